This design comes from an exercise in tuning for small area, a short achievable clock period and few clock cycles on the open sky130 flow, not from production work.
In this exercise RTL edits were held to simulation tests only and were not proved equivalent to the original.
Order is by start time. A run may have started before the one above it ended, and the first run may already hold edits.
Some runs may be left out. An edit can pass the tests and still lose a function that they never use.

<file path="flow/design.v">
module hilo_muldiv #(
  parameter int MUL_LAT = 5
) (
  input  logic        clk,
  input  logic        rst_n,
  input  logic [3:0]  mul_func,
  input  logic [31:0] in_a,
  input  logic [31:0] in_b,
  output logic [31:0] hi,
  output logic [31:0] lo,
  output logic        busy
);
  typedef enum logic [1:0] {
    S_IDLE,
    S_MUL,
    S_DIV
  } state_t;
  localparam logic [5:0] MUL_CNT_INIT = 6'(MUL_LAT - 1);
  localparam logic [5:0] DIV_CNT_INIT = 6'd32;
  state_t      state;
  logic [5:0]  cnt;
  logic [63:0] prod;
  logic [31:0] div_rem;
  logic [31:0] div_quo;
  logic [31:0] div_dsr;
  logic [31:0] div_a;
  logic        neg_q;
  logic        neg_r;
  logic        div_zero;
  logic        dec_mul;
  logic        dec_div;
  logic        dec_sgn;
  logic        dec_sethi;
  logic        dec_setlo;
  logic [1:0]  dec_op;
  logic [1:0]  acc_op;
  logic [63:0] ext_a;
  logic [63:0] ext_b;
  logic [63:0] mul_prod;
  logic [31:0] a_mag;
  logic [31:0] b_mag;
  logic [32:0] div_shl;
  logic [32:0] div_trial;
  logic [31:0] rem_next;
  logic [31:0] quo_next;
  logic [31:0] q_fix;
  logic [31:0] r_fix;
  logic [63:0] acc;
  always_comb begin
    dec_mul   = 1'b0;
    dec_div   = 1'b0;
    dec_sgn   = 1'b0;
    dec_sethi = 1'b0;
    dec_setlo = 1'b0;
    dec_op    = 2'd0;
    case (mul_func)
      4'd1: begin dec_mul = 1'b1; dec_sgn = 1'b1; end
      4'd2: begin dec_mul = 1'b1; end
      4'd3: begin dec_div = 1'b1; dec_sgn = 1'b1; end
      4'd4: begin dec_div = 1'b1; end
      4'd5: begin dec_sethi = 1'b1; end
      4'd6: begin dec_setlo = 1'b1; end
      4'd7:  begin dec_mul = 1'b1; dec_sgn = 1'b1; dec_op = 2'd1; end
      4'd8:  begin dec_mul = 1'b1; dec_op = 2'd1; end
      4'd9:  begin dec_mul = 1'b1; dec_sgn = 1'b1; dec_op = 2'd2; end
      4'd10: begin dec_mul = 1'b1; dec_op = 2'd2; end
      default: begin end
    endcase
  end
  always_comb begin
    ext_a    = {{32{dec_sgn & in_a[31]}}, in_a};
    ext_b    = {{32{dec_sgn & in_b[31]}}, in_b};
    mul_prod = ext_a * ext_b;
  end
  always_comb begin
    a_mag = (dec_sgn && in_a[31]) ? (~in_a + 32'd1) : in_a;
    b_mag = (dec_sgn && in_b[31]) ? (~in_b + 32'd1) : in_b;
  end
  always_comb begin
    div_shl   = {div_rem, div_quo[31]};
    div_trial = div_shl - {1'b0, div_dsr};
    if (!div_trial[32]) begin
      rem_next = div_trial[31:0];
      quo_next = {div_quo[30:0], 1'b1};
    end else begin
      rem_next = div_shl[31:0];
      quo_next = {div_quo[30:0], 1'b0};
    end
  end
  always_comb begin
    q_fix = neg_q ? (~div_quo + 32'd1) : div_quo;
    r_fix = neg_r ? (~div_rem + 32'd1) : div_rem;
  end
  always_comb begin
    case (acc_op)
      2'd1:    acc = {hi, lo} + prod;
      2'd2:    acc = {hi, lo} - prod;
      default: acc = prod;
    endcase
  end
  always_ff @(posedge clk or negedge rst_n) begin
    if (!rst_n) begin
      state    <= S_IDLE;
      cnt      <= 6'd0;
      prod     <= 64'd0;
      div_rem  <= 32'd0;
      div_quo  <= 32'd0;
      div_dsr  <= 32'd0;
      div_a    <= 32'd0;
      neg_q    <= 1'b0;
      neg_r    <= 1'b0;
      div_zero <= 1'b0;
      hi       <= 32'd0;
      lo       <= 32'd0;
      busy     <= 1'b0;
      acc_op   <= 2'd0;
    end else begin
      case (state)
        S_IDLE: begin
          if (dec_sethi) begin
            hi <= in_a;
          end
          if (dec_setlo) begin
            lo <= in_a;
          end
          if (dec_mul) begin
            prod  <= mul_prod;
            cnt   <= MUL_CNT_INIT;
            state <= S_MUL;
            busy  <= 1'b1;
            acc_op <= dec_op;
          end
          if (dec_div) begin
            div_rem  <= 32'd0;
            div_quo  <= a_mag;
            div_dsr  <= b_mag;
            div_a    <= in_a;
            neg_q    <= dec_sgn & (in_a[31] ^ in_b[31]);
            neg_r    <= dec_sgn & in_a[31];
            div_zero <= (in_b == 32'd0);
            cnt      <= DIV_CNT_INIT;
            state    <= S_DIV;
            busy     <= 1'b1;
          end
        end
        S_MUL: begin
          if (cnt == 6'd0) begin
            hi    <= acc[63:32];
            lo    <= acc[31:0];
            state <= S_IDLE;
            busy  <= 1'b0;
          end else begin
            cnt <= cnt - 6'd1;
          end
        end
        S_DIV: begin
          if (cnt == 6'd0) begin
            if (div_zero) begin
              lo <= 32'hFFFF_FFFF;
              hi <= div_a;
            end else begin
              lo <= q_fix;
              hi <= r_fix;
            end
            state <= S_IDLE;
            busy  <= 1'b0;
          end else begin
            div_rem <= rem_next;
            div_quo <= quo_next;
            cnt     <= cnt - 6'd1;
          end
        end
        default: begin
          state <= S_IDLE;
          busy  <= 1'b0;
        end
      endcase
    end
  end
endmodule
</file>
<file path="flow/run.sh">
#!/bin/bash
# synth_recipe.tcl (not shown) runs the flow's synth.tcl, then flattens the netlist and writes it again
# the make line also repeats each setting of config.mk as NAME=value (left out here)
make -C /OpenROAD-flow-scripts/flow DESIGN_CONFIG=/design/flow/config.mk WORK_HOME=/design/flow/orfs CLKGATE_MAP_FILE= SYNTH_SCRIPT=/design/flow/synth_recipe.tcl finish
</file>
<file path="flow/config.mk">
export PLATFORM = sky130hd
export DESIGN_NAME = hilo_muldiv
export DESIGN_NICKNAME = hilo_muldiv
export VERILOG_FILES = /design/flow/design.v
export SDC_FILE = /design/flow/constraint.sdc
export NUM_CORES = 4
export LEC_CHECK = 0
export CAP_MARGIN = 20
export CORE_MARGIN = 2
export CORE_UTILIZATION = 40
export SLEW_MARGIN = 20
</file>
<file path="flow/constraint.sdc">
create_clock -name core_clock -period 12.0 [get_ports {clk}]
set_input_delay 2.4000 -clock core_clock [delete_from_list [all_inputs] [get_ports {clk}]]
set_output_delay 2.4000 -clock core_clock [all_outputs]
set_load 0.01 [all_outputs]
</file>
==> run_summary.xml, run 1 <==
<?xml version="1.0" encoding="UTF-8"?>
<metrics>
  <group name="synthesis">
    <metric name="synth_edf_count" unit="">0</metric>
    <metric name="synthesis.nets" unit="">8601</metric>
    <metric name="synth-seq-cells" unit="">270</metric>
    <metric name="synthDistinctLibCells" unit="">84</metric>
    <metric name="netlist_area" unit="um2">59900</metric>
    <metric name="synth-async-reset-ratio" unit="%">100</metric>
    <metric name="synth_ff_type" unit="">sky130_fd_sc_hd__dfrtp_1</metric>
    <metric name="ys.warnings.count" unit="">1</metric>
    <metric name="synth_cells" unit="">7079</metric>
    <metric name="avgSynthCellArea" unit="um2">8.46</metric>
    <metric name="synth_sequential_area_ratio" unit="%">11.3</metric>
  </group>
  <group name="critical_path">
    <metric name="rr_endpoint" unit="">hi[31]$_DFFE_PN0P_</metric>
    <metric name="worst_ep_required_time" unit="ns">12.48</metric>
    <metric name="timing.reg2reg.worst_path_depth" unit="">20</metric>
    <metric name="critical-path-top-delay-family" unit="">adder cells</metric>
    <metric name="worst-r2r-setup-slack" unit="ns">6.06</metric>
    <metric name="cp_common_cell" unit="">sky130_fd_sc_hd__fa_1</metric>
    <metric name="crit_buf_inv" unit="">5</metric>
    <metric name="crit_end" unit="">prod[60]$_DFFE_PN0P_</metric>
    <metric name="cp_num_cells" unit="">29</metric>
    <metric name="worst_path_largest_cell_delay" unit="ns">0.63</metric>
    <metric name="setup.worst_path.class" unit="">in -&gt; reg</metric>
    <metric name="setup.worst_path.start_class" unit="">input pin</metric>
    <metric name="critical_path.reg2reg.startpoint" unit="">prod[8]$_DFFE_PN0P_</metric>
    <metric name="startpoint" unit="">mul_func[0]</metric>
    <metric name="critPathMaxFanout" unit="">10</metric>
    <metric name="cp_max_stage_cell" unit="">sky130_fd_sc_hd__fa_1</metric>
    <metric name="endpoint_kind" unit="">register</metric>
    <metric name="worst-endpoint-arrival" unit="ns">11.57</metric>
  </group>
  <group name="clock_network">
    <metric name="clock_tree.htree_level_count" unit="">1</metric>
    <metric name="cts_hold_buf" unit="">0</metric>
    <metric name="clk_pin_slew_worst_paths" unit="ns">0.07</metric>
    <metric name="tritoncts.num_buffers" unit="">30</metric>
    <metric name="cts_tree" unit="">built</metric>
    <metric name="cts_post_setup_buffers_inserted" unit="">0</metric>
    <metric name="cts-root-buf" unit="">sky130_fd_sc_hd__clkbuf_16</metric>
    <metric name="worstSkewPairLatency" unit="ns">0.62</metric>
    <metric name="clkSinkCount" unit="">270</metric>
    <metric name="cts-root-to-sink-buffers" unit="">3</metric>
    <metric name="post_cts_resize_count" unit="">0</metric>
  </group>
  <group name="final_layout">
    <metric name="synthToLayoutAreaGrowth" unit="%">6.93</metric>
    <metric name="multi_input_area" unit="um2">46900</metric>
    <metric name="post_route_cells_drive_above_1_share" unit="%">4.10</metric>
    <metric name="area.sequential" unit="um2">6760</metric>
    <metric name="number_of_nets_in_the_layout" unit="">8474</metric>
    <metric name="nFillCells" unit="">14800</metric>
  </group>
  <group name="floorplanning">
    <metric name="die_h" unit="um">391</metric>
    <metric name="initial_cell_density_of_the_core" unit="%">40.4</metric>
    <metric name="io_pins" unit="">135</metric>
    <metric name="dieWidth" unit="um">391</metric>
    <metric name="area_of_the_die" unit="um2">153000</metric>
    <metric name="coreArea" unit="um2">148000</metric>
    <metric name="floorplan.rows" unit="">141</metric>
  </group>
  <group name="detailed_routing">
    <metric name="avgViaCountPerCell" unit="">5.46</metric>
    <metric name="route.vias.total" unit="">48700</metric>
    <metric name="route.detailed.wl_per_inst" unit="um">22.4</metric>
    <metric name="drt_first_iter_violations" unit="">4166</metric>
    <metric name="route.antenna.remaining_nets" unit="">0</metric>
    <metric name="drc" unit="">0</metric>
    <metric name="drt-pass1-iter-count" unit="">6</metric>
    <metric name="routed_wl" unit="mm">200</metric>
  </group>
  <group name="global_routing">
    <metric name="grt_start_max_net_pins" unit="">105</metric>
    <metric name="first_global_vias" unit="">49900</metric>
    <metric name="gr-usage-all-layers" unit="%">26.5</metric>
    <metric name="grt_first_pass_wirelength" unit="mm">309</metric>
    <metric name="grt.overflow.total" unit="">0</metric>
    <metric name="antenna_found_initial" unit="">14</metric>
  </group>
  <group name="timing">
    <metric name="rsz0062_at_grt" unit="">no</metric>
    <metric name="fin_skew" unit="ns">0.0150</metric>
    <metric name="final_max_slew_viol_count" unit="">0</metric>
    <metric name="timing.setup.tns" unit="ns">0</metric>
    <metric name="fmaxAchievable" unit="MHz">90.2</metric>
    <metric name="worstMarginPinSlew" unit="ns">1.18</metric>
    <metric name="period_share" unit="%">92.4</metric>
    <metric name="worst_slew_margin_rel" unit="%">21.1</metric>
    <metric name="fin_worst_hold_slack" unit="ns">0.478</metric>
    <metric name="period_minus_slack" unit="ns">11.09</metric>
    <metric name="hold_viol" unit="">0</metric>
    <metric name="final-setup-viol-count" unit="">0</metric>
  </group>
  <group name="placement">
    <metric name="io_buffer_count" unit="">134</metric>
    <metric name="detailedPlacementHpwl" unit="mm">164</metric>
    <metric name="place.gp.congestion" unit="">0.953</metric>
  </group>
  <group name="flow_run">
    <metric name="max-cap-violations" unit="">0</metric>
  </group>
  <group name="min_path">
    <metric name="kind_of_path_behind_the_tightest_hold_check" unit="">reg -&gt; reg</metric>
  </group>
  <group name="outcome">
    <metric name="result_of_the_run" unit="">timing/DRC/antenna clean</metric>
  </group>
</metrics>
## metal layers
metal,global-route usage (%),share of wire [%]
met1,37.9,44
met2,41.8,45
met3,3.51,7.5
met4,8.02,3.4
met5,0,0.033
## cells in the final DEF, fill, tap and decap left out, drive strengths merged, types with 8 or more instances in the layout
| cell | netlist | layout |
|---|---|---|
| mux2i | 36 | 36 |
| clkdlybuf4s50 | 0 | 93 |
| or4 | 21 | 21 |
| a21o | 85 | 85 |
| nor4 | 25 | 25 |
| a31oi | 36 | 36 |
| a221oi | 36 | 36 |
| ha | 325 | 325 |
| or3 | 22 | 22 |
| fa | 1127 | 1127 |
| nor3 | 64 | 64 |
| clkinv | 0 | 13 |
| o211ai | 24 | 24 |
| nor3b | 11 | 11 |
| o31ai | 84 | 84 |
| a211oi | 27 | 27 |
| nor2 | 256 | 256 |
| and2 | 308 | 308 |
| buf | 69 | 176 |
| nand2b | 31 | 31 |
| a21oi | 272 | 272 |
| nand3 | 60 | 60 |
| nand4 | 32 | 32 |
| and4 | 10 | 10 |
| and3 | 37 | 37 |
| o21bai | 38 | 38 |
| o41ai | 23 | 23 |
| o21a | 32 | 32 |
| o21ai | 355 | 355 |
| inv | 1233 | 1234 |
| nand2 | 1301 | 1301 |
| xnor2 | 212 | 212 |
| dfrtp | 270 | 270 |
| diode | 0 | 8 |
| nor2b | 16 | 16 |
| xor2 | 122 | 122 |
| a311oi | 12 | 12 |
| nand3b | 11 | 11 |
| mux2 | 8 | 8 |
| clkbuf | 360 | 34 |
## layout make-up
cell class	instances	area share [%]
flip-flops and latches	270	10.6
repair buffers	270	3.46
diodes	8	0.0313
inverters	1233	7.23
clock buffers	33	1.24
clock inverters	23	0.414
well taps	1930	3.77
multi-input cells	5147	73.3
## worst min path at each step
stage | endpoint | cells after the start | from | slack (ns)
finish | div_a[31]$_DFFE_PN0P_ | 2 | div_a[31]$_DFFE_PN0P_ | 0.48
global route | div_a[29]$_DFFE_PN0P_ | 2 | div_a[29]$_DFFE_PN0P_ | 0.50
CTS | div_a[10]$_DFFE_PN0P_ | 2 | div_a[10]$_DFFE_PN0P_ | 0.48
detailed placement | div_a[24]$_DFFE_PN0P_ | 2 | div_a[24]$_DFFE_PN0P_ | 0.46
global placement | div_a[26]$_DFFE_PN0P_ | 2 | div_a[26]$_DFFE_PN0P_ | 0.45
floorplan | div_a[26]$_DFFE_PN0P_ | 2 | div_a[26]$_DFFE_PN0P_ | 0.44
## Yosys cell counts (all sizes together), types with 5 or more instances
| library cell | n | share of area, % |
|---|---|---|
| and4 | 10 | 0.15 |
| o211ai | 24 | 0.30 |
| o31ai | 84 | 1.1 |
| o311ai | 6 | 0.10 |
| inv | 1233 | 7.7 |
| nand3b | 11 | 0.14 |
| nor2b | 16 | 0.17 |
| a31oi | 36 | 0.39 |
| or4 | 21 | 0.28 |
| a211oi | 27 | 0.34 |
| dfrtp | 270 | 11 |
| o21a | 32 | 0.40 |
| fa | 1127 | 38 |
| a221oi | 36 | 0.53 |
| xnor2 | 212 | 3.1 |
| or3 | 22 | 0.23 |
| a21oi | 272 | 2.3 |
| nand2 | 1301 | 8.2 |
| a211o | 5 | 0.073 |
| mux2 | 8 | 0.15 |
| o22ai | 7 | 0.073 |
| and2 | 308 | 3.2 |
| and3 | 37 | 0.40 |
| nand4 | 32 | 0.33 |
| o21bai | 38 | 0.48 |
| a21o | 85 | 1.1 |
| nand3 | 60 | 0.50 |
| xor2 | 122 | 1.8 |
| nor3b | 11 | 0.16 |
| o31a | 6 | 0.088 |
| a221o | 6 | 0.10 |
| mux2i | 36 | 0.60 |
| nor3 | 64 | 0.55 |
| clkbuf | 360 | 2.3 |
| nor2 | 256 | 1.6 |
| or2 | 7 | 0.073 |
| ha | 325 | 6.8 |
| nor4 | 25 | 0.26 |
| nand2b | 31 | 0.32 |
| a311oi | 12 | 0.18 |
| o2111ai | 5 | 0.073 |
| o21ai | 355 | 3.0 |
| buf | 69 | 0.49 |
| o41ai | 23 | 0.34 |
## per-stage QoR
stage / utilization, % / area [um2] / worst slack [ns] / cells
floorplan: - / 59900 / 1.32 / 7079
global placement: 42.4 / 62900 / 0.421 / 8849
detailed placement: 42.4 / 62900 / 0.276 / 8849
CTS: 43.2 / 64000 / 0.908 / 8905
global route: 43.2 / 64000 / 0.399 / 8906
finish: 43.2 / 64000 / 0.908 / 8914
## cell families after synthesis
group                      synth area share, %
DFF                                       11.3
and+or+nand+nor                           16.7
muxes                                    0.753
buffers and inverters                     10.5
xor gates and xnor gates                  4.90
AOI/OAI and AO/OA                         11.4
adders and majority gates                 44.5
## worst register-to-register path, delay by kind of cell, from the launching register on
kind	cells	cell delay (ns)
DFF	1	0.42
adders and majority gates	1	0.46
AOI/OAI and AO/OA	7	1.58
xor gates and xnor gates	2	0.36
buffers and inverters	1	0.19
and+or+nand+nor	9	2.85
## sequential cells by signal (all words and copies together), names as in the netlist
name,flops
prod,64
div_a,32
div_dsr,32
div_quo,32
div_rem,32
hi,32
lo,32
cnt,6
acc_op,2
state,2
busy,1
div_zero,1
neg_q,1
neg_r,1
Testbench counts, summed over its fixed seeds: cycles 107,288.
Power of run 1 is left out: the tool's default activity adds up to more than one toggle a clock period on the data nets, which glitch-free logic cannot reach.
==> inputs of run 2 (changes only) <==
==> flow/design.v (replaced) <==
module hilo_muldiv (
  input  logic        clk,
  input  logic        rst_n,
  input  logic [3:0]  mul_func,
  input  logic [31:0] in_a,
  input  logic [31:0] in_b,
  output logic [31:0] hi,
  output logic [31:0] lo,
  output logic        busy
);
  localparam logic [2:0] S_IDLE = 3'd0;
  localparam logic [2:0] S_MUL  = 3'd1;
  localparam logic [2:0] S_DSET = 3'd2;
  localparam logic [2:0] S_DIV  = 3'd3;
  localparam logic [2:0] S_DFIX = 3'd4;
  logic [2:0]  state;
  logic [4:0]  cnt;
  logic [32:0] opa;       
  logic [32:0] opb;       
  logic        msub;      
  logic        mub;       
  logic [2:0]  pend;      
  logic        dsgn;
  logic        neg_q;
  logic        neg_r;
  logic dec_mul, dec_div, dec_sgn, dec_acc, dec_sub;
  always_comb begin
    dec_mul = 1'b0; dec_div = 1'b0; dec_sgn = 1'b0; dec_acc = 1'b0; dec_sub = 1'b0;
    case (mul_func)
      4'd1:  begin dec_mul = 1'b1; dec_sgn = 1'b1; end
      4'd2:  begin dec_mul = 1'b1; end
      4'd3:  begin dec_div = 1'b1; dec_sgn = 1'b1; end
      4'd4:  begin dec_div = 1'b1; end
      4'd7:  begin dec_mul = 1'b1; dec_sgn = 1'b1; dec_acc = 1'b1; end
      4'd8:  begin dec_mul = 1'b1; dec_acc = 1'b1; end
      4'd9:  begin dec_mul = 1'b1; dec_sgn = 1'b1; dec_acc = 1'b1; dec_sub = 1'b1; end
      4'd10: begin dec_mul = 1'b1; dec_acc = 1'b1; dec_sub = 1'b1; end
      default: ;
    endcase
  end
  localparam logic [42:0] KMUL = 43'd0 - (43'd1 << 33) - (43'd1 << 35) - (43'd1 << 37)
                                 - (43'd1 << 39) - (43'd1 << 40) - (43'd1 << 34);
  logic [42:0] row [0:6];
  logic [39:0] win;
  logic        last_mul;
  logic [42:0] msum;
  always_comb begin
    logic b2, b1, b0, ng, one, two;
    logic [33:0] mag, pp;
    logic [32:0] xr;
    logic [8:0]  negs;
    win      = {lo[7:0], hi};
    last_mul = (cnt[1:0] == 2'd0);
    negs     = 9'd0;
    for (int i = 0; i < 4; i++) begin
      b2  = opb[2*i+2];
      b1  = opb[2*i+1];
      b0  = opb[2*i];
      ng  = b2 ^ msub;
      one = b1 ^ b0;
      two = (b2 & ~b1 & ~b0) | (~b2 & b1 & b0);
      mag = one ? {opa[32], opa} : (two ? {opa, 1'b0} : 34'd0);
      pp  = mag ^ {34{ng}};
      row[i + 1] = 43'({~pp[33], pp[32:0]}) << (2 * i);
      negs[2 * i] = ng;
    end
    xr     = (last_mul & mub) ? (opa ^ {33{msub}}) : 33'd0;
    row[5] = 43'({~xr[32], xr[31:0]}) << 8;
    negs[8] = last_mul & mub & msub;
    row[0] = {3'd0, win};
    row[6] = 43'({~pend[2], pend[1:0]}) << 32 | 43'(negs);
  end
  logic [42:0] s1a, c1a, s1b, c1b, s2a, c2a, s3a, c3a, s4a, c4a;
  always_comb begin
    s1a = row[0] ^ row[1] ^ row[2];
    c1a = ((row[0] & row[1]) | (row[0] & row[2]) | (row[1] & row[2])) << 1;
    s1b = row[3] ^ row[4] ^ row[5];
    c1b = ((row[3] & row[4]) | (row[3] & row[5]) | (row[4] & row[5])) << 1;
    s2a = s1a ^ c1a ^ s1b;
    c2a = ((s1a & c1a) | (s1a & s1b) | (c1a & s1b)) << 1;
    s3a = c1b ^ row[6] ^ KMUL;
    c3a = ((c1b & row[6]) | (c1b & KMUL) | (row[6] & KMUL)) << 1;
    s4a = s2a ^ c2a ^ s3a;
    c4a = ((s2a & c2a) | (s2a & s3a) | (c2a & s3a)) << 1;
    msum = s4a + c4a + c3a;
  end
  function automatic logic [5:0] clz32(input logic [31:0] x);
    logic [15:0] y16;
    logic [7:0]  y8;
    logic [3:0]  y4;
    logic [1:0]  y2;
    logic v16, v8, v4, v2, v1;
    v16 = |x[31:16];  y16 = v16 ? x[31:16] : x[15:0];
    v8  = |y16[15:8]; y8  = v8 ? y16[15:8] : y16[7:0];
    v4  = |y8[7:4];   y4  = v4 ? y8[7:4] : y8[3:0];
    v2  = |y4[3:2];   y2  = v2 ? y4[3:2] : y4[1:0];
    v1  = y2[1];
    clz32 = (x == 32'd0) ? 6'd32 : {1'b0, ~v16, ~v8, ~v4, ~v2, ~v1};
  endfunction
  logic        sa, sb;
  logic [31:0] negl, negh;      
  logic        ngl, ngh;
  logic [6:0]  dn;              
  logic [5:0]  dn4;             
  logic [31:0] drot, dmask;
  logic        bzero;
  logic [32:0] dtrial;
  always_comb begin
    sa    = dsgn & lo[31];
    sb    = dsgn & hi[31];
    ngl   = (state == S_DSET) ? sa : neg_q;
    ngh   = (state == S_DSET) ? sb : neg_r;
    negl  = (lo ^ {32{ngl}}) + {31'd0, ngl};
    negh  = (hi ^ {32{ngh}}) + {31'd0, ngh};
    bzero = (hi == 32'd0);
    dn    = 7'(clz32(hi ^ {32{sb}})) - 7'(clz32(lo ^ {32{sa}})) + 7'(sa) + 7'd1;
    dn4   = (dn > 7'sd32 && !dn[6]) ? 6'd32 : (6'(dn) + 6'd3) & 6'b111100;
    drot  = 32'({negl, negl} >> dn4);
    dmask = 32'(33'h0_ffff_ffff >> dn4);
    dtrial = {hi, lo[31]} - {1'b0, opa[31:0]};
  end
  always_ff @(posedge clk or negedge rst_n) begin
    if (!rst_n) begin
      state <= S_IDLE;
      hi    <= 32'd0;
      lo    <= 32'd0;
      busy  <= 1'b0;
    end else begin
      case (state)
        S_IDLE: begin
          if (mul_func == 4'd5) hi <= in_a;
          if (mul_func == 4'd6) lo <= in_a;
          if (dec_mul) begin
            hi    <= dec_acc ? lo : 32'd0;
            lo    <= dec_acc ? hi : 32'd0;
            state <= S_MUL;
            busy  <= 1'b1;
          end
          if (dec_div) begin
            hi    <= in_b;
            lo    <= in_a;
            state <= S_DSET;
            busy  <= 1'b1;
          end
        end
        S_MUL: begin
          hi <= {msum[39:32], msum[31:8]};
          lo <= {msum[7:0], lo[31:8]};
          if (cnt[1:0] == 2'd0) begin
            state <= S_IDLE;
            busy  <= 1'b0;
          end
        end
        S_DSET: begin
          if (bzero) begin
            hi    <= lo;
            lo    <= 32'hFFFF_FFFF;
            state <= S_IDLE;
            busy  <= 1'b0;
          end else if (dn[6] || dn == 7'd0) begin
            hi    <= lo;
            lo    <= 32'd0;
            state <= S_IDLE;
            busy  <= 1'b0;
          end else begin
            hi    <= drot & dmask;
            lo    <= drot & ~dmask;
            state <= S_DIV;
          end
        end
        S_DIV: begin
          if (!dtrial[32]) begin
            hi <= dtrial[31:0];
            lo <= {lo[30:0], 1'b1};
          end else begin
            hi <= {hi[30:0], lo[31]};
            lo <= {lo[30:0], 1'b0};
          end
          if (cnt == 5'd0) begin
            if (neg_q | neg_r) begin
              state <= S_DFIX;
            end else begin
              state <= S_IDLE;
              busy  <= 1'b0;
            end
          end
        end
        S_DFIX: begin
          hi    <= negh;
          lo    <= negl;
          state <= S_IDLE;
          busy  <= 1'b0;
        end
        default: begin
          state <= S_IDLE;
          busy  <= 1'b0;
        end
      endcase
    end
  end
  always_ff @(posedge clk) begin
    case (state)
      S_IDLE: begin
        if (dec_mul) begin
          opa  <= {dec_sgn & in_a[31], in_a};
          opb  <= {in_b, 1'b0};
          msub <= dec_sub;
          mub  <= ~dec_sgn & in_b[31];
          pend <= 3'd0;
          cnt  <= 5'd3;
        end
        if (dec_div) begin
          dsgn <= dec_sgn;
        end
      end
      S_MUL: begin
        opb  <= {8'd0, opb[32:8]};
        pend <= msum[42:40];
        cnt  <= cnt - 5'd1;
      end
      S_DSET: begin
        opa   <= {1'b0, negh};
        neg_q <= sa ^ sb;
        neg_r <= sa;
        cnt   <= 5'(dn4 - 6'd1);
      end
      S_DIV: begin
        cnt <= cnt - 5'd1;
      end
      default: ;
    endcase
  end
endmodule
==> run 2 against run 1 <==
Count of clock-buffer cells in the layout decreased by 16. Still clean on timing, DRC and antenna. Routed wire length decreased by 24%. First-iteration DRC count increased by 0.26%. Register-to-register slack got worse by 3.3 ns. Synthesized cell count decreased by 45%.
==> run_summary.xml, run 2 <==
<?xml version="1.0" encoding="UTF-8"?>
<metrics>
  <group name="clock_network">
    <metric name="cts-root-buf" unit="">sky130_fd_sc_hd__clkbuf_16</metric>
    <metric name="cts-root-to-sink-buffers" unit="">2</metric>
    <metric name="clkSinkCount" unit="">147</metric>
    <metric name="cts_hold_buf" unit="">0</metric>
    <metric name="cts_post_setup_buffers_inserted" unit="">0</metric>
    <metric name="tritoncts.num_buffers" unit="">17</metric>
    <metric name="cts_tree" unit="">built</metric>
    <metric name="clk_pin_slew_worst_paths" unit="ns">0.08</metric>
    <metric name="post_cts_resize_count" unit="">0</metric>
    <metric name="worstSkewPairLatency" unit="ns">0.51</metric>
    <metric name="clock_tree.htree_level_count" unit="">4</metric>
  </group>
  <group name="critical_path">
    <metric name="setup.worst_path.class" unit="">reg -&gt; reg</metric>
    <metric name="endpoint_kind" unit="">register</metric>
    <metric name="critPathMaxFanout" unit="">31</metric>
    <metric name="worst-endpoint-arrival" unit="ns">9.62</metric>
    <metric name="setup.worst_path.start_class" unit="">register</metric>
    <metric name="worst_ep_required_time" unit="ns">12.42</metric>
  </group>
  <group name="final_layout">
    <metric name="synthToLayoutAreaGrowth" unit="%">10.6</metric>
    <metric name="post_route_cells_drive_above_1_share" unit="%">6.08</metric>
    <metric name="nFillCells" unit="">7320</metric>
    <metric name="mostFrequentLayoutCells" unit="">sky130_fd_sc_hd__nand2_1, sky130_fd_sc_hd__inv_1, sky130_fd_sc_hd__a21oi_1, sky130_fd_sc_hd__xnor2_1, sky130_fd_sc_hd__nor2_1</metric>
    <metric name="layout_commonest_cell" unit="">sky130_fd_sc_hd__nand2_1</metric>
    <metric name="area.sequential" unit="um2">4080</metric>
    <metric name="number_of_nets_in_the_layout" unit="">4188</metric>
    <metric name="layout_top_registers" unit="">opa (33), opb (33)</metric>
    <metric name="multi_input_area" unit="um2">21800</metric>
  </group>
  <group name="global_routing">
    <metric name="antenna_found_initial" unit="">9</metric>
    <metric name="grt_start_max_net_pins" unit="">78</metric>
    <metric name="grt.overflow.total" unit="">0</metric>
    <metric name="grt_first_pass_wirelength" unit="mm">216</metric>
    <metric name="gr-usage-all-layers" unit="%">40.8</metric>
    <metric name="first_global_vias" unit="">29400</metric>
  </group>
  <group name="synthesis">
    <metric name="synth-seq-cells" unit="">147</metric>
    <metric name="synth_compound_area_share" unit="%">25.2</metric>
    <metric name="synth_top_area_share" unit="%">10.0</metric>
    <metric name="synth_cells" unit="">3898</metric>
    <metric name="ys.warnings.count" unit="">2</metric>
    <metric name="ys_top_cells_by_area" unit="">sky130_fd_sc_hd__fa_1, sky130_fd_sc_hd__edfxtp_1, sky130_fd_sc_hd__xnor2_1</metric>
    <metric name="synth_simple_gate_area_share" unit="%">20.9</metric>
    <metric name="yosysTopAreaCell" unit="">sky130_fd_sc_hd__fa_1</metric>
    <metric name="combinational_family_with_the_most_area_after_synthesis" unit="">compound AO/OA/AOI/OAI gates</metric>
    <metric name="synthAdderAreaFrac" unit="%">16.5</metric>
    <metric name="synth.most_common_cell" unit="">sky130_fd_sc_hd__nand2_1</metric>
    <metric name="synthXorXnorAreaFrac" unit="%">10.7</metric>
    <metric name="synth_edf_count" unit="">79</metric>
    <metric name="synth_sequential_area_ratio" unit="%">14.4</metric>
    <metric name="netlist_area" unit="um2">28200</metric>
    <metric name="synthDistinctLibCells" unit="">91</metric>
    <metric name="synth_ff_type" unit="">sky130_fd_sc_hd__edfxtp_1</metric>
    <metric name="synth.mux.area_fraction" unit="%">3.16</metric>
    <metric name="synth-async-reset-ratio" unit="%">46.3</metric>
    <metric name="synthesis.nets" unit="">4253</metric>
    <metric name="synth_commonest_cells" unit="">sky130_fd_sc_hd__nand2_1, sky130_fd_sc_hd__inv_1, sky130_fd_sc_hd__a21oi_1</metric>
    <metric name="avgSynthCellArea" unit="um2">7.23</metric>
  </group>
  <group name="placement">
    <metric name="detailedPlacementHpwl" unit="mm">112</metric>
    <metric name="place.gp.congestion" unit="">1.08</metric>
    <metric name="io_buffer_count" unit="">134</metric>
  </group>
  <group name="detailed_routing">
    <metric name="route.antenna.remaining_nets" unit="">0</metric>
    <metric name="route.detailed.wl_per_inst" unit="um">31.6</metric>
    <metric name="drt-pass1-iter-count" unit="">9</metric>
    <metric name="routed_wl" unit="mm">152</metric>
    <metric name="drt_first_iter_violations" unit="">4177</metric>
    <metric name="drc" unit="">0</metric>
    <metric name="avgViaCountPerCell" unit="">6.58</metric>
    <metric name="route.vias.total" unit="">31500</metric>
  </group>
  <group name="timing">
    <metric name="hold_viol" unit="">0</metric>
    <metric name="worstMarginPinSlew" unit="ns">1.16</metric>
    <metric name="period_share" unit="%">76.7</metric>
    <metric name="final_max_slew_viol_count" unit="">0</metric>
    <metric name="worst_slew_margin_rel" unit="%">22.4</metric>
    <metric name="rsz0062_at_grt" unit="">no</metric>
    <metric name="timing.setup.tns" unit="ns">0</metric>
    <metric name="fmaxAchievable" unit="MHz">109</metric>
    <metric name="final-setup-viol-count" unit="">0</metric>
    <metric name="fin_skew" unit="ns">0.0173</metric>
    <metric name="period_minus_slack" unit="ns">9.20</metric>
  </group>
  <group name="flow_run">
    <metric name="max-cap-violations" unit="">0</metric>
  </group>
  <group name="floorplanning">
    <metric name="dieWidth" unit="um">269</metric>
    <metric name="die_h" unit="um">269</metric>
    <metric name="area_of_the_die" unit="um2">72600</metric>
    <metric name="coreArea" unit="um2">69900</metric>
    <metric name="floorplan.rows" unit="">97</metric>
    <metric name="initial_cell_density_of_the_core" unit="%">40.3</metric>
    <metric name="io_pins" unit="">135</metric>
  </group>
  <group name="outcome">
    <metric name="result_of_the_run" unit="">timing/DRC/antenna clean</metric>
  </group>
  <group name="min_path">
    <metric name="kind_of_path_behind_the_tightest_hold_check" unit="">reg -&gt; reg</metric>
  </group>
</metrics>
==> run 2: worst paths after layout <==
check | slack, ns | endpoint | depth (start not counted) | startpoint
max in group asynchronous | 8.97 | hi[22]$_DFFE_PN0P_ | 2 | rst_n
worst max-delay path | 2.80 | lo[4]$_DFFE_PN0P_ | 25 | lo[31]$_DFFE_PN0P_
worst min-delay path | 0.51 | opb[2]$_DFFE_PP_ | 2 | opb[10]$_DFFE_PP_
min in group asynchronous | 1.74 | lo[12]$_DFFE_PN0P_ | 1 | rst_n
worst min register to register | 0.51 | opb[2]$_DFFE_PP_ | 2 | opb[10]$_DFFE_PP_
worst max register to register | 2.80 | lo[4]$_DFFE_PN0P_ | 25 | lo[31]$_DFFE_PN0P_
==> run 2: metal layers <==
layer  up-vias  GRT usage (%)  share of wire (%)
met3       648           12.2                 11
met5         -              0              0.015
met1     15100           50.1                 37
li1      13600              -                  -
met2      2210           60.2                 42
met4         4           30.4                9.2
==> run 2: logic make-up (layout without fill, tap and decap cells) <==
logic type,count (synthesis),count (layout)
XOR/XNOR,337,337
AND/OR/NAND/NOR,1287,1287
multiplexers,83,83
AO/OA/AOI/OAI,1081,1081
flip-flops,147,147
buffers and inverters,676,624
adder cells (fa/ha/maj),287,287
other,0,7
==> run 2: through the flow <==
| step | setup WS [ns] | instance area (um2) | hold slack [ns] | cells | utilization, % |
|---|---|---|---|---|---|
| 4_1_cts | 3.03 | 31100 | 0.510 | 4785 | 44.5 |
| 6_report | 2.80 | 31200 | 0.505 | 4793 | 44.6 |
| 2_1_floorplan | 5.30 | 28200 | 0.484 | 3898 | - |
| 3_3_place_gp | 3.09 | 30500 | 0.488 | 4753 | 43.7 |
| 5_1_grt | 2.32 | 31200 | 0.532 | 4788 | 44.6 |
| 3_5_place_dp | 3.06 | 30500 | 0.494 | 4753 | 43.7 |
==> run 2: cell type report <==
cell class | count | share of cell area (%)
Multi-Input combinational cell | 3075 | 69.9
Sequential cell | 147 | 13.1
Tap cell | 940 | 3.77
Inverter | 337 | 4.06
Antenna cell | 7 | 0.0562
Clock inverter | 15 | 0.598
Clock buffer | 17 | 1.36
Timing Repair Buffer | 255 | 7.21
==> run 2: worst max-delay path: stages, from the launching register on <==
cell and delay [ns]:
sky130_fd_sc_hd__dfrtp_1 0.64, sky130_fd_sc_hd__nand2_1 0.48, sky130_fd_sc_hd__inv_1 0.49, sky130_fd_sc_hd__nand2_1 0.21, sky130_fd_sc_hd__a221o_1 0.65, sky130_fd_sc_hd__o21a_1 0.18
sky130_fd_sc_hd__o21ai_0 0.12, sky130_fd_sc_hd__nor4_1 0.71, sky130_fd_sc_hd__buf_4 0.27, sky130_fd_sc_hd__a21oi_1 0.07, sky130_fd_sc_hd__a22o_1 0.29, sky130_fd_sc_hd__a31oi_1 0.19
sky130_fd_sc_hd__o21bai_1 0.11, sky130_fd_sc_hd__fa_1 0.37, sky130_fd_sc_hd__ha_1 0.23, sky130_fd_sc_hd__a211oi_1 0.43, sky130_fd_sc_hd__nor4b_1 0.13, sky130_fd_sc_hd__nor3_1 0.78
sky130_fd_sc_hd__o31a_1 0.66, sky130_fd_sc_hd__buf_4 0.45, sky130_fd_sc_hd__nand2_1 0.32, sky130_fd_sc_hd__nor3_1 0.25, sky130_fd_sc_hd__nor2_1 0.06, sky130_fd_sc_hd__a32oi_1 0.62
sky130_fd_sc_hd__a211oi_1 0.18, sky130_fd_sc_hd__a211oi_1 0.21
Testbench counts for the RTL of run 2, summed over its fixed seeds: cycles 44,368.
Power of run 2 is left out for the same reason.
==> inputs of run 3 (changes only) <==
==> flow/design.v (replaced) <==
module hilo_muldiv (
  input  logic        clk,
  input  logic        rst_n,
  input  logic [3:0]  mul_func,
  input  logic [31:0] in_a,
  input  logic [31:0] in_b,
  output logic [31:0] hi,
  output logic [31:0] lo,
  output logic        busy
);
  localparam logic [2:0] S_IDLE = 3'd0;
  localparam logic [2:0] S_MUL  = 3'd1;
  localparam logic [2:0] S_DABS = 3'd2;    
  localparam logic [2:0] S_DALN = 3'd3;    
  localparam logic [2:0] S_DIV  = 3'd4;    
  localparam logic [2:0] S_DFXQ = 3'd5;    
  localparam logic [2:0] S_DFXR = 3'd6;    
  logic [2:0]  state;
  logic [4:0]  cnt;
  logic [32:0] opa;       
  logic [32:0] opb;       
  logic        msub;      
  logic        mub;       
  logic [2:0]  pend;      
  logic        dsgn;
  logic        neg_q;
  logic        neg_r;
  logic dec_mul, dec_div, dec_sgn, dec_acc, dec_sub;
  always_comb begin
    dec_mul = 1'b0; dec_div = 1'b0; dec_sgn = 1'b0; dec_acc = 1'b0; dec_sub = 1'b0;
    case (mul_func)
      4'd1:  begin dec_mul = 1'b1; dec_sgn = 1'b1; end
      4'd2:  begin dec_mul = 1'b1; end
      4'd3:  begin dec_div = 1'b1; dec_sgn = 1'b1; end
      4'd4:  begin dec_div = 1'b1; end
      4'd7:  begin dec_mul = 1'b1; dec_sgn = 1'b1; dec_acc = 1'b1; end
      4'd8:  begin dec_mul = 1'b1; dec_acc = 1'b1; end
      4'd9:  begin dec_mul = 1'b1; dec_sgn = 1'b1; dec_acc = 1'b1; dec_sub = 1'b1; end
      4'd10: begin dec_mul = 1'b1; dec_acc = 1'b1; dec_sub = 1'b1; end
      default: ;
    endcase
  end
  localparam logic [42:0] KMUL = 43'd0 - (43'd1 << 33) - (43'd1 << 35) - (43'd1 << 37)
                                 - (43'd1 << 39) - (43'd1 << 40) - (43'd1 << 34);
  logic [42:0] r0, r1, r2, r3, r4, r5, r6;
  logic [39:0] win;
  logic        last_mul;
  logic [42:0] msum;
  always_comb begin
    logic b2, b1, b0, ng, one, two;
    logic [33:0] mag, pp;
    logic [32:0] xr;
    logic [8:0]  negs;
    logic [42:0] rr [0:3];
    win[39:32] = (state == S_MUL) ? lo[7:0] : 8'd0;
    win[31:0]  = (state == S_MUL || state == S_DIV) ? hi : 32'd0;
    last_mul = (cnt[1:0] == 2'd0);
    negs     = 9'd0;
    for (int i = 0; i < 4; i++) begin
      b2  = opb[2*i+2];
      b1  = opb[2*i+1];
      b0  = opb[2*i];
      ng  = b2 ^ msub;
      one = b1 ^ b0;
      two = (b2 & ~b1 & ~b0) | (~b2 & b1 & b0);
      mag = one ? {opa[32], opa} : (two ? {opa, 1'b0} : 34'd0);
      pp  = mag ^ {34{ng}};
      rr[i] = 43'({~pp[33], pp[32:0]}) << (2 * i);
      negs[2 * i] = ng;
    end
    xr      = (last_mul & mub) ? (opa ^ {33{msub}}) : 33'd0;
    negs[8] = last_mul & mub & msub;
    r0 = {3'd0, win};
    r1 = rr[0];
    r2 = rr[1];
    r3 = rr[2];
    r4 = rr[3];
    r5 = 43'({~xr[32], xr[31:0]}) << 8;
    r6 = (43'({~pend[2], pend[1:0]}) << 32) | 43'(negs);
  end
  logic [42:0] s1, c1, s2, c2, s3, c3, s4, c4, s5, c5, s6, c6;
  always_comb begin
    s1 = r0 ^ r1 ^ r2;
    c1 = ((r0 & r1) | (r0 & r2) | (r1 & r2)) << 1;
    s2 = r3 ^ r4 ^ r5;
    c2 = ((r3 & r4) | (r3 & r5) | (r4 & r5)) << 1;
    s3 = s1 ^ c1 ^ s2;
    c3 = ((s1 & c1) | (s1 & s2) | (c1 & s2)) << 1;
    s4 = c2 ^ r6 ^ KMUL;
    c4 = ((c2 & r6) | (c2 & KMUL) | (r6 & KMUL)) << 1;
    s5 = s3 ^ c3 ^ s4;
    c5 = ((s3 & c3) | (s3 & s4) | (c3 & s4)) << 1;
    s6 = s5 ^ c5 ^ c4;
    c6 = ((s5 & c5) | (s5 & c4) | (c5 & c4)) << 1;
    msum = s6 + c6;
  end
  function automatic logic [5:0] clz32(input logic [31:0] x);
    logic [15:0] y16;
    logic [7:0]  y8;
    logic [3:0]  y4;
    logic [1:0]  y2;
    logic v16, v8, v4, v2, v1;
    v16 = |x[31:16];  y16 = v16 ? x[31:16] : x[15:0];
    v8  = |y16[15:8]; y8  = v8 ? y16[15:8] : y16[7:0];
    v4  = |y8[7:4];   y4  = v4 ? y8[7:4] : y8[3:0];
    v2  = |y4[3:2];   y2  = v2 ? y4[3:2] : y4[1:0];
    v1  = y2[1];
    clz32 = (x == 32'd0) ? 6'd32 : {1'b0, ~v16, ~v8, ~v4, ~v2, ~v1};
  endfunction
  logic        sa, sb;
  logic        ngl;
  logic [31:0] negl;            
  logic [6:0]  dsh;             
  logic [31:0] dali;            
  always_comb begin
    sa    = dsgn & lo[31];
    sb    = dsgn & opa[31];
    ngl   = (state == S_DABS) ? sa : neg_q;
    negl  = (lo ^ {32{ngl}}) + {31'd0, ngl};
    dsh   = 7'(clz32(opa[31:0])) - 7'(clz32(hi));
    dali  = opa[31:0] << dsh[4:0];
  end
  always_ff @(posedge clk or negedge rst_n) begin
    if (!rst_n) begin
      state <= S_IDLE;
      hi    <= 32'd0;
      lo    <= 32'd0;
      busy  <= 1'b0;
    end else begin
      case (state)
        S_IDLE: begin
          if (mul_func == 4'd5) hi <= in_a;
          if (mul_func == 4'd6) lo <= in_a;
          if (dec_mul) begin
            hi    <= dec_acc ? lo : 32'd0;
            lo    <= dec_acc ? hi : 32'd0;
            state <= S_MUL;
            busy  <= 1'b1;
          end
          if (dec_div) begin
            lo    <= in_a;
            state <= S_DABS;
            busy  <= 1'b1;
          end
        end
        S_MUL: begin
          hi <= {msum[39:32], msum[31:8]};
          lo <= {msum[7:0], lo[31:8]};
          if (cnt[1:0] == 2'd0) begin
            state <= S_IDLE;
            busy  <= 1'b0;
          end
        end
        S_DABS: begin
          if (opa[31:0] == 32'd0) begin
            hi    <= lo;
            lo    <= 32'hFFFF_FFFF;
            state <= S_IDLE;
            busy  <= 1'b0;
          end else begin
            hi    <= negl;
            state <= S_DALN;
          end
        end
        S_DALN: begin
          hi <= dsh[6] ? lo : hi;
          lo <= 32'd0;
          if (dsh[6]) begin
            state <= S_IDLE;
            busy  <= 1'b0;
          end else begin
            state <= S_DIV;
          end
        end
        S_DIV: begin
          if (!msum[42]) hi <= msum[31:0];
          lo <= {lo[30:0], ~msum[42]};
          if (cnt == 5'd0) begin
            if (neg_q | neg_r) begin
              state <= S_DFXQ;
            end else begin
              state <= S_IDLE;
              busy  <= 1'b0;
            end
          end
        end
        S_DFXQ: begin
          lo <= negl;
          if (neg_r) begin
            state <= S_DFXR;
          end else begin
            state <= S_IDLE;
            busy  <= 1'b0;
          end
        end
        S_DFXR: begin
          hi    <= msum[31:0];
          state <= S_IDLE;
          busy  <= 1'b0;
        end
        default: begin
          state <= S_IDLE;
          busy  <= 1'b0;
        end
      endcase
    end
  end
  always_ff @(posedge clk) begin
    case (state)
      S_IDLE: begin
        pend <= 3'd0;
        mub  <= ~dec_sgn & in_b[31] & dec_mul;
        dsgn <= dec_sgn;
        if (dec_mul) begin
          opa  <= {dec_sgn & in_a[31], in_a};
          opb  <= {in_b, 1'b0};
          msub <= dec_sub;
          cnt  <= 5'd3;
        end else begin
          opa  <= {dec_sgn & in_b[31], in_b};
          opb  <= 33'd1;
          msub <= dec_sgn & in_b[31];
        end
      end
      S_MUL: begin
        opb  <= {8'd0, opb[32:8]};
        pend <= msum[42:40];
        cnt  <= cnt - 5'd1;
      end
      S_DABS: begin
        opa   <= msum[32:0];
        msub  <= 1'b1;
        neg_q <= sa ^ sb;
        neg_r <= sa;
      end
      S_DALN: begin
        opa <= {1'b0, dali};
        cnt <= dsh[4:0];
      end
      S_DIV: begin
        opa <= {1'b0, opa[32:1]};
        cnt <= cnt - 5'd1;
      end
      S_DFXQ: begin
        opa <= {1'b0, hi};
      end
      default: ;
    endcase
  end
endmodule
--- a/flow/config.mk
+++ b/flow/config.mk
@@ -5,7 +5,9 @@
 export SDC_FILE = /design/flow/constraint.sdc
 export NUM_CORES = 4
 export LEC_CHECK = 0
+export ABC_CLOCK_PERIOD_IN_PS = 4000
 export CAP_MARGIN = 20
 export CORE_MARGIN = 2
 export CORE_UTILIZATION = 40
+export SETUP_SLACK_MARGIN = 5
 export SLEW_MARGIN = 20
==> run 3 against run 2 <==
Non-clock buffer count is 16 lower. Worst setup slack improved by 2.3 ns. Cell count shrank 26%. Count of clock-buffer cells in the layout rose by 1. Die area shrank 19%. Critical path type unchanged.
==> run_summary.xml, run 3 <==
<?xml version="1.0" encoding="UTF-8"?>
<metrics>
  <group name="timing">
    <metric name="final_max_slew_viol_count" unit="">0</metric>
    <metric name="worstMarginPinSlew" unit="ns">1.19</metric>
    <metric name="fin_skew" unit="ns">0.0150</metric>
    <metric name="period_share" unit="%">57.9</metric>
    <metric name="rsz0062_at_grt" unit="">no</metric>
    <metric name="worst_slew_margin_rel" unit="%">20.4</metric>
    <metric name="timing.setup.tns" unit="ns">0</metric>
    <metric name="hold_viol" unit="">0</metric>
    <metric name="fmaxAchievable" unit="MHz">144</metric>
    <metric name="final-setup-viol-count" unit="">0</metric>
    <metric name="period_minus_slack" unit="ns">6.94</metric>
    <metric name="worst_slack" unit="ns">5.06</metric>
    <metric name="fin_worst_hold_slack" unit="ns">0.513</metric>
  </group>
  <group name="final_layout">
    <metric name="layout_top_registers" unit="">opa (33), opb (33)</metric>
    <metric name="post_route_cells_drive_above_1_share" unit="%">9.36</metric>
    <metric name="synthToLayoutAreaGrowth" unit="%">13.6</metric>
    <metric name="stdcell_count" unit="">3557</metric>
    <metric name="mostFrequentLayoutCells" unit="">sky130_fd_sc_hd__nand2_1, sky130_fd_sc_hd__inv_1, sky130_fd_sc_hd__nor2_1, sky130_fd_sc_hd__a21oi_1, sky130_fd_sc_hd__xnor2_1</metric>
    <metric name="layout_commonest_cell" unit="">sky130_fd_sc_hd__nand2_1</metric>
    <metric name="number_of_nets_in_the_layout" unit="">3106</metric>
  </group>
  <group name="detailed_routing">
    <metric name="avgViaCountPerCell" unit="">6.64</metric>
    <metric name="drt-pass1-iter-count" unit="">9</metric>
    <metric name="drc" unit="">0</metric>
    <metric name="route.antenna.remaining_nets" unit="">0</metric>
    <metric name="routed_wl" unit="mm">108</metric>
    <metric name="drt_first_iter_violations" unit="">3110</metric>
    <metric name="route.detailed.wl_per_inst" unit="um">30.3</metric>
    <metric name="route.vias.total" unit="">23600</metric>
  </group>
  <group name="synthesis">
    <metric name="synth_sequential_area_ratio" unit="%">18.0</metric>
    <metric name="ys.warnings.count" unit="">2</metric>
    <metric name="netlist_area" unit="um2">22700</metric>
    <metric name="avgSynthCellArea" unit="um2">8.15</metric>
    <metric name="yosysTopAreaCell" unit="">sky130_fd_sc_hd__fa_1</metric>
    <metric name="synth_edf_count" unit="">79</metric>
    <metric name="synth-seq-cells" unit="">147</metric>
    <metric name="synth.most_common_cell" unit="">sky130_fd_sc_hd__nand2_1</metric>
    <metric name="synth_commonest_cells" unit="">sky130_fd_sc_hd__nand2_1, sky130_fd_sc_hd__inv_1, sky130_fd_sc_hd__clkbuf_1</metric>
    <metric name="synthesis.nets" unit="">3099</metric>
    <metric name="synth_cells" unit="">2781</metric>
    <metric name="synth_ff_type" unit="">sky130_fd_sc_hd__edfxtp_1</metric>
    <metric name="synth_top_area_share" unit="%">12.3</metric>
    <metric name="synthDistinctLibCells" unit="">85</metric>
    <metric name="ys_top_cells_by_area" unit="">sky130_fd_sc_hd__fa_1, sky130_fd_sc_hd__edfxtp_1, sky130_fd_sc_hd__dfrtp_1</metric>
    <metric name="synth-async-reset-ratio" unit="%">46.3</metric>
  </group>
  <group name="floorplanning">
    <metric name="floorplan.rows" unit="">87</metric>
    <metric name="io_pins" unit="">135</metric>
    <metric name="coreArea" unit="um2">56200</metric>
    <metric name="initial_cell_density_of_the_core" unit="%">40.4</metric>
    <metric name="dieWidth" unit="um">242</metric>
    <metric name="die_h" unit="um">242</metric>
    <metric name="area_of_the_die" unit="um2">58600</metric>
  </group>
  <group name="placement">
    <metric name="place.gp.congestion" unit="">1.06</metric>
    <metric name="placed_cells" unit="">3490</metric>
    <metric name="detailedPlacementHpwl" unit="mm">79.4</metric>
    <metric name="placement.setup.worst_slack" unit="ns">4.28</metric>
    <metric name="io_buffer_count" unit="">134</metric>
  </group>
  <group name="critical_path">
    <metric name="worst_path_largest_cell_delay" unit="ns">0.91</metric>
    <metric name="endpoint_kind" unit="">register</metric>
    <metric name="setup.worst_path.class" unit="">reg -&gt; reg</metric>
    <metric name="cp_common_cell" unit="">sky130_fd_sc_hd__fa_1</metric>
    <metric name="worst_ep_required_time" unit="ns">12.39</metric>
    <metric name="critPathMaxFanout" unit="">33</metric>
    <metric name="cp_max_stage_cell" unit="">sky130_fd_sc_hd__xor2_1</metric>
    <metric name="worst-endpoint-arrival" unit="ns">7.33</metric>
    <metric name="setup.worst_path.start_class" unit="">register</metric>
    <metric name="crit_path_cell_trace" unit="">buf_8, nor2_4, nand2_1, buf_6, nand2_1, buf_12, and2_1, fa_1, inv_1, fa_1, fa_1, fa_1, inv_1, ha_2, o21ai_0, a211oi_2, nand2_1, o211a_1, o21ai_0, xor2_1, a221oi_1, nor2_1, mux2_4</metric>
  </group>
  <group name="flow_run">
    <metric name="max-cap-violations" unit="">0</metric>
  </group>
  <group name="clock_network">
    <metric name="clock_tree.htree_level_count" unit="">4</metric>
    <metric name="cts_tree" unit="">built</metric>
    <metric name="worstSkewPairLatency" unit="ns">0.46</metric>
    <metric name="cts-root-buf" unit="">sky130_fd_sc_hd__clkbuf_16</metric>
    <metric name="cts_hold_buf" unit="">0</metric>
    <metric name="clk_pin_slew_worst_paths" unit="ns">0.07</metric>
    <metric name="cts-root-to-sink-buffers" unit="">2</metric>
    <metric name="clkSinkCount" unit="">147</metric>
    <metric name="tritoncts.num_buffers" unit="">17</metric>
  </group>
  <group name="global_routing">
    <metric name="grt_first_pass_wirelength" unit="mm">157</metric>
    <metric name="antenna_found_initial" unit="">3</metric>
    <metric name="first_global_vias" unit="">22900</metric>
    <metric name="gr-usage-all-layers" unit="%">36.0</metric>
    <metric name="grt.overflow.total" unit="">0</metric>
    <metric name="grt_start_max_net_pins" unit="">97</metric>
  </group>
  <group name="min_path">
    <metric name="kind_of_path_behind_the_tightest_hold_check" unit="">reg -&gt; reg</metric>
  </group>
  <group name="outcome">
    <metric name="result_of_the_run" unit="">timing/DRC/antenna clean</metric>
  </group>
</metrics>
run 3: per-layer routing:
metal  track usage [%]  up-vias  wire length (um)
met5                 0        -                65
met4              20.2        4              6920
met3              9.33      328             12300
met2              53.8     1519             46600
met1              47.2    11800             42100
li1                  -    10000                 -
run 3: cell families (layout without fill, tap and decap cells):
kind of cell | Yosys count | count (layout) | share of synthesized area [%]
other | 0 | 1 | 0
adders and majority gates | 249 | 249 | 18.3
and+or+nand+nor | 724 | 724 | 14.4
DFF | 147 | 147 | 18.0
buffers and inverters | 471 | 489 | 8.03
AOI/OAI and AO/OA | 830 | 831 | 25.1
muxes | 111 | 111 | 6.47
xor gates and xnor gates | 249 | 249 | 9.62
run 3: worst paths after layout:
path                                      start                 end  slack, ns  cells past startpoint
min                            busy$_DFFE_PN0P_    busy$_DFFE_PN0P_       0.51                      1
min in group asynchronous                 rst_n  lo[13]$_DFFE_PN0P_       2.14                      1
min reg2reg                    busy$_DFFE_PN0P_    busy$_DFFE_PN0P_       0.51                      1
max in group asynchronous                 rst_n  hi[29]$_DFFE_PN0P_       9.21                      1
max                        state[2]$_DFFE_PN0P_  hi[12]$_DFFE_PN0P_       5.06                     23
max reg2reg                state[2]$_DFFE_PN0P_  hi[12]$_DFFE_PN0P_       5.06                     23
run 3: final cells by class:
class                           instances  area, um2
Timing Repair Buffer                  239       2310
Clock buffer                           18        429
Clock inverter                         13       85.1
Tap cell                              756        946
Multi-Input combinational cell       2164      17100
Antenna cell                            1       2.50
Fill cell                            5631      30400
Inverter                              219        830
Sequential cell                       147       4070
run 3: through the flow:
step | area, um2 | utilization [%]
after global routing | 25800 | 45.8
after floorplan | 22700 | -
after detailed placement | 24700 | 44.0
after global placement | 24700 | 43.9
final | 25800 | 45.9
after CTS | 25500 | 45.4
run 3: timing repair:
action                                  in CTS  in global routing
setup buffers                               15                 18
gates cloned                                 2                  0
pin swaps                                    3                  3
resized for setup                           27                 36
endpoints found under the setup margin      44                 44
run 3: worst max-delay path, delay by kind of cell (launching register included):
kind	cells	cell delay (ns)
adders and majority gates	5	2.29
AOI/OAI and AO/OA	5	1.50
xor gates and xnor gates	1	0.91
and+or+nand+nor	6	0.80
buffers and inverters	5	0.77
DFF	1	0.38
muxes	1	0.15
Testbench counts for the RTL of run 3, summed over its fixed seeds: cycles 44,690.
Power of run 3 is left out for the same reason.
==> inputs of run 4 (changes only) <==
==> flow/flow/run.sh (new file) <==
#!/bin/bash
sed -i '/SETUP_SLACK_MARGIN/d' config.mk
echo "export SETUP_SLACK_MARGIN = 7.5" >> config.mk
bash standard.sh > standard.log 2>&1
==> flow/standard.sh (new file) <==
#!/bin/bash
# synth_recipe.tcl (not shown) runs the flow's synth.tcl, then flattens the netlist and writes it again
# the make line also repeats each setting of config.mk as NAME=value (left out here)
make -C /OpenROAD-flow-scripts/flow DESIGN_CONFIG=/design/flow/config.mk WORK_HOME=/design/flow/orfs CLKGATE_MAP_FILE= SYNTH_SCRIPT=/design/flow/synth_recipe.tcl "${@:-finish}"
--- a/flow/config.mk
+++ b/flow/config.mk
@@ -5,9 +5,8 @@
 export SDC_FILE = /design/flow/constraint.sdc
 export NUM_CORES = 4
 export LEC_CHECK = 0
-export ABC_CLOCK_PERIOD_IN_PS = 4000
 export CAP_MARGIN = 20
 export CORE_MARGIN = 2
 export CORE_UTILIZATION = 40
-export SETUP_SLACK_MARGIN = 5
 export SLEW_MARGIN = 20
+export SETUP_SLACK_MARGIN = 7.5
removed: flow/run.sh
==> run 4 against run 3 <==
Clock skew is 0.0056 ns lower. Fmax rose by 6.5%. Core utilization is 7.5 points higher. Highest routed layer unchanged.
==> run_summary.xml, run 4 <==
<?xml version="1.0" encoding="UTF-8"?>
<metrics>
  <group name="synthesis">
    <metric name="synth_cells" unit="">2781</metric>
    <metric name="synth.most_common_cell" unit="">sky130_fd_sc_hd__nand2_1</metric>
    <metric name="avgSynthCellArea" unit="um2">8.15</metric>
    <metric name="synth_ff_type" unit="">sky130_fd_sc_hd__edfxtp_1</metric>
    <metric name="synth_edf_count" unit="">79</metric>
    <metric name="netlist_area" unit="um2">22700</metric>
    <metric name="synth_sequential_area_ratio" unit="%">18.0</metric>
    <metric name="yosysTopAreaCell" unit="">sky130_fd_sc_hd__fa_1</metric>
    <metric name="synth-async-reset-ratio" unit="%">46.3</metric>
    <metric name="synthDistinctLibCells" unit="">85</metric>
    <metric name="synthesis.nets" unit="">3099</metric>
    <metric name="synth_top_area_share" unit="%">12.3</metric>
    <metric name="synth-seq-cells" unit="">147</metric>
    <metric name="ys.warnings.count" unit="">2</metric>
    <metric name="ys_top_cells_by_area" unit="">sky130_fd_sc_hd__fa_1, sky130_fd_sc_hd__edfxtp_1, sky130_fd_sc_hd__dfrtp_1</metric>
    <metric name="synth_commonest_cells" unit="">sky130_fd_sc_hd__nand2_1, sky130_fd_sc_hd__inv_1, sky130_fd_sc_hd__clkbuf_1</metric>
  </group>
  <group name="placement">
    <metric name="detailedPlacementHpwl" unit="mm">78.7</metric>
    <metric name="place.gp.congestion" unit="">1.05</metric>
    <metric name="io_buffer_count" unit="">134</metric>
    <metric name="placed_cells" unit="">3481</metric>
  </group>
  <group name="floorplanning">
    <metric name="area_of_the_die" unit="um2">58600</metric>
    <metric name="io_pins" unit="">135</metric>
    <metric name="initial_cell_density_of_the_core" unit="%">40.4</metric>
    <metric name="die_h" unit="um">242</metric>
    <metric name="dieWidth" unit="um">242</metric>
    <metric name="coreArea" unit="um2">56200</metric>
    <metric name="floorplan.rows" unit="">87</metric>
  </group>
  <group name="timing">
    <metric name="period_minus_slack" unit="ns">6.52</metric>
    <metric name="timing.setup.tns" unit="ns">0</metric>
    <metric name="period_share" unit="%">54.3</metric>
    <metric name="fmaxAchievable" unit="MHz">153</metric>
    <metric name="rsz0062_at_grt" unit="">yes</metric>
    <metric name="worst_slew_margin_rel" unit="%">27.1</metric>
    <metric name="fin_skew" unit="ns">0.00939</metric>
    <metric name="final_max_slew_viol_count" unit="">0</metric>
    <metric name="worstMarginPinSlew" unit="ns">1.09</metric>
    <metric name="hold_viol" unit="">0</metric>
    <metric name="final-setup-viol-count" unit="">0</metric>
  </group>
  <group name="detailed_routing">
    <metric name="drt_first_iter_violations" unit="">3172</metric>
    <metric name="avgViaCountPerCell" unit="">6.73</metric>
    <metric name="drt-pass1-iter-count" unit="">6</metric>
    <metric name="route.antenna.remaining_nets" unit="">0</metric>
    <metric name="route.detailed.wl_per_inst" unit="um">31.4</metric>
    <metric name="route.vias.total" unit="">25100</metric>
    <metric name="routed_wl" unit="mm">117</metric>
    <metric name="drc" unit="">0</metric>
  </group>
  <group name="critical_path">
    <metric name="worst_ep_required_time" unit="ns">12.40</metric>
    <metric name="worst-endpoint-arrival" unit="ns">6.92</metric>
    <metric name="endpoint_kind" unit="">register</metric>
    <metric name="setup.worst_path.class" unit="">reg -&gt; reg</metric>
    <metric name="setup.worst_path.start_class" unit="">register</metric>
    <metric name="critPathMaxFanout" unit="">33</metric>
  </group>
  <group name="flow_run">
    <metric name="max-cap-violations" unit="">0</metric>
  </group>
  <group name="final_layout">
    <metric name="layout_commonest_cell" unit="">sky130_fd_sc_hd__nand2_1</metric>
    <metric name="mostFrequentLayoutCells" unit="">sky130_fd_sc_hd__nand2_1, sky130_fd_sc_hd__inv_1, sky130_fd_sc_hd__nor2_1, sky130_fd_sc_hd__buf_4, sky130_fd_sc_hd__fa_1</metric>
    <metric name="layout_top_registers" unit="">opa (33), opb (33)</metric>
    <metric name="stdcell_count" unit="">3727</metric>
    <metric name="synthToLayoutAreaGrowth" unit="%">32.2</metric>
    <metric name="number_of_nets_in_the_layout" unit="">3272</metric>
    <metric name="post_route_cells_drive_above_1_share" unit="%">23.9</metric>
  </group>
  <group name="clock_network">
    <metric name="cts-root-to-sink-buffers" unit="">2</metric>
    <metric name="tritoncts.num_buffers" unit="">17</metric>
    <metric name="cts-root-buf" unit="">sky130_fd_sc_hd__clkbuf_16</metric>
    <metric name="cts_tree" unit="">built</metric>
    <metric name="clk_pin_slew_worst_paths" unit="ns">0.07</metric>
    <metric name="clock_tree.htree_level_count" unit="">4</metric>
    <metric name="worstSkewPairLatency" unit="ns">0.46</metric>
    <metric name="cts_hold_buf" unit="">0</metric>
    <metric name="clkSinkCount" unit="">147</metric>
  </group>
  <group name="global_routing">
    <metric name="grt.overflow.total" unit="">0</metric>
    <metric name="first_global_vias" unit="">24200</metric>
    <metric name="gr-usage-all-layers" unit="%">38.7</metric>
    <metric name="grt_start_max_net_pins" unit="">69</metric>
    <metric name="antenna_found_initial" unit="">7</metric>
    <metric name="grt_first_pass_wirelength" unit="mm">168</metric>
  </group>
  <group name="min_path">
    <metric name="kind_of_path_behind_the_tightest_hold_check" unit="">reg -&gt; reg</metric>
  </group>
  <group name="outcome">
    <metric name="result_of_the_run" unit="">timing/DRC/antenna clean</metric>
  </group>
</metrics>
run 4: cell counts after synthesis:
Identical to the previous run, type by type.
run 4: layout make-up:
cell class	instances	area, um2
fillers	5170	26200
multi-input cells	2168	19100
repair buffers	400	4320
flip-flops and latches	147	4100
well taps	756	946
inverters	219	873
clock buffers	18	429
clock inverters	14	144
diodes	4	10.0
repair inverters	1	8.76
run 4: logic make-up (layout without fill, tap and decap cells):
family	count (synthesis)	count (layout)	synth area share, %
AO/OA/AOI/OAI	830	831	25.1
AND/OR/NAND/NOR	724	728	14.4
buffers and inverters	471	652	8.03
adder cells (fa/ha/maj)	249	249	18.3
XOR/XNOR	249	249	9.62
flip-flops	147	147	18.0
multiplexers	111	111	6.47
other	0	4	0
run 4: layer usage:
layer	track usage [%]	part of all wire [%]
met5	0	0.022
met4	25.4	8.4
met3	12.3	13
met2	57.9	43
met1	47.9	36
run 4: repair_timing:
action,in CTS,in global routing
setup buffers,137,51
endpoints found under the setup margin,115,105
pin swaps,93,97
cloned,19,3
gates resized for setup,340,176
run 4: metrics by stage:
stage                     util, %  hold WS (ns)  instance area (um2)  worst slack, ns
after floorplan                 -         0.496                23200             6.06
after CTS                    51.1         0.526                28700             5.64
after detailed placement     44.3         0.506                24900             4.59
after global routing         53.3         0.546                30000             5.44
final                        53.3         0.519                30000             5.48
after global placement       44.3         0.498                24900             4.37
run 4: critical path: stages (launching register included):
cell and delay [ns]:
sky130_fd_sc_hd__edfxtp_1 0.42, sky130_fd_sc_hd__buf_12 0.17, sky130_fd_sc_hd__xor2_2 0.23, sky130_fd_sc_hd__buf_12 0.23, sky130_fd_sc_hd__a22oi_2 0.13, sky130_fd_sc_hd__xnor2_2 0.21
sky130_fd_sc_hd__fa_1 0.51, sky130_fd_sc_hd__fa_1 0.59, sky130_fd_sc_hd__fa_1 0.45, sky130_fd_sc_hd__fa_1 0.51, sky130_fd_sc_hd__inv_2 0.05, sky130_fd_sc_hd__ha_4 0.28
sky130_fd_sc_hd__buf_6 0.10, sky130_fd_sc_hd__buf_6 0.08, sky130_fd_sc_hd__nand4_1 0.14, sky130_fd_sc_hd__o221ai_2 0.27, sky130_fd_sc_hd__a21oi_4 0.09, sky130_fd_sc_hd__or4_4 0.49
sky130_fd_sc_hd__a2111oi_4 0.46, sky130_fd_sc_hd__o41ai_2 0.14, sky130_fd_sc_hd__xnor2_1 0.37, sky130_fd_sc_hd__nand2_1 0.16, sky130_fd_sc_hd__a21oi_2 0.18, sky130_fd_sc_hd__mux2_1 0.15
run 4: path summary, 6_finish.rpt:
kind	start	end	slack [ns]	depth (start not counted)
setup reg to reg	opb[6]$_DFFE_PP_	hi[31]$_DFFE_PN0P_	5.48	23
hold reg to reg	opb[28]$_SDFFCE_PP0P_	opb[20]$_DFFE_PP_	0.52	2
setup / recovery	opb[6]$_DFFE_PP_	hi[31]$_DFFE_PN0P_	5.48	23
hold / removal	opb[28]$_SDFFCE_PP0P_	opb[20]$_DFFE_PP_	0.52	2
max in group asynchronous	rst_n	hi[18]$_DFFE_PN0P_	9.08	1
min in group asynchronous	rst_n	lo[12]$_DFFE_PN0P_	2.10	1
Power of run 4 is left out for the same reason.
==> inputs of run 5 (changes only) <==
--- a/flow/design.v
+++ b/flow/design.v
@@ -13,8 +13,7 @@
   localparam logic [2:0] S_DABS = 3'd2;    
   localparam logic [2:0] S_DALN = 3'd3;    
   localparam logic [2:0] S_DIV  = 3'd4;    
-  localparam logic [2:0] S_DFXQ = 3'd5;    
-  localparam logic [2:0] S_DFXR = 3'd6;    
+  localparam logic [2:0] S_DFIX = 3'd5;    
   logic [2:0]  state;
   logic [4:0]  cnt;
   logic [32:0] opa;       
@@ -25,6 +24,9 @@
   logic        dsgn;
   logic        neg_q;
   logic        neg_r;
+  logic        wen_h;     
+  logic        wen_l;     
+  logic        xen;       
   logic dec_mul, dec_div, dec_sgn, dec_acc, dec_sub;
   always_comb begin
     dec_mul = 1'b0; dec_div = 1'b0; dec_sgn = 1'b0; dec_acc = 1'b0; dec_sub = 1'b0;
@@ -44,7 +46,6 @@
                                  - (43'd1 << 39) - (43'd1 << 40) - (43'd1 << 34);
   logic [42:0] r0, r1, r2, r3, r4, r5, r6;
   logic [39:0] win;
-  logic        last_mul;
   logic [42:0] msum;
   always_comb begin
     logic b2, b1, b0, ng, one, two;
@@ -52,9 +53,8 @@
     logic [32:0] xr;
     logic [8:0]  negs;
     logic [42:0] rr [0:3];
-    win[39:32] = (state == S_MUL) ? lo[7:0] : 8'd0;
-    win[31:0]  = (state == S_MUL || state == S_DIV) ? hi : 32'd0;
-    last_mul = (cnt[1:0] == 2'd0);
+    win[39:32] = wen_l ? lo[7:0] : 8'd0;
+    win[31:0]  = wen_h ? hi : 32'd0;
     negs     = 9'd0;
     for (int i = 0; i < 4; i++) begin
       b2  = opb[2*i+2];
@@ -68,8 +68,8 @@
       rr[i] = 43'({~pp[33], pp[32:0]}) << (2 * i);
       negs[2 * i] = ng;
     end
-    xr      = (last_mul & mub) ? (opa ^ {33{msub}}) : 33'd0;
-    negs[8] = last_mul & mub & msub;
+    xr      = xen ? (opa ^ {33{msub}}) : 33'd0;
+    negs[8] = xen & msub;
     r0 = {3'd0, win};
     r1 = rr[0];
     r2 = rr[1];
@@ -120,102 +120,89 @@
     dsh   = 7'(clz32(opa[31:0])) - 7'(clz32(hi));
     dali  = opa[31:0] << dsh[4:0];
   end
+  logic [2:0] state_n;
+  logic       mul_last;
+  logic       div_last;
+  logic       qbit;
+  always_comb begin
+    mul_last = (cnt[1:0] == 2'd0);
+    div_last = (cnt == 5'd0);
+    qbit     = ~msum[42];
+    state_n  = state;
+    case (state)
+      S_IDLE: begin
+        if (dec_mul) state_n = S_MUL;
+        if (dec_div) state_n = S_DABS;
+      end
+      S_MUL:  if (mul_last) state_n = S_IDLE;
+      S_DABS: state_n = (opa[31:0] == 32'd0) ? S_IDLE : S_DALN;
+      S_DALN: state_n = dsh[6] ? S_IDLE : S_DIV;
+      S_DIV:  if (div_last) state_n = (neg_q | neg_r) ? S_DFIX : S_IDLE;
+      default: state_n = S_IDLE;
+    endcase
+  end
   always_ff @(posedge clk or negedge rst_n) begin
     if (!rst_n) begin
       state <= S_IDLE;
       hi    <= 32'd0;
       lo    <= 32'd0;
       busy  <= 1'b0;
+      wen_h <= 1'b0;
+      wen_l <= 1'b0;
     end else begin
+      state <= state_n;
+      busy  <= (state_n != S_IDLE);
+      wen_h <= (state_n == S_MUL) || (state_n == S_DIV);
+      wen_l <= (state_n == S_MUL);
       case (state)
         S_IDLE: begin
           if (mul_func == 4'd5) hi <= in_a;
-          if (mul_func == 4'd6) lo <= in_a;
+          if (mul_func == 4'd6 || dec_div) lo <= in_a;
           if (dec_mul) begin
-            hi    <= dec_acc ? lo : 32'd0;
-            lo    <= dec_acc ? hi : 32'd0;
-            state <= S_MUL;
-            busy  <= 1'b1;
-          end
-          if (dec_div) begin
-            lo    <= in_a;
-            state <= S_DABS;
-            busy  <= 1'b1;
+            hi <= dec_acc ? lo : 32'd0;
+            lo <= dec_acc ? hi : 32'd0;
           end
         end
         S_MUL: begin
           hi <= {msum[39:32], msum[31:8]};
           lo <= {msum[7:0], lo[31:8]};
-          if (cnt[1:0] == 2'd0) begin
-            state <= S_IDLE;
-            busy  <= 1'b0;
-          end
         end
         S_DABS: begin
           if (opa[31:0] == 32'd0) begin
-            hi    <= lo;
-            lo    <= 32'hFFFF_FFFF;
-            state <= S_IDLE;
-            busy  <= 1'b0;
+            hi <= lo;
+            lo <= 32'hFFFF_FFFF;
           end else begin
-            hi    <= negl;
-            state <= S_DALN;
+            hi <= negl;
           end
         end
         S_DALN: begin
-          hi <= dsh[6] ? lo : hi;
+          if (dsh[6]) hi <= lo;
           lo <= 32'd0;
-          if (dsh[6]) begin
-            state <= S_IDLE;
-            busy  <= 1'b0;
-          end else begin
-            state <= S_DIV;
-          end
         end
         S_DIV: begin
-          if (!msum[42]) hi <= msum[31:0];
-          lo <= {lo[30:0], ~msum[42]};
-          if (cnt == 5'd0) begin
-            if (neg_q | neg_r) begin
-              state <= S_DFXQ;
-            end else begin
-              state <= S_IDLE;
-              busy  <= 1'b0;
-            end
-          end
-        end
-        S_DFXQ: begin
+          if (qbit) hi <= msum[31:0];
+          lo <= {lo[30:0], qbit};
+        end
+        S_DFIX: begin
+          if (neg_r) hi <= msum[31:0];
           lo <= negl;
-          if (neg_r) begin
-            state <= S_DFXR;
-          end else begin
-            state <= S_IDLE;
-            busy  <= 1'b0;
-          end
-        end
-        S_DFXR: begin
-          hi    <= msum[31:0];
-          state <= S_IDLE;
-          busy  <= 1'b0;
-        end
-        default: begin
-          state <= S_IDLE;
-          busy  <= 1'b0;
-        end
+        end
+        default: ;
       endcase
     end
   end
   always_ff @(posedge clk) begin
+    xen <= 1'b0;
     case (state)
       S_IDLE: begin
         pend <= 3'd0;
-        mub  <= ~dec_sgn & in_b[31] & dec_mul;
+        mub  <= ~dec_sgn & in_b[31];
         dsgn <= dec_sgn;
+        cnt  <= 5'd3;
         if (dec_mul) begin
           opa  <= {dec_sgn & in_a[31], in_a};
           opb  <= {in_b, 1'b0};
           msub <= dec_sub;
-          cnt  <= 5'd3;
         end else begin
           opa  <= {dec_sgn & in_b[31], in_b};
           opb  <= 33'd1;
@@ -226,25 +213,28 @@
         opb  <= {8'd0, opb[32:8]};
         pend <= msum[42:40];
         cnt  <= cnt - 5'd1;
+        xen  <= mub & (cnt[1:0] == 2'd1);
       end
       S_DABS: begin
+        opb   <= 33'd1;
         opa   <= msum[32:0];
         msub  <= 1'b1;
         neg_q <= sa ^ sb;
         neg_r <= sa;
       end
       S_DALN: begin
+        opb <= 33'd1;
         opa <= {1'b0, dali};
         cnt <= dsh[4:0];
       end
       S_DIV: begin
-        opa <= {1'b0, opa[32:1]};
+        opb <= 33'd1;
+        if (!div_last)  opa <= {1'b0, opa[32:1]};
+        else if (qbit)  opa <= msum[32:0];
+        else            opa <= {1'b0, hi};
         cnt <= cnt - 5'd1;
       end
-      S_DFXQ: begin
-        opa <= {1'b0, hi};
-      end
-      default: ;
+      default: opb <= 33'd1;
     endcase
   end
 endmodule
==> flow/run.sh (new file) <==
#!/bin/bash
# synth_recipe.tcl (not shown) runs the flow's synth.tcl, then flattens the netlist and writes it again
# the make line also repeats each setting of config.mk as NAME=value (left out here)
make -C /OpenROAD-flow-scripts/flow DESIGN_CONFIG=/design/flow/config.mk WORK_HOME=/design/flow/orfs CLKGATE_MAP_FILE= SYNTH_SCRIPT=/design/flow/synth_recipe.tcl finish
--- a/flow/config.mk
+++ b/flow/config.mk
@@ -8,5 +8,5 @@
 export CAP_MARGIN = 20
 export CORE_MARGIN = 2
 export CORE_UTILIZATION = 40
+export SETUP_SLACK_MARGIN = 5
 export SLEW_MARGIN = 20
-export SETUP_SLACK_MARGIN = 7.5
removed: flow/flow/run.sh
removed: flow/standard.sh
==> run 5 against run 4 <==
Register-to-register slack lost 0.31 ns. Critical path type unchanged. Hold slack got worse by 0.081 ns. Non-clock buffer count down 186. Highest routed layer unchanged. Synthesized area is 2.6% higher. Synthesized cell count increased by 5.0%. Core utilization fell by 7.8 points.
==> run_summary.xml, run 5 <==
<?xml version="1.0" encoding="UTF-8"?>
<metrics>
  <group name="timing">
    <metric name="fin_skew" unit="ns">0.0150</metric>
    <metric name="hold_viol" unit="">0</metric>
    <metric name="worst_slack" unit="ns">5.17</metric>
    <metric name="worst_slew_margin_rel" unit="%">19.3</metric>
    <metric name="timing.setup.tns" unit="ns">0</metric>
    <metric name="fmaxAchievable" unit="MHz">146</metric>
    <metric name="worstMarginPinSlew" unit="ns">1.21</metric>
    <metric name="final-setup-viol-count" unit="">0</metric>
    <metric name="rsz0062_at_grt" unit="">no</metric>
    <metric name="final_max_slew_viol_count" unit="">0</metric>
    <metric name="period_minus_slack" unit="ns">6.83</metric>
    <metric name="period_share" unit="%">56.9</metric>
  </group>
  <group name="critical_path">
    <metric name="rr_endpoint" unit="">opa[18]$_DFFE_PP_</metric>
    <metric name="setup.worst_path.class" unit="">reg -&gt; reg</metric>
    <metric name="worst-r2r-setup-slack" unit="ns">5.17</metric>
    <metric name="critical_path.reg2reg.startpoint" unit="">msub$_DFFE_PP_</metric>
    <metric name="worst_ep_required_time" unit="ns">12.33</metric>
    <metric name="critPathMaxFanout" unit="">42</metric>
    <metric name="timing.reg2reg.worst_path_depth" unit="">20</metric>
    <metric name="endpoint_kind" unit="">register</metric>
    <metric name="worst-endpoint-arrival" unit="ns">7.16</metric>
    <metric name="setup.worst_path.start_class" unit="">register</metric>
  </group>
  <group name="global_routing">
    <metric name="gr-usage-all-layers" unit="%">36.7</metric>
    <metric name="first_global_vias" unit="">23800</metric>
    <metric name="grt_first_pass_wirelength" unit="mm">163</metric>
    <metric name="antenna_found_initial" unit="">6</metric>
    <metric name="grt_start_max_net_pins" unit="">76</metric>
    <metric name="grt.overflow.total" unit="">0</metric>
  </group>
  <group name="synthesis">
    <metric name="synth_commonest_cells" unit="">sky130_fd_sc_hd__nand2_1, sky130_fd_sc_hd__a21oi_1, sky130_fd_sc_hd__inv_1</metric>
    <metric name="synth_edf_count" unit="">46</metric>
    <metric name="synth_top_area_share" unit="%">12.0</metric>
    <metric name="synthesis.nets" unit="">3236</metric>
    <metric name="synth_sequential_area_ratio" unit="%">16.4</metric>
    <metric name="synth-seq-cells" unit="">150</metric>
    <metric name="synth.most_common_cell" unit="">sky130_fd_sc_hd__nand2_1</metric>
    <metric name="ys.warnings.count" unit="">2</metric>
    <metric name="synth-async-reset-ratio" unit="%">46.7</metric>
    <metric name="synth_ff_type" unit="">sky130_fd_sc_hd__dfrtp_1</metric>
    <metric name="synth_cells" unit="">2920</metric>
    <metric name="synthDistinctLibCells" unit="">91</metric>
    <metric name="netlist_area" unit="um2">23300</metric>
    <metric name="ys_top_cells_by_area" unit="">sky130_fd_sc_hd__fa_1, sky130_fd_sc_hd__dfrtp_1, sky130_fd_sc_hd__edfxtp_1</metric>
    <metric name="avgSynthCellArea" unit="um2">7.97</metric>
    <metric name="yosysTopAreaCell" unit="">sky130_fd_sc_hd__fa_1</metric>
  </group>
  <group name="final_layout">
    <metric name="area.sequential" unit="um2">3820</metric>
    <metric name="mostFrequentLayoutCells" unit="">sky130_fd_sc_hd__nand2_1, sky130_fd_sc_hd__a21oi_1, sky130_fd_sc_hd__inv_1, sky130_fd_sc_hd__nor2_1, sky130_fd_sc_hd__xnor2_1</metric>
    <metric name="post_route_cells_drive_above_1_share" unit="%">7.08</metric>
    <metric name="layout_top_registers" unit="">opa (33), opb (33)</metric>
    <metric name="layout_commonest_cell" unit="">sky130_fd_sc_hd__nand2_1</metric>
    <metric name="multi_input_area" unit="um2">17900</metric>
    <metric name="number_of_nets_in_the_layout" unit="">3213</metric>
    <metric name="final_util" unit="%">45.5</metric>
    <metric name="nFillCells" unit="">5718</metric>
    <metric name="synthToLayoutAreaGrowth" unit="%">12.6</metric>
    <metric name="post-route-cell-area" unit="um2">26200</metric>
  </group>
  <group name="clock_network">
    <metric name="cts-root-to-sink-buffers" unit="">2</metric>
    <metric name="cts-root-buf" unit="">sky130_fd_sc_hd__clkbuf_16</metric>
    <metric name="cts_tree" unit="">built</metric>
    <metric name="clk_pin_slew_worst_paths" unit="ns">0.07</metric>
    <metric name="clock_tree.htree_level_count" unit="">4</metric>
    <metric name="clkSinkCount" unit="">150</metric>
    <metric name="cts_hold_buf" unit="">0</metric>
    <metric name="tritoncts.num_buffers" unit="">17</metric>
    <metric name="worstSkewPairLatency" unit="ns">0.48</metric>
  </group>
  <group name="placement">
    <metric name="detailedPlacementHpwl" unit="mm">82.2</metric>
    <metric name="placement.setup.worst_slack" unit="ns">4.39</metric>
    <metric name="place.gp.congestion" unit="">1.00</metric>
    <metric name="post_dp_cell_area" unit="um2">25400</metric>
    <metric name="io_buffer_count" unit="">134</metric>
  </group>
  <group name="floorplanning">
    <metric name="area_of_the_die" unit="um2">60100</metric>
    <metric name="floorplan.rows" unit="">88</metric>
    <metric name="coreArea" unit="um2">57600</metric>
    <metric name="io_pins" unit="">135</metric>
    <metric name="initial_cell_density_of_the_core" unit="%">40.4</metric>
    <metric name="dieWidth" unit="um">245</metric>
    <metric name="die_h" unit="um">245</metric>
  </group>
  <group name="min_path">
    <metric name="worstHoldEndpoint" unit="">opb[24]$_DFF_P_</metric>
    <metric name="kind_of_path_behind_the_tightest_hold_check" unit="">reg -&gt; reg</metric>
    <metric name="whs_path_depth" unit="">1</metric>
    <metric name="worst_min_delay_path_startpoint" unit="">opb[32]$_DFF_P_</metric>
  </group>
  <group name="flow_run">
    <metric name="max-cap-violations" unit="">0</metric>
  </group>
  <group name="detailed_routing">
    <metric name="drc" unit="">0</metric>
    <metric name="routed_wl" unit="mm">112</metric>
    <metric name="drt_first_iter_violations" unit="">3336</metric>
    <metric name="route.detailed.wl_per_inst" unit="um">30.4</metric>
    <metric name="avgViaCountPerCell" unit="">6.75</metric>
    <metric name="route.antenna.remaining_nets" unit="">0</metric>
    <metric name="drt-pass1-iter-count" unit="">7</metric>
    <metric name="route.vias.total" unit="">24800</metric>
  </group>
  <group name="outcome">
    <metric name="result_of_the_run" unit="">timing/DRC/antenna clean</metric>
  </group>
</metrics>
==> run 5: timing repair <==
item,CTS,global route
gates resized for setup,10,25
setup endpoints to repair,68,66
setup buffers,4,2
pin swaps,2,2
cloned,1,0
==> run 5: final cells by class <==
class,count,area share (%)
antenna,5,0.0478
clock inverter,14,0.549
timing repair buffer,214,7.67
inverter,233,3.37
sequential,150,14.6
clock buffer,18,1.72
multi-input combinational,2281,68.4
tap,765,3.65
==> run 5: worst max path at each step <==
stage / from / end / slack, ns / depth (start not counted)
CTS: opb[2]$_DFF_P_ / opa[30]$_DFFE_PP_ / 5.00 / 21
detailed placement: msub$_DFFE_PP_ / hi[28]$_DFFE_PN0P_ / 4.39 / 20
finish: msub$_DFFE_PP_ / opa[18]$_DFFE_PP_ / 5.17 / 20
floorplan: msub$_DFFE_PP_ / opa[31]$_DFFE_PP_ / 5.49 / 22
global route: msub$_DFFE_PP_ / opa[30]$_DFFE_PP_ / 4.99 / 21
global placement: opb[4]$_DFF_P_ / hi[28]$_DFFE_PN0P_ / 4.06 / 18
==> run 5: logic make-up after synthesis <==
group / Yosys count / share of synthesized area, %
XOR/XNOR: 248 / 9.34
adder cells (fa/ha/maj): 247 / 17.8
AO/OA/AOI/OAI: 910 / 26.7
AND/OR/NAND/NOR: 734 / 14.9
flip-flops: 150 / 16.4
buffers and inverters: 490 / 7.99
multiplexers: 141 / 6.93
==> run 5: stage by stage <==
step,hold slack (ns),cells
floorplan,0.426,2920
global placement,0.431,3635
detailed placement,0.432,3636
CTS,0.446,3673
global route,0.463,3677
finish,0.438,3680
==> run 5: layer usage <==
metal | routed length, um | up-vias | GRT usage (%)
met2 | 47400 | 1879 | 53.7
met1 | 42300 | 12100 | 47.3
met5 | 27 | - | 0
met4 | 8390 | 4 | 24.0
li1 | - | 10500 | -
met3 | 13800 | 433 | 9.88
==> run 5: worst max-delay path: stages (launching register included) <==
cell and delay, ns:
sky130_fd_sc_hd__edfxtp_1 0.41, sky130_fd_sc_hd__clkbuf_16 0.28, sky130_fd_sc_hd__xnor2_1 0.24, sky130_fd_sc_hd__buf_4 0.28, sky130_fd_sc_hd__inv_6 0.16, sky130_fd_sc_hd__xnor2_1 0.25
sky130_fd_sc_hd__fa_1 0.46, sky130_fd_sc_hd__fa_1 0.51, sky130_fd_sc_hd__inv_1 0.06, sky130_fd_sc_hd__fa_1 0.52, sky130_fd_sc_hd__inv_1 0.05, sky130_fd_sc_hd__ha_1 0.27
sky130_fd_sc_hd__ha_1 0.37, sky130_fd_sc_hd__o211ai_1 0.13, sky130_fd_sc_hd__o211ai_1 0.47, sky130_fd_sc_hd__nand3_2 0.26, sky130_fd_sc_hd__and3_1 0.29, sky130_fd_sc_hd__a32oi_1 0.30
sky130_fd_sc_hd__o311ai_4 0.18, sky130_fd_sc_hd__nor2_1 0.84, sky130_fd_sc_hd__a221o_1 0.30
Testbench counts for the RTL of run 5, summed over its fixed seeds: cycles 44,373.
Power of run 5 is left out for the same reason.
==> inputs of run 6 (changes only) <==
--- a/flow/design.v
+++ b/flow/design.v
@@ -18,15 +18,20 @@
   logic [4:0]  cnt;
   logic [32:0] opa;       
   logic [32:0] opb;       
+  logic [3:0]  e_one;     
+  logic [3:0]  e_two;     
+  logic [3:0]  e_ng;      
   logic        msub;      
   logic        mub;       
-  logic [2:0]  pend;      
+  logic        xen;       
+  logic        xfix;      
+  logic        mlast;     
+  logic [1:0]  pend;      
   logic        dsgn;
   logic        neg_q;
   logic        neg_r;
   logic        wen_h;     
   logic        wen_l;     
-  logic        xen;       
   logic dec_mul, dec_div, dec_sgn, dec_acc, dec_sub;
   always_comb begin
     dec_mul = 1'b0; dec_div = 1'b0; dec_sgn = 1'b0; dec_acc = 1'b0; dec_sub = 1'b0;
@@ -42,43 +47,38 @@
       default: ;
     endcase
   end
-  localparam logic [42:0] KMUL = 43'd0 - (43'd1 << 33) - (43'd1 << 35) - (43'd1 << 37)
-                                 - (43'd1 << 39) - (43'd1 << 40) - (43'd1 << 34);
-  logic [42:0] r0, r1, r2, r3, r4, r5, r6;
-  logic [39:0] win;
-  logic [42:0] msum;
-  always_comb begin
-    logic b2, b1, b0, ng, one, two;
-    logic [33:0] mag, pp;
+  function automatic logic [2:0] booth(input logic [2:0] b, input logic sub);
+    booth = {b[2] ^ sub,
+             (b[2] & ~b[1] & ~b[0]) | (~b[2] & b[1] & b[0]),
+             b[1] ^ b[0]};
+  endfunction
+  localparam logic [49:0] KROW = 50'd0 - (50'd1 << 33) - (50'd1 << 35) - (50'd1 << 37)
+                                 - (50'd1 << 39) - (50'd1 << 40) - (50'd1 << 41);
+  localparam logic [16:0] KHI0 = 17'(KROW >> 33) + 17'd1;    
+  localparam logic [16:0] KHI1 = 17'(KROW >> 33);            
+  logic [49:0] r0, r1, r2, r3, r4, r5;
+  logic [47:0] win;
+  logic [49:0] msum;
+  always_comb begin
+    logic [33:0] pp [0:3];
     logic [32:0] xr;
-    logic [8:0]  negs;
-    logic [42:0] rr [0:3];
-    win[39:32] = wen_l ? lo[7:0] : 8'd0;
+    win[47:32] = wen_l ? lo[15:0] : 16'd0;
     win[31:0]  = wen_h ? hi : 32'd0;
-    negs     = 9'd0;
     for (int i = 0; i < 4; i++) begin
-      b2  = opb[2*i+2];
-      b1  = opb[2*i+1];
-      b0  = opb[2*i];
-      ng  = b2 ^ msub;
-      one = b1 ^ b0;
-      two = (b2 & ~b1 & ~b0) | (~b2 & b1 & b0);
-      mag = one ? {opa[32], opa} : (two ? {opa, 1'b0} : 34'd0);
-      pp  = mag ^ {34{ng}};
-      rr[i] = 43'({~pp[33], pp[32:0]}) << (2 * i);
-      negs[2 * i] = ng;
+      pp[i] = ((e_one[i] ? {opa[32], opa} : 34'd0) | (e_two[i] ? {opa, 1'b0} : 34'd0))
+              ^ {34{e_ng[i]}};
     end
-    xr      = xen ? (opa ^ {33{msub}}) : 33'd0;
-    negs[8] = xen & msub;
-    r0 = {3'd0, win};
-    r1 = rr[0];
-    r2 = rr[1];
-    r3 = rr[2];
-    r4 = rr[3];
-    r5 = 43'({~xr[32], xr[31:0]}) << 8;
-    r6 = (43'({~pend[2], pend[1:0]}) << 32) | 43'(negs);
-  end
-  logic [42:0] s1, c1, s2, c2, s3, c3, s4, c4, s5, c5, s6, c6;
+    xr = xen ? (opa ^ {33{msub}}) : 33'd0;
+    r0 = {2'd0, win};
+    r1 = {(pp[0][33] ? KHI1 : KHI0), pp[0][32:0]};
+    r2 = 50'({~pp[1][33], pp[1][32:0], 1'b0, e_ng[0]});
+    r2[41:40] = {~pend[1], pend[0]};
+    r3 = 50'({~pp[2][33], pp[2][32:0], 1'b0, e_ng[1], 2'd0});
+    r4 = 50'({~pp[3][33], pp[3][32:0], 1'b0, e_ng[2], 4'd0});
+    r5 = 50'({~xr[32], xr[31:0], 1'b0, e_ng[3], 6'd0});
+    r5[16] = xr[8] | xfix;
+  end
+  logic [49:0] s1, c1, s2, c2, s3, c3, s4, c4;
   always_comb begin
     s1 = r0 ^ r1 ^ r2;
     c1 = ((r0 & r1) | (r0 & r2) | (r1 & r2)) << 1;
@@ -86,13 +86,9 @@
     c2 = ((r3 & r4) | (r3 & r5) | (r4 & r5)) << 1;
     s3 = s1 ^ c1 ^ s2;
     c3 = ((s1 & c1) | (s1 & s2) | (c1 & s2)) << 1;
-    s4 = c2 ^ r6 ^ KMUL;
-    c4 = ((c2 & r6) | (c2 & KMUL) | (r6 & KMUL)) << 1;
-    s5 = s3 ^ c3 ^ s4;
-    c5 = ((s3 & c3) | (s3 & s4) | (c3 & s4)) << 1;
-    s6 = s5 ^ c5 ^ c4;
-    c6 = ((s5 & c5) | (s5 & c4) | (c5 & c4)) << 1;
-    msum = s6 + c6;
+    s4 = s3 ^ c3 ^ c2;
+    c4 = ((s3 & c3) | (s3 & c2) | (c3 & c2)) << 1;
+    msum = s4 + c4;
   end
   function automatic logic [5:0] clz32(input logic [31:0] x);
     logic [15:0] y16;
@@ -121,20 +117,18 @@
     dali  = opa[31:0] << dsh[4:0];
   end
   logic [2:0] state_n;
-  logic       mul_last;
   logic       div_last;
   logic       qbit;
   always_comb begin
-    mul_last = (cnt[1:0] == 2'd0);
     div_last = (cnt == 5'd0);
-    qbit     = ~msum[42];
+    qbit     = ~msum[49];
     state_n  = state;
     case (state)
       S_IDLE: begin
         if (dec_mul) state_n = S_MUL;
         if (dec_div) state_n = S_DABS;
       end
-      S_MUL:  if (mul_last) state_n = S_IDLE;
+      S_MUL:  if (mlast) state_n = S_IDLE;
       S_DABS: state_n = (opa[31:0] == 32'd0) ? S_IDLE : S_DALN;
       S_DALN: state_n = dsh[6] ? S_IDLE : S_DIV;
       S_DIV:  if (div_last) state_n = (neg_q | neg_r) ? S_DFIX : S_IDLE;
@@ -165,7 +159,7 @@
         end
         S_MUL: begin
           hi <= {msum[39:32], msum[31:8]};
-          lo <= {msum[7:0], lo[31:8]};
+          lo <= {msum[7:0], lo[31:16], (mlast ? lo[15:8] : msum[47:40])};
         end
         S_DABS: begin
           if (opa[31:0] == 32'd0) begin
@@ -192,49 +186,57 @@
     end
   end
   always_ff @(posedge clk) begin
-    xen <= 1'b0;
+    xen  <= 1'b0;
+    xfix <= 1'b0;
     case (state)
       S_IDLE: begin
-        pend <= 3'd0;
-        mub  <= ~dec_sgn & in_b[31];
-        dsgn <= dec_sgn;
-        cnt  <= 5'd3;
+        pend  <= 2'd0;
+        mub   <= ~dec_sgn & in_b[31];
+        dsgn  <= dec_sgn;
+        cnt   <= 5'd3;
+        mlast <= 1'b0;
         if (dec_mul) begin
           opa  <= {dec_sgn & in_a[31], in_a};
           opb  <= {in_b, 1'b0};
           msub <= dec_sub;
+          for (int i = 0; i < 4; i++)
+            {e_ng[i], e_two[i], e_one[i]} <= booth((i == 0) ? {in_b[1:0], 1'b0} : in_b[2*i+1 -: 3], dec_sub);
         end else begin
-          opa  <= {dec_sgn & in_b[31], in_b};
-          opb  <= 33'd1;
-          msub <= dec_sgn & in_b[31];
+          opa   <= {dec_sgn & in_b[31], in_b};
+          opb   <= 33'd0;
+          msub  <= 1'b1;
+          e_one <= 4'b0001;
+          e_two <= 4'b0000;
+          e_ng  <= {3'b000, dec_sgn & in_b[31]};
         end
       end
       S_MUL: begin
-        opb  <= {8'd0, opb[32:8]};
-        pend <= msum[42:40];
-        cnt  <= cnt - 5'd1;
-        xen  <= mub & (cnt[1:0] == 2'd1);
+        opb   <= {8'd0, opb[32:8]};
+        pend  <= msum[49:48];
+        cnt   <= cnt - 5'd1;
+        mlast <= (cnt[1:0] == 2'd1);
+        xen   <= mub & (cnt[1:0] == 2'd1);
+        xfix  <= mub & msub & (cnt[1:0] == 2'd2);
+        for (int i = 0; i < 4; i++)
+          {e_ng[i], e_two[i], e_one[i]} <= booth(opb[2*i+10 -: 3], msub);
       end
       S_DABS: begin
-        opb   <= 33'd1;
         opa   <= msum[32:0];
-        msub  <= 1'b1;
+        e_ng  <= 4'b0001;
         neg_q <= sa ^ sb;
         neg_r <= sa;
       end
       S_DALN: begin
-        opb <= 33'd1;
         opa <= {1'b0, dali};
         cnt <= dsh[4:0];
       end
       S_DIV: begin
-        opb <= 33'd1;
         if (!div_last)  opa <= {1'b0, opa[32:1]};
         else if (qbit)  opa <= msum[32:0];
         else            opa <= {1'b0, hi};
         cnt <= cnt - 5'd1;
       end
-      default: opb <= 33'd1;
+      default: ;
     endcase
   end
 endmodule
==> run 6 against run 5 <==
Count of clock-buffer cells in the layout unchanged. Synthesized area grew 1.3%. Via count up 1.9%. Die area rose by 1.3%. Synthesized cell count increased by 1.4%. First-iteration DRC count up 1.8%. Critical path depth shrank 2. Clock skew about the same. Hold slack better by 0.079 ns. Sequential share of layout area increased by 1.6 points. Fmax is 1.4% lower. Still clean.
==> run_summary.xml, run 6 <==
<?xml version="1.0" encoding="UTF-8"?>
<metrics>
  <group name="final_layout">
    <metric name="post-route-cell-area" unit="um2">26400</metric>
    <metric name="largest_register" unit="">opa</metric>
    <metric name="layout_commonest_cell" unit="">sky130_fd_sc_hd__nand2_1</metric>
    <metric name="number_of_nets_in_the_layout" unit="">3235</metric>
    <metric name="post_route_cells_drive_above_1_share" unit="%">7.39</metric>
    <metric name="nFillCells" unit="">5788</metric>
    <metric name="layout_top_registers" unit="">opa (33), hi (32), lo (32)</metric>
    <metric name="synthToLayoutAreaGrowth" unit="%">12.1</metric>
    <metric name="mostFrequentLayoutCells" unit="">sky130_fd_sc_hd__nand2_1, sky130_fd_sc_hd__a21oi_1, sky130_fd_sc_hd__inv_1, sky130_fd_sc_hd__nor2_1, sky130_fd_sc_hd__xnor2_1</metric>
    <metric name="largest_register_ffs" unit="">33</metric>
  </group>
  <group name="synthesis">
    <metric name="synth-seq-cells" unit="">155</metric>
    <metric name="synth_top_area_share" unit="%">11.6</metric>
    <metric name="avgSynthCellArea" unit="um2">7.96</metric>
    <metric name="synth-async-reset-ratio" unit="%">45.2</metric>
    <metric name="synth.most_common_cell" unit="">sky130_fd_sc_hd__nand2_1</metric>
    <metric name="synthDistinctLibCells" unit="">86</metric>
    <metric name="synth_sequential_area_ratio" unit="%">18.2</metric>
    <metric name="synth_ff_type" unit="">sky130_fd_sc_hd__edfxtp_1</metric>
    <metric name="synth_edf_count" unit="">83</metric>
    <metric name="ys_top_cells_by_area" unit="">sky130_fd_sc_hd__fa_1, sky130_fd_sc_hd__edfxtp_1, sky130_fd_sc_hd__dfrtp_1</metric>
    <metric name="synthesis.nets" unit="">3258</metric>
    <metric name="netlist_area" unit="um2">23600</metric>
    <metric name="synth_commonest_cells" unit="">sky130_fd_sc_hd__nand2_1, sky130_fd_sc_hd__a21oi_1, sky130_fd_sc_hd__clkbuf_1</metric>
    <metric name="ys.warnings.count" unit="">2</metric>
    <metric name="synth_cells" unit="">2961</metric>
    <metric name="yosysTopAreaCell" unit="">sky130_fd_sc_hd__fa_1</metric>
  </group>
  <group name="floorplanning">
    <metric name="die_h" unit="um">247</metric>
    <metric name="dieWidth" unit="um">247</metric>
    <metric name="coreArea" unit="um2">58000</metric>
    <metric name="initial_cell_density_of_the_core" unit="%">40.6</metric>
    <metric name="io_pins" unit="">135</metric>
    <metric name="area_of_the_die" unit="um2">60900</metric>
    <metric name="floorplan.rows" unit="">88</metric>
  </group>
  <group name="detailed_routing">
    <metric name="routed_wl" unit="mm">117</metric>
    <metric name="drc" unit="">0</metric>
    <metric name="drt-pass1-iter-count" unit="">10</metric>
    <metric name="route.antenna.remaining_nets" unit="">0</metric>
    <metric name="drt_first_iter_violations" unit="">3397</metric>
    <metric name="route.layer.met1.wl" unit="mm">45.2</metric>
    <metric name="routed-wl-met3" unit="mm">14.9</metric>
    <metric name="highest-signal-layer" unit="">met5</metric>
    <metric name="route.vias.total" unit="">25300</metric>
    <metric name="routed-wl-met2" unit="mm">48.0</metric>
    <metric name="avgViaCountPerCell" unit="">6.81</metric>
    <metric name="route.detailed.wl_per_inst" unit="um">31.4</metric>
  </group>
  <group name="clock_network">
    <metric name="worstSkewPairLatency" unit="ns">0.47</metric>
    <metric name="tritoncts.num_buffers" unit="">17</metric>
    <metric name="cts_tree" unit="">built</metric>
    <metric name="clock_tree.htree_level_count" unit="">4</metric>
    <metric name="clk_pin_slew_worst_paths" unit="ns">0.07</metric>
    <metric name="clkSinkCount" unit="">155</metric>
    <metric name="cts-root-buf" unit="">sky130_fd_sc_hd__clkbuf_16</metric>
    <metric name="cts-root-to-sink-buffers" unit="">2</metric>
  </group>
  <group name="critical_path">
    <metric name="worst_ep_required_time" unit="ns">12.21</metric>
    <metric name="setup.worst_path.class" unit="">reg -&gt; reg</metric>
    <metric name="worst-r2r-setup-slack" unit="ns">5.07</metric>
    <metric name="crit_end" unit="">opa[25]$_DFFE_PP_</metric>
    <metric name="crit_path_cell_trace" unit="">or4_1, or3b_1, o31a_1, o41ai_4, nor2_1, a211oi_1, o221ai_1, o21ai_0, ha_1, inv_1, fa_4, buf_8, mux4_2, mux2i_1, mux2i_1, a21oi_1, o21ai_0, a221o_1</metric>
    <metric name="endpoint_kind" unit="">register</metric>
    <metric name="worst_path_largest_cell_delay" unit="ns">1.03</metric>
    <metric name="setup.worst_path.start_class" unit="">register</metric>
    <metric name="worst-endpoint-arrival" unit="ns">7.14</metric>
    <metric name="cp_max_stage_cell" unit="">sky130_fd_sc_hd__fa_4</metric>
    <metric name="startpoint" unit="">opa[24]$_DFFE_PP_</metric>
    <metric name="critPathMaxFanout" unit="">14</metric>
    <metric name="critical_path.reg2reg.startpoint" unit="">opa[24]$_DFFE_PP_</metric>
    <metric name="rr_endpoint" unit="">opa[25]$_DFFE_PP_</metric>
    <metric name="timing.reg2reg.worst_path_depth" unit="">18</metric>
  </group>
  <group name="timing">
    <metric name="period_share" unit="%">57.7</metric>
    <metric name="worstMarginPinSlew" unit="ns">1.26</metric>
    <metric name="worst_slew_margin_rel" unit="%">15.1</metric>
    <metric name="timing.setup.tns" unit="ns">0</metric>
    <metric name="fin_skew" unit="ns">0.0151</metric>
    <metric name="hold_viol" unit="">0</metric>
    <metric name="rsz0062_at_grt" unit="">no</metric>
    <metric name="fmaxAchievable" unit="MHz">144</metric>
    <metric name="period_minus_slack" unit="ns">6.93</metric>
    <metric name="final-setup-viol-count" unit="">0</metric>
    <metric name="final_max_slew_viol_count" unit="">0</metric>
  </group>
  <group name="outcome">
    <metric name="result_of_the_run" unit="">timing/DRC/antenna clean</metric>
  </group>
  <group name="global_routing">
    <metric name="grt.overflow.total" unit="">0</metric>
    <metric name="antenna_found_initial" unit="">12</metric>
    <metric name="first_global_vias" unit="">23800</metric>
    <metric name="grt_start_max_net_pins" unit="">71</metric>
    <metric name="grt_first_pass_wirelength" unit="mm">168</metric>
    <metric name="gr-usage-all-layers" unit="%">37.6</metric>
  </group>
  <group name="placement">
    <metric name="io_buffer_count" unit="">134</metric>
    <metric name="place.gp.congestion" unit="">0.994</metric>
    <metric name="detailedPlacementHpwl" unit="mm">84.5</metric>
    <metric name="post_dp_cell_area" unit="um2">25500</metric>
  </group>
  <group name="flow_run">
    <metric name="max-cap-violations" unit="">0</metric>
  </group>
  <group name="min_path">
    <metric name="kind_of_path_behind_the_tightest_hold_check" unit="">reg -&gt; reg</metric>
  </group>
</metrics>
## run 6: changes by cell type in the layout (fill, tap and decap cells not counted), moves of 10 or more
cell	change
sky130_fd_sc_hd__nand2_1	+44
sky130_fd_sc_hd__nand3_1	+43
sky130_fd_sc_hd__mux2i_1	-42
sky130_fd_sc_hd__edfxtp_1	+37
sky130_fd_sc_hd__xor2_1	+36
sky130_fd_sc_hd__buf_4	+31
sky130_fd_sc_hd__dfxtp_1	-28
sky130_fd_sc_hd__a22o_1	-23
sky130_fd_sc_hd__inv_1	-16
sky130_fd_sc_hd__a221oi_1	+15
sky130_fd_sc_hd__ha_1	-15
sky130_fd_sc_hd__o31ai_1	+14
sky130_fd_sc_hd__nor3_1	-13
sky130_fd_sc_hd__o22ai_1	+10
## run 6: worst max-delay path, delay by kind of cell, from the launching register on
| family | cells | cell delay [ns] |
|---|---|---|
| compound gates | 8 | 2.34 |
| fa+ha+maj | 2 | 1.21 |
| buf+inv | 2 | 0.29 |
| flops | 1 | 0.65 |
| mux | 3 | 0.86 |
| simple gates | 3 | 1.31 |
## run 6: worst min-delay path by stage
stage                     startpoint                 to  slack [ns]  cells past startpoint
2_1_floorplan          mub$_DFFE_PP_     xen$_SDFF_PN0_        0.45                      1
3_3_place_gp       opb[21]$_DFFE_PP_  opb[13]$_DFFE_PP_        0.49                      2
3_5_place_dp   opb[32]$_SDFFCE_PP0P_  opb[24]$_DFFE_PP_        0.50                      2
4_1_cts        opb[32]$_SDFFCE_PP0P_  opb[24]$_DFFE_PP_        0.52                      2
5_1_grt            opb[22]$_DFFE_PP_  opb[14]$_DFFE_PP_        0.53                      2
6_report           opb[22]$_DFFE_PP_  opb[14]$_DFFE_PP_        0.52                      2
## run 6: timing repair
action | CTS | global route
pin swaps | 1 | 2
hold buffers | 0 | 0
setup endpoints to repair | 27 | 57
gates resized for setup | 4 | 8
setup buffers | 0 | 30
## run 6: per-layer routing
layer | vias to the layer above | global-route usage (%)
met2 | 1968 | 53.5
li1 | 10600 | -
met5 | - | 0
met1 | 12300 | 50.6
met4 | 10 | 22.7
met3 | 418 | 10.3
## run 6: logic make-up after synthesis
family | Yosys count | synth area share (%)
AOI/OAI and AO/OA | 914 | 26.4
xor gates and xnor gates | 278 | 10.4
adders and majority gates | 227 | 16.4
buffers and inverters | 498 | 8.01
DFF | 155 | 18.2
muxes | 102 | 5.21
and+or+nand+nor | 787 | 15.5
## run 6: stage by stage
step | setup slack [ns] | hold WS (ns) | utilization [%] | instances
after floorplan | 5.95 | 0.449 | - | 2961
after global placement | 4.76 | 0.494 | 43.9 | 3653
after detailed placement | 4.72 | 0.497 | 43.9 | 3653
after CTS | 4.89 | 0.515 | 44.9 | 3685
after global routing | 5.00 | 0.533 | 45.5 | 3716
final | 5.07 | 0.517 | 45.5 | 3718
## run 6: cell type report
type / instances / area [um2] / share of cell area (%)
Antenna cell: 2 / 5.00 / 0.0189
Clock buffer: 18 / 429 / 1.62
Clock inverter: 14 / 146 / 0.554
Inverter: 215 / 808 / 3.06
Multi-Input combinational cell: 2308 / 17600 / 66.6
Sequential cell: 155 / 4290 / 16.2
Tap cell: 765 / 957 / 3.62
Timing Repair Buffer: 241 / 2190 / 8.27
Testbench counts for the RTL of run 6, summed over its fixed seeds: cycles 44,373.
Power of run 6 is left out for the same reason.
==> inputs of run 7 (changes only) <==
--- a/flow/config.mk
+++ b/flow/config.mk
@@ -5,6 +5,7 @@
 export SDC_FILE = /design/flow/constraint.sdc
 export NUM_CORES = 4
 export LEC_CHECK = 0
+export ABC_AREA = 1
 export CAP_MARGIN = 20
 export CORE_MARGIN = 2
 export CORE_UTILIZATION = 40
==> run 7 against run 6 <==
Still clean. Non-clock buffer count fell by 36. Largest cell class unchanged. Core utilization fell by 0.85 points. Cell count rose by 28%. Design area rose by 4.0%. Die area rose by 5.1%. Via count rose by 12%.
==> run_summary.xml, run 7 <==
<?xml version="1.0" encoding="UTF-8"?>
<metrics>
  <group name="outcome">
    <metric name="result_of_the_run" unit="">timing/DRC/antenna clean</metric>
  </group>
  <group name="global_routing">
    <metric name="gr-usage-all-layers" unit="%">39.3</metric>
    <metric name="antenna_found_initial" unit="">9</metric>
    <metric name="first_global_vias" unit="">26300</metric>
    <metric name="grt_start_max_net_pins" unit="">65</metric>
    <metric name="grt_first_pass_wirelength" unit="mm">182</metric>
    <metric name="grt.overflow.total" unit="">0</metric>
  </group>
  <group name="synthesis">
    <metric name="synth.most_common_cell" unit="">sky130_fd_sc_hd__nand2_1</metric>
    <metric name="synth_commonest_cells" unit="">sky130_fd_sc_hd__nand2_1, sky130_fd_sc_hd__inv_1, sky130_fd_sc_hd__nor2_1</metric>
    <metric name="synth-seq-cells" unit="">155</metric>
    <metric name="synth_sequential_area_ratio" unit="%">17.3</metric>
    <metric name="synth_cells" unit="">3921</metric>
    <metric name="synthesis.nets" unit="">4218</metric>
    <metric name="ys.warnings.count" unit="">2</metric>
    <metric name="ys_top_cells_by_area" unit="">sky130_fd_sc_hd__nand2_1, sky130_fd_sc_hd__fa_1, sky130_fd_sc_hd__edfxtp_1</metric>
    <metric name="netlist_area" unit="um2">24800</metric>
    <metric name="avgSynthCellArea" unit="um2">6.32</metric>
    <metric name="synthDistinctLibCells" unit="">53</metric>
    <metric name="synth-async-reset-ratio" unit="%">45.2</metric>
    <metric name="synth_edf_count" unit="">83</metric>
    <metric name="yosysTopAreaCell" unit="">sky130_fd_sc_hd__nand2_1</metric>
    <metric name="synth_top_area_share" unit="%">17.2</metric>
    <metric name="synth_ff_type" unit="">sky130_fd_sc_hd__edfxtp_1</metric>
  </group>
  <group name="floorplanning">
    <metric name="dieWidth" unit="um">253</metric>
    <metric name="initial_cell_density_of_the_core" unit="%">40.3</metric>
    <metric name="floorplan.rows" unit="">91</metric>
    <metric name="io_pins" unit="">135</metric>
    <metric name="coreArea" unit="um2">61500</metric>
    <metric name="die_h" unit="um">253</metric>
    <metric name="area_of_the_die" unit="um2">63900</metric>
  </group>
  <group name="critical_path">
    <metric name="worst_path_largest_cell_delay" unit="ns">0.68</metric>
    <metric name="setup.worst_path.class" unit="">reg -&gt; reg</metric>
    <metric name="worst-r2r-setup-slack" unit="ns">5.37</metric>
    <metric name="timing.reg2reg.worst_path_depth" unit="">28</metric>
    <metric name="cp_common_cell" unit="">sky130_fd_sc_hd__nand2_1</metric>
    <metric name="critical_path.reg2reg.startpoint" unit="">opa[29]$_DFFE_PP_</metric>
    <metric name="endpoint_kind" unit="">register</metric>
    <metric name="rr_endpoint" unit="">opa[17]$_DFFE_PP_</metric>
    <metric name="critPathMaxFanout" unit="">25</metric>
    <metric name="cp_max_stage_cell" unit="">sky130_fd_sc_hd__clkinvlp_2</metric>
    <metric name="setup.worst_path.start_class" unit="">register</metric>
    <metric name="worst-endpoint-arrival" unit="ns">6.83</metric>
    <metric name="worst_ep_required_time" unit="ns">12.20</metric>
  </group>
  <group name="timing">
    <metric name="fin_skew" unit="ns">0.0209</metric>
    <metric name="rsz0062_at_grt" unit="">no</metric>
    <metric name="worstMarginPinSlew" unit="ns">1.23</metric>
    <metric name="timing.setup.tns" unit="ns">0</metric>
    <metric name="final_max_slew_viol_count" unit="">0</metric>
    <metric name="period_share" unit="%">55.2</metric>
    <metric name="fmaxAchievable" unit="MHz">151</metric>
    <metric name="hold_viol" unit="">0</metric>
    <metric name="period_minus_slack" unit="ns">6.63</metric>
    <metric name="worst_slew_margin_rel" unit="%">17.8</metric>
    <metric name="final-setup-viol-count" unit="">0</metric>
  </group>
  <group name="clock_network">
    <metric name="worstSkewPairLatency" unit="ns">0.48</metric>
    <metric name="tritoncts.num_buffers" unit="">17</metric>
    <metric name="cts_tree" unit="">built</metric>
    <metric name="clock_tree.htree_level_count" unit="">4</metric>
    <metric name="clk_pin_slew_worst_paths" unit="ns">0.08</metric>
    <metric name="clkSinkCount" unit="">155</metric>
    <metric name="cts_hold_buf" unit="">0</metric>
    <metric name="cts-root-buf" unit="">sky130_fd_sc_hd__clkbuf_16</metric>
    <metric name="cts-root-to-sink-buffers" unit="">2</metric>
  </group>
  <group name="final_layout">
    <metric name="layout_top_registers" unit="">opa (33), hi (32), lo (32)</metric>
    <metric name="layout_commonest_cell" unit="">sky130_fd_sc_hd__nand2_1</metric>
    <metric name="synthToLayoutAreaGrowth" unit="%">10.9</metric>
    <metric name="largest_register" unit="">opa</metric>
    <metric name="number_of_nets_in_the_layout" unit="">4238</metric>
    <metric name="largest_register_ffs" unit="">33</metric>
    <metric name="multi_input_area" unit="um2">17600</metric>
    <metric name="post_route_cells_drive_above_1_share" unit="%">4.05</metric>
    <metric name="area.sequential" unit="um2">4280</metric>
    <metric name="mostFrequentLayoutCells" unit="">sky130_fd_sc_hd__nand2_1, sky130_fd_sc_hd__inv_1, sky130_fd_sc_hd__nor2_1, sky130_fd_sc_hd__nand3_1, sky130_fd_sc_hd__o21ai_0</metric>
    <metric name="nFillCells" unit="">6616</metric>
  </group>
  <group name="detailed_routing">
    <metric name="route.vias.total" unit="">28300</metric>
    <metric name="route.detailed.wl_per_inst" unit="um">26.9</metric>
    <metric name="routed_wl" unit="mm">128</metric>
    <metric name="drt-pass1-iter-count" unit="">7</metric>
    <metric name="avgViaCountPerCell" unit="">5.97</metric>
    <metric name="drc" unit="">0</metric>
    <metric name="drt_first_iter_violations" unit="">3847</metric>
    <metric name="route.antenna.remaining_nets" unit="">0</metric>
  </group>
  <group name="placement">
    <metric name="io_buffer_count" unit="">134</metric>
    <metric name="detailedPlacementHpwl" unit="mm">97.5</metric>
    <metric name="place.gp.congestion" unit="">1.04</metric>
  </group>
  <group name="flow_run">
    <metric name="max-cap-violations" unit="">0</metric>
  </group>
  <group name="min_path">
    <metric name="worst_min_delay_path_startpoint" unit="">opb[26]$_SDFFCE_PP0P_</metric>
    <metric name="whs_path_depth" unit="">2</metric>
    <metric name="worstHoldEndpoint" unit="">opb[18]$_DFFE_PP_</metric>
    <metric name="kind_of_path_behind_the_tightest_hold_check" unit="">reg -&gt; reg</metric>
  </group>
</metrics>
## run 7: cell count changes after synthesis, moves of 59 or more
cell | previous run | this run
sky130_fd_sc_hd__xnor2_1 | 145 | 8
sky130_fd_sc_hd__inv_1 | 211 | 558
sky130_fd_sc_hd__nand2_1 | 342 | 1133
sky130_fd_sc_hd__o22ai_1 | 21 | 134
sky130_fd_sc_hd__mux2i_1 | 74 | 15
sky130_fd_sc_hd__o21ai_0 | 137 | 210
sky130_fd_sc_hd__a22oi_1 | 138 | 1
sky130_fd_sc_hd__clkbuf_1 | 236 | 174
sky130_fd_sc_hd__nand3_1 | 71 | 295
sky130_fd_sc_hd__nor2_1 | 157 | 324
## run 7: worst max-delay path by stage
stage          slack [ns]                  to               start  depth (start not counted)
2_1_floorplan        7.29   opa[32]$_DFFE_PP_   e_ng[3]$_DFFE_PP_                         20
3_3_place_gp         5.33  lo[11]$_DFFE_PN0P_         mul_func[1]                         15
3_5_place_dp         5.29  lo[11]$_DFFE_PN0P_         mul_func[1]                         15
4_1_cts              5.35  hi[14]$_DFFE_PN0P_  msub$_SDFFCE_PP1P_                         24
5_1_grt              5.03   hi[4]$_DFFE_PN0P_  e_one[0]$_DFFE_PP_                         30
6_report             5.37   opa[17]$_DFFE_PP_   opa[29]$_DFFE_PP_                         28
## run 7: cell families after synthesis
| logic type | synth area share, % |
|---|---|
| flip-flops | 17.3 |
| buffers and inverters | 12.1 |
| AND/OR/NAND/NOR | 30.1 |
| multiplexers | 0.606 |
| AO/OA/AOI/OAI | 17.4 |
| XOR/XNOR | 6.88 |
| adder cells (fa/ha/maj) | 15.6 |
## run 7: layout make-up
type	count	area share [%]
inverter	574	7.93
antenna	2	0.0182
multi-input combinational	2986	64.0
sequential	155	15.6
tap	790	3.60
clock buffer	18	1.56
clock inverter	14	0.474
timing repair buffer	205	6.83
timing repair inverter	2	0.0455
## run 7: critical path, delay by kind of cell, from the launching register on
kind,cells,cell delay [ns]
AOI/OAI and AO/OA,3,0.56
adders and majority gates,2,0.73
buffers and inverters,5,1.57
and+or+nand+nor,17,2.52
muxes,1,0.46
DFF,1,0.47
## run 7: timing repair
item,4_1_cts,5_1_grt
gates resized for setup,0,9
setup endpoints to repair,0,55
setup buffers,0,14
## run 7: metal layers
metal | routed length [um] | part of all wire (%) | track usage, % | up-vias
met5 | 68 | 0.053 | 0 | -
li1 | - | - | - | 12700
met1 | 49000 | 38 | 50.9 | 13300
met4 | 9680 | 7.6 | 25.7 | 10
met2 | 53900 | 42 | 58.6 | 1876
met3 | 15200 | 12 | 8.96 | 430
## run 7: per-stage QoR
step | setup WS (ns) | instance area, um2 | utilization, % | instances | hold slack, ns
after floorplan | 7.29 | 24800 | - | 3921 | 0.481
final | 5.37 | 27500 | 44.7 | 4746 | 0.532
after global placement | 5.33 | 26700 | 43.5 | 4696 | 0.503
after global routing | 5.03 | 27500 | 44.7 | 4744 | 0.562
after detailed placement | 5.29 | 26700 | 43.5 | 4696 | 0.514
after CTS | 5.35 | 27300 | 44.4 | 4728 | 0.534
Power of run 7 is left out for the same reason.
==> inputs of run 8 (changes only) <==
--- a/flow/design.v
+++ b/flow/design.v
@@ -130,7 +130,7 @@
       end
       S_MUL:  if (mlast) state_n = S_IDLE;
       S_DABS: state_n = (opa[31:0] == 32'd0) ? S_IDLE : S_DALN;
-      S_DALN: state_n = dsh[6] ? S_IDLE : S_DIV;
+      S_DALN: state_n = msum[49] ? S_IDLE : S_DIV;    
       S_DIV:  if (div_last) state_n = (neg_q | neg_r) ? S_DFIX : S_IDLE;
       default: state_n = S_IDLE;
     endcase
@@ -146,7 +146,7 @@
     end else begin
       state <= state_n;
       busy  <= (state_n != S_IDLE);
-      wen_h <= (state_n == S_MUL) || (state_n == S_DIV);
+      wen_h <= (state_n == S_MUL) || (state_n == S_DIV) || (state_n == S_DALN);
       wen_l <= (state_n == S_MUL);
       case (state)
         S_IDLE: begin
@@ -170,7 +170,7 @@
           end
         end
         S_DALN: begin
-          if (dsh[6]) hi <= lo;
+          if (msum[49]) hi <= lo;
           lo <= 32'd0;
         end
         S_DIV: begin
==> flow/flow/run.sh (new file) <==
#!/bin/bash
sed -i '/SETUP_SLACK_MARGIN/d' config.mk
echo "export SETUP_SLACK_MARGIN = 6.5" >> config.mk
bash standard.sh > standard.log 2>&1
==> flow/standard.sh (new file) <==
#!/bin/bash
# synth_recipe.tcl (not shown) runs the flow's synth.tcl, then flattens the netlist and writes it again
# the make line also repeats each setting of config.mk as NAME=value (left out here)
make -C /OpenROAD-flow-scripts/flow DESIGN_CONFIG=/design/flow/config.mk WORK_HOME=/design/flow/orfs CLKGATE_MAP_FILE= SYNTH_SCRIPT=/design/flow/synth_recipe.tcl "${@:-finish}"
--- a/flow/config.mk
+++ b/flow/config.mk
@@ -5,9 +5,8 @@
 export SDC_FILE = /design/flow/constraint.sdc
 export NUM_CORES = 4
 export LEC_CHECK = 0
-export ABC_AREA = 1
 export CAP_MARGIN = 20
 export CORE_MARGIN = 2
 export CORE_UTILIZATION = 40
-export SETUP_SLACK_MARGIN = 5
 export SLEW_MARGIN = 20
+export SETUP_SLACK_MARGIN = 6.5
removed: flow/run.sh
==> run 8 against run 7 <==
Die area fell by 4.0%. Via count fell by 5.5%. First-iteration DRC count rose by 3.6%. Register-to-register slack improved by 0.80 ns. Critical endpoint is now opa[24]$_DFFE_PP_. Highest routed layer unchanged.
==> run_summary.xml, run 8 <==
<?xml version="1.0" encoding="UTF-8"?>
<metrics>
  <group name="placement">
    <metric name="post_dp_cell_area" unit="um2">25600</metric>
    <metric name="detailedPlacementHpwl" unit="mm">82.0</metric>
    <metric name="place.gp.congestion" unit="">1.01</metric>
    <metric name="io_buffer_count" unit="">134</metric>
  </group>
  <group name="critical_path">
    <metric name="worst_path_largest_cell_delay" unit="ns">0.70</metric>
    <metric name="setup.worst_path.class" unit="">reg -&gt; reg</metric>
    <metric name="critical-path-top-delay-family" unit="">compound AO/OA/AOI/OAI gates</metric>
    <metric name="startpoint" unit="">hi[11]$_DFFE_PN0P_</metric>
    <metric name="endpoint_kind" unit="">register</metric>
    <metric name="cp_num_cells" unit="">21</metric>
    <metric name="cp_max_stage_cell" unit="">sky130_fd_sc_hd__fa_2</metric>
    <metric name="crit_buf_inv" unit="">4</metric>
    <metric name="worst-endpoint-arrival" unit="ns">6.03</metric>
    <metric name="crit_path_cell_trace" unit="">or4_1, nor3_2, o21ai_4, nor2_1, a2111o_1, a2111oi_4, buf_4, a21o_1, a21oi_2, ha_2, inv_2, fa_2, clkbuf_16, buf_4, mux4_2, mux2i_2, nand2_1, o211ai_1, o21ai_1, a221oi_2, o31ai_1</metric>
    <metric name="setup.worst_path.start_class" unit="">register</metric>
    <metric name="worst_ep_required_time" unit="ns">12.20</metric>
    <metric name="worst-r2r-setup-slack" unit="ns">6.17</metric>
    <metric name="rr_endpoint" unit="">opa[24]$_DFFE_PP_</metric>
    <metric name="critical_path.reg2reg.startpoint" unit="">hi[11]$_DFFE_PN0P_</metric>
    <metric name="critPathMaxFanout" unit="">7</metric>
    <metric name="timing.reg2reg.worst_path_depth" unit="">21</metric>
    <metric name="cp_common_cell" unit="">sky130_fd_sc_hd__buf_4</metric>
    <metric name="crit_end" unit="">opa[24]$_DFFE_PP_</metric>
  </group>
  <group name="floorplanning">
    <metric name="die_h" unit="um">248</metric>
    <metric name="dieWidth" unit="um">248</metric>
    <metric name="area_of_the_die" unit="um2">61400</metric>
    <metric name="initial_cell_density_of_the_core" unit="%">40.3</metric>
    <metric name="io_pins" unit="">135</metric>
    <metric name="floorplan.rows" unit="">89</metric>
    <metric name="coreArea" unit="um2">58900</metric>
  </group>
  <group name="synthesis">
    <metric name="synth.mux.area_fraction" unit="%">6.62</metric>
    <metric name="synthDistinctLibCells" unit="">102</metric>
    <metric name="synth-seq-cells" unit="">155</metric>
    <metric name="combinational_family_with_the_most_area_after_synthesis" unit="">compound AO/OA/AOI/OAI gates</metric>
    <metric name="synthesis.nets" unit="">3253</metric>
    <metric name="synth-async-reset-ratio" unit="%">45.2</metric>
    <metric name="synth_compound_area_share" unit="%">25.1</metric>
    <metric name="ys_top_cells_by_area" unit="">sky130_fd_sc_hd__fa_1, sky130_fd_sc_hd__edfxtp_1, sky130_fd_sc_hd__dfrtp_1</metric>
    <metric name="yosysTopAreaCell" unit="">sky130_fd_sc_hd__fa_1</metric>
    <metric name="ys.warnings.count" unit="">2</metric>
    <metric name="synth_edf_count" unit="">83</metric>
    <metric name="netlist_area" unit="um2">23800</metric>
    <metric name="synthXorXnorAreaFrac" unit="%">10.2</metric>
    <metric name="synth_commonest_cells" unit="">sky130_fd_sc_hd__nand2_1, sky130_fd_sc_hd__a21oi_1, sky130_fd_sc_hd__inv_1</metric>
    <metric name="synth_ff_type" unit="">sky130_fd_sc_hd__edfxtp_1</metric>
    <metric name="synthAdderAreaFrac" unit="%">16.2</metric>
    <metric name="avgSynthCellArea" unit="um2">8.03</metric>
    <metric name="synth_simple_gate_area_share" unit="%">15.5</metric>
    <metric name="synth_sequential_area_ratio" unit="%">18.0</metric>
    <metric name="synth_cells" unit="">2958</metric>
    <metric name="synth.most_common_cell" unit="">sky130_fd_sc_hd__nand2_1</metric>
    <metric name="synth_top_area_share" unit="%">11.5</metric>
  </group>
  <group name="final_layout">
    <metric name="layout_commonest_cell" unit="">sky130_fd_sc_hd__nand2_1</metric>
    <metric name="post-route-cell-area" unit="um2">30400</metric>
    <metric name="largest_register_ffs" unit="">33</metric>
    <metric name="post_route_cells_drive_above_1_share" unit="%">21.6</metric>
    <metric name="final_util" unit="%">51.6</metric>
    <metric name="area.sequential" unit="um2">4300</metric>
    <metric name="mostFrequentLayoutCells" unit="">sky130_fd_sc_hd__nand2_1, sky130_fd_sc_hd__buf_4, sky130_fd_sc_hd__a21oi_1, sky130_fd_sc_hd__inv_1, sky130_fd_sc_hd__nor2_1</metric>
    <metric name="synthToLayoutAreaGrowth" unit="%">28.0</metric>
    <metric name="number_of_nets_in_the_layout" unit="">3434</metric>
    <metric name="largest_register" unit="">opa</metric>
    <metric name="multi_input_area" unit="um2">19300</metric>
    <metric name="layout_top_registers" unit="">opa (33), hi (32), lo (32)</metric>
    <metric name="nFillCells" unit="">5436</metric>
  </group>
  <group name="global_routing">
    <metric name="grt_start_max_net_pins" unit="">71</metric>
    <metric name="grt.overflow.total" unit="">0</metric>
    <metric name="first_global_vias" unit="">25000</metric>
    <metric name="antenna_found_initial" unit="">6</metric>
    <metric name="gr-usage-all-layers" unit="%">39.1</metric>
    <metric name="grt_first_pass_wirelength" unit="mm">174</metric>
  </group>
  <group name="detailed_routing">
    <metric name="drc" unit="">0</metric>
    <metric name="drt-pass1-iter-count" unit="">12</metric>
    <metric name="drt_first_iter_violations" unit="">3987</metric>
    <metric name="routed_wl" unit="mm">124</metric>
    <metric name="route.antenna.remaining_nets" unit="">0</metric>
    <metric name="avgViaCountPerCell" unit="">6.81</metric>
    <metric name="route.detailed.wl_per_inst" unit="um">31.5</metric>
    <metric name="route.vias.total" unit="">26800</metric>
  </group>
  <group name="timing">
    <metric name="fmaxAchievable" unit="MHz">172</metric>
    <metric name="worstMarginPinSlew" unit="ns">1.20</metric>
    <metric name="period_share" unit="%">48.6</metric>
    <metric name="final-setup-viol-count" unit="">0</metric>
    <metric name="timing.setup.tns" unit="ns">0</metric>
    <metric name="period_minus_slack" unit="ns">5.83</metric>
    <metric name="worst_slew_margin_rel" unit="%">19.8</metric>
    <metric name="rsz0062_at_grt" unit="">yes</metric>
    <metric name="hold_viol" unit="">0</metric>
    <metric name="fin_skew" unit="ns">0.0170</metric>
    <metric name="final_max_slew_viol_count" unit="">0</metric>
  </group>
  <group name="outcome">
    <metric name="result_of_the_run" unit="">timing/DRC/antenna clean</metric>
  </group>
  <group name="clock_network">
    <metric name="cts-root-buf" unit="">sky130_fd_sc_hd__clkbuf_16</metric>
    <metric name="cts_hold_buf" unit="">0</metric>
    <metric name="cts_tree" unit="">built</metric>
    <metric name="clock_tree.htree_level_count" unit="">4</metric>
    <metric name="clk_pin_slew_worst_paths" unit="ns">0.07</metric>
    <metric name="cts-root-to-sink-buffers" unit="">2</metric>
    <metric name="worstSkewPairLatency" unit="ns">0.47</metric>
    <metric name="tritoncts.num_buffers" unit="">17</metric>
    <metric name="clkSinkCount" unit="">155</metric>
  </group>
  <group name="flow_run">
    <metric name="max-cap-violations" unit="">0</metric>
  </group>
  <group name="min_path">
    <metric name="kind_of_path_behind_the_tightest_hold_check" unit="">reg -&gt; reg</metric>
  </group>
</metrics>
-- run 8: changes by cell type in the layout (fill, tap and decap cells not counted), sizes merged, moves of 46 or more --
cell / previous run / this run
a221oi: 30 / 76
mux2i: 15 / 81
inv: 567 / 214
nand2: 1139 / 346
xnor2: 8 / 140
a22oi: 1 / 133
o22ai: 134 / 18
buf: 72 / 302
nand3: 295 / 59
xor2: 179 / 132
nor2: 338 / 154
-- run 8: what timing repair did --
action                                  4_1_cts  5_1_grt
resized for setup                           222      200
setup buffers                               168       50
cloned                                       10        9
pin swaps                                    75       89
endpoints found under the setup margin       78       80
-- run 8: metrics by stage --
step	hold slack [ns]	instances	setup slack, ns
2_1_floorplan	0.449	2958	6.49
3_3_place_gp	0.489	3654	4.96
3_5_place_dp	0.494	3655	4.81
4_1_cts	0.507	3865	6.39
5_1_grt	0.525	3927	6.08
6_report	0.510	3933	6.17
-- run 8: logic make-up (layout without fill, tap and decap cells) --
group                    count (synthesis)  count (layout)
AO/OA/AOI/OAI                          891             892
XOR/XNOR                               273             273
adder cells (fa/ha/maj)                225             225
buffers and inverters                  497             689
flip-flops                             155             155
multiplexers                           133             133
other                                    0               8
AND/OR/NAND/NOR                        784             785
-- run 8: area by class of cell --
type | instances | share of cell area [%]
tap | 773 | 3.18
clock inverter | 9 | 0.243
inverter | 214 | 2.66
sequential | 155 | 14.1
timing repair buffer | 443 | 14.9
multi-input combinational | 2308 | 63.3
antenna | 8 | 0.0658
clock buffer | 23 | 1.51
-- run 8: per-layer routing --
layer	wire [um]	global-route usage, %	up-vias
li1	-	-	10900
met1	45600	50.9	13000
met4	10700	27.0	2
met2	49100	53.7	2291
met5	14	0	-
met3	18300	13.9	551
-- run 8: worst min-delay path by stage --
| stage | start | end | slack (ns) | cells past startpoint |
|---|---|---|---|---|
| detailed placement | opb[24]$_DFFE_PP_ | opb[16]$_DFFE_PP_ | 0.49 | 2 |
| finish | opb[24]$_DFFE_PP_ | opb[16]$_DFFE_PP_ | 0.51 | 2 |
| global placement | opb[25]$_SDFFCE_PP0P_ | opb[17]$_DFFE_PP_ | 0.49 | 2 |
| CTS | opb[31]$_SDFFCE_PP0P_ | opb[23]$_DFFE_PP_ | 0.51 | 2 |
| floorplan | mub$_DFFE_PP_ | xen$_SDFF_PN0_ | 0.45 | 1 |
| global route | opb[31]$_SDFFCE_PP0P_ | opb[23]$_DFFE_PP_ | 0.53 | 2 |
-- run 8: worst reg2reg max path: cells and delay by family, from the launching register on --
kind	cells	cell delay [ns]
mux	2	0.82
buf+inv	4	0.53
fa+ha+maj	2	0.89
compound gates	9	1.50
simple gates	4	1.21
flops	1	0.62
Testbench counts for the RTL of run 8, summed over its fixed seeds: cycles 44,331.
Power of run 8 is left out for the same reason.
==> inputs of run 9 (changes only) <==
--- a/flow/design.v
+++ b/flow/design.v
@@ -13,7 +13,8 @@
   localparam logic [2:0] S_DABS = 3'd2;    
   localparam logic [2:0] S_DALN = 3'd3;    
   localparam logic [2:0] S_DIV  = 3'd4;    
-  localparam logic [2:0] S_DFIX = 3'd5;    
+  localparam logic [2:0] S_DEND = 3'd5;    
+  localparam logic [2:0] S_DFIX = 3'd6;    
   logic [2:0]  state;
   logic [4:0]  cnt;
   logic [32:0] opa;       
@@ -32,6 +33,7 @@
   logic        neg_r;
   logic        wen_h;     
   logic        wen_l;     
+  logic        rsgn;      
   logic dec_mul, dec_div, dec_sgn, dec_acc, dec_sub;
   always_comb begin
     dec_mul = 1'b0; dec_div = 1'b0; dec_sgn = 1'b0; dec_acc = 1'b0; dec_sub = 1'b0;
@@ -62,14 +64,14 @@
   always_comb begin
     logic [33:0] pp [0:3];
     logic [32:0] xr;
-    win[47:32] = wen_l ? lo[15:0] : 16'd0;
+    win[47:32] = wen_l ? lo[15:0] : {16{rsgn}};
     win[31:0]  = wen_h ? hi : 32'd0;
     for (int i = 0; i < 4; i++) begin
       pp[i] = ((e_one[i] ? {opa[32], opa} : 34'd0) | (e_two[i] ? {opa, 1'b0} : 34'd0))
               ^ {34{e_ng[i]}};
     end
     xr = xen ? (opa ^ {33{msub}}) : 33'd0;
-    r0 = {2'd0, win};
+    r0 = {{2{rsgn}}, win};
     r1 = {(pp[0][33] ? KHI1 : KHI0), pp[0][32:0]};
     r2 = 50'({~pp[1][33], pp[1][32:0], 1'b0, e_ng[0]});
     r2[41:40] = {~pend[1], pend[0]};
@@ -121,7 +123,7 @@
   logic       qbit;
   always_comb begin
     div_last = (cnt == 5'd0);
-    qbit     = ~msum[49];
+    qbit     = ~msum[49];    
     state_n  = state;
     case (state)
       S_IDLE: begin
@@ -130,8 +132,9 @@
       end
       S_MUL:  if (mlast) state_n = S_IDLE;
       S_DABS: state_n = (opa[31:0] == 32'd0) ? S_IDLE : S_DALN;
-      S_DALN: state_n = msum[49] ? S_IDLE : S_DIV;    
-      S_DIV:  if (div_last) state_n = (neg_q | neg_r) ? S_DFIX : S_IDLE;
+      S_DALN: state_n = dsh[6] ? S_IDLE : S_DIV;
+      S_DIV:  if (div_last) state_n = (!qbit || neg_q || neg_r) ? S_DEND : S_IDLE;
+      S_DEND: state_n = (neg_q | neg_r) ? S_DFIX : S_IDLE;
       default: state_n = S_IDLE;
     endcase
   end
@@ -146,7 +149,7 @@
     end else begin
       state <= state_n;
       busy  <= (state_n != S_IDLE);
-      wen_h <= (state_n == S_MUL) || (state_n == S_DIV) || (state_n == S_DALN);
+      wen_h <= (state_n == S_MUL) || (state_n == S_DIV) || (state_n == S_DEND);
       wen_l <= (state_n == S_MUL);
       case (state)
         S_IDLE: begin
@@ -170,12 +173,15 @@
           end
         end
         S_DALN: begin
-          if (msum[49]) hi <= lo;
+          if (dsh[6]) hi <= lo;
           lo <= 32'd0;
         end
         S_DIV: begin
-          if (qbit) hi <= msum[31:0];
+          hi <= msum[31:0];
           lo <= {lo[30:0], qbit};
+        end
+        S_DEND: begin
+          hi <= msum[31:0];
         end
         S_DFIX: begin
           if (neg_r) hi <= msum[31:0];
@@ -188,6 +194,7 @@
   always_ff @(posedge clk) begin
     xen  <= 1'b0;
     xfix <= 1'b0;
+    rsgn <= 1'b0;
     case (state)
       S_IDLE: begin
         pend  <= 2'd0;
@@ -231,10 +238,16 @@
         cnt <= dsh[4:0];
       end
       S_DIV: begin
-        if (!div_last)  opa <= {1'b0, opa[32:1]};
-        else if (qbit)  opa <= msum[32:0];
-        else            opa <= {1'b0, hi};
-        cnt <= cnt - 5'd1;
+        if (!div_last) opa <= {1'b0, opa[32:1]};
+        rsgn     <= msum[49];
+        e_ng[0]  <= qbit & ~div_last;
+        e_one[0] <= qbit ? ~div_last : 1'b1;
+        cnt      <= cnt - 5'd1;
+      end
+      S_DEND: begin
+        opa      <= msum[32:0];
+        e_one[0] <= 1'b1;
+        e_ng[0]  <= 1'b1;
       end
       default: ;
     endcase
==> run 9 against run 8 <==
Die area down 2.5%. Critical endpoint is now opa[13]$_DFFE_PP_. Sequential share of layout area rose by 1.3 points. Routed wire length shrank 7.4%. Critical path depth shrank 3. Fmax grew 5.8%. Synthesized cell count shrank 1.2%. Cell count down 4.0%.
==> run_summary.xml, run 9 <==
<?xml version="1.0" encoding="UTF-8"?>
<metrics>
  <group name="flow_run">
    <metric name="max-cap-violations" unit="">0</metric>
  </group>
  <group name="global_routing">
    <metric name="grt_first_pass_wirelength" unit="mm">165</metric>
    <metric name="grt_start_max_net_pins" unit="">71</metric>
    <metric name="grt.overflow.total" unit="">0</metric>
    <metric name="antenna_found_initial" unit="">9</metric>
    <metric name="first_global_vias" unit="">23900</metric>
    <metric name="grt_busiest_layer" unit="">met2</metric>
    <metric name="groute.layer.met2.usage" unit="%">54.5</metric>
    <metric name="grt_util_met3" unit="%">10.7</metric>
    <metric name="gr-usage-all-layers" unit="%">37.4</metric>
    <metric name="grtUsageMet1" unit="%">48.5</metric>
  </group>
  <group name="synthesis">
    <metric name="avgSynthCellArea" unit="um2">7.93</metric>
    <metric name="synth_top_area_share" unit="%">11.9</metric>
    <metric name="synth_cells" unit="">2922</metric>
    <metric name="synth-async-reset-ratio" unit="%">44.9</metric>
    <metric name="synth_ff_type" unit="">sky130_fd_sc_hd__edfxtp_1</metric>
    <metric name="netlist_area" unit="um2">23200</metric>
    <metric name="synth.most_common_cell" unit="">sky130_fd_sc_hd__nand2_1</metric>
    <metric name="synthDistinctLibCells" unit="">87</metric>
    <metric name="ys.warnings.count" unit="">2</metric>
    <metric name="synth_commonest_cells" unit="">sky130_fd_sc_hd__nand2_1, sky130_fd_sc_hd__clkbuf_1, sky130_fd_sc_hd__a21oi_1</metric>
    <metric name="synth_edf_count" unit="">83</metric>
    <metric name="synth_sequential_area_ratio" unit="%">18.6</metric>
    <metric name="synthesis.nets" unit="">3220</metric>
    <metric name="yosysTopAreaCell" unit="">sky130_fd_sc_hd__fa_1</metric>
    <metric name="ys_top_cells_by_area" unit="">sky130_fd_sc_hd__fa_1, sky130_fd_sc_hd__edfxtp_1, sky130_fd_sc_hd__dfrtp_1</metric>
    <metric name="synth-seq-cells" unit="">156</metric>
  </group>
  <group name="min_path">
    <metric name="kind_of_path_behind_the_tightest_hold_check" unit="">reg -&gt; reg</metric>
  </group>
  <group name="critical_path">
    <metric name="worst-r2r-setup-slack" unit="ns">6.49</metric>
    <metric name="setup.worst_path.class" unit="">reg -&gt; reg</metric>
    <metric name="cp_common_cell" unit="">sky130_fd_sc_hd__mux2i_1</metric>
    <metric name="setup.worst_path.start_class" unit="">register</metric>
    <metric name="worst_path_largest_cell_delay" unit="ns">0.64</metric>
    <metric name="endpoint_kind" unit="">register</metric>
    <metric name="worst_ep_required_time" unit="ns">12.18</metric>
    <metric name="crit_buf_inv" unit="">2</metric>
    <metric name="worst-endpoint-arrival" unit="ns">5.69</metric>
    <metric name="crit_path_cell_trace" unit="">nor4_2, and2_1, o21bai_4, o221a_2, a211oi_1, nand2_1, o211ai_1, a221oi_2, ha_1, inv_1, fa_1, buf_12, mux4_2, mux2i_1, mux2i_1, a221o_1, a21oi_1, a31oi_1</metric>
    <metric name="critPathMaxFanout" unit="">36</metric>
    <metric name="critical-path-top-delay-family" unit="">compound AO/OA/AOI/OAI gates</metric>
    <metric name="cp_max_stage_cell" unit="">sky130_fd_sc_hd__dfrtp_1</metric>
  </group>
  <group name="clock_network">
    <metric name="clk_pin_slew_worst_paths" unit="ns">0.08</metric>
    <metric name="cts_tree" unit="">built</metric>
    <metric name="tritoncts.num_buffers" unit="">17</metric>
    <metric name="cts-root-buf" unit="">sky130_fd_sc_hd__clkbuf_16</metric>
    <metric name="cts-root-to-sink-buffers" unit="">2</metric>
    <metric name="clock_tree.htree_level_count" unit="">4</metric>
    <metric name="worstSkewPairLatency" unit="ns">0.48</metric>
    <metric name="cts_hold_buf" unit="">0</metric>
    <metric name="clkSinkCount" unit="">156</metric>
  </group>
  <group name="final_layout">
    <metric name="layout_top_registers" unit="">opa (33), hi (32), lo (32)</metric>
    <metric name="nFillCells" unit="">5609</metric>
    <metric name="largest_register" unit="">opa</metric>
    <metric name="largest_register_ffs" unit="">33</metric>
    <metric name="post-route-cell-area" unit="um2">27900</metric>
    <metric name="area.sequential" unit="um2">4320</metric>
    <metric name="number_of_nets_in_the_layout" unit="">3291</metric>
    <metric name="synthToLayoutAreaGrowth" unit="%">20.4</metric>
    <metric name="post_route_cells_drive_above_1_share" unit="%">13.6</metric>
    <metric name="multi_input_area" unit="um2">18100</metric>
    <metric name="mostFrequentLayoutCells" unit="">sky130_fd_sc_hd__nand2_1, sky130_fd_sc_hd__inv_1, sky130_fd_sc_hd__a21oi_1, sky130_fd_sc_hd__nor2_1, sky130_fd_sc_hd__buf_4</metric>
    <metric name="layout_commonest_cell" unit="">sky130_fd_sc_hd__nand2_1</metric>
  </group>
  <group name="timing">
    <metric name="fmaxAchievable" unit="MHz">182</metric>
    <metric name="worstMarginPinSlew" unit="ns">1.17</metric>
    <metric name="period_minus_slack" unit="ns">5.51</metric>
    <metric name="final-setup-viol-count" unit="">0</metric>
    <metric name="worst_slack" unit="ns">6.49</metric>
    <metric name="rsz0062_at_grt" unit="">yes</metric>
    <metric name="fin_skew" unit="ns">0.0192</metric>
    <metric name="timing.setup.tns" unit="ns">0</metric>
    <metric name="period_share" unit="%">45.9</metric>
    <metric name="final_max_slew_viol_count" unit="">0</metric>
    <metric name="fin_worst_hold_slack" unit="ns">0.532</metric>
    <metric name="worst_slew_margin_rel" unit="%">21.7</metric>
    <metric name="hold_viol" unit="">0</metric>
  </group>
  <group name="detailed_routing">
    <metric name="route.antenna.remaining_nets" unit="">0</metric>
    <metric name="routed_wl" unit="mm">115</metric>
    <metric name="drc" unit="">0</metric>
    <metric name="route.detailed.wl_per_inst" unit="um">30.4</metric>
    <metric name="drt_first_iter_violations" unit="">3757</metric>
    <metric name="route.vias.total" unit="">25100</metric>
    <metric name="drt-pass1-iter-count" unit="">10</metric>
    <metric name="avgViaCountPerCell" unit="">6.65</metric>
  </group>
  <group name="floorplanning">
    <metric name="floorplan.rows" unit="">88</metric>
    <metric name="area_of_the_die" unit="um2">59900</metric>
    <metric name="io_pins" unit="">135</metric>
    <metric name="dieWidth" unit="um">245</metric>
    <metric name="coreArea" unit="um2">57500</metric>
    <metric name="initial_cell_density_of_the_core" unit="%">40.3</metric>
    <metric name="die_h" unit="um">245</metric>
  </group>
  <group name="outcome">
    <metric name="result_of_the_run" unit="">timing/DRC/antenna clean</metric>
  </group>
  <group name="placement">
    <metric name="io_buffer_count" unit="">134</metric>
    <metric name="place.gp.congestion" unit="">1.03</metric>
    <metric name="detailedPlacementHpwl" unit="mm">82.1</metric>
    <metric name="post_dp_cell_area" unit="um2">25100</metric>
    <metric name="placement.setup.worst_slack" unit="ns">5.04</metric>
  </group>
</metrics>
[run 9: cell type report]
class | instances | area share, %
Timing Repair Buffer | 329 | 11.3
Clock buffer | 22 | 1.74
Clock inverter | 10 | 0.372
Sequential cell | 156 | 15.5
Inverter | 214 | 2.89
Tap cell | 765 | 3.43
Antenna cell | 3 | 0.0269
Multi-Input combinational cell | 2275 | 64.7
[run 9: worst paths after layout]
path	start	to	cells after the start
max reg2reg	hi[15]$_DFFE_PN0P_	opa[13]$_DFFE_PP_	18
min reg2reg	opb[27]$_SDFFCE_PP0P_	opb[19]$_DFFE_PP_	2
max in group asynchronous	rst_n	state[1]$_DFF_PN0_	1
min	opb[27]$_SDFFCE_PP0P_	opb[19]$_DFFE_PP_	2
min in group asynchronous	rst_n	lo[5]$_DFFE_PN0P_	1
max	hi[15]$_DFFE_PN0P_	opa[13]$_DFFE_PP_	18
[run 9: metal layers]
metal  vias to the layer above  part of all wire, %  wire length [um]
met1                     12300                   38             43800
met3                       438                   12             14000
met2                      1805                   42             47700
met5                         -                0.030                34
met4                         6                  7.9              9010
li1                      10600                    -                 -
[run 9: stage by stage]
stage | cells | utilization [%]
floorplan | 2922 | -
global placement | 3614 | 43.6
detailed placement | 3616 | 43.6
CTS | 3734 | 46.8
global route | 3772 | 48.5
finish | 3774 | 48.5
[run 9: what timing repair did]
item	CTS	global route
pin swaps	10	33
gates cloned	0	2
gates resized for setup	96	115
setup endpoints to repair	82	72
setup buffers	86	33
[run 9: worst reg2reg max path, delay by kind of cell (launching register included)]
family / cells / cell delay, ns
AOI/OAI and AO/OA: 8 / 1.81
muxes: 3 / 0.96
and+or+nand+nor: 3 / 0.83
adders and majority gates: 2 / 0.65
DFF: 1 / 0.64
buffers and inverters: 2 / 0.29
[run 9: logic make-up after synthesis]
kind of cell	after synthesis	synth area share [%]
muxes	84	4.21
xor gates and xnor gates	266	10.1
and+or+nand+nor	776	15.4
adders and majority gates	228	16.8
buffers and inverters	492	8.06
DFF	156	18.6
AOI/OAI and AO/OA	920	26.9
Testbench counts for the RTL of run 9, summed over its fixed seeds: cycles 45,183.
Power of run 9 is left out for the same reason.
==> inputs of run 10 (changes only) <==
--- a/flow/design.v
+++ b/flow/design.v
@@ -110,6 +110,7 @@
   logic [31:0] negl;            
   logic [6:0]  dsh;             
   logic [31:0] dali;            
+  logic        bzero;           
   always_comb begin
     sa    = dsgn & lo[31];
     sb    = dsgn & opa[31];
@@ -117,6 +118,7 @@
     negl  = (lo ^ {32{ngl}}) + {31'd0, ngl};
     dsh   = 7'(clz32(opa[31:0])) - 7'(clz32(hi));
     dali  = opa[31:0] << dsh[4:0];
+    bzero = (opa[31:0] == 32'd0);
   end
   logic [2:0] state_n;
   logic       div_last;
@@ -128,11 +130,11 @@
     case (state)
       S_IDLE: begin
         if (dec_mul) state_n = S_MUL;
-        if (dec_div) state_n = S_DABS;
+        if (dec_div) state_n = (dec_sgn & (in_a[31] | in_b[31])) ? S_DABS : S_DALN;
       end
       S_MUL:  if (mlast) state_n = S_IDLE;
-      S_DABS: state_n = (opa[31:0] == 32'd0) ? S_IDLE : S_DALN;
-      S_DALN: state_n = dsh[6] ? S_IDLE : S_DIV;
+      S_DABS: state_n = S_DALN;
+      S_DALN: state_n = (dsh[6] || bzero) ? S_IDLE : S_DIV;
       S_DIV:  if (div_last) state_n = (!qbit || neg_q || neg_r) ? S_DEND : S_IDLE;
       S_DEND: state_n = (neg_q | neg_r) ? S_DFIX : S_IDLE;
       default: state_n = S_IDLE;
@@ -153,7 +155,7 @@
       wen_l <= (state_n == S_MUL);
       case (state)
         S_IDLE: begin
-          if (mul_func == 4'd5) hi <= in_a;
+          if (mul_func == 4'd5 || dec_div) hi <= in_a;
           if (mul_func == 4'd6 || dec_div) lo <= in_a;
           if (dec_mul) begin
             hi <= dec_acc ? lo : 32'd0;
@@ -165,16 +167,11 @@
           lo <= {msum[7:0], lo[31:16], (mlast ? lo[15:8] : msum[47:40])};
         end
         S_DABS: begin
-          if (opa[31:0] == 32'd0) begin
-            hi <= lo;
-            lo <= 32'hFFFF_FFFF;
-          end else begin
-            hi <= negl;
-          end
+          hi <= negl;
         end
         S_DALN: begin
-          if (dsh[6]) hi <= lo;
-          lo <= 32'd0;
+          if (dsh[6] || bzero) hi <= lo;
+          lo <= {32{bzero}};
         end
         S_DIV: begin
           hi <= msum[31:0];
@@ -214,7 +211,9 @@
           msub  <= 1'b1;
           e_one <= 4'b0001;
           e_two <= 4'b0000;
-          e_ng  <= {3'b000, dec_sgn & in_b[31]};
+          e_ng  <= {3'b000, ~(dec_sgn & in_a[31]) | in_b[31]};
+          neg_q <= 1'b0;
+          neg_r <= 1'b0;
         end
       end
       S_MUL: begin
==> run 10 against run 9 <==
Still clean on timing, DRC and antenna. Global-route usage is 1.0 points higher. Core utilization is 1.7 points higher. Count of clock-buffer cells in the layout is 5 lower. Die area is 0.84% higher.
==> run_summary.xml, run 10 <==
<?xml version="1.0" encoding="UTF-8"?>
<metrics>
  <group name="clock_network">
    <metric name="clkSinkCount" unit="">156</metric>
    <metric name="cts_tree" unit="">built</metric>
    <metric name="clock_tree.htree_level_count" unit="">4</metric>
    <metric name="cts_hold_buf" unit="">0</metric>
    <metric name="tritoncts.num_buffers" unit="">17</metric>
    <metric name="worstSkewPairLatency" unit="ns">0.47</metric>
    <metric name="cts-root-to-sink-buffers" unit="">2</metric>
    <metric name="clk_pin_slew_worst_paths" unit="ns">0.08</metric>
    <metric name="cts-root-buf" unit="">sky130_fd_sc_hd__clkbuf_16</metric>
  </group>
  <group name="detailed_routing">
    <metric name="route.antenna.remaining_nets" unit="">0</metric>
    <metric name="routed-wl-met2" unit="mm">51.2</metric>
    <metric name="route.layer.met1.wl" unit="mm">45.2</metric>
    <metric name="routed-wl-met3" unit="mm">14.5</metric>
    <metric name="drt_first_iter_violations" unit="">3749</metric>
    <metric name="route.detailed.wl_per_inst" unit="um">31.2</metric>
    <metric name="drc" unit="">0</metric>
    <metric name="route.vias.total" unit="">26200</metric>
    <metric name="routed_wl" unit="mm">120</metric>
    <metric name="avgViaCountPerCell" unit="">6.80</metric>
    <metric name="highest-signal-layer" unit="">met5</metric>
    <metric name="drt-pass1-iter-count" unit="">7</metric>
  </group>
  <group name="final_layout">
    <metric name="post_route_cells_drive_above_1_share" unit="%">17.2</metric>
    <metric name="nFillCells" unit="">5472</metric>
    <metric name="largest_register" unit="">opa</metric>
    <metric name="layout_commonest_cell" unit="">sky130_fd_sc_hd__nand2_1</metric>
    <metric name="number_of_nets_in_the_layout" unit="">3358</metric>
    <metric name="largest_register_ffs" unit="">33</metric>
    <metric name="layout_top_registers" unit="">opa (33), hi (32), lo (32)</metric>
    <metric name="synthToLayoutAreaGrowth" unit="%">24.1</metric>
    <metric name="mostFrequentLayoutCells" unit="">sky130_fd_sc_hd__nand2_1, sky130_fd_sc_hd__a21oi_1, sky130_fd_sc_hd__inv_1, sky130_fd_sc_hd__buf_4, sky130_fd_sc_hd__nor2_1</metric>
  </group>
  <group name="synthesis">
    <metric name="synth_cells" unit="">2938</metric>
    <metric name="synth.most_common_cell" unit="">sky130_fd_sc_hd__nand2_1</metric>
    <metric name="synth_edf_count" unit="">83</metric>
    <metric name="ys_top_cells_by_area" unit="">sky130_fd_sc_hd__fa_1, sky130_fd_sc_hd__edfxtp_1, sky130_fd_sc_hd__dfrtp_1</metric>
    <metric name="synth_sequential_area_ratio" unit="%">18.4</metric>
    <metric name="netlist_area" unit="um2">23400</metric>
    <metric name="synthesis.nets" unit="">3236</metric>
    <metric name="yosysTopAreaCell" unit="">sky130_fd_sc_hd__fa_1</metric>
    <metric name="synth_ff_type" unit="">sky130_fd_sc_hd__edfxtp_1</metric>
    <metric name="synthDistinctLibCells" unit="">89</metric>
    <metric name="synth-async-reset-ratio" unit="%">44.9</metric>
    <metric name="synth-seq-cells" unit="">156</metric>
    <metric name="ys.warnings.count" unit="">2</metric>
    <metric name="synth_top_area_share" unit="%">11.8</metric>
    <metric name="synth_commonest_cells" unit="">sky130_fd_sc_hd__nand2_1, sky130_fd_sc_hd__a21oi_1, sky130_fd_sc_hd__clkbuf_1</metric>
    <metric name="avgSynthCellArea" unit="um2">7.95</metric>
  </group>
  <group name="critical_path">
    <metric name="crit_path_cell_trace" unit="">buf_8, a22oi_2, xnor2_1, fa_1, inv_1, fa_1, fa_1, inv_1, ha_4, nor2b_1, o31a_1, nor3b_2, o21ai_2, buf_6, a31oi_4, a21oi_2, xor2_1, buf_6, a21o_1, a211oi_4</metric>
    <metric name="cp_max_stage_cell" unit="">sky130_fd_sc_hd__fa_1</metric>
    <metric name="critical-path-top-delay-family" unit="">adder cells</metric>
    <metric name="setup.worst_path.start_class" unit="">register</metric>
    <metric name="endpoint_kind" unit="">register</metric>
    <metric name="rr_endpoint" unit="">wen_l$_DFF_PN0_</metric>
    <metric name="critical_path.reg2reg.startpoint" unit="">e_two[0]$_DFFE_PP_</metric>
    <metric name="worst-r2r-setup-slack" unit="ns">6.49</metric>
    <metric name="critPathMaxFanout" unit="">33</metric>
    <metric name="setup.worst_path.class" unit="">reg -&gt; reg</metric>
    <metric name="worst-endpoint-arrival" unit="ns">5.81</metric>
    <metric name="crit_buf_inv" unit="">5</metric>
    <metric name="timing.reg2reg.worst_path_depth" unit="">20</metric>
    <metric name="worst_path_largest_cell_delay" unit="ns">0.55</metric>
    <metric name="cp_common_cell" unit="">sky130_fd_sc_hd__fa_1</metric>
    <metric name="worst_ep_required_time" unit="ns">12.30</metric>
  </group>
  <group name="min_path">
    <metric name="worst_min_delay_path_startpoint" unit="">opb[24]$_DFFE_PP_</metric>
    <metric name="worstHoldEndpoint" unit="">opb[16]$_DFFE_PP_</metric>
    <metric name="kind_of_path_behind_the_tightest_hold_check" unit="">reg -&gt; reg</metric>
    <metric name="whs_path_depth" unit="">2</metric>
  </group>
  <group name="timing">
    <metric name="fmaxAchievable" unit="MHz">181</metric>
    <metric name="period_share" unit="%">45.9</metric>
    <metric name="worstMarginPinSlew" unit="ns">1.33</metric>
    <metric name="final-setup-viol-count" unit="">0</metric>
    <metric name="period_minus_slack" unit="ns">5.51</metric>
    <metric name="fin_skew" unit="ns">0.0192</metric>
    <metric name="timing.setup.tns" unit="ns">0</metric>
    <metric name="hold_viol" unit="">0</metric>
    <metric name="final_max_slew_viol_count" unit="">0</metric>
    <metric name="worst_slew_margin_rel" unit="%">11.3</metric>
    <metric name="rsz0062_at_grt" unit="">yes</metric>
  </group>
  <group name="floorplanning">
    <metric name="floorplan.rows" unit="">88</metric>
    <metric name="initial_cell_density_of_the_core" unit="%">40.5</metric>
    <metric name="io_pins" unit="">135</metric>
    <metric name="dieWidth" unit="um">246</metric>
    <metric name="die_h" unit="um">246</metric>
    <metric name="area_of_the_die" unit="um2">60400</metric>
    <metric name="coreArea" unit="um2">57700</metric>
  </group>
  <group name="global_routing">
    <metric name="antenna_found_initial" unit="">7</metric>
    <metric name="grt.overflow.total" unit="">0</metric>
    <metric name="grt_start_max_net_pins" unit="">76</metric>
    <metric name="gr-usage-all-layers" unit="%">38.4</metric>
    <metric name="grt_first_pass_wirelength" unit="mm">170</metric>
    <metric name="first_global_vias" unit="">24400</metric>
  </group>
  <group name="placement">
    <metric name="detailedPlacementHpwl" unit="mm">84.0</metric>
    <metric name="io_buffer_count" unit="">134</metric>
    <metric name="place.gp.congestion" unit="">1.02</metric>
  </group>
  <group name="outcome">
    <metric name="result_of_the_run" unit="">timing/DRC/antenna clean</metric>
  </group>
  <group name="flow_run">
    <metric name="max-cap-violations" unit="">0</metric>
  </group>
</metrics>
[run 10: worst min-delay path, stage by stage (launching register included)]
cell,delay [ns]
sky130_fd_sc_hd__edfxtp_1,0.33
sky130_fd_sc_hd__nand2_1,0.05
sky130_fd_sc_hd__nand2_1,0.05
[run 10: through the flow]
stage          setup WS, ns  instances  util [%]  area (um2)  hold slack [ns]
2_1_floorplan          6.55       2938         -       23400            0.449
3_3_place_gp           5.31       3642      44.0       25400            0.490
3_5_place_dp           5.28       3642      44.0       25400            0.493
4_1_cts                6.37       3777      47.3       27300            0.514
5_1_grt                6.37       3838      50.2       29000            0.530
6_report               6.49       3849      50.3       29000            0.504
[run 10: logic make-up after synthesis]
group	after synthesis	share of synthesized area, %
xor+xnor	262	9.82
fa+ha+maj	228	16.6
mux	93	4.92
buf+inv	486	7.86
simple gates	789	15.7
flops	156	18.4
compound gates	924	26.7
[run 10: worst max-delay path by stage]
stage,start,endpoint,slack (ns),cells past startpoint
after floorplan,msub$_SDFFCE_PP1P_,pend[0]$_SDFFCE_PN0P_,6.55,19
after global placement,opa[31]$_DFFE_PP_,opa[18]$_DFFE_PP_,5.31,21
after detailed placement,opa[31]$_DFFE_PP_,opa[18]$_DFFE_PP_,5.28,21
after CTS,msub$_SDFFCE_PP1P_,opa[22]$_DFFE_PP_,6.37,19
after global routing,e_two[0]$_DFFE_PP_,wen_l$_DFF_PN0_,6.37,20
final,e_two[0]$_DFFE_PP_,wen_l$_DFF_PN0_,6.49,20
[run 10: final cells by class]
cell class              instances  area [um2]  area share (%)
flip-flops and latches        156        4330            14.9
repair buffers                381        3770            13.0
diodes                         11        27.5          0.0949
well taps                     765         957            3.30
multi-input cells            2296       18500            63.9
clock buffers                  17         425            1.47
clock inverters                15         174           0.600
inverters                     208         781            2.69
[run 10: routing by layer]
layer | GRT usage, % | vias up
li1 | - | 10800
met1 | 50.5 | 12800
met2 | 56.5 | 2032
met3 | 10.1 | 503
met4 | 22.9 | 8
met5 | 0 | -
[run 10: what timing repair did]
item	CTS	global route
pin swaps	11	80
setup endpoints to repair	83	82
endpoints found under the hold margin	0	0
setup buffers	102	55
cloned	1	5
resized for setup	91	220
Testbench counts for the RTL of run 10, summed over its fixed seeds: cycles 43,887.
Power of run 10 is left out for the same reason.
==> inputs of run 11 (changes only) <==
--- a/flow/design.v
+++ b/flow/design.v
@@ -15,6 +15,7 @@
   localparam logic [2:0] S_DIV  = 3'd4;    
   localparam logic [2:0] S_DEND = 3'd5;    
   localparam logic [2:0] S_DFIX = 3'd6;    
+  localparam logic [2:0] S_MXA  = 3'd7;    
   logic [2:0]  state;
   logic [4:0]  cnt;
   logic [32:0] opa;       
@@ -24,9 +25,8 @@
   logic [3:0]  e_ng;      
   logic        msub;      
   logic        mub;       
-  logic        xen;       
-  logic        xfix;      
   logic        mlast;     
+  logic        mshort;    
   logic [1:0]  pend;      
   logic        dsgn;
   logic        neg_q;
@@ -55,7 +55,7 @@
              b[1] ^ b[0]};
   endfunction
   localparam logic [49:0] KROW = 50'd0 - (50'd1 << 33) - (50'd1 << 35) - (50'd1 << 37)
-                                 - (50'd1 << 39) - (50'd1 << 40) - (50'd1 << 41);
+                                 - (50'd1 << 39) - (50'd1 << 41);
   localparam logic [16:0] KHI0 = 17'(KROW >> 33) + 17'd1;    
   localparam logic [16:0] KHI1 = 17'(KROW >> 33);            
   logic [49:0] r0, r1, r2, r3, r4, r5;
@@ -63,22 +63,19 @@
   logic [49:0] msum;
   always_comb begin
     logic [33:0] pp [0:3];
-    logic [32:0] xr;
     win[47:32] = wen_l ? lo[15:0] : {16{rsgn}};
     win[31:0]  = wen_h ? hi : 32'd0;
     for (int i = 0; i < 4; i++) begin
       pp[i] = ((e_one[i] ? {opa[32], opa} : 34'd0) | (e_two[i] ? {opa, 1'b0} : 34'd0))
               ^ {34{e_ng[i]}};
     end
-    xr = xen ? (opa ^ {33{msub}}) : 33'd0;
     r0 = {{2{rsgn}}, win};
     r1 = {(pp[0][33] ? KHI1 : KHI0), pp[0][32:0]};
     r2 = 50'({~pp[1][33], pp[1][32:0], 1'b0, e_ng[0]});
     r2[41:40] = {~pend[1], pend[0]};
     r3 = 50'({~pp[2][33], pp[2][32:0], 1'b0, e_ng[1], 2'd0});
     r4 = 50'({~pp[3][33], pp[3][32:0], 1'b0, e_ng[2], 4'd0});
-    r5 = 50'({~xr[32], xr[31:0], 1'b0, e_ng[3], 6'd0});
-    r5[16] = xr[8] | xfix;
+    r5 = 50'({e_ng[3], 6'd0});
   end
   logic [49:0] s1, c1, s2, c2, s3, c3, s4, c4;
   always_comb begin
@@ -132,11 +129,12 @@
         if (dec_mul) state_n = S_MUL;
         if (dec_div) state_n = (dec_sgn & (in_a[31] | in_b[31])) ? S_DABS : S_DALN;
       end
-      S_MUL:  if (mlast) state_n = S_IDLE;
+      S_MUL:  if (mlast) state_n = mub ? S_MXA : S_IDLE;
+      S_MXA:  state_n = S_IDLE;
       S_DABS: state_n = S_DALN;
       S_DALN: state_n = (dsh[6] || bzero) ? S_IDLE : S_DIV;
-      S_DIV:  if (div_last) state_n = (!qbit || neg_q || neg_r) ? S_DEND : S_IDLE;
-      S_DEND: state_n = (neg_q | neg_r) ? S_DFIX : S_IDLE;
+      S_DIV:  if (div_last) state_n = (!qbit || neg_r) ? S_DEND : (neg_q ? S_DFIX : S_IDLE);
+      S_DEND: state_n = neg_r ? S_DFIX : S_IDLE;
       default: state_n = S_IDLE;
     endcase
   end
@@ -151,7 +149,8 @@
     end else begin
       state <= state_n;
       busy  <= (state_n != S_IDLE);
-      wen_h <= (state_n == S_MUL) || (state_n == S_DIV) || (state_n == S_DEND);
+      wen_h <= (state_n == S_MUL) || (state_n == S_DIV) || (state_n == S_DEND) ||
+               (state_n == S_MXA);
       wen_l <= (state_n == S_MUL);
       case (state)
         S_IDLE: begin
@@ -163,8 +162,16 @@
           end
         end
         S_MUL: begin
-          hi <= {msum[39:32], msum[31:8]};
-          lo <= {msum[7:0], lo[31:16], (mlast ? lo[15:8] : msum[47:40])};
+          if (mlast & mshort) begin
+            hi <= msum[47:16];
+            lo <= {msum[15:0], lo[31:16]};
+          end else begin
+            hi <= {msum[39:32], msum[31:8]};
+            lo <= {msum[7:0], lo[31:16], (mlast ? lo[15:8] : msum[47:40])};
+          end
+        end
+        S_MXA: begin
+          hi <= msum[31:0];
         end
         S_DABS: begin
           hi <= negl;
@@ -179,6 +186,7 @@
         end
         S_DEND: begin
           hi <= msum[31:0];
+          if (!neg_r) lo <= negl;    
         end
         S_DFIX: begin
           if (neg_r) hi <= msum[31:0];
@@ -189,16 +197,15 @@
     end
   end
   always_ff @(posedge clk) begin
-    xen  <= 1'b0;
-    xfix <= 1'b0;
     rsgn <= 1'b0;
     case (state)
       S_IDLE: begin
         pend  <= 2'd0;
         mub   <= ~dec_sgn & in_b[31];
         dsgn  <= dec_sgn;
-        cnt   <= 5'd3;
-        mlast <= 1'b0;
+        mshort <= dec_sgn ? ((&in_b[31:23]) | ~(|in_b[31:23])) : ~(|in_b[31:23]);
+        cnt    <= (dec_sgn ? ((&in_b[31:23]) | ~(|in_b[31:23])) : ~(|in_b[31:23])) ? 5'd2 : 5'd3;
+        mlast  <= 1'b0;
         if (dec_mul) begin
           opa  <= {dec_sgn & in_a[31], in_a};
           opb  <= {in_b, 1'b0};
@@ -221,10 +228,13 @@
         pend  <= msum[49:48];
         cnt   <= cnt - 5'd1;
         mlast <= (cnt[1:0] == 2'd1);
-        xen   <= mub & (cnt[1:0] == 2'd1);
-        xfix  <= mub & msub & (cnt[1:0] == 2'd2);
         for (int i = 0; i < 4; i++)
           {e_ng[i], e_two[i], e_one[i]} <= booth(opb[2*i+10 -: 3], msub);
+        if (mlast) begin
+          e_one <= 4'b0001;
+          e_two <= 4'b0000;
+          e_ng  <= {3'b000, msub};
+        end
       end
       S_DABS: begin
         opa   <= msum[32:0];
==> run 11 against run 10 <==
Fmax down 2.0%. Core utilization is 0.78 points higher. Register-to-register slack worse by 0.11 ns. Highest routed layer unchanged. Global-route usage grew 2.7 points. Critical path depth up 1. Via count is 0.86% higher. Design area decreased by 0.55%. Count of clock-buffer cells in the layout is the same.
==> run_summary.xml, run 11 <==
<?xml version="1.0" encoding="UTF-8"?>
<metrics>
  <group name="timing">
    <metric name="worst_slew_margin_rel" unit="%">19.5</metric>
    <metric name="period_minus_slack" unit="ns">5.62</metric>
    <metric name="rsz0062_at_grt" unit="">yes</metric>
    <metric name="fin_skew" unit="ns">0.0154</metric>
    <metric name="worst_slack" unit="ns">6.38</metric>
    <metric name="worstMarginPinSlew" unit="ns">1.20</metric>
    <metric name="period_share" unit="%">46.9</metric>
    <metric name="hold_viol" unit="">0</metric>
    <metric name="fmaxAchievable" unit="MHz">178</metric>
    <metric name="timing.setup.tns" unit="ns">0</metric>
    <metric name="final_max_slew_viol_count" unit="">0</metric>
    <metric name="final-setup-viol-count" unit="">0</metric>
  </group>
  <group name="critical_path">
    <metric name="critPathMaxFanout" unit="">10</metric>
    <metric name="worst-endpoint-arrival" unit="ns">5.82</metric>
    <metric name="setup.worst_path.start_class" unit="">register</metric>
    <metric name="endpoint_kind" unit="">register</metric>
    <metric name="setup.worst_path.class" unit="">reg -&gt; reg</metric>
    <metric name="worst_ep_required_time" unit="ns">12.19</metric>
  </group>
  <group name="synthesis">
    <metric name="synth.most_common_cell" unit="">sky130_fd_sc_hd__nand2_1</metric>
    <metric name="netlist_area" unit="um2">22900</metric>
    <metric name="ys.warnings.count" unit="">2</metric>
    <metric name="synth_commonest_cells" unit="">sky130_fd_sc_hd__nand2_1, sky130_fd_sc_hd__a21oi_1, sky130_fd_sc_hd__inv_1</metric>
    <metric name="synth_compound_area_share" unit="%">28.4</metric>
    <metric name="avgSynthCellArea" unit="um2">7.68</metric>
    <metric name="synth_edf_count" unit="">84</metric>
    <metric name="synthAdderAreaFrac" unit="%">15.6</metric>
    <metric name="synth_ff_type" unit="">sky130_fd_sc_hd__edfxtp_1</metric>
    <metric name="synth-async-reset-ratio" unit="%">45.2</metric>
    <metric name="synth_top_area_share" unit="%">11.0</metric>
    <metric name="synthXorXnorAreaFrac" unit="%">8.85</metric>
    <metric name="synth_simple_gate_area_share" unit="%">15.6</metric>
    <metric name="synthDistinctLibCells" unit="">80</metric>
    <metric name="ys_top_cells_by_area" unit="">sky130_fd_sc_hd__edfxtp_1, sky130_fd_sc_hd__fa_1, sky130_fd_sc_hd__dfrtp_1</metric>
    <metric name="synthesis.nets" unit="">3270</metric>
    <metric name="synth_cells" unit="">2979</metric>
    <metric name="synth_sequential_area_ratio" unit="%">18.8</metric>
    <metric name="combinational_family_with_the_most_area_after_synthesis" unit="">compound AO/OA/AOI/OAI gates</metric>
    <metric name="synth-seq-cells" unit="">155</metric>
    <metric name="synth.mux.area_fraction" unit="%">4.27</metric>
    <metric name="yosysTopAreaCell" unit="">sky130_fd_sc_hd__edfxtp_1</metric>
  </group>
  <group name="placement">
    <metric name="placement.setup.worst_slack" unit="ns">4.42</metric>
    <metric name="detailedPlacementHpwl" unit="mm">89.2</metric>
    <metric name="post_dp_cell_area" unit="um2">24800</metric>
    <metric name="io_buffer_count" unit="">134</metric>
    <metric name="place.gp.congestion" unit="">1.03</metric>
  </group>
  <group name="clock_network">
    <metric name="clock_tree.htree_level_count" unit="">4</metric>
    <metric name="clk_pin_slew_worst_paths" unit="ns">0.08</metric>
    <metric name="worstSkewPairLatency" unit="ns">0.49</metric>
    <metric name="tritoncts.num_buffers" unit="">17</metric>
    <metric name="cts-root-buf" unit="">sky130_fd_sc_hd__clkbuf_16</metric>
    <metric name="clkSinkCount" unit="">155</metric>
    <metric name="cts_hold_buf" unit="">0</metric>
    <metric name="cts-root-to-sink-buffers" unit="">2</metric>
    <metric name="cts_tree" unit="">built</metric>
  </group>
  <group name="floorplanning">
    <metric name="floorplan.rows" unit="">87</metric>
    <metric name="coreArea" unit="um2">56500</metric>
    <metric name="dieWidth" unit="um">243</metric>
    <metric name="io_pins" unit="">135</metric>
    <metric name="initial_cell_density_of_the_core" unit="%">40.5</metric>
    <metric name="area_of_the_die" unit="um2">59100</metric>
    <metric name="die_h" unit="um">243</metric>
  </group>
  <group name="min_path">
    <metric name="kind_of_path_behind_the_tightest_hold_check" unit="">reg -&gt; reg</metric>
  </group>
  <group name="detailed_routing">
    <metric name="avgViaCountPerCell" unit="">6.78</metric>
    <metric name="drc" unit="">0</metric>
    <metric name="route.detailed.wl_per_inst" unit="um">32.4</metric>
    <metric name="routed_wl" unit="mm">126</metric>
    <metric name="route.vias.total" unit="">26400</metric>
    <metric name="drt_first_iter_violations" unit="">3815</metric>
    <metric name="drt-pass1-iter-count" unit="">8</metric>
    <metric name="route.antenna.remaining_nets" unit="">0</metric>
  </group>
  <group name="flow_run">
    <metric name="max-cap-violations" unit="">0</metric>
  </group>
  <group name="final_layout">
    <metric name="largest_register_ffs" unit="">33</metric>
    <metric name="layout_top_registers" unit="">opa (33), hi (32), lo (32)</metric>
    <metric name="number_of_nets_in_the_layout" unit="">3412</metric>
    <metric name="mostFrequentLayoutCells" unit="">sky130_fd_sc_hd__nand2_1, sky130_fd_sc_hd__a21oi_1, sky130_fd_sc_hd__inv_1, sky130_fd_sc_hd__buf_4, sky130_fd_sc_hd__xnor2_1</metric>
    <metric name="layout_commonest_cell" unit="">sky130_fd_sc_hd__nand2_1</metric>
    <metric name="post_route_cells_drive_above_1_share" unit="%">19.1</metric>
    <metric name="synthToLayoutAreaGrowth" unit="%">26.1</metric>
    <metric name="largest_register" unit="">opa</metric>
    <metric name="post-route-cell-area" unit="um2">28800</metric>
  </group>
  <group name="global_routing">
    <metric name="grt_start_max_net_pins" unit="">61</metric>
    <metric name="antenna_found_initial" unit="">6</metric>
    <metric name="grtUsageMet1" unit="%">53.0</metric>
    <metric name="grt_busiest_layer" unit="">met2</metric>
    <metric name="grt.overflow.total" unit="">0</metric>
    <metric name="groute.layer.met2.usage" unit="%">60.5</metric>
    <metric name="grt_first_pass_wirelength" unit="mm">178</metric>
    <metric name="grt_util_met3" unit="%">10.6</metric>
    <metric name="first_global_vias" unit="">24900</metric>
    <metric name="gr-usage-all-layers" unit="%">41.1</metric>
  </group>
  <group name="outcome">
    <metric name="result_of_the_run" unit="">timing/DRC/antenna clean</metric>
  </group>
</metrics>
run 11: cell count changes in the layout (fill, tap and decap cells not counted), moves of 13 or more:
cell                        delta
sky130_fd_sc_hd__ha_1         +18
sky130_fd_sc_hd__xnor2_1      +49
sky130_fd_sc_hd__inv_1        +31
sky130_fd_sc_hd__a221oi_1     -17
sky130_fd_sc_hd__a21oi_1      +45
sky130_fd_sc_hd__buf_6        -30
sky130_fd_sc_hd__o31ai_1      +15
sky130_fd_sc_hd__a2111oi_0    +13
sky130_fd_sc_hd__nand3_1      -29
sky130_fd_sc_hd__xor2_1       -90
sky130_fd_sc_hd__buf_4        +47
sky130_fd_sc_hd__fa_1         -35
run 11: area by class of cell:
type,count,area [um2]
Inverter,241,908
Clock inverter,15,208
Fill cell,5395,27700
Antenna cell,1,2.50
Tap cell,756,946
Sequential cell,155,4310
Clock buffer,17,425
Multi-Input combinational cell,2311,18300
Timing Repair Buffer,395,3730
run 11: routing by layer:
layer	wire length [um]	up-vias
met5	11	-
met1	47200	12900
met3	15700	459
met4	10700	2
met2	52600	2109
li1	-	10900
run 11: worst paths after layout:
check                                 startpoint            endpoint  slack (ns)  cells after the start
hold reg to reg            opb[30]$_SDFFCE_PP0P_   opb[22]$_DFFE_PP_        0.53                      2
setup / recovery               opa[13]$_DFFE_PP_   opa[26]$_DFFE_PP_        6.38                     21
setup reg to reg               opa[13]$_DFFE_PP_   opa[26]$_DFFE_PP_        6.38                     21
max in group asynchronous                  rst_n  hi[29]$_DFFE_PN0P_        8.90                      2
min in group asynchronous                  rst_n  lo[25]$_DFFE_PN0P_        1.80                      1
hold / removal             opb[30]$_SDFFCE_PP0P_   opb[22]$_DFFE_PP_        0.53                      2
run 11: metrics by stage:
step	util (%)	std cells	hold WS, ns
3_3_place_gp	43.9	3675	0.512
5_1_grt	51.0	3890	0.582
3_5_place_dp	43.9	3675	0.515
4_1_cts	48.4	3820	0.535
6_report	51.0	3891	0.529
2_1_floorplan	-	2979	0.496
run 11: cell families after synthesis:
logic type               count (synthesis)
AO/OA/AOI/OAI                          987
flip-flops                             155
XOR/XNOR                               231
adder cells (fa/ha/maj)                222
buffers and inverters                  513
multiplexers                            90
AND/OR/NAND/NOR                        781
run 11: timing repair:
| item | CTS | global route |
|---|---|---|
| setup buffers | 107 | 66 |
| pin swaps | 36 | 73 |
| setup endpoints to repair | 91 | 85 |
| cloned | 6 | 2 |
| gates resized for setup | 188 | 195 |
| hold endpoints to repair | 0 | 0 |
run 11: worst max-delay path, cell delays in order (launching register included):
cell                        delay [ns]
sky130_fd_sc_hd__edfxtp_1         0.49
sky130_fd_sc_hd__buf_6            0.19
sky130_fd_sc_hd__buf_4            0.15
sky130_fd_sc_hd__or4_1            0.45
sky130_fd_sc_hd__nor3_4           0.28
sky130_fd_sc_hd__o21ai_4          0.12
sky130_fd_sc_hd__buf_4            0.17
sky130_fd_sc_hd__a41o_1           0.22
sky130_fd_sc_hd__nand3_2          0.11
sky130_fd_sc_hd__o211ai_1         0.15
sky130_fd_sc_hd__o2111ai_2        0.26
sky130_fd_sc_hd__ha_2             0.22
sky130_fd_sc_hd__inv_1            0.07
sky130_fd_sc_hd__fa_2             0.63
sky130_fd_sc_hd__buf_12           0.14
sky130_fd_sc_hd__buf_16           0.15
sky130_fd_sc_hd__buf_4            0.14
sky130_fd_sc_hd__mux4_2           0.53
sky130_fd_sc_hd__a211oi_1         0.38
sky130_fd_sc_hd__a211oi_1         0.13
sky130_fd_sc_hd__a21oi_2          0.20
sky130_fd_sc_hd__o221ai_1         0.14
Testbench counts for the RTL of run 11, summed over its fixed seeds: cycles 40,195.
Power of run 11 is left out for the same reason.
==> inputs of run 12 (changes only) <==
==> flow/flow/run.sh (replaced) <==
#!/bin/bash
sed -i '/SETUP_SLACK_MARGIN/d' config.mk
echo "export SETUP_SLACK_MARGIN = 7.0" >> config.mk
bash standard.sh > standard.log 2>&1
--- a/flow/config.mk
+++ b/flow/config.mk
@@ -9,4 +9,4 @@
 export CORE_MARGIN = 2
 export CORE_UTILIZATION = 40
 export SLEW_MARGIN = 20
-export SETUP_SLACK_MARGIN = 6.5
+export SETUP_SLACK_MARGIN = 7.0
==> run 12 against run 11 <==
Sequential share of layout area is 1.2 points lower. Via count is 2.4% higher. Count of clock-buffer cells in the layout stayed put. Hold slack better by 0.0044 ns. Synthesized cell count stayed put. Global-route usage is 0.16 points higher. Clock skew is 0.0051 ns higher. First-iteration DRC count is 0.45% higher. Fmax is 0.99% higher. Critical path type unchanged. Highest routed layer unchanged.
==> run_summary.xml, run 12 <==
<?xml version="1.0" encoding="UTF-8"?>
<metrics>
  <group name="outcome">
    <metric name="result_of_the_run" unit="">timing/DRC/antenna clean</metric>
  </group>
  <group name="detailed_routing">
    <metric name="drc" unit="">0</metric>
    <metric name="route.detailed.wl_per_inst" unit="um">32.7</metric>
    <metric name="drt_first_iter_violations" unit="">3832</metric>
    <metric name="routed_wl" unit="mm">131</metric>
    <metric name="avgViaCountPerCell" unit="">6.75</metric>
    <metric name="drt-pass1-iter-count" unit="">8</metric>
    <metric name="route.vias.total" unit="">27000</metric>
    <metric name="route.antenna.remaining_nets" unit="">0</metric>
  </group>
  <group name="global_routing">
    <metric name="antenna_found_initial" unit="">12</metric>
    <metric name="grt_first_pass_wirelength" unit="mm">179</metric>
    <metric name="grt.overflow.total" unit="">0</metric>
    <metric name="grt_start_max_net_pins" unit="">71</metric>
    <metric name="first_global_vias" unit="">25200</metric>
    <metric name="gr-usage-all-layers" unit="%">41.2</metric>
  </group>
  <group name="floorplanning">
    <metric name="die_h" unit="um">243</metric>
    <metric name="floorplan.rows" unit="">87</metric>
    <metric name="dieWidth" unit="um">243</metric>
    <metric name="area_of_the_die" unit="um2">59100</metric>
    <metric name="initial_cell_density_of_the_core" unit="%">40.5</metric>
    <metric name="coreArea" unit="um2">56500</metric>
    <metric name="io_pins" unit="">135</metric>
  </group>
  <group name="timing">
    <metric name="worst_slew_margin_rel" unit="%">18.3</metric>
    <metric name="period_share" unit="%">46.4</metric>
    <metric name="period_minus_slack" unit="ns">5.57</metric>
    <metric name="rsz0062_at_grt" unit="">yes</metric>
    <metric name="hold_viol" unit="">0</metric>
    <metric name="worstMarginPinSlew" unit="ns">1.22</metric>
    <metric name="final-setup-viol-count" unit="">0</metric>
    <metric name="fin_skew" unit="ns">0.0206</metric>
    <metric name="timing.setup.tns" unit="ns">0</metric>
    <metric name="worst_slack" unit="ns">6.43</metric>
    <metric name="final_max_slew_viol_count" unit="">0</metric>
    <metric name="fmaxAchievable" unit="MHz">180</metric>
  </group>
  <group name="critical_path">
    <metric name="worst-r2r-setup-slack" unit="ns">6.43</metric>
    <metric name="crit_path_cell_trace" unit="">buf_6, clkbuf_16, a22oi_2, xnor2_2, fa_1, inv_1, fa_1, inv_2, fa_1, ha_4, and3_4, nand4_1, a21o_1, a21oi_2, o211a_4, buf_6, nor2_4, o221ai_4, buf_6, a31oi_1, xnor2_1, a21oi_2, o22ai_1</metric>
    <metric name="endpoint_kind" unit="">register</metric>
    <metric name="crit_buf_inv" unit="">6</metric>
    <metric name="worst_ep_required_time" unit="ns">12.37</metric>
    <metric name="critPathMaxFanout" unit="">5</metric>
    <metric name="cp_max_stage_cell" unit="">sky130_fd_sc_hd__fa_1</metric>
    <metric name="critical-path-top-delay-family" unit="">adder cells</metric>
    <metric name="worst_path_largest_cell_delay" unit="ns">0.54</metric>
    <metric name="setup.worst_path.class" unit="">reg -&gt; reg</metric>
    <metric name="setup.worst_path.start_class" unit="">register</metric>
    <metric name="worst-endpoint-arrival" unit="ns">5.94</metric>
  </group>
  <group name="synthesis">
    <metric name="synth.most_common_cell" unit="">sky130_fd_sc_hd__nand2_1</metric>
    <metric name="synth_top_area_share" unit="%">11.0</metric>
    <metric name="synth_commonest_cells" unit="">sky130_fd_sc_hd__nand2_1, sky130_fd_sc_hd__a21oi_1, sky130_fd_sc_hd__inv_1</metric>
    <metric name="synth-seq-cells" unit="">155</metric>
    <metric name="synth-async-reset-ratio" unit="%">45.2</metric>
    <metric name="ys.warnings.count" unit="">2</metric>
    <metric name="synth_cells" unit="">2979</metric>
    <metric name="netlist_area" unit="um2">22900</metric>
    <metric name="synth_edf_count" unit="">84</metric>
    <metric name="avgSynthCellArea" unit="um2">7.68</metric>
    <metric name="synth_ff_type" unit="">sky130_fd_sc_hd__edfxtp_1</metric>
    <metric name="yosysTopAreaCell" unit="">sky130_fd_sc_hd__edfxtp_1</metric>
    <metric name="synth_sequential_area_ratio" unit="%">18.8</metric>
    <metric name="synthesis.nets" unit="">3270</metric>
    <metric name="synthDistinctLibCells" unit="">80</metric>
    <metric name="ys_top_cells_by_area" unit="">sky130_fd_sc_hd__edfxtp_1, sky130_fd_sc_hd__fa_1, sky130_fd_sc_hd__dfrtp_1</metric>
  </group>
  <group name="final_layout">
    <metric name="largest_register" unit="">opa</metric>
    <metric name="layout_top_registers" unit="">opa (33), hi (32), lo (32)</metric>
    <metric name="number_of_nets_in_the_layout" unit="">3521</metric>
    <metric name="nFillCells" unit="">5066</metric>
    <metric name="final_util" unit="%">55.8</metric>
    <metric name="synthToLayoutAreaGrowth" unit="%">37.9</metric>
    <metric name="largest_register_ffs" unit="">33</metric>
    <metric name="post_route_cells_drive_above_1_share" unit="%">28.3</metric>
    <metric name="mostFrequentLayoutCells" unit="">sky130_fd_sc_hd__nand2_1, sky130_fd_sc_hd__buf_4, sky130_fd_sc_hd__inv_1, sky130_fd_sc_hd__a21oi_1, sky130_fd_sc_hd__xnor2_1</metric>
    <metric name="layout_commonest_cell" unit="">sky130_fd_sc_hd__nand2_1</metric>
  </group>
  <group name="placement">
    <metric name="detailedPlacementHpwl" unit="mm">86.9</metric>
    <metric name="placement.setup.worst_slack" unit="ns">4.97</metric>
    <metric name="io_buffer_count" unit="">134</metric>
    <metric name="place.gp.congestion" unit="">1.03</metric>
  </group>
  <group name="clock_network">
    <metric name="cts_hold_buf" unit="">0</metric>
    <metric name="clkSinkCount" unit="">155</metric>
    <metric name="clock_tree.htree_level_count" unit="">4</metric>
    <metric name="cts-root-buf" unit="">sky130_fd_sc_hd__clkbuf_16</metric>
    <metric name="clk_pin_slew_worst_paths" unit="ns">0.08</metric>
    <metric name="cts-root-to-sink-buffers" unit="">2</metric>
    <metric name="worstSkewPairLatency" unit="ns">0.52</metric>
    <metric name="tritoncts.num_buffers" unit="">17</metric>
    <metric name="cts_tree" unit="">built</metric>
  </group>
  <group name="min_path">
    <metric name="kind_of_path_behind_the_tightest_hold_check" unit="">reg -&gt; reg</metric>
  </group>
  <group name="flow_run">
    <metric name="max-cap-violations" unit="">0</metric>
  </group>
</metrics>
-- run 12: path summary, 6_finish.rpt --
kind	from	to	cells after the start
worst min-delay path	opb[25]$_SDFFCE_PP0P_	opb[17]$_DFFE_PP_	2
worst max register to register	e_one[1]$_DFFE_PP_	hi[21]$_DFFE_PN0P_	23
min in group asynchronous	rst_n	lo[27]$_DFFE_PN0P_	1
worst min register to register	opb[25]$_SDFFCE_PP0P_	opb[17]$_DFFE_PP_	2
max in group asynchronous	rst_n	wen_h$_DFF_PN0_	1
worst max-delay path	e_one[1]$_DFFE_PP_	hi[21]$_DFFE_PN0P_	23
-- run 12: layout make-up --
class                      instances  area [um2]  share of cell area [%]
inverter                         241         908                    2.88
clock buffer                      17         425                    1.35
tap                              756         946                    3.00
sequential                       155        4330                    13.7
timing repair buffer             504        4910                    15.6
multi-input combinational       2311       19800                    62.8
antenna                            4        10.0                  0.0317
clock inverter                    15         194                   0.615
-- run 12: logic make-up after synthesis --
family,count (synthesis),synth area share [%]
AOI/OAI and AO/OA,987,28.4
xor gates and xnor gates,231,8.85
adders and majority gates,222,15.6
buffers and inverters,513,8.53
DFF,155,18.8
muxes,90,4.27
and+or+nand+nor,781,15.6
-- run 12: per-layer routing --
layer  vias up  share of wire, %  GRT usage (%)
met3       596                13           12.0
met1     13100                36           52.2
met5         -             0.034              0
li1      11200                 -              -
met4         6               9.1           28.1
met2      2123                42           60.6
-- run 12: timing repair --
| action | CTS | global route |
|---|---|---|
| pin swaps | 104 | 154 |
| resized for setup | 412 | 360 |
| setup buffers | 176 | 106 |
| gates cloned | 6 | 12 |
| hold endpoints to repair | 0 | 0 |
| setup endpoints to repair | 112 | 95 |
-- run 12: stage by stage --
stage | instances | hold WS, ns | instance area, um2
finish | 4003 | 0.534 | 31500
global route | 4000 | 0.573 | 31500
CTS | 3881 | 0.536 | 28900
detailed placement | 3667 | 0.514 | 24800
global placement | 3667 | 0.518 | 24800
floorplan | 2979 | 0.496 | 23000
-- run 12: worst reg2reg max path: stages (launching register included) --
cell and delay (ns):
sky130_fd_sc_hd__edfxtp_1 0.45, sky130_fd_sc_hd__buf_6 0.18, sky130_fd_sc_hd__clkbuf_16 0.18, sky130_fd_sc_hd__a22oi_2 0.23, sky130_fd_sc_hd__xnor2_2 0.10, sky130_fd_sc_hd__fa_1 0.54, sky130_fd_sc_hd__inv_1 0.05, sky130_fd_sc_hd__fa_1 0.50
sky130_fd_sc_hd__inv_2 0.04, sky130_fd_sc_hd__fa_1 0.51, sky130_fd_sc_hd__ha_4 0.31, sky130_fd_sc_hd__and3_4 0.22, sky130_fd_sc_hd__nand4_1 0.13, sky130_fd_sc_hd__a21o_1 0.22, sky130_fd_sc_hd__a21oi_2 0.22, sky130_fd_sc_hd__o211a_4 0.27
sky130_fd_sc_hd__buf_6 0.12, sky130_fd_sc_hd__nor2_4 0.04, sky130_fd_sc_hd__o221ai_4 0.34, sky130_fd_sc_hd__buf_6 0.17, sky130_fd_sc_hd__a31oi_1 0.10, sky130_fd_sc_hd__xnor2_1 0.16, sky130_fd_sc_hd__a21oi_2 0.25, sky130_fd_sc_hd__o22ai_1 0.11
Power of run 12 is left out for the same reason.
==> inputs of run 13 (changes only) <==
==> flow/flow/run.sh (replaced) <==
#!/bin/bash
sed -i '/SETUP_SLACK_MARGIN/d' config.mk
echo "export SETUP_SLACK_MARGIN = 6.0" >> config.mk
bash standard.sh > standard.log 2>&1
--- a/flow/config.mk
+++ b/flow/config.mk
@@ -9,4 +9,4 @@
 export CORE_MARGIN = 2
 export CORE_UTILIZATION = 40
 export SLEW_MARGIN = 20
-export SETUP_SLACK_MARGIN = 7.0
+export SETUP_SLACK_MARGIN = 6.0
==> run 13 against run 12 <==
Still clean on timing, DRC and antenna. Hold slack worse by 0.00094 ns. Synthesized cell count stayed put. Critical path depth stayed put. Fmax is 8.1% lower. Clock skew is 0.0053 ns lower. Register-to-register slack worse by 0.49 ns. Design area is 14% lower. Cell count is 5.0% lower. Synthesized area stayed put. Highest routed layer is now met4.
==> run_summary.xml, run 13 <==
<?xml version="1.0" encoding="UTF-8"?>
<metrics>
  <group name="final_layout">
    <metric name="largest_register_ffs" unit="">33</metric>
    <metric name="post_route_cells_drive_above_1_share" unit="%">12.5</metric>
    <metric name="mostFrequentLayoutCells" unit="">sky130_fd_sc_hd__nand2_1, sky130_fd_sc_hd__a21oi_1, sky130_fd_sc_hd__inv_1, sky130_fd_sc_hd__xnor2_1, sky130_fd_sc_hd__nor2_1</metric>
    <metric name="number_of_nets_in_the_layout" unit="">3322</metric>
    <metric name="nFillCells" unit="">5602</metric>
    <metric name="synthToLayoutAreaGrowth" unit="%">18.5</metric>
    <metric name="layout_commonest_cell" unit="">sky130_fd_sc_hd__nand2_1</metric>
    <metric name="largest_register" unit="">opa</metric>
    <metric name="layout_top_registers" unit="">opa (33), hi (32), lo (32)</metric>
  </group>
  <group name="floorplanning">
    <metric name="die_h" unit="um">243</metric>
    <metric name="floorplan.rows" unit="">87</metric>
    <metric name="initial_cell_density_of_the_core" unit="%">40.5</metric>
    <metric name="io_pins" unit="">135</metric>
    <metric name="area_of_the_die" unit="um2">59100</metric>
    <metric name="coreArea" unit="um2">56500</metric>
    <metric name="dieWidth" unit="um">243</metric>
  </group>
  <group name="detailed_routing">
    <metric name="drt-pass1-iter-count" unit="">8</metric>
    <metric name="route.vias.total" unit="">25700</metric>
    <metric name="routed_wl" unit="mm">121</metric>
    <metric name="drc" unit="">0</metric>
    <metric name="route.antenna.remaining_nets" unit="">0</metric>
    <metric name="drt_first_iter_violations" unit="">3643</metric>
    <metric name="route.detailed.wl_per_inst" unit="um">31.9</metric>
    <metric name="avgViaCountPerCell" unit="">6.77</metric>
  </group>
  <group name="synthesis">
    <metric name="netlist_area" unit="um2">22900</metric>
    <metric name="ys.warnings.count" unit="">2</metric>
    <metric name="synth_ff_type" unit="">sky130_fd_sc_hd__edfxtp_1</metric>
    <metric name="synth_edf_count" unit="">84</metric>
    <metric name="synthDistinctLibCells" unit="">80</metric>
    <metric name="combinational_family_with_the_most_area_after_synthesis" unit="">compound AO/OA/AOI/OAI gates</metric>
    <metric name="ys_top_cells_by_area" unit="">sky130_fd_sc_hd__edfxtp_1, sky130_fd_sc_hd__fa_1, sky130_fd_sc_hd__dfrtp_1</metric>
    <metric name="synthAdderAreaFrac" unit="%">15.6</metric>
    <metric name="avgSynthCellArea" unit="um2">7.68</metric>
    <metric name="synthXorXnorAreaFrac" unit="%">8.85</metric>
    <metric name="synth.most_common_cell" unit="">sky130_fd_sc_hd__nand2_1</metric>
    <metric name="synth-seq-cells" unit="">155</metric>
    <metric name="synth_simple_gate_area_share" unit="%">15.6</metric>
    <metric name="synth_sequential_area_ratio" unit="%">18.8</metric>
    <metric name="synth-async-reset-ratio" unit="%">45.2</metric>
    <metric name="synth_cells" unit="">2979</metric>
    <metric name="synth_top_area_share" unit="%">11.0</metric>
    <metric name="yosysTopAreaCell" unit="">sky130_fd_sc_hd__edfxtp_1</metric>
    <metric name="synth_commonest_cells" unit="">sky130_fd_sc_hd__nand2_1, sky130_fd_sc_hd__a21oi_1, sky130_fd_sc_hd__inv_1</metric>
    <metric name="synthesis.nets" unit="">3270</metric>
    <metric name="synth.mux.area_fraction" unit="%">4.27</metric>
    <metric name="synth_compound_area_share" unit="%">28.4</metric>
  </group>
  <group name="min_path">
    <metric name="worst_min_delay_path_startpoint" unit="">opb[27]$_SDFFCE_PP0P_</metric>
    <metric name="whs_path_depth" unit="">2</metric>
    <metric name="kind_of_path_behind_the_tightest_hold_check" unit="">reg -&gt; reg</metric>
    <metric name="worstHoldEndpoint" unit="">opb[19]$_DFFE_PP_</metric>
  </group>
  <group name="timing">
    <metric name="worstMarginPinSlew" unit="ns">1.28</metric>
    <metric name="period_minus_slack" unit="ns">6.06</metric>
    <metric name="hold_viol" unit="">0</metric>
    <metric name="final-setup-viol-count" unit="">0</metric>
    <metric name="fin_skew" unit="ns">0.0153</metric>
    <metric name="worst_slew_margin_rel" unit="%">14.6</metric>
    <metric name="final_max_slew_viol_count" unit="">0</metric>
    <metric name="fmaxAchievable" unit="MHz">165</metric>
    <metric name="rsz0062_at_grt" unit="">yes</metric>
    <metric name="timing.setup.tns" unit="ns">0</metric>
    <metric name="period_share" unit="%">50.5</metric>
  </group>
  <group name="critical_path">
    <metric name="rr_endpoint" unit="">opa[17]$_DFFE_PP_</metric>
    <metric name="critical_path.reg2reg.startpoint" unit="">opa[26]$_DFFE_PP_</metric>
    <metric name="timing.reg2reg.worst_path_depth" unit="">23</metric>
    <metric name="worst-endpoint-arrival" unit="ns">6.26</metric>
    <metric name="crit_path_cell_trace" unit="">or4_4, nor3_4, nand4_1, o21ai_4, buf_6, nor2_4, a2111oi_4, o211ai_1, o2111ai_2, ha_2, inv_2, fa_4, buf_6, buf_6, mux2_4, nor2_4, a21oi_2, mux2i_2, o311ai_2, o211ai_1, o21ai_1, nor2_1, a21oi_2</metric>
    <metric name="setup.worst_path.class" unit="">reg -&gt; reg</metric>
    <metric name="worst_path_largest_cell_delay" unit="ns">0.95</metric>
    <metric name="worst-r2r-setup-slack" unit="ns">5.94</metric>
    <metric name="critPathMaxFanout" unit="">7</metric>
    <metric name="cp_max_stage_cell" unit="">sky130_fd_sc_hd__fa_4</metric>
    <metric name="worst_ep_required_time" unit="ns">12.20</metric>
    <metric name="critical-path-top-delay-family" unit="">compound AO/OA/AOI/OAI gates</metric>
    <metric name="cp_common_cell" unit="">sky130_fd_sc_hd__buf_6</metric>
    <metric name="setup.worst_path.start_class" unit="">register</metric>
    <metric name="crit_buf_inv" unit="">4</metric>
    <metric name="endpoint_kind" unit="">register</metric>
  </group>
  <group name="clock_network">
    <metric name="clkSinkCount" unit="">155</metric>
    <metric name="clk_pin_slew_worst_paths" unit="ns">0.08</metric>
    <metric name="tritoncts.num_buffers" unit="">17</metric>
    <metric name="clock_tree.htree_level_count" unit="">4</metric>
    <metric name="cts-root-buf" unit="">sky130_fd_sc_hd__clkbuf_16</metric>
    <metric name="cts-root-to-sink-buffers" unit="">2</metric>
    <metric name="cts_hold_buf" unit="">0</metric>
    <metric name="worstSkewPairLatency" unit="ns">0.47</metric>
    <metric name="cts_tree" unit="">built</metric>
  </group>
  <group name="placement">
    <metric name="detailedPlacementHpwl" unit="mm">87.3</metric>
    <metric name="place.gp.congestion" unit="">1.03</metric>
    <metric name="io_buffer_count" unit="">134</metric>
  </group>
  <group name="global_routing">
    <metric name="grt_start_max_net_pins" unit="">71</metric>
    <metric name="antenna_found_initial" unit="">2</metric>
    <metric name="first_global_vias" unit="">24400</metric>
    <metric name="grt.overflow.total" unit="">0</metric>
    <metric name="grt_first_pass_wirelength" unit="mm">173</metric>
    <metric name="gr-usage-all-layers" unit="%">39.8</metric>
  </group>
  <group name="outcome">
    <metric name="result_of_the_run" unit="">timing/DRC/antenna clean</metric>
  </group>
  <group name="flow_run">
    <metric name="max-cap-violations" unit="">0</metric>
  </group>
</metrics>
==> run 13: cell counts after synthesis <==
Identical to the previous run, type by type.
==> run 13: cells by family after synthesis <==
kind of cell               after synthesis
and+or+nand+nor                        781
AOI/OAI and AO/OA                      987
adders and majority gates              222
muxes                                   90
xor gates and xnor gates               231
buffers and inverters                  513
DFF                                    155
==> run 13: stage by stage <==
| step | setup slack (ns) | hold WS (ns) | utilization, % | instances | instance area (um2) |
|---|---|---|---|---|---|
| finish | 5.94 | 0.533 | 48.0 | 3801 | 27100 |
| global route | 5.78 | 0.564 | 48.0 | 3800 | 27100 |
| CTS | 5.97 | 0.533 | 46.0 | 3752 | 26000 |
| detailed placement | 4.37 | 0.514 | 43.9 | 3669 | 24800 |
| global placement | 4.36 | 0.507 | 43.8 | 3668 | 24800 |
| floorplan | 6.39 | 0.496 | - | 2979 | 22900 |
==> run 13: what timing repair did <==
item                       CTS  global route
setup buffers               51            47
setup endpoints to repair   81            66
pin swaps                    5            36
gates cloned                 0             1
resized for setup           51           157
==> run 13: layout make-up <==
cell class,instances,area (um2),share of cell area [%]
diodes,1,2.50,0.00923
clock buffers,17,425,1.57
clock inverters,15,170,0.628
inverters,241,905,3.34
multi-input cells,2311,17500,64.6
flip-flops and latches,155,4310,15.9
well taps,756,946,3.49
repair buffers,305,2830,10.4
==> run 13: tightest hold or removal path, stage by stage (launching register included) <==
cell,delay [ns]
sky130_fd_sc_hd__edfxtp_1,0.33
sky130_fd_sc_hd__nand2_1,0.04
sky130_fd_sc_hd__o21ai_0,0.06
==> run 13: routing by layer <==
layer,track usage [%],vias up,wire (um)
met3,8.78,427,14400
met1,52.6,12600,46700
met2,58.5,1876,50500
met5,0,-,0
li1,-,10800,-
met4,25.4,0,9650
==> run 13: how the worst max path moves through the flow <==
stage	from	cells after the start	slack, ns	endpoint
detailed placement	opa[31]$_DFFE_PP_	21	4.37	opa[21]$_DFFE_PP_
floorplan	opa[26]$_DFFE_PP_	21	6.39	opa[11]$_DFFE_PP_
finish	opa[26]$_DFFE_PP_	23	5.94	opa[17]$_DFFE_PP_
global route	opa[26]$_DFFE_PP_	21	5.78	opa[21]$_DFFE_PP_
global placement	opa[31]$_DFFE_PP_	19	4.36	opa[15]$_DFFE_PP_
CTS	opa[26]$_DFFE_PP_	22	5.97	opa[21]$_DFFE_PP_
Power of run 13 is left out for the same reason.
==> inputs of run 14 (changes only) <==
==> flow/flow/run.sh (replaced) <==
#!/bin/bash
sed -i '/SETUP_SLACK_MARGIN/d' config.mk
echo "export SETUP_SLACK_MARGIN = 6.5" >> config.mk
bash standard.sh > standard.log 2>&1
--- a/flow/config.mk
+++ b/flow/config.mk
@@ -8,5 +8,6 @@
 export CAP_MARGIN = 20
 export CORE_MARGIN = 2
 export CORE_UTILIZATION = 40
+export PLACE_DENSITY = 0.7
 export SLEW_MARGIN = 20
-export SETUP_SLACK_MARGIN = 6.0
+export SETUP_SLACK_MARGIN = 6.5
==> run 14 against run 13 <==
Still clean on timing, DRC and antenna. Hold slack got worse by 0.0067 ns. Fmax rose by 8.4%. Register-to-register slack improved by 0.47 ns. Synthesized area did not move. Worst setup slack improved by 0.47 ns. Critical endpoint is now hi[30]$_DFFE_PN0P_. Highest routed layer is now met5.
==> run_summary.xml, run 14 <==
<?xml version="1.0" encoding="UTF-8"?>
<metrics>
  <group name="timing">
    <metric name="rsz0062_at_grt" unit="">yes</metric>
    <metric name="period_share" unit="%">46.6</metric>
    <metric name="worstMarginPinSlew" unit="ns">1.27</metric>
    <metric name="worst_slack" unit="ns">6.41</metric>
    <metric name="hold_viol" unit="">0</metric>
    <metric name="worst_slew_margin_rel" unit="%">15.4</metric>
    <metric name="fin_skew" unit="ns">0.0187</metric>
    <metric name="final_max_slew_viol_count" unit="">0</metric>
    <metric name="timing.setup.tns" unit="ns">0</metric>
    <metric name="fmaxAchievable" unit="MHz">179</metric>
    <metric name="period_minus_slack" unit="ns">5.59</metric>
    <metric name="final-setup-viol-count" unit="">0</metric>
  </group>
  <group name="global_routing">
    <metric name="first_global_vias" unit="">23600</metric>
    <metric name="antenna_found_initial" unit="">10</metric>
    <metric name="grt.overflow.total" unit="">0</metric>
    <metric name="grt_start_max_net_pins" unit="">71</metric>
    <metric name="grt_first_pass_wirelength" unit="mm">160</metric>
    <metric name="gr-usage-all-layers" unit="%">36.2</metric>
  </group>
  <group name="clock_network">
    <metric name="clock_tree.htree_level_count" unit="">4</metric>
    <metric name="cts-root-buf" unit="">sky130_fd_sc_hd__clkbuf_16</metric>
    <metric name="clk_pin_slew_worst_paths" unit="ns">0.07</metric>
    <metric name="worstSkewPairLatency" unit="ns">0.47</metric>
    <metric name="clkSinkCount" unit="">155</metric>
    <metric name="tritoncts.num_buffers" unit="">17</metric>
    <metric name="cts_tree" unit="">built</metric>
    <metric name="cts-root-to-sink-buffers" unit="">2</metric>
  </group>
  <group name="final_layout">
    <metric name="number_of_nets_in_the_layout" unit="">3351</metric>
    <metric name="mostFrequentLayoutCells" unit="">sky130_fd_sc_hd__nand2_1, sky130_fd_sc_hd__a21oi_1, sky130_fd_sc_hd__inv_1, sky130_fd_sc_hd__xnor2_1, sky130_fd_sc_hd__nor2_1</metric>
    <metric name="synthToLayoutAreaGrowth" unit="%">22.2</metric>
    <metric name="final_util" unit="%">49.5</metric>
    <metric name="nFillCells" unit="">5372</metric>
    <metric name="layout_top_registers" unit="">opa (33), hi (32), lo (32)</metric>
    <metric name="largest_register_ffs" unit="">33</metric>
    <metric name="post_route_cells_drive_above_1_share" unit="%">15.2</metric>
    <metric name="multi_input_area" unit="um2">17900</metric>
    <metric name="area.sequential" unit="um2">4300</metric>
    <metric name="stdcell_count" unit="">3837</metric>
    <metric name="layout_commonest_cell" unit="">sky130_fd_sc_hd__nand2_1</metric>
    <metric name="largest_register" unit="">opa</metric>
  </group>
  <group name="synthesis">
    <metric name="synth_edf_count" unit="">84</metric>
    <metric name="synth_top_area_share" unit="%">11.0</metric>
    <metric name="synth_commonest_cells" unit="">sky130_fd_sc_hd__nand2_1, sky130_fd_sc_hd__a21oi_1, sky130_fd_sc_hd__inv_1</metric>
    <metric name="netlist_area" unit="um2">22900</metric>
    <metric name="synth_cells" unit="">2979</metric>
    <metric name="synthesis.nets" unit="">3270</metric>
    <metric name="avgSynthCellArea" unit="um2">7.68</metric>
    <metric name="ys.warnings.count" unit="">2</metric>
    <metric name="ys_top_cells_by_area" unit="">sky130_fd_sc_hd__edfxtp_1, sky130_fd_sc_hd__fa_1, sky130_fd_sc_hd__dfrtp_1</metric>
    <metric name="yosysTopAreaCell" unit="">sky130_fd_sc_hd__edfxtp_1</metric>
    <metric name="synth.most_common_cell" unit="">sky130_fd_sc_hd__nand2_1</metric>
    <metric name="synth-seq-cells" unit="">155</metric>
    <metric name="synth_ff_type" unit="">sky130_fd_sc_hd__edfxtp_1</metric>
    <metric name="synth-async-reset-ratio" unit="%">45.2</metric>
    <metric name="synth_sequential_area_ratio" unit="%">18.8</metric>
    <metric name="synthDistinctLibCells" unit="">80</metric>
  </group>
  <group name="floorplanning">
    <metric name="io_pins" unit="">135</metric>
    <metric name="coreArea" unit="um2">56500</metric>
    <metric name="die_h" unit="um">243</metric>
    <metric name="initial_cell_density_of_the_core" unit="%">40.5</metric>
    <metric name="area_of_the_die" unit="um2">59100</metric>
    <metric name="floorplan.rows" unit="">87</metric>
    <metric name="dieWidth" unit="um">243</metric>
  </group>
  <group name="placement">
    <metric name="placement.setup.worst_slack" unit="ns">5.27</metric>
    <metric name="placed_cells" unit="">3673</metric>
    <metric name="place.gp.congestion" unit="">1.07</metric>
    <metric name="detailedPlacementHpwl" unit="mm">77.7</metric>
    <metric name="io_buffer_count" unit="">134</metric>
  </group>
  <group name="critical_path">
    <metric name="critPathMaxFanout" unit="">8</metric>
    <metric name="setup.worst_path.start_class" unit="">register</metric>
    <metric name="worst_path_largest_cell_delay" unit="ns">0.54</metric>
    <metric name="crit_path_cell_trace" unit="">buf_12, buf_4, a22oi_2, xnor2_2, fa_1, inv_1, fa_1, inv_1, fa_1, ha_4, a21oi_1, o21ai_1, nand3_1, o211ai_1, buf_4, o211ai_1, buf_4, a31oi_1, o21ai_1, xor2_1, buf_4, nor2_1, o21ai_2, a31oi_1</metric>
    <metric name="cp_max_stage_cell" unit="">sky130_fd_sc_hd__fa_1</metric>
    <metric name="endpoint_kind" unit="">register</metric>
    <metric name="setup.worst_path.class" unit="">reg -&gt; reg</metric>
    <metric name="cp_common_cell" unit="">sky130_fd_sc_hd__buf_4</metric>
    <metric name="worst-endpoint-arrival" unit="ns">5.93</metric>
    <metric name="worst_ep_required_time" unit="ns">12.34</metric>
  </group>
  <group name="detailed_routing">
    <metric name="drc" unit="">0</metric>
    <metric name="route.vias.total" unit="">26000</metric>
    <metric name="drt-pass1-iter-count" unit="">7</metric>
    <metric name="route.detailed.wl_per_inst" unit="um">29.5</metric>
    <metric name="avgViaCountPerCell" unit="">6.78</metric>
    <metric name="routed_wl" unit="mm">113</metric>
    <metric name="drt_first_iter_violations" unit="">4570</metric>
    <metric name="route.antenna.remaining_nets" unit="">0</metric>
  </group>
  <group name="flow_run">
    <metric name="max-cap-violations" unit="">0</metric>
  </group>
  <group name="min_path">
    <metric name="kind_of_path_behind_the_tightest_hold_check" unit="">reg -&gt; reg</metric>
  </group>
  <group name="outcome">
    <metric name="result_of_the_run" unit="">timing/DRC/antenna clean</metric>
  </group>
</metrics>
[run 14: logic make-up after synthesis]
logic type	Yosys count	synth area share [%]
XOR/XNOR	231	8.85
AO/OA/AOI/OAI	987	28.4
adder cells (fa/ha/maj)	222	15.6
AND/OR/NAND/NOR	781	15.6
multiplexers	90	4.27
flip-flops	155	18.8
buffers and inverters	513	8.53
[run 14: cell type report]
cell class,count,area share [%]
Multi-Input combinational cell,2311,64.1
Sequential cell,155,15.4
Timing Repair Buffer,333,11.5
Tap cell,756,3.38
Inverter,241,3.26
Clock buffer,17,1.52
Clock inverter,15,0.707
Antenna cell,8,0.0716
Timing Repair inverter,1,0.0269
[run 14: worst paths after layout]
kind	slack (ns)	from	cells after the start	to
max reg2reg	6.41	e_one[1]$_DFFE_PP_	24	hi[30]$_DFFE_PN0P_
min in group asynchronous	2.11	rst_n	1	lo[10]$_DFFE_PN0P_
min reg2reg	0.53	opb[32]$_SDFFCE_PP0P_	2	opb[24]$_DFFE_PP_
max	6.41	e_one[1]$_DFFE_PP_	24	hi[30]$_DFFE_PN0P_
min	0.53	opb[32]$_SDFFCE_PP0P_	2	opb[24]$_DFFE_PP_
max in group asynchronous	9.10	rst_n	1	wen_l$_DFF_PN0_
[run 14: worst max-delay path: cells and delay by family, from the launching register on]
| kind | cells | cell delay (ns) |
|---|---|---|
| xor+xnor | 2 | 0.26 |
| buf+inv | 7 | 1.02 |
| fa+ha+maj | 4 | 1.81 |
| simple gates | 2 | 0.20 |
| flops | 1 | 0.43 |
| compound gates | 9 | 1.76 |
[run 14: through the flow]
step,hold slack [ns],area [um2]
after floorplan,0.496,22900
after global placement,0.507,24800
after detailed placement,0.510,24800
after CTS,0.529,26500
after global routing,0.547,27900
final,0.526,28000
[run 14: repair_timing]
action                     4_1_cts  5_1_grt
gates cloned                     1       10
pin swaps                       16       55
setup endpoints to repair       88       80
hold buffers                     0        0
setup buffers                   76       34
gates resized for setup         96      214
[run 14: layer usage]
layer	track usage (%)	routed length, um
met1	45.9	41000
met2	51.1	45900
met3	14.4	16900
met4	22.0	9310
met5	1.96	133
Power of run 14 is left out for the same reason.
==> inputs of run 15 (changes only) <==
--- a/flow/design.v
+++ b/flow/design.v
@@ -201,26 +201,23 @@
     case (state)
       S_IDLE: begin
         pend  <= 2'd0;
-        mub   <= ~dec_sgn & in_b[31];
         dsgn  <= dec_sgn;
-        mshort <= dec_sgn ? ((&in_b[31:23]) | ~(|in_b[31:23])) : ~(|in_b[31:23]);
-        cnt    <= (dec_sgn ? ((&in_b[31:23]) | ~(|in_b[31:23])) : ~(|in_b[31:23])) ? 5'd2 : 5'd3;
+        opa   <= {dec_sgn & in_b[31], in_b};
+        opb   <= {in_a, 1'b0};
+        msub  <= dec_sub;
+        mub   <= ~dec_sgn & in_a[31];
+        mshort <= dec_sgn ? ((&in_a[31:23]) | ~(|in_a[31:23])) : ~(|in_a[31:23]);
+        cnt    <= (dec_sgn ? ((&in_a[31:23]) | ~(|in_a[31:23])) : ~(|in_a[31:23])) ? 5'd2 : 5'd3;
         mlast  <= 1'b0;
+        neg_q  <= 1'b0;
+        neg_r  <= 1'b0;
         if (dec_mul) begin
-          opa  <= {dec_sgn & in_a[31], in_a};
-          opb  <= {in_b, 1'b0};
-          msub <= dec_sub;
           for (int i = 0; i < 4; i++)
-            {e_ng[i], e_two[i], e_one[i]} <= booth((i == 0) ? {in_b[1:0], 1'b0} : in_b[2*i+1 -: 3], dec_sub);
+            {e_ng[i], e_two[i], e_one[i]} <= booth((i == 0) ? {in_a[1:0], 1'b0} : in_a[2*i+1 -: 3], dec_sub);
         end else begin
-          opa   <= {dec_sgn & in_b[31], in_b};
-          opb   <= 33'd0;
-          msub  <= 1'b1;
           e_one <= 4'b0001;
           e_two <= 4'b0000;
           e_ng  <= {3'b000, ~(dec_sgn & in_a[31]) | in_b[31]};
-          neg_q <= 1'b0;
-          neg_r <= 1'b0;
         end
       end
       S_MUL: begin
--- a/flow/config.mk
+++ b/flow/config.mk
@@ -8,6 +8,5 @@
 export CAP_MARGIN = 20
 export CORE_MARGIN = 2
 export CORE_UTILIZATION = 40
-export PLACE_DENSITY = 0.7
 export SLEW_MARGIN = 20
 export SETUP_SLACK_MARGIN = 6.5
==> run 15 against run 14 <==
Clock skew hardly changed. Count of clock-buffer cells in the layout stayed put. Design area is 0.30% lower. Still clean. Worst setup slack worse by 0.11 ns. Critical path depth is 4 lower. Hold slack worse by 0.013 ns. Fmax is 2.0% lower. Cell count is 0.39% higher. Register-to-register slack worse by 0.11 ns. Sequential cell count stayed put. Largest cell class unchanged.
==> run_summary.xml, run 15 <==
<?xml version="1.0" encoding="UTF-8"?>
<metrics>
  <group name="outcome">
    <metric name="result_of_the_run" unit="">timing/DRC/antenna clean</metric>
  </group>
  <group name="final_layout">
    <metric name="post_route_cells_drive_above_1_share" unit="%">15.4</metric>
    <metric name="final_util" unit="%">49.4</metric>
    <metric name="largest_register" unit="">opa</metric>
    <metric name="mostFrequentLayoutCells" unit="">sky130_fd_sc_hd__nand2_1, sky130_fd_sc_hd__inv_1, sky130_fd_sc_hd__a21oi_1, sky130_fd_sc_hd__buf_4, sky130_fd_sc_hd__nor2_1</metric>
    <metric name="area.sequential" unit="um2">4300</metric>
    <metric name="post-route-cell-area" unit="um2">27900</metric>
    <metric name="largest_register_ffs" unit="">33</metric>
    <metric name="layout_commonest_cell" unit="">sky130_fd_sc_hd__nand2_1</metric>
    <metric name="layout_top_registers" unit="">opa (33), hi (32), lo (32)</metric>
    <metric name="synthToLayoutAreaGrowth" unit="%">22.2</metric>
    <metric name="multi_input_area" unit="um2">17700</metric>
    <metric name="number_of_nets_in_the_layout" unit="">3371</metric>
    <metric name="nFillCells" unit="">5591</metric>
  </group>
  <group name="clock_network">
    <metric name="worstSkewPairLatency" unit="ns">0.52</metric>
    <metric name="cts-root-to-sink-buffers" unit="">2</metric>
    <metric name="clk_pin_slew_worst_paths" unit="ns">0.08</metric>
    <metric name="cts_tree" unit="">built</metric>
    <metric name="cts-root-buf" unit="">sky130_fd_sc_hd__clkbuf_16</metric>
    <metric name="cts_hold_buf" unit="">0</metric>
    <metric name="clock_tree.htree_level_count" unit="">4</metric>
    <metric name="clkSinkCount" unit="">155</metric>
    <metric name="tritoncts.num_buffers" unit="">17</metric>
  </group>
  <group name="synthesis">
    <metric name="synthDistinctLibCells" unit="">92</metric>
    <metric name="synth_ff_type" unit="">sky130_fd_sc_hd__edfxtp_1</metric>
    <metric name="synthesis.nets" unit="">3265</metric>
    <metric name="avgSynthCellArea" unit="um2">7.67</metric>
    <metric name="synth_sequential_area_ratio" unit="%">18.8</metric>
    <metric name="ys_top_cells_by_area" unit="">sky130_fd_sc_hd__edfxtp_1, sky130_fd_sc_hd__fa_1, sky130_fd_sc_hd__dfrtp_1</metric>
    <metric name="synth-seq-cells" unit="">155</metric>
    <metric name="netlist_area" unit="um2">22800</metric>
    <metric name="synth-async-reset-ratio" unit="%">45.2</metric>
    <metric name="synth.most_common_cell" unit="">sky130_fd_sc_hd__nand2_1</metric>
    <metric name="synth_edf_count" unit="">84</metric>
    <metric name="yosysTopAreaCell" unit="">sky130_fd_sc_hd__edfxtp_1</metric>
    <metric name="synth_commonest_cells" unit="">sky130_fd_sc_hd__nand2_1, sky130_fd_sc_hd__a21oi_1, sky130_fd_sc_hd__inv_1</metric>
    <metric name="synth_top_area_share" unit="%">11.1</metric>
    <metric name="synth_cells" unit="">2973</metric>
    <metric name="ys.warnings.count" unit="">2</metric>
  </group>
  <group name="floorplanning">
    <metric name="io_pins" unit="">135</metric>
    <metric name="coreArea" unit="um2">56400</metric>
    <metric name="floorplan.rows" unit="">87</metric>
    <metric name="area_of_the_die" unit="um2">59000</metric>
    <metric name="die_h" unit="um">243</metric>
    <metric name="dieWidth" unit="um">243</metric>
    <metric name="initial_cell_density_of_the_core" unit="%">40.5</metric>
  </group>
  <group name="global_routing">
    <metric name="grt_start_max_net_pins" unit="">66</metric>
    <metric name="grt_util_met3" unit="%">10.9</metric>
    <metric name="antenna_found_initial" unit="">3</metric>
    <metric name="first_global_vias" unit="">24600</metric>
    <metric name="grt_busiest_layer" unit="">met2</metric>
    <metric name="grt.overflow.total" unit="">0</metric>
    <metric name="gr-usage-all-layers" unit="%">42.3</metric>
    <metric name="groute.layer.met2.usage" unit="%">65.8</metric>
    <metric name="grt_first_pass_wirelength" unit="mm">180</metric>
    <metric name="grtUsageMet1" unit="%">50.8</metric>
  </group>
  <group name="critical_path">
    <metric name="startpoint" unit="">e_one[1]$_DFFE_PP_</metric>
    <metric name="worst_ep_required_time" unit="ns">12.38</metric>
    <metric name="setup.worst_path.class" unit="">reg -&gt; reg</metric>
    <metric name="setup.worst_path.start_class" unit="">register</metric>
    <metric name="critical_path.reg2reg.startpoint" unit="">e_one[1]$_DFFE_PP_</metric>
    <metric name="critPathMaxFanout" unit="">8</metric>
    <metric name="timing.reg2reg.worst_path_depth" unit="">20</metric>
    <metric name="worst-r2r-setup-slack" unit="ns">6.29</metric>
    <metric name="worst-endpoint-arrival" unit="ns">6.09</metric>
    <metric name="endpoint_kind" unit="">register</metric>
  </group>
  <group name="timing">
    <metric name="timing.setup.tns" unit="ns">0</metric>
    <metric name="final_max_slew_viol_count" unit="">0</metric>
    <metric name="hold_viol" unit="">0</metric>
    <metric name="fmaxAchievable" unit="MHz">175</metric>
    <metric name="period_share" unit="%">47.5</metric>
    <metric name="fin_skew" unit="ns">0.0183</metric>
    <metric name="final-setup-viol-count" unit="">0</metric>
    <metric name="worstMarginPinSlew" unit="ns">1.27</metric>
    <metric name="rsz0062_at_grt" unit="">yes</metric>
    <metric name="worst_slew_margin_rel" unit="%">14.8</metric>
    <metric name="period_minus_slack" unit="ns">5.71</metric>
  </group>
  <group name="detailed_routing">
    <metric name="drt_first_iter_violations" unit="">3860</metric>
    <metric name="route.vias.total" unit="">26000</metric>
    <metric name="avgViaCountPerCell" unit="">6.74</metric>
    <metric name="route.detailed.wl_per_inst" unit="um">33.6</metric>
    <metric name="routed_wl" unit="mm">129</metric>
    <metric name="route.antenna.remaining_nets" unit="">0</metric>
    <metric name="drc" unit="">0</metric>
    <metric name="drt-pass1-iter-count" unit="">7</metric>
  </group>
  <group name="min_path">
    <metric name="worst_min_delay_path_startpoint" unit="">opb[27]$_SDFFCE_PP0P_</metric>
    <metric name="kind_of_path_behind_the_tightest_hold_check" unit="">reg -&gt; reg</metric>
    <metric name="whs_path_depth" unit="">2</metric>
  </group>
  <group name="placement">
    <metric name="io_buffer_count" unit="">134</metric>
    <metric name="detailedPlacementHpwl" unit="mm">91.4</metric>
    <metric name="post_dp_cell_area" unit="um2">24800</metric>
    <metric name="place.gp.congestion" unit="">1.05</metric>
  </group>
  <group name="flow_run">
    <metric name="max-cap-violations" unit="">0</metric>
  </group>
</metrics>
[run 15: cell types whose count changed after synthesis, moves of 13 or more]
cell / previous run / this run
sky130_fd_sc_hd__a21oi_1: 290 / 245
sky130_fd_sc_hd__mux2i_1: 75 / 60
sky130_fd_sc_hd__nor2_1: 180 / 208
sky130_fd_sc_hd__nor3_1: 33 / 46
sky130_fd_sc_hd__nor2b_1: 29 / 15
sky130_fd_sc_hd__o21ai_0: 172 / 142
sky130_fd_sc_hd__o21ai_1: 6 / 28
[run 15: area by class of cell]
class,instances,area share [%]
Antenna cell,4,0.0359
Clock buffer,17,1.53
Clock inverter,15,0.543
Inverter,242,3.32
Multi-Input combinational cell,2296,63.5
Sequential cell,155,15.4
Tap cell,756,3.39
Timing Repair Buffer,367,12.2
[run 15: final timing paths]
check                                     end
hold / removal              opb[19]$_DFFE_PP_
max in group asynchronous  hi[25]$_DFFE_PN0P_
setup reg to reg              wen_h$_DFF_PN0_
min in group asynchronous  lo[18]$_DFFE_PN0P_
hold reg to reg             opb[19]$_DFFE_PP_
setup / recovery              wen_h$_DFF_PN0_
[run 15: worst max-delay path: stages, from the launching register on]
cell	delay, ns
sky130_fd_sc_hd__edfxtp_1	0.39
sky130_fd_sc_hd__buf_4	0.19
sky130_fd_sc_hd__clkbuf_16	0.17
sky130_fd_sc_hd__a22oi_2	0.19
sky130_fd_sc_hd__xnor2_1	0.11
sky130_fd_sc_hd__fa_1	0.56
sky130_fd_sc_hd__inv_1	0.06
sky130_fd_sc_hd__fa_1	0.46
sky130_fd_sc_hd__fa_2	0.58
sky130_fd_sc_hd__inv_1	0.08
sky130_fd_sc_hd__ha_4	0.29
sky130_fd_sc_hd__and3_2	0.24
sky130_fd_sc_hd__a311oi_4	0.39
sky130_fd_sc_hd__nand4_1	0.26
sky130_fd_sc_hd__a21oi_2	0.28
sky130_fd_sc_hd__o21ai_2	0.08
sky130_fd_sc_hd__xor2_1	0.14
sky130_fd_sc_hd__buf_4	0.19
sky130_fd_sc_hd__a41oi_2	0.13
sky130_fd_sc_hd__or3_4	0.40
sky130_fd_sc_hd__maj3_1	0.38
[run 15: layer usage]
metal / wire length, um / part of all wire (%) / vias up
met4: 11000 / 8.5 / 0
met2: 57400 / 44 / 1782
met1: 47300 / 37 / 12800
met3: 13500 / 10 / 488
met5: 0 / 0 / -
li1: - / - / 10900
[run 15: kinds of logic (layout without fill, tap and decap cells)]
family          after synthesis  after routing  share of synthesized area, %
compound gates              964            964                          28.2
xor+xnor                    231            231                          8.87
fa+ha+maj                   223            223                          15.7
buf+inv                     522            641                          8.72
flops                       155            155                          18.8
mux                          77             77                          3.54
other cells                   0              4                             0
simple gates                801            801                          16.1
[run 15: per-stage QoR]
stage               hold slack [ns]  instances  worst slack (ns)
global placement              0.487       3667              5.13
detailed placement            0.493       3667              5.15
CTS                           0.513       3801              6.38
global route                  0.545       3848              6.14
finish                        0.513       3852              6.29
floorplan                     0.484       2973              6.55
[run 15: timing repair]
item,in CTS,in global routing
setup buffers,101,42
pin swaps,12,26
cloned,1,3
endpoints found under the hold margin,0,0
resized for setup,132,111
setup endpoints to repair,83,80
Testbench counts for the RTL of run 15, summed over its fixed seeds: cycles 40,210.
Power of run 15 is left out for the same reason.
==> inputs of run 16 (changes only) <==
==> flow/flow/run.sh (replaced) <==
#!/bin/bash
# The standard layout (standard.sh, unchanged synthesis and steps), with two
# changes to how the layout is made; the clock constraint itself is unchanged:
#  - every port still gets its own buffer, but a plain sky130_fd_sc_hd__buf_2
#    instead of the delay buffer the placer would pick (smaller and faster).
sed -i '/SETUP_SLACK_MARGIN/d;/BUFFER_PORTS_ARGS/d' config.mk
echo "export SETUP_SLACK_MARGIN = 6.5" >> config.mk
echo "export BUFFER_PORTS_ARGS = -buffer_cell sky130_fd_sc_hd__buf_2" >> config.mk
bash standard.sh > standard.log 2>&1
--- a/flow/config.mk
+++ b/flow/config.mk
@@ -10,3 +10,4 @@
 export CORE_UTILIZATION = 40
 export SLEW_MARGIN = 20
 export SETUP_SLACK_MARGIN = 6.5
+export BUFFER_PORTS_ARGS = -buffer_cell sky130_fd_sc_hd__buf_2
==> run 16 against run 15 <==
Largest cell class unchanged. Count of clock-buffer cells in the layout unchanged. Cell count rose by 0.55%. Register-to-register slack hardly changed.
==> run_summary.xml, run 16 <==
<?xml version="1.0" encoding="UTF-8"?>
<metrics>
  <group name="synthesis">
    <metric name="avgSynthCellArea" unit="um2">7.67</metric>
    <metric name="synth_ff_type" unit="">sky130_fd_sc_hd__edfxtp_1</metric>
    <metric name="ys.warnings.count" unit="">2</metric>
    <metric name="synth_edf_count" unit="">84</metric>
    <metric name="synth_cells" unit="">2973</metric>
    <metric name="synthAdderAreaFrac" unit="%">15.7</metric>
    <metric name="synth.mux.area_fraction" unit="%">3.54</metric>
    <metric name="ys_top_cells_by_area" unit="">sky130_fd_sc_hd__edfxtp_1, sky130_fd_sc_hd__fa_1, sky130_fd_sc_hd__dfrtp_1</metric>
    <metric name="combinational_family_with_the_most_area_after_synthesis" unit="">compound AO/OA/AOI/OAI gates</metric>
    <metric name="synth-seq-cells" unit="">155</metric>
    <metric name="synth_simple_gate_area_share" unit="%">16.1</metric>
    <metric name="synth_compound_area_share" unit="%">28.2</metric>
    <metric name="netlist_area" unit="um2">22800</metric>
    <metric name="synth.most_common_cell" unit="">sky130_fd_sc_hd__nand2_1</metric>
    <metric name="synth_top_area_share" unit="%">11.1</metric>
    <metric name="synth_commonest_cells" unit="">sky130_fd_sc_hd__nand2_1, sky130_fd_sc_hd__a21oi_1, sky130_fd_sc_hd__inv_1</metric>
    <metric name="synth-async-reset-ratio" unit="%">45.2</metric>
    <metric name="synth_sequential_area_ratio" unit="%">18.8</metric>
    <metric name="synthXorXnorAreaFrac" unit="%">8.87</metric>
    <metric name="synthDistinctLibCells" unit="">92</metric>
    <metric name="synthesis.nets" unit="">3265</metric>
    <metric name="yosysTopAreaCell" unit="">sky130_fd_sc_hd__edfxtp_1</metric>
  </group>
  <group name="detailed_routing">
    <metric name="drt-pass1-iter-count" unit="">6</metric>
    <metric name="route.antenna.remaining_nets" unit="">0</metric>
    <metric name="routed_wl" unit="mm">124</metric>
    <metric name="avgViaCountPerCell" unit="">6.74</metric>
    <metric name="drc" unit="">0</metric>
    <metric name="route.detailed.wl_per_inst" unit="um">32.1</metric>
    <metric name="route.vias.total" unit="">26100</metric>
    <metric name="drt_first_iter_violations" unit="">3564</metric>
  </group>
  <group name="timing">
    <metric name="fmaxAchievable" unit="MHz">175</metric>
    <metric name="final_max_slew_viol_count" unit="">0</metric>
    <metric name="rsz0062_at_grt" unit="">yes</metric>
    <metric name="worst_slew_margin_rel" unit="%">17.8</metric>
    <metric name="period_minus_slack" unit="ns">5.72</metric>
    <metric name="fin_skew" unit="ns">0.0245</metric>
    <metric name="final-setup-viol-count" unit="">0</metric>
    <metric name="hold_viol" unit="">0</metric>
    <metric name="worstMarginPinSlew" unit="ns">1.23</metric>
    <metric name="timing.setup.tns" unit="ns">0</metric>
    <metric name="period_share" unit="%">47.7</metric>
  </group>
  <group name="min_path">
    <metric name="whs_path_depth" unit="">2</metric>
    <metric name="kind_of_path_behind_the_tightest_hold_check" unit="">reg -&gt; reg</metric>
  </group>
  <group name="clock_network">
    <metric name="clock_tree.htree_level_count" unit="">4</metric>
    <metric name="cts-root-to-sink-buffers" unit="">2</metric>
    <metric name="cts_hold_buf" unit="">0</metric>
    <metric name="cts-root-buf" unit="">sky130_fd_sc_hd__clkbuf_16</metric>
    <metric name="cts_tree" unit="">built</metric>
    <metric name="clkSinkCount" unit="">155</metric>
    <metric name="tritoncts.num_buffers" unit="">17</metric>
    <metric name="clk_pin_slew_worst_paths" unit="ns">0.08</metric>
    <metric name="worstSkewPairLatency" unit="ns">0.51</metric>
  </group>
  <group name="placement">
    <metric name="placed_cells" unit="">3664</metric>
    <metric name="io_buffer_count" unit="">134</metric>
    <metric name="detailedPlacementHpwl" unit="mm">87.5</metric>
    <metric name="place.gp.congestion" unit="">1.07</metric>
  </group>
  <group name="floorplanning">
    <metric name="floorplan.rows" unit="">87</metric>
    <metric name="initial_cell_density_of_the_core" unit="%">40.5</metric>
    <metric name="dieWidth" unit="um">243</metric>
    <metric name="coreArea" unit="um2">56400</metric>
    <metric name="area_of_the_die" unit="um2">59000</metric>
    <metric name="io_pins" unit="">135</metric>
    <metric name="die_h" unit="um">243</metric>
  </group>
  <group name="final_layout">
    <metric name="layout_top_registers" unit="">opa (33), hi (32), lo (32)</metric>
    <metric name="largest_register" unit="">opa</metric>
    <metric name="mostFrequentLayoutCells" unit="">sky130_fd_sc_hd__nand2_1, sky130_fd_sc_hd__inv_1, sky130_fd_sc_hd__buf_4, sky130_fd_sc_hd__a21oi_1, sky130_fd_sc_hd__nor2_1</metric>
    <metric name="post_route_cells_drive_above_1_share" unit="%">21.2</metric>
    <metric name="final_util" unit="%">49.0</metric>
    <metric name="largest_register_ffs" unit="">33</metric>
    <metric name="layout_commonest_cell" unit="">sky130_fd_sc_hd__nand2_1</metric>
    <metric name="synthToLayoutAreaGrowth" unit="%">21.0</metric>
    <metric name="stdcell_count" unit="">3873</metric>
    <metric name="number_of_nets_in_the_layout" unit="">3389</metric>
  </group>
  <group name="critical_path">
    <metric name="critPathMaxFanout" unit="">17</metric>
    <metric name="worst_ep_required_time" unit="ns">12.38</metric>
    <metric name="timing.reg2reg.worst_path_depth" unit="">20</metric>
    <metric name="setup.worst_path.class" unit="">reg -&gt; reg</metric>
    <metric name="endpoint_kind" unit="">register</metric>
    <metric name="setup.worst_path.start_class" unit="">register</metric>
    <metric name="worst-endpoint-arrival" unit="ns">6.10</metric>
  </group>
  <group name="global_routing">
    <metric name="gr-usage-all-layers" unit="%">40.3</metric>
    <metric name="grt.overflow.total" unit="">0</metric>
    <metric name="antenna_found_initial" unit="">11</metric>
    <metric name="grt_first_pass_wirelength" unit="mm">173</metric>
    <metric name="grt_start_max_net_pins" unit="">71</metric>
    <metric name="first_global_vias" unit="">24100</metric>
  </group>
  <group name="flow_run">
    <metric name="max-cap-violations" unit="">0</metric>
  </group>
  <group name="outcome">
    <metric name="result_of_the_run" unit="">timing/DRC/antenna clean</metric>
  </group>
</metrics>
## run 16: cell types whose count changed in the layout (fill, tap and decap cells not counted), moves of 6 or more
cell	change
sky130_fd_sc_hd__ha_4	+11
sky130_fd_sc_hd__buf_4	+17
sky130_fd_sc_hd__a22oi_2	+10
sky130_fd_sc_hd__ha_2	-7
sky130_fd_sc_hd__clkdlybuf4s50_1	-133
sky130_fd_sc_hd__a22oi_1	-10
sky130_fd_sc_hd__a21oi_2	+6
sky130_fd_sc_hd__buf_2	+133
## run 16: cells by family after synthesis
group,count (synthesis)
multiplexers,77
AND/OR/NAND/NOR,801
adder cells (fa/ha/maj),223
AO/OA/AOI/OAI,964
buffers and inverters,522
flip-flops,155
XOR/XNOR,231
## run 16: critical path, stage by stage, from the launching register on
cell and delay [ns]:
sky130_fd_sc_hd__edfxtp_1 0.44, sky130_fd_sc_hd__buf_6 0.17, sky130_fd_sc_hd__clkbuf_16 0.19, sky130_fd_sc_hd__a22oi_1 0.24, sky130_fd_sc_hd__xnor2_1 0.15, sky130_fd_sc_hd__fa_1 0.55
sky130_fd_sc_hd__inv_1 0.05, sky130_fd_sc_hd__fa_1 0.45, sky130_fd_sc_hd__fa_1 0.53, sky130_fd_sc_hd__inv_1 0.05, sky130_fd_sc_hd__ha_1 0.43, sky130_fd_sc_hd__a21oi_2 0.37
sky130_fd_sc_hd__and2_1 0.18, sky130_fd_sc_hd__nand4_1 0.17, sky130_fd_sc_hd__a21oi_2 0.26, sky130_fd_sc_hd__o21ai_1 0.09, sky130_fd_sc_hd__xor2_1 0.14, sky130_fd_sc_hd__buf_4 0.19
sky130_fd_sc_hd__a41oi_2 0.12, sky130_fd_sc_hd__or3_4 0.41, sky130_fd_sc_hd__maj3_1 0.38
## run 16: metal layers
| layer | part of all wire, % | vias up | global-route usage (%) |
|---|---|---|---|
| met4 | 9.0 | 2 | 30.5 |
| met1 | 37 | 12700 | 49.4 |
| met3 | 11 | 499 | 9.82 |
| met2 | 43 | 1995 | 61.0 |
| li1 | - | 10900 | - |
| met5 | 0.010 | - | 0 |
## run 16: timing repair
| action | in CTS | in global routing |
|---|---|---|
| resized for setup | 105 | 194 |
| setup buffers | 101 | 62 |
| endpoints found under the setup margin | 80 | 78 |
| pin swaps | 12 | 63 |
| hold endpoints to repair | 0 | 0 |
| cloned | 1 | 3 |
## run 16: final timing paths
| path | startpoint | endpoint | slack [ns] |
|---|---|---|---|
| setup / recovery | e_one[0]$_DFFE_PN_ | wen_h$_DFF_PN0_ | 6.28 |
| hold / removal | opb[32]$_SDFFCE_PP0P_ | opb[24]$_DFFE_PP_ | 0.51 |
| setup reg to reg | e_one[0]$_DFFE_PN_ | wen_h$_DFF_PN0_ | 6.28 |
| hold reg to reg | opb[32]$_SDFFCE_PP0P_ | opb[24]$_DFFE_PP_ | 0.51 |
| max in group asynchronous | rst_n | hi[27]$_DFFE_PN0P_ | 9.44 |
| min in group asynchronous | rst_n | lo[9]$_DFFE_PN0P_ | 1.94 |
## run 16: area by class of cell
type | count | area (um2)
timing repair buffer | 385 | 2820
tap | 756 | 946
fill | 5648 | 28800
sequential | 155 | 4300
clock inverter | 15 | 164
clock buffer | 17 | 425
multi-input combinational | 2296 | 18000
inverter | 242 | 925
antenna | 7 | 17.5
## run 16: through the flow
stage | hold WS, ns | cell area (um2) | setup slack, ns
after floorplan | 0.484 | 22800 | 6.55
after global placement | 0.490 | 24100 | 5.33
after detailed placement | 0.494 | 24100 | 5.34
after CTS | 0.514 | 26000 | 6.37
after global routing | 0.537 | 27600 | 6.17
final | 0.514 | 27600 | 6.28
Power of run 16 is left out for the same reason.
==> inputs of run 17 (changes only) <==
--- a/flow/config.mk
+++ b/flow/config.mk
@@ -8,6 +8,7 @@
 export CAP_MARGIN = 20
 export CORE_MARGIN = 2
 export CORE_UTILIZATION = 40
+export PLACE_DENSITY = 0.7
 export SLEW_MARGIN = 20
 export SETUP_SLACK_MARGIN = 6.5
 export BUFFER_PORTS_ARGS = -buffer_cell sky130_fd_sc_hd__buf_2
==> run 17 against run 16 <==
Critical path type unchanged. Worst setup slack improved by 0.15 ns. Highest routed layer unchanged. Hold slack got worse by 0.011 ns. Non-clock buffer count down 42. Synthesized cell count stayed put. Die area stayed put. Critical path depth shrank 2. Cell count shrank 1.2%. Sequential share of layout area up 0.49 points. Fmax up 2.7%. First-iteration DRC count grew 26%. Global-route usage is 3.5 points lower. Design area down 2.9%.
==> run_summary.xml, run 17 <==
<?xml version="1.0" encoding="UTF-8"?>
<metrics>
  <group name="outcome">
    <metric name="result_of_the_run" unit="">timing/DRC/antenna clean</metric>
  </group>
  <group name="synthesis">
    <metric name="synth_commonest_cells" unit="">sky130_fd_sc_hd__nand2_1, sky130_fd_sc_hd__a21oi_1, sky130_fd_sc_hd__inv_1</metric>
    <metric name="avgSynthCellArea" unit="um2">7.67</metric>
    <metric name="yosysTopAreaCell" unit="">sky130_fd_sc_hd__edfxtp_1</metric>
    <metric name="synthDistinctLibCells" unit="">92</metric>
    <metric name="ys.warnings.count" unit="">2</metric>
    <metric name="synth-seq-cells" unit="">155</metric>
    <metric name="ys_top_cells_by_area" unit="">sky130_fd_sc_hd__edfxtp_1, sky130_fd_sc_hd__fa_1, sky130_fd_sc_hd__dfrtp_1</metric>
    <metric name="synth_top_area_share" unit="%">11.1</metric>
    <metric name="synth_sequential_area_ratio" unit="%">18.8</metric>
    <metric name="netlist_area" unit="um2">22800</metric>
    <metric name="synth-async-reset-ratio" unit="%">45.2</metric>
    <metric name="synthesis.nets" unit="">3265</metric>
    <metric name="synth_cells" unit="">2973</metric>
    <metric name="synth_ff_type" unit="">sky130_fd_sc_hd__edfxtp_1</metric>
    <metric name="synth.most_common_cell" unit="">sky130_fd_sc_hd__nand2_1</metric>
    <metric name="synth_edf_count" unit="">84</metric>
  </group>
  <group name="critical_path">
    <metric name="critical-path-top-delay-family" unit="">adder cells</metric>
    <metric name="setup.worst_path.class" unit="">reg -&gt; reg</metric>
    <metric name="setup.worst_path.start_class" unit="">register</metric>
    <metric name="startpoint" unit="">opa[5]$_DFFE_PP_</metric>
    <metric name="crit_buf_inv" unit="">3</metric>
    <metric name="endpoint_kind" unit="">register</metric>
    <metric name="critical_path.reg2reg.startpoint" unit="">opa[5]$_DFFE_PP_</metric>
    <metric name="critPathMaxFanout" unit="">7</metric>
    <metric name="worst-endpoint-arrival" unit="ns">5.95</metric>
    <metric name="cp_common_cell" unit="">sky130_fd_sc_hd__fa_1</metric>
    <metric name="timing.reg2reg.worst_path_depth" unit="">18</metric>
    <metric name="worst_path_largest_cell_delay" unit="ns">0.54</metric>
    <metric name="cp_max_stage_cell" unit="">sky130_fd_sc_hd__fa_1</metric>
    <metric name="crit_path_cell_trace" unit="">buf_4, a22oi_2, xnor2_1, fa_1, inv_1, fa_1, inv_1, fa_1, ha_4, a2111o_1, o211ai_1, nand4_1, a21oi_4, o21ai_2, xor2_2, a41oi_1, or3_4, maj3_1</metric>
    <metric name="worst_ep_required_time" unit="ns">12.38</metric>
    <metric name="cp_num_cells" unit="">18</metric>
  </group>
  <group name="final_layout">
    <metric name="mostFrequentLayoutCells" unit="">sky130_fd_sc_hd__nand2_1, sky130_fd_sc_hd__inv_1, sky130_fd_sc_hd__a21oi_1, sky130_fd_sc_hd__nor2_1, sky130_fd_sc_hd__buf_4</metric>
    <metric name="post_route_cells_drive_above_1_share" unit="%">18.6</metric>
    <metric name="layout_top_registers" unit="">opa (33), hi (32), lo (32)</metric>
    <metric name="nFillCells" unit="">5633</metric>
    <metric name="largest_register" unit="">opa</metric>
    <metric name="area.sequential" unit="um2">4310</metric>
    <metric name="multi_input_area" unit="um2">17600</metric>
    <metric name="largest_register_ffs" unit="">33</metric>
    <metric name="layout_commonest_cell" unit="">sky130_fd_sc_hd__nand2_1</metric>
    <metric name="number_of_nets_in_the_layout" unit="">3347</metric>
    <metric name="synthToLayoutAreaGrowth" unit="%">17.5</metric>
  </group>
  <group name="global_routing">
    <metric name="first_global_vias" unit="">23800</metric>
    <metric name="grt_start_max_net_pins" unit="">69</metric>
    <metric name="gr-usage-all-layers" unit="%">36.7</metric>
    <metric name="grt.overflow.total" unit="">0</metric>
    <metric name="antenna_found_initial" unit="">3</metric>
    <metric name="grt_first_pass_wirelength" unit="mm">161</metric>
  </group>
  <group name="clock_network">
    <metric name="cts-root-to-sink-buffers" unit="">2</metric>
    <metric name="cts-root-buf" unit="">sky130_fd_sc_hd__clkbuf_16</metric>
    <metric name="tritoncts.num_buffers" unit="">17</metric>
    <metric name="clk_pin_slew_worst_paths" unit="ns">0.07</metric>
    <metric name="clkSinkCount" unit="">155</metric>
    <metric name="worstSkewPairLatency" unit="ns">0.52</metric>
    <metric name="clock_tree.htree_level_count" unit="">4</metric>
    <metric name="cts_hold_buf" unit="">0</metric>
    <metric name="cts_tree" unit="">built</metric>
  </group>
  <group name="timing">
    <metric name="final-setup-viol-count" unit="">0</metric>
    <metric name="period_share" unit="%">46.4</metric>
    <metric name="fin_skew" unit="ns">0.0292</metric>
    <metric name="worst_slew_margin_rel" unit="%">18.0</metric>
    <metric name="final_max_slew_viol_count" unit="">0</metric>
    <metric name="fmaxAchievable" unit="MHz">180</metric>
    <metric name="timing.setup.tns" unit="ns">0</metric>
    <metric name="period_minus_slack" unit="ns">5.57</metric>
    <metric name="worstMarginPinSlew" unit="ns">1.22</metric>
    <metric name="hold_viol" unit="">0</metric>
    <metric name="rsz0062_at_grt" unit="">yes</metric>
    <metric name="worst_slack" unit="ns">6.43</metric>
  </group>
  <group name="detailed_routing">
    <metric name="routed_wl" unit="mm">111</metric>
    <metric name="drc" unit="">0</metric>
    <metric name="route.antenna.remaining_nets" unit="">0</metric>
    <metric name="avgViaCountPerCell" unit="">6.71</metric>
    <metric name="drt-pass1-iter-count" unit="">8</metric>
    <metric name="drt_first_iter_violations" unit="">4502</metric>
    <metric name="route.detailed.wl_per_inst" unit="um">29.0</metric>
    <metric name="route.vias.total" unit="">25700</metric>
  </group>
  <group name="placement">
    <metric name="placement.setup.worst_slack" unit="ns">5.44</metric>
    <metric name="io_buffer_count" unit="">134</metric>
    <metric name="detailedPlacementHpwl" unit="mm">78.2</metric>
    <metric name="place.gp.congestion" unit="">1.04</metric>
  </group>
  <group name="floorplanning">
    <metric name="area_of_the_die" unit="um2">59000</metric>
    <metric name="initial_cell_density_of_the_core" unit="%">40.5</metric>
    <metric name="dieWidth" unit="um">243</metric>
    <metric name="io_pins" unit="">135</metric>
    <metric name="floorplan.rows" unit="">87</metric>
    <metric name="die_h" unit="um">243</metric>
    <metric name="coreArea" unit="um2">56400</metric>
  </group>
  <group name="flow_run">
    <metric name="max-cap-violations" unit="">0</metric>
  </group>
  <group name="min_path">
    <metric name="worst_min_delay_path_startpoint" unit="">opb[27]$_SDFFCE_PP0P_</metric>
    <metric name="kind_of_path_behind_the_tightest_hold_check" unit="">reg -&gt; reg</metric>
    <metric name="whs_path_depth" unit="">2</metric>
  </group>
</metrics>
==> run 17: cell type report <==
cell class              instances  share of cell area (%)
inverters                     242                    3.45
well taps                     756                    3.53
diodes                          4                  0.0373
clock inverters                15                   0.560
repair buffers                343                    8.99
flip-flops and latches        155                    16.1
clock buffers                  17                    1.59
multi-input cells            2296                    65.8
==> run 17: worst paths after layout <==
| kind | end | slack [ns] |
|---|---|---|
| max reg2reg | wen_h$_DFF_PN0_ | 6.43 |
| min | opb[19]$_DFFE_PP_ | 0.50 |
| max | wen_h$_DFF_PN0_ | 6.43 |
| min reg2reg | opb[19]$_DFFE_PP_ | 0.50 |
| min in group asynchronous | lo[7]$_DFFE_PN0P_ | 1.79 |
| max in group asynchronous | lo[15]$_DFFE_PN0P_ | 9.10 |
==> run 17: layer usage <==
layer  share of wire [%]  routed length, um  GRT usage [%]
met2                  41              45700           52.9
met5               0.012                 13              0
met4                 9.2              10300           27.9
met3                  13              14800           10.3
met1                  36              40400           46.5
==> run 17: timing repair <==
| item | CTS | global route |
|---|---|---|
| setup buffers | 88 | 36 |
| resized for setup | 100 | 120 |
| setup endpoints to repair | 82 | 69 |
| pin swaps | 12 | 22 |
| cloned | 1 | 0 |
==> run 17: cells by family (layout without fill, tap and decap cells) <==
| family | Yosys count | after routing | share of synthesized area [%] |
|---|---|---|---|
| fa+ha+maj | 223 | 223 | 15.7 |
| buf+inv | 522 | 617 | 8.72 |
| xor+xnor | 231 | 231 | 8.87 |
| other cells | 0 | 4 | 0 |
| flops | 155 | 155 | 18.8 |
| simple gates | 801 | 801 | 16.1 |
| mux | 77 | 77 | 3.54 |
| compound gates | 964 | 964 | 28.2 |
==> run 17: per-stage QoR <==
step	std cells	utilization [%]	hold slack, ns	cell area, um2
2_1_floorplan	2973	-	0.484	22800
3_3_place_gp	3667	42.7	0.488	24100
3_5_place_dp	3667	42.7	0.493	24100
4_1_cts	3788	45.9	0.508	25900
5_1_grt	3824	47.5	0.530	26800
6_report	3828	47.5	0.503	26800
==> run 17: worst register-to-register path, stage by stage (launching register included) <==
cell,delay (ns)
sky130_fd_sc_hd__edfxtp_1,0.51
sky130_fd_sc_hd__buf_4,0.21
sky130_fd_sc_hd__a22oi_2,0.12
sky130_fd_sc_hd__xnor2_1,0.11
sky130_fd_sc_hd__fa_1,0.54
sky130_fd_sc_hd__inv_1,0.05
sky130_fd_sc_hd__fa_1,0.47
sky130_fd_sc_hd__inv_1,0.05
sky130_fd_sc_hd__fa_1,0.49
sky130_fd_sc_hd__ha_4,0.29
sky130_fd_sc_hd__a2111o_1,0.46
sky130_fd_sc_hd__o211ai_1,0.34
sky130_fd_sc_hd__nand4_1,0.34
sky130_fd_sc_hd__a21oi_4,0.29
sky130_fd_sc_hd__o21ai_2,0.10
sky130_fd_sc_hd__xor2_2,0.18
sky130_fd_sc_hd__a41oi_1,0.13
sky130_fd_sc_hd__or3_4,0.38
sky130_fd_sc_hd__maj3_1,0.37
Power of run 17 is left out for the same reason.
==> inputs of run 18 (changes only) <==
--- a/flow/config.mk
+++ b/flow/config.mk
@@ -8,7 +8,7 @@
 export CAP_MARGIN = 20
 export CORE_MARGIN = 2
 export CORE_UTILIZATION = 40
-export PLACE_DENSITY = 0.7
+export PLACE_DENSITY = 0.8
 export SLEW_MARGIN = 20
 export SETUP_SLACK_MARGIN = 6.5
 export BUFFER_PORTS_ARGS = -buffer_cell sky130_fd_sc_hd__buf_2
==> run 18 against run 17 <==
Still clean on timing, DRC and antenna. Hold slack better by 0.0027 ns. Fmax decreased by 0.68%. Critical path depth did not move. Clock skew shrank 0.0063 ns. Sequential cell count did not move. Synthesized area unchanged. Synthesized cell count did not move. Design area rose by 1.0%. Critical endpoint is now hi[20]$_DFFE_PN0P_. Largest cell class unchanged. Highest routed layer unchanged.
==> run_summary.xml, run 18 <==
<?xml version="1.0" encoding="UTF-8"?>
<metrics>
  <group name="critical_path">
    <metric name="endpoint_kind" unit="">register</metric>
    <metric name="worst-endpoint-arrival" unit="ns">5.99</metric>
    <metric name="cp_max_stage_cell" unit="">sky130_fd_sc_hd__edfxtp_1</metric>
    <metric name="startpoint" unit="">opa[12]$_DFFE_PP_</metric>
    <metric name="worst-r2r-setup-slack" unit="ns">6.39</metric>
    <metric name="setup.worst_path.start_class" unit="">register</metric>
    <metric name="setup.worst_path.class" unit="">reg -&gt; reg</metric>
    <metric name="rr_endpoint" unit="">hi[20]$_DFFE_PN0P_</metric>
    <metric name="worst_path_largest_cell_delay" unit="ns">0.73</metric>
    <metric name="critPathMaxFanout" unit="">6</metric>
    <metric name="crit_end" unit="">hi[20]$_DFFE_PN0P_</metric>
    <metric name="worst_ep_required_time" unit="ns">12.38</metric>
    <metric name="cp_common_cell" unit="">sky130_fd_sc_hd__fa_1</metric>
    <metric name="timing.reg2reg.worst_path_depth" unit="">18</metric>
    <metric name="crit_path_cell_trace" unit="">a22oi_2, xnor2_2, fa_1, inv_1, fa_1, fa_1, inv_1, ha_2, a21oi_4, buf_4, o21ai_0, a221oi_2, o31ai_4, a21oi_2, o21ai_0, xor2_1, a221oi_1, o31ai_1</metric>
    <metric name="critical_path.reg2reg.startpoint" unit="">opa[12]$_DFFE_PP_</metric>
  </group>
  <group name="floorplanning">
    <metric name="floorplan.rows" unit="">87</metric>
    <metric name="io_pins" unit="">135</metric>
    <metric name="die_h" unit="um">243</metric>
    <metric name="dieWidth" unit="um">243</metric>
    <metric name="initial_cell_density_of_the_core" unit="%">40.5</metric>
    <metric name="coreArea" unit="um2">56400</metric>
    <metric name="area_of_the_die" unit="um2">59000</metric>
  </group>
  <group name="final_layout">
    <metric name="layout_top_registers" unit="">opa (33), hi (32), lo (32)</metric>
    <metric name="stdcell_count" unit="">3837</metric>
    <metric name="multi_input_area" unit="um2">17700</metric>
    <metric name="number_of_nets_in_the_layout" unit="">3360</metric>
    <metric name="antenna_cells" unit="">0</metric>
    <metric name="layout_commonest_cell" unit="">sky130_fd_sc_hd__nand2_1</metric>
    <metric name="final_util" unit="%">48.0</metric>
    <metric name="largest_register_ffs" unit="">33</metric>
    <metric name="nFillCells" unit="">5374</metric>
    <metric name="synthToLayoutAreaGrowth" unit="%">18.7</metric>
    <metric name="area.sequential" unit="um2">4300</metric>
    <metric name="largest_register" unit="">opa</metric>
    <metric name="post_route_cells_drive_above_1_share" unit="%">19.2</metric>
    <metric name="mostFrequentLayoutCells" unit="">sky130_fd_sc_hd__nand2_1, sky130_fd_sc_hd__inv_1, sky130_fd_sc_hd__a21oi_1, sky130_fd_sc_hd__nor2_1, sky130_fd_sc_hd__buf_4</metric>
  </group>
  <group name="timing">
    <metric name="rsz0062_at_grt" unit="">yes</metric>
    <metric name="period_minus_slack" unit="ns">5.61</metric>
    <metric name="fmaxAchievable" unit="MHz">178</metric>
    <metric name="worst_slew_margin_rel" unit="%">19.2</metric>
    <metric name="fin_skew" unit="ns">0.0229</metric>
    <metric name="final-setup-viol-count" unit="">0</metric>
    <metric name="hold_viol" unit="">0</metric>
    <metric name="final_max_slew_viol_count" unit="">0</metric>
    <metric name="timing.setup.tns" unit="ns">0</metric>
    <metric name="worst_slack" unit="ns">6.39</metric>
    <metric name="period_share" unit="%">46.7</metric>
    <metric name="worstMarginPinSlew" unit="ns">1.21</metric>
  </group>
  <group name="synthesis">
    <metric name="synthDistinctLibCells" unit="">92</metric>
    <metric name="synth-async-reset-ratio" unit="%">45.2</metric>
    <metric name="synth_edf_count" unit="">84</metric>
    <metric name="synthesis.nets" unit="">3265</metric>
    <metric name="yosysTopAreaCell" unit="">sky130_fd_sc_hd__edfxtp_1</metric>
    <metric name="synth-seq-cells" unit="">155</metric>
    <metric name="synth_sequential_area_ratio" unit="%">18.8</metric>
    <metric name="synth_top_area_share" unit="%">11.1</metric>
    <metric name="avgSynthCellArea" unit="um2">7.67</metric>
    <metric name="synth_cells" unit="">2973</metric>
    <metric name="synth.most_common_cell" unit="">sky130_fd_sc_hd__nand2_1</metric>
    <metric name="netlist_area" unit="um2">22800</metric>
    <metric name="synth_ff_type" unit="">sky130_fd_sc_hd__edfxtp_1</metric>
    <metric name="ys_top_cells_by_area" unit="">sky130_fd_sc_hd__edfxtp_1, sky130_fd_sc_hd__fa_1, sky130_fd_sc_hd__dfrtp_1</metric>
    <metric name="synth_commonest_cells" unit="">sky130_fd_sc_hd__nand2_1, sky130_fd_sc_hd__a21oi_1, sky130_fd_sc_hd__inv_1</metric>
    <metric name="ys.warnings.count" unit="">2</metric>
  </group>
  <group name="placement">
    <metric name="placement.setup.worst_slack" unit="ns">5.55</metric>
    <metric name="io_buffer_count" unit="">134</metric>
    <metric name="place.gp.congestion" unit="">1.07</metric>
    <metric name="detailedPlacementHpwl" unit="mm">72.4</metric>
    <metric name="placed_cells" unit="">3659</metric>
  </group>
  <group name="global_routing">
    <metric name="groute.layer.met2.usage" unit="%">49.1</metric>
    <metric name="grt_start_max_net_pins" unit="">69</metric>
    <metric name="grt_first_pass_wirelength" unit="mm">155</metric>
    <metric name="grtUsageMet1" unit="%">41.7</metric>
    <metric name="gr-usage-all-layers" unit="%">34.8</metric>
    <metric name="grt_busiest_layer" unit="">met2</metric>
    <metric name="first_global_vias" unit="">24200</metric>
    <metric name="grt.overflow.total" unit="">0</metric>
    <metric name="grt_util_met3" unit="%">14.4</metric>
    <metric name="antenna_found_initial" unit="">6</metric>
  </group>
  <group name="detailed_routing">
    <metric name="avgViaCountPerCell" unit="">6.84</metric>
    <metric name="route.antenna.remaining_nets" unit="">0</metric>
    <metric name="drt_first_iter_violations" unit="">4767</metric>
    <metric name="routed_wl" unit="mm">108</metric>
    <metric name="route.vias.total" unit="">26300</metric>
    <metric name="drc" unit="">0</metric>
    <metric name="drt-pass1-iter-count" unit="">10</metric>
    <metric name="route.detailed.wl_per_inst" unit="um">28.2</metric>
  </group>
  <group name="min_path">
    <metric name="kind_of_path_behind_the_tightest_hold_check" unit="">reg -&gt; reg</metric>
  </group>
  <group name="clock_network">
    <metric name="worstSkewPairLatency" unit="ns">0.49</metric>
    <metric name="clkSinkCount" unit="">155</metric>
    <metric name="cts-root-to-sink-buffers" unit="">2</metric>
    <metric name="clk_pin_slew_worst_paths" unit="ns">0.07</metric>
    <metric name="tritoncts.num_buffers" unit="">17</metric>
    <metric name="cts-root-buf" unit="">sky130_fd_sc_hd__clkbuf_16</metric>
    <metric name="cts_tree" unit="">built</metric>
    <metric name="clock_tree.htree_level_count" unit="">4</metric>
    <metric name="cts_hold_buf" unit="">0</metric>
  </group>
  <group name="outcome">
    <metric name="result_of_the_run" unit="">timing/DRC/antenna clean</metric>
  </group>
  <group name="flow_run">
    <metric name="max-cap-violations" unit="">0</metric>
  </group>
</metrics>
==> run 18: cell types whose count changed in the layout (fill, tap and decap cells not counted), sizes merged <==
| cell | delta |
|---|---|
| diode | -4 |
| clkinv | -3 |
| bufinv | +1 |
| clkinvlp | +1 |
| buf | +11 |
| inv | -3 |
| clkbuf | +6 |
==> run 18: worst min-delay path by stage <==
stage	startpoint	endpoint	slack, ns	cells after the start
global route	opb[32]$_SDFFCE_PP0P_	opb[24]$_DFFE_PP_	0.52	2
global placement	opb[23]$_DFFE_PP_	opb[15]$_DFFE_PP_	0.49	2
CTS	opb[17]$_DFFE_PP_	opb[9]$_DFFE_PP_	0.51	2
finish	opb[17]$_DFFE_PP_	opb[9]$_DFFE_PP_	0.51	2
detailed placement	opb[17]$_DFFE_PP_	opb[9]$_DFFE_PP_	0.49	2
floorplan	opb[18]$_DFFE_PP_	opb[10]$_DFFE_PP_	0.48	2
==> run 18: logic make-up after synthesis <==
| kind of cell | after synthesis | share of synthesized area, % |
|---|---|---|
| AOI/OAI and AO/OA | 964 | 28.2 |
| adders and majority gates | 223 | 15.7 |
| DFF | 155 | 18.8 |
| and+or+nand+nor | 801 | 16.1 |
| muxes | 77 | 3.54 |
| buffers and inverters | 522 | 8.72 |
| xor gates and xnor gates | 231 | 8.87 |
==> run 18: through the flow <==
step,cell area (um2),hold slack (ns)
after floorplan,22800,0.484
after global placement,24000,0.489
after detailed placement,24000,0.491
after CTS,25900,0.507
after global routing,27100,0.523
final,27100,0.506
==> run 18: worst max-delay path: cells and delay by family (launching register included) <==
family / cells / cell delay, ns
AOI/OAI and AO/OA: 9 / 2.09
buffers and inverters: 3 / 0.26
DFF: 1 / 0.73
adders and majority gates: 4 / 1.82
xor gates and xnor gates: 2 / 0.60
==> run 18: area by class of cell <==
cell class	count	share of cell area, %
flip-flops and latches	155	15.9
inverters	242	3.40
well taps	756	3.49
multi-input cells	2296	65.4
repair buffers	356	9.67
clock buffers	21	1.70
clock inverters	11	0.481
==> run 18: timing repair <==
| item | CTS | global route |
|---|---|---|
| resized for setup | 81 | 162 |
| pin swaps | 12 | 41 |
| hold endpoints to repair | 0 | 0 |
| endpoints found under the setup margin | 81 | 76 |
| gates cloned | 1 | 1 |
| setup buffers | 101 | 43 |
==> run 18: per-layer routing <==
metal	routed length [um]	share of wire (%)
met3	17200	16
met4	11000	10
met2	43400	40
met5	45	0.042
met1	36600	34
Power of run 18 is left out for the same reason.
==> inputs of run 19 (changes only) <==
--- a/flow/config.mk
+++ b/flow/config.mk
@@ -7,8 +7,8 @@
 export LEC_CHECK = 0
 export CAP_MARGIN = 20
 export CORE_MARGIN = 2
-export CORE_UTILIZATION = 40
-export PLACE_DENSITY = 0.8
+export CORE_UTILIZATION = 50
+export PLACE_DENSITY = 0.7
 export SLEW_MARGIN = 20
 export SETUP_SLACK_MARGIN = 6.5
 export BUFFER_PORTS_ARGS = -buffer_cell sky130_fd_sc_hd__buf_2
==> run 19 against run 18 <==
Synthesized area unchanged. Sequential share of layout area up 0.18 points. Routed wire length increased by 8.3%. Sequential cell count is the same. Critical endpoint is now wen_h$_DFF_PN0_. Largest cell class unchanged.
==> run_summary.xml, run 19 <==
<?xml version="1.0" encoding="UTF-8"?>
<metrics>
  <group name="floorplanning">
    <metric name="initial_cell_density_of_the_core" unit="%">50.5</metric>
    <metric name="dieWidth" unit="um">218</metric>
    <metric name="area_of_the_die" unit="um2">47400</metric>
    <metric name="coreArea" unit="um2">45200</metric>
    <metric name="die_h" unit="um">218</metric>
    <metric name="io_pins" unit="">135</metric>
    <metric name="floorplan.rows" unit="">78</metric>
  </group>
  <group name="clock_network">
    <metric name="worstSkewPairLatency" unit="ns">0.51</metric>
    <metric name="clkSinkCount" unit="">155</metric>
    <metric name="cts_hold_buf" unit="">0</metric>
    <metric name="cts-root-to-sink-buffers" unit="">2</metric>
    <metric name="tritoncts.num_buffers" unit="">17</metric>
    <metric name="clock_tree.htree_level_count" unit="">4</metric>
    <metric name="clk_pin_slew_worst_paths" unit="ns">0.07</metric>
    <metric name="cts-root-buf" unit="">sky130_fd_sc_hd__clkbuf_16</metric>
    <metric name="cts_tree" unit="">built</metric>
  </group>
  <group name="synthesis">
    <metric name="synth_sequential_area_ratio" unit="%">18.8</metric>
    <metric name="synth-async-reset-ratio" unit="%">45.2</metric>
    <metric name="ys_top_cells_by_area" unit="">sky130_fd_sc_hd__edfxtp_1, sky130_fd_sc_hd__fa_1, sky130_fd_sc_hd__dfrtp_1</metric>
    <metric name="avgSynthCellArea" unit="um2">7.67</metric>
    <metric name="synth-seq-cells" unit="">155</metric>
    <metric name="synth_commonest_cells" unit="">sky130_fd_sc_hd__nand2_1, sky130_fd_sc_hd__a21oi_1, sky130_fd_sc_hd__inv_1</metric>
    <metric name="synth_edf_count" unit="">84</metric>
    <metric name="synth.most_common_cell" unit="">sky130_fd_sc_hd__nand2_1</metric>
    <metric name="synthesis.nets" unit="">3265</metric>
    <metric name="netlist_area" unit="um2">22800</metric>
    <metric name="yosysTopAreaCell" unit="">sky130_fd_sc_hd__edfxtp_1</metric>
    <metric name="synth_ff_type" unit="">sky130_fd_sc_hd__edfxtp_1</metric>
    <metric name="synth_top_area_share" unit="%">11.1</metric>
    <metric name="synthDistinctLibCells" unit="">92</metric>
    <metric name="ys.warnings.count" unit="">2</metric>
    <metric name="synth_cells" unit="">2973</metric>
  </group>
  <group name="global_routing">
    <metric name="antenna_found_initial" unit="">7</metric>
    <metric name="grt_start_max_net_pins" unit="">71</metric>
    <metric name="first_global_vias" unit="">24300</metric>
    <metric name="grt.overflow.total" unit="">0</metric>
    <metric name="grt_first_pass_wirelength" unit="mm">165</metric>
    <metric name="gr-usage-all-layers" unit="%">48.1</metric>
  </group>
  <group name="critical_path">
    <metric name="worst_path_largest_cell_delay" unit="ns">0.58</metric>
    <metric name="crit_path_cell_trace" unit="">buf_4, a22oi_1, xnor2_1, fa_1, inv_1, fa_1, fa_1, inv_1, ha_2, nand3_1, a2111oi_4, a21oi_2, o21ai_1, xor2_1, buf_4, a41oi_1, or3_4, maj3_1</metric>
    <metric name="setup.worst_path.start_class" unit="">register</metric>
    <metric name="critPathMaxFanout" unit="">7</metric>
    <metric name="setup.worst_path.class" unit="">reg -&gt; reg</metric>
    <metric name="crit_buf_inv" unit="">4</metric>
    <metric name="cp_max_stage_cell" unit="">sky130_fd_sc_hd__edfxtp_1</metric>
    <metric name="critical-path-top-delay-family" unit="">adder cells</metric>
    <metric name="endpoint_kind" unit="">register</metric>
    <metric name="worst-endpoint-arrival" unit="ns">5.99</metric>
    <metric name="cp_common_cell" unit="">sky130_fd_sc_hd__fa_1</metric>
    <metric name="worst_ep_required_time" unit="ns">12.38</metric>
  </group>
  <group name="outcome">
    <metric name="result_of_the_run" unit="">timing/DRC/antenna clean</metric>
  </group>
  <group name="timing">
    <metric name="final_max_slew_viol_count" unit="">0</metric>
    <metric name="final-setup-viol-count" unit="">0</metric>
    <metric name="period_minus_slack" unit="ns">5.61</metric>
    <metric name="fmaxAchievable" unit="MHz">178</metric>
    <metric name="rsz0062_at_grt" unit="">yes</metric>
    <metric name="timing.setup.tns" unit="ns">0</metric>
    <metric name="worstMarginPinSlew" unit="ns">1.25</metric>
    <metric name="hold_viol" unit="">0</metric>
    <metric name="period_share" unit="%">46.8</metric>
    <metric name="worst_slew_margin_rel" unit="%">16.6</metric>
    <metric name="fin_skew" unit="ns">0.0141</metric>
  </group>
  <group name="detailed_routing">
    <metric name="routed_wl" unit="mm">117</metric>
    <metric name="drt_first_iter_violations" unit="">4372</metric>
    <metric name="route.vias.total" unit="">26200</metric>
    <metric name="route.detailed.wl_per_inst" unit="um">31.9</metric>
    <metric name="drc" unit="">0</metric>
    <metric name="route.antenna.remaining_nets" unit="">0</metric>
    <metric name="avgViaCountPerCell" unit="">7.12</metric>
    <metric name="drt-pass1-iter-count" unit="">10</metric>
  </group>
  <group name="final_layout">
    <metric name="nFillCells" unit="">4081</metric>
    <metric name="layout_top_registers" unit="">opa (33), hi (32), lo (32)</metric>
    <metric name="layout_commonest_cell" unit="">sky130_fd_sc_hd__nand2_1</metric>
    <metric name="largest_register" unit="">opa</metric>
    <metric name="post_route_cells_drive_above_1_share" unit="%">18.4</metric>
    <metric name="largest_register_ffs" unit="">33</metric>
    <metric name="mostFrequentLayoutCells" unit="">sky130_fd_sc_hd__nand2_1, sky130_fd_sc_hd__inv_1, sky130_fd_sc_hd__a21oi_1, sky130_fd_sc_hd__nor2_1, sky130_fd_sc_hd__buf_4</metric>
    <metric name="synthToLayoutAreaGrowth" unit="%">17.4</metric>
    <metric name="number_of_nets_in_the_layout" unit="">3354</metric>
  </group>
  <group name="flow_run">
    <metric name="max-cap-violations" unit="">0</metric>
  </group>
  <group name="placement">
    <metric name="place.gp.congestion" unit="">1.13</metric>
    <metric name="detailedPlacementHpwl" unit="mm">81.0</metric>
    <metric name="io_buffer_count" unit="">134</metric>
  </group>
  <group name="min_path">
    <metric name="kind_of_path_behind_the_tightest_hold_check" unit="">reg -&gt; reg</metric>
  </group>
</metrics>
==> run 19: cell counts after synthesis <==
No cell type changed its count.
==> run 19: per-stage QoR <==
step | instance area (um2) | hold slack (ns) | setup slack [ns] | utilization (%) | cells
after detailed placement | 23800 | 0.491 | 5.30 | 52.7 | 3495
after global placement | 23800 | 0.491 | 5.28 | 52.6 | 3494
after CTS | 25700 | 0.509 | 6.37 | 57.0 | 3624
after global routing | 26800 | 0.535 | 6.24 | 59.3 | 3675
after floorplan | 22800 | 0.484 | 6.55 | - | 2973
final | 26800 | 0.509 | 6.39 | 59.3 | 3679
==> run 19: worst paths after layout <==
path,from,end,slack (ns),cells after the start
min in group asynchronous,rst_n,lo[20]$_DFFE_PN0P_,1.79,1
setup reg to reg,opa[29]$_DFFE_PP_,wen_h$_DFF_PN0_,6.39,18
hold reg to reg,opb[19]$_DFFE_PP_,opb[11]$_DFFE_PP_,0.51,2
max in group asynchronous,rst_n,hi[5]$_DFFE_PN0P_,9.58,2
hold / removal,opb[19]$_DFFE_PP_,opb[11]$_DFFE_PP_,0.51,2
setup / recovery,opa[29]$_DFFE_PP_,wen_h$_DFF_PN0_,6.39,18
==> run 19: cell type report <==
class                           count  area [um2]  share of cell area (%)
Multi-Input combinational cell   2296       17600                    65.8
Tap cell                          600         751                    2.80
Antenna cell                        4        10.0                  0.0374
Timing Repair Buffer              350        2600                    9.70
Inverter                          242         925                    3.45
Clock inverter                     14         139                   0.519
Sequential cell                   155        4300                    16.0
Clock buffer                       18         429                    1.60
==> run 19: logic make-up (layout without fill, tap and decap cells) <==
kind of cell	Yosys count	after routing	synth area share (%)
fa+ha+maj	223	223	15.7
simple gates	801	801	16.1
flops	155	155	18.8
mux	77	77	3.54
xor+xnor	231	231	8.87
other cells	0	4	0
compound gates	964	964	28.2
buf+inv	522	624	8.72
==> run 19: timing repair <==
action / in CTS / in global routing
setup buffers: 97 / 48
gates cloned: 0 / 2
setup endpoints to repair: 76 / 72
gates resized for setup: 106 / 103
pin swaps: 19 / 39
==> run 19: layer usage <==
metal | track usage (%) | vias up | wire length [um]
li1 | - | 10800 | -
met1 | 56.0 | 12400 | 39500
met2 | 71.2 | 2222 | 49100
met3 | 15.4 | 718 | 15700
met4 | 41.9 | 8 | 13000
met5 | 0.417 | - | 61
==> run 19: worst min-delay path: stages, from the launching register on <==
cell	delay (ns)
sky130_fd_sc_hd__edfxtp_1	0.32
sky130_fd_sc_hd__nand2_1	0.04
sky130_fd_sc_hd__nand2_1	0.04
Power of run 19 is left out for the same reason.
==> inputs of run 20 (changes only) <==
--- a/flow/flow/run.sh
+++ b/flow/flow/run.sh
@@ -4,6 +4,6 @@
 #  - every port still gets its own buffer, but a plain sky130_fd_sc_hd__buf_2
 #    instead of the delay buffer the placer would pick (smaller and faster).
 sed -i '/SETUP_SLACK_MARGIN/d;/BUFFER_PORTS_ARGS/d' config.mk
-echo "export SETUP_SLACK_MARGIN = 6.5" >> config.mk
+echo "export SETUP_SLACK_MARGIN = 6.0" >> config.mk
 echo "export BUFFER_PORTS_ARGS = -buffer_cell sky130_fd_sc_hd__buf_2" >> config.mk
 bash standard.sh > standard.log 2>&1
--- a/flow/config.mk
+++ b/flow/config.mk
@@ -7,8 +7,8 @@
 export LEC_CHECK = 0
 export CAP_MARGIN = 20
 export CORE_MARGIN = 2
-export CORE_UTILIZATION = 50
+export CORE_UTILIZATION = 40
 export PLACE_DENSITY = 0.7
 export SLEW_MARGIN = 20
-export SETUP_SLACK_MARGIN = 6.5
+export SETUP_SLACK_MARGIN = 6.0
 export BUFFER_PORTS_ARGS = -buffer_cell sky130_fd_sc_hd__buf_2
==> run 20 against run 19 <==
Sequential share of layout area rose by 0.80 points. Count of clock-buffer cells in the layout fell by 1. Design area fell by 4.7%. Routed wire length fell by 8.7%. Clock skew rose by 0.0013 ns. Core utilization fell by 14 points. Highest routed layer unchanged. Still clean. Global-route usage fell by 13 points.
==> run_summary.xml, run 20 <==
<?xml version="1.0" encoding="UTF-8"?>
<metrics>
  <group name="outcome">
    <metric name="result_of_the_run" unit="">timing/DRC/antenna clean</metric>
  </group>
  <group name="synthesis">
    <metric name="synth.most_common_cell" unit="">sky130_fd_sc_hd__nand2_1</metric>
    <metric name="synth_ff_type" unit="">sky130_fd_sc_hd__edfxtp_1</metric>
    <metric name="synth_sequential_area_ratio" unit="%">18.8</metric>
    <metric name="netlist_area" unit="um2">22800</metric>
    <metric name="synth_commonest_cells" unit="">sky130_fd_sc_hd__nand2_1, sky130_fd_sc_hd__a21oi_1, sky130_fd_sc_hd__inv_1</metric>
    <metric name="synth_cells" unit="">2973</metric>
    <metric name="synthDistinctLibCells" unit="">92</metric>
    <metric name="ys_top_cells_by_area" unit="">sky130_fd_sc_hd__edfxtp_1, sky130_fd_sc_hd__fa_1, sky130_fd_sc_hd__dfrtp_1</metric>
    <metric name="avgSynthCellArea" unit="um2">7.67</metric>
    <metric name="yosysTopAreaCell" unit="">sky130_fd_sc_hd__edfxtp_1</metric>
    <metric name="synth-seq-cells" unit="">155</metric>
    <metric name="synth_top_area_share" unit="%">11.1</metric>
    <metric name="synth_edf_count" unit="">84</metric>
    <metric name="synth-async-reset-ratio" unit="%">45.2</metric>
    <metric name="ys.warnings.count" unit="">2</metric>
    <metric name="synthesis.nets" unit="">3265</metric>
  </group>
  <group name="timing">
    <metric name="rsz0062_at_grt" unit="">yes</metric>
    <metric name="timing.setup.tns" unit="ns">0</metric>
    <metric name="hold_viol" unit="">0</metric>
    <metric name="fin_worst_hold_slack" unit="ns">0.512</metric>
    <metric name="fmaxAchievable" unit="MHz">168</metric>
    <metric name="final_max_slew_viol_count" unit="">0</metric>
    <metric name="worst_slack" unit="ns">6.06</metric>
    <metric name="final-setup-viol-count" unit="">0</metric>
    <metric name="worstMarginPinSlew" unit="ns">1.32</metric>
    <metric name="worst_slew_margin_rel" unit="%">11.5</metric>
    <metric name="period_minus_slack" unit="ns">5.94</metric>
    <metric name="period_share" unit="%">49.5</metric>
    <metric name="fin_skew" unit="ns">0.0154</metric>
  </group>
  <group name="detailed_routing">
    <metric name="route.detailed.wl_per_inst" unit="um">28.3</metric>
    <metric name="drt_first_iter_violations" unit="">4399</metric>
    <metric name="routed_wl" unit="mm">107</metric>
    <metric name="avgViaCountPerCell" unit="">6.72</metric>
    <metric name="route.vias.total" unit="">25400</metric>
    <metric name="drt-pass1-iter-count" unit="">9</metric>
    <metric name="drc" unit="">0</metric>
    <metric name="route.antenna.remaining_nets" unit="">0</metric>
  </group>
  <group name="critical_path">
    <metric name="worst_ep_required_time" unit="ns">12.38</metric>
    <metric name="setup.worst_path.start_class" unit="">register</metric>
    <metric name="setup.worst_path.class" unit="">reg -&gt; reg</metric>
    <metric name="crit_path_cell_trace" unit="">buf_6, a22oi_1, xnor2_1, fa_1, inv_1, fa_1, inv_1, fa_1, ha_1, a2111o_1, o211ai_1, nand4_1, a21oi_4, o21ai_1, xor2_2, a41oi_1, or3_1, maj3_1</metric>
    <metric name="cp_max_stage_cell" unit="">sky130_fd_sc_hd__fa_1</metric>
    <metric name="endpoint_kind" unit="">register</metric>
    <metric name="worst-endpoint-arrival" unit="ns">6.32</metric>
    <metric name="cp_common_cell" unit="">sky130_fd_sc_hd__fa_1</metric>
    <metric name="crit_buf_inv" unit="">3</metric>
    <metric name="critPathMaxFanout" unit="">34</metric>
    <metric name="worst_path_largest_cell_delay" unit="ns">0.55</metric>
    <metric name="critical-path-top-delay-family" unit="">adder cells</metric>
  </group>
  <group name="final_layout">
    <metric name="layout_commonest_cell" unit="">sky130_fd_sc_hd__nand2_1</metric>
    <metric name="nFillCells" unit="">5765</metric>
    <metric name="stdcell_count" unit="">3778</metric>
    <metric name="number_of_nets_in_the_layout" unit="">3297</metric>
    <metric name="mostFrequentLayoutCells" unit="">sky130_fd_sc_hd__nand2_1, sky130_fd_sc_hd__inv_1, sky130_fd_sc_hd__a21oi_1, sky130_fd_sc_hd__nor2_1, sky130_fd_sc_hd__xnor2_1</metric>
    <metric name="synthToLayoutAreaGrowth" unit="%">11.9</metric>
    <metric name="layout_top_registers" unit="">opa (33), hi (32), lo (32)</metric>
    <metric name="largest_register_ffs" unit="">33</metric>
    <metric name="post_route_cells_drive_above_1_share" unit="%">13.8</metric>
    <metric name="largest_register" unit="">opa</metric>
  </group>
  <group name="global_routing">
    <metric name="grt_util_met3" unit="%">12.3</metric>
    <metric name="grt_busiest_layer" unit="">met2</metric>
    <metric name="antenna_found_initial" unit="">3</metric>
    <metric name="grt.overflow.total" unit="">0</metric>
    <metric name="gr-usage-all-layers" unit="%">35.4</metric>
    <metric name="grtUsageMet1" unit="%">43.9</metric>
    <metric name="grt_first_pass_wirelength" unit="mm">156</metric>
    <metric name="first_global_vias" unit="">23300</metric>
    <metric name="groute.layer.met2.usage" unit="%">50.4</metric>
    <metric name="grt_start_max_net_pins" unit="">69</metric>
  </group>
  <group name="floorplanning">
    <metric name="coreArea" unit="um2">56400</metric>
    <metric name="io_pins" unit="">135</metric>
    <metric name="area_of_the_die" unit="um2">59000</metric>
    <metric name="die_h" unit="um">243</metric>
    <metric name="initial_cell_density_of_the_core" unit="%">40.5</metric>
    <metric name="dieWidth" unit="um">243</metric>
    <metric name="floorplan.rows" unit="">87</metric>
  </group>
  <group name="clock_network">
    <metric name="tritoncts.num_buffers" unit="">17</metric>
    <metric name="cts-root-to-sink-buffers" unit="">2</metric>
    <metric name="cts-root-buf" unit="">sky130_fd_sc_hd__clkbuf_16</metric>
    <metric name="clock_tree.htree_level_count" unit="">4</metric>
    <metric name="worstSkewPairLatency" unit="ns">0.52</metric>
    <metric name="clkSinkCount" unit="">155</metric>
    <metric name="cts_tree" unit="">built</metric>
    <metric name="clk_pin_slew_worst_paths" unit="ns">0.07</metric>
  </group>
  <group name="placement">
    <metric name="detailedPlacementHpwl" unit="mm">75.6</metric>
    <metric name="placement.setup.worst_slack" unit="ns">5.37</metric>
    <metric name="io_buffer_count" unit="">134</metric>
    <metric name="placed_cells" unit="">3662</metric>
    <metric name="place.gp.congestion" unit="">1.07</metric>
  </group>
  <group name="min_path">
    <metric name="kind_of_path_behind_the_tightest_hold_check" unit="">reg -&gt; reg</metric>
  </group>
  <group name="flow_run">
    <metric name="max-cap-violations" unit="">0</metric>
  </group>
</metrics>
run 20: what timing repair did:
action                     in CTS  in global routing
hold buffers                    0                  0
gates cloned                    0                  0
pin swaps                       0                  5
setup buffers                  38                 42
resized for setup              17                 40
setup endpoints to repair      48                 52
run 20: kinds of logic (layout without fill, tap and decap cells):
logic type / after synthesis / after routing / share of synthesized area [%]
buf+inv: 522 / 567 / 8.72
simple gates: 801 / 801 / 16.1
compound gates: 964 / 964 / 28.2
mux: 77 / 77 / 3.54
flops: 155 / 155 / 18.8
other cells: 0 / 4 / 0
fa+ha+maj: 223 / 223 / 15.7
xor+xnor: 231 / 231 / 8.87
run 20: per-stage QoR:
stage / utilization (%) / cell area [um2]
final: 45.3 / 25500
after floorplan: - / 22800
after global placement: 42.7 / 24100
after CTS: 44.3 / 25000
after detailed placement: 42.7 / 24100
after global routing: 45.3 / 25500
run 20: area by class of cell:
type / instances / area [um2] / area share, %
Multi-Input combinational cell: 2296 / 16900 / 66.2
Sequential cell: 155 / 4300 / 16.8
Timing Repair Buffer: 293 / 1930 / 7.56
Tap cell: 756 / 946 / 3.71
Inverter: 242 / 916 / 3.59
Clock buffer: 17 / 425 / 1.67
Clock inverter: 15 / 113 / 0.441
Antenna cell: 4 / 10.0 / 0.0392
run 20: final timing paths:
check / from / end / slack (ns) / cells after the start
setup / recovery: e_one[1]$_DFFE_PP_ / wen_h$_DFF_PN0_ / 6.06 / 18
hold / removal: opb[31]$_SDFFCE_PP0P_ / opb[23]$_DFFE_PP_ / 0.51 / 2
setup reg to reg: e_one[1]$_DFFE_PP_ / wen_h$_DFF_PN0_ / 6.06 / 18
hold reg to reg: opb[31]$_SDFFCE_PP0P_ / opb[23]$_DFFE_PP_ / 0.51 / 2
max in group asynchronous: rst_n / hi[27]$_DFFE_PN0P_ / 9.06 / 2
min in group asynchronous: rst_n / lo[25]$_DFFE_PN0P_ / 1.74 / 1
run 20: worst reg2reg max path, stage by stage, from the launching register on:
cell                       delay (ns)
sky130_fd_sc_hd__edfxtp_1        0.38
sky130_fd_sc_hd__buf_6           0.21
sky130_fd_sc_hd__a22oi_1         0.28
sky130_fd_sc_hd__xnor2_1         0.16
sky130_fd_sc_hd__fa_1            0.55
sky130_fd_sc_hd__inv_1           0.05
sky130_fd_sc_hd__fa_1            0.48
sky130_fd_sc_hd__inv_1           0.05
sky130_fd_sc_hd__fa_1            0.44
sky130_fd_sc_hd__ha_1            0.41
sky130_fd_sc_hd__a2111o_1        0.47
sky130_fd_sc_hd__o211ai_1        0.41
sky130_fd_sc_hd__nand4_1         0.33
sky130_fd_sc_hd__a21oi_4         0.28
sky130_fd_sc_hd__o21ai_1         0.13
sky130_fd_sc_hd__xor2_2          0.27
sky130_fd_sc_hd__a41oi_1         0.15
sky130_fd_sc_hd__or3_1           0.41
sky130_fd_sc_hd__maj3_1          0.38
run 20: per-layer routing:
layer	share of wire, %	wire (um)
met1	36	38400
met3	14	15100
met4	9.7	10400
met5	0.0084	9
met2	40	43200
Power of run 20 is left out for the same reason.
==> inputs of run 21 (changes only) <==
--- a/flow/flow/run.sh
+++ b/flow/flow/run.sh
@@ -4,6 +4,6 @@
 #  - every port still gets its own buffer, but a plain sky130_fd_sc_hd__buf_2
 #    instead of the delay buffer the placer would pick (smaller and faster).
 sed -i '/SETUP_SLACK_MARGIN/d;/BUFFER_PORTS_ARGS/d' config.mk
-echo "export SETUP_SLACK_MARGIN = 6.0" >> config.mk
+echo "export SETUP_SLACK_MARGIN = 7.0" >> config.mk
 echo "export BUFFER_PORTS_ARGS = -buffer_cell sky130_fd_sc_hd__buf_2" >> config.mk
 bash standard.sh > standard.log 2>&1
--- a/flow/config.mk
+++ b/flow/config.mk
@@ -10,5 +10,5 @@
 export CORE_UTILIZATION = 40
 export PLACE_DENSITY = 0.7
 export SLEW_MARGIN = 20
-export SETUP_SLACK_MARGIN = 6.0
+export SETUP_SLACK_MARGIN = 7.0
 export BUFFER_PORTS_ARGS = -buffer_cell sky130_fd_sc_hd__buf_2
==> run 21 against run 20 <==
Fmax rose by 5.1%. Core utilization rose by 6.1 points. Sequential share of layout area fell by 2.0 points. Routed wire length rose by 13%. Hold slack got worse by 0.0024 ns.
==> run_summary.xml, run 21 <==
<?xml version="1.0" encoding="UTF-8"?>
<metrics>
  <group name="synthesis">
    <metric name="synthDistinctLibCells" unit="">92</metric>
    <metric name="yosysTopAreaCell" unit="">sky130_fd_sc_hd__edfxtp_1</metric>
    <metric name="synth.most_common_cell" unit="">sky130_fd_sc_hd__nand2_1</metric>
    <metric name="synthesis.nets" unit="">3265</metric>
    <metric name="synth.mux.area_fraction" unit="%">3.54</metric>
    <metric name="avgSynthCellArea" unit="um2">7.67</metric>
    <metric name="synth-async-reset-ratio" unit="%">45.2</metric>
    <metric name="synthXorXnorAreaFrac" unit="%">8.87</metric>
    <metric name="combinational_family_with_the_most_area_after_synthesis" unit="">compound AO/OA/AOI/OAI gates</metric>
    <metric name="synth_sequential_area_ratio" unit="%">18.8</metric>
    <metric name="synth_top_area_share" unit="%">11.1</metric>
    <metric name="synth_commonest_cells" unit="">sky130_fd_sc_hd__nand2_1, sky130_fd_sc_hd__a21oi_1, sky130_fd_sc_hd__inv_1</metric>
    <metric name="ys_top_cells_by_area" unit="">sky130_fd_sc_hd__edfxtp_1, sky130_fd_sc_hd__fa_1, sky130_fd_sc_hd__dfrtp_1</metric>
    <metric name="synth_edf_count" unit="">84</metric>
    <metric name="ys.warnings.count" unit="">2</metric>
    <metric name="synthAdderAreaFrac" unit="%">15.7</metric>
    <metric name="synth-seq-cells" unit="">155</metric>
    <metric name="synth_ff_type" unit="">sky130_fd_sc_hd__edfxtp_1</metric>
    <metric name="synth_cells" unit="">2973</metric>
    <metric name="netlist_area" unit="um2">22800</metric>
    <metric name="synth_simple_gate_area_share" unit="%">16.1</metric>
    <metric name="synth_compound_area_share" unit="%">28.2</metric>
  </group>
  <group name="global_routing">
    <metric name="grt.overflow.total" unit="">0</metric>
    <metric name="grt_first_pass_wirelength" unit="mm">165</metric>
    <metric name="gr-usage-all-layers" unit="%">37.5</metric>
    <metric name="first_global_vias" unit="">24700</metric>
    <metric name="grt_start_max_net_pins" unit="">69</metric>
    <metric name="antenna_found_initial" unit="">3</metric>
  </group>
  <group name="timing">
    <metric name="worstMarginPinSlew" unit="ns">1.22</metric>
    <metric name="hold_viol" unit="">0</metric>
    <metric name="fmaxAchievable" unit="MHz">177</metric>
    <metric name="period_share" unit="%">47.1</metric>
    <metric name="final-setup-viol-count" unit="">0</metric>
    <metric name="final_max_slew_viol_count" unit="">0</metric>
    <metric name="fin_skew" unit="ns">0.0302</metric>
    <metric name="period_minus_slack" unit="ns">5.65</metric>
    <metric name="worst_slew_margin_rel" unit="%">18.0</metric>
    <metric name="timing.setup.tns" unit="ns">0</metric>
    <metric name="rsz0062_at_grt" unit="">yes</metric>
  </group>
  <group name="clock_network">
    <metric name="clk_pin_slew_worst_paths" unit="ns">0.07</metric>
    <metric name="cts_tree" unit="">built</metric>
    <metric name="cts-root-to-sink-buffers" unit="">2</metric>
    <metric name="tritoncts.num_buffers" unit="">17</metric>
    <metric name="clkSinkCount" unit="">155</metric>
    <metric name="cts-root-buf" unit="">sky130_fd_sc_hd__clkbuf_16</metric>
    <metric name="worstSkewPairLatency" unit="ns">0.51</metric>
    <metric name="clock_tree.htree_level_count" unit="">4</metric>
    <metric name="cts_hold_buf" unit="">0</metric>
  </group>
  <group name="detailed_routing">
    <metric name="route.layer.met1.wl" unit="mm">40.0</metric>
    <metric name="drc" unit="">0</metric>
    <metric name="routed-wl-met2" unit="mm">49.5</metric>
    <metric name="avgViaCountPerCell" unit="">6.96</metric>
    <metric name="route.detailed.wl_per_inst" unit="um">30.8</metric>
    <metric name="highest-signal-layer" unit="">met5</metric>
    <metric name="route.vias.total" unit="">27200</metric>
    <metric name="drt_first_iter_violations" unit="">4983</metric>
    <metric name="routed-wl-met3" unit="mm">18.3</metric>
    <metric name="drt-pass1-iter-count" unit="">13</metric>
    <metric name="routed_wl" unit="mm">121</metric>
    <metric name="route.antenna.remaining_nets" unit="">0</metric>
  </group>
  <group name="critical_path">
    <metric name="endpoint_kind" unit="">register</metric>
    <metric name="worst-endpoint-arrival" unit="ns">5.90</metric>
    <metric name="cp_common_cell" unit="">sky130_fd_sc_hd__fa_1</metric>
    <metric name="setup.worst_path.start_class" unit="">register</metric>
    <metric name="critical-path-top-delay-family" unit="">compound AO/OA/AOI/OAI gates</metric>
    <metric name="worst_path_largest_cell_delay" unit="ns">0.52</metric>
    <metric name="critPathMaxFanout" unit="">34</metric>
    <metric name="cp_max_stage_cell" unit="">sky130_fd_sc_hd__fa_1</metric>
    <metric name="crit_path_cell_trace" unit="">buf_12, a22oi_2, xnor2_2, fa_1, inv_1, fa_1, inv_1, fa_1, ha_4, a21oi_1, o21ai_0, a31oi_1, o21ai_0, a31oi_4, o21ai_2, xor2_2, buf_4, buf_4, a222oi_1, a21oi_1</metric>
    <metric name="crit_buf_inv" unit="">5</metric>
    <metric name="worst_ep_required_time" unit="ns">12.25</metric>
    <metric name="setup.worst_path.class" unit="">reg -&gt; reg</metric>
  </group>
  <group name="final_layout">
    <metric name="multi_input_area" unit="um2">18900</metric>
    <metric name="layout_commonest_cell" unit="">sky130_fd_sc_hd__nand2_1</metric>
    <metric name="mostFrequentLayoutCells" unit="">sky130_fd_sc_hd__nand2_1, sky130_fd_sc_hd__buf_4, sky130_fd_sc_hd__inv_1, sky130_fd_sc_hd__a21oi_1, sky130_fd_sc_hd__nor2_1</metric>
    <metric name="area.sequential" unit="um2">4300</metric>
    <metric name="post_route_cells_drive_above_1_share" unit="%">25.5</metric>
    <metric name="synthToLayoutAreaGrowth" unit="%">27.1</metric>
    <metric name="largest_register" unit="">opa</metric>
    <metric name="layout_top_registers" unit="">opa (33), hi (32), lo (32)</metric>
    <metric name="number_of_nets_in_the_layout" unit="">3430</metric>
    <metric name="nFillCells" unit="">5207</metric>
    <metric name="largest_register_ffs" unit="">33</metric>
  </group>
  <group name="floorplanning">
    <metric name="area_of_the_die" unit="um2">59000</metric>
    <metric name="initial_cell_density_of_the_core" unit="%">40.5</metric>
    <metric name="io_pins" unit="">135</metric>
    <metric name="coreArea" unit="um2">56400</metric>
    <metric name="floorplan.rows" unit="">87</metric>
    <metric name="dieWidth" unit="um">243</metric>
    <metric name="die_h" unit="um">243</metric>
  </group>
  <group name="min_path">
    <metric name="kind_of_path_behind_the_tightest_hold_check" unit="">reg -&gt; reg</metric>
  </group>
  <group name="placement">
    <metric name="place.gp.congestion" unit="">1.07</metric>
    <metric name="detailedPlacementHpwl" unit="mm">75.1</metric>
    <metric name="io_buffer_count" unit="">134</metric>
  </group>
  <group name="flow_run">
    <metric name="max-cap-violations" unit="">0</metric>
  </group>
  <group name="outcome">
    <metric name="result_of_the_run" unit="">timing/DRC/antenna clean</metric>
  </group>
</metrics>
## run 21: worst paths after layout
| path | from | end | slack (ns) | depth (start not counted) |
|---|---|---|---|---|
| max reg2reg | e_one[0]$_DFFE_PN_ | opa[25]$_DFFE_PP_ | 6.35 | 20 |
| max | e_one[0]$_DFFE_PN_ | opa[25]$_DFFE_PP_ | 6.35 | 20 |
| min reg2reg | opb[18]$_DFFE_PP_ | opb[10]$_DFFE_PP_ | 0.51 | 2 |
| min | opb[18]$_DFFE_PP_ | opb[10]$_DFFE_PP_ | 0.51 | 2 |
| min in group asynchronous | rst_n | busy$_DFF_PN0_ | 1.72 | 1 |
| max in group asynchronous | rst_n | hi[0]$_DFFE_PN0P_ | 9.03 | 2 |
## run 21: through the flow
step,worst slack (ns),instance area (um2),utilization [%],hold slack [ns],instances
finish,6.35,29000,51.4,0.509,3910
global route,6.20,29000,51.4,0.542,3907
CTS,6.70,27600,49.0,0.511,3855
detailed placement,5.62,24200,42.9,0.493,3661
global placement,5.73,24100,42.8,0.490,3660
floorplan,6.96,23000,-,0.484,2973
## run 21: layout make-up
cell class | count | area share [%]
diodes | 3 | 0.0259
clock buffers | 17 | 1.47
clock inverters | 15 | 0.462
inverters | 242 | 3.24
multi-input cells | 2296 | 65.2
flip-flops and latches | 155 | 14.8
well taps | 756 | 3.26
repair buffers | 425 | 11.5
repair inverters | 1 | 0.0561
## run 21: timing repair
action                                  4_1_cts  5_1_grt
setup buffers                               160       50
resized for setup                           291      181
gates cloned                                  2        1
pin swaps                                    75       67
endpoints found under the setup margin       95       92
## run 21: cells by family (layout without fill, tap and decap cells)
group	Yosys count	count (layout)
compound gates	964	964
xor+xnor	231	231
fa+ha+maj	223	223
buf+inv	522	700
flops	155	155
mux	77	77
other cells	0	3
simple gates	801	801
## run 21: metal layers
layer  vias up  GRT usage [%]
li1      11000              -
met1     12700           45.2
met2      2632           54.1
met3       868           13.5
met4         6           29.0
met5         -          0.899
## run 21: worst reg2reg max path, delay by kind of cell (launching register included)
family | cells | cell delay [ns]
buf+inv | 5 | 0.69
flops | 1 | 0.43
compound gates | 9 | 2.20
xor+xnor | 2 | 0.28
fa+ha+maj | 4 | 1.82
Power of run 21 is left out for the same reason.
==> inputs of run 22 (changes only) <==
--- a/flow/flow/run.sh
+++ b/flow/flow/run.sh
@@ -4,6 +4,6 @@
 #  - every port still gets its own buffer, but a plain sky130_fd_sc_hd__buf_2
 #    instead of the delay buffer the placer would pick (smaller and faster).
 sed -i '/SETUP_SLACK_MARGIN/d;/BUFFER_PORTS_ARGS/d' config.mk
-echo "export SETUP_SLACK_MARGIN = 7.0" >> config.mk
+echo "export SETUP_SLACK_MARGIN = 6.5" >> config.mk
 echo "export BUFFER_PORTS_ARGS = -buffer_cell sky130_fd_sc_hd__buf_2" >> config.mk
 bash standard.sh > standard.log 2>&1
==> flow/config.mk (replaced) <==
export PLATFORM = sky130hd
export DESIGN_NAME = hilo_muldiv
export DESIGN_NICKNAME = hilo_muldiv
export VERILOG_FILES = /design/flow/design.v
export SDC_FILE = /design/flow/constraint.sdc
export NUM_CORES = 4
export LEC_CHECK = 0
export CAP_MARGIN = 10
export CORE_MARGIN = 2
export CORE_UTILIZATION = 40
export PLACE_DENSITY = 0.7
export SLEW_MARGIN = 10
export SETUP_SLACK_MARGIN = 6.5
export BUFFER_PORTS_ARGS = -buffer_cell sky130_fd_sc_hd__buf_2
==> run 22 against run 21 <==
Clock skew decreased by 0.0011 ns. Count of clock-buffer cells in the layout did not move. Sequential share of layout area is 1.2 points higher. Sequential cell count did not move. Still clean. Die area unchanged. Highest routed layer unchanged. Core utilization decreased by 3.9 points. Hold slack got worse by 0.0060 ns. Cell count is 2.1% lower. Fmax rose by 1.5%. Synthesized cell count did not move.
==> run_summary.xml, run 22 <==
<?xml version="1.0" encoding="UTF-8"?>
<metrics>
  <group name="timing">
    <metric name="period_minus_slack" unit="ns">5.57</metric>
    <metric name="hold_viol" unit="">0</metric>
    <metric name="worstMarginPinSlew" unit="ns">1.22</metric>
    <metric name="period_share" unit="%">46.4</metric>
    <metric name="final-setup-viol-count" unit="">0</metric>
    <metric name="fmaxAchievable" unit="MHz">180</metric>
    <metric name="rsz0062_at_grt" unit="">yes</metric>
    <metric name="worst_slack" unit="ns">6.43</metric>
    <metric name="timing.setup.tns" unit="ns">0</metric>
    <metric name="fin_skew" unit="ns">0.0292</metric>
    <metric name="final_max_slew_viol_count" unit="">0</metric>
    <metric name="worst_slew_margin_rel" unit="%">18.0</metric>
  </group>
  <group name="global_routing">
    <metric name="first_global_vias" unit="">23800</metric>
    <metric name="grt_start_max_net_pins" unit="">69</metric>
    <metric name="grt_first_pass_wirelength" unit="mm">161</metric>
    <metric name="gr-usage-all-layers" unit="%">36.7</metric>
    <metric name="antenna_found_initial" unit="">3</metric>
    <metric name="grt.overflow.total" unit="">0</metric>
  </group>
  <group name="synthesis">
    <metric name="synth_cells" unit="">2973</metric>
    <metric name="synth_sequential_area_ratio" unit="%">18.8</metric>
    <metric name="ys.warnings.count" unit="">2</metric>
    <metric name="synth_commonest_cells" unit="">sky130_fd_sc_hd__nand2_1, sky130_fd_sc_hd__a21oi_1, sky130_fd_sc_hd__inv_1</metric>
    <metric name="synth-async-reset-ratio" unit="%">45.2</metric>
    <metric name="synth-seq-cells" unit="">155</metric>
    <metric name="avgSynthCellArea" unit="um2">7.67</metric>
    <metric name="netlist_area" unit="um2">22800</metric>
    <metric name="synthesis.nets" unit="">3265</metric>
    <metric name="synth_top_area_share" unit="%">11.1</metric>
    <metric name="yosysTopAreaCell" unit="">sky130_fd_sc_hd__edfxtp_1</metric>
    <metric name="ys_top_cells_by_area" unit="">sky130_fd_sc_hd__edfxtp_1, sky130_fd_sc_hd__fa_1, sky130_fd_sc_hd__dfrtp_1</metric>
    <metric name="synth.most_common_cell" unit="">sky130_fd_sc_hd__nand2_1</metric>
    <metric name="synth_edf_count" unit="">84</metric>
    <metric name="synth_ff_type" unit="">sky130_fd_sc_hd__edfxtp_1</metric>
    <metric name="synthDistinctLibCells" unit="">92</metric>
  </group>
  <group name="clock_network">
    <metric name="cts-root-buf" unit="">sky130_fd_sc_hd__clkbuf_16</metric>
    <metric name="cts_tree" unit="">built</metric>
    <metric name="clock_tree.htree_level_count" unit="">4</metric>
    <metric name="tritoncts.num_buffers" unit="">17</metric>
    <metric name="clk_pin_slew_worst_paths" unit="ns">0.07</metric>
    <metric name="cts-root-to-sink-buffers" unit="">2</metric>
    <metric name="worstSkewPairLatency" unit="ns">0.52</metric>
    <metric name="clkSinkCount" unit="">155</metric>
  </group>
  <group name="min_path">
    <metric name="worst_min_delay_path_startpoint" unit="">opb[27]$_SDFFCE_PP0P_</metric>
    <metric name="whs_path_depth" unit="">2</metric>
    <metric name="kind_of_path_behind_the_tightest_hold_check" unit="">reg -&gt; reg</metric>
    <metric name="worstHoldEndpoint" unit="">opb[19]$_DFFE_PP_</metric>
  </group>
  <group name="final_layout">
    <metric name="synthToLayoutAreaGrowth" unit="%">17.5</metric>
    <metric name="largest_register" unit="">opa</metric>
    <metric name="stdcell_count" unit="">3828</metric>
    <metric name="mostFrequentLayoutCells" unit="">sky130_fd_sc_hd__nand2_1, sky130_fd_sc_hd__inv_1, sky130_fd_sc_hd__a21oi_1, sky130_fd_sc_hd__nor2_1, sky130_fd_sc_hd__buf_4</metric>
    <metric name="number_of_nets_in_the_layout" unit="">3347</metric>
    <metric name="largest_register_ffs" unit="">33</metric>
    <metric name="layout_commonest_cell" unit="">sky130_fd_sc_hd__nand2_1</metric>
    <metric name="layout_top_registers" unit="">opa (33), hi (32), lo (32)</metric>
    <metric name="post_route_cells_drive_above_1_share" unit="%">18.6</metric>
  </group>
  <group name="critical_path">
    <metric name="critPathMaxFanout" unit="">7</metric>
    <metric name="worst-r2r-setup-slack" unit="ns">6.43</metric>
    <metric name="worst_ep_required_time" unit="ns">12.38</metric>
    <metric name="endpoint_kind" unit="">register</metric>
    <metric name="worst-endpoint-arrival" unit="ns">5.95</metric>
    <metric name="cp_common_cell" unit="">sky130_fd_sc_hd__fa_1</metric>
    <metric name="setup.worst_path.start_class" unit="">register</metric>
    <metric name="timing.reg2reg.worst_path_depth" unit="">18</metric>
    <metric name="crit_buf_inv" unit="">3</metric>
    <metric name="rr_endpoint" unit="">wen_h$_DFF_PN0_</metric>
    <metric name="setup.worst_path.class" unit="">reg -&gt; reg</metric>
    <metric name="cp_max_stage_cell" unit="">sky130_fd_sc_hd__fa_1</metric>
    <metric name="critical_path.reg2reg.startpoint" unit="">opa[5]$_DFFE_PP_</metric>
    <metric name="critical-path-top-delay-family" unit="">adder cells</metric>
    <metric name="worst_path_largest_cell_delay" unit="ns">0.54</metric>
    <metric name="crit_path_cell_trace" unit="">buf_4, a22oi_2, xnor2_1, fa_1, inv_1, fa_1, inv_1, fa_1, ha_4, a2111o_1, o211ai_1, nand4_1, a21oi_4, o21ai_2, xor2_2, a41oi_1, or3_4, maj3_1</metric>
  </group>
  <group name="outcome">
    <metric name="result_of_the_run" unit="">timing/DRC/antenna clean</metric>
  </group>
  <group name="floorplanning">
    <metric name="floorplan.rows" unit="">87</metric>
    <metric name="coreArea" unit="um2">56400</metric>
    <metric name="initial_cell_density_of_the_core" unit="%">40.5</metric>
    <metric name="area_of_the_die" unit="um2">59000</metric>
    <metric name="die_h" unit="um">243</metric>
    <metric name="dieWidth" unit="um">243</metric>
    <metric name="io_pins" unit="">135</metric>
  </group>
  <group name="flow_run">
    <metric name="max-cap-violations" unit="">0</metric>
  </group>
  <group name="placement">
    <metric name="placed_cells" unit="">3667</metric>
    <metric name="io_buffer_count" unit="">134</metric>
    <metric name="placement.setup.worst_slack" unit="ns">5.44</metric>
    <metric name="detailedPlacementHpwl" unit="mm">78.2</metric>
    <metric name="place.gp.congestion" unit="">1.04</metric>
  </group>
  <group name="detailed_routing">
    <metric name="drt_first_iter_violations" unit="">4502</metric>
    <metric name="routed_wl" unit="mm">111</metric>
    <metric name="route.detailed.wl_per_inst" unit="um">29.0</metric>
    <metric name="avgViaCountPerCell" unit="">6.71</metric>
    <metric name="drt-pass1-iter-count" unit="">8</metric>
    <metric name="route.vias.total" unit="">25700</metric>
    <metric name="route.antenna.remaining_nets" unit="">0</metric>
    <metric name="drc" unit="">0</metric>
  </group>
</metrics>
[run 22: how the worst max path moves through the flow]
stage                                  start            endpoint  depth (start not counted)
final                       opa[5]$_DFFE_PP_     wen_h$_DFF_PN0_                         18
after detailed placement     wen_h$_DFF_PN0_     wen_h$_DFF_PN0_                         17
after global routing      e_one[1]$_DFFE_PP_     wen_h$_DFF_PN0_                         19
after global placement    hi[31]$_DFFE_PN0P_   opa[26]$_DFFE_PP_                         23
after floorplan            e_ng[1]$_DFFE_PP_     wen_h$_DFF_PN0_                         20
after CTS                 e_one[0]$_DFFE_PN_  hi[28]$_DFFE_PN0P_                         19
[run 22: final cells by class]
type | instances | area [um2]
antenna | 4 | 10.0
sequential | 155 | 4310
timing repair buffer | 343 | 2410
clock buffer | 17 | 425
fill | 5633 | 29600
tap | 756 | 946
clock inverter | 15 | 150
inverter | 242 | 925
multi-input combinational | 2296 | 17600
[run 22: cell families (layout without fill, tap and decap cells)]
logic type | after synthesis | after routing | synth area share (%)
compound gates | 964 | 964 | 28.2
xor+xnor | 231 | 231 | 8.87
fa+ha+maj | 223 | 223 | 15.7
buf+inv | 522 | 617 | 8.72
flops | 155 | 155 | 18.8
mux | 77 | 77 | 3.54
other cells | 0 | 4 | 0
simple gates | 801 | 801 | 16.1
[run 22: per-layer routing]
metal	wire length [um]	GRT usage [%]	part of all wire, %
met3	14800	10.3	13
met2	45700	52.9	41
met4	10300	27.9	9.2
met1	40400	46.5	36
met5	13	0	0.012
[run 22: metrics by stage]
step	util (%)	hold WS, ns	area [um2]
after floorplan	-	0.484	22800
after global placement	42.7	0.488	24100
after detailed placement	42.7	0.493	24100
after CTS	45.9	0.508	25900
after global routing	47.5	0.530	26800
final	47.5	0.503	26800
[run 22: timing repair]
item / 4_1_cts / 5_1_grt
pin swaps: 12 / 22
setup endpoints to repair: 82 / 69
hold buffers: 0 / 0
setup buffers: 88 / 36
gates cloned: 1 / 0
resized for setup: 100 / 120
[run 22: tightest hold or removal path: stages, from the launching register on]
cell and delay [ns]:
sky130_fd_sc_hd__edfxtp_1 0.32, sky130_fd_sc_hd__nand2_1 0.05, sky130_fd_sc_hd__nand2_1 0.04
Power of run 22 is left out for the same reason.

what the ideal ports hide:
The flow's constraints put no driver on any port. The routed layouts listed below were extracted and timed again, unchanged, in two steps. Step 1 (the two cells are an assumption about what drives the block):
set clk [get_ports {clk}]
set_driving_cell -lib_cell sky130_fd_sc_hd__clkbuf_16 $clk
set_driving_cell -lib_cell sky130_fd_sc_hd__buf_2 [delete_from_list [all_inputs] $clk]
Step 2 times the ports against the registers' clock, not the clock port: input delays grow and output delays shrink by t, the midpoint of the rising clock arrivals with the driver on. Three values: no drivers, after step 1, after step 2; two values: the first two.
| run | t (ns) | setup slack, ns | latest minus earliest clock arrival (ns) | worst data-port slew with drivers (ns) | cell pins on the clock port's net |
|---|---|---|---|---|---|
| run 1 | 0.677 | 0.908 / 0.950 / 0.273 | 0.015 / 0.015 | 0.21 | 1 |
| run 2 | 0.559 | 2.797 / 2.797 / 2.797 | 0.017 / 0.017 | 0.06 | 1 |
| run 3 | 0.506 | 5.056 / 5.056 / 5.056 | 0.016 / 0.015 | 0.06 | 1 |
| run 4 | 0.512 | 5.480 / 5.480 / 5.480 | 0.010 / 0.009 | 0.07 | 1 |
| run 5 | 0.529 | 5.170 / 5.170 / 5.170 | 0.015 / 0.016 | 0.06 | 1 |
| run 6 | 0.520 | 5.073 / 5.073 / 5.073 | 0.015 / 0.015 | 0.07 | 1 |
| run 7 | 0.536 | 5.372 / 5.372 / 5.154 | 0.021 / 0.021 | 0.05 | 1 |
| run 8 | 0.518 | 6.174 / 6.174 / 6.075 | 0.017 / 0.017 | 0.11 | 1 |
| run 9 | 0.532 | 6.493 / 6.493 / 6.080 | 0.020 / 0.020 | 0.08 | 1 |
| run 10 | 0.518 | 6.488 / 6.488 / 6.033 | 0.019 / 0.019 | 0.06 | 1 |
| run 11 | 0.533 | 6.377 / 6.377 / 6.013 | 0.015 / 0.016 | 0.06 | 1 |
| run 12 | 0.567 | 6.432 / 6.432 / 6.285 | 0.021 / 0.021 | 0.06 | 1 |
| run 13 | 0.516 | 5.941 / 5.941 / 5.685 | 0.015 / 0.015 | 0.05 | 1 |
| run 14 | 0.514 | 6.408 / 6.408 / 6.152 | 0.019 / 0.019 | 0.05 | 1 |
| run 15 | 0.573 | 6.295 / 6.295 / 6.029 | 0.020 / 0.019 | 0.06 | 1 |
| run 16 | 0.565 | 6.281 / 6.281 / 6.167 | 0.025 / 0.024 | 0.05 | 1 |
| run 17 | 0.572 | 6.430 / 6.430 / 6.387 | 0.030 / 0.029 | 0.04 | 1 |
| run 18 | 0.536 | 6.392 / 6.392 / 6.285 | 0.023 / 0.023 | 0.05 | 1 |
| run 19 | 0.568 | 6.389 / 6.389 / 6.166 | 0.014 / 0.014 | 0.05 | 1 |
| run 20 | 0.570 | 6.062 / 6.062 / 6.062 | 0.015 / 0.015 | 0.04 | 1 |
| run 21 | 0.564 | 6.349 / 6.349 / 6.349 | 0.030 / 0.030 | 0.04 | 1 |
| run 22 | 0.572 | 6.430 / 6.430 / 6.387 | 0.030 / 0.029 | 0.04 | 1 |
After both steps setup and hold are still met in every run listed. The setup slack of run 1, which loses most, moves by +0.042 ns with the drivers and by -0.635 ns with both steps.
